This design comes from an exercise in tuning for small area, a short achievable clock period and few clock cycles on the open sky130 flow, not from production work. Only simulation tests tie the RTL to the original design; equivalence was not proved. The runs stand in the order in which they began. Some may have run side by side, so a run need not build on the results above it, and the first need not be the original design. The series may have gaps, and a smaller design here may also do less where the tests do not look. Power and IR drop assume default switching activity.

==> flow/design.v <==
package pe_pkg;
  typedef logic signed [8-1:0]  opnd_t;     
  typedef logic signed [16-1:0]  prod_t;     
  typedef logic signed [32-1:0]   acc_t;      
  typedef logic signed [19-1:0]   pe_out_t;   
  typedef logic        [5-1:0] shift_t;    
  typedef struct packed {
    opnd_t   a;           
    opnd_t   b;           
    pe_out_t d;           
    logic    propagate;   
    shift_t  shift;       
  } pe_req_t;
  typedef struct packed {
    prod_t   prod_s;      
    prod_t   prod_c;      
    pe_out_t d;           
    logic    propagate;
    shift_t  shift;       
  } prod_beat_t;
  typedef struct packed {
    acc_t    drain_s;     
    acc_t    drain_c;     
    shift_t  shift;       
  } drain_beat_t;
endpackage
`timescale 1ns/10ps
module booth_mult_stage
(
  input  logic       CLK,
  input  logic       rst_n,
  input  logic       in_valid,       
  output logic       in_ready,       
  input  pe_pkg::pe_req_t    in_req,
  output logic       out_valid,      
  input  logic       out_ready,
  output pe_pkg::prod_beat_t out_beat
);
  localparam int MW  = 8 + 1;   
  localparam int NPP = 8 / 2;   
  logic [8:0] b_ext;            
  logic [NPP-1:0][2:0]    trip;         
  logic [NPP-1:0][MW-1:0] mult;         
  logic [NPP-1:0][MW-1:0] row;          
  logic [NPP-1:0][16-1:0] pp;       
  pe_pkg::prod_t               neg_vec;          
  pe_pkg::prod_t               s1;
  pe_pkg::prod_t               c1;
  pe_pkg::prod_t               s2;
  pe_pkg::prod_t               c2;
  pe_pkg::prod_t               s3;               
  pe_pkg::prod_t               c3;               
  logic                in_fire;
  always_comb begin
    b_ext   = {in_req.b, 1'b0};
    neg_vec = '0;
    for (int i = 0; i < NPP; i++) begin
      trip[i] = b_ext[2*i +: 3];
      case (trip[i])
        3'b001, 3'b010, 3'b101, 3'b110: mult[i] = {in_req.a[8-1], in_req.a};   
        3'b011, 3'b100:                 mult[i] = {in_req.a, 1'b0};                     
        default:                        mult[i] = '0;
      endcase
      row[i]        = trip[i][2] ? ~mult[i] : mult[i];   
      pp[i]         = {{(16 - MW){row[i][MW-1]}}, row[i]} << (2 * i);
      neg_vec[2*i]  = trip[i][2];                        
    end
    s1 = pp[0] ^ pp[1] ^ neg_vec;
    c1 = ((pp[0] & pp[1]) | (pp[0] & neg_vec) | (pp[1] & neg_vec)) << 1;
    s2 = s1 ^ c1 ^ pp[2];
    c2 = ((s1 & c1) | (s1 & pp[2]) | (c1 & pp[2])) << 1;
    s3 = s2 ^ c2 ^ pp[3];
    c3 = ((s2 & c2) | (s2 & pp[3]) | (c2 & pp[3])) << 1;
  end
  assign in_ready = !out_valid || out_ready;
  assign in_fire  = in_valid && in_ready;
  always_ff @(posedge CLK or negedge rst_n) begin
    if (!rst_n) begin
      out_valid <= 1'b0;
    end else if (in_ready) begin
      out_valid <= in_valid;            
    end
  end
  always_ff @(posedge CLK) begin
    if (in_fire) begin
      out_beat.prod_s    <= s3;
      out_beat.prod_c    <= c3;
      out_beat.d         <= in_req.d;
      out_beat.propagate <= in_req.propagate;
      out_beat.shift     <= in_req.shift;
    end
  end
endmodule
`timescale 1ns/10ps
module csa_accum_stage
(
  input  logic        CLK,
  input  logic        rst_n,
  input  logic        in_valid,
  output logic        in_ready,
  input  pe_pkg::prod_beat_t  in_beat,
  output logic        out_valid,      
  input  logic        out_ready,
  output pe_pkg::drain_beat_t out_beat
);
  localparam int PEXT = 32 - 16;   
  localparam int DEXT = 32 - 19;    
  pe_pkg::acc_t  buf1_s;           
  pe_pkg::acc_t  buf1_c;
  pe_pkg::acc_t  buf2_s;           
  pe_pkg::acc_t  buf2_c;
  logic  last_prop;        
  logic  in_fire;
  logic  flip;             
  pe_pkg::acc_t  d_ext;
  pe_pkg::acc_t  p_s_ext;
  pe_pkg::acc_t  p_c_ext;
  pe_pkg::acc_t  src_s;            
  pe_pkg::acc_t  src_c;
  pe_pkg::acc_t  r1_s;             
  pe_pkg::acc_t  r1_c;
  pe_pkg::acc_t  r2_s;             
  pe_pkg::acc_t  r2_c;
  always_comb begin
    flip    = in_beat.propagate != last_prop;
    d_ext   = {{DEXT{in_beat.d[19-1]}}, in_beat.d};
    p_s_ext = {{PEXT{in_beat.prod_s[16-1]}}, in_beat.prod_s};
    p_c_ext = {{PEXT{in_beat.prod_c[16-1]}}, in_beat.prod_c};
    src_s   = in_beat.propagate ? buf2_s : buf1_s;
    src_c   = in_beat.propagate ? buf2_c : buf1_c;
    r1_s    = src_s ^ src_c ^ p_s_ext;
    r1_c    = ((src_s & src_c) | (src_s & p_s_ext) | (src_c & p_s_ext)) << 1;
    r2_s    = r1_s ^ r1_c ^ p_c_ext;
    r2_c    = ((r1_s & r1_c) | (r1_s & p_c_ext) | (r1_c & p_c_ext)) << 1;
  end
  assign in_ready = !out_valid || out_ready;
  assign in_fire  = in_valid && in_ready;
  always_ff @(posedge CLK or negedge rst_n) begin
    if (!rst_n) begin
      buf1_s    <= '0;
      buf1_c    <= '0;
      buf2_s    <= '0;
      buf2_c    <= '0;
      last_prop <= 1'b0;
      out_valid <= 1'b0;
    end else begin
      if (in_ready) begin
        out_valid <= in_valid;
      end
      if (in_fire) begin
        if (in_beat.propagate) begin
          buf1_s <= d_ext;               
          buf1_c <= '0;
          buf2_s <= r2_s;
          buf2_c <= r2_c;
        end else begin
          buf2_s <= d_ext;
          buf2_c <= '0;
          buf1_s <= r2_s;
          buf1_c <= r2_c;
        end
        last_prop <= in_beat.propagate;
      end
    end
  end
  always_ff @(posedge CLK) begin
    if (in_fire) begin
      out_beat.drain_s <= in_beat.propagate ? buf1_s : buf2_s;   
      out_beat.drain_c <= in_beat.propagate ? buf1_c : buf2_c;
      out_beat.shift   <= flip ? in_beat.shift : '0;
    end
  end
endmodule
`timescale 1ns/10ps
module round_sat_stage
(
  input  logic        CLK,
  input  logic        rst_n,
  input  logic        in_valid,
  output logic        in_ready,
  input  pe_pkg::drain_beat_t in_beat,
  output logic        res_valid,     
  input  logic        res_ready,
  output pe_pkg::pe_out_t     res
);
  localparam pe_pkg::acc_t SAT_MAX = pe_pkg::acc_t'((1 << (19 - 1)) - 1);   
  localparam pe_pkg::acc_t SAT_MIN = pe_pkg::acc_t'(-(1 << (19 - 1)));      
  pe_pkg::acc_t    total;        
  pe_pkg::acc_t    shifted;      
  pe_pkg::acc_t    low_mask;     
  pe_pkg::acc_t    rounded;
  logic    half_bit;
  logic    sticky;       
  logic    round_up;
  pe_pkg::pe_out_t sat_val;
  logic    in_fire;
  always_comb begin
    total   = in_beat.drain_s + in_beat.drain_c;
    shifted = total >>> in_beat.shift;
    if (in_beat.shift != '0) begin
      low_mask = (pe_pkg::acc_t'(1) << (in_beat.shift - 1'b1)) - pe_pkg::acc_t'(1);
      half_bit = total[in_beat.shift - 1'b1];
      sticky   = |(total & low_mask);
      round_up = half_bit && (sticky || shifted[0]);   
    end else begin
      low_mask = '0;
      half_bit = 1'b0;
      sticky   = 1'b0;
      round_up = 1'b0;
    end
    rounded = shifted + pe_pkg::acc_t'(round_up);
    if (rounded > SAT_MAX) begin
      sat_val = SAT_MAX[19-1:0];
    end else if (rounded < SAT_MIN) begin
      sat_val = SAT_MIN[19-1:0];
    end else begin
      sat_val = rounded[19-1:0];
    end
  end
  assign in_ready = !res_valid || res_ready;
  assign in_fire  = in_valid && in_ready;
  always_ff @(posedge CLK or negedge rst_n) begin
    if (!rst_n) begin
      res_valid <= 1'b0;
    end else if (in_ready) begin
      res_valid <= in_valid;
    end
  end
  always_ff @(posedge CLK) begin
    if (in_fire) begin
      res <= sat_val;
    end
  end
endmodule
`timescale 1ns/10ps
module pe_top
(
  input  logic    CLK,
  input  logic    rst_n,
  input  logic    req_valid,      
  output logic    req_ready,      
  input  pe_pkg::opnd_t   req_a,          
  input  pe_pkg::opnd_t   req_b,          
  input  pe_pkg::pe_out_t req_d,          
  input  logic    req_propagate,  
  input  pe_pkg::shift_t  req_shift,      
  output logic    res_valid,      
  input  logic    res_ready,
  output pe_pkg::pe_out_t res
);
  logic        prod_valid;      
  logic        prod_ready;
  pe_pkg::prod_beat_t  prod_beat;
  logic        drain_valid;     
  logic        drain_ready;
  pe_pkg::drain_beat_t drain_beat;
  pe_pkg::pe_req_t     req;             
  assign req.a         = req_a;
  assign req.b         = req_b;
  assign req.d         = req_d;
  assign req.propagate = req_propagate;
  assign req.shift     = req_shift;
  booth_mult_stage mult_i (
    .CLK       (CLK),
    .rst_n     (rst_n),
    .in_valid  (req_valid),
    .in_ready  (req_ready),
    .in_req    (req),
    .out_valid (prod_valid),
    .out_ready (prod_ready),
    .out_beat  (prod_beat)
  );
  csa_accum_stage accum_i (
    .CLK       (CLK),
    .rst_n     (rst_n),
    .in_valid  (prod_valid),
    .in_ready  (prod_ready),
    .in_beat   (prod_beat),
    .out_valid (drain_valid),
    .out_ready (drain_ready),
    .out_beat  (drain_beat)
  );
  round_sat_stage round_i (
    .CLK       (CLK),
    .rst_n     (rst_n),
    .in_valid  (drain_valid),
    .in_ready  (drain_ready),
    .in_beat   (drain_beat),
    .res_valid (res_valid),
    .res_ready (res_ready),
    .res       (res)
  );
endmodule
==> flow/run.sh <==
#!/bin/bash
# synth_recipe.tcl (not shown) runs the flow's synth.tcl, then flattens the netlist and writes it again
# the make line also repeats each setting of config.mk as NAME=value (left out here)
make -C /OpenROAD-flow-scripts/flow DESIGN_CONFIG=/design/flow/config.mk WORK_HOME=/design/flow/orfs CLKGATE_MAP_FILE= SYNTH_SCRIPT=/design/flow/synth_recipe.tcl finish
==> flow/config.mk <==
export PLATFORM = sky130hd
export DESIGN_NAME = pe_top
export DESIGN_NICKNAME = pe_top
export VERILOG_FILES = /design/flow/design.v
export SDC_FILE = /design/flow/constraint.sdc
export NUM_CORES = 4
export LEC_CHECK = 0
export CAP_MARGIN = 20
export CORE_MARGIN = 2
export CORE_UTILIZATION = 40
export SLEW_MARGIN = 20
==> flow/constraint.sdc <==
create_clock -name core_clock -period 7.0 [get_ports {CLK}]
set_input_delay 1.4000 -clock core_clock [delete_from_list [all_inputs] [get_ports {CLK}]]
set_output_delay 1.4000 -clock core_clock [all_outputs]
set_load 0.01 [all_outputs]
==> impl_metrics.json, run 1 <==
{
  "status": "complete, no violations",
  "worst-path-buf-inv": 1,
  "cpPeakStageDelay_ns": 0.57,
  "slew-limit-headroom": 0.349,
  "diodes": 0,
  "worstPathRequired_ns": 7.32,
  "vdd_ir_drop_max_uv": 192,
  "wl_per_cell_um": 20.2,
  "p_total_uw": 11000,
  "cts_inserted_buffers": 30,
  "crit_path_frequent_cell": "ha_1",
  "die_area_sq_um": 56700,
  "yosysMostFrequentCell": "nand2_1",
  "fin_crit_sh": 0.955,
  "seqPwrFrac": 0.239,
  "max_freq_ghz": 0.150,
  "synthTopCellsByCount": "nand2_1 (292), nor2_1 (142), edfxtp_1 (138)",
  "ctsHoldBuffers": 0,
  "ant_nets": 0,
  "clockBufferDepth": 3,
  "r2r_slack_ns": 0.32,
  "critPathKind": "flop to flop",
  "drt-total-wl_um": 61900,
  "clkLatencyLatePin_ns": 0.59,
  "crit_chain": "ha_1, a21oi_1, o21a_1, o21ai_0, or3b_2, mux2_2, nand2_1, mux4_2, mux4_2, a21oi_1, o31a_1, ha_1, ha_1, nor2b_1, nand4b_1, or4_1, o211ai_1, o211ai_1, o41ai_4, buf_6, o21ai_1",
  "final_period_minus_worst_setup_slack_ns": 6.68,
  "place_inst": 3014,
  "final-hold-violation-count": 0,
  "maxSlewViolCount": 0,
  "cp_slowest_cell": "ha_1",
  "cts-htree-levels": 1,
  "synth-seq-cells": 266,
  "reg2regPathDepth": 21,
  "dr_total_vias": 18300,
  "clk_pin_slew_worst_paths_ns": 0.06,
  "areaGrowthSynthToFinish_pct": 11.0,
  "yosysWarnings": 3,
  "syn_area_per_cell_sq_um": 9.34,
  "cp-start-kind": "flop",
  "io_pins": 66,
  "critPathMaxFanout": 18,
  "tritoncts": "done",
  "gp_congestion": 0.978,
  "drive_gt1_frac": 0.151,
  "cts.sinks": 266,
  "remaining_drc_errors": 0,
  "grt_pass1_vias": 17900,
  "p_comb_frac": 0.619,
  "p_sw_frac": 0.459,
  "whs_ns": 0.493,
  "die_x_um": 238,
  "cp-startpoint": "accum_i.out_beat[19]",
  "yosysUniqueCellTypes": 112,
  "syn_area_sq_um": 21900,
  "p_switching_uw": 5050,
  "drt_iter0_drc": 1263,
  "rsz0062_at_grt": "no",
  "antenna_found_initial": 1,
  "arrival_ns": 7.00,
  "post_cts_buffers": 0,
  "fin_tns_setup_ns": 0,
  "core_sq_um": 54000,
  "start_util": 0.406,
  "endpoint": "round_i.res[1]",
  "grt_overflow": 0,
  "finalSetupViolCount": 0,
  "fin_cells": 3070,
  "grt_pass1_wl_um": 98400,
  "io_buffers": 65,
  "p_clk_frac": 0.143,
  "drv_cap": 0,
  "skew_ns": 0.0194,
  "die_y_um": 238,
  "ys_async_sr_fraction": 0.481,
  "grt_util_all_layers": 0.215,
  "yosysTopAreaCellShare": 0.189,
  "leakage_uw": 0.00950,
  "critical_path.endpoint_type": "flop",
  "timing.rr.start": "accum_i.out_beat[19]",
  "synth_edf_count": 138,
  "via_per_inst": 5.95,
  "synth_top_flop_cell": "edfxtp_1",
  "synthCells": 2347,
  "worst_pin_slew_ns": 0.964,
  "hold_path.class": "flop to flop",
  "power.density_nw_per_um2": 453,
  "cp.depth": 21,
  "root_buffer": "clkbuf_16",
  "place.detailed.hpwl_um": 45700,
  "nNetsFinal": 2525,
  "ys_seq_area_frac": 0.335,
  "ctsResizeCount": 0,
  "internal_power_uw": 5960,
  "grt_max_degree": 163,
  "cpLargestDelayFamily": "compound AO/OA/AOI/OAI gates",
  "drtPass1Iterations": 5,
  "r2r_end": "round_i.res[1]",
  "yosys.area.top_type": "edfxtp_1",
  "synth_area_leaders": "edfxtp_1 (19%), dfrtp_1 (15%), fa_1 (6.8%)",
  "num_rows": 85
}
cell type report:
class                   instances  area [sq um]
fillers                      5152         29700
multi-input cells            1782         13400
repair buffers                130          1150
clock buffers                  42           856
well taps                     696           871
clock inverters                14           146
inverters                     140           528
flip-flops and latches        266          7350
registers in the layout, summed over array words and instances, names as in the netlist, 19 cells and up:
signal / flops
accum_i.out_beat: 67
round_i.res: 19
mult_i.out_beat: 52
accum_i.buf2_c: 30
accum_i.buf2_s: 32
accum_i.buf1_c: 30
accum_i.buf1_s: 32
power groups by stage:
| stage | Combinational, uW | Clock (uW) | Sequential (uW) |
|---|---|---|---|
| CTS | 6720 | 1610 | 2640 |
| floorplan | 4760 | 0 | 2600 |
| detailed placement | 6680 | 0 | 2660 |
| global placement | 6600 | 0 | 2620 |
| finish | 6810 | 1570 | 2630 |
| global route | 7470 | 1680 | 2710 |
how the worst min path moves through the flow:
| stage | startpoint | to | slack [ns] | cells past startpoint |
|---|---|---|---|---|
| final | accum_i.buf2_c[18] | accum_i.buf2_c[18] | 0.49 | 2 |
| after global routing | accum_i.buf1_c[11] | accum_i.buf1_c[11] | 0.52 | 2 |
| after CTS | accum_i.buf2_c[18] | accum_i.buf2_c[18] | 0.50 | 2 |
| after detailed placement | accum_i.buf2_c[18] | accum_i.buf2_c[18] | 0.48 | 2 |
| after global placement | accum_i.buf2_c[2] | accum_i.buf2_c[2] | 0.46 | 2 |
| after floorplan | accum_i.buf2_c[2] | accum_i.buf2_c[2] | 0.45 | 2 |
tightest hold or removal path, stage by stage, from the launching register on:
cell,delay [ns]
dfrtp_1,0.35
nand2_1,0.05
o31ai_1,0.05
layer usage:
metal | vias to the layer above | routed length [um] | share of wire | GRT usage
met4 | 2 | 1680 | 0.027 | 0.0663
li1 | 8668 | - | - | -
met2 | 543 | 29300 | 0.47 | 0.361
met3 | 120 | 3260 | 0.053 | 0.0265
met1 | 8937 | 27600 | 0.45 | 0.290
met5 | - | 13 | 0.00021 | 0
cells by family (layout without fill, tap and decap cells):
kind of cell               Yosys count  in the layout  share of synthesized area
xor gates and xnor gates            68             68                     0.0275
adders and majority gates          149            149                      0.109
AOI/OAI and AO/OA                  679            679                      0.219
buffers and inverters              299            326                     0.0556
muxes                              177            177                     0.0987
and+or+nand+nor                    709            709                      0.155
DFF                                266            266                      0.335
through the flow:
| step | instance area (sq um) | worst slack [ns] | utilization |
|---|---|---|---|
| finish | 24300 | 0.318 | 0.451 |
| global route | 24300 | 0.00113 | 0.451 |
| CTS | 24300 | 0.0759 | 0.450 |
| detailed placement | 23300 | 0.134 | 0.431 |
| global placement | 23300 | 0.282 | 0.431 |
| floorplan | 22000 | 0.0442 | - |
layout by cell type (no fill, tap or decap), types with 12 or more instances in the layout:
| cell | instances |
|---|---|
| nand2_1 | 291 |
| nor2_1 | 142 |
| edfxtp_1 | 138 |
| inv_1 | 135 |
| a21oi_1 | 135 |
| mux2_2 | 133 |
| dfrtp_1 | 128 |
| o21ai_0 | 119 |
| fa_1 | 75 |
| clkdlybuf4s50_1 | 64 |
| buf_4 | 64 |
| o31ai_1 | 61 |
| ha_1 | 55 |
| nand3_1 | 45 |
| xnor2_1 | 45 |
| nor3_1 | 42 |
| o211ai_1 | 34 |
| a211oi_1 | 32 |
| nor2b_1 | 31 |
| clkbuf_16 | 30 |
| mux2i_1 | 26 |
| nand2b_1 | 24 |
| o22ai_1 | 24 |
| xor2_1 | 22 |
| o21a_1 | 22 |
| nand4_1 | 21 |
| maj3_1 | 19 |
| and2_1 | 18 |
| o21ai_1 | 18 |
| mux4_2 | 18 |
| a21o_1 | 16 |
| or3_1 | 15 |
| a31oi_1 | 15 |
| o311a_1 | 13 |
| o21ai_2 | 12 |
Testbench counts, summed over its fixed seeds: cycles 12,024.
==> run 2, diff against run 1 <==
==> flow/design.v (replaced) <==
package pe_pkg;
  typedef logic signed [8-1:0]  opnd_t;     
  typedef logic signed [16-1:0]  prod_t;     
  typedef logic signed [32-1:0]   acc_t;      
  typedef logic signed [19-1:0]   pe_out_t;   
  typedef logic        [5-1:0] shift_t;    
  typedef struct packed {
    opnd_t   a;           
    opnd_t   b;           
    pe_out_t d;           
    logic    propagate;   
    shift_t  shift;       
  } pe_req_t;
  typedef struct packed {
    prod_t   prod_s;      
    prod_t   prod_c;      
    pe_out_t d;           
    logic    propagate;
    shift_t  shift;       
  } prod_beat_t;
  typedef struct packed {
    acc_t    drain_s;     
    acc_t    drain_c;     
    shift_t  shift;       
  } drain_beat_t;
endpackage
`timescale 1ns/10ps
module pe_top
(
  input  logic    CLK,
  input  logic    rst_n,
  input  logic    req_valid,
  output logic    req_ready,
  input  pe_pkg::opnd_t   req_a,
  input  pe_pkg::opnd_t   req_b,
  input  pe_pkg::pe_out_t req_d,
  input  logic    req_propagate,
  input  pe_pkg::shift_t  req_shift,
  output logic    res_valid,
  input  logic    res_ready,
  output pe_pkg::pe_out_t res
);
  logic                   v0;
  logic signed [7:0]      a0, b0;
  logic [18:0]            d0;
  logic                   f0;       
  logic [4:0]             s0;
  logic                   last_prop;
  logic signed [31:0]     acc;
  logic signed [18:0]     pre;
  logic                   adv;
  logic signed [15:0]     prod;
  logic signed [31:0]     base;
  assign prod = a0 * b0;
  assign base = f0 ? {{13{pre[18]}}, pre} : acc;
  assign adv       = v0 && (!res_valid || res_ready);
  assign req_ready = !v0 || !res_valid || res_ready;
  always_ff @(posedge CLK or negedge rst_n) begin
    if (!rst_n) begin
      v0        <= 1'b0;
      last_prop <= 1'b0;
    end else if (req_ready) begin
      v0 <= req_valid;
      if (req_valid) last_prop <= req_propagate;
    end
  end
  always_ff @(posedge CLK) begin
    if (req_ready) begin
      a0 <= req_a;
      b0 <= req_b;
      d0 <= req_d;
      f0 <= req_propagate ^ last_prop;
      s0 <= req_shift;
    end
  end
  logic signed [31:0] q;
  logic               half, sticky, rnd, hi_ok;
  logic [19:0]        inc;
  logic [18:0]        rs;
  always_comb begin
    q      = acc >>> s0;
    half   = (s0 != 5'd0) && acc[s0 - 5'd1];
    sticky = (s0 > 5'd1) && |(acc & ((32'd1 << (s0 - 5'd1)) - 32'd1));
    rnd    = half && (sticky || q[0]);
    hi_ok  = (q[31:18] == {14{q[31]}});
    inc    = {q[18], q[18:0]} + 20'(rnd);
    if (!hi_ok)
      rs = q[31] ? 19'h40000 : 19'h3ffff;
    else if (inc[19] != inc[18])
      rs = 19'h3ffff;
    else
      rs = inc[18:0];
  end
  always_ff @(posedge CLK or negedge rst_n) begin
    if (!rst_n) begin
      acc       <= '0;
      pre       <= '0;
      res_valid <= 1'b0;
    end else begin
      if (!res_valid || res_ready) res_valid <= v0;
      if (adv) begin
        acc <= base + prod;
        pre <= d0;
      end
    end
  end
  always_ff @(posedge CLK) begin
    if (adv) res <= f0 ? rs : pre;
  end
endmodule
==> impl_metrics.json, run 2 <==
{
  "status": "complete, no violations",
  "timing.rr.start": "f0",
  "grt_max_degree": 72,
  "ctsHoldBuffers": 0,
  "synth_top_flop_cell": "edfxtp_1",
  "whs_path_depth": 2,
  "drv_cap": 0,
  "arrival_ns": 6.72,
  "cpLargestDelayFamily": "adder cells",
  "tritoncts": "done",
  "grt_pass1_vias": 11100,
  "final_period_minus_worst_setup_slack_ns": 6.44,
  "worstHoldEndpoint": "pre[4]",
  "yosysUniqueCellTypes": 82,
  "ctsResizeCount": 0,
  "worst-path-buf-inv": 5,
  "r2r_slack_ns": 0.56,
  "die_y_um": 193,
  "place_inst": 1943,
  "finalSetupViolCount": 0,
  "via_per_inst": 5.74,
  "yosys.area.top_type": "fa_1",
  "clk_pin_slew_worst_paths_ns": 0.06,
  "hold_path.class": "flop to flop",
  "cp.depth": 21,
  "cts.sinks": 114,
  "final_common_cell": "inv_1",
  "cts-htree-levels": 4,
  "cts_inserted_buffers": 17,
  "io_buffers": 65,
  "dr_total_vias": 11300,
  "critPathMaxFanout": 16,
  "areaGrowthSynthToFinish_pct": 11.4,
  "io_pins": 66,
  "core_sq_um": 35400,
  "wl_per_cell_um": 20.1,
  "gp_congestion": 0.931,
  "remaining_drc_errors": 0,
  "skew_ns": 0.00872,
  "yosysWarnings": 1,
  "syn_area_per_cell_sq_um": 9.72,
  "yosysMostFrequentCell": "inv_1",
  "fin_area_sq_um": 16000,
  "cp_slowest_cell": "edfxtp_1",
  "drt-total-wl_um": 39700,
  "syn_area_sq_um": 14300,
  "nNetsFinal": 1761,
  "post_cts_buffers": 0,
  "synthCells": 1476,
  "ant_nets": 0,
  "yosysTopAreaCellShare": 0.190,
  "cp-start-kind": "flop",
  "drtPass1Iterations": 7,
  "critical_path.endpoint_type": "flop",
  "placed_area_sq_um": 15400,
  "max_freq_ghz": 0.155,
  "grt_overflow": 0,
  "critPathKind": "flop to flop",
  "crit_chain": "buf_4, inv_1, a21oi_1, fa_1, inv_1, fa_1, inv_1, fa_1, inv_1, fa_1, ha_1, ha_1, nand3_1, or3_1, a31o_2, o31ai_1, o31ai_1, a21oi_1, a21oi_1, xnor2_1, o21ai_0",
  "clockBufferDepth": 2,
  "die_x_um": 193,
  "maxSlewViolCount": 0,
  "ys_seq_area_frac": 0.220,
  "start_util": 0.405,
  "synthTopCellsByCount": "inv_1 (188), nand2_1 (140), fa_1 (136)",
  "synth_area_leaders": "fa_1 (19%), edfxtp_1 (13%), dfrtp_1 (9.4%)",
  "slew-limit-headroom": 0.365,
  "root_buffer": "clkbuf_16",
  "synth-seq-cells": 114,
  "r2r_end": "acc[31]",
  "fin_crit_sh": 0.920,
  "fin_tns_setup_ns": 0,
  "drt_iter0_drc": 871,
  "diodes": 0,
  "cpPeakStageDelay_ns": 0.64,
  "final_cell_mix": "inv_1 (188), nand2_1 (139), fa_1 (136), o21ai_0 (84), ha_1 (79)",
  "worstPathRequired_ns": 7.28,
  "grt_pass1_wl_um": 63500,
  "grt_util_all_layers": 0.215,
  "worst_pin_slew_ns": 0.945,
  "rsz0062_at_grt": "no",
  "clkLatencyLatePin_ns": 0.43,
  "final-hold-violation-count": 0,
  "drive_gt1_frac": 0.120,
  "num_rows": 69,
  "min_from": "d0[4]",
  "die_area_sq_um": 37400,
  "antenna_found_initial": 0,
  "largest_reg_flops": 32,
  "place.detailed.hpwl_um": 30800,
  "synth_edf_count": 60,
  "cp-startpoint": "f0",
  "reg2regPathDepth": 21,
  "ys_async_sr_fraction": 0.474,
  "fin_cells": 1975
}
==> run 2: cell count changes after synthesis, moves of 26 or more <==
cell / previous run / this run
nand2_1: 292 / 140
nor2_1: 142 / 48
edfxtp_1: 138 / 60
mux2_2: 133 / 56
dfrtp_1: 128 / 54
a21oi_1: 137 / 64
fa_1: 75 / 136
o31ai_1: 61 / 6
inv_1: 135 / 188
mux2i_1: 26 / 65
clkbuf_1: 100 / 64
o21ai_0: 120 / 84
nor3_1: 43 / 17
==> run 2: kinds of logic (layout without fill, tap and decap cells) <==
family	after synthesis	after routing	share of synthesized area
flops	114	114	0.220
xor+xnor	62	62	0.0379
fa+ha+maj	215	215	0.259
simple gates	347	347	0.121
mux	155	155	0.142
compound gates	302	302	0.139
buf+inv	281	319	0.0814
==> run 2: per-stage QoR <==
step	hold slack [ns]	util	worst slack, ns
floorplan	0.426	-	0.513
global placement	0.449	0.435	0.777
detailed placement	0.457	0.435	0.619
CTS	0.467	0.451	0.631
global route	0.487	0.451	0.0626
finish	0.462	0.451	0.559
==> run 2: area by class of cell <==
type	instances	area, sq um
flip-flops and latches	114	3150
inverters	188	706
clock buffers	17	425
clock inverters	15	171
multi-input cells	1081	10000
well taps	461	577
fillers	3391	19400
repair buffers	99	913
==> run 2: worst max-delay path by stage <==
stage | end | slack, ns
floorplan | acc[31] | 0.51
global placement | acc[30] | 0.78
detailed placement | acc[31] | 0.62
CTS | acc[31] | 0.63
global route | acc[31] | 0.06
finish | acc[31] | 0.56
==> run 2: metal layers <==
layer	GRT usage	routed length, um	vias to the layer above
met2	0.337	18400	454
met1	0.312	17900	5603
met5	0	0	-
met4	0.0642	964	0
li1	-	-	5222
met3	0.0270	2380	58
==> run 2: worst min-delay path, delay by kind of cell (launching register included) <==
| kind | cells | cell delay [ns] |
|---|---|---|
| compound gates | 1 | 0.06 |
| flops | 1 | 0.33 |
| simple gates | 1 | 0.04 |
Testbench counts for the RTL of run 2, summed over its fixed seeds: cycles 12,016.
Power of run 2 is left out: the tool's default activity adds up to more than one toggle a clock period on the data nets, which glitch-free logic cannot reach.
==> run 3, diff against run 2 <==
==> flow/design.v (replaced) <==
package pe_pkg;
  typedef logic signed [8-1:0]  opnd_t;     
  typedef logic signed [16-1:0]  prod_t;     
  typedef logic signed [32-1:0]   acc_t;      
  typedef logic signed [19-1:0]   pe_out_t;   
  typedef logic        [5-1:0] shift_t;    
  typedef struct packed {
    opnd_t   a;           
    opnd_t   b;           
    pe_out_t d;           
    logic    propagate;   
    shift_t  shift;       
  } pe_req_t;
  typedef struct packed {
    prod_t   prod_s;      
    prod_t   prod_c;      
    pe_out_t d;           
    logic    propagate;
    shift_t  shift;       
  } prod_beat_t;
  typedef struct packed {
    acc_t    drain_s;     
    acc_t    drain_c;     
    shift_t  shift;       
  } drain_beat_t;
endpackage
`timescale 1ns/10ps
module booth_mult_stage
(
  input  logic [7:0]  a,
  input  logic [7:0]  b,
  input  logic [31:0] base,
  output logic [31:0] y
);
  logic pp_0_0;
  assign pp_0_0 = a[0] & b[0];
  logic pp_0_1;
  assign pp_0_1 = a[0] & b[1];
  logic pp_0_2;
  assign pp_0_2 = a[0] & b[2];
  logic pp_0_3;
  assign pp_0_3 = a[0] & b[3];
  logic pp_0_4;
  assign pp_0_4 = a[0] & b[4];
  logic pp_0_5;
  assign pp_0_5 = a[0] & b[5];
  logic pp_0_6;
  assign pp_0_6 = a[0] & b[6];
  logic pp_0_7;
  assign pp_0_7 = ~(a[0] & b[7]);
  logic pp_1_0;
  assign pp_1_0 = a[1] & b[0];
  logic pp_1_1;
  assign pp_1_1 = a[1] & b[1];
  logic pp_1_2;
  assign pp_1_2 = a[1] & b[2];
  logic pp_1_3;
  assign pp_1_3 = a[1] & b[3];
  logic pp_1_4;
  assign pp_1_4 = a[1] & b[4];
  logic pp_1_5;
  assign pp_1_5 = a[1] & b[5];
  logic pp_1_6;
  assign pp_1_6 = a[1] & b[6];
  logic pp_1_7;
  assign pp_1_7 = ~(a[1] & b[7]);
  logic pp_2_0;
  assign pp_2_0 = a[2] & b[0];
  logic pp_2_1;
  assign pp_2_1 = a[2] & b[1];
  logic pp_2_2;
  assign pp_2_2 = a[2] & b[2];
  logic pp_2_3;
  assign pp_2_3 = a[2] & b[3];
  logic pp_2_4;
  assign pp_2_4 = a[2] & b[4];
  logic pp_2_5;
  assign pp_2_5 = a[2] & b[5];
  logic pp_2_6;
  assign pp_2_6 = a[2] & b[6];
  logic pp_2_7;
  assign pp_2_7 = ~(a[2] & b[7]);
  logic pp_3_0;
  assign pp_3_0 = a[3] & b[0];
  logic pp_3_1;
  assign pp_3_1 = a[3] & b[1];
  logic pp_3_2;
  assign pp_3_2 = a[3] & b[2];
  logic pp_3_3;
  assign pp_3_3 = a[3] & b[3];
  logic pp_3_4;
  assign pp_3_4 = a[3] & b[4];
  logic pp_3_5;
  assign pp_3_5 = a[3] & b[5];
  logic pp_3_6;
  assign pp_3_6 = a[3] & b[6];
  logic pp_3_7;
  assign pp_3_7 = ~(a[3] & b[7]);
  logic pp_4_0;
  assign pp_4_0 = a[4] & b[0];
  logic pp_4_1;
  assign pp_4_1 = a[4] & b[1];
  logic pp_4_2;
  assign pp_4_2 = a[4] & b[2];
  logic pp_4_3;
  assign pp_4_3 = a[4] & b[3];
  logic pp_4_4;
  assign pp_4_4 = a[4] & b[4];
  logic pp_4_5;
  assign pp_4_5 = a[4] & b[5];
  logic pp_4_6;
  assign pp_4_6 = a[4] & b[6];
  logic pp_4_7;
  assign pp_4_7 = ~(a[4] & b[7]);
  logic pp_5_0;
  assign pp_5_0 = a[5] & b[0];
  logic pp_5_1;
  assign pp_5_1 = a[5] & b[1];
  logic pp_5_2;
  assign pp_5_2 = a[5] & b[2];
  logic pp_5_3;
  assign pp_5_3 = a[5] & b[3];
  logic pp_5_4;
  assign pp_5_4 = a[5] & b[4];
  logic pp_5_5;
  assign pp_5_5 = a[5] & b[5];
  logic pp_5_6;
  assign pp_5_6 = a[5] & b[6];
  logic pp_5_7;
  assign pp_5_7 = ~(a[5] & b[7]);
  logic pp_6_0;
  assign pp_6_0 = a[6] & b[0];
  logic pp_6_1;
  assign pp_6_1 = a[6] & b[1];
  logic pp_6_2;
  assign pp_6_2 = a[6] & b[2];
  logic pp_6_3;
  assign pp_6_3 = a[6] & b[3];
  logic pp_6_4;
  assign pp_6_4 = a[6] & b[4];
  logic pp_6_5;
  assign pp_6_5 = a[6] & b[5];
  logic pp_6_6;
  assign pp_6_6 = a[6] & b[6];
  logic pp_6_7;
  assign pp_6_7 = ~(a[6] & b[7]);
  logic pp_7_0;
  assign pp_7_0 = ~(a[7] & b[0]);
  logic pp_7_1;
  assign pp_7_1 = ~(a[7] & b[1]);
  logic pp_7_2;
  assign pp_7_2 = ~(a[7] & b[2]);
  logic pp_7_3;
  assign pp_7_3 = ~(a[7] & b[3]);
  logic pp_7_4;
  assign pp_7_4 = ~(a[7] & b[4]);
  logic pp_7_5;
  assign pp_7_5 = ~(a[7] & b[5]);
  logic pp_7_6;
  assign pp_7_6 = ~(a[7] & b[6]);
  logic pp_7_7;
  assign pp_7_7 = a[7] & b[7];
  logic hs0;
  logic hc0;
  assign hs0 = pp_0_5 ^ pp_1_4;
  assign hc0 = pp_0_5 & pp_1_4;
  logic fs1;
  logic fc1;
  assign fs1 = pp_0_6 ^ pp_1_5 ^ pp_2_4;
  assign fc1 = (pp_0_6 & pp_1_5) | (pp_0_6 & pp_2_4) | (pp_1_5 & pp_2_4);
  logic hs2;
  logic hc2;
  assign hs2 = pp_3_3 ^ pp_4_2;
  assign hc2 = pp_3_3 & pp_4_2;
  logic fs3;
  logic fc3;
  assign fs3 = pp_0_7 ^ pp_1_6 ^ pp_2_5;
  assign fc3 = (pp_0_7 & pp_1_6) | (pp_0_7 & pp_2_5) | (pp_1_6 & pp_2_5);
  logic fs4;
  logic fc4;
  assign fs4 = pp_3_4 ^ pp_4_3 ^ pp_5_2;
  assign fc4 = (pp_3_4 & pp_4_3) | (pp_3_4 & pp_5_2) | (pp_4_3 & pp_5_2);
  logic hs5;
  logic hc5;
  assign hs5 = pp_6_1 ^ pp_7_0;
  assign hc5 = pp_6_1 & pp_7_0;
  logic fs6;
  logic fc6;
  assign fs6 = pp_1_7 ^ pp_2_6 ^ pp_3_5;
  assign fc6 = (pp_1_7 & pp_2_6) | (pp_1_7 & pp_3_5) | (pp_2_6 & pp_3_5);
  logic fs7;
  logic fc7;
  assign fs7 = pp_4_4 ^ pp_5_3 ^ pp_6_2;
  assign fc7 = (pp_4_4 & pp_5_3) | (pp_4_4 & pp_6_2) | (pp_5_3 & pp_6_2);
  logic fs8;
  logic fc8;
  assign fs8 = pp_7_1 ^ base[8] ^ 1'b1;
  assign fc8 = (pp_7_1 & base[8]) | (pp_7_1 & 1'b1) | (base[8] & 1'b1);
  logic fs9;
  logic fc9;
  assign fs9 = pp_2_7 ^ pp_3_6 ^ pp_4_5;
  assign fc9 = (pp_2_7 & pp_3_6) | (pp_2_7 & pp_4_5) | (pp_3_6 & pp_4_5);
  logic fs10;
  logic fc10;
  assign fs10 = pp_5_4 ^ pp_6_3 ^ pp_7_2;
  assign fc10 = (pp_5_4 & pp_6_3) | (pp_5_4 & pp_7_2) | (pp_6_3 & pp_7_2);
  logic fs11;
  logic fc11;
  assign fs11 = pp_3_7 ^ pp_4_6 ^ pp_5_5;
  assign fc11 = (pp_3_7 & pp_4_6) | (pp_3_7 & pp_5_5) | (pp_4_6 & pp_5_5);
  logic hs12;
  logic hc12;
  assign hs12 = pp_0_3 ^ pp_1_2;
  assign hc12 = pp_0_3 & pp_1_2;
  logic fs13;
  logic fc13;
  assign fs13 = pp_0_4 ^ pp_1_3 ^ pp_2_2;
  assign fc13 = (pp_0_4 & pp_1_3) | (pp_0_4 & pp_2_2) | (pp_1_3 & pp_2_2);
  logic hs14;
  logic hc14;
  assign hs14 = pp_3_1 ^ pp_4_0;
  assign hc14 = pp_3_1 & pp_4_0;
  logic fs15;
  logic fc15;
  assign fs15 = hs0 ^ pp_2_3 ^ pp_3_2;
  assign fc15 = (hs0 & pp_2_3) | (hs0 & pp_3_2) | (pp_2_3 & pp_3_2);
  logic fs16;
  logic fc16;
  assign fs16 = pp_4_1 ^ pp_5_0 ^ base[5];
  assign fc16 = (pp_4_1 & pp_5_0) | (pp_4_1 & base[5]) | (pp_5_0 & base[5]);
  logic fs17;
  logic fc17;
  assign fs17 = hc0 ^ fs1 ^ hs2;
  assign fc17 = (hc0 & fs1) | (hc0 & hs2) | (fs1 & hs2);
  logic fs18;
  logic fc18;
  assign fs18 = pp_5_1 ^ pp_6_0 ^ base[6];
  assign fc18 = (pp_5_1 & pp_6_0) | (pp_5_1 & base[6]) | (pp_6_0 & base[6]);
  logic fs19;
  logic fc19;
  assign fs19 = fc1 ^ hc2 ^ fs3;
  assign fc19 = (fc1 & hc2) | (fc1 & fs3) | (hc2 & fs3);
  logic fs20;
  logic fc20;
  assign fs20 = fs4 ^ hs5 ^ base[7];
  assign fc20 = (fs4 & hs5) | (fs4 & base[7]) | (hs5 & base[7]);
  logic fs21;
  logic fc21;
  assign fs21 = fc3 ^ fc4 ^ hc5;
  assign fc21 = (fc3 & fc4) | (fc3 & hc5) | (fc4 & hc5);
  logic fs22;
  logic fc22;
  assign fs22 = fs6 ^ fs7 ^ fs8;
  assign fc22 = (fs6 & fs7) | (fs6 & fs8) | (fs7 & fs8);
  logic fs23;
  logic fc23;
  assign fs23 = fc6 ^ fc7 ^ fc8;
  assign fc23 = (fc6 & fc7) | (fc6 & fc8) | (fc7 & fc8);
  logic fs24;
  logic fc24;
  assign fs24 = fs9 ^ fs10 ^ base[9];
  assign fc24 = (fs9 & fs10) | (fs9 & base[9]) | (fs10 & base[9]);
  logic fs25;
  logic fc25;
  assign fs25 = fc9 ^ fc10 ^ fs11;
  assign fc25 = (fc9 & fc10) | (fc9 & fs11) | (fc10 & fs11);
  logic fs26;
  logic fc26;
  assign fs26 = pp_6_4 ^ pp_7_3 ^ base[10];
  assign fc26 = (pp_6_4 & pp_7_3) | (pp_6_4 & base[10]) | (pp_7_3 & base[10]);
  logic fs27;
  logic fc27;
  assign fs27 = fc11 ^ pp_4_7 ^ pp_5_6;
  assign fc27 = (fc11 & pp_4_7) | (fc11 & pp_5_6) | (pp_4_7 & pp_5_6);
  logic fs28;
  logic fc28;
  assign fs28 = pp_6_5 ^ pp_7_4 ^ base[11];
  assign fc28 = (pp_6_5 & pp_7_4) | (pp_6_5 & base[11]) | (pp_7_4 & base[11]);
  logic fs29;
  logic fc29;
  assign fs29 = pp_5_7 ^ pp_6_6 ^ pp_7_5;
  assign fc29 = (pp_5_7 & pp_6_6) | (pp_5_7 & pp_7_5) | (pp_6_6 & pp_7_5);
  logic hs30;
  logic hc30;
  assign hs30 = pp_0_2 ^ pp_1_1;
  assign hc30 = pp_0_2 & pp_1_1;
  logic fs31;
  logic fc31;
  assign fs31 = hs12 ^ pp_2_1 ^ pp_3_0;
  assign fc31 = (hs12 & pp_2_1) | (hs12 & pp_3_0) | (pp_2_1 & pp_3_0);
  logic fs32;
  logic fc32;
  assign fs32 = hc12 ^ fs13 ^ hs14;
  assign fc32 = (hc12 & fs13) | (hc12 & hs14) | (fs13 & hs14);
  logic fs33;
  logic fc33;
  assign fs33 = fc13 ^ hc14 ^ fs15;
  assign fc33 = (fc13 & hc14) | (fc13 & fs15) | (hc14 & fs15);
  logic fs34;
  logic fc34;
  assign fs34 = fc15 ^ fc16 ^ fs17;
  assign fc34 = (fc15 & fc16) | (fc15 & fs17) | (fc16 & fs17);
  logic fs35;
  logic fc35;
  assign fs35 = fc17 ^ fc18 ^ fs19;
  assign fc35 = (fc17 & fc18) | (fc17 & fs19) | (fc18 & fs19);
  logic fs36;
  logic fc36;
  assign fs36 = fc19 ^ fc20 ^ fs21;
  assign fc36 = (fc19 & fc20) | (fc19 & fs21) | (fc20 & fs21);
  logic fs37;
  logic fc37;
  assign fs37 = fc21 ^ fc22 ^ fs23;
  assign fc37 = (fc21 & fc22) | (fc21 & fs23) | (fc22 & fs23);
  logic fs38;
  logic fc38;
  assign fs38 = fc23 ^ fc24 ^ fs25;
  assign fc38 = (fc23 & fc24) | (fc23 & fs25) | (fc24 & fs25);
  logic fs39;
  logic fc39;
  assign fs39 = fc25 ^ fc26 ^ fs27;
  assign fc39 = (fc25 & fc26) | (fc25 & fs27) | (fc26 & fs27);
  logic fs40;
  logic fc40;
  assign fs40 = fc27 ^ fc28 ^ fs29;
  assign fc40 = (fc27 & fc28) | (fc27 & fs29) | (fc28 & fs29);
  logic fs41;
  logic fc41;
  assign fs41 = fc29 ^ pp_6_7 ^ pp_7_6;
  assign fc41 = (fc29 & pp_6_7) | (fc29 & pp_7_6) | (pp_6_7 & pp_7_6);
  logic hs42;
  logic hc42;
  assign hs42 = pp_0_1 ^ pp_1_0;
  assign hc42 = pp_0_1 & pp_1_0;
  logic fs43;
  logic fc43;
  assign fs43 = hs30 ^ pp_2_0 ^ base[2];
  assign fc43 = (hs30 & pp_2_0) | (hs30 & base[2]) | (pp_2_0 & base[2]);
  logic fs44;
  logic fc44;
  assign fs44 = hc30 ^ fs31 ^ base[3];
  assign fc44 = (hc30 & fs31) | (hc30 & base[3]) | (fs31 & base[3]);
  logic fs45;
  logic fc45;
  assign fs45 = fc31 ^ fs32 ^ base[4];
  assign fc45 = (fc31 & fs32) | (fc31 & base[4]) | (fs32 & base[4]);
  logic fs46;
  logic fc46;
  assign fs46 = fc32 ^ fs33 ^ fs16;
  assign fc46 = (fc32 & fs33) | (fc32 & fs16) | (fs33 & fs16);
  logic fs47;
  logic fc47;
  assign fs47 = fc33 ^ fs34 ^ fs18;
  assign fc47 = (fc33 & fs34) | (fc33 & fs18) | (fs34 & fs18);
  logic fs48;
  logic fc48;
  assign fs48 = fc34 ^ fs35 ^ fs20;
  assign fc48 = (fc34 & fs35) | (fc34 & fs20) | (fs35 & fs20);
  logic fs49;
  logic fc49;
  assign fs49 = fc35 ^ fs36 ^ fs22;
  assign fc49 = (fc35 & fs36) | (fc35 & fs22) | (fs36 & fs22);
  logic fs50;
  logic fc50;
  assign fs50 = fc36 ^ fs37 ^ fs24;
  assign fc50 = (fc36 & fs37) | (fc36 & fs24) | (fs37 & fs24);
  logic fs51;
  logic fc51;
  assign fs51 = fc37 ^ fs38 ^ fs26;
  assign fc51 = (fc37 & fs38) | (fc37 & fs26) | (fs38 & fs26);
  logic fs52;
  logic fc52;
  assign fs52 = fc38 ^ fs39 ^ fs28;
  assign fc52 = (fc38 & fs39) | (fc38 & fs28) | (fs39 & fs28);
  logic fs53;
  logic fc53;
  assign fs53 = fc39 ^ fs40 ^ base[12];
  assign fc53 = (fc39 & fs40) | (fc39 & base[12]) | (fs40 & base[12]);
  logic fs54;
  logic fc54;
  assign fs54 = fc40 ^ fs41 ^ base[13];
  assign fc54 = (fc40 & fs41) | (fc40 & base[13]) | (fs41 & base[13]);
  logic fs55;
  logic fc55;
  assign fs55 = fc41 ^ pp_7_7 ^ base[14];
  assign fc55 = (fc41 & pp_7_7) | (fc41 & base[14]) | (pp_7_7 & base[14]);
  logic hs56;
  logic hc56;
  assign hs56 = base[15] ^ 1'b1;
  assign hc56 = base[15] & 1'b1;
  logic [15:0] r0, r1;
  logic [16:0] lo;
  assign r0 = {fc55, fc54, fc53, fc52, fc51, fc50, fc49, fc48, fc47, fc46, fc45, fc44, fc43, hc42, hs42, pp_0_0};
  assign r1 = {hs56, fs55, fs54, fs53, fs52, fs51, fs50, fs49, fs48, fs47, fs46, fs45, fs44, fs43, base[1], base[0]};
  assign lo = {1'b0, r0} + {1'b0, r1};
  logic [1:0] kc;
  assign kc = {hc56, lo[16]};
  logic k0, k2;
  assign k0 = (kc == '0);
  always_comb begin
    k2 = 1'b0;
    for (int i = 0; i < 2; i++)
      for (int j = i + 1; j < 2; j++)
        k2 = k2 | (kc[i] & kc[j]);
  end
  logic [15:0] all1, all0, hi;
  always_comb begin
    all1[0] = 1'b1;
    all0[0] = 1'b1;
    for (int i = 1; i < 16; i++) begin
      all1[i] = all1[i-1] & base[16+i-1];
      all0[i] = all0[i-1] & ~base[16+i-1];
    end
    for (int i = 0; i < 16; i++)
      hi[i] = base[16+i] ^ ((k2 & all1[i]) | (k0 & all0[i]));
  end
  assign y = {hi, lo[15:0]};
endmodule
`timescale 1ns/10ps
module round_sat_stage
(
  input  logic signed [31:0] x,
  input  logic [4:0]         shift,
  output logic [18:0]        y,        
  output logic               up        
);
  logic [32:0] x0;
  logic [34:0] t16;
  logic [26:0] t8;
  logic [22:0] t4;
  logic [20:0] t2;
  logic [19:0] t1;
  logic        sticky;
  logic [13:0] above;      
  logic        hi_ok;      
  logic        rnd;
  logic [18:0] q;
  always_comb begin
    x0 = {x, 1'b0};
    for (int i = 0; i < 35; i++)
      t16[i] = shift[4] ? ((i + 16 < 33) ? x0[i+16] : x[31]) : ((i < 33) ? x0[i] : x[31]);
    for (int i = 0; i < 27; i++) t8[i] = shift[3] ? t16[i+8] : t16[i];
    for (int i = 0; i < 23; i++) t4[i] = shift[2] ? t8[i+4]  : t8[i];
    for (int i = 0; i < 21; i++) t2[i] = shift[1] ? t4[i+2]  : t4[i];
    for (int i = 0; i < 20; i++) t1[i] = shift[0] ? t2[i+1]  : t2[i];
    q = t1[19:1];
    sticky = (shift[4] && (|x0[15:0])) || (shift[3] && (|t16[7:0])) ||
             (shift[2] && (|t8[3:0]))  || (shift[1] && (|t4[1:0])) ||
             (shift[0] && t2[0]);
    above[13] = 1'b0;
    for (int k = 12; k >= 0; k--) above[k] = above[k+1] | (x[18+k] ^ x[31]);
    hi_ok = (shift >= 5'd14) ? 1'b1 : !above[shift[3:0]];
    rnd = t1[0] && (sticky || t1[1]);
    if (!hi_ok) begin
      y  = x[31] ? 19'h40000 : 19'h3ffff;
      up = 1'b0;
    end else begin
      y  = q;
      up = rnd && (q != 19'h3ffff);
    end
  end
endmodule
`timescale 1ns/10ps
module pe_top
(
  input  logic    CLK,
  input  logic    rst_n,
  input  logic    req_valid,
  output logic    req_ready,
  input  pe_pkg::opnd_t   req_a,
  input  pe_pkg::opnd_t   req_b,
  input  pe_pkg::pe_out_t req_d,
  input  logic    req_propagate,
  input  pe_pkg::shift_t  req_shift,
  output logic    res_valid,
  input  logic    res_ready,
  output pe_pkg::pe_out_t res
);
  logic        v0;
  logic [7:0]  a0, b0;
  logic [18:0] d0;
  logic        f0;           
  logic [4:0]  s0;
  logic        last_prop;
  logic [31:0] acc;
  logic [18:0] pre;
  logic [18:0] res_q;        
  logic        up_q;
  logic        slot;         
  logic        adv;          
  logic [31:0] base;
  logic [31:0] sum;
  logic [18:0] rs_y;
  logic        rs_up;
  assign slot      = !res_valid || res_ready;
  assign adv       = v0 && slot;
  assign req_ready = !v0 || slot;
  always_ff @(posedge CLK or negedge rst_n) begin
    if (!rst_n) begin
      v0        <= 1'b0;
      last_prop <= 1'b0;
    end else if (req_ready) begin
      v0 <= req_valid;
      if (req_valid) last_prop <= req_propagate;
    end
  end
  always_ff @(posedge CLK) begin
    if (req_ready) begin
      a0 <= req_a;
      b0 <= req_b;
      d0 <= req_d;
      f0 <= req_propagate ^ last_prop;
      s0 <= req_shift;
    end
  end
  assign base = f0 ? {{13{pre[18]}}, pre} : acc;
  booth_mult_stage mac_i (
    .a    (a0),
    .b    (b0),
    .base (base),
    .y    (sum)
  );
  round_sat_stage round_i (
    .x     (acc),
    .shift (s0),
    .y     (rs_y),
    .up    (rs_up)
  );
  always_ff @(posedge CLK or negedge rst_n) begin
    if (!rst_n) begin
      acc       <= '0;
      pre       <= '0;
      res_valid <= 1'b0;
    end else begin
      if (slot) res_valid <= v0;
      if (adv) begin
        acc <= sum;
        pre <= d0;
      end
    end
  end
  always_ff @(posedge CLK) begin
    if (slot) begin
      res_q <= f0 ? rs_y : pre;
      up_q  <= f0 && rs_up;
    end
  end
  assign res = res_q + 19'(up_q);
endmodule
==> impl_metrics.json, run 3 <==
{
  "synth_top_flop_cell": "edfxtp_1",
  "drv_cap": 0,
  "arrival_ns": 6.47,
  "cts.sinks": 115,
  "synthCells": 1010,
  "drive_gt1_frac": 0.102,
  "critPathKind": "flop to flop",
  "clkLatencyLatePin_ns": 0.43,
  "crit_path_frequent_cell": "inv_1",
  "tritoncts": "done",
  "maxSlewViolCount": 0,
  "yosysMostFrequentCell": "nand2_1",
  "power.density_nw_per_um2": 437,
  "status": "complete, no violations",
  "fin_cells": 1384,
  "leakage_uw": 0.00482,
  "cpLargestDelayFamily": "adder cells",
  "grt_max_degree": 56,
  "start_util": 0.405,
  "cts_inserted_buffers": 17,
  "nNetsFinal": 1170,
  "gp_congestion": 0.858,
  "max_freq_ghz": 0.162,
  "die_area_sq_um": 25800,
  "cts-htree-levels": 4,
  "ctsHoldBuffers": 0,
  "wl_met1_um": 11700,
  "ys_async_sr_fraction": 0.470,
  "rsz0062_at_grt": "no",
  "skew_ns": 0.0129,
  "worst-path-buf-inv": 5,
  "grt_overflow": 0,
  "worstPathRequired_ns": 7.28,
  "grt_pass1_wl_um": 41400,
  "vdd_ir_drop_max_uv": 241,
  "ant_nets": 0,
  "final_period_minus_worst_setup_slack_ns": 6.18,
  "root_buffer": "clkbuf_16",
  "top_layer": "met4",
  "n_fill_cell": 2271,
  "remaining_drc_errors": 0,
  "multi_input_area_sq_um": 5960,
  "via_per_inst": 5.45,
  "cp-start-kind": "flop",
  "die_x_um": 161,
  "io_buffers": 65,
  "cpPeakStageDelay_ns": 0.61,
  "ctsResizeCount": 0,
  "clockBufferDepth": 2,
  "syn_area_sq_um": 9800,
  "hold_path.class": "flop to flop",
  "clk_pin_slew_worst_paths_ns": 0.06,
  "wl_per_cell_um": 18.5,
  "num_rows": 57,
  "register_area_sq_um": 3180,
  "place_inst": 1352,
  "ys_seq_area_frac": 0.325,
  "cp_slowest_cell": "a2111oi_0",
  "fin_crit_sh": 0.883,
  "worst_pin_slew_ns": 1.07,
  "critical_path.endpoint_type": "flop",
  "synth_area_leaders": "edfxtp_1 (19%), dfrtp_1 (14%), fa_1 (10%)",
  "areaGrowthSynthToFinish_pct": 14.3,
  "slew-limit-headroom": 0.284,
  "die_y_um": 161,
  "p_total_uw": 4900,
  "drtPass1Iterations": 5,
  "drt_iter0_drc": 454,
  "critPathMaxFanout": 10,
  "largest_reg_flops": 32,
  "io_pins": 66,
  "routed-wl-met2_um": 12200,
  "synth_edf_count": 61,
  "synth-seq-cells": 115,
  "final_common_cell": "nand2_1",
  "post-place-ws_ns": 0.801,
  "yosysWarnings": 3,
  "final_cell_mix": "nand2_1 (168), inv_1 (94), clkdlybuf4s50_1 (64), edfxtp_1 (61), dfrtp_1 (54)",
  "yosysUniqueCellTypes": 82,
  "yosys.area.top_type": "edfxtp_1",
  "grt_pass1_vias": 7503,
  "antenna_found_initial": 0,
  "diodes": 0,
  "place.detailed.hpwl_um": 18800,
  "fin_tns_setup_ns": 0,
  "synthTopCellsByCount": "nand2_1 (168), inv_1 (94), edfxtp_1 (61)",
  "core_sq_um": 24200,
  "final-hold-violation-count": 0,
  "layout_setup_ws_ns": 0.816,
  "yosysTopAreaCellShare": 0.187,
  "grt_util_all_layers": 0.205,
  "dr_wl_met3_um": 1090,
  "finalSetupViolCount": 0,
  "post_cts_buffers": 0,
  "crit_chain": "and2_1, fa_1, inv_1, fa_1, inv_1, fa_1, inv_1, fa_1, inv_1, ha_1, a2111oi_0, o211ai_1, a41o_1, a31o_2, inv_1, ha_1, o21a_1, nand3_1, nand2_1, xor2_1, nor3_2, nor2_1",
  "drt-total-wl_um": 25600,
  "dr_total_vias": 7539,
  "syn_area_per_cell_sq_um": 9.70
}
-- run 3: changes by cell type in the layout (fill, tap and decap cells not counted), sizes merged, moves of 11 or more --
cell / before / now
a21oi: 64 / 34
inv: 194 / 103
fa: 136 / 49
ha: 79 / 29
mux2i: 65 / 44
nand2: 140 / 168
o21a: 13 / 2
o21ai: 84 / 47
buf: 35 / 13
mux2: 57 / 34
xnor2: 39 / 21
-- run 3: kinds of logic after synthesis --
family,Yosys count,share of synthesized area
buffers and inverters,155,0.0692
AND/OR/NAND/NOR,347,0.166
flip-flops,115,0.325
XOR/XNOR,36,0.0322
AO/OA/AOI/OAI,175,0.121
adder cells (fa/ha/maj),78,0.137
multiplexers,104,0.149
-- run 3: routing by layer --
layer / track usage / vias up
li1: - / 3634
met2: 0.335 / 205
met5: 0 / -
met1: 0.280 / 3668
met4: 0.0614 / 0
met3: 0.0372 / 32
-- run 3: layout make-up --
cell class / count / share of cell area
inverters: 96 / 0.0322
clock inverters: 14 / 0.0100
multi-input cells: 740 / 0.532
well taps: 324 / 0.0362
repair buffers: 77 / 0.0657
flip-flops and latches: 115 / 0.284
clock buffers: 18 / 0.0402
-- run 3: worst paths after layout --
| path | startpoint | endpoint | slack (ns) | cells past startpoint |
|---|---|---|---|---|
| max in group asynchronous | rst_n | pre[16] | 5.39 | 2 |
| min reg2reg | d0[12] | pre[12] | 0.44 | 2 |
| min in group asynchronous | rst_n | acc[23] | 1.09 | 2 |
| max reg2reg | a0[0] | acc[22] | 0.82 | 22 |
| max | a0[0] | acc[22] | 0.82 | 22 |
| min | d0[12] | pre[12] | 0.44 | 2 |
-- run 3: power by group --
part	total, uW	switching [uW]	internal [uW]
combinational	2780	1500	1280
sequential	1270	363	910
clock	848	366	482
-- run 3: worst min-delay path, delay by kind of cell (launching register included) --
kind	cells	cell delay (ns)
DFF	1	0.32
and+or+nand+nor	2	0.10
-- run 3: stage by stage --
stage / util / area, sq um / hold slack, ns
after floorplan: - / 9800 / 0.415
after global placement: 0.440 / 10600 / 0.420
after detailed placement: 0.440 / 10600 / 0.431
after CTS: 0.463 / 11200 / 0.445
after global routing: 0.463 / 11200 / 0.456
final: 0.463 / 11200 / 0.439
Testbench counts for the RTL of run 3, summed over its fixed seeds: cycles 12,016.
==> run 4, diff against run 3 <==
--- a/flow/config.mk
+++ b/flow/config.mk
@@ -5,7 +5,9 @@
 export SDC_FILE = /design/flow/constraint.sdc
 export NUM_CORES = 4
 export LEC_CHECK = 0
+export ABC_CLOCK_PERIOD_IN_PS = 3500
 export CAP_MARGIN = 20
 export CORE_MARGIN = 2
 export CORE_UTILIZATION = 40
+export SETUP_SLACK_MARGIN = 3.6
 export SLEW_MARGIN = 20
==> impl_metrics.json, run 4 <==
{
  "antenna_found_initial": 0,
  "p_sw_frac": 0.438,
  "fin_crit_sh": 0.771,
  "critPathKind": "flop to flop",
  "critical_path.endpoint_type": "flop",
  "synthCells": 1010,
  "root_buffer": "clkbuf_16",
  "slew-limit-headroom": 0.491,
  "dr_total_vias": 7989,
  "areaGrowthSynthToFinish_pct": 23.8,
  "status": "complete, no violations",
  "vdd_ir_drop_max_uv": 267,
  "p_clk_frac": 0.153,
  "yosysWarnings": 3,
  "maxSlewViolCount": 0,
  "ys_seq_area_frac": 0.325,
  "remaining_drc_errors": 0,
  "io_buffers": 65,
  "power.density_nw_per_um2": 482,
  "grt_pass1_wl_um": 42500,
  "rsz0062_at_grt": "yes",
  "gp_congestion": 0.845,
  "io_pins": 66,
  "seqPwrFrac": 0.217,
  "place.detailed.hpwl_um": 18700,
  "via_per_inst": 5.52,
  "fin_tns_setup_ns": 0,
  "worstPathRequired_ns": 7.29,
  "grt_pass1_vias": 7867,
  "final_cell_mix": "nand2_1 (166), inv_1 (88), buf_4 (63), edfxtp_1 (61), dfrtp_1 (54)",
  "diodes": 0,
  "grt_max_degree": 56,
  "nNetsFinal": 1233,
  "tritoncts": "done",
  "globalRoute.busiestLayer": "met2",
  "die_x_um": 161,
  "num_rows": 57,
  "drv_cap": 0,
  "cp-start-kind": "flop",
  "yosysMostFrequentCell": "nand2_1",
  "start_util": 0.405,
  "grt_util_all_layers": 0.211,
  "core_sq_um": 24200,
  "arrival_ns": 5.69,
  "drt-total-wl_um": 27100,
  "die_area_sq_um": 25800,
  "yosys.area.top_type": "edfxtp_1",
  "synthTopCellsByCount": "nand2_1 (168), inv_1 (94), edfxtp_1 (61)",
  "max_freq_ghz": 0.185,
  "clockBufferDepth": 2,
  "final_period_minus_worst_setup_slack_ns": 5.40,
  "global_route.usage.met3": 0.0390,
  "cts_inserted_buffers": 17,
  "final_common_cell": "nand2_1",
  "worst_pin_slew_ns": 0.762,
  "clk_pin_slew_worst_paths_ns": 0.06,
  "n_fill_cell": 2220,
  "leakage_uw": 0.00521,
  "synth_top_flop_cell": "edfxtp_1",
  "syn_area_sq_um": 9800,
  "skew_ns": 0.0121,
  "wl_per_cell_um": 18.7,
  "gr-usage-met2": 0.351,
  "internal_power_uw": 3280,
  "synth_area_leaders": "edfxtp_1 (19%), dfrtp_1 (14%), fa_1 (10%)",
  "ant_nets": 0,
  "clkLatencyLatePin_ns": 0.43,
  "global_route.usage.met1": 0.275,
  "finalSetupViolCount": 0,
  "synth-seq-cells": 115,
  "grt_overflow": 0,
  "drtPass1Iterations": 4,
  "cts-htree-levels": 4,
  "hold_path.class": "flop to flop",
  "die_y_um": 161,
  "p_comb_frac": 0.630,
  "final-hold-violation-count": 0,
  "cts.sinks": 115,
  "yosysUniqueCellTypes": 82,
  "syn_area_per_cell_sq_um": 9.70,
  "fin_util": 0.502,
  "critPathMaxFanout": 5,
  "yosysTopAreaCellShare": 0.187,
  "p_switching_uw": 2560,
  "largest_reg_flops": 32,
  "ctsHoldBuffers": 0,
  "ys_async_sr_fraction": 0.470,
  "drt_iter0_drc": 442,
  "synth_edf_count": 61,
  "drive_gt1_frac": 0.216
}
[run 4: cell counts after synthesis]
Identical to the previous run, type by type.
[run 4: power groups by stage]
| stage | clock network (uW) | registers (uW) | logic, uW |
|---|---|---|---|
| global placement | 0 | 1270 | 2870 |
| global route | 937 | 1290 | 4050 |
| finish | 893 | 1270 | 3680 |
| CTS | 909 | 1250 | 3390 |
| detailed placement | 0 | 1280 | 2910 |
| floorplan | 0 | 1030 | 2380 |
[run 4: routing by layer]
metal  vias to the layer above  part of all wire  routed length [um]
met1                      3916              0.43               11700
met5                         -                 0                   0
li1                       3777                 -                   -
met4                         0             0.027                 739
met2                       248              0.49               13300
met3                        48             0.047                1280
[run 4: worst paths after layout]
path,from,endpoint,slack (ns),depth (start not counted)
setup / recovery,a0[0],acc[25],1.60,24
hold / removal,d0[7],pre[7],0.44,2
setup reg to reg,a0[0],acc[25],1.60,24
hold reg to reg,d0[7],pre[7],0.44,2
max in group asynchronous,rst_n,pre[15],5.40,2
min in group asynchronous,rst_n,res_valid,1.10,2
[run 4: cells by family (layout without fill, tap and decap cells)]
family | count (synthesis) | count (layout) | synth area share
AND/OR/NAND/NOR | 347 | 347 | 0.166
AO/OA/AOI/OAI | 175 | 176 | 0.121
buffers and inverters | 155 | 267 | 0.0692
flip-flops | 115 | 115 | 0.325
multiplexers | 104 | 104 | 0.149
adder cells (fa/ha/maj) | 78 | 78 | 0.137
XOR/XNOR | 36 | 36 | 0.0322
[run 4: metrics by stage]
step	total power (uW)	cells	setup slack (ns)	hold WS (ns)	area, sq um
2_1_floorplan	3410	1010	1.88	0.415	9940
3_3_place_gp	4140	1351	1.50	0.424	10800
3_5_place_dp	4190	1351	1.44	0.429	10800
4_1_cts	5550	1429	1.72	0.439	11900
5_1_grt	6280	1447	1.39	0.459	12100
6_report	5840	1447	1.60	0.439	12100
[run 4: final cells by class]
class                           count  area (sq um)  share of cell area
Clock buffer                       17           425              0.0350
Tap cell                          324           405              0.0334
Clock inverter                     15           170              0.0140
Sequential cell                   115          3180               0.262
Timing Repair inverter              1          5.00            0.000412
Multi-Input combinational cell    741          6400               0.527
Timing Repair Buffer              138          1180              0.0976
Inverter                           96           364              0.0300
[run 4: timing repair]
item / CTS / global route
gates resized for setup: 75 / 43
setup endpoints to repair: 63 / 41
pin swaps: 27 / 20
setup buffers: 44 / 18
gates cloned: 2 / 0
[run 4: critical path, stage by stage, from the launching register on]
cell and delay, ns:
edfxtp_1 0.46, and2_4 0.20, fa_1 0.52, inv_1 0.05
fa_1 0.47, inv_1 0.05, fa_1 0.47, inv_1 0.05
fa_1 0.48, inv_2 0.04, ha_4 0.28, o21ai_4 0.06
a21boi_2 0.15, nand3_1 0.12, o211ai_1 0.26, a41o_1 0.23
a31o_4 0.18, ha_4 0.13, a21boi_4 0.23, nand4_1 0.17
nand2_4 0.14, xor2_4 0.09, nor3_4 0.23, buf_6 0.16
a211oi_2 0.03
==> run 5, diff against run 4 <==
==> flow/design.v (replaced) <==
package pe_pkg;
  typedef logic signed [8-1:0]  opnd_t;     
  typedef logic signed [16-1:0]  prod_t;     
  typedef logic signed [32-1:0]   acc_t;      
  typedef logic signed [19-1:0]   pe_out_t;   
  typedef logic        [5-1:0] shift_t;    
  typedef struct packed {
    opnd_t   a;           
    opnd_t   b;           
    pe_out_t d;           
    logic    propagate;   
    shift_t  shift;       
  } pe_req_t;
  typedef struct packed {
    prod_t   prod_s;      
    prod_t   prod_c;      
    pe_out_t d;           
    logic    propagate;
    shift_t  shift;       
  } prod_beat_t;
  typedef struct packed {
    acc_t    drain_s;     
    acc_t    drain_c;     
    shift_t  shift;       
  } drain_beat_t;
endpackage
`timescale 1ns/10ps
module mac_pp
(
  input  logic [7:0]  a,
  input  logic [7:0]  b,
  output logic [46:0] pp
);
  logic pp_0_0;
  assign pp_0_0 = a[0] & b[0];
  logic pp_0_1;
  assign pp_0_1 = a[0] & b[1];
  logic pp_0_2;
  assign pp_0_2 = a[0] & b[2];
  logic pp_0_3;
  assign pp_0_3 = a[0] & b[3];
  logic pp_0_4;
  assign pp_0_4 = a[0] & b[4];
  logic pp_0_5;
  assign pp_0_5 = a[0] & b[5];
  logic pp_0_6;
  assign pp_0_6 = a[0] & b[6];
  logic pp_0_7;
  assign pp_0_7 = ~(a[0] & b[7]);
  logic pp_1_0;
  assign pp_1_0 = a[1] & b[0];
  logic pp_1_1;
  assign pp_1_1 = a[1] & b[1];
  logic pp_1_2;
  assign pp_1_2 = a[1] & b[2];
  logic pp_1_3;
  assign pp_1_3 = a[1] & b[3];
  logic pp_1_4;
  assign pp_1_4 = a[1] & b[4];
  logic pp_1_5;
  assign pp_1_5 = a[1] & b[5];
  logic pp_1_6;
  assign pp_1_6 = a[1] & b[6];
  logic pp_1_7;
  assign pp_1_7 = ~(a[1] & b[7]);
  logic pp_2_0;
  assign pp_2_0 = a[2] & b[0];
  logic pp_2_1;
  assign pp_2_1 = a[2] & b[1];
  logic pp_2_2;
  assign pp_2_2 = a[2] & b[2];
  logic pp_2_3;
  assign pp_2_3 = a[2] & b[3];
  logic pp_2_4;
  assign pp_2_4 = a[2] & b[4];
  logic pp_2_5;
  assign pp_2_5 = a[2] & b[5];
  logic pp_2_6;
  assign pp_2_6 = a[2] & b[6];
  logic pp_2_7;
  assign pp_2_7 = ~(a[2] & b[7]);
  logic pp_3_0;
  assign pp_3_0 = a[3] & b[0];
  logic pp_3_1;
  assign pp_3_1 = a[3] & b[1];
  logic pp_3_2;
  assign pp_3_2 = a[3] & b[2];
  logic pp_3_3;
  assign pp_3_3 = a[3] & b[3];
  logic pp_3_4;
  assign pp_3_4 = a[3] & b[4];
  logic pp_3_5;
  assign pp_3_5 = a[3] & b[5];
  logic pp_3_6;
  assign pp_3_6 = a[3] & b[6];
  logic pp_3_7;
  assign pp_3_7 = ~(a[3] & b[7]);
  logic pp_4_0;
  assign pp_4_0 = a[4] & b[0];
  logic pp_4_1;
  assign pp_4_1 = a[4] & b[1];
  logic pp_4_2;
  assign pp_4_2 = a[4] & b[2];
  logic pp_4_3;
  assign pp_4_3 = a[4] & b[3];
  logic pp_4_4;
  assign pp_4_4 = a[4] & b[4];
  logic pp_4_5;
  assign pp_4_5 = a[4] & b[5];
  logic pp_4_6;
  assign pp_4_6 = a[4] & b[6];
  logic pp_4_7;
  assign pp_4_7 = ~(a[4] & b[7]);
  logic pp_5_0;
  assign pp_5_0 = a[5] & b[0];
  logic pp_5_1;
  assign pp_5_1 = a[5] & b[1];
  logic pp_5_2;
  assign pp_5_2 = a[5] & b[2];
  logic pp_5_3;
  assign pp_5_3 = a[5] & b[3];
  logic pp_5_4;
  assign pp_5_4 = a[5] & b[4];
  logic pp_5_5;
  assign pp_5_5 = a[5] & b[5];
  logic pp_5_6;
  assign pp_5_6 = a[5] & b[6];
  logic pp_5_7;
  assign pp_5_7 = ~(a[5] & b[7]);
  logic pp_6_0;
  assign pp_6_0 = a[6] & b[0];
  logic pp_6_1;
  assign pp_6_1 = a[6] & b[1];
  logic pp_6_2;
  assign pp_6_2 = a[6] & b[2];
  logic pp_6_3;
  assign pp_6_3 = a[6] & b[3];
  logic pp_6_4;
  assign pp_6_4 = a[6] & b[4];
  logic pp_6_5;
  assign pp_6_5 = a[6] & b[5];
  logic pp_6_6;
  assign pp_6_6 = a[6] & b[6];
  logic pp_6_7;
  assign pp_6_7 = ~(a[6] & b[7]);
  logic pp_7_0;
  assign pp_7_0 = ~(a[7] & b[0]);
  logic pp_7_1;
  assign pp_7_1 = ~(a[7] & b[1]);
  logic pp_7_2;
  assign pp_7_2 = ~(a[7] & b[2]);
  logic pp_7_3;
  assign pp_7_3 = ~(a[7] & b[3]);
  logic pp_7_4;
  assign pp_7_4 = ~(a[7] & b[4]);
  logic pp_7_5;
  assign pp_7_5 = ~(a[7] & b[5]);
  logic pp_7_6;
  assign pp_7_6 = ~(a[7] & b[6]);
  logic pp_7_7;
  assign pp_7_7 = a[7] & b[7];
  logic zs0;
  logic zc0;
  assign zs0 = pp_0_6 ^ pp_1_5;
  assign zc0 = pp_0_6 & pp_1_5;
  logic zs1;
  logic zc1;
  assign zs1 = pp_0_7 ^ pp_1_6 ^ pp_2_5;
  assign zc1 = (pp_0_7 & pp_1_6) | (pp_0_7 & pp_2_5) | (pp_1_6 & pp_2_5);
  logic zs2;
  logic zc2;
  assign zs2 = pp_1_7 ^ pp_2_6 ^ pp_3_5;
  assign zc2 = (pp_1_7 & pp_2_6) | (pp_1_7 & pp_3_5) | (pp_2_6 & pp_3_5);
  logic zs3;
  logic zc3;
  assign zs3 = pp_2_7 ^ pp_3_6;
  assign zc3 = pp_2_7 & pp_3_6;
  logic zs4;
  logic zc4;
  assign zs4 = pp_0_4 ^ pp_1_3;
  assign zc4 = pp_0_4 & pp_1_3;
  logic zs5;
  logic zc5;
  assign zs5 = pp_0_5 ^ pp_1_4 ^ pp_2_3;
  assign zc5 = (pp_0_5 & pp_1_4) | (pp_0_5 & pp_2_3) | (pp_1_4 & pp_2_3);
  logic zs6;
  logic zc6;
  assign zs6 = zs0 ^ pp_2_4 ^ pp_3_3;
  assign zc6 = (zs0 & pp_2_4) | (zs0 & pp_3_3) | (pp_2_4 & pp_3_3);
  logic zs7;
  logic zc7;
  assign zs7 = zc0 ^ zs1 ^ pp_3_4;
  assign zc7 = (zc0 & zs1) | (zc0 & pp_3_4) | (zs1 & pp_3_4);
  logic zs8;
  logic zc8;
  assign zs8 = pp_4_3 ^ pp_5_2;
  assign zc8 = pp_4_3 & pp_5_2;
  logic zs9;
  logic zc9;
  assign zs9 = zc1 ^ zs2 ^ pp_4_4;
  assign zc9 = (zc1 & zs2) | (zc1 & pp_4_4) | (zs2 & pp_4_4);
  logic zs10;
  logic zc10;
  assign zs10 = pp_5_3 ^ pp_6_2 ^ pp_7_1;
  assign zc10 = (pp_5_3 & pp_6_2) | (pp_5_3 & pp_7_1) | (pp_6_2 & pp_7_1);
  logic zs11;
  logic zc11;
  assign zs11 = zc2 ^ zs3 ^ pp_4_5;
  assign zc11 = (zc2 & zs3) | (zc2 & pp_4_5) | (zs3 & pp_4_5);
  logic zs12;
  logic zc12;
  assign zs12 = pp_5_4 ^ pp_6_3;
  assign zc12 = pp_5_4 & pp_6_3;
  logic zs13;
  logic zc13;
  assign zs13 = zc3 ^ pp_3_7 ^ pp_4_6;
  assign zc13 = (zc3 & pp_3_7) | (zc3 & pp_4_6) | (pp_3_7 & pp_4_6);
  logic zs14;
  logic zc14;
  assign zs14 = pp_5_5 ^ pp_6_4;
  assign zc14 = pp_5_5 & pp_6_4;
  logic zs15;
  logic zc15;
  assign zs15 = pp_4_7 ^ pp_5_6 ^ pp_6_5;
  assign zc15 = (pp_4_7 & pp_5_6) | (pp_4_7 & pp_6_5) | (pp_5_6 & pp_6_5);
  logic zs16;
  logic zc16;
  assign zs16 = pp_0_3 ^ pp_1_2;
  assign zc16 = pp_0_3 & pp_1_2;
  logic zs17;
  logic zc17;
  assign zs17 = zs4 ^ pp_2_2 ^ pp_3_1;
  assign zc17 = (zs4 & pp_2_2) | (zs4 & pp_3_1) | (pp_2_2 & pp_3_1);
  logic zs18;
  logic zc18;
  assign zs18 = zc4 ^ zs5 ^ pp_3_2;
  assign zc18 = (zc4 & zs5) | (zc4 & pp_3_2) | (zs5 & pp_3_2);
  logic zs19;
  logic zc19;
  assign zs19 = zc5 ^ zs6 ^ pp_4_2;
  assign zc19 = (zc5 & zs6) | (zc5 & pp_4_2) | (zs6 & pp_4_2);
  logic zs20;
  logic zc20;
  assign zs20 = zc6 ^ zs7 ^ zs8;
  assign zc20 = (zc6 & zs7) | (zc6 & zs8) | (zs7 & zs8);
  logic zs21;
  logic zc21;
  assign zs21 = zc7 ^ zc8 ^ zs9;
  assign zc21 = (zc7 & zc8) | (zc7 & zs9) | (zc8 & zs9);
  logic zs22;
  logic zc22;
  assign zs22 = zc9 ^ zc10 ^ zs11;
  assign zc22 = (zc9 & zc10) | (zc9 & zs11) | (zc10 & zs11);
  logic zs23;
  logic zc23;
  assign zs23 = zc11 ^ zc12 ^ zs13;
  assign zc23 = (zc11 & zc12) | (zc11 & zs13) | (zc12 & zs13);
  logic zs24;
  logic zc24;
  assign zs24 = zc13 ^ zc14 ^ zs15;
  assign zc24 = (zc13 & zc14) | (zc13 & zs15) | (zc14 & zs15);
  logic zs25;
  logic zc25;
  assign zs25 = zc15 ^ pp_5_7 ^ pp_6_6;
  assign zc25 = (zc15 & pp_5_7) | (zc15 & pp_6_6) | (pp_5_7 & pp_6_6);
  assign pp[0] = pp_0_0;
  assign pp[1] = pp_0_1;
  assign pp[2] = pp_1_0;
  assign pp[3] = pp_0_2;
  assign pp[4] = pp_1_1;
  assign pp[5] = pp_2_0;
  assign pp[6] = zs16;
  assign pp[7] = pp_2_1;
  assign pp[8] = pp_3_0;
  assign pp[9] = zc16;
  assign pp[10] = zs17;
  assign pp[11] = pp_4_0;
  assign pp[12] = zc17;
  assign pp[13] = zs18;
  assign pp[14] = pp_4_1;
  assign pp[15] = pp_5_0;
  assign pp[16] = zc18;
  assign pp[17] = zs19;
  assign pp[18] = pp_5_1;
  assign pp[19] = pp_6_0;
  assign pp[20] = zc19;
  assign pp[21] = zs20;
  assign pp[22] = pp_6_1;
  assign pp[23] = pp_7_0;
  assign pp[24] = zc20;
  assign pp[25] = zs21;
  assign pp[26] = zs10;
  assign pp[27] = 1'b1;
  assign pp[28] = zc21;
  assign pp[29] = zs22;
  assign pp[30] = zs12;
  assign pp[31] = pp_7_2;
  assign pp[32] = zc22;
  assign pp[33] = zs23;
  assign pp[34] = zs14;
  assign pp[35] = pp_7_3;
  assign pp[36] = zc23;
  assign pp[37] = zs24;
  assign pp[38] = pp_7_4;
  assign pp[39] = zc24;
  assign pp[40] = zs25;
  assign pp[41] = pp_7_5;
  assign pp[42] = zc25;
  assign pp[43] = pp_6_7;
  assign pp[44] = pp_7_6;
  assign pp[45] = pp_7_7;
  assign pp[46] = 1'b1;
endmodule
module mac_acc
(
  input  logic [46:0] pp,
  input  logic [31:0] base,
  output logic [31:0] y
);
  logic ys0;
  logic yc0;
  assign ys0 = pp[12] ^ pp[13];
  assign yc0 = pp[12] & pp[13];
  logic ys1;
  logic yc1;
  assign ys1 = pp[16] ^ pp[17] ^ pp[18];
  assign yc1 = (pp[16] & pp[17]) | (pp[16] & pp[18]) | (pp[17] & pp[18]);
  logic ys2;
  logic yc2;
  assign ys2 = pp[20] ^ pp[21] ^ pp[22];
  assign yc2 = (pp[20] & pp[21]) | (pp[20] & pp[22]) | (pp[21] & pp[22]);
  logic ys3;
  logic yc3;
  assign ys3 = pp[24] ^ pp[25] ^ pp[26];
  assign yc3 = (pp[24] & pp[25]) | (pp[24] & pp[26]) | (pp[25] & pp[26]);
  logic ys4;
  logic yc4;
  assign ys4 = pp[28] ^ pp[29] ^ pp[30];
  assign yc4 = (pp[28] & pp[29]) | (pp[28] & pp[30]) | (pp[29] & pp[30]);
  logic ys5;
  logic yc5;
  assign ys5 = pp[32] ^ pp[33] ^ pp[34];
  assign yc5 = (pp[32] & pp[33]) | (pp[32] & pp[34]) | (pp[33] & pp[34]);
  logic ys6;
  logic yc6;
  assign ys6 = pp[36] ^ pp[37];
  assign yc6 = pp[36] & pp[37];
  logic ys7;
  logic yc7;
  assign ys7 = pp[39] ^ pp[40];
  assign yc7 = pp[39] & pp[40];
  logic ys8;
  logic yc8;
  assign ys8 = pp[42] ^ pp[43];
  assign yc8 = pp[42] & pp[43];
  logic ys9;
  logic yc9;
  assign ys9 = pp[3] ^ pp[4];
  assign yc9 = pp[3] & pp[4];
  logic ys10;
  logic yc10;
  assign ys10 = pp[6] ^ pp[7] ^ pp[8];
  assign yc10 = (pp[6] & pp[7]) | (pp[6] & pp[8]) | (pp[7] & pp[8]);
  logic ys11;
  logic yc11;
  assign ys11 = pp[9] ^ pp[10] ^ pp[11];
  assign yc11 = (pp[9] & pp[10]) | (pp[9] & pp[11]) | (pp[10] & pp[11]);
  logic ys12;
  logic yc12;
  assign ys12 = ys0 ^ pp[14] ^ pp[15];
  assign yc12 = (ys0 & pp[14]) | (ys0 & pp[15]) | (pp[14] & pp[15]);
  logic ys13;
  logic yc13;
  assign ys13 = yc0 ^ ys1 ^ pp[19];
  assign yc13 = (yc0 & ys1) | (yc0 & pp[19]) | (ys1 & pp[19]);
  logic ys14;
  logic yc14;
  assign ys14 = yc1 ^ ys2 ^ pp[23];
  assign yc14 = (yc1 & ys2) | (yc1 & pp[23]) | (ys2 & pp[23]);
  logic ys15;
  logic yc15;
  assign ys15 = yc2 ^ ys3 ^ pp[27];
  assign yc15 = (yc2 & ys3) | (yc2 & pp[27]) | (ys3 & pp[27]);
  logic ys16;
  logic yc16;
  assign ys16 = yc3 ^ ys4 ^ pp[31];
  assign yc16 = (yc3 & ys4) | (yc3 & pp[31]) | (ys4 & pp[31]);
  logic ys17;
  logic yc17;
  assign ys17 = yc4 ^ ys5 ^ pp[35];
  assign yc17 = (yc4 & ys5) | (yc4 & pp[35]) | (ys5 & pp[35]);
  logic ys18;
  logic yc18;
  assign ys18 = yc5 ^ ys6 ^ pp[38];
  assign yc18 = (yc5 & ys6) | (yc5 & pp[38]) | (ys6 & pp[38]);
  logic ys19;
  logic yc19;
  assign ys19 = yc6 ^ ys7 ^ pp[41];
  assign yc19 = (yc6 & ys7) | (yc6 & pp[41]) | (ys7 & pp[41]);
  logic ys20;
  logic yc20;
  assign ys20 = yc7 ^ ys8 ^ pp[44];
  assign yc20 = (yc7 & ys8) | (yc7 & pp[44]) | (ys8 & pp[44]);
  logic ys21;
  logic yc21;
  assign ys21 = yc8 ^ pp[45];
  assign yc21 = yc8 & pp[45];
  logic ys22;
  logic yc22;
  assign ys22 = pp[1] ^ pp[2];
  assign yc22 = pp[1] & pp[2];
  logic ys23;
  logic yc23;
  assign ys23 = ys9 ^ pp[5] ^ base[2];
  assign yc23 = (ys9 & pp[5]) | (ys9 & base[2]) | (pp[5] & base[2]);
  logic ys24;
  logic yc24;
  assign ys24 = yc9 ^ ys10 ^ base[3];
  assign yc24 = (yc9 & ys10) | (yc9 & base[3]) | (ys10 & base[3]);
  logic ys25;
  logic yc25;
  assign ys25 = yc10 ^ ys11 ^ base[4];
  assign yc25 = (yc10 & ys11) | (yc10 & base[4]) | (ys11 & base[4]);
  logic ys26;
  logic yc26;
  assign ys26 = yc11 ^ ys12 ^ base[5];
  assign yc26 = (yc11 & ys12) | (yc11 & base[5]) | (ys12 & base[5]);
  logic ys27;
  logic yc27;
  assign ys27 = yc12 ^ ys13 ^ base[6];
  assign yc27 = (yc12 & ys13) | (yc12 & base[6]) | (ys13 & base[6]);
  logic ys28;
  logic yc28;
  assign ys28 = yc13 ^ ys14 ^ base[7];
  assign yc28 = (yc13 & ys14) | (yc13 & base[7]) | (ys14 & base[7]);
  logic ys29;
  logic yc29;
  assign ys29 = yc14 ^ ys15 ^ base[8];
  assign yc29 = (yc14 & ys15) | (yc14 & base[8]) | (ys15 & base[8]);
  logic ys30;
  logic yc30;
  assign ys30 = yc15 ^ ys16 ^ base[9];
  assign yc30 = (yc15 & ys16) | (yc15 & base[9]) | (ys16 & base[9]);
  logic ys31;
  logic yc31;
  assign ys31 = yc16 ^ ys17 ^ base[10];
  assign yc31 = (yc16 & ys17) | (yc16 & base[10]) | (ys17 & base[10]);
  logic ys32;
  logic yc32;
  assign ys32 = yc17 ^ ys18 ^ base[11];
  assign yc32 = (yc17 & ys18) | (yc17 & base[11]) | (ys18 & base[11]);
  logic ys33;
  logic yc33;
  assign ys33 = yc18 ^ ys19 ^ base[12];
  assign yc33 = (yc18 & ys19) | (yc18 & base[12]) | (ys19 & base[12]);
  logic ys34;
  logic yc34;
  assign ys34 = yc19 ^ ys20 ^ base[13];
  assign yc34 = (yc19 & ys20) | (yc19 & base[13]) | (ys20 & base[13]);
  logic ys35;
  logic yc35;
  assign ys35 = yc20 ^ ys21 ^ base[14];
  assign yc35 = (yc20 & ys21) | (yc20 & base[14]) | (ys21 & base[14]);
  logic ys36;
  logic yc36;
  assign ys36 = yc21 ^ pp[46] ^ base[15];
  assign yc36 = (yc21 & pp[46]) | (yc21 & base[15]) | (pp[46] & base[15]);
  logic [15:0] r0, r1;
  logic [16:0] lo;
  assign r0 = {yc35, yc34, yc33, yc32, yc31, yc30, yc29, yc28, yc27, yc26, yc25, yc24, yc23, yc22, ys22, pp[0]};
  assign r1 = {ys36, ys35, ys34, ys33, ys32, ys31, ys30, ys29, ys28, ys27, ys26, ys25, ys24, ys23, base[1], base[0]};
  assign lo = {1'b0, r0} + {1'b0, r1};
  logic [1:0] kc;
  assign kc = {yc36, lo[16]};
  logic k0, k2;
  assign k0 = (kc == '0);
  always_comb begin
    k2 = 1'b0;
    for (int i = 0; i < 2; i++)
      for (int j = i + 1; j < 2; j++)
        k2 = k2 | (kc[i] & kc[j]);
  end
  logic [15:0] hi_inc, hi_dec, hi;
  assign hi_inc = base[31:16] + 16'd1;
  assign hi_dec = base[31:16] - 16'd1;
  assign hi = k2 ? hi_inc : (k0 ? hi_dec : base[31:16]);
  assign y = {hi, lo[15:0]};
endmodule
`timescale 1ns/10ps
module round_sat_stage
(
  input  logic signed [31:0] x,
  input  logic [4:0]         shift,
  output logic [18:0]        y,        
  output logic               up        
);
  logic [32:0] x0;
  logic [34:0] t16;
  logic [26:0] t8;
  logic [22:0] t4;
  logic [20:0] t2;
  logic [19:0] t1;
  logic        sticky;
  logic [13:0] above;      
  logic        hi_ok;      
  logic        rnd;
  logic [18:0] q;
  always_comb begin
    x0 = {x, 1'b0};
    for (int i = 0; i < 35; i++)
      t16[i] = shift[4] ? ((i + 16 < 33) ? x0[i+16] : x[31]) : ((i < 33) ? x0[i] : x[31]);
    for (int i = 0; i < 27; i++) t8[i] = shift[3] ? t16[i+8] : t16[i];
    for (int i = 0; i < 23; i++) t4[i] = shift[2] ? t8[i+4]  : t8[i];
    for (int i = 0; i < 21; i++) t2[i] = shift[1] ? t4[i+2]  : t4[i];
    for (int i = 0; i < 20; i++) t1[i] = shift[0] ? t2[i+1]  : t2[i];
    q = t1[19:1];
    sticky = (shift[4] && (|x0[15:0])) || (shift[3] && (|t16[7:0])) ||
             (shift[2] && (|t8[3:0]))  || (shift[1] && (|t4[1:0])) ||
             (shift[0] && t2[0]);
    above[13] = 1'b0;
    for (int k = 12; k >= 0; k--) above[k] = above[k+1] | (x[18+k] ^ x[31]);
    hi_ok = (shift >= 5'd14) ? 1'b1 : !above[shift[3:0]];
    rnd = t1[0] && (sticky || t1[1]);
    if (!hi_ok) begin
      y  = x[31] ? 19'h40000 : 19'h3ffff;
      up = 1'b0;
    end else begin
      y  = q;
      up = rnd && (q != 19'h3ffff);
    end
  end
endmodule
`timescale 1ns/10ps
module pe_top
(
  input  logic    CLK,
  input  logic    rst_n,
  input  logic    req_valid,
  output logic    req_ready,
  input  pe_pkg::opnd_t   req_a,
  input  pe_pkg::opnd_t   req_b,
  input  pe_pkg::pe_out_t req_d,
  input  logic    req_propagate,
  input  pe_pkg::shift_t  req_shift,
  output logic    res_valid,
  input  logic    res_ready,
  output pe_pkg::pe_out_t res
);
  localparam int PPW = 47;
  logic        v0;
  logic [PPW-1:0] pp0;      
  logic [PPW-1:0] pp_in;
  logic [18:0] d0;
  logic        f0;           
  logic [4:0]  s0;
  logic        last_prop;
  logic [31:0] acc;
  logic [18:0] pre;
  logic [18:0] res_q;        
  logic        up_q;
  logic        slot;         
  logic        adv;          
  logic [31:0] base;
  logic [31:0] sum;
  logic [18:0] rs_y;
  logic        rs_up;
  assign slot      = !res_valid || res_ready;
  assign adv       = v0 && slot;
  assign req_ready = !v0 || slot;
  always_ff @(posedge CLK or negedge rst_n) begin
    if (!rst_n) begin
      v0        <= 1'b0;
      last_prop <= 1'b0;
    end else if (req_ready) begin
      v0 <= req_valid;
      if (req_valid) last_prop <= req_propagate;
    end
  end
  always_ff @(posedge CLK) begin
    if (req_ready) begin
      pp0 <= pp_in;
      d0 <= req_d;
      f0 <= req_propagate ^ last_prop;
      s0 <= req_shift;
    end
  end
  mac_pp pp_i (
    .a  (req_a),
    .b  (req_b),
    .pp (pp_in)
  );
  assign base = f0 ? {{13{pre[18]}}, pre} : acc;
  mac_acc mac_i (
    .pp   (pp0),
    .base (base),
    .y    (sum)
  );
  round_sat_stage round_i (
    .x     (acc),
    .shift (s0),
    .y     (rs_y),
    .up    (rs_up)
  );
  always_ff @(posedge CLK or negedge rst_n) begin
    if (!rst_n) begin
      acc       <= '0;
      pre       <= '0;
      res_valid <= 1'b0;
    end else begin
      if (slot) res_valid <= v0;
      if (adv) begin
        acc <= sum;
        pre <= d0;
      end
    end
  end
  always_ff @(posedge CLK) begin
    if (slot) begin
      res_q <= f0 ? rs_y : pre;
      up_q  <= f0 && rs_up;
    end
  end
  assign res = res_q + 19'(up_q);
endmodule
==> flow/config.mk (replaced) <==
export PLATFORM = sky130hd
export DESIGN_NAME = pe_top
export DESIGN_NICKNAME = pe_top
export VERILOG_FILES = /design/flow/design.v
export SDC_FILE = /design/flow/constraint.sdc
export NUM_CORES = 4
export LEC_CHECK = 0
export CAP_MARGIN = 20
export CORE_MARGIN = 2
export CORE_UTILIZATION = 40
export SLEW_MARGIN = 20
==> impl_metrics.json, run 5 <==
{
  "status": "complete, no violations",
  "antenna_found_initial": 0,
  "p_total_uw": 5420,
  "io_buffers": 65,
  "ys_seq_area_frac": 0.370,
  "worstPathRequired_ns": 7.27,
  "start_util": 0.406,
  "via_per_inst": 5.53,
  "synthTopCellsByCount": "nand2_1 (172), edfxtp_1 (90), inv_1 (72)",
  "critPathMaxFanout": 18,
  "die_y_um": 169,
  "fin_util": 0.461,
  "place.detailed.hpwl_um": 19800,
  "clkLatencyLatePin_ns": 0.43,
  "clockBufferDepth": 2,
  "hold_path.class": "flop to flop",
  "yosysTopAreaCellShare": 0.247,
  "gp_congestion": 0.864,
  "finalSetupViolCount": 0,
  "ant_nets": 0,
  "dr_total_vias": 8092,
  "reg2regPathDepth": 11,
  "r2r_slack_ns": 2.05,
  "grt_overflow": 0,
  "worst_pin_slew_ns": 1.06,
  "ctsResizeCount": 0,
  "core_sq_um": 27000,
  "routed-wl-met2_um": 12900,
  "largest_reg_flops": 45,
  "final_period_minus_worst_setup_slack_ns": 4.95,
  "post-place-ws_ns": 2.11,
  "max_freq_ghz": 0.202,
  "cts_inserted_buffers": 17,
  "yosysUniqueCellTypes": 66,
  "cts.sinks": 144,
  "root_buffer": "clkbuf_16",
  "syn_area_sq_um": 11000,
  "final_cell_mix": "nand2_1 (171), edfxtp_1 (90), inv_1 (72), clkdlybuf4s50_1 (64), mux2i_1 (63)",
  "drv_cap": 0,
  "fin_tns_setup_ns": 0,
  "synth-seq-cells": 144,
  "grt_pass1_wl_um": 43200,
  "cp-start-kind": "flop",
  "r2r_end": "acc[21]",
  "synth_area_leaders": "edfxtp_1 (25%), dfrtp_1 (12%), fa_1 (8.8%)",
  "grt_pass1_vias": 7819,
  "arrival_ns": 5.22,
  "cp-startpoint": "mac_i.pp[32]",
  "synth_top_flop_cell": "edfxtp_1",
  "timing.rr.start": "mac_i.pp[32]",
  "critPathKind": "flop to flop",
  "whs_ns": 0.438,
  "drt_iter0_drc": 738,
  "final-hold-violation-count": 0,
  "power.density_nw_per_um2": 436,
  "yosysWarnings": 3,
  "drt-total-wl_um": 27000,
  "post_cts_buffers": 0,
  "wl_per_cell_um": 18.4,
  "io_pins": 66,
  "cts-htree-levels": 4,
  "grt_max_degree": 68,
  "skew_ns": 0.0122,
  "dr_wl_met3_um": 1180,
  "synthCells": 1082,
  "die_x_um": 169,
  "nNetsFinal": 1239,
  "top_layer": "met4",
  "syn_area_per_cell_sq_um": 10.1,
  "synth_edf_count": 90,
  "diodes": 0,
  "tritoncts": "done",
  "whs_path_depth": 2,
  "layout_setup_ws_ns": 2.05,
  "clk_pin_slew_worst_paths_ns": 0.06,
  "ys_async_sr_fraction": 0.375,
  "slew-limit-headroom": 0.291,
  "drtPass1Iterations": 5,
  "num_rows": 60,
  "min_from": "d0[1]",
  "critical_path.endpoint_type": "flop",
  "grt_util_all_layers": 0.194,
  "worstHoldEndpoint": "pre[1]",
  "vdd_ir_drop_max_uv": 237,
  "maxSlewViolCount": 0,
  "wl_met1_um": 12200,
  "leakage_uw": 0.00517,
  "yosysMostFrequentCell": "nand2_1",
  "rsz0062_at_grt": "no",
  "fin_crit_sh": 0.707,
  "drive_gt1_frac": 0.119,
  "areaGrowthSynthToFinish_pct": 13.5,
  "ctsHoldBuffers": 0,
  "die_area_sq_um": 28700,
  "yosys.area.top_type": "edfxtp_1",
  "remaining_drc_errors": 0,
  "final_common_cell": "nand2_1"
}
## run 5: cell count changes after synthesis, sizes merged, moves of 8 or more
cell / change
edfxtp: +29
nand4: +9
mux2i: +20
inv: -22
clkbuf: +12
nor2b: +11
o22ai: -10
nand3: +8
## run 5: worst max-delay path by stage
stage	to	slack, ns	depth (start not counted)
2_1_floorplan	acc[28]	2.15	17
3_3_place_gp	acc[21]	2.23	11
3_5_place_dp	acc[21]	2.11	11
4_1_cts	acc[21]	2.05	11
5_1_grt	acc[21]	1.78	11
6_report	acc[21]	2.05	11
## run 5: cell type report
type | count | area, sq um
Fill cell | 2549 | 14500
Multi-Input combinational cell | 796 | 6330
Sequential cell | 144 | 4050
Timing Repair Buffer | 77 | 736
Clock buffer | 19 | 433
Tap cell | 341 | 427
Inverter | 74 | 278
Clock inverter | 13 | 175
## run 5: metal layers
metal  GRT usage  up-vias
met4      0.0721        0
met1       0.270     3936
li1            -     3896
met3      0.0296       46
met5           0        -
met2       0.309      214
## run 5: worst max-delay path, cell delays in order, from the launching register on
cell,delay (ns)
edfxtp_1,0.40
fa_1,0.46
fa_1,0.57
fa_1,0.43
ha_1,0.40
o21a_1,0.14
o21ai_0,0.14
a211oi_1,0.59
a21o_1,0.64
mux2_2,0.44
mux2i_2,0.41
o211ai_1,0.16
## run 5: report_power, final
group | leakage, uW | internal [uW] | total, uW | switching (uW)
combinational | 0.00331 | 1340 | 2960 | 1620
sequential | 0.00157 | 1140 | 1490 | 350
clock | 0.000284 | 569 | 967 | 398
total | 0.00517 | 3050 | 5420 | 2370
## run 5: cell families after synthesis
kind of cell / Yosys count / synth area share
and+or+nand+nor: 393 / 0.173
AOI/OAI and AO/OA: 159 / 0.100
DFF: 144 / 0.370
buffers and inverters: 142 / 0.0523
muxes: 128 / 0.150
adders and majority gates: 84 / 0.129
xor gates and xnor gates: 32 / 0.0256
## run 5: through the flow
stage,area (sq um),instances
2_1_floorplan,11000,1082
3_3_place_gp,11800,1432
3_5_place_dp,11800,1432
4_1_cts,12400,1464
5_1_grt,12400,1464
6_report,12400,1464
Testbench counts for the RTL of run 5, summed over its fixed seeds: cycles 12,016.
==> run 6, diff against run 5 <==
--- a/flow/config.mk
+++ b/flow/config.mk
@@ -5,7 +5,9 @@
 export SDC_FILE = /design/flow/constraint.sdc
 export NUM_CORES = 4
 export LEC_CHECK = 0
+export ABC_CLOCK_PERIOD_IN_PS = 3300
 export CAP_MARGIN = 20
 export CORE_MARGIN = 2
 export CORE_UTILIZATION = 40
+export SETUP_SLACK_MARGIN = 3.8
 export SLEW_MARGIN = 20
==> impl_metrics.json, run 6 <==
{
  "status": "complete, no violations",
  "post-place-ws_ns": 2.38,
  "grt_overflow": 0,
  "cp-start-kind": "flop",
  "num_rows": 60,
  "place_inst": 1430,
  "placed_area_sq_um": 12100,
  "fin_area_sq_um": 13200,
  "drt_iter0_drc": 598,
  "synthMuxAreaShare": 0.150,
  "drt-total-wl_um": 27700,
  "tritoncts": "done",
  "synthSimpleGateAreaFrac": 0.173,
  "synth_xor_area_frac": 0.0256,
  "finalSetupViolCount": 0,
  "critical_path.endpoint_type": "flop",
  "r2r_slack_ns": 2.98,
  "ys_seq_area_frac": 0.370,
  "largest_reg_flops": 45,
  "die_x_um": 169,
  "syn_area_per_cell_sq_um": 10.1,
  "reg2regPathDepth": 12,
  "r2r_end": "acc[29]",
  "dr_total_vias": 8268,
  "synth_top_flop_cell": "edfxtp_1",
  "final_period_minus_worst_setup_slack_ns": 4.02,
  "whs_ns": 0.443,
  "slew-limit-headroom": 0.340,
  "synthTopCellsByCount": "nand2_1 (172), edfxtp_1 (90), inv_1 (72)",
  "final_cell_mix": "nand2_1 (169), edfxtp_1 (90), inv_1 (69), mux2i_1 (60), dfrtp_1 (54)",
  "clockBufferDepth": 2,
  "synth_area_leaders": "edfxtp_1 (25%), dfrtp_1 (12%), fa_1 (8.8%)",
  "fin_tns_setup_ns": 0,
  "start_util": 0.406,
  "core_sq_um": 27000,
  "via_per_inst": 5.49,
  "timing.rr.start": "mac_i.pp[30]",
  "wl_per_cell_um": 18.4,
  "die_y_um": 169,
  "nNetsFinal": 1281,
  "grt_pass1_vias": 8111,
  "drive_gt1_frac": 0.227,
  "io_buffers": 65,
  "yosysTopAreaCellShare": 0.247,
  "worstPathRequired_ns": 7.37,
  "grt_pass1_wl_um": 44500,
  "critPathKind": "flop to flop",
  "maxSlewViolCount": 0,
  "clkLatencyLatePin_ns": 0.44,
  "arrival_ns": 4.39,
  "cts.sinks": 144,
  "syn_area_sq_um": 11000,
  "yosysUniqueCellTypes": 66,
  "synth_comb_area_leader": "simple AND/OR/NAND/NOR gates",
  "synth_compound_area_frac": 0.100,
  "final-hold-violation-count": 0,
  "place.detailed.hpwl_um": 19500,
  "areaGrowthSynthToFinish_pct": 20.3,
  "ant_nets": 0,
  "vdd_ir_drop_max_uv": 273,
  "gp_congestion": 0.843,
  "synth-seq-cells": 144,
  "leakage_uw": 0.00547,
  "power.density_nw_per_um2": 469,
  "cts_inserted_buffers": 17,
  "fin_crit_sh": 0.574,
  "grt_util_all_layers": 0.198,
  "io_pins": 66,
  "yosys.area.top_type": "edfxtp_1",
  "yosysWarnings": 3,
  "grt_max_degree": 83,
  "hold_path.class": "flop to flop",
  "fin_cells": 1506,
  "drtPass1Iterations": 5,
  "max_freq_ghz": 0.249,
  "yosysMostFrequentCell": "nand2_1",
  "rsz0062_at_grt": "yes",
  "final_common_cell": "nand2_1",
  "antenna_found_initial": 1,
  "diodes": 0,
  "remaining_drc_errors": 0,
  "cts-htree-levels": 4,
  "drv_cap": 0,
  "layout_setup_ws_ns": 2.98,
  "root_buffer": "clkbuf_16",
  "ys_async_sr_fraction": 0.375,
  "synth_edf_count": 90,
  "endpoint": "acc[29]",
  "clk_pin_slew_worst_paths_ns": 0.07,
  "cp-startpoint": "mac_i.pp[30]",
  "synth_fa_ha_area_frac": 0.129,
  "skew_ns": 0.0107,
  "worst_pin_slew_ns": 0.990,
  "die_area_sq_um": 28700,
  "critPathMaxFanout": 4,
  "synthCells": 1082
}
run 6: cell counts after synthesis:
Identical to the previous run, type by type.
run 6: stage by stage:
step,util,power (uW)
floorplan,-,4110
global placement,0.448,4790
detailed placement,0.448,4840
CTS,0.481,6070
global route,0.489,6640
finish,0.489,6170
run 6: per-layer routing:
metal	up-vias	track usage	share of wire
met4	0	0.0543	0.015
met1	4060	0.280	0.46
met2	202	0.319	0.48
met5	-	0	0
met3	26	0.0282	0.042
li1	3980	-	-
run 6: worst max-delay path, cell delays in order, from the launching register on:
cell      delay, ns
edfxtp_1       0.40
fa_1           0.56
fa_1           0.44
fa_1           0.55
ha_4           0.22
a211oi_2       0.20
nand3_1        0.12
a41o_4         0.28
a21o_4         0.22
buf_12         0.13
mux2_4         0.32
or4_1          0.40
nand4_1        0.10
run 6: cell families (layout without fill, tap and decap cells):
| family | count (synthesis) | count (layout) |
|---|---|---|
| simple gates | 393 | 393 |
| buf+inv | 142 | 225 |
| mux | 128 | 128 |
| xor+xnor | 32 | 32 |
| flops | 144 | 144 |
| fa+ha+maj | 84 | 84 |
| compound gates | 159 | 159 |
run 6: repair_timing:
| item | 4_1_cts | 5_1_grt |
|---|---|---|
| setup buffers | 28 | 16 |
| endpoints found under the setup margin | 97 | 59 |
| pin swaps | 29 | 21 |
| gates cloned | 0 | 0 |
| resized for setup | 106 | 46 |
| endpoints found under the hold margin | 0 | 0 |
| hold buffers | 0 | 0 |
run 6: power by group:
part           switching [uW]  internal (uW)
combinational            1930           1810
sequential                363           1140
clock                     426            509
total                    2720           3460
run 6: how the worst min path moves through the flow:
| stage | start | endpoint | depth (start not counted) |
|---|---|---|---|
| after floorplan | d0[0] | pre[0] | 2 |
| after global placement | d0[1] | pre[1] | 2 |
| after detailed placement | d0[17] | pre[17] | 2 |
| after CTS | d0[17] | pre[17] | 2 |
| after global routing | d0[17] | pre[17] | 2 |
| final | d0[17] | pre[17] | 2 |
run 6: cell type report:
type | instances | area, sq um
Inverter | 74 | 283
Fill cell | 2450 | 13800
Sequential cell | 144 | 4050
Tap cell | 341 | 427
Multi-Input combinational cell | 796 | 6800
Timing Repair Buffer | 119 | 1020
Clock inverter | 15 | 171
Clock buffer | 17 | 425
==> run 7, diff against run 6 <==
--- a/flow/design.v
+++ b/flow/design.v
@@ -29,7 +29,7 @@
 (
   input  logic [7:0]  a,
   input  logic [7:0]  b,
-  output logic [46:0] pp
+  output logic [35:0] pp
 );
   logic pp_0_0;
   assign pp_0_0 = a[0] & b[0];
@@ -263,215 +263,204 @@
   logic zc25;
   assign zs25 = zc15 ^ pp_5_7 ^ pp_6_6;
   assign zc25 = (zc15 & pp_5_7) | (zc15 & pp_6_6) | (pp_5_7 & pp_6_6);
+  logic zs26;
+  logic zc26;
+  assign zs26 = pp_0_2 ^ pp_1_1;
+  assign zc26 = pp_0_2 & pp_1_1;
+  logic zs27;
+  logic zc27;
+  assign zs27 = zs16 ^ pp_2_1 ^ pp_3_0;
+  assign zc27 = (zs16 & pp_2_1) | (zs16 & pp_3_0) | (pp_2_1 & pp_3_0);
+  logic zs28;
+  logic zc28;
+  assign zs28 = zc16 ^ zs17 ^ pp_4_0;
+  assign zc28 = (zc16 & zs17) | (zc16 & pp_4_0) | (zs17 & pp_4_0);
+  logic zs29;
+  logic zc29;
+  assign zs29 = zc17 ^ zs18 ^ pp_4_1;
+  assign zc29 = (zc17 & zs18) | (zc17 & pp_4_1) | (zs18 & pp_4_1);
+  logic zs30;
+  logic zc30;
+  assign zs30 = zc18 ^ zs19 ^ pp_5_1;
+  assign zc30 = (zc18 & zs19) | (zc18 & pp_5_1) | (zs19 & pp_5_1);
+  logic zs31;
+  logic zc31;
+  assign zs31 = zc19 ^ zs20 ^ pp_6_1;
+  assign zc31 = (zc19 & zs20) | (zc19 & pp_6_1) | (zs20 & pp_6_1);
+  logic zs32;
+  logic zc32;
+  assign zs32 = zc20 ^ zs21 ^ zs10;
+  assign zc32 = (zc20 & zs21) | (zc20 & zs10) | (zs21 & zs10);
+  logic zs33;
+  logic zc33;
+  assign zs33 = zc21 ^ zs22 ^ zs12;
+  assign zc33 = (zc21 & zs22) | (zc21 & zs12) | (zs22 & zs12);
+  logic zs34;
+  logic zc34;
+  assign zs34 = zc22 ^ zs23 ^ zs14;
+  assign zc34 = (zc22 & zs23) | (zc22 & zs14) | (zs23 & zs14);
+  logic zs35;
+  logic zc35;
+  assign zs35 = zc23 ^ zs24 ^ pp_7_4;
+  assign zc35 = (zc23 & zs24) | (zc23 & pp_7_4) | (zs24 & pp_7_4);
+  logic zs36;
+  logic zc36;
+  assign zs36 = zc24 ^ zs25 ^ pp_7_5;
+  assign zc36 = (zc24 & zs25) | (zc24 & pp_7_5) | (zs25 & pp_7_5);
+  logic zs37;
+  logic zc37;
+  assign zs37 = zc25 ^ pp_6_7 ^ pp_7_6;
+  assign zc37 = (zc25 & pp_6_7) | (zc25 & pp_7_6) | (pp_6_7 & pp_7_6);
   assign pp[0] = pp_0_0;
   assign pp[1] = pp_0_1;
   assign pp[2] = pp_1_0;
-  assign pp[3] = pp_0_2;
-  assign pp[4] = pp_1_1;
-  assign pp[5] = pp_2_0;
-  assign pp[6] = zs16;
-  assign pp[7] = pp_2_1;
-  assign pp[8] = pp_3_0;
-  assign pp[9] = zc16;
-  assign pp[10] = zs17;
-  assign pp[11] = pp_4_0;
-  assign pp[12] = zc17;
-  assign pp[13] = zs18;
-  assign pp[14] = pp_4_1;
-  assign pp[15] = pp_5_0;
-  assign pp[16] = zc18;
-  assign pp[17] = zs19;
-  assign pp[18] = pp_5_1;
-  assign pp[19] = pp_6_0;
-  assign pp[20] = zc19;
-  assign pp[21] = zs20;
-  assign pp[22] = pp_6_1;
-  assign pp[23] = pp_7_0;
-  assign pp[24] = zc20;
-  assign pp[25] = zs21;
-  assign pp[26] = zs10;
-  assign pp[27] = 1'b1;
-  assign pp[28] = zc21;
-  assign pp[29] = zs22;
-  assign pp[30] = zs12;
-  assign pp[31] = pp_7_2;
-  assign pp[32] = zc22;
-  assign pp[33] = zs23;
-  assign pp[34] = zs14;
-  assign pp[35] = pp_7_3;
-  assign pp[36] = zc23;
-  assign pp[37] = zs24;
-  assign pp[38] = pp_7_4;
-  assign pp[39] = zc24;
-  assign pp[40] = zs25;
-  assign pp[41] = pp_7_5;
-  assign pp[42] = zc25;
-  assign pp[43] = pp_6_7;
-  assign pp[44] = pp_7_6;
-  assign pp[45] = pp_7_7;
-  assign pp[46] = 1'b1;
+  assign pp[3] = zs26;
+  assign pp[4] = pp_2_0;
+  assign pp[5] = zc26;
+  assign pp[6] = zs27;
+  assign pp[7] = zc27;
+  assign pp[8] = zs28;
+  assign pp[9] = zc28;
+  assign pp[10] = zs29;
+  assign pp[11] = pp_5_0;
+  assign pp[12] = zc29;
+  assign pp[13] = zs30;
+  assign pp[14] = pp_6_0;
+  assign pp[15] = zc30;
+  assign pp[16] = zs31;
+  assign pp[17] = pp_7_0;
+  assign pp[18] = zc31;
+  assign pp[19] = zs32;
+  assign pp[20] = 1'b1;
+  assign pp[21] = zc32;
+  assign pp[22] = zs33;
+  assign pp[23] = pp_7_2;
+  assign pp[24] = zc33;
+  assign pp[25] = zs34;
+  assign pp[26] = pp_7_3;
+  assign pp[27] = zc34;
+  assign pp[28] = zs35;
+  assign pp[29] = zc35;
+  assign pp[30] = zs36;
+  assign pp[31] = zc36;
+  assign pp[32] = zs37;
+  assign pp[33] = zc37;
+  assign pp[34] = pp_7_7;
+  assign pp[35] = 1'b1;
 endmodule
 module mac_acc
 (
-  input  logic [46:0] pp,
+  input  logic [35:0] pp,
   input  logic [31:0] base,
   output logic [31:0] y
 );
   logic ys0;
   logic yc0;
-  assign ys0 = pp[12] ^ pp[13];
-  assign yc0 = pp[12] & pp[13];
+  assign ys0 = pp[9] ^ pp[10];
+  assign yc0 = pp[9] & pp[10];
   logic ys1;
   logic yc1;
-  assign ys1 = pp[16] ^ pp[17] ^ pp[18];
-  assign yc1 = (pp[16] & pp[17]) | (pp[16] & pp[18]) | (pp[17] & pp[18]);
+  assign ys1 = pp[12] ^ pp[13] ^ pp[14];
+  assign yc1 = (pp[12] & pp[13]) | (pp[12] & pp[14]) | (pp[13] & pp[14]);
   logic ys2;
   logic yc2;
-  assign ys2 = pp[20] ^ pp[21] ^ pp[22];
-  assign yc2 = (pp[20] & pp[21]) | (pp[20] & pp[22]) | (pp[21] & pp[22]);
+  assign ys2 = pp[15] ^ pp[16] ^ pp[17];
+  assign yc2 = (pp[15] & pp[16]) | (pp[15] & pp[17]) | (pp[16] & pp[17]);
   logic ys3;
   logic yc3;
-  assign ys3 = pp[24] ^ pp[25] ^ pp[26];
-  assign yc3 = (pp[24] & pp[25]) | (pp[24] & pp[26]) | (pp[25] & pp[26]);
+  assign ys3 = pp[18] ^ pp[19] ^ pp[20];
+  assign yc3 = (pp[18] & pp[19]) | (pp[18] & pp[20]) | (pp[19] & pp[20]);
   logic ys4;
   logic yc4;
-  assign ys4 = pp[28] ^ pp[29] ^ pp[30];
-  assign yc4 = (pp[28] & pp[29]) | (pp[28] & pp[30]) | (pp[29] & pp[30]);
+  assign ys4 = pp[21] ^ pp[22] ^ pp[23];
+  assign yc4 = (pp[21] & pp[22]) | (pp[21] & pp[23]) | (pp[22] & pp[23]);
   logic ys5;
   logic yc5;
-  assign ys5 = pp[32] ^ pp[33] ^ pp[34];
-  assign yc5 = (pp[32] & pp[33]) | (pp[32] & pp[34]) | (pp[33] & pp[34]);
+  assign ys5 = pp[24] ^ pp[25] ^ pp[26];
+  assign yc5 = (pp[24] & pp[25]) | (pp[24] & pp[26]) | (pp[25] & pp[26]);
   logic ys6;
   logic yc6;
-  assign ys6 = pp[36] ^ pp[37];
-  assign yc6 = pp[36] & pp[37];
+  assign ys6 = pp[27] ^ pp[28];
+  assign yc6 = pp[27] & pp[28];
   logic ys7;
   logic yc7;
-  assign ys7 = pp[39] ^ pp[40];
-  assign yc7 = pp[39] & pp[40];
+  assign ys7 = pp[29] ^ pp[30];
+  assign yc7 = pp[29] & pp[30];
   logic ys8;
   logic yc8;
-  assign ys8 = pp[42] ^ pp[43];
-  assign yc8 = pp[42] & pp[43];
+  assign ys8 = pp[31] ^ pp[32];
+  assign yc8 = pp[31] & pp[32];
   logic ys9;
   logic yc9;
-  assign ys9 = pp[3] ^ pp[4];
-  assign yc9 = pp[3] & pp[4];
+  assign ys9 = pp[33] ^ pp[34];
+  assign yc9 = pp[33] & pp[34];
   logic ys10;
   logic yc10;
-  assign ys10 = pp[6] ^ pp[7] ^ pp[8];
-  assign yc10 = (pp[6] & pp[7]) | (pp[6] & pp[8]) | (pp[7] & pp[8]);
+  assign ys10 = pp[1] ^ pp[2];
+  assign yc10 = pp[1] & pp[2];
   logic ys11;
   logic yc11;
-  assign ys11 = pp[9] ^ pp[10] ^ pp[11];
-  assign yc11 = (pp[9] & pp[10]) | (pp[9] & pp[11]) | (pp[10] & pp[11]);
+  assign ys11 = pp[3] ^ pp[4] ^ base[2];
+  assign yc11 = (pp[3] & pp[4]) | (pp[3] & base[2]) | (pp[4] & base[2]);
   logic ys12;
   logic yc12;
-  assign ys12 = ys0 ^ pp[14] ^ pp[15];
-  assign yc12 = (ys0 & pp[14]) | (ys0 & pp[15]) | (pp[14] & pp[15]);
+  assign ys12 = pp[5] ^ pp[6] ^ base[3];
+  assign yc12 = (pp[5] & pp[6]) | (pp[5] & base[3]) | (pp[6] & base[3]);
   logic ys13;
   logic yc13;
-  assign ys13 = yc0 ^ ys1 ^ pp[19];
-  assign yc13 = (yc0 & ys1) | (yc0 & pp[19]) | (ys1 & pp[19]);
+  assign ys13 = pp[7] ^ pp[8] ^ base[4];
+  assign yc13 = (pp[7] & pp[8]) | (pp[7] & base[4]) | (pp[8] & base[4]);
   logic ys14;
   logic yc14;
-  assign ys14 = yc1 ^ ys2 ^ pp[23];
-  assign yc14 = (yc1 & ys2) | (yc1 & pp[23]) | (ys2 & pp[23]);
+  assign ys14 = ys0 ^ pp[11] ^ base[5];
+  assign yc14 = (ys0 & pp[11]) | (ys0 & base[5]) | (pp[11] & base[5]);
   logic ys15;
   logic yc15;
-  assign ys15 = yc2 ^ ys3 ^ pp[27];
-  assign yc15 = (yc2 & ys3) | (yc2 & pp[27]) | (ys3 & pp[27]);
+  assign ys15 = yc0 ^ ys1 ^ base[6];
+  assign yc15 = (yc0 & ys1) | (yc0 & base[6]) | (ys1 & base[6]);
   logic ys16;
   logic yc16;
-  assign ys16 = yc3 ^ ys4 ^ pp[31];
-  assign yc16 = (yc3 & ys4) | (yc3 & pp[31]) | (ys4 & pp[31]);
+  assign ys16 = yc1 ^ ys2 ^ base[7];
+  assign yc16 = (yc1 & ys2) | (yc1 & base[7]) | (ys2 & base[7]);
   logic ys17;
   logic yc17;
-  assign ys17 = yc4 ^ ys5 ^ pp[35];
-  assign yc17 = (yc4 & ys5) | (yc4 & pp[35]) | (ys5 & pp[35]);
+  assign ys17 = yc2 ^ ys3 ^ base[8];
+  assign yc17 = (yc2 & ys3) | (yc2 & base[8]) | (ys3 & base[8]);
   logic ys18;
   logic yc18;
-  assign ys18 = yc5 ^ ys6 ^ pp[38];
-  assign yc18 = (yc5 & ys6) | (yc5 & pp[38]) | (ys6 & pp[38]);
+  assign ys18 = yc3 ^ ys4 ^ base[9];
+  assign yc18 = (yc3 & ys4) | (yc3 & base[9]) | (ys4 & base[9]);
   logic ys19;
   logic yc19;
-  assign ys19 = yc6 ^ ys7 ^ pp[41];
-  assign yc19 = (yc6 & ys7) | (yc6 & pp[41]) | (ys7 & pp[41]);
+  assign ys19 = yc4 ^ ys5 ^ base[10];
+  assign yc19 = (yc4 & ys5) | (yc4 & base[10]) | (ys5 & base[10]);
   logic ys20;
   logic yc20;
-  assign ys20 = yc7 ^ ys8 ^ pp[44];
-  assign yc20 = (yc7 & ys8) | (yc7 & pp[44]) | (ys8 & pp[44]);
+  assign ys20 = yc5 ^ ys6 ^ base[11];
+  assign yc20 = (yc5 & ys6) | (yc5 & base[11]) | (ys6 & base[11]);
   logic ys21;
   logic yc21;
-  assign ys21 = yc8 ^ pp[45];
-  assign yc21 = yc8 & pp[45];
+  assign ys21 = yc6 ^ ys7 ^ base[12];
+  assign yc21 = (yc6 & ys7) | (yc6 & base[12]) | (ys7 & base[12]);
   logic ys22;
   logic yc22;
-  assign ys22 = pp[1] ^ pp[2];
-  assign yc22 = pp[1] & pp[2];
+  assign ys22 = yc7 ^ ys8 ^ base[13];
+  assign yc22 = (yc7 & ys8) | (yc7 & base[13]) | (ys8 & base[13]);
   logic ys23;
   logic yc23;
-  assign ys23 = ys9 ^ pp[5] ^ base[2];
-  assign yc23 = (ys9 & pp[5]) | (ys9 & base[2]) | (pp[5] & base[2]);
+  assign ys23 = yc8 ^ ys9 ^ base[14];
+  assign yc23 = (yc8 & ys9) | (yc8 & base[14]) | (ys9 & base[14]);
   logic ys24;
   logic yc24;
-  assign ys24 = yc9 ^ ys10 ^ base[3];
-  assign yc24 = (yc9 & ys10) | (yc9 & base[3]) | (ys10 & base[3]);
-  logic ys25;
-  logic yc25;
-  assign ys25 = yc10 ^ ys11 ^ base[4];
-  assign yc25 = (yc10 & ys11) | (yc10 & base[4]) | (ys11 & base[4]);
-  logic ys26;
-  logic yc26;
-  assign ys26 = yc11 ^ ys12 ^ base[5];
-  assign yc26 = (yc11 & ys12) | (yc11 & base[5]) | (ys12 & base[5]);
-  logic ys27;
-  logic yc27;
-  assign ys27 = yc12 ^ ys13 ^ base[6];
-  assign yc27 = (yc12 & ys13) | (yc12 & base[6]) | (ys13 & base[6]);
-  logic ys28;
-  logic yc28;
-  assign ys28 = yc13 ^ ys14 ^ base[7];
-  assign yc28 = (yc13 & ys14) | (yc13 & base[7]) | (ys14 & base[7]);
-  logic ys29;
-  logic yc29;
-  assign ys29 = yc14 ^ ys15 ^ base[8];
-  assign yc29 = (yc14 & ys15) | (yc14 & base[8]) | (ys15 & base[8]);
-  logic ys30;
-  logic yc30;
-  assign ys30 = yc15 ^ ys16 ^ base[9];
-  assign yc30 = (yc15 & ys16) | (yc15 & base[9]) | (ys16 & base[9]);
-  logic ys31;
-  logic yc31;
-  assign ys31 = yc16 ^ ys17 ^ base[10];
-  assign yc31 = (yc16 & ys17) | (yc16 & base[10]) | (ys17 & base[10]);
-  logic ys32;
-  logic yc32;
-  assign ys32 = yc17 ^ ys18 ^ base[11];
-  assign yc32 = (yc17 & ys18) | (yc17 & base[11]) | (ys18 & base[11]);
-  logic ys33;
-  logic yc33;
-  assign ys33 = yc18 ^ ys19 ^ base[12];
-  assign yc33 = (yc18 & ys19) | (yc18 & base[12]) | (ys19 & base[12]);
-  logic ys34;
-  logic yc34;
-  assign ys34 = yc19 ^ ys20 ^ base[13];
-  assign yc34 = (yc19 & ys20) | (yc19 & base[13]) | (ys20 & base[13]);
-  logic ys35;
-  logic yc35;
-  assign ys35 = yc20 ^ ys21 ^ base[14];
-  assign yc35 = (yc20 & ys21) | (yc20 & base[14]) | (ys21 & base[14]);
-  logic ys36;
-  logic yc36;
-  assign ys36 = yc21 ^ pp[46] ^ base[15];
-  assign yc36 = (yc21 & pp[46]) | (yc21 & base[15]) | (pp[46] & base[15]);
+  assign ys24 = yc9 ^ pp[35] ^ base[15];
+  assign yc24 = (yc9 & pp[35]) | (yc9 & base[15]) | (pp[35] & base[15]);
   logic [15:0] r0, r1;
   logic [16:0] lo;
-  assign r0 = {yc35, yc34, yc33, yc32, yc31, yc30, yc29, yc28, yc27, yc26, yc25, yc24, yc23, yc22, ys22, pp[0]};
-  assign r1 = {ys36, ys35, ys34, ys33, ys32, ys31, ys30, ys29, ys28, ys27, ys26, ys25, ys24, ys23, base[1], base[0]};
+  assign r0 = {yc23, yc22, yc21, yc20, yc19, yc18, yc17, yc16, yc15, yc14, yc13, yc12, yc11, yc10, ys10, pp[0]};
+  assign r1 = {ys24, ys23, ys22, ys21, ys20, ys19, ys18, ys17, ys16, ys15, ys14, ys13, ys12, ys11, base[1], base[0]};
   assign lo = {1'b0, r0} + {1'b0, r1};
   logic [1:0] kc;
-  assign kc = {yc36, lo[16]};
+  assign kc = {yc24, lo[16]};
   logic k0, k2;
   assign k0 = (kc == '0);
   always_comb begin
@@ -546,7 +535,7 @@
   input  logic    res_ready,
   output pe_pkg::pe_out_t res
 );
-  localparam int PPW = 47;
+  localparam int PPW = 36;
   logic        v0;
   logic [PPW-1:0] pp0;      
   logic [PPW-1:0] pp_in;
==> impl_metrics.json, run 7 <==
{
  "ys_seq_area_frac": 0.360,
  "yosys.area.top_type": "edfxtp_1",
  "wl_per_cell_um": 17.9,
  "via_per_inst": 5.42,
  "grt_overflow": 0,
  "critPathMaxFanout": 6,
  "drt-total-wl_um": 26900,
  "num_rows": 58,
  "die_area_sq_um": 27200,
  "grt_max_degree": 62,
  "ant_nets": 0,
  "core_sq_um": 25300,
  "crit_chain": "buf_6, buf_12, mux2_4, fa_2, ha_4, inv_2, o21bai_4, a31oi_4, buf_4, buf_6, or4_4, a21oi_4, a211oi_4, nor3_4, a221oi_1",
  "nNetsFinal": 1291,
  "synthTopCellsByCount": "nand2_1 (158), inv_1 (84), edfxtp_1 (79)",
  "slew-limit-headroom": 0.440,
  "remaining_drc_errors": 0,
  "yosysMostFrequentCell": "nand2_1",
  "post-place-ws_ns": 2.57,
  "yosysTopAreaCellShare": 0.229,
  "cts-htree-levels": 4,
  "place_inst": 1417,
  "final_common_cell": "nand2_1",
  "syn_area_per_cell_sq_um": 9.65,
  "max_freq_ghz": 0.271,
  "skew_ns": 0.0143,
  "grt_util_all_layers": 0.205,
  "die_x_um": 165,
  "gp_congestion": 0.855,
  "diodes": 0,
  "leakage_uw": 0.00531,
  "n_fill_cell": 2277,
  "clkLatencyLatePin_ns": 0.43,
  "final-hold-violation-count": 0,
  "drv_cap": 0,
  "power.density_nw_per_um2": 464,
  "largest_reg_flops": 34,
  "vdd_ir_drop_max_uv": 283,
  "critical_path.endpoint_type": "flop",
  "globalRoute.busiestLayer": "met2",
  "cp-startpoint": "f0",
  "place.detailed.hpwl_um": 18800,
  "cp_slowest_cell": "fa_2",
  "tritoncts": "done",
  "cp-start-kind": "flop",
  "timing.rr.start": "f0",
  "global_route.usage.met1": 0.278,
  "synth_edf_count": 79,
  "fin_crit_sh": 0.528,
  "grt_pass1_vias": 7944,
  "drt_iter0_drc": 544,
  "layout_setup_ws_ns": 3.31,
  "antenna_found_initial": 0,
  "finalSetupViolCount": 0,
  "worstPathRequired_ns": 7.28,
  "fin_tns_setup_ns": 0,
  "rsz0062_at_grt": "yes",
  "cpPeakStageDelay_ns": 0.49,
  "r2r_slack_ns": 3.31,
  "critPathKind": "flop to flop",
  "io_pins": 66,
  "clk_pin_slew_worst_paths_ns": 0.07,
  "fin_cells": 1505,
  "dr_total_vias": 8164,
  "hold_path.class": "flop to flop",
  "p_total_uw": 6000,
  "syn_area_sq_um": 10400,
  "drive_gt1_frac": 0.248,
  "yosysUniqueCellTypes": 77,
  "maxSlewViolCount": 0,
  "arrival_ns": 3.97,
  "die_y_um": 165,
  "synthCells": 1073,
  "cts_inserted_buffers": 17,
  "gr-usage-met2": 0.338,
  "worst_pin_slew_ns": 0.839,
  "final_period_minus_worst_setup_slack_ns": 3.69,
  "cts.sinks": 133,
  "areaGrowthSynthToFinish_pct": 24.8,
  "crit_path_frequent_cell": "buf_6",
  "clockBufferDepth": 2,
  "final_cell_mix": "nand2_1 (154), edfxtp_1 (79), inv_1 (75), o21ai_0 (57), dfrtp_1 (53)",
  "status": "complete, no violations",
  "synth_top_flop_cell": "edfxtp_1",
  "synth_area_leaders": "edfxtp_1 (23%), dfrtp_1 (13%), fa_1 (9.3%)",
  "yosysWarnings": 3,
  "io_buffers": 65,
  "ys_async_sr_fraction": 0.406,
  "global_route.usage.met3": 0.0319,
  "synth-seq-cells": 133,
  "start_util": 0.409,
  "root_buffer": "clkbuf_16",
  "min_from": "d0[4]",
  "grt_pass1_wl_um": 42900,
  "drtPass1Iterations": 5
}
==> run 7: changes by cell type after synthesis, sizes merged, moves of 7 or more <==
cell,before,now
a21oi,29,45
a31o,10,0
clkbuf,43,35
edfxtp,90,79
inv,73,85
mux2,39,17
mux4,25,16
nand2,172,159
nand3,24,31
nand4,17,6
nor2,43,55
o21ai,43,77
==> run 7: worst max-delay path, delay by kind of cell (launching register included) <==
family                   cells  cell delay [ns]
multiplexers                 1             0.31
AO/OA/AOI/OAI                5             0.69
buffers and inverters        5             0.60
adder cells (fa/ha/maj)      2             0.78
AND/OR/NAND/NOR              2             0.78
flip-flops                   1             0.37
==> run 7: kinds of logic after synthesis <==
logic type / share of synthesized area
buf+inv: 0.0588
fa+ha+maj: 0.136
flops: 0.360
simple gates: 0.168
xor+xnor: 0.0279
compound gates: 0.139
mux: 0.110
==> run 7: per-stage QoR <==
step	cell area (sq um)	hold slack [ns]	util
finish	12900	0.436	0.510
global route	12900	0.471	0.510
CTS	12700	0.439	0.500
detailed placement	11400	0.428	0.452
global placement	11400	0.422	0.452
floorplan	10600	0.415	-
==> run 7: layer usage <==
layer | vias up | share of wire
li1 | 3964 | -
met1 | 3974 | 0.46
met2 | 199 | 0.49
met3 | 27 | 0.038
met4 | 0 | 0.016
met5 | - | 0
==> run 7: final cells by class <==
type | count | area, sq um | area share
multi-input cells | 792 | 6690 | 0.518
flip-flops and latches | 133 | 3720 | 0.288
repair buffers | 131 | 1190 | 0.0918
clock buffers | 18 | 439 | 0.0340
well taps | 330 | 413 | 0.0320
inverters | 86 | 329 | 0.0255
clock inverters | 14 | 135 | 0.0105
repair inverters | 1 | 5.00 | 0.000387
==> run 7: worst paths after layout <==
kind,end,cells after the start
max in group asynchronous,acc[31],2
min in group asynchronous,acc[27],2
hold / removal,pre[4],2
hold reg to reg,pre[4],2
setup / recovery,acc[31],15
setup reg to reg,acc[31],15
==> run 7: repair_timing <==
| action | 4_1_cts | 5_1_grt |
|---|---|---|
| cloned | 3 | 0 |
| pin swaps | 37 | 32 |
| hold buffers | 0 | 0 |
| setup buffers | 40 | 13 |
| resized for setup | 192 | 52 |
| endpoints found under the setup margin | 79 | 62 |
==> run 7: where the power goes <==
| group | internal (uW) | switching (uW) | leakage, uW |
|---|---|---|---|
| sequential | 1070 | 349 | 0.00146 |
| clock | 480 | 401 | 0.000271 |
| combinational | 1800 | 1890 | 0.00357 |
| total | 3350 | 2640 | 0.00531 |
Testbench counts for the RTL of run 7, summed over its fixed seeds: cycles 12,016.
==> run 8, diff against run 7 <==
--- a/flow/config.mk
+++ b/flow/config.mk
@@ -5,7 +5,7 @@
 export SDC_FILE = /design/flow/constraint.sdc
 export NUM_CORES = 4
 export LEC_CHECK = 0
-export ABC_CLOCK_PERIOD_IN_PS = 3300
+export ABC_CLOCK_PERIOD_IN_PS = 1500
 export CAP_MARGIN = 20
 export CORE_MARGIN = 2
 export CORE_UTILIZATION = 40
==> impl_metrics.json, run 8 <==
{
  "grt_pass1_wl_um": 42900,
  "gp_congestion": 0.855,
  "maxSlewViolCount": 0,
  "clkLatencyLatePin_ns": 0.43,
  "worstPathRequired_ns": 7.28,
  "wl_per_cell_um": 17.9,
  "cp-start-kind": "flop",
  "yosysWarnings": 3,
  "die_x_um": 165,
  "core_sq_um": 25300,
  "drive_gt1_frac": 0.248,
  "grt_max_degree": 62,
  "seqPwrFrac": 0.237,
  "placed_area_sq_um": 11400,
  "areaGrowthSynthToFinish_pct": 24.8,
  "synth-seq-cells": 133,
  "yosys.area.top_type": "edfxtp_1",
  "grt_pass1_vias": 7944,
  "dr_total_vias": 8164,
  "cts_inserted_buffers": 17,
  "largest_reg_flops": 34,
  "slew-limit-headroom": 0.440,
  "via_per_inst": 5.42,
  "hold_path.class": "flop to flop",
  "synthTopCellsByCount": "nand2_1 (158), inv_1 (84), edfxtp_1 (79)",
  "cpPeakStageDelay_ns": 0.49,
  "ant_nets": 0,
  "ctsHoldBuffers": 0,
  "clockBufferDepth": 2,
  "p_total_uw": 6000,
  "critPathKind": "flop to flop",
  "cts.sinks": 133,
  "fin_crit_sh": 0.528,
  "cts-htree-levels": 4,
  "cpLargestDelayFamily": "adder cells",
  "critPathMaxFanout": 6,
  "fin_area_sq_um": 12900,
  "max_freq_ghz": 0.271,
  "p_switching_uw": 2640,
  "leakage_uw": 0.00531,
  "crit_path_frequent_cell": "buf_6",
  "syn_area_sq_um": 10400,
  "yosysTopAreaCellShare": 0.229,
  "worst_pin_slew_ns": 0.839,
  "ys_seq_area_frac": 0.360,
  "grt_util_all_layers": 0.205,
  "post-place-ws_ns": 2.57,
  "root_buffer": "clkbuf_16",
  "arrival_ns": 3.97,
  "synth_area_leaders": "edfxtp_1 (23%), dfrtp_1 (13%), fa_1 (9.3%)",
  "rsz0062_at_grt": "yes",
  "finalSetupViolCount": 0,
  "nNetsFinal": 1291,
  "io_buffers": 65,
  "io_pins": 66,
  "status": "complete, no violations",
  "p_comb_frac": 0.616,
  "clk_pin_slew_worst_paths_ns": 0.07,
  "die_area_sq_um": 27200,
  "ys_async_sr_fraction": 0.406,
  "final_common_cell": "nand2_1",
  "drtPass1Iterations": 5,
  "power.density_nw_per_um2": 464,
  "diodes": 0,
  "final_period_minus_worst_setup_slack_ns": 3.69,
  "grt_overflow": 0,
  "drt_iter0_drc": 544,
  "synth_top_flop_cell": "edfxtp_1",
  "final_cell_mix": "nand2_1 (154), edfxtp_1 (79), inv_1 (75), o21ai_0 (57), dfrtp_1 (53)",
  "internal_power_uw": 3350,
  "num_rows": 58,
  "place.detailed.hpwl_um": 18800,
  "yosysMostFrequentCell": "nand2_1",
  "p_sw_frac": 0.441,
  "layout_setup_ws_ns": 3.31,
  "tritoncts": "done",
  "yosysUniqueCellTypes": 77,
  "remaining_drc_errors": 0,
  "antenna_found_initial": 0,
  "vdd_ir_drop_max_uv": 283,
  "crit_chain": "buf_6, buf_12, mux2_4, fa_2, ha_4, inv_2, o21bai_4, a31oi_4, buf_4, buf_6, or4_4, a21oi_4, a211oi_4, nor3_4, a221oi_1",
  "p_clk_frac": 0.147,
  "syn_area_per_cell_sq_um": 9.65,
  "cp_slowest_cell": "fa_2",
  "critical_path.endpoint_type": "flop",
  "drv_cap": 0,
  "start_util": 0.409,
  "synth_edf_count": 79,
  "final-hold-violation-count": 0,
  "fin_tns_setup_ns": 0,
  "die_y_um": 165,
  "drt-total-wl_um": 26900,
  "synthCells": 1073,
  "worst-path-buf-inv": 5,
  "skew_ns": 0.0143
}
-- run 8: cell counts after synthesis --
No cell type changed its count.
-- run 8: logic make-up (layout without fill, tap and decap cells) --
| group | count (synthesis) | in the layout | synth area share |
|---|---|---|---|
| xor+xnor | 33 | 33 | 0.0279 |
| buf+inv | 148 | 250 | 0.0588 |
| simple gates | 366 | 366 | 0.168 |
| mux | 91 | 91 | 0.110 |
| compound gates | 218 | 218 | 0.139 |
| fa+ha+maj | 84 | 84 | 0.136 |
| flops | 133 | 133 | 0.360 |
-- run 8: worst min-delay path, stage by stage (launching register included) --
cell      delay (ns)
edfxtp_1        0.32
nand2_1         0.05
nand2_1         0.04
-- run 8: stage by stage --
| step | util | hold slack (ns) | instances |
|---|---|---|---|
| 2_1_floorplan | - | 0.415 | 1073 |
| 3_3_place_gp | 0.452 | 0.422 | 1417 |
| 3_5_place_dp | 0.452 | 0.428 | 1417 |
| 4_1_cts | 0.500 | 0.439 | 1492 |
| 5_1_grt | 0.510 | 0.471 | 1505 |
| 6_report | 0.510 | 0.436 | 1505 |
-- run 8: power by group through the flow --
stage          clock network [uW]  logic [uW]  registers (uW)
2_1_floorplan                   0        2430            1200
3_3_place_gp                    0        2860            1410
3_5_place_dp                    0        2890            1420
4_1_cts                       892        3430            1410
5_1_grt                       932        4060            1450
6_report                      881        3690            1420
-- run 8: worst paths after layout --
kind | startpoint | end | slack, ns | cells after the start
setup / recovery | f0 | acc[31] | 3.31 | 15
hold / removal | d0[4] | pre[4] | 0.44 | 2
setup reg to reg | f0 | acc[31] | 3.31 | 15
hold reg to reg | d0[4] | pre[4] | 0.44 | 2
max in group asynchronous | rst_n | acc[31] | 5.33 | 2
min in group asynchronous | rst_n | acc[27] | 1.11 | 2
-- run 8: routing by layer --
metal  vias to the layer above  track usage  share of wire
li1                       3964            -              -
met1                      3974        0.278           0.46
met2                       199        0.338           0.49
met3                        27       0.0319          0.038
met4                         0       0.0625          0.016
met5                         -            0              0
-- run 8: what timing repair did --
action | CTS | global route
setup buffers | 40 | 13
pin swaps | 37 | 32
cloned | 3 | 0
setup endpoints to repair | 79 | 62
resized for setup | 192 | 52
-- run 8: area by class of cell --
cell class / instances / area (sq um)
well taps: 330 / 413
repair inverters: 1 / 5.00
clock inverters: 14 / 135
clock buffers: 18 / 439
multi-input cells: 792 / 6690
fillers: 2277 / 12400
flip-flops and latches: 133 / 3720
repair buffers: 131 / 1190
inverters: 86 / 329
==> run 9, diff against run 8 <==
--- a/flow/design.v
+++ b/flow/design.v
@@ -351,8 +351,10 @@
 module mac_acc
 (
   input  logic [35:0] pp,
-  input  logic [31:0] base,
-  output logic [31:0] y
+  input  logic [15:0] base,
+  output logic [15:0] y,
+  output logic        inc,
+  output logic        dec
 );
   logic ys0;
   logic yc0;
@@ -469,11 +471,9 @@
       for (int j = i + 1; j < 2; j++)
         k2 = k2 | (kc[i] & kc[j]);
   end
-  logic [15:0] hi_inc, hi_dec, hi;
-  assign hi_inc = base[31:16] + 16'd1;
-  assign hi_dec = base[31:16] - 16'd1;
-  assign hi = k2 ? hi_inc : (k0 ? hi_dec : base[31:16]);
-  assign y = {hi, lo[15:0]};
+  assign y = lo[15:0];
+  assign inc = k2;
+  assign dec = k0;
 endmodule
 `timescale 1ns/10ps
 module round_sat_stage
@@ -543,14 +543,21 @@
   logic        f0;           
   logic [4:0]  s0;
   logic        last_prop;
-  logic [31:0] acc;
+  logic [15:0] acc_lo;
+  logic [15:0] acc_hi;       
+  logic        acc_inc;      
+  logic        acc_dec;      
+  logic [15:0] hi_res;       
+  logic [31:0] acc;          
   logic [18:0] pre;
   logic [18:0] res_q;        
   logic        up_q;
   logic        slot;         
   logic        adv;          
   logic [31:0] base;
-  logic [31:0] sum;
+  logic [15:0] sum_lo;
+  logic        sum_inc;
+  logic        sum_dec;
   logic [18:0] rs_y;
   logic        rs_up;
   assign slot      = !res_valid || res_ready;
@@ -578,11 +585,24 @@
     .b  (req_b),
     .pp (pp_in)
   );
+  always_comb begin
+    logic ones, zeros;
+    ones  = 1'b1;
+    zeros = 1'b1;
+    for (int i = 0; i < 16; i++) begin
+      hi_res[i] = acc_hi[i] ^ ((acc_inc && ones) || (acc_dec && zeros));
+      ones  = ones && acc_hi[i];
+      zeros = zeros && !acc_hi[i];
+    end
+  end
+  assign acc  = {hi_res, acc_lo};
   assign base = f0 ? {{13{pre[18]}}, pre} : acc;
   mac_acc mac_i (
     .pp   (pp0),
-    .base (base),
-    .y    (sum)
+    .base (base[15:0]),
+    .y    (sum_lo),
+    .inc  (sum_inc),
+    .dec  (sum_dec)
   );
   round_sat_stage round_i (
     .x     (acc),
@@ -592,13 +612,19 @@
   );
   always_ff @(posedge CLK or negedge rst_n) begin
     if (!rst_n) begin
-      acc       <= '0;
+      acc_lo    <= '0;
+      acc_hi    <= '0;
+      acc_inc   <= 1'b0;
+      acc_dec   <= 1'b0;
       pre       <= '0;
       res_valid <= 1'b0;
     end else begin
       if (slot) res_valid <= v0;
       if (adv) begin
-        acc <= sum;
+        acc_lo  <= sum_lo;
+        acc_hi  <= base[31:16];
+        acc_inc <= sum_inc;
+        acc_dec <= sum_dec;
         pre <= d0;
       end
     end
--- a/flow/config.mk
+++ b/flow/config.mk
@@ -5,7 +5,7 @@
 export SDC_FILE = /design/flow/constraint.sdc
 export NUM_CORES = 4
 export LEC_CHECK = 0
-export ABC_CLOCK_PERIOD_IN_PS = 1500
+export ABC_CLOCK_PERIOD_IN_PS = 3300
 export CAP_MARGIN = 20
 export CORE_MARGIN = 2
 export CORE_UTILIZATION = 40
==> impl_metrics.json, run 9 <==
{
  "clockBufferDepth": 2,
  "critical_path.endpoint_type": "primary output",
  "ys_async_sr_fraction": 0.415,
  "cp-start-kind": "flop",
  "ys_seq_area_frac": 0.350,
  "ant_nets": 0,
  "final_period_minus_worst_setup_slack_ns": 3.51,
  "fin_cells": 1585,
  "worstPathRequired_ns": 5.60,
  "max_freq_ghz": 0.285,
  "crit_path_frequent_cell": "and3_4",
  "drt_iter0_drc": 699,
  "start_util": 0.404,
  "arrival_ns": 2.11,
  "p_total_uw": 5920,
  "critPathMaxFanout": 3,
  "yosys.area.top_type": "edfxtp_1",
  "synth_top_flop_cell": "edfxtp_1",
  "cts_inserted_buffers": 17,
  "drtPass1Iterations": 5,
  "cts.sinks": 135,
  "io_buffers": 65,
  "drt-total-wl_um": 32500,
  "cpLargestDelayFamily": "simple AND/OR/NAND/NOR gates",
  "worst_pin_slew_ns": 0.911,
  "gp_congestion": 0.955,
  "cp_slowest_cell": "edfxtp_1",
  "cpPeakStageDelay_ns": 0.36,
  "antenna_found_initial": 1,
  "yosysWarnings": 3,
  "yosysUniqueCellTypes": 86,
  "worst-path-buf-inv": 1,
  "synthTopCellsByCount": "nand2_1 (92), edfxtp_1 (79), nor2_1 (62)",
  "yosysMostFrequentCell": "nand2_1",
  "grt_overflow": 0,
  "hold_path.class": "flop to flop",
  "dr_wl_met3_um": 1520,
  "grt_pass1_wl_um": 51100,
  "grt_pass1_vias": 9313,
  "routed-wl-met2_um": 15700,
  "via_per_inst": 5.86,
  "critPathKind": "flop to primary output",
  "remaining_drc_errors": 0,
  "power.density_nw_per_um2": 421,
  "crit_chain": "and3_4, and3_4, nand3_4, nor2_4, and4_4, and2_4, nand4_1, xnor2_1, buf_2",
  "grt_max_degree": 62,
  "tritoncts": "done",
  "maxSlewViolCount": 0,
  "vdd_ir_drop_max_uv": 197,
  "core_sq_um": 26700,
  "die_x_um": 168,
  "fin_crit_sh": 0.502,
  "place.detailed.hpwl_um": 22600,
  "final-hold-violation-count": 0,
  "place_inst": 1454,
  "fin_area_sq_um": 14000,
  "clkLatencyLatePin_ns": 0.42,
  "syn_area_sq_um": 10800,
  "num_rows": 60,
  "fin_tns_setup_ns": 0,
  "nNetsFinal": 1357,
  "wl_met1_um": 14100,
  "synth_area_leaders": "edfxtp_1 (22%), dfrtp_1 (13%), fa_1 (8.9%)",
  "die_y_um": 168,
  "die_area_sq_um": 28300,
  "status": "complete, no violations",
  "synth-seq-cells": 135,
  "n_fill_cell": 2371,
  "finalSetupViolCount": 0,
  "final_common_cell": "buf_4",
  "yosysTopAreaCellShare": 0.220,
  "syn_area_per_cell_sq_um": 9.74,
  "io_pins": 66,
  "wl_per_cell_um": 20.5,
  "largest_reg_flops": 34,
  "grt_util_all_layers": 0.231,
  "drv_cap": 0,
  "rsz0062_at_grt": "yes",
  "ctsHoldBuffers": 0,
  "root_buffer": "clkbuf_16",
  "leakage_uw": 0.00554,
  "placed_area_sq_um": 11900,
  "synthCells": 1107,
  "top_layer": "met4",
  "final_cell_mix": "buf_4 (90), nand2_1 (85), edfxtp_1 (79), nor2_1 (57), inv_1 (52)",
  "cts-htree-levels": 4,
  "synth_edf_count": 79,
  "drive_gt1_frac": 0.329,
  "areaGrowthSynthToFinish_pct": 30.2,
  "whs_ns": 0.477,
  "dr_total_vias": 9283,
  "clk_pin_slew_worst_paths_ns": 0.06,
  "skew_ns": 0.0104,
  "slew-limit-headroom": 0.392
}
[run 9: cell types whose count changed in the layout (fill, tap and decap cells not counted), moves of 9 or more]
cell / change
mux4_2: -11
o21ai_0: -11
nor3_1: +12
nand2_1: -69
mux2i_1: -24
mux2_2: +23
xnor2_1: +9
inv_1: -23
dfrtp_2: +12
dfrtp_1: -10
o211ai_1: -12
buf_4: +46
a21oi_1: +11
[run 9: through the flow]
stage	setup slack, ns	util
2_1_floorplan	2.71	-
3_3_place_gp	2.61	0.444
3_5_place_dp	2.54	0.444
4_1_cts	3.44	0.514
5_1_grt	3.31	0.525
6_report	3.49	0.525
[run 9: final cells by class]
cell class | count | area (sq um) | share of cell area
Sequential cell | 135 | 3790 | 0.270
Clock buffer | 20 | 458 | 0.0326
Clock inverter | 12 | 114 | 0.00811
Timing Repair Buffer | 172 | 1440 | 0.102
Multi-Input combinational cell | 843 | 7580 | 0.540
Tap cell | 341 | 427 | 0.0304
Antenna cell | 1 | 2.50 | 0.000178
Inverter | 61 | 238 | 0.0169
[run 9: final timing paths]
check                      depth (start not counted)    endpoint      from  slack (ns)
max                                                9     res[18]  res_q[3]        3.49
min                                                1      pre[4]     d0[4]        0.48
max reg2reg                                       15  acc_lo[14]        f0        3.50
min in group asynchronous                          2   acc_hi[4]     rst_n        1.13
max in group asynchronous                          2   acc_lo[2]     rst_n        5.31
min reg2reg                                        1      pre[4]     d0[4]        0.48
[run 9: layer usage]
| metal | GRT usage | up-vias |
|---|---|---|
| li1 | - | 4338 |
| met1 | 0.299 | 4571 |
| met2 | 0.393 | 302 |
| met3 | 0.0355 | 72 |
| met4 | 0.0858 | 0 |
| met5 | 0 | - |
[run 9: cells by family (layout without fill, tap and decap cells)]
group                      count (synthesis)  in the layout  share of synthesized area
and+or+nand+nor                          369            370                      0.180
AOI/OAI and AO/OA                        263            263                      0.168
DFF                                      135            135                      0.350
buffers and inverters                    130            265                     0.0488
adders and majority gates                 82             82                      0.129
muxes                                     82             82                     0.0869
xor gates and xnor gates                  46             46                     0.0381
other                                      0              1                          0
[run 9: worst reg2reg max path: stages, from the launching register on]
cell and delay (ns):
edfxtp_1 0.47, buf_6 0.16, mux2_4 0.33, fa_1 0.53, ha_4 0.22, buf_4 0.14, a21o_1 0.16, a21oi_2 0.17
o21bai_2 0.08, a21oi_2 0.17, o21ai_2 0.11, a211oi_4 0.32, o31ai_1 0.11, a21oi_1 0.18, xor2_1 0.16, o21ai_1 0.07
[run 9: repair_timing]
action                     4_1_cts  5_1_grt
gates resized for setup        283       45
cloned                           1        0
setup endpoints to repair       87       52
setup buffers                   76       21
pin swaps                       72       47
[run 9: power breakdown]
part / leakage [uW] / switching [uW] / internal, uW
combinational: 0.00380 / 1880 / 1670
sequential: 0.00146 / 353 / 1110
clock: 0.000279 / 385 / 516
Testbench counts for the RTL of run 9, summed over its fixed seeds: cycles 12,016.
==> run 10, diff against run 9 <==
==> flow/design.v: back to that of run 7 <==
==> flow/config.mk (replaced) <==
export PLATFORM = sky130hd
export DESIGN_NAME = pe_top
export DESIGN_NICKNAME = pe_top
export VERILOG_FILES = /design/flow/design.v
export SDC_FILE = /design/flow/constraint.sdc
export NUM_CORES = 4
export LEC_CHECK = 0
export CAP_MARGIN = 20
export CORE_MARGIN = 2
export CORE_UTILIZATION = 65
export CTS_BUF_LIST = sky130_fd_sc_hd__clkbuf_4 sky130_fd_sc_hd__clkbuf_8
export SETUP_SLACK_MARGIN = 3.8
export SLEW_MARGIN = 20
==> impl_metrics.json, run 10 <==
{
  "status": "complete, no violations",
  "drv_cap": 0,
  "dr_wl_met3_um": 1990,
  "remaining_drc_errors": 0,
  "syn_area_per_cell_sq_um": 9.65,
  "final_period_minus_worst_setup_slack_ns": 3.76,
  "cts-htree-levels": 4,
  "leakage_uw": 0.00525,
  "critical_path.endpoint_type": "flop",
  "hold_path.class": "flop to flop",
  "die_y_um": 130,
  "yosysTopAreaCellShare": 0.229,
  "top_layer": "met4",
  "synthCells": 1073,
  "syn_area_sq_um": 10400,
  "fin_util": 0.807,
  "die_area_sq_um": 17000,
  "yosysUniqueCellTypes": 77,
  "place.detailed.hpwl_um": 18600,
  "drt-total-wl_um": 29000,
  "crit_path_frequent_cell": "o21a_1",
  "dr_total_vias": 8814,
  "cpPeakStageDelay_ns": 0.55,
  "n_fill_cell": 1001,
  "io_pins": 66,
  "ys_async_sr_fraction": 0.406,
  "grt_max_degree": 62,
  "tritoncts": "done",
  "rsz0062_at_grt": "yes",
  "drive_gt1_frac": 0.247,
  "ctsHoldBuffers": 0,
  "gp_congestion": 0.915,
  "areaGrowthSynthToFinish_pct": 22.5,
  "max_freq_ghz": 0.266,
  "synth_top_flop_cell": "edfxtp_1",
  "vdd_ir_drop_max_uv": 324,
  "synth-seq-cells": 133,
  "cts.sinks": 133,
  "ys_seq_area_frac": 0.360,
  "worst_pin_slew_ns": 1.02,
  "clockBufferDepth": 2,
  "yosys.area.top_type": "edfxtp_1",
  "synth_fa_ha_area_frac": 0.136,
  "final_common_cell": "nand2_1",
  "synth_xor_area_frac": 0.0279,
  "grt_overflow": 0,
  "final-hold-violation-count": 0,
  "fin_tns_setup_ns": 0,
  "wl_met1_um": 11400,
  "antenna_found_initial": 0,
  "arrival_ns": 4.10,
  "via_per_inst": 6.33,
  "final_cell_mix": "nand2_1 (155), edfxtp_1 (79), inv_1 (75), o21ai_0 (60), dfrtp_1 (54)",
  "die_x_um": 130,
  "io_buffers": 65,
  "crit_chain": "buf_12, buf_6, mux2i_4, fa_1, inv_2, ha_4, o21a_1, o21a_1, o21ai_4, nor4_4, buf_4, or3_4, o32ai_4, mux2i_1, o211ai_2",
  "synthTopCellsByCount": "nand2_1 (158), inv_1 (84), edfxtp_1 (79)",
  "grt_pass1_vias": 8382,
  "root_buffer": "clkbuf_8",
  "synth_edf_count": 79,
  "worstPathRequired_ns": 7.34,
  "drtPass1Iterations": 6,
  "synth_compound_area_frac": 0.139,
  "synthMuxAreaShare": 0.110,
  "cp_slowest_cell": "fa_1",
  "ant_nets": 0,
  "core_sq_um": 15700,
  "diodes": 0,
  "grt_pass1_wl_um": 44100,
  "skew_ns": 0.0177,
  "slew-limit-headroom": 0.321,
  "finalSetupViolCount": 0,
  "routed-wl-met2_um": 14500,
  "largest_reg_flops": 34,
  "critPathMaxFanout": 7,
  "cts_inserted_buffers": 17,
  "start_util": 0.659,
  "power.density_nw_per_um2": 481,
  "drt_iter0_drc": 818,
  "critPathKind": "flop to flop",
  "num_rows": 46,
  "clkLatencyLatePin_ns": 0.48,
  "maxSlewViolCount": 0,
  "yosysWarnings": 3,
  "grt_util_all_layers": 0.346,
  "cp-start-kind": "flop",
  "synth_comb_area_leader": "simple AND/OR/NAND/NOR gates",
  "synthSimpleGateAreaFrac": 0.168,
  "fin_crit_sh": 0.538,
  "synth_area_leaders": "edfxtp_1 (23%), dfrtp_1 (13%), fa_1 (9.3%)",
  "clk_pin_slew_worst_paths_ns": 0.08,
  "wl_per_cell_um": 20.8,
  "nNetsFinal": 1293,
  "yosysMostFrequentCell": "nand2_1"
}
run 10: cells by family after synthesis:
kind of cell             after synthesis
AO/OA/AOI/OAI                        218
flip-flops                           133
buffers and inverters                148
adder cells (fa/ha/maj)               84
AND/OR/NAND/NOR                      366
XOR/XNOR                              33
multiplexers                          91
run 10: stage by stage:
step	hold WS, ns	cells	setup WS [ns]	total power [uW]	instance area [sq um]
final	0.442	1393	3.24	6090	12700
after global routing	0.471	1393	3.16	6440	12700
after CTS	0.452	1382	3.35	5570	12500
after detailed placement	0.427	1301	2.55	4310	11300
after global placement	0.421	1301	2.61	4230	11300
after floorplan	0.415	1073	2.71	3630	10600
run 10: critical path, delay by kind of cell (launching register included):
kind,cells,cell delay [ns]
flip-flops,1,0.47
multiplexers,2,0.42
adder cells (fa/ha/maj),2,0.77
buffers and inverters,4,0.55
AO/OA/AOI/OAI,5,0.94
AND/OR/NAND/NOR,2,0.48
run 10: repair_timing:
action,CTS,global route
setup buffers,45,11
pin swaps,46,22
gates resized for setup,194,41
gates cloned,4,0
setup endpoints to repair,81,60
run 10: where the power goes:
part | switching (uW) | total, uW | internal (uW)
Sequential | 370 | 1440 | 1070
Combinational | 2120 | 4010 | 1890
Clock | 331 | 640 | 309
run 10: layout make-up:
cell class              count  area [sq um]  share of cell area
clock buffers              20           269              0.0212
clock inverters            12           120             0.00947
inverters                  86           329              0.0260
multi-input cells         792          6710               0.529
flip-flops and latches    133          3720               0.294
well taps                 216           270              0.0213
repair buffers            133          1250              0.0986
repair inverters            1          5.00            0.000395
run 10: final timing paths:
kind	end	from	depth (start not counted)	slack [ns]
min in group asynchronous	last_prop	rst_n	2	1.06
worst min register to register	pre[3]	d0[3]	2	0.44
worst min-delay path	pre[3]	d0[3]	2	0.44
max in group asynchronous	pre[2]	rst_n	2	5.45
worst max-delay path	acc[30]	f0	15	3.24
worst max register to register	acc[30]	f0	15	3.24
run 10: per-layer routing:
layer  vias up  global-route usage
met5         -                   0
met4         0               0.139
met3        87              0.0595
met2       418               0.590
met1      4346               0.441
li1       3963                   -
Testbench counts for the RTL of run 10, summed over its fixed seeds: cycles 12,016.
==> run 11, diff against run 10 <==
==> flow/design.v: back to that of run 9 <==
==> flow/config.mk (replaced) <==
export PLATFORM = sky130hd
export DESIGN_NAME = pe_top
export DESIGN_NICKNAME = pe_top
export VERILOG_FILES = /design/flow/design.v
export SDC_FILE = /design/flow/constraint.sdc
export NUM_CORES = 4
export LEC_CHECK = 0
export CAP_MARGIN = 20
export CORE_MARGIN = 2
export CORE_UTILIZATION = 40
export SETUP_SLACK_MARGIN = 3.3
export SLEW_MARGIN = 20
==> impl_metrics.json, run 11 <==
{
  "core_sq_um": 26700,
  "via_per_inst": 5.89,
  "drt_iter0_drc": 758,
  "post-place-ws_ns": 2.61,
  "synthCells": 1107,
  "gp_congestion": 0.939,
  "slew-limit-headroom": 0.432,
  "die_y_um": 168,
  "yosysMostFrequentCell": "nand2_1",
  "worstPathRequired_ns": 5.60,
  "final_common_cell": "nand2_1",
  "fin_crit_sh": 0.519,
  "final_cell_mix": "nand2_1 (90), edfxtp_1 (79), inv_1 (59), nor2_1 (58)",
  "syn_area_sq_um": 10800,
  "whs_ns": 0.477,
  "synth_comb_area_leader": "simple AND/OR/NAND/NOR gates",
  "leakage_uw": 0.00500,
  "synth_top_flop_cell": "edfxtp_1",
  "status": "complete, no violations",
  "critPathKind": "input pin to primary output",
  "hold_path.class": "flop to flop",
  "io_pins": 66,
  "ctsHoldBuffers": 0,
  "clkLatencyLatePin_ns": 0.43,
  "synthSimpleGateAreaFrac": 0.180,
  "placed_area_sq_um": 11600,
  "grt_pass1_vias": 8339,
  "yosysWarnings": 3,
  "maxSlewViolCount": 0,
  "wl_per_cell_um": 20.1,
  "remaining_drc_errors": 0,
  "final_period_minus_worst_setup_slack_ns": 3.63,
  "synth_compound_area_frac": 0.168,
  "syn_area_per_cell_sq_um": 9.74,
  "num_rows": 60,
  "yosysUniqueCellTypes": 86,
  "cts.sinks": 135,
  "io_buffers": 65,
  "synth_xor_area_frac": 0.0381,
  "die_area_sq_um": 28300,
  "arrival_ns": 2.23,
  "final-hold-violation-count": 0,
  "drt-total-wl_um": 30300,
  "ys_seq_area_frac": 0.350,
  "die_x_um": 168,
  "synth_edf_count": 79,
  "critical_path.endpoint_type": "primary output",
  "fin_util": 0.477,
  "grt_util_all_layers": 0.216,
  "critPathMaxFanout": 2,
  "finalSetupViolCount": 0,
  "cp-start-kind": "input pin",
  "skew_ns": 0.0197,
  "tritoncts": "done",
  "ys_async_sr_fraction": 0.415,
  "drv_cap": 0,
  "max_freq_ghz": 0.275,
  "synthTopCellsByCount": "nand2_1 (92), edfxtp_1 (79), nor2_1 (62)",
  "areaGrowthSynthToFinish_pct": 18.2,
  "worst_pin_slew_ns": 0.851,
  "layout_setup_ws_ns": 3.37,
  "nNetsFinal": 1285,
  "grt_max_degree": 62,
  "drtPass1Iterations": 6,
  "ant_nets": 0,
  "synthMuxAreaShare": 0.0869,
  "synth-seq-cells": 135,
  "place.detailed.hpwl_um": 22200,
  "yosys.area.top_type": "edfxtp_1",
  "power.density_nw_per_um2": 411,
  "grt_overflow": 0,
  "dr_total_vias": 8902,
  "start_util": 0.404,
  "clockBufferDepth": 2,
  "rsz0062_at_grt": "yes",
  "largest_reg_flops": 34,
  "clk_pin_slew_worst_paths_ns": 0.07,
  "cts-htree-levels": 4,
  "synth_fa_ha_area_frac": 0.129,
  "drive_gt1_frac": 0.185,
  "synth_area_leaders": "edfxtp_1 (22%), dfrtp_1 (13%), fa_1 (8.9%)",
  "fin_tns_setup_ns": 0,
  "antenna_found_initial": 0,
  "yosysTopAreaCellShare": 0.220,
  "grt_pass1_wl_um": 47600,
  "fin_area_sq_um": 12700,
  "vdd_ir_drop_max_uv": 194,
  "cts_inserted_buffers": 17,
  "diodes": 0,
  "root_buffer": "clkbuf_16"
}
==> run 11: cell families after synthesis <==
family,Yosys count
xor+xnor,46
buf+inv,130
mux,82
fa+ha+maj,82
flops,135
compound gates,263
simple gates,369
==> run 11: final timing paths <==
| check | startpoint | to | slack (ns) | depth (start not counted) |
|---|---|---|---|---|
| min in group asynchronous | rst_n | acc_hi[13] | 1.12 | 2 |
| setup reg to reg | f0 | acc_lo[15] | 3.37 | 13 |
| setup / recovery | res_ready | req_ready | 3.37 | 3 |
| max in group asynchronous | rst_n | acc_hi[0] | 5.34 | 2 |
| hold / removal | d0[8] | pre[8] | 0.48 | 1 |
| hold reg to reg | d0[8] | pre[8] | 0.48 | 1 |
==> run 11: layout make-up <==
class	count	area, sq um
fillers	2529	14000
multi-input cells	843	6860
flip-flops and latches	135	3790
repair buffers	100	868
clock buffers	19	443
well taps	341	427
inverters	61	231
clock inverters	13	133
==> run 11: metal layers <==
layer,global-route usage,part of all wire,up-vias
met2,0.356,0.48,281
met3,0.0266,0.046,48
met1,0.296,0.45,4373
met4,0.0708,0.026,0
met5,0,0,-
li1,-,-,4200
==> run 11: repair_timing <==
action,in CTS,in global routing
resized for setup,65,69
cloned,0,1
endpoints found under the hold margin,0,0
endpoints found under the setup margin,61,34
pin swaps,9,19
setup buffers,12,13
==> run 11: stage by stage <==
stage | total power, uW | instances
2_1_floorplan | 3350 | 1107
3_3_place_gp | 4030 | 1454
3_5_place_dp | 4070 | 1454
4_1_cts | 5030 | 1498
5_1_grt | 5620 | 1512
6_report | 5240 | 1512
==> run 11: report_power, final <==
part	total, uW	internal, uW	switching [uW]
clock	893	509	384
sequential	1440	1100	336
combinational	2910	1300	1600
total	5240	2910	2320
==> run 11: critical path, cell delays in order <==
cell and delay (ns):
clkdlybuf4s50_1 0.46, nand3b_1 0.12, clkdlybuf4s15_1 0.25
Testbench counts for the RTL of run 11, summed over its fixed seeds: cycles 12,016.
==> run 12, diff against run 11 <==
--- a/flow/design.v
+++ b/flow/design.v
@@ -620,12 +620,12 @@
       res_valid <= 1'b0;
     end else begin
       if (slot) res_valid <= v0;
+      acc_hi  <= (adv && f0) ? base[31:16] : hi_res;
+      acc_inc <= adv && sum_inc;
+      acc_dec <= adv && sum_dec;
       if (adv) begin
         acc_lo  <= sum_lo;
-        acc_hi  <= base[31:16];
-        acc_inc <= sum_inc;
-        acc_dec <= sum_dec;
-        pre <= d0;
+        pre     <= d0;
       end
     end
   end
--- a/flow/config.mk
+++ b/flow/config.mk
@@ -8,5 +8,5 @@
 export CAP_MARGIN = 20
 export CORE_MARGIN = 2
 export CORE_UTILIZATION = 40
-export SETUP_SLACK_MARGIN = 3.3
+export SETUP_SLACK_MARGIN = 3.5
 export SLEW_MARGIN = 20
==> impl_metrics.json, run 12 <==
{
  "root_buffer": "clkbuf_16",
  "diodes": 0,
  "cp-start-kind": "flop",
  "synth-seq-cells": 135,
  "fin_area_sq_um": 12900,
  "synth_top_flop_cell": "edfxtp_1",
  "critical_path.endpoint_type": "flop",
  "io_buffers": 65,
  "gp_congestion": 0.939,
  "vdd_ir_drop_max_uv": 232,
  "reg2regPathDepth": 11,
  "tritoncts": "done",
  "clkLatencyLatePin_ns": 0.43,
  "crit_chain": "or4b_4, nor3_1, a31oi_1, xnor2_4, a211oi_1, a21oi_1, mux2i_1, mux4_2, buf_4, a2111oi_0, o41a_1",
  "status": "complete, no violations",
  "n_fill_cell": 2273,
  "syn_area_per_cell_sq_um": 10.0,
  "dr_total_vias": 8267,
  "worst-path-buf-inv": 1,
  "cp_slowest_cell": "or4b_4",
  "areaGrowthSynthToFinish_pct": 27.3,
  "drtPass1Iterations": 5,
  "skew_ns": 0.00925,
  "final-hold-violation-count": 0,
  "yosysWarnings": 3,
  "synthCells": 1006,
  "critPathMaxFanout": 11,
  "cts-htree-levels": 4,
  "register_area_sq_um": 3790,
  "final_period_minus_worst_setup_slack_ns": 3.85,
  "grt_pass1_vias": 8191,
  "leakage_uw": 0.00525,
  "arrival_ns": 4.14,
  "final_common_cell": "nand2_1",
  "slew-limit-headroom": 0.414,
  "rsz0062_at_grt": "yes",
  "finalSetupViolCount": 0,
  "nNetsFinal": 1250,
  "start_util": 0.405,
  "clockBufferDepth": 2,
  "whs_ns": 0.476,
  "io_pins": 66,
  "place.detailed.hpwl_um": 20000,
  "drt-total-wl_um": 28500,
  "clk_pin_slew_worst_paths_ns": 0.07,
  "ys_seq_area_frac": 0.374,
  "via_per_inst": 5.64,
  "remaining_drc_errors": 0,
  "fin_util": 0.515,
  "multi_input_area_sq_um": 6500,
  "num_rows": 58,
  "timing.rr.start": "acc_hi[2]",
  "cp-startpoint": "acc_hi[2]",
  "largest_reg_flops": 34,
  "grt_pass1_wl_um": 44000,
  "drt_iter0_drc": 753,
  "fin_crit_sh": 0.549,
  "critPathKind": "flop to flop",
  "yosys.area.top_type": "edfxtp_1",
  "hold_path.class": "flop to flop",
  "ys_async_sr_fraction": 0.415,
  "grt_max_degree": 62,
  "cts_inserted_buffers": 17,
  "cpPeakStageDelay_ns": 0.58,
  "r2r_end": "up_q",
  "yosysTopAreaCellShare": 0.235,
  "cpLargestDelayFamily": "compound AO/OA/AOI/OAI gates",
  "grt_overflow": 0,
  "r2r_slack_ns": 3.15,
  "final_cell_mix": "nand2_1 (93), edfxtp_1 (79), buf_4 (67), inv_1 (60), o21ai_0 (55)",
  "core_sq_um": 25000,
  "antenna_found_initial": 0,
  "die_y_um": 163,
  "cts.sinks": 135,
  "wl_per_cell_um": 19.4,
  "min_from": "d0[18]",
  "synth_edf_count": 79,
  "synthTopCellsByCount": "nand2_1 (97), edfxtp_1 (79), inv_1 (63), o21ai_0 (63), dfrtp_1 (56)",
  "synth_area_leaders": "edfxtp_1 (23%), dfrtp_1 (14%), fa_1 (9.5%)",
  "worstHoldEndpoint": "pre[18]",
  "maxSlewViolCount": 0,
  "fin_tns_setup_ns": 0,
  "drv_cap": 0,
  "die_x_um": 163,
  "ant_nets": 0,
  "max_freq_ghz": 0.260,
  "p_total_uw": 5410,
  "placed_area_sq_um": 11100,
  "yosysUniqueCellTypes": 81,
  "power.density_nw_per_um2": 421,
  "whs_path_depth": 1,
  "die_area_sq_um": 26500,
  "syn_area_sq_um": 10100,
  "grt_util_all_layers": 0.215,
  "worstPathRequired_ns": 7.30,
  "worst_pin_slew_ns": 0.878,
  "yosysMostFrequentCell": "nand2_1",
  "drive_gt1_frac": 0.266
}
-- run 12: through the flow --
| stage | setup WS, ns | cells |
|---|---|---|
| after CTS | 3.19 | 1438 |
| after detailed placement | 2.44 | 1357 |
| after global placement | 2.52 | 1357 |
| final | 3.15 | 1466 |
| after global routing | 3.03 | 1466 |
| after floorplan | 2.71 | 1006 |
-- run 12: kinds of logic (layout without fill, tap and decap cells) --
kind of cell             after synthesis  count (layout)  synth area share
AND/OR/NAND/NOR                      329             331             0.168
buffers and inverters                120             246            0.0469
AO/OA/AOI/OAI                        215             215             0.145
XOR/XNOR                              52              54            0.0458
flip-flops                           135             135             0.374
multiplexers                          73              73            0.0839
adder cells (fa/ha/maj)               82              82             0.137
-- run 12: power by group --
group | internal (uW) | switching [uW] | total, uW
clock | 480 | 402 | 882
sequential | 1100 | 270 | 1370
combinational | 1480 | 1680 | 3160
-- run 12: area by class of cell --
type | count | share of cell area
clock buffer | 18 | 0.0342
clock inverter | 14 | 0.0100
inverter | 66 | 0.0196
multi-input combinational | 755 | 0.506
sequential | 135 | 0.295
tap | 330 | 0.0321
timing repair buffer | 147 | 0.103
timing repair inverter | 1 | 0.000389
-- run 12: repair_timing --
action | in CTS | in global routing
pin swaps | 37 | 43
setup endpoints to repair | 72 | 42
cloned | 3 | 3
gates resized for setup | 139 | 60
setup buffers | 46 | 25
hold buffers | 0 | 0
-- run 12: how the worst max path moves through the flow --
stage	cells after the start	end	slack, ns
finish	11	up_q	3.15
global route	11	up_q	3.03
CTS	15	acc_dec	3.19
detailed placement	11	up_q	2.44
global placement	11	up_q	2.52
floorplan	1	req_ready	2.71
-- run 12: layer usage --
metal	share of wire	wire, um	GRT usage	vias to the layer above
met5	0	0	0	-
met4	0.037	1060	0.101	0
met3	0.050	1430	0.0357	80
met2	0.47	13500	0.352	309
met1	0.44	12500	0.278	3999
li1	-	-	-	3879
Testbench counts for the RTL of run 12, summed over its fixed seeds: cycles 12,016.
==> run 13, diff against run 12 <==
--- a/flow/config.mk
+++ b/flow/config.mk
@@ -8,5 +8,5 @@
 export CAP_MARGIN = 20
 export CORE_MARGIN = 2
 export CORE_UTILIZATION = 40
-export SETUP_SLACK_MARGIN = 3.5
+export SETUP_SLACK_MARGIN = 3.1
 export SLEW_MARGIN = 20
==> impl_metrics.json, run 13 <==
{
  "routed-wl-met2_um": 12800,
  "grt_max_degree": 62,
  "r2r_slack_ns": 2.98,
  "hold_path.class": "flop to flop",
  "cp-start-kind": "flop",
  "fin_cells": 1435,
  "grt_util_all_layers": 0.207,
  "gp_congestion": 0.936,
  "r2r_end": "up_q",
  "post-place-ws_ns": 2.49,
  "wl_met1_um": 12000,
  "grt_overflow": 0,
  "fin_tns_setup_ns": 0,
  "areaGrowthSynthToFinish_pct": 20.9,
  "final_cell_mix": "nand2_1 (95), edfxtp_1 (79), inv_1 (62), o21ai_0 (62)",
  "yosys.area.top_type": "edfxtp_1",
  "ys_async_sr_fraction": 0.415,
  "io_buffers": 65,
  "ys_seq_area_frac": 0.374,
  "root_buffer": "clkbuf_16",
  "drive_gt1_frac": 0.181,
  "io_pins": 66,
  "maxSlewViolCount": 0,
  "synth_area_leaders": "edfxtp_1 (23%), dfrtp_1 (14%), fa_1 (9.5%)",
  "yosysTopAreaCellShare": 0.235,
  "drv_cap": 0,
  "grt_pass1_vias": 7736,
  "critical_path.endpoint_type": "flop",
  "slew-limit-headroom": 0.374,
  "synthCells": 1006,
  "syn_area_per_cell_sq_um": 10.0,
  "clkLatencyLatePin_ns": 0.43,
  "yosysUniqueCellTypes": 81,
  "remaining_drc_errors": 0,
  "whs_path_depth": 1,
  "dr_wl_met3_um": 1710,
  "die_x_um": 163,
  "synth-seq-cells": 135,
  "final-hold-violation-count": 0,
  "grt_pass1_wl_um": 42600,
  "wl_per_cell_um": 19.1,
  "arrival_ns": 4.20,
  "leakage_uw": 0.00500,
  "die_area_sq_um": 26500,
  "yosysWarnings": 3,
  "skew_ns": 0.0146,
  "clockBufferDepth": 2,
  "power.density_nw_per_um2": 411,
  "core_sq_um": 25000,
  "worstPathRequired_ns": 7.17,
  "min_from": "d0[7]",
  "timing.rr.start": "acc_hi[2]",
  "max_freq_ghz": 0.249,
  "yosysMostFrequentCell": "nand2_1",
  "place.detailed.hpwl_um": 19500,
  "critPathKind": "flop to flop",
  "final_common_cell": "nand2_1",
  "final_period_minus_worst_setup_slack_ns": 4.02,
  "clk_pin_slew_worst_paths_ns": 0.06,
  "syn_area_sq_um": 10100,
  "vdd_ir_drop_max_uv": 204,
  "top_layer": "met4",
  "critPathMaxFanout": 5,
  "synthTopCellsByCount": "nand2_1 (97), edfxtp_1 (79), inv_1 (63), o21ai_0 (63), dfrtp_1 (56)",
  "num_rows": 58,
  "drt-total-wl_um": 27500,
  "ant_nets": 0,
  "synth_edf_count": 79,
  "drt_iter0_drc": 727,
  "largest_reg_flops": 34,
  "cts-htree-levels": 4,
  "via_per_inst": 5.68,
  "die_y_um": 163,
  "rsz0062_at_grt": "yes",
  "worst_pin_slew_ns": 0.939,
  "tritoncts": "done",
  "diodes": 0,
  "worstHoldEndpoint": "pre[7]",
  "cts_inserted_buffers": 17,
  "reg2regPathDepth": 10,
  "drtPass1Iterations": 6,
  "status": "complete, no violations",
  "antenna_found_initial": 1,
  "cts.sinks": 135,
  "nNetsFinal": 1219,
  "layout_setup_ws_ns": 2.98,
  "start_util": 0.405,
  "synth_top_flop_cell": "edfxtp_1",
  "fin_crit_sh": 0.574,
  "place_inst": 1359,
  "finalSetupViolCount": 0,
  "dr_total_vias": 8155
}
## run 13: changes by cell type in the layout (fill, tap and decap cells not counted), sizes merged
cell	previous run	this run
dlygate4sd2	11	8
inv	73	71
buf	94	55
clkbuf	21	20
nor2	55	54
nand2b	11	10
clkdlybuf4s50	35	52
xor2	22	20
bufbuf	0	1
## run 13: what timing repair did
item / in CTS / in global routing
resized for setup: 31 / 36
pin swaps: 8 / 21
hold buffers: 0 / 0
setup endpoints to repair: 35 / 28
gates cloned: 1 / 1
setup buffers: 18 / 24
## run 13: final cells by class
class / count / area (sq um)
timing repair buffer: 120 / 1100
tap: 330 / 413
clock buffer: 20 / 447
fill: 2311 / 12800
timing repair inverter: 1 / 5.00
sequential: 135 / 3780
inverter: 66 / 251
multi-input combinational: 751 / 6100
clock inverter: 12 / 106
## run 13: per-layer routing
layer | track usage | up-vias
met5 | 0 | -
met4 | 0.0889 | 0
met3 | 0.0425 | 62
met2 | 0.332 | 332
met1 | 0.274 | 3943
li1 | - | 3818
## run 13: cell families after synthesis
kind of cell,share of synthesized area
simple gates,0.168
compound gates,0.145
flops,0.374
mux,0.0839
xor+xnor,0.0458
fa+ha+maj,0.137
buf+inv,0.0469
## run 13: critical path: stages (launching register included)
cell and delay [ns]:
dfrtp_2 0.42, or4b_4 0.58, nand2_1 0.13, xor2_1 0.34, a211oi_1 0.14, a311oi_1 0.58
mux2i_1 0.33, mux4_2 0.58, nor4_2 0.17, nand4_1 0.12, o41a_1 0.39
## run 13: worst max path at each step
stage              start            to  slack [ns]  cells past startpoint
3_5_place_dp    req_b[7]  mac_i.pp[22]        2.49                      8
5_1_grt        acc_hi[2]          up_q        2.90                     11
2_1_floorplan  res_ready     req_ready        2.71                      1
3_3_place_gp    req_b[7]  mac_i.pp[22]        2.54                      8
4_1_cts        acc_hi[0]          up_q        3.01                     10
6_report       acc_hi[2]          up_q        2.98                     10
## run 13: where the power goes
group | internal (uW) | switching [uW]
Combinational | 1290 | 1520
Clock | 475 | 378
Sequential | 1100 | 265
## run 13: metrics by stage
step | instance area [sq um] | total power, uW | hold slack, ns | util
after floorplan | 10100 | 3210 | 0.455 | -
after global placement | 11000 | 3840 | 0.461 | 0.442
after detailed placement | 11000 | 3870 | 0.466 | 0.442
after CTS | 11900 | 4860 | 0.480 | 0.475
after global routing | 12200 | 5400 | 0.503 | 0.489
final | 12200 | 5020 | 0.476 | 0.489
==> run 14, diff against run 13 <==
--- a/flow/design.v
+++ b/flow/design.v
@@ -620,12 +620,12 @@
       res_valid <= 1'b0;
     end else begin
       if (slot) res_valid <= v0;
-      acc_hi  <= (adv && f0) ? base[31:16] : hi_res;
-      acc_inc <= adv && sum_inc;
-      acc_dec <= adv && sum_dec;
       if (adv) begin
         acc_lo  <= sum_lo;
-        pre     <= d0;
+        acc_hi  <= base[31:16];
+        acc_inc <= sum_inc;
+        acc_dec <= sum_dec;
+        pre <= d0;
       end
     end
   end
--- a/flow/config.mk
+++ b/flow/config.mk
@@ -8,5 +8,6 @@
 export CAP_MARGIN = 20
 export CORE_MARGIN = 2
 export CORE_UTILIZATION = 40
-export SETUP_SLACK_MARGIN = 3.1
+export SETUP_SLACK_MARGIN = 3.3
 export SLEW_MARGIN = 20
+export TNS_END_PERCENT = 10
==> impl_metrics.json, run 14 <==
{
  "status": "complete, no violations",
  "routed-wl-met2_um": 15200,
  "max_freq_ghz": 0.254,
  "wl_met1_um": 13300,
  "rsz0062_at_grt": "yes",
  "synth_area_leaders": "edfxtp_1 (22%), dfrtp_1 (13%), fa_1 (8.9%)",
  "worst_pin_slew_ns": 0.860,
  "top_layer": "met4",
  "clk_pin_slew_worst_paths_ns": 0.06,
  "largest_reg_flops": 34,
  "syn_area_per_cell_sq_um": 9.74,
  "final_cell_mix": "nand2_1 (89), edfxtp_1 (79), inv_1 (59), nor2_1 (57), a21oi_1 (55)",
  "final_period_minus_worst_setup_slack_ns": 3.94,
  "clockBufferDepth": 2,
  "worstPathRequired_ns": 7.15,
  "via_per_inst": 5.88,
  "grt_util_all_layers": 0.218,
  "start_util": 0.404,
  "vdd_ir_drop_max_uv": 161,
  "cp-startpoint": "req_a[3]",
  "endpoint": "mac_i.pp[19]",
  "root_buffer": "clkbuf_16",
  "clkLatencyLatePin_ns": 0.42,
  "io_pins": 66,
  "hold_path.class": "flop to flop",
  "power.density_nw_per_um2": 409,
  "yosys.area.top_type": "edfxtp_1",
  "gp_congestion": 0.953,
  "core_sq_um": 26700,
  "dr_total_vias": 8915,
  "areaGrowthSynthToFinish_pct": 19.4,
  "grt_pass1_vias": 8518,
  "ys_seq_area_frac": 0.350,
  "critical_path.endpoint_type": "flop",
  "diodes": 0,
  "ys_async_sr_fraction": 0.415,
  "tritoncts": "done",
  "leakage_uw": 0.00512,
  "maxSlewViolCount": 0,
  "yosysUniqueCellTypes": 86,
  "slew-limit-headroom": 0.426,
  "grt_pass1_wl_um": 47700,
  "fin_area_sq_um": 12900,
  "synth_top_flop_cell": "edfxtp_1",
  "skew_ns": 0.0116,
  "critPathKind": "input pin to flop",
  "drv_cap": 0,
  "drive_gt1_frac": 0.172,
  "syn_area_sq_um": 10800,
  "final_common_cell": "nand2_1",
  "synthTopCellsByCount": "nand2_1 (92), edfxtp_1 (79), nor2_1 (62)",
  "arrival_ns": 4.10,
  "cp-start-kind": "input pin",
  "critPathMaxFanout": 8,
  "cts.sinks": 135,
  "nNetsFinal": 1290,
  "place.detailed.hpwl_um": 22200,
  "yosysWarnings": 3,
  "timing.rr.start": "f0",
  "reg2regPathDepth": 15,
  "die_y_um": 168,
  "placed_area_sq_um": 11600,
  "drt_iter0_drc": 740,
  "synthCells": 1107,
  "yosysTopAreaCellShare": 0.220,
  "drtPass1Iterations": 7,
  "fin_crit_sh": 0.563,
  "r2r_slack_ns": 3.26,
  "synth-seq-cells": 135,
  "r2r_end": "acc_dec",
  "grt_overflow": 0,
  "yosysMostFrequentCell": "nand2_1",
  "grt_max_degree": 62,
  "final-hold-violation-count": 0,
  "synth_edf_count": 79,
  "finalSetupViolCount": 0,
  "ant_nets": 0,
  "remaining_drc_errors": 0,
  "die_x_um": 168,
  "die_area_sq_um": 28300,
  "cts-htree-levels": 4,
  "antenna_found_initial": 0,
  "io_buffers": 65,
  "num_rows": 60,
  "dr_wl_met3_um": 1400,
  "fin_tns_setup_ns": 0,
  "wl_per_cell_um": 20.3,
  "drt-total-wl_um": 30800,
  "p_total_uw": 5260,
  "cts_inserted_buffers": 17
}
run 14: cell types whose count changed in the layout (fill, tap and decap cells not counted), moves of 7 or more:
cell	before	now
o21ai_0	62	54
buf_4	52	34
or3_1	6	13
a31oi_1	4	13
o31ai_1	3	10
a21oi_1	38	55
run 14: cells by family after synthesis:
group,after synthesis,synth area share
flip-flops,135,0.350
adder cells (fa/ha/maj),82,0.129
buffers and inverters,130,0.0488
multiplexers,82,0.0869
AND/OR/NAND/NOR,369,0.180
AO/OA/AOI/OAI,263,0.168
XOR/XNOR,46,0.0381
run 14: worst max-delay path: stages:
cell,delay (ns)
clkdlybuf4s50_1,0.54
and2_4,0.21
fa_2,0.56
fa_1,0.43
fa_1,0.53
fa_1,0.42
run 14: timing repair:
| item | in CTS | in global routing |
|---|---|---|
| cloned | 2 | 1 |
| hold buffers | 0 | 0 |
| resized for setup | 40 | 51 |
| pin swaps | 11 | 6 |
| setup buffers | 16 | 12 |
| endpoints found under the setup margin | 76 | 50 |
run 14: area by class of cell:
type | count | area [sq um]
clock buffers | 17 | 425
inverters | 61 | 230
clock inverters | 15 | 191
repair buffers | 104 | 992
well taps | 341 | 427
fillers | 2500 | 13900
flip-flops and latches | 135 | 3780
multi-input cells | 844 | 6830
run 14: routing by layer:
metal | track usage | vias to the layer above
li1 | - | 4210
met1 | 0.290 | 4379
met2 | 0.366 | 282
met3 | 0.0289 | 44
met4 | 0.0783 | 0
met5 | 0 | -
run 14: through the flow:
stage                     worst slack (ns)  hold WS [ns]  cells  utilization
final                                 3.06         0.479   1517        0.482
after global routing                  3.01         0.498   1517        0.482
after CTS                             3.07         0.481   1504        0.470
after detailed placement              2.58         0.465   1454        0.436
after global placement                2.62         0.457   1454        0.436
after floorplan                       2.71         0.455   1107            -
run 14: where the power goes:
part | switching [uW] | leakage, uW | internal (uW) | total, uW
Clock | 371 | 0.000304 | 569 | 940
Sequential | 338 | 0.00146 | 1100 | 1440
Combinational | 1610 | 0.00336 | 1270 | 2880
run 14: worst min-delay path by stage:
stage	startpoint	to	depth (start not counted)
floorplan	d0[0]	pre[0]	1
global placement	d0[9]	pre[9]	1
detailed placement	d0[5]	pre[5]	1
CTS	d0[5]	pre[5]	1
global route	d0[16]	pre[16]	1
finish	d0[11]	pre[11]	1
Testbench counts for the RTL of run 14, summed over its fixed seeds: cycles 12,016.
==> run 15, diff against run 14 <==
--- a/flow/design.v
+++ b/flow/design.v
@@ -29,7 +29,7 @@
 (
   input  logic [7:0]  a,
   input  logic [7:0]  b,
-  output logic [35:0] pp
+  output logic [46:0] pp
 );
   logic pp_0_0;
   assign pp_0_0 = a[0] & b[0];
@@ -263,94 +263,57 @@
   logic zc25;
   assign zs25 = zc15 ^ pp_5_7 ^ pp_6_6;
   assign zc25 = (zc15 & pp_5_7) | (zc15 & pp_6_6) | (pp_5_7 & pp_6_6);
-  logic zs26;
-  logic zc26;
-  assign zs26 = pp_0_2 ^ pp_1_1;
-  assign zc26 = pp_0_2 & pp_1_1;
-  logic zs27;
-  logic zc27;
-  assign zs27 = zs16 ^ pp_2_1 ^ pp_3_0;
-  assign zc27 = (zs16 & pp_2_1) | (zs16 & pp_3_0) | (pp_2_1 & pp_3_0);
-  logic zs28;
-  logic zc28;
-  assign zs28 = zc16 ^ zs17 ^ pp_4_0;
-  assign zc28 = (zc16 & zs17) | (zc16 & pp_4_0) | (zs17 & pp_4_0);
-  logic zs29;
-  logic zc29;
-  assign zs29 = zc17 ^ zs18 ^ pp_4_1;
-  assign zc29 = (zc17 & zs18) | (zc17 & pp_4_1) | (zs18 & pp_4_1);
-  logic zs30;
-  logic zc30;
-  assign zs30 = zc18 ^ zs19 ^ pp_5_1;
-  assign zc30 = (zc18 & zs19) | (zc18 & pp_5_1) | (zs19 & pp_5_1);
-  logic zs31;
-  logic zc31;
-  assign zs31 = zc19 ^ zs20 ^ pp_6_1;
-  assign zc31 = (zc19 & zs20) | (zc19 & pp_6_1) | (zs20 & pp_6_1);
-  logic zs32;
-  logic zc32;
-  assign zs32 = zc20 ^ zs21 ^ zs10;
-  assign zc32 = (zc20 & zs21) | (zc20 & zs10) | (zs21 & zs10);
-  logic zs33;
-  logic zc33;
-  assign zs33 = zc21 ^ zs22 ^ zs12;
-  assign zc33 = (zc21 & zs22) | (zc21 & zs12) | (zs22 & zs12);
-  logic zs34;
-  logic zc34;
-  assign zs34 = zc22 ^ zs23 ^ zs14;
-  assign zc34 = (zc22 & zs23) | (zc22 & zs14) | (zs23 & zs14);
-  logic zs35;
-  logic zc35;
-  assign zs35 = zc23 ^ zs24 ^ pp_7_4;
-  assign zc35 = (zc23 & zs24) | (zc23 & pp_7_4) | (zs24 & pp_7_4);
-  logic zs36;
-  logic zc36;
-  assign zs36 = zc24 ^ zs25 ^ pp_7_5;
-  assign zc36 = (zc24 & zs25) | (zc24 & pp_7_5) | (zs25 & pp_7_5);
-  logic zs37;
-  logic zc37;
-  assign zs37 = zc25 ^ pp_6_7 ^ pp_7_6;
-  assign zc37 = (zc25 & pp_6_7) | (zc25 & pp_7_6) | (pp_6_7 & pp_7_6);
   assign pp[0] = pp_0_0;
   assign pp[1] = pp_0_1;
   assign pp[2] = pp_1_0;
-  assign pp[3] = zs26;
-  assign pp[4] = pp_2_0;
-  assign pp[5] = zc26;
-  assign pp[6] = zs27;
-  assign pp[7] = zc27;
-  assign pp[8] = zs28;
-  assign pp[9] = zc28;
-  assign pp[10] = zs29;
-  assign pp[11] = pp_5_0;
-  assign pp[12] = zc29;
-  assign pp[13] = zs30;
-  assign pp[14] = pp_6_0;
-  assign pp[15] = zc30;
-  assign pp[16] = zs31;
-  assign pp[17] = pp_7_0;
-  assign pp[18] = zc31;
-  assign pp[19] = zs32;
-  assign pp[20] = 1'b1;
-  assign pp[21] = zc32;
-  assign pp[22] = zs33;
-  assign pp[23] = pp_7_2;
-  assign pp[24] = zc33;
-  assign pp[25] = zs34;
-  assign pp[26] = pp_7_3;
-  assign pp[27] = zc34;
-  assign pp[28] = zs35;
-  assign pp[29] = zc35;
-  assign pp[30] = zs36;
-  assign pp[31] = zc36;
-  assign pp[32] = zs37;
-  assign pp[33] = zc37;
-  assign pp[34] = pp_7_7;
-  assign pp[35] = 1'b1;
+  assign pp[3] = pp_0_2;
+  assign pp[4] = pp_1_1;
+  assign pp[5] = pp_2_0;
+  assign pp[6] = zs16;
+  assign pp[7] = pp_2_1;
+  assign pp[8] = pp_3_0;
+  assign pp[9] = zc16;
+  assign pp[10] = zs17;
+  assign pp[11] = pp_4_0;
+  assign pp[12] = zc17;
+  assign pp[13] = zs18;
+  assign pp[14] = pp_4_1;
+  assign pp[15] = pp_5_0;
+  assign pp[16] = zc18;
+  assign pp[17] = zs19;
+  assign pp[18] = pp_5_1;
+  assign pp[19] = pp_6_0;
+  assign pp[20] = zc19;
+  assign pp[21] = zs20;
+  assign pp[22] = pp_6_1;
+  assign pp[23] = pp_7_0;
+  assign pp[24] = zc20;
+  assign pp[25] = zs21;
+  assign pp[26] = zs10;
+  assign pp[27] = 1'b1;
+  assign pp[28] = zc21;
+  assign pp[29] = zs22;
+  assign pp[30] = zs12;
+  assign pp[31] = pp_7_2;
+  assign pp[32] = zc22;
+  assign pp[33] = zs23;
+  assign pp[34] = zs14;
+  assign pp[35] = pp_7_3;
+  assign pp[36] = zc23;
+  assign pp[37] = zs24;
+  assign pp[38] = pp_7_4;
+  assign pp[39] = zc24;
+  assign pp[40] = zs25;
+  assign pp[41] = pp_7_5;
+  assign pp[42] = zc25;
+  assign pp[43] = pp_6_7;
+  assign pp[44] = pp_7_6;
+  assign pp[45] = pp_7_7;
+  assign pp[46] = 1'b1;
 endmodule
 module mac_acc
 (
-  input  logic [35:0] pp,
+  input  logic [46:0] pp,
   input  logic [15:0] base,
   output logic [15:0] y,
   output logic        inc,
@@ -358,111 +321,159 @@
 );
   logic ys0;
   logic yc0;
-  assign ys0 = pp[9] ^ pp[10];
-  assign yc0 = pp[9] & pp[10];
+  assign ys0 = pp[12] ^ pp[13];
+  assign yc0 = pp[12] & pp[13];
   logic ys1;
   logic yc1;
-  assign ys1 = pp[12] ^ pp[13] ^ pp[14];
-  assign yc1 = (pp[12] & pp[13]) | (pp[12] & pp[14]) | (pp[13] & pp[14]);
+  assign ys1 = pp[16] ^ pp[17] ^ pp[18];
+  assign yc1 = (pp[16] & pp[17]) | (pp[16] & pp[18]) | (pp[17] & pp[18]);
   logic ys2;
   logic yc2;
-  assign ys2 = pp[15] ^ pp[16] ^ pp[17];
-  assign yc2 = (pp[15] & pp[16]) | (pp[15] & pp[17]) | (pp[16] & pp[17]);
+  assign ys2 = pp[20] ^ pp[21] ^ pp[22];
+  assign yc2 = (pp[20] & pp[21]) | (pp[20] & pp[22]) | (pp[21] & pp[22]);
   logic ys3;
   logic yc3;
-  assign ys3 = pp[18] ^ pp[19] ^ pp[20];
-  assign yc3 = (pp[18] & pp[19]) | (pp[18] & pp[20]) | (pp[19] & pp[20]);
+  assign ys3 = pp[24] ^ pp[25] ^ pp[26];
+  assign yc3 = (pp[24] & pp[25]) | (pp[24] & pp[26]) | (pp[25] & pp[26]);
   logic ys4;
   logic yc4;
-  assign ys4 = pp[21] ^ pp[22] ^ pp[23];
-  assign yc4 = (pp[21] & pp[22]) | (pp[21] & pp[23]) | (pp[22] & pp[23]);
+  assign ys4 = pp[28] ^ pp[29] ^ pp[30];
+  assign yc4 = (pp[28] & pp[29]) | (pp[28] & pp[30]) | (pp[29] & pp[30]);
   logic ys5;
   logic yc5;
-  assign ys5 = pp[24] ^ pp[25] ^ pp[26];
-  assign yc5 = (pp[24] & pp[25]) | (pp[24] & pp[26]) | (pp[25] & pp[26]);
+  assign ys5 = pp[32] ^ pp[33] ^ pp[34];
+  assign yc5 = (pp[32] & pp[33]) | (pp[32] & pp[34]) | (pp[33] & pp[34]);
   logic ys6;
   logic yc6;
-  assign ys6 = pp[27] ^ pp[28];
-  assign yc6 = pp[27] & pp[28];
+  assign ys6 = pp[36] ^ pp[37];
+  assign yc6 = pp[36] & pp[37];
   logic ys7;
   logic yc7;
-  assign ys7 = pp[29] ^ pp[30];
-  assign yc7 = pp[29] & pp[30];
+  assign ys7 = pp[39] ^ pp[40];
+  assign yc7 = pp[39] & pp[40];
   logic ys8;
   logic yc8;
-  assign ys8 = pp[31] ^ pp[32];
-  assign yc8 = pp[31] & pp[32];
+  assign ys8 = pp[42] ^ pp[43];
+  assign yc8 = pp[42] & pp[43];
   logic ys9;
   logic yc9;
-  assign ys9 = pp[33] ^ pp[34];
-  assign yc9 = pp[33] & pp[34];
+  assign ys9 = pp[3] ^ pp[4];
+  assign yc9 = pp[3] & pp[4];
   logic ys10;
   logic yc10;
-  assign ys10 = pp[1] ^ pp[2];
-  assign yc10 = pp[1] & pp[2];
+  assign ys10 = pp[6] ^ pp[7] ^ pp[8];
+  assign yc10 = (pp[6] & pp[7]) | (pp[6] & pp[8]) | (pp[7] & pp[8]);
   logic ys11;
   logic yc11;
-  assign ys11 = pp[3] ^ pp[4] ^ base[2];
-  assign yc11 = (pp[3] & pp[4]) | (pp[3] & base[2]) | (pp[4] & base[2]);
+  assign ys11 = pp[9] ^ pp[10] ^ pp[11];
+  assign yc11 = (pp[9] & pp[10]) | (pp[9] & pp[11]) | (pp[10] & pp[11]);
   logic ys12;
   logic yc12;
-  assign ys12 = pp[5] ^ pp[6] ^ base[3];
-  assign yc12 = (pp[5] & pp[6]) | (pp[5] & base[3]) | (pp[6] & base[3]);
+  assign ys12 = ys0 ^ pp[14] ^ pp[15];
+  assign yc12 = (ys0 & pp[14]) | (ys0 & pp[15]) | (pp[14] & pp[15]);
   logic ys13;
   logic yc13;
-  assign ys13 = pp[7] ^ pp[8] ^ base[4];
-  assign yc13 = (pp[7] & pp[8]) | (pp[7] & base[4]) | (pp[8] & base[4]);
+  assign ys13 = yc0 ^ ys1 ^ pp[19];
+  assign yc13 = (yc0 & ys1) | (yc0 & pp[19]) | (ys1 & pp[19]);
   logic ys14;
   logic yc14;
-  assign ys14 = ys0 ^ pp[11] ^ base[5];
-  assign yc14 = (ys0 & pp[11]) | (ys0 & base[5]) | (pp[11] & base[5]);
+  assign ys14 = yc1 ^ ys2 ^ pp[23];
+  assign yc14 = (yc1 & ys2) | (yc1 & pp[23]) | (ys2 & pp[23]);
   logic ys15;
   logic yc15;
-  assign ys15 = yc0 ^ ys1 ^ base[6];
-  assign yc15 = (yc0 & ys1) | (yc0 & base[6]) | (ys1 & base[6]);
+  assign ys15 = yc2 ^ ys3 ^ pp[27];
+  assign yc15 = (yc2 & ys3) | (yc2 & pp[27]) | (ys3 & pp[27]);
   logic ys16;
   logic yc16;
-  assign ys16 = yc1 ^ ys2 ^ base[7];
-  assign yc16 = (yc1 & ys2) | (yc1 & base[7]) | (ys2 & base[7]);
+  assign ys16 = yc3 ^ ys4 ^ pp[31];
+  assign yc16 = (yc3 & ys4) | (yc3 & pp[31]) | (ys4 & pp[31]);
   logic ys17;
   logic yc17;
-  assign ys17 = yc2 ^ ys3 ^ base[8];
-  assign yc17 = (yc2 & ys3) | (yc2 & base[8]) | (ys3 & base[8]);
+  assign ys17 = yc4 ^ ys5 ^ pp[35];
+  assign yc17 = (yc4 & ys5) | (yc4 & pp[35]) | (ys5 & pp[35]);
   logic ys18;
   logic yc18;
-  assign ys18 = yc3 ^ ys4 ^ base[9];
-  assign yc18 = (yc3 & ys4) | (yc3 & base[9]) | (ys4 & base[9]);
+  assign ys18 = yc5 ^ ys6 ^ pp[38];
+  assign yc18 = (yc5 & ys6) | (yc5 & pp[38]) | (ys6 & pp[38]);
   logic ys19;
   logic yc19;
-  assign ys19 = yc4 ^ ys5 ^ base[10];
-  assign yc19 = (yc4 & ys5) | (yc4 & base[10]) | (ys5 & base[10]);
+  assign ys19 = yc6 ^ ys7 ^ pp[41];
+  assign yc19 = (yc6 & ys7) | (yc6 & pp[41]) | (ys7 & pp[41]);
   logic ys20;
   logic yc20;
-  assign ys20 = yc5 ^ ys6 ^ base[11];
-  assign yc20 = (yc5 & ys6) | (yc5 & base[11]) | (ys6 & base[11]);
+  assign ys20 = yc7 ^ ys8 ^ pp[44];
+  assign yc20 = (yc7 & ys8) | (yc7 & pp[44]) | (ys8 & pp[44]);
   logic ys21;
   logic yc21;
-  assign ys21 = yc6 ^ ys7 ^ base[12];
-  assign yc21 = (yc6 & ys7) | (yc6 & base[12]) | (ys7 & base[12]);
+  assign ys21 = yc8 ^ pp[45];
+  assign yc21 = yc8 & pp[45];
   logic ys22;
   logic yc22;
-  assign ys22 = yc7 ^ ys8 ^ base[13];
-  assign yc22 = (yc7 & ys8) | (yc7 & base[13]) | (ys8 & base[13]);
+  assign ys22 = pp[1] ^ pp[2];
+  assign yc22 = pp[1] & pp[2];
   logic ys23;
   logic yc23;
-  assign ys23 = yc8 ^ ys9 ^ base[14];
-  assign yc23 = (yc8 & ys9) | (yc8 & base[14]) | (ys9 & base[14]);
+  assign ys23 = ys9 ^ pp[5] ^ base[2];
+  assign yc23 = (ys9 & pp[5]) | (ys9 & base[2]) | (pp[5] & base[2]);
   logic ys24;
   logic yc24;
-  assign ys24 = yc9 ^ pp[35] ^ base[15];
-  assign yc24 = (yc9 & pp[35]) | (yc9 & base[15]) | (pp[35] & base[15]);
+  assign ys24 = yc9 ^ ys10 ^ base[3];
+  assign yc24 = (yc9 & ys10) | (yc9 & base[3]) | (ys10 & base[3]);
+  logic ys25;
+  logic yc25;
+  assign ys25 = yc10 ^ ys11 ^ base[4];
+  assign yc25 = (yc10 & ys11) | (yc10 & base[4]) | (ys11 & base[4]);
+  logic ys26;
+  logic yc26;
+  assign ys26 = yc11 ^ ys12 ^ base[5];
+  assign yc26 = (yc11 & ys12) | (yc11 & base[5]) | (ys12 & base[5]);
+  logic ys27;
+  logic yc27;
+  assign ys27 = yc12 ^ ys13 ^ base[6];
+  assign yc27 = (yc12 & ys13) | (yc12 & base[6]) | (ys13 & base[6]);
+  logic ys28;
+  logic yc28;
+  assign ys28 = yc13 ^ ys14 ^ base[7];
+  assign yc28 = (yc13 & ys14) | (yc13 & base[7]) | (ys14 & base[7]);
+  logic ys29;
+  logic yc29;
+  assign ys29 = yc14 ^ ys15 ^ base[8];
+  assign yc29 = (yc14 & ys15) | (yc14 & base[8]) | (ys15 & base[8]);
+  logic ys30;
+  logic yc30;
+  assign ys30 = yc15 ^ ys16 ^ base[9];
+  assign yc30 = (yc15 & ys16) | (yc15 & base[9]) | (ys16 & base[9]);
+  logic ys31;
+  logic yc31;
+  assign ys31 = yc16 ^ ys17 ^ base[10];
+  assign yc31 = (yc16 & ys17) | (yc16 & base[10]) | (ys17 & base[10]);
+  logic ys32;
+  logic yc32;
+  assign ys32 = yc17 ^ ys18 ^ base[11];
+  assign yc32 = (yc17 & ys18) | (yc17 & base[11]) | (ys18 & base[11]);
+  logic ys33;
+  logic yc33;
+  assign ys33 = yc18 ^ ys19 ^ base[12];
+  assign yc33 = (yc18 & ys19) | (yc18 & base[12]) | (ys19 & base[12]);
+  logic ys34;
+  logic yc34;
+  assign ys34 = yc19 ^ ys20 ^ base[13];
+  assign yc34 = (yc19 & ys20) | (yc19 & base[13]) | (ys20 & base[13]);
+  logic ys35;
+  logic yc35;
+  assign ys35 = yc20 ^ ys21 ^ base[14];
+  assign yc35 = (yc20 & ys21) | (yc20 & base[14]) | (ys21 & base[14]);
+  logic ys36;
+  logic yc36;
+  assign ys36 = yc21 ^ pp[46] ^ base[15];
+  assign yc36 = (yc21 & pp[46]) | (yc21 & base[15]) | (pp[46] & base[15]);
   logic [15:0] r0, r1;
   logic [16:0] lo;
-  assign r0 = {yc23, yc22, yc21, yc20, yc19, yc18, yc17, yc16, yc15, yc14, yc13, yc12, yc11, yc10, ys10, pp[0]};
-  assign r1 = {ys24, ys23, ys22, ys21, ys20, ys19, ys18, ys17, ys16, ys15, ys14, ys13, ys12, ys11, base[1], base[0]};
+  assign r0 = {yc35, yc34, yc33, yc32, yc31, yc30, yc29, yc28, yc27, yc26, yc25, yc24, yc23, yc22, ys22, pp[0]};
+  assign r1 = {ys36, ys35, ys34, ys33, ys32, ys31, ys30, ys29, ys28, ys27, ys26, ys25, ys24, ys23, base[1], base[0]};
   assign lo = {1'b0, r0} + {1'b0, r1};
   logic [1:0] kc;
-  assign kc = {yc24, lo[16]};
+  assign kc = {yc36, lo[16]};
   logic k0, k2;
   assign k0 = (kc == '0);
   always_comb begin
@@ -535,7 +546,7 @@
   input  logic    res_ready,
   output pe_pkg::pe_out_t res
 );
-  localparam int PPW = 36;
+  localparam int PPW = 47;
   logic        v0;
   logic [PPW-1:0] pp0;      
   logic [PPW-1:0] pp_in;
--- a/flow/config.mk
+++ b/flow/config.mk
@@ -10,4 +10,3 @@
 export CORE_UTILIZATION = 40
 export SETUP_SLACK_MARGIN = 3.3
 export SLEW_MARGIN = 20
-export TNS_END_PERCENT = 10
==> impl_metrics.json, run 15 <==
{
  "fin_crit_sh": 0.561,
  "clk_pin_slew_worst_paths_ns": 0.07,
  "cts.sinks": 146,
  "drt_iter0_drc": 816,
  "io_pins": 66,
  "max_freq_ghz": 0.255,
  "diodes": 0,
  "ctsHoldBuffers": 0,
  "yosysWarnings": 3,
  "grt_max_degree": 67,
  "start_util": 0.406,
  "syn_area_per_cell_sq_um": 9.91,
  "ant_nets": 0,
  "final_period_minus_worst_setup_slack_ns": 3.93,
  "yosys.area.top_type": "edfxtp_1",
  "critical_path.endpoint_type": "flop",
  "io_buffers": 65,
  "leakage_uw": 0.00539,
  "syn_area_sq_um": 11000,
  "cp-start-kind": "flop",
  "tritoncts": "done",
  "final-hold-violation-count": 0,
  "ys_seq_area_frac": 0.375,
  "critPathKind": "flop to flop",
  "synth_area_leaders": "edfxtp_1 (25%), dfrtp_1 (13%), fa_1 (8.8%)",
  "root_buffer": "clkbuf_16",
  "power.density_nw_per_um2": 449,
  "multi_input_area_sq_um": 6780,
  "place_inst": 1450,
  "p_sw_frac": 0.429,
  "drive_gt1_frac": 0.224,
  "yosysTopAreaCellShare": 0.247,
  "remaining_drc_errors": 0,
  "synthTopCellsByCount": "edfxtp_1 (90), nand2_1 (79), inv_1 (66)",
  "internal_power_uw": 3430,
  "die_x_um": 169,
  "n_fill_cell": 2427,
  "critPathMaxFanout": 7,
  "largest_reg_flops": 45,
  "synthCells": 1105,
  "drv_cap": 0,
  "die_y_um": 169,
  "gp_congestion": 0.892,
  "final_common_cell": "edfxtp_1",
  "synth_top_flop_cell": "edfxtp_1",
  "p_switching_uw": 2580,
  "nNetsFinal": 1320,
  "via_per_inst": 5.85,
  "worstPathRequired_ns": 7.18,
  "status": "complete, no violations",
  "drt-total-wl_um": 30800,
  "reg2regPathDepth": 11,
  "register_area_sq_um": 4120,
  "slew-limit-headroom": 0.277,
  "num_rows": 60,
  "r2r_slack_ns": 3.07,
  "seqPwrFrac": 0.246,
  "p_comb_frac": 0.602,
  "maxSlewViolCount": 0,
  "clockBufferDepth": 2,
  "dr_total_vias": 9053,
  "place.detailed.hpwl_um": 21600,
  "wl_per_cell_um": 19.9,
  "fin_tns_setup_ns": 0,
  "die_area_sq_um": 28700,
  "arrival_ns": 4.11,
  "final_cell_mix": "edfxtp_1 (90), nand2_1 (78), buf_4 (63), inv_1 (62), a21oi_1 (61)",
  "ys_async_sr_fraction": 0.384,
  "synth-seq-cells": 146,
  "antenna_found_initial": 0,
  "skew_ns": 0.0172,
  "drtPass1Iterations": 6,
  "yosysUniqueCellTypes": 75,
  "vdd_ir_drop_max_uv": 206,
  "yosysMostFrequentCell": "edfxtp_1",
  "hold_path.class": "flop to flop",
  "core_sq_um": 27000,
  "synth_edf_count": 90,
  "cts_inserted_buffers": 17,
  "grt_pass1_vias": 8666,
  "cts-htree-levels": 4,
  "clkLatencyLatePin_ns": 0.43,
  "finalSetupViolCount": 0,
  "rsz0062_at_grt": "yes",
  "areaGrowthSynthToFinish_pct": 22.4,
  "worst_pin_slew_ns": 1.08,
  "whs_path_depth": 1,
  "grt_overflow": 0,
  "fin_cells": 1547,
  "p_clk_frac": 0.152,
  "grt_pass1_wl_um": 47900,
  "grt_util_all_layers": 0.215
}
run 15: changes by cell type in the layout (fill, tap and decap cells not counted), sizes merged, moves of 9 or more:
cell	previous run	this run
nand2	92	79
a211o	3	12
edfxtp	79	90
buf	39	77
mux2	43	54
run 15: timing repair:
item                       4_1_cts  5_1_grt
gates cloned                     5        1
pin swaps                       16       29
setup buffers                   31       28
setup endpoints to repair       67       58
gates resized for setup         91       70
run 15: cell families after synthesis:
family | synth area share
simple gates | 0.178
compound gates | 0.147
flops | 0.375
buf+inv | 0.0491
mux | 0.0867
fa+ha+maj | 0.127
xor+xnor | 0.0384
run 15: final timing paths:
path / end / startpoint
max: res_q[5] / acc_hi[7]
min: pre[2] / d0[2]
max reg2reg: res_q[5] / acc_hi[7]
max in group asynchronous: acc_hi[0] / rst_n
min in group asynchronous: acc_hi[4] / rst_n
min reg2reg: pre[2] / d0[2]
run 15: final cells by class:
class                   count  share of cell area
multi-input cells         821               0.505
repair buffers            139              0.0928
clock buffers              19              0.0323
inverters                  67              0.0190
flip-flops and latches    146               0.307
repair inverters            1            0.000373
clock inverters            13              0.0109
well taps                 341              0.0318
run 15: critical path, stage by stage (launching register included):
cell and delay (ns):
dfrtp_2 0.41, buf_4 0.16, nor4_2 0.40, nand4_1 0.25
mux2_4 0.41, or2_4 0.30, mux4_2 0.49, mux2_4 0.30
mux2_4 0.29, mux2_4 0.28, and3_4 0.18, a211o_1 0.22
run 15: power by group through the flow:
stage / combinational [uW] / clock, uW / sequential (uW)
2_1_floorplan: 2310 / 0 / 1310
3_3_place_gp: 2830 / 0 / 1510
3_5_place_dp: 2850 / 0 / 1520
4_1_cts: 3180 / 933 / 1480
5_1_grt: 3990 / 964 / 1520
6_report: 3620 / 915 / 1480
run 15: per-stage QoR:
step / utilization / total power (uW) / hold slack [ns] / instance area, sq um / worst slack (ns)
4_1_cts: 0.480 / 5590 / 0.479 / 12900 / 3.14
6_report: 0.497 / 6010 / 0.475 / 13400 / 3.07
3_5_place_dp: 0.439 / 4370 / 0.465 / 11800 / 2.16
5_1_grt: 0.497 / 6470 / 0.484 / 13400 / 3.00
2_1_floorplan: - / 3620 / 0.455 / 11000 / 2.47
3_3_place_gp: 0.439 / 4340 / 0.457 / 11800 / 2.35
run 15: metal layers:
metal | track usage | vias to the layer above | share of wire
met3 | 0.0266 | 80 | 0.056
met2 | 0.356 | 354 | 0.48
li1 | - | 4208 | -
met1 | 0.290 | 4411 | 0.43
met4 | 0.0806 | 0 | 0.032
met5 | 0 | - | 0
Testbench counts for the RTL of run 15, summed over its fixed seeds: cycles 12,016.
==> run 16, diff against run 15 <==
==> flow/design.v: back to that of run 9 <==
--- a/flow/config.mk
+++ b/flow/config.mk
@@ -7,6 +7,7 @@
 export LEC_CHECK = 0
 export CAP_MARGIN = 20
 export CORE_MARGIN = 2
-export CORE_UTILIZATION = 40
+export CORE_UTILIZATION = 60
+export CTS_BUF_LIST = sky130_fd_sc_hd__clkbuf_4 sky130_fd_sc_hd__clkbuf_8
 export SETUP_SLACK_MARGIN = 3.3
 export SLEW_MARGIN = 20
==> impl_metrics.json, run 16 <==
{
  "status": "complete, no violations",
  "drv_cap": 0,
  "root_buffer": "clkbuf_8",
  "fin_cells": 1402,
  "synthMuxAreaShare": 0.0869,
  "yosysWarnings": 3,
  "r2r_slack_ns": 3.35,
  "critPathKind": "flop to flop",
  "clkLatencyLatePin_ns": 0.46,
  "register_area_sq_um": 3790,
  "n_fill_cell": 1390,
  "max_freq_ghz": 0.274,
  "p_switching_uw": 2350,
  "synthTopCellsByCount": "nand2_1 (92), edfxtp_1 (79), nor2_1 (62)",
  "synth_top_flop_cell": "edfxtp_1",
  "synthCells": 1107,
  "hold_path.class": "flop to flop",
  "synth_edf_count": 79,
  "p_total_uw": 5070,
  "slew-limit-headroom": 0.473,
  "antenna_found_initial": 1,
  "yosysUniqueCellTypes": 86,
  "final_common_cell": "nand2_1",
  "whs_path_depth": 1,
  "power.density_nw_per_um2": 404,
  "yosys.area.top_type": "edfxtp_1",
  "final_period_minus_worst_setup_slack_ns": 3.65,
  "skew_ns": 0.0130,
  "ant_nets": 0,
  "grt_pass1_wl_um": 46500,
  "vdd_ir_drop_max_uv": 238,
  "synth_xor_area_frac": 0.0381,
  "rsz0062_at_grt": "yes",
  "gp_congestion": 1.01,
  "io_pins": 66,
  "fin_tns_setup_ns": 0,
  "synth_comb_area_leader": "simple AND/OR/NAND/NOR gates",
  "place.detailed.hpwl_um": 21400,
  "num_rows": 49,
  "drt-total-wl_um": 29400,
  "p_comb_frac": 0.585,
  "final_cell_mix": "nand2_1 (90), edfxtp_1 (79), inv_1 (59), nor2_1 (59), and2_1 (53)",
  "synthSimpleGateAreaFrac": 0.180,
  "finalSetupViolCount": 0,
  "drt_iter0_drc": 838,
  "syn_area_per_cell_sq_um": 9.74,
  "grt_pass1_vias": 8553,
  "yosysMostFrequentCell": "nand2_1",
  "critPathMaxFanout": 8,
  "worstPathRequired_ns": 7.19,
  "drtPass1Iterations": 5,
  "yosysTopAreaCellShare": 0.220,
  "critical_path.endpoint_type": "flop",
  "grt_overflow": 0,
  "worstHoldEndpoint": "pre[16]",
  "cts-htree-levels": 4,
  "die_y_um": 138,
  "largest_reg_flops": 34,
  "diodes": 0,
  "reg2regPathDepth": 10,
  "clockBufferDepth": 2,
  "drive_gt1_frac": 0.191,
  "r2r_end": "up_q",
  "start_util": 0.607,
  "maxSlewViolCount": 0,
  "cts.sinks": 135,
  "synth_compound_area_frac": 0.168,
  "final-hold-violation-count": 0,
  "die_area_sq_um": 19100,
  "grt_max_degree": 62,
  "min_from": "d0[16]",
  "die_x_um": 138,
  "timing.rr.start": "acc_hi[0]",
  "ys_async_sr_fraction": 0.415,
  "areaGrowthSynthToFinish_pct": 16.3,
  "ys_seq_area_frac": 0.350,
  "cpLargestDelayFamily": "simple AND/OR/NAND/NOR gates",
  "worst-path-buf-inv": 1,
  "remaining_drc_errors": 0,
  "leakage_uw": 0.00498,
  "internal_power_uw": 2720,
  "io_buffers": 65,
  "seqPwrFrac": 0.285,
  "clk_pin_slew_worst_paths_ns": 0.09,
  "cp_slowest_cell": "or4b_4",
  "arrival_ns": 3.84,
  "synth-seq-cells": 135,
  "cp-start-kind": "flop",
  "worst_pin_slew_ns": 0.789,
  "synth_fa_ha_area_frac": 0.129,
  "p_clk_frac": 0.130,
  "p_sw_frac": 0.464,
  "cpPeakStageDelay_ns": 0.67,
  "synth_area_leaders": "edfxtp_1 (22%), dfrtp_1 (13%), fa_1 (8.9%)",
  "place_inst": 1342,
  "wl_per_cell_um": 21.0,
  "placed_area_sq_um": 11500,
  "nNetsFinal": 1287,
  "fin_area_sq_um": 12500,
  "core_sq_um": 17800,
  "tritoncts": "done",
  "fin_crit_sh": 0.521,
  "cp-startpoint": "acc_hi[0]",
  "grt_util_all_layers": 0.307,
  "syn_area_sq_um": 10800,
  "cts_inserted_buffers": 17,
  "dr_total_vias": 8959,
  "multi_input_area_sq_um": 6900,
  "crit_chain": "or4b_4, or4_4, nand3_4, a31oi_2, mux2_4, o22ai_4, inv_1, mux4_2, nor3_1, a31oi_1",
  "via_per_inst": 6.39,
  "ctsHoldBuffers": 0
}
run 16: kinds of logic after synthesis:
logic type / Yosys count
adders and majority gates: 82
xor gates and xnor gates: 46
DFF: 135
buffers and inverters: 130
AOI/OAI and AO/OA: 263
muxes: 82
and+or+nand+nor: 369
run 16: worst register-to-register path, delay by kind of cell, from the launching register on:
family,cells,cell delay [ns]
compound gates,3,0.42
buf+inv,1,0.08
flops,1,0.47
mux,2,0.84
simple gates,4,1.57
run 16: power groups by stage:
stage	Clock (uW)	Combinational [uW]	Sequential, uW
floorplan	0	2120	1230
global placement	0	2570	1420
detailed placement	0	2620	1430
CTS	666	2790	1420
global route	695	3260	1480
finish	658	2960	1450
run 16: metrics by stage:
step	worst slack (ns)	util	hold slack, ns
floorplan	2.71	-	0.455
global placement	2.66	0.647	0.460
detailed placement	2.60	0.647	0.463
CTS	3.24	0.687	0.484
global route	3.27	0.706	0.487
finish	3.35	0.706	0.478
run 16: cell type report:
class,count,area share
tap,229,0.0228
timing repair buffer,102,0.0744
clock inverter,15,0.0141
clock buffer,17,0.0186
inverter,61,0.0184
multi-input combinational,843,0.550
sequential,135,0.302
run 16: repair_timing:
action | CTS | global route
pin swaps | 12 | 23
setup buffers | 14 | 11
cloned | 2 | 1
endpoints found under the setup margin | 81 | 82
resized for setup | 71 | 71
run 16: layer usage:
| metal | part of all wire | global-route usage | vias to the layer above |
|---|---|---|---|
| met1 | 0.41 | 0.406 | 4337 |
| met2 | 0.49 | 0.514 | 349 |
| met4 | 0.037 | 0.113 | 0 |
| met3 | 0.067 | 0.0492 | 79 |
| met5 | 0 | 0 | - |
| li1 | - | - | 4194 |
run 16: worst max path at each step:
| stage | to | slack [ns] | depth (start not counted) |
|---|---|---|---|
| 3_3_place_gp | mac_i.pp[16] | 2.66 | 8 |
| 3_5_place_dp | mac_i.pp[16] | 2.60 | 8 |
| 2_1_floorplan | req_ready | 2.71 | 1 |
| 6_report | up_q | 3.35 | 10 |
| 4_1_cts | res_q[17] | 3.24 | 9 |
| 5_1_grt | res_q[15] | 3.27 | 14 |
Testbench counts for the RTL of run 16, summed over its fixed seeds: cycles 12,016.
==> run 17, diff against run 16 <==
==> flow/config.mk (replaced) <==
export PLATFORM = sky130hd
export DESIGN_NAME = pe_top
export DESIGN_NICKNAME = pe_top
export VERILOG_FILES = /design/flow/design.v
export SDC_FILE = /design/flow/constraint.sdc
export NUM_CORES = 4
export LEC_CHECK = 0
export CAP_MARGIN = 20
export CORE_MARGIN = 2
export CORE_UTILIZATION = 40
export SETUP_SLACK_MARGIN = 3.0
export SLEW_MARGIN = 20
==> impl_metrics.json, run 17 <==
{
  "fin_crit_sh": 0.563,
  "multi_input_area_sq_um": 6610,
  "internal_power_uw": 2770,
  "cp-start-kind": "input pin",
  "r2r_slack_ns": 3.15,
  "synthTopCellsByCount": "nand2_1 (92), edfxtp_1 (79), nor2_1 (62)",
  "dr_total_vias": 8698,
  "drt_iter0_drc": 820,
  "wl_per_cell_um": 20.1,
  "grt_max_degree": 62,
  "rsz0062_at_grt": "no",
  "gp_congestion": 0.958,
  "yosysTopAreaCellShare": 0.220,
  "yosysMostFrequentCell": "nand2_1",
  "final-hold-violation-count": 0,
  "place.detailed.hpwl_um": 22300,
  "synthSimpleGateAreaFrac": 0.180,
  "ant_nets": 0,
  "grt_util_all_layers": 0.217,
  "io_pins": 66,
  "nNetsFinal": 1267,
  "drt-total-wl_um": 30000,
  "clkLatencyLatePin_ns": 0.43,
  "p_switching_uw": 2270,
  "synth_fa_ha_area_frac": 0.129,
  "register_area_sq_um": 3780,
  "die_x_um": 168,
  "synth_xor_area_frac": 0.0381,
  "start_util": 0.404,
  "worstPathRequired_ns": 5.60,
  "power.density_nw_per_um2": 406,
  "synth-seq-cells": 135,
  "remaining_drc_errors": 0,
  "n_fill_cell": 2590,
  "final_period_minus_worst_setup_slack_ns": 3.94,
  "status": "complete, no violations",
  "synth_area_leaders": "edfxtp_1 (22%), dfrtp_1 (13%), fa_1 (8.9%)",
  "antenna_found_initial": 0,
  "r2r_end": "up_q",
  "syn_area_sq_um": 10800,
  "drv_cap": 0,
  "critPathMaxFanout": 2,
  "fin_area_sq_um": 12400,
  "syn_area_per_cell_sq_um": 9.74,
  "drtPass1Iterations": 7,
  "clk_pin_slew_worst_paths_ns": 0.07,
  "p_sw_frac": 0.450,
  "skew_ns": 0.0211,
  "reg2regPathDepth": 10,
  "ys_async_sr_fraction": 0.415,
  "largest_reg_flops": 34,
  "placed_area_sq_um": 11600,
  "fin_tns_setup_ns": 0,
  "ys_seq_area_frac": 0.350,
  "yosysWarnings": 3,
  "p_clk_frac": 0.177,
  "maxSlewViolCount": 0,
  "cts-htree-levels": 4,
  "synth_top_flop_cell": "edfxtp_1",
  "ctsHoldBuffers": 0,
  "max_freq_ghz": 0.254,
  "root_buffer": "clkbuf_16",
  "die_y_um": 168,
  "diodes": 0,
  "grt_overflow": 0,
  "cp-startpoint": "res_ready",
  "synth_edf_count": 79,
  "clockBufferDepth": 2,
  "finalSetupViolCount": 0,
  "p_comb_frac": 0.542,
  "worst_pin_slew_ns": 0.841,
  "arrival_ns": 2.54,
  "slew-limit-headroom": 0.439,
  "areaGrowthSynthToFinish_pct": 14.9,
  "grt_pass1_wl_um": 47900,
  "cts.sinks": 135,
  "seqPwrFrac": 0.282,
  "final_cell_mix": "nand2_1 (91), edfxtp_1 (79), inv_1 (59), nor2_1 (58)",
  "core_sq_um": 26700,
  "io_buffers": 65,
  "endpoint": "req_ready",
  "timing.rr.start": "acc_hi[1]",
  "yosys.area.top_type": "edfxtp_1",
  "hold_path.class": "flop to flop",
  "grt_pass1_vias": 8547,
  "tritoncts": "done",
  "cts_inserted_buffers": 17,
  "synth_comb_area_leader": "simple AND/OR/NAND/NOR gates",
  "leakage_uw": 0.00490,
  "die_area_sq_um": 28300,
  "vdd_ir_drop_max_uv": 170,
  "num_rows": 60,
  "synthCells": 1107,
  "synth_compound_area_frac": 0.168,
  "final_common_cell": "nand2_1",
  "synthMuxAreaShare": 0.0869,
  "via_per_inst": 5.82,
  "critPathKind": "input pin to primary output",
  "drive_gt1_frac": 0.129,
  "critical_path.endpoint_type": "primary output",
  "yosysUniqueCellTypes": 86
}
[run 17: worst min-delay path by stage]
| stage | end | start | cells after the start |
|---|---|---|---|
| after floorplan | pre[0] | d0[0] | 1 |
| after global placement | pre[11] | d0[11] | 1 |
| after detailed placement | pre[10] | d0[10] | 1 |
| after CTS | pre[2] | d0[2] | 1 |
| after global routing | pre[15] | d0[15] | 1 |
| final | pre[2] | d0[2] | 1 |
[run 17: power groups by stage]
stage          combinational [uW]  sequential, uW  clock [uW]
6_report                     2730            1420         889
3_3_place_gp                 2610            1420           0
2_1_floorplan                2120            1230           0
5_1_grt                      3060            1460         940
4_1_cts                      2690            1410         911
3_5_place_dp                 2640            1430           0
[run 17: logic make-up after synthesis]
group	after synthesis
AND/OR/NAND/NOR	369
adder cells (fa/ha/maj)	82
XOR/XNOR	46
AO/OA/AOI/OAI	263
multiplexers	82
buffers and inverters	130
flip-flops	135
[run 17: critical path, stage by stage]
cell             delay, ns
clkdlybuf4s50_1       0.46
nand3b_1              0.13
clkdlybuf4s50_1       0.55
[run 17: metrics by stage]
stage	util	setup slack [ns]	std cells	power [uW]	hold slack, ns
after floorplan	-	2.71	1107	3350	0.455
after global placement	0.436	2.52	1455	4040	0.459
after detailed placement	0.436	2.46	1455	4070	0.466
after CTS	0.460	3.01	1492	5010	0.476
after global routing	0.464	2.99	1494	5470	0.501
final	0.464	3.06	1494	5040	0.472
[run 17: repair_timing]
item | in CTS | in global routing
endpoints found under the setup margin | 33 | 41
resized for setup | 21 | 28
setup buffers | 5 | 2
pin swaps | 4 | 3
[run 17: metal layers]
| layer | share of wire | routed length (um) | track usage | vias to the layer above |
|---|---|---|---|---|
| met4 | 0.022 | 663 | 0.0637 | 0 |
| met1 | 0.44 | 13200 | 0.287 | 4295 |
| met5 | 0 | 0 | 0 | - |
| met2 | 0.49 | 14800 | 0.371 | 220 |
| li1 | - | - | - | 4145 |
| met3 | 0.045 | 1340 | 0.0322 | 38 |
[run 17: area by class of cell]
type                    instances  share of cell area
inverters                      61              0.0186
multi-input cells             842               0.533
clock buffers                  17              0.0343
flip-flops and latches        135               0.305
repair buffers                 83              0.0623
well taps                     341              0.0344
clock inverters                15              0.0125
==> run 18, diff against run 17 <==
--- a/flow/design.v
+++ b/flow/design.v
@@ -515,7 +515,7 @@
       up = 1'b0;
     end else begin
       y  = q;
-      up = rnd && (q != 19'h3ffff);
+      up = rnd;
     end
   end
 endmodule
@@ -620,12 +620,12 @@
       res_valid <= 1'b0;
     end else begin
       if (slot) res_valid <= v0;
+      acc_hi  <= (adv && f0) ? base[31:16] : hi_res;
+      acc_inc <= adv && sum_inc;
+      acc_dec <= adv && sum_dec;
       if (adv) begin
         acc_lo  <= sum_lo;
-        acc_hi  <= base[31:16];
-        acc_inc <= sum_inc;
-        acc_dec <= sum_dec;
-        pre <= d0;
+        pre     <= d0;
       end
     end
   end
@@ -635,5 +635,7 @@
       up_q  <= f0 && rs_up;
     end
   end
-  assign res = res_q + 19'(up_q);
+  logic [19:0] res_inc;
+  assign res_inc = {1'b0, res_q} + 20'(up_q);
+  assign res = (up_q && res_q == 19'h3ffff) ? 19'h3ffff : res_inc[18:0];
 endmodule
--- a/flow/config.mk
+++ b/flow/config.mk
@@ -7,6 +7,7 @@
 export LEC_CHECK = 0
 export CAP_MARGIN = 20
 export CORE_MARGIN = 2
-export CORE_UTILIZATION = 40
-export SETUP_SLACK_MARGIN = 3.0
+export CORE_UTILIZATION = 60
+export CTS_BUF_LIST = sky130_fd_sc_hd__clkbuf_4 sky130_fd_sc_hd__clkbuf_8
+export SETUP_SLACK_MARGIN = 3.3
 export SLEW_MARGIN = 20
==> impl_metrics.json, run 18 <==
{
  "cts-htree-levels": 4,
  "final_period_minus_worst_setup_slack_ns": 3.78,
  "p_switching_uw": 2100,
  "timing.rr.start": "acc_hi[1]",
  "synthTopCellsByCount": "nand2_1 (157), edfxtp_1 (79), inv_1 (62)",
  "drtPass1Iterations": 6,
  "slew-limit-headroom": 0.410,
  "ys_async_sr_fraction": 0.415,
  "drt_iter0_drc": 938,
  "crit_chain": "ha_1, ha_1, nand2_2, or3_1, a21boi_1, clkdlybuf4s15_1",
  "arrival_ns": 2.38,
  "via_per_inst": 6.24,
  "grt_util_all_layers": 0.295,
  "ant_nets": 0,
  "leakage_uw": 0.00514,
  "remaining_drc_errors": 0,
  "areaGrowthSynthToFinish_pct": 18.3,
  "syn_area_sq_um": 10400,
  "p_sw_frac": 0.448,
  "worst_pin_slew_ns": 0.883,
  "grt_overflow": 0,
  "final_cell_mix": "nand2_1 (148), edfxtp_1 (79), inv_1 (62), o21ai_0 (53), and2_1 (52)",
  "critPathMaxFanout": 6,
  "antenna_found_initial": 0,
  "worstPathRequired_ns": 5.60,
  "rsz0062_at_grt": "yes",
  "max_freq_ghz": 0.264,
  "core_sq_um": 17100,
  "grt_pass1_vias": 7955,
  "yosysMostFrequentCell": "nand2_1",
  "dr_total_vias": 8533,
  "hold_path.class": "flop to flop",
  "clockBufferDepth": 2,
  "seqPwrFrac": 0.294,
  "register_area_sq_um": 3780,
  "yosysWarnings": 3,
  "r2r_slack_ns": 3.23,
  "yosysUniqueCellTypes": 83,
  "cts.sinks": 135,
  "cp_slowest_cell": "edfxtp_1",
  "fin_tns_setup_ns": 0,
  "root_buffer": "clkbuf_8",
  "die_x_um": 135,
  "drv_cap": 0,
  "num_rows": 48,
  "synth_area_leaders": "edfxtp_1 (23%), dfrtp_1 (14%), fa_1 (9.3%)",
  "skew_ns": 0.0193,
  "io_pins": 66,
  "p_comb_frac": 0.563,
  "grt_pass1_wl_um": 41300,
  "diodes": 0,
  "power.density_nw_per_um2": 383,
  "critPathKind": "flop to primary output",
  "nNetsFinal": 1256,
  "maxSlewViolCount": 0,
  "tritoncts": "done",
  "grt_max_degree": 62,
  "gp_congestion": 0.930,
  "fin_crit_sh": 0.541,
  "start_util": 0.607,
  "layout_setup_ws_ns": 3.22,
  "multi_input_area_sq_um": 6480,
  "p_clk_frac": 0.143,
  "yosys.area.top_type": "edfxtp_1",
  "synthCells": 1055,
  "clkLatencyLatePin_ns": 0.47,
  "cts_inserted_buffers": 17,
  "largest_reg_flops": 34,
  "die_area_sq_um": 18300,
  "critical_path.endpoint_type": "primary output",
  "clk_pin_slew_worst_paths_ns": 0.10,
  "cpPeakStageDelay_ns": 0.39,
  "crit_path_frequent_cell": "ha_1",
  "final_common_cell": "nand2_1",
  "place.detailed.hpwl_um": 19100,
  "synth-seq-cells": 135,
  "internal_power_uw": 2600,
  "ys_seq_area_frac": 0.364,
  "p_total_uw": 4700,
  "yosysTopAreaCellShare": 0.229,
  "post-place-ws_ns": 2.60,
  "synth_top_flop_cell": "edfxtp_1",
  "io_buffers": 65,
  "min_from": "d0[10]",
  "wl_per_cell_um": 19.9,
  "finalSetupViolCount": 0,
  "cp-startpoint": "up_q",
  "cp-start-kind": "flop",
  "vdd_ir_drop_max_uv": 204,
  "final-hold-violation-count": 0,
  "die_y_um": 135,
  "status": "complete, no violations",
  "synth_edf_count": 79,
  "drt-total-wl_um": 27100,
  "drive_gt1_frac": 0.207,
  "n_fill_cell": 1325,
  "syn_area_per_cell_sq_um": 9.82
}
## run 18: cell count changes in the layout (fill, tap and decap cells not counted), sizes merged, moves of 9 or more
cell	change
nand2	+65
buf	+40
a21oi	-23
mux2	-20
nor2	-17
nor3	-15
clkdlybuf4s50	-13
clkbuf	+12
a211oi	-11
xor2	+9
## run 18: critical path: cells and delay by family, from the launching register on
| family | cells | cell delay [ns] |
|---|---|---|
| AOI/OAI and AO/OA | 1 | 0.18 |
| adders and majority gates | 2 | 0.57 |
| DFF | 1 | 0.39 |
| buffers and inverters | 1 | 0.26 |
| and+or+nand+nor | 2 | 0.51 |
## run 18: kinds of logic after synthesis
group | after synthesis | synth area share
flip-flops | 135 | 0.364
adder cells (fa/ha/maj) | 82 | 0.134
XOR/XNOR | 47 | 0.0397
AND/OR/NAND/NOR | 395 | 0.200
buffers and inverters | 127 | 0.0502
multiplexers | 61 | 0.0666
AO/OA/AOI/OAI | 208 | 0.146
## run 18: per-stage QoR
step           hold WS, ns  cell area (sq um)  utilization  instances
2_1_floorplan        0.415              10400            -       1055
3_3_place_gp         0.422              11100        0.650       1292
3_5_place_dp         0.430              11100        0.650       1292
4_1_cts              0.457              11800        0.693       1347
5_1_grt              0.463              12300        0.719       1367
6_report             0.457              12300        0.719       1367
## run 18: per-layer routing
metal,global-route usage,up-vias,wire (um)
met5,0,-,0
met4,0.122,0,1080
met3,0.0576,82,1900
met2,0.493,382,13300
met1,0.378,4116,10900
li1,-,3953,-
## run 18: final timing paths
kind,to,cells after the start
min in group asynchronous,acc_hi[9],2
max in group asynchronous,acc_hi[1],2
min,pre[10],2
min reg2reg,pre[10],2
max reg2reg,res_q[8],12
max,res[18],6
## run 18: final cells by class
class                   instances  share of cell area
flip-flops and latches        135               0.309
clock inverters                15              0.0144
repair buffers                114              0.0869
clock buffers                  17              0.0191
multi-input cells             797               0.528
well taps                     225              0.0230
inverters                      64              0.0196
## run 18: what timing repair did
item / 4_1_cts / 5_1_grt
hold buffers: 0 / 0
setup buffers: 19 / 16
cloned: 4 / 4
endpoints found under the hold margin: 0 / 0
pin swaps: 11 / 27
endpoints found under the setup margin: 57 / 56
gates resized for setup: 98 / 93
## run 18: power by group through the flow
| stage | logic (uW) | registers [uW] | clock network [uW] |
|---|---|---|---|
| 4_1_cts | 2460 | 1360 | 680 |
| 3_3_place_gp | 2360 | 1350 | 0 |
| 6_report | 2650 | 1380 | 672 |
| 2_1_floorplan | 1960 | 1200 | 0 |
| 5_1_grt | 2930 | 1410 | 711 |
| 3_5_place_dp | 2420 | 1360 | 0 |
Testbench counts for the RTL of run 18, summed over its fixed seeds: cycles 12,016.
==> run 19, diff against run 18 <==
--- a/flow/design.v
+++ b/flow/design.v
@@ -515,7 +515,7 @@
       up = 1'b0;
     end else begin
       y  = q;
-      up = rnd;
+      up = rnd && (q != 19'h3ffff);
     end
   end
 endmodule
@@ -620,12 +620,12 @@
       res_valid <= 1'b0;
     end else begin
       if (slot) res_valid <= v0;
-      acc_hi  <= (adv && f0) ? base[31:16] : hi_res;
-      acc_inc <= adv && sum_inc;
-      acc_dec <= adv && sum_dec;
       if (adv) begin
         acc_lo  <= sum_lo;
-        pre     <= d0;
+        acc_hi  <= base[31:16];
+        acc_inc <= sum_inc;
+        acc_dec <= sum_dec;
+        pre <= d0;
       end
     end
   end
@@ -635,7 +635,5 @@
       up_q  <= f0 && rs_up;
     end
   end
-  logic [19:0] res_inc;
-  assign res_inc = {1'b0, res_q} + 20'(up_q);
-  assign res = (up_q && res_q == 19'h3ffff) ? 19'h3ffff : res_inc[18:0];
+  assign res = res_q + 19'(up_q);
 endmodule
--- a/flow/config.mk
+++ b/flow/config.mk
@@ -9,5 +9,5 @@
 export CORE_MARGIN = 2
 export CORE_UTILIZATION = 60
 export CTS_BUF_LIST = sky130_fd_sc_hd__clkbuf_4 sky130_fd_sc_hd__clkbuf_8
-export SETUP_SLACK_MARGIN = 3.3
+export SETUP_SLACK_MARGIN = 3.45
 export SLEW_MARGIN = 20
==> impl_metrics.json, run 19 <==
{
  "hold_path.class": "flop to flop",
  "n_fill_cell": 1295,
  "wl_per_cell_um": 21.6,
  "synthCells": 1107,
  "largest_reg_flops": 34,
  "yosysWarnings": 3,
  "gp_congestion": 1.01,
  "die_area_sq_um": 19100,
  "drive_gt1_frac": 0.263,
  "final_common_cell": "nand2_1",
  "drtPass1Iterations": 6,
  "syn_area_per_cell_sq_um": 9.74,
  "grt_overflow": 0,
  "final_cell_mix": "nand2_1 (87), edfxtp_1 (79), buf_4 (69), inv_1 (59), nor2_1 (56)",
  "grt_max_degree": 62,
  "drt-total-wl_um": 31300,
  "clk_pin_slew_worst_paths_ns": 0.09,
  "drv_cap": 0,
  "leakage_uw": 0.00529,
  "synth_edf_count": 79,
  "via_per_inst": 6.52,
  "clkLatencyLatePin_ns": 0.46,
  "slew-limit-headroom": 0.481,
  "timing.rr.start": "acc_hi[1]",
  "yosysMostFrequentCell": "nand2_1",
  "num_rows": 49,
  "fin_tns_setup_ns": 0,
  "start_util": 0.607,
  "areaGrowthSynthToFinish_pct": 22.1,
  "remaining_drc_errors": 0,
  "skew_ns": 0.0135,
  "dr_total_vias": 9448,
  "final-hold-violation-count": 0,
  "synth_top_flop_cell": "edfxtp_1",
  "cp-start-kind": "flop",
  "arrival_ns": 3.87,
  "die_x_um": 138,
  "final_period_minus_worst_setup_slack_ns": 3.68,
  "yosysTopAreaCellShare": 0.220,
  "rsz0062_at_grt": "yes",
  "diodes": 0,
  "cts-htree-levels": 4,
  "critical_path.endpoint_type": "flop",
  "placed_area_sq_um": 11500,
  "yosysUniqueCellTypes": 86,
  "ys_seq_area_frac": 0.350,
  "min_from": "d0[13]",
  "grt_pass1_vias": 8795,
  "root_buffer": "clkbuf_8",
  "yosys.area.top_type": "edfxtp_1",
  "nNetsFinal": 1333,
  "critPathKind": "flop to flop",
  "grt_pass1_wl_um": 47400,
  "cp-startpoint": "acc_hi[1]",
  "fin_crit_sh": 0.525,
  "core_sq_um": 17800,
  "grt_util_all_layers": 0.316,
  "place.detailed.hpwl_um": 21800,
  "io_pins": 66,
  "io_buffers": 65,
  "synthTopCellsByCount": "nand2_1 (92), edfxtp_1 (79), nor2_1 (62)",
  "critPathMaxFanout": 5,
  "ctsHoldBuffers": 0,
  "ant_nets": 0,
  "fin_area_sq_um": 13200,
  "cts.sinks": 135,
  "syn_area_sq_um": 10800,
  "worstPathRequired_ns": 7.20,
  "antenna_found_initial": 1,
  "die_y_um": 138,
  "ys_async_sr_fraction": 0.415,
  "cts_inserted_buffers": 17,
  "synth_area_leaders": "edfxtp_1 (22%), dfrtp_1 (13%), fa_1 (8.9%)",
  "clockBufferDepth": 2,
  "worst_pin_slew_ns": 0.779,
  "tritoncts": "done",
  "vdd_ir_drop_max_uv": 219,
  "synth-seq-cells": 135,
  "finalSetupViolCount": 0,
  "power.density_nw_per_um2": 404,
  "drt_iter0_drc": 884,
  "status": "complete, no violations",
  "max_freq_ghz": 0.272,
  "maxSlewViolCount": 0
}
==> run 19: worst paths after layout <==
| check | to | slack, ns | cells past startpoint |
|---|---|---|---|
| min in group asynchronous | acc_lo[15] | 1.09 | 2 |
| min reg2reg | pre[13] | 0.47 | 1 |
| max | up_q | 3.32 | 11 |
| min | pre[13] | 0.47 | 1 |
| max reg2reg | up_q | 3.32 | 11 |
| max in group asynchronous | acc_hi[0] | 5.36 | 2 |
==> run 19: repair_timing <==
item	4_1_cts	5_1_grt
setup buffers	26	44
gates resized for setup	136	95
hold endpoints to repair	0	0
pin swaps	25	44
endpoints found under the setup margin	99	66
cloned	2	2
==> run 19: critical path, stage by stage, from the launching register on <==
cell and delay, ns:
dfrtp_2 0.45, or4b_4 0.61, buf_12 0.17, nor4_4 0.32, or3_4 0.23, a311oi_1 0.09, a211oi_1 0.34, a21oi_1 0.13
mux2_2 0.32, or3_1 0.38, nor4_2 0.23, a31oi_1 0.13
==> run 19: metrics by stage <==
stage	utilization	setup WS [ns]	hold WS [ns]	instances	total power, uW
global placement	0.648	2.62	0.457	1342	4000
finish	0.740	3.32	0.471	1448	5310
CTS	0.697	3.37	0.473	1402	4940
detailed placement	0.648	2.54	0.464	1342	4070
global route	0.740	3.21	0.480	1448	5710
floorplan	-	2.71	0.455	1107	3360
==> run 19: logic make-up (layout without fill, tap and decap cells) <==
group,after synthesis,count (layout),share of synthesized area
AND/OR/NAND/NOR,369,370,0.180
buffers and inverters,130,241,0.0488
adder cells (fa/ha/maj),82,82,0.129
XOR/XNOR,46,46,0.0381
flip-flops,135,135,0.350
AO/OA/AOI/OAI,263,263,0.168
multiplexers,82,82,0.0869
==> run 19: layout make-up <==
class,count,area (sq um),share of cell area
Timing Repair Buffer,148,1310,0.0994
Inverter,61,230,0.0175
Tap cell,229,287,0.0218
Clock buffer,19,255,0.0194
Sequential cell,135,3790,0.288
Multi-Input combinational cell,843,7160,0.544
Clock inverter,13,133,0.0101
==> run 19: report_power, final <==
part	total, uW	leakage (uW)	switching, uW	internal (uW)
registers	1430	0.00146	320	1110
clock network	649	0.000194	344	305
logic	3240	0.00364	1750	1490
==> run 19: routing by layer <==
| metal | vias to the layer above | part of all wire | global-route usage |
|---|---|---|---|
| met3 | 93 | 0.073 | 0.0599 |
| met5 | - | 0 | 0 |
| met4 | 0 | 0.042 | 0.129 |
| met2 | 489 | 0.49 | 0.526 |
| met1 | 4569 | 0.39 | 0.410 |
| li1 | 4297 | - | - |
Testbench counts for the RTL of run 19, summed over its fixed seeds: cycles 12,016.
==> run 20, diff against run 19 <==
==> flow/flow/run.sh (new file) <==
#!/bin/bash
# The standard layout, with the port buffers inserted as the smallest
# buffer cell (the repair steps resize them where timing needs it).
set -euo pipefail
export BUFFER_PORTS_ARGS="-buffer_cell sky130_fd_sc_hd__buf_1"
bash standard.sh finish > standard_flow.log 2>&1
==> flow/standard.sh (new file) <==
#!/bin/bash
# synth_recipe.tcl (not shown) runs the flow's synth.tcl, then flattens the netlist and writes it again
# the make line also repeats each setting of config.mk as NAME=value (left out here)
make -C /OpenROAD-flow-scripts/flow DESIGN_CONFIG=/design/flow/config.mk WORK_HOME=/design/flow/orfs CLKGATE_MAP_FILE= SYNTH_SCRIPT=/design/flow/synth_recipe.tcl "${@:-finish}"
--- a/flow/config.mk
+++ b/flow/config.mk
@@ -9,5 +9,5 @@
 export CORE_MARGIN = 2
 export CORE_UTILIZATION = 60
 export CTS_BUF_LIST = sky130_fd_sc_hd__clkbuf_4 sky130_fd_sc_hd__clkbuf_8
-export SETUP_SLACK_MARGIN = 3.45
+export SETUP_SLACK_MARGIN = 3.3
 export SLEW_MARGIN = 20
removed: flow/run.sh
==> impl_metrics.json, run 20 <==
{
  "synthTopCellsByCount": "nand2_1 (92), edfxtp_1 (79), nor2_1 (62)",
  "drv_cap": 0,
  "ant_nets": 0,
  "final_period_minus_worst_setup_slack_ns": 3.69,
  "cts.sinks": 135,
  "finalSetupViolCount": 0,
  "whs_ns": 0.478,
  "placed_area_sq_um": 11100,
  "cts_inserted_buffers": 17,
  "drt_iter0_drc": 828,
  "leakage_uw": 0.00481,
  "place.detailed.hpwl_um": 21100,
  "root_buffer": "clkbuf_8",
  "gp_congestion": 0.989,
  "top_layer": "met4",
  "synth_edf_count": 79,
  "die_area_sq_um": 19100,
  "synth-seq-cells": 135,
  "tritoncts": "done",
  "synth_area_leaders": "edfxtp_1 (22%), dfrtp_1 (13%), fa_1 (8.9%)",
  "grt_max_degree": 62,
  "ys_seq_area_frac": 0.350,
  "remaining_drc_errors": 0,
  "cts-htree-levels": 4,
  "grt_pass1_vias": 8592,
  "fin_crit_sh": 0.527,
  "fin_tns_setup_ns": 0,
  "whs_path_depth": 1,
  "critPathMaxFanout": 14,
  "vdd_ir_drop_max_uv": 266,
  "drtPass1Iterations": 6,
  "status": "complete, no violations",
  "yosysMostFrequentCell": "nand2_1",
  "skew_ns": 0.0136,
  "dr_wl_met3_um": 1940,
  "io_buffers": 65,
  "io_pins": 66,
  "die_y_um": 138,
  "slew-limit-headroom": 0.455,
  "start_util": 0.607,
  "ys_async_sr_fraction": 0.415,
  "clkLatencyLatePin_ns": 0.46,
  "dr_total_vias": 9025,
  "via_per_inst": 6.41,
  "core_sq_um": 17800,
  "final_common_cell": "nand2_1",
  "power.density_nw_per_um2": 407,
  "arrival_ns": 3.90,
  "rsz0062_at_grt": "yes",
  "worst_pin_slew_ns": 0.817,
  "die_x_um": 138,
  "reg2regPathDepth": 9,
  "num_rows": 49,
  "synth_top_flop_cell": "edfxtp_1",
  "fin_area_sq_um": 12200,
  "grt_util_all_layers": 0.306,
  "max_freq_ghz": 0.271,
  "clockBufferDepth": 2,
  "worstPathRequired_ns": 7.21,
  "areaGrowthSynthToFinish_pct": 12.9,
  "synthCells": 1107,
  "p_total_uw": 4950,
  "syn_area_per_cell_sq_um": 9.74,
  "grt_pass1_wl_um": 46200,
  "critPathKind": "flop to flop",
  "final-hold-violation-count": 0,
  "syn_area_sq_um": 10800,
  "yosys.area.top_type": "edfxtp_1",
  "yosysWarnings": 3,
  "cp-start-kind": "flop",
  "wl_met1_um": 11900,
  "maxSlewViolCount": 0,
  "critical_path.endpoint_type": "flop",
  "grt_overflow": 0,
  "drt-total-wl_um": 29100,
  "yosysTopAreaCellShare": 0.220,
  "yosysUniqueCellTypes": 86,
  "final_cell_mix": "nand2_1 (88), edfxtp_1 (79), buf_1 (60), inv_1 (59), nor2_1 (58)",
  "wl_per_cell_um": 20.6,
  "antenna_found_initial": 1,
  "drive_gt1_frac": 0.186,
  "routed-wl-met2_um": 14100,
  "nNetsFinal": 1292,
  "hold_path.class": "flop to flop",
  "largest_reg_flops": 34,
  "clk_pin_slew_worst_paths_ns": 0.10
}
-- run 20: cell counts after synthesis --
Identical to the previous run, type by type.
-- run 20: area by class of cell --
| type | instances | area (sq um) |
|---|---|---|
| flip-flops and latches | 135 | 3790 |
| multi-input cells | 844 | 6880 |
| repair buffers | 106 | 586 |
| diodes | 1 | 2.50 |
| clock buffers | 17 | 234 |
| clock inverters | 15 | 173 |
| inverters | 61 | 230 |
| well taps | 229 | 287 |
| fillers | 1469 | 5600 |
-- run 20: kinds of logic (layout without fill, tap and decap cells) --
group	after synthesis	in the layout	synth area share
flip-flops	135	135	0.350
buffers and inverters	130	199	0.0488
other	0	1	0
AND/OR/NAND/NOR	369	370	0.180
XOR/XNOR	46	47	0.0381
adder cells (fa/ha/maj)	82	82	0.129
multiplexers	82	82	0.0869
AO/OA/AOI/OAI	263	263	0.168
-- run 20: power breakdown --
group / leakage (uW) / internal (uW) / total, uW / switching, uW
registers: 0.00146 / 1100 / 1450 / 347
logic: 0.00315 / 1250 / 2840 / 1590
clock network: 0.000205 / 275 / 660 / 384
-- run 20: timing repair --
action | in CTS | in global routing
setup buffers | 15 | 16
resized for setup | 30 | 66
cloned | 1 | 1
hold buffers | 0 | 0
hold endpoints to repair | 0 | 0
setup endpoints to repair | 41 | 31
pin swaps | 7 | 16
-- run 20: per-stage QoR --
| stage | worst slack (ns) | utilization | cells |
|---|---|---|---|
| 2_1_floorplan | 2.71 | - | 1107 |
| 3_3_place_gp | 2.82 | 0.624 | 1342 |
| 3_5_place_dp | 2.66 | 0.624 | 1342 |
| 4_1_cts | 3.30 | 0.662 | 1390 |
| 5_1_grt | 3.21 | 0.685 | 1407 |
| 6_report | 3.31 | 0.685 | 1408 |
-- run 20: worst paths after layout --
kind | start | slack [ns] | to
max | acc_hi[0] | 3.31 | res_q[2]
min | d0[0] | 0.48 | pre[0]
max reg2reg | acc_hi[0] | 3.31 | res_q[2]
min reg2reg | d0[0] | 0.48 | pre[0]
max in group asynchronous | rst_n | 5.40 | acc_hi[0]
min in group asynchronous | rst_n | 1.05 | acc_hi[15]
-- run 20: metal layers --
| layer | vias to the layer above | track usage |
|---|---|---|
| li1 | 4220 | - |
| met1 | 4351 | 0.406 |
| met2 | 378 | 0.495 |
| met3 | 76 | 0.0613 |
| met4 | 0 | 0.131 |
| met5 | - | 0 |
-- run 20: worst max-delay path, stage by stage, from the launching register on --
cell and delay (ns):
dfrtp_2 0.46, or4b_2 0.82, mux2i_4 0.31, nand2_2 0.16, and3_1 0.23, a221oi_1 0.32, o221ai_1 0.19, a32oi_2 0.46
nor2_4 0.15, a221o_1 0.34
==> run 21, diff against run 20 <==
==> flow/run.sh (new file) <==
#!/bin/bash
# synth_recipe.tcl (not shown) runs the flow's synth.tcl, then flattens the netlist and writes it again
# the make line also repeats each setting of config.mk as NAME=value (left out here)
make -C /OpenROAD-flow-scripts/flow DESIGN_CONFIG=/design/flow/config.mk WORK_HOME=/design/flow/orfs CLKGATE_MAP_FILE= SYNTH_SCRIPT=/design/flow/synth_recipe.tcl finish
--- a/flow/config.mk
+++ b/flow/config.mk
@@ -11,3 +11,4 @@
 export CTS_BUF_LIST = sky130_fd_sc_hd__clkbuf_4 sky130_fd_sc_hd__clkbuf_8
 export SETUP_SLACK_MARGIN = 3.3
 export SLEW_MARGIN = 20
+export SYNTH_HIERARCHICAL = 1
removed: flow/flow/run.sh
removed: flow/standard.sh
==> impl_metrics.json, run 21 <==
{
  "worst_pin_slew_ns": 1.03,
  "cts.sinks": 137,
  "ys_seq_area_frac": 0.356,
  "slew-limit-headroom": 0.311,
  "seqPwrFrac": 0.277,
  "dr_total_vias": 8146,
  "fin_crit_sh": 0.582,
  "nNetsFinal": 1244,
  "worstPathRequired_ns": 7.23,
  "dr_wl_met3_um": 1620,
  "finalSetupViolCount": 0,
  "synth-seq-cells": 137,
  "remaining_drc_errors": 0,
  "whs_ns": 0.443,
  "antenna_found_initial": 0,
  "wl_per_cell_um": 19.1,
  "io_buffers": 65,
  "largest_reg_flops": 36,
  "die_x_um": 138,
  "die_y_um": 138,
  "p_clk_frac": 0.130,
  "cp-start-kind": "flop",
  "diodes": 0,
  "die_area_sq_um": 19000,
  "rsz0062_at_grt": "yes",
  "p_sw_frac": 0.459,
  "p_comb_frac": 0.593,
  "clockBufferDepth": 2,
  "io_pins": 66,
  "areaGrowthSynthToFinish_pct": 12.8,
  "syn_area_per_cell_sq_um": 10.0,
  "power.density_nw_per_um2": 410,
  "clkLatencyLatePin_ns": 0.47,
  "grt_pass1_vias": 7981,
  "yosysMostFrequentCell": "nand2_1",
  "gp_congestion": 0.968,
  "drv_cap": 0,
  "internal_power_uw": 2690,
  "yosysUniqueCellTypes": 91,
  "tritoncts": "done",
  "hold_path.class": "flop to flop",
  "n_fill_cell": 1422,
  "critical_path.endpoint_type": "flop",
  "arrival_ns": 4.30,
  "cts_inserted_buffers": 17,
  "synth_area_leaders": "edfxtp_1 (23%), dfrtp_1 (13%), fa_1 (9.3%)",
  "drive_gt1_frac": 0.210,
  "synthTopCellsByCount": "nand2_1 (188), edfxtp_1 (81), mux2_2 (58)",
  "p_switching_uw": 2290,
  "place.detailed.hpwl_um": 18500,
  "synthCells": 1075,
  "grt_max_degree": 64,
  "synth_top_flop_cell": "edfxtp_1",
  "via_per_inst": 5.99,
  "max_freq_ghz": 0.245,
  "yosysWarnings": 9,
  "final_common_cell": "nand2_1",
  "critPathMaxFanout": 7,
  "root_buffer": "clkbuf_8",
  "wl_met1_um": 11400,
  "core_sq_um": 17800,
  "yosysTopAreaCellShare": 0.226,
  "drt-total-wl_um": 25900,
  "yosys.area.top_type": "edfxtp_1",
  "fin_tns_setup_ns": 0,
  "ant_nets": 0,
  "synth_edf_count": 81,
  "num_rows": 49,
  "status": "complete, no violations",
  "routed-wl-met2_um": 12200,
  "vdd_ir_drop_max_uv": 211,
  "top_layer": "met4",
  "final_period_minus_worst_setup_slack_ns": 4.07,
  "grt_util_all_layers": 0.278,
  "grt_overflow": 0,
  "final_cell_mix": "nand2_1 (186), edfxtp_1 (81), mux2_2 (57), dfrtp_1 (52), clkdlybuf4s50_1 (46)",
  "leakage_uw": 0.00511,
  "start_util": 0.606,
  "maxSlewViolCount": 0,
  "final-hold-violation-count": 0,
  "clk_pin_slew_worst_paths_ns": 0.09,
  "syn_area_sq_um": 10800,
  "critPathKind": "flop to flop",
  "drtPass1Iterations": 5,
  "grt_pass1_wl_um": 42100,
  "ys_async_sr_fraction": 0.409,
  "cts-htree-levels": 4,
  "drt_iter0_drc": 666,
  "skew_ns": 0.0175
}
run 21: through the flow:
stage / cell area, sq um / cells / worst slack [ns] / utilization / power [uW]
after floorplan: 10800 / 1076 / 2.67 / - / 3610
after global placement: 11200 / 1290 / 2.58 / 0.633 / 4110
after detailed placement: 11200 / 1290 / 2.56 / 0.633 / 4140
after CTS: 12000 / 1346 / 3.09 / 0.675 / 4910
after global routing: 12200 / 1359 / 2.78 / 0.684 / 5380
final: 12200 / 1359 / 2.93 / 0.684 / 4980
run 21: path summary, 6_finish.rpt:
path / start / to / slack [ns] / cells after the start
worst min-delay path: d0[15] / pre[15] / 0.44 / 2
min in group asynchronous: rst_n / acc_hi[13] / 1.07 / 2
max in group asynchronous: rst_n / acc_hi[6] / 5.41 / 2
worst min register to register: d0[15] / pre[15] / 0.44 / 2
worst max register to register: acc_hi[1] / up_q / 2.93 / 11
worst max-delay path: acc_hi[1] / up_q / 2.93 / 11
run 21: power groups by stage:
stage	Sequential [uW]	Combinational [uW]	Clock, uW
4_1_cts	1370	2880	661
6_report	1380	2960	648
5_1_grt	1410	3280	691
2_1_floorplan	1250	2360	0
3_3_place_gp	1380	2730	0
3_5_place_dp	1390	2750	0
run 21: critical path: stages, from the launching register on:
cell	delay, ns
dfrtp_2	0.43
or4b_4	0.57
buf_4	0.16
nor4b_2	0.27
nor2_1	0.15
xnor2_2	0.39
mux2i_1	0.33
a221oi_2	0.47
a311oi_1	0.14
or4_1	0.55
o31a_1	0.24
and2_1	0.15
run 21: logic make-up after synthesis:
group | Yosys count | synth area share
adders and majority gates | 82 | 0.130
buffers and inverters | 125 | 0.0671
muxes | 101 | 0.105
xor gates and xnor gates | 47 | 0.0382
and+or+nand+nor | 391 | 0.178
other | 1 | 0.000348
DFF | 137 | 0.356
AOI/OAI and AO/OA | 191 | 0.126
run 21: layer usage:
| metal | global-route usage | vias up |
|---|---|---|
| met1 | 0.379 | 3911 |
| met3 | 0.0620 | 60 |
| met5 | 0 | - |
| met4 | 0.107 | 0 |
| li1 | - | 3888 |
| met2 | 0.438 | 287 |
run 21: repair_timing:
| action | CTS | global route |
|---|---|---|
| setup buffers | 22 | 13 |
| gates resized for setup | 70 | 38 |
| setup endpoints to repair | 43 | 33 |
| pin swaps | 12 | 9 |
| gates cloned | 2 | 0 |
| hold buffers | 0 | 0 |
run 21: per-module statistics from Yosys (local to each module, per instance):
module	copies in the design	cells
pe_top	1	484
round_sat_stage	1	298
mac_pp	1	154
mac_acc	1	139
run 21: area by class of cell:
class,count,area (sq um),share of cell area
Sequential cell,137,3840,0.316
Clock buffer,17,234,0.0192
Tap cell,229,287,0.0236
Clock inverter,15,153,0.0126
Timing Repair Buffer,114,998,0.0821
Multi-Input combinational cell,814,6520,0.537
Inverter,33,124,0.0102
==> run 22, diff against run 21 <==
==> flow/flow/run.sh (new file) <==
#!/bin/bash
# The standard layout with two changes: synthesis maps the adder logic with
# ABC instead of extracting full/half adder cells (ADDER_MAP_FILE empty), and
# the port buffers are inserted as the smallest buffer cell (the repair
# steps resize them where timing needs it).
set -euo pipefail
export BUFFER_PORTS_ARGS="-buffer_cell sky130_fd_sc_hd__buf_1"
bash standard.sh ADDER_MAP_FILE= finish > standard_flow.log 2>&1
==> flow/standard.sh (new file) <==
#!/bin/bash
# synth_recipe.tcl (not shown) runs the flow's synth.tcl, then flattens the netlist and writes it again
# the make line also repeats each setting of config.mk as NAME=value (left out here)
make -C /OpenROAD-flow-scripts/flow DESIGN_CONFIG=/design/flow/config.mk WORK_HOME=/design/flow/orfs CLKGATE_MAP_FILE= SYNTH_SCRIPT=/design/flow/synth_recipe.tcl "${@:-finish}"
--- a/flow/config.mk
+++ b/flow/config.mk
@@ -11,4 +11,3 @@
 export CTS_BUF_LIST = sky130_fd_sc_hd__clkbuf_4 sky130_fd_sc_hd__clkbuf_8
 export SETUP_SLACK_MARGIN = 3.3
 export SLEW_MARGIN = 20
-export SYNTH_HIERARCHICAL = 1
removed: flow/run.sh
==> impl_metrics.json, run 22 <==
{
  "critPathMaxFanout": 3,
  "drt_iter0_drc": 811,
  "critPathKind": "flop to primary output",
  "yosys.area.top_type": "edfxtp_1",
  "synth_edf_count": 79,
  "drv_cap": 0,
  "die_y_um": 139,
  "placed_area_sq_um": 11100,
  "nNetsFinal": 1387,
  "io_pins": 66,
  "cp_slowest_cell": "edfxtp_1",
  "diodes": 0,
  "gp_congestion": 0.927,
  "grt_pass1_wl_um": 44800,
  "status": "complete, no violations",
  "syn_area_per_cell_sq_um": 8.58,
  "root_buffer": "clkbuf_8",
  "drtPass1Iterations": 6,
  "synthTopCellsByCount": "nand2_1 (204), xnor2_1 (111), nor2_1 (94)",
  "clk_pin_slew_worst_paths_ns": 0.09,
  "final_common_cell": "nand2_1",
  "rsz0062_at_grt": "yes",
  "remaining_drc_errors": 0,
  "wl_per_cell_um": 18.1,
  "drt-total-wl_um": 28600,
  "final-hold-violation-count": 0,
  "clockBufferDepth": 2,
  "cp-start-kind": "flop",
  "grt_pass1_vias": 8870,
  "die_x_um": 139,
  "via_per_inst": 6.08,
  "num_rows": 49,
  "synth_area_leaders": "edfxtp_1 (22%), dfrtp_1 (13%), xnor2_1 (8.9%)",
  "antenna_found_initial": 0,
  "grt_overflow": 0,
  "cts-htree-levels": 4,
  "core_sq_um": 17900,
  "maxSlewViolCount": 0,
  "dr_total_vias": 9629,
  "tritoncts": "done",
  "n_fill_cell": 1422,
  "grt_max_degree": 63,
  "leakage_uw": 0.00489,
  "crit_path_frequent_cell": "nor2_4",
  "final_cell_mix": "nand2_1 (200), xnor2_1 (97), nor2_1 (89), o21ai_0 (81), edfxtp_1 (79)",
  "yosysMostFrequentCell": "nand2_1",
  "worstPathRequired_ns": 5.60,
  "finalSetupViolCount": 0,
  "yosysWarnings": 3,
  "slew-limit-headroom": 0.476,
  "drive_gt1_frac": 0.170,
  "final_period_minus_worst_setup_slack_ns": 3.94,
  "die_area_sq_um": 19300,
  "worst_pin_slew_ns": 0.784,
  "io_buffers": 65,
  "cts_inserted_buffers": 17,
  "largest_reg_flops": 34,
  "fin_area_sq_um": 12500,
  "max_freq_ghz": 0.254,
  "skew_ns": 0.0185,
  "cts.sinks": 135,
  "areaGrowthSynthToFinish_pct": 14.7,
  "ant_nets": 0,
  "grt_util_all_layers": 0.287,
  "register_area_sq_um": 3790,
  "arrival_ns": 2.54,
  "synthCells": 1275,
  "fin_tns_setup_ns": 0,
  "hold_path.class": "flop to flop",
  "cpPeakStageDelay_ns": 0.37,
  "multi_input_area_sq_um": 7050,
  "syn_area_sq_um": 10900,
  "crit_chain": "and4_4, and3_4, nand3_4, nor2_4, nand3_4, nor2_4, nand3_2, nor2_4, nand3_4, nor2_4, nand2_2, xnor2_2, buf_2",
  "ys_async_sr_fraction": 0.415,
  "critical_path.endpoint_type": "primary output",
  "yosysTopAreaCellShare": 0.217,
  "yosysUniqueCellTypes": 94,
  "power.density_nw_per_um2": 387,
  "fin_crit_sh": 0.562,
  "synth_top_flop_cell": "edfxtp_1",
  "synth-seq-cells": 135,
  "place.detailed.hpwl_um": 19700,
  "start_util": 0.611,
  "clkLatencyLatePin_ns": 0.48,
  "vdd_ir_drop_max_uv": 212,
  "ys_seq_area_frac": 0.345
}
run 22: cell count changes after synthesis, moves of 26 or more:
cell,delta
fa_1,-50
xnor2_1,+80
xor2_1,+33
and2_1,-26
maj3_1,+31
ha_1,-32
a21oi_1,+42
clkbuf_1,+36
o21ai_0,+50
nor2_1,+51
mux2_2,-51
buf_4,-33
run 22: area by class of cell:
type | count | share of cell area
multi-input combinational | 1017 | 0.562
clock inverter | 15 | 0.0146
clock buffer | 17 | 0.0186
tap | 229 | 0.0228
sequential | 135 | 0.302
inverter | 39 | 0.0117
timing repair buffer | 132 | 0.0688
run 22: power breakdown:
part           internal [uW]  switching (uW)
combinational           1230            1530
clock                    332             362
sequential              1090             318
total                   2650            2210
run 22: final timing paths:
check	slack [ns]	from	endpoint	depth (start not counted)
min in group asynchronous	1.07	rst_n	acc_hi[15]	2
max in group asynchronous	5.39	rst_n	acc_hi[1]	2
min reg2reg	0.45	d0[18]	pre[18]	2
max reg2reg	3.39	acc_hi[2]	res_q[3]	16
min	0.45	d0[18]	pre[18]	2
max	3.06	res_q[0]	res[18]	13
run 22: repair_timing:
| action | 4_1_cts | 5_1_grt |
|---|---|---|
| setup endpoints to repair | 33 | 41 |
| endpoints found under the hold margin | 0 | 0 |
| hold buffers | 0 | 0 |
| pin swaps | 16 | 33 |
| gates cloned | 2 | 1 |
| setup buffers | 27 | 29 |
| resized for setup | 59 | 74 |
run 22: per-stage QoR:
step                      utilization  setup slack (ns)  hold WS [ns]  power [uW]  instances
final                           0.701              3.06         0.452        4860       1584
after global routing            0.701              2.94         0.475        5210       1584
after CTS                       0.669              3.01         0.457        4620       1554
after detailed placement        0.619              2.59         0.433        3820       1493
after global placement          0.619              2.70         0.419        3790       1493
after floorplan                     -              2.71         0.415        3370       1275
run 22: kinds of logic after synthesis:
group,count (synthesis),share of synthesized area
and+or+nand+nor,457,0.197
AOI/OAI and AO/OA,313,0.184
xor gates and xnor gates,163,0.134
DFF,135,0.345
buffers and inverters,125,0.0564
muxes,51,0.0550
adders and majority gates,31,0.0284
run 22: metal layers:
metal	track usage	part of all wire	vias to the layer above	wire, um
li1	-	-	4669	-
met1	0.367	0.41	4517	11700
met2	0.484	0.48	360	13800
met3	0.0456	0.060	83	1720
met4	0.129	0.046	0	1320
met5	0	0	-	0
run 22: critical path, delay by kind of cell (launching register included):
family | cells | cell delay (ns)
simple gates | 11 | 1.44
flops | 1 | 0.37
buf+inv | 1 | 0.15
xor+xnor | 1 | 0.12
==> run 23, diff against run 22 <==
--- a/flow/design.v
+++ b/flow/design.v
@@ -515,7 +515,7 @@
       up = 1'b0;
     end else begin
       y  = q;
-      up = rnd && (q != 19'h3ffff);
+      up = rnd;
     end
   end
 endmodule
@@ -620,12 +620,12 @@
       res_valid <= 1'b0;
     end else begin
       if (slot) res_valid <= v0;
+      acc_hi  <= (adv && f0) ? base[31:16] : hi_res;
+      acc_inc <= adv && sum_inc;
+      acc_dec <= adv && sum_dec;
       if (adv) begin
         acc_lo  <= sum_lo;
-        acc_hi  <= base[31:16];
-        acc_inc <= sum_inc;
-        acc_dec <= sum_dec;
-        pre <= d0;
+        pre     <= d0;
       end
     end
   end
@@ -635,5 +635,7 @@
       up_q  <= f0 && rs_up;
     end
   end
-  assign res = res_q + 19'(up_q);
+  logic [19:0] res_inc;
+  assign res_inc = {1'b0, res_q} + 20'(up_q);
+  assign res = (up_q && res_q == 19'h3ffff) ? 19'h3ffff : res_inc[18:0];
 endmodule
==> impl_metrics.json, run 23 <==
{
  "final_cell_mix": "nand2_1 (138), xnor2_1 (97), nor2_1 (90), edfxtp_1 (79), o21ai_0 (75)",
  "final-hold-violation-count": 0,
  "core_sq_um": 17200,
  "grt_util_all_layers": 0.290,
  "tritoncts": "done",
  "io_pins": 66,
  "post-place-ws_ns": 2.74,
  "ys_async_sr_fraction": 0.415,
  "rsz0062_at_grt": "yes",
  "yosysMostFrequentCell": "nand2_1",
  "hold_path.class": "flop to flop",
  "synth_area_leaders": "edfxtp_1 (22%), dfrtp_1 (13%), xnor2_1 (8.4%)",
  "grt_overflow": 0,
  "antenna_found_initial": 1,
  "ant_nets": 0,
  "gp_congestion": 0.935,
  "slew-limit-headroom": 0.275,
  "cts.sinks": 135,
  "start_util": 0.612,
  "register_area_sq_um": 3780,
  "drt-total-wl_um": 26700,
  "synth_top_flop_cell": "edfxtp_1",
  "multi_input_area_sq_um": 6890,
  "yosysUniqueCellTypes": 78,
  "synth_compound_area_frac": 0.164,
  "yosys.area.top_type": "edfxtp_1",
  "clockBufferDepth": 2,
  "drv_cap": 0,
  "worstPathRequired_ns": 5.60,
  "synth_comb_area_leader": "simple AND/OR/NAND/NOR gates",
  "max_freq_ghz": 0.229,
  "diodes": 0,
  "clkLatencyLatePin_ns": 0.47,
  "root_buffer": "clkbuf_8",
  "critPathMaxFanout": 8,
  "final_common_cell": "nand2_1",
  "worst_pin_slew_ns": 1.09,
  "n_fill_cell": 1313,
  "drt_iter0_drc": 721,
  "grt_max_degree": 59,
  "syn_area_sq_um": 10600,
  "synthMuxAreaShare": 0.0941,
  "place.detailed.hpwl_um": 18800,
  "status": "complete, no violations",
  "fin_tns_setup_ns": 0,
  "critical_path.endpoint_type": "primary output",
  "yosysWarnings": 3,
  "drtPass1Iterations": 6,
  "synthSimpleGateAreaFrac": 0.178,
  "yosysTopAreaCellShare": 0.225,
  "wl_per_cell_um": 18.2,
  "clk_pin_slew_worst_paths_ns": 0.08,
  "io_buffers": 65,
  "grt_pass1_wl_um": 42100,
  "die_y_um": 137,
  "synthCells": 1163,
  "cts-htree-levels": 4,
  "drive_gt1_frac": 0.207,
  "dr_total_vias": 8996,
  "critPathKind": "flop to primary output",
  "grt_pass1_vias": 8172,
  "finalSetupViolCount": 0,
  "synthTopCellsByCount": "nand2_1 (151), xnor2_1 (101), nor2_1 (95)",
  "nNetsFinal": 1272,
  "via_per_inst": 6.14,
  "largest_reg_flops": 34,
  "arrival_ns": 2.97,
  "leakage_uw": 0.00463,
  "layout_setup_ws_ns": 2.63,
  "num_rows": 48,
  "vdd_ir_drop_max_uv": 227,
  "synth_edf_count": 79,
  "remaining_drc_errors": 0,
  "synth-seq-cells": 135,
  "synth_fa_ha_area_frac": 0.0285,
  "die_area_sq_um": 18700,
  "skew_ns": 0.0121,
  "ys_seq_area_frac": 0.358,
  "die_x_um": 137,
  "ctsHoldBuffers": 0,
  "synth_xor_area_frac": 0.136,
  "fin_crit_sh": 0.625,
  "syn_area_per_cell_sq_um": 9.07,
  "power.density_nw_per_um2": 392,
  "cts_inserted_buffers": 17,
  "final_period_minus_worst_setup_slack_ns": 4.37,
  "areaGrowthSynthToFinish_pct": 15.8,
  "cp-start-kind": "flop",
  "maxSlewViolCount": 0
}
[run 23: routing by layer]
layer / GRT usage / vias to the layer above / wire length [um] / share of wire
li1: - / 4322 / - / -
met1: 0.364 / 4273 / 10900 / 0.41
met2: 0.484 / 322 / 13100 / 0.49
met3: 0.0596 / 77 / 1640 / 0.061
met4: 0.129 / 2 / 1080 / 0.040
met5: 0 / - / 12 / 0.00045
[run 23: where the power goes]
part | total [uW] | internal (uW) | switching (uW)
logic | 2840 | 1290 | 1550
clock network | 583 | 255 | 329
registers | 1370 | 1090 | 274
total | 4790 | 2640 | 2150
[run 23: what timing repair did]
item	in CTS	in global routing
gates resized for setup	62	60
pin swaps	7	29
setup endpoints to repair	60	47
gates cloned	2	2
setup buffers	15	18
[run 23: cell families after synthesis]
kind of cell             count (synthesis)
AO/OA/AOI/OAI                          261
XOR/XNOR                               156
adder cells (fa/ha/maj)                 30
buffers and inverters                  108
flip-flops                             135
multiplexers                            80
AND/OR/NAND/NOR                        393
[run 23: path summary, 6_finish.rpt]
check                           startpoint         end  slack [ns]  depth (start not counted)
min in group asynchronous            rst_n  acc_hi[15]        1.06                          2
worst max-delay path              res_q[1]      res[2]        2.63                         12
worst min register to register       d0[5]      pre[5]        0.48                          1
worst max register to register   acc_hi[0]    res_q[6]        3.33                         11
max in group asynchronous            rst_n   acc_hi[6]        5.39                          2
worst min-delay path                 d0[5]      pre[5]        0.48                          1
[run 23: cell type report]
type                       count  area share
clock buffer                  19      0.0204
clock inverter                13     0.00799
inverter                      39      0.0120
multi-input combinational    922       0.563
sequential                   135       0.310
tap                          225      0.0230
timing repair buffer         112      0.0636
[run 23: critical path, cell delays in order (launching register included)]
cell,delay (ns)
edfxtp_1,0.36
and4_4,0.24
and3_4,0.18
and4_4,0.21
and2_4,0.14
and3_4,0.21
nand3_4,0.09
nor2_4,0.12
nand3_2,0.08
or4_4,0.49
buf_16,0.19
o21ai_2,0.05
buf_2,0.14
[run 23: stage by stage]
step | hold slack [ns] | area [sq um] | std cells | utilization | total power (uW)
after floorplan | 0.455 | 10700 | 1163 | - | 3340
after global placement | 0.460 | 11000 | 1396 | 0.640 | 3830
after detailed placement | 0.463 | 11000 | 1396 | 0.640 | 3880
after CTS | 0.485 | 11800 | 1445 | 0.682 | 4570
after global routing | 0.505 | 12200 | 1465 | 0.709 | 5150
final | 0.480 | 12200 | 1465 | 0.709 | 4790
Testbench counts for the RTL of run 23, summed over its fixed seeds: cycles 12,016.
==> run 24, diff against run 23 <==
--- a/flow/design.v
+++ b/flow/design.v
@@ -515,7 +515,7 @@
       up = 1'b0;
     end else begin
       y  = q;
-      up = rnd;
+      up = rnd && (q != 19'h3ffff);
     end
   end
 endmodule
@@ -620,12 +620,12 @@
       res_valid <= 1'b0;
     end else begin
       if (slot) res_valid <= v0;
-      acc_hi  <= (adv && f0) ? base[31:16] : hi_res;
-      acc_inc <= adv && sum_inc;
-      acc_dec <= adv && sum_dec;
       if (adv) begin
         acc_lo  <= sum_lo;
-        pre     <= d0;
+        acc_hi  <= base[31:16];
+        acc_inc <= sum_inc;
+        acc_dec <= sum_dec;
+        pre <= d0;
       end
     end
   end
@@ -635,7 +635,5 @@
       up_q  <= f0 && rs_up;
     end
   end
-  logic [19:0] res_inc;
-  assign res_inc = {1'b0, res_q} + 20'(up_q);
-  assign res = (up_q && res_q == 19'h3ffff) ? 19'h3ffff : res_inc[18:0];
+  assign res = res_q + 19'(up_q);
 endmodule
==> flow/flow/run.sh (replaced) <==
#!/bin/bash
# The standard layout, with the port buffers inserted as the smallest
# buffer cell (the repair steps resize them where timing needs it).
set -euo pipefail
export BUFFER_PORTS_ARGS="-buffer_cell sky130_fd_sc_hd__buf_1"
bash standard.sh finish > standard_flow.log 2>&1
--- a/flow/config.mk
+++ b/flow/config.mk
@@ -5,6 +5,7 @@
 export SDC_FILE = /design/flow/constraint.sdc
 export NUM_CORES = 4
 export LEC_CHECK = 0
+export ABC_AREA = 1
 export CAP_MARGIN = 20
 export CORE_MARGIN = 2
 export CORE_UTILIZATION = 60
==> impl_metrics.json, run 24 <==
{
  "worstHoldEndpoint": "pre[12]",
  "root_buffer": "clkbuf_8",
  "final_cell_mix": "nand2_1 (474), inv_1 (152), nand3_1 (134), edfxtp_1 (79), o21ai_0 (56)",
  "fin_crit_sh": 0.570,
  "ys_async_sr_fraction": 0.415,
  "critPathKind": "flop to primary output",
  "drv_cap": 0,
  "maxSlewViolCount": 0,
  "ant_nets": 0,
  "drive_gt1_frac": 0.126,
  "cpPeakStageDelay_ns": 0.40,
  "clk_pin_slew_worst_paths_ns": 0.09,
  "r2r_slack_ns": 3.43,
  "critical_path.endpoint_type": "primary output",
  "synth-seq-cells": 135,
  "cts-htree-levels": 4,
  "diodes": 0,
  "grt_pass1_vias": 8440,
  "largest_reg_flops": 34,
  "skew_ns": 0.0189,
  "vdd_ir_drop_max_uv": 234,
  "yosysTopAreaCellShare": 0.231,
  "num_rows": 47,
  "cts_inserted_buffers": 17,
  "ys_seq_area_frac": 0.367,
  "status": "complete, no violations",
  "worst_pin_slew_ns": 1.06,
  "wl_per_cell_um": 16.3,
  "dr_total_vias": 9046,
  "yosysMostFrequentCell": "nand2_1",
  "grt_util_all_layers": 0.289,
  "gp_congestion": 0.917,
  "finalSetupViolCount": 0,
  "power.density_nw_per_um2": 392,
  "nNetsFinal": 1523,
  "drt_iter0_drc": 637,
  "die_y_um": 135,
  "cp-start-kind": "flop",
  "crit_path_frequent_cell": "ha_4",
  "remaining_drc_errors": 0,
  "io_pins": 66,
  "synth_top_flop_cell": "edfxtp_1",
  "syn_area_sq_um": 10300,
  "timing.rr.start": "acc_hi[1]",
  "leakage_uw": 0.00586,
  "via_per_inst": 5.55,
  "final-hold-violation-count": 0,
  "synth_area_leaders": "edfxtp_1 (23%), nand2_1 (17%), dfrtp_1 (14%)",
  "yosysWarnings": 3,
  "yosys.area.top_type": "edfxtp_1",
  "critPathMaxFanout": 2,
  "ctsHoldBuffers": 0,
  "syn_area_per_cell_sq_um": 7.73,
  "grt_overflow": 0,
  "die_x_um": 135,
  "max_freq_ghz": 0.250,
  "core_sq_um": 16600,
  "final_common_cell": "nand2_1",
  "p_total_uw": 4590,
  "clkLatencyLatePin_ns": 0.46,
  "crit_chain": "ha_4, ha_4, nand3_2, nand3b_1, nor3_2, and3_4, nand3_4, nor2_4, and2_4, nand4_1, xnor2_1, buf_2",
  "drt-total-wl_um": 26500,
  "arrival_ns": 2.59,
  "worstPathRequired_ns": 5.60,
  "min_from": "d0[12]",
  "rsz0062_at_grt": "yes",
  "final_period_minus_worst_setup_slack_ns": 3.99,
  "r2r_end": "res_q[8]",
  "hold_path.class": "flop to flop",
  "die_area_sq_um": 18200,
  "grt_max_degree": 64,
  "cts.sinks": 135,
  "whs_path_depth": 2,
  "drtPass1Iterations": 6,
  "start_util": 0.618,
  "grt_pass1_wl_um": 41100,
  "synth_edf_count": 79,
  "slew-limit-headroom": 0.293,
  "antenna_found_initial": 0,
  "fin_tns_setup_ns": 0,
  "reg2regPathDepth": 19,
  "place.detailed.hpwl_um": 18100,
  "clockBufferDepth": 2,
  "areaGrowthSynthToFinish_pct": 13.8,
  "cp_slowest_cell": "edfxtp_1",
  "synthCells": 1330,
  "yosysUniqueCellTypes": 47,
  "tritoncts": "done",
  "synthTopCellsByCount": "nand2_1 (477), inv_1 (154), nand3_1 (142)",
  "n_fill_cell": 1345,
  "io_buffers": 65
}
run 24: cell count changes after synthesis, sizes merged, moves of 48 or more:
cell / delta
xnor2: -89
fa: +48
nand3: +125
inv: +119
nor2: -52
nand2: +346
run 24: how the worst max path moves through the flow:
| stage | endpoint | cells after the start | slack [ns] | start |
|---|---|---|---|---|
| final | res[18] | 12 | 3.01 | res_q[0] |
| after floorplan | mac_i.pp[16] | 9 | 3.20 | req_b[5] |
| after global routing | res[18] | 12 | 2.81 | res_q[0] |
| after detailed placement | acc_lo[14] | 22 | 2.85 | f0 |
| after CTS | res[18] | 12 | 2.98 | up_q |
| after global placement | acc_hi[8] | 7 | 2.88 | res_ready |
run 24: repair_timing:
item,4_1_cts,5_1_grt
gates resized for setup,26,60
hold endpoints to repair,0,0
gates cloned,3,6
setup endpoints to repair,17,47
setup buffers,13,19
pin swaps,8,25
run 24: where the power goes:
part           total, uW  leakage [uW]  switching [uW]  internal (uW)
logic               2610       0.00418            1590           1020
clock network        640      0.000192             346            294
registers           1340       0.00149             240           1100
total               4590       0.00586            2180           2410
run 24: cell type report:
type	count	area, sq um	share of cell area
sequential	135	3780	0.323
timing repair inverter	1	7.51	0.000642
multi-input combinational	977	5950	0.508
tap	220	275	0.0235
inverter	157	597	0.0510
clock inverter	15	153	0.0130
clock buffer	17	234	0.0200
timing repair buffer	107	711	0.0607
run 24: metal layers:
metal	part of all wire	vias to the layer above	global-route usage
met1	0.41	4204	0.373
met4	0.030	0	0.115
met2	0.49	357	0.491
li1	-	4422	-
met3	0.062	63	0.0462
met5	0	-	0
run 24: logic make-up (layout without fill, tap and decap cells):
family,after synthesis,in the layout,synth area share
buffers and inverters,222,297,0.0857
DFF,135,135,0.367
and+or+nand+nor,723,727,0.307
xor gates and xnor gates,36,36,0.0307
AOI/OAI and AO/OA,127,127,0.0696
adders and majority gates,82,82,0.135
muxes,5,5,0.00487
run 24: worst max-delay path: cells and delay by family (launching register included):
family	cells	cell delay, ns
buffers and inverters	1	0.14
and+or+nand+nor	8	1.14
adders and majority gates	2	0.31
DFF	1	0.40
xor gates and xnor gates	1	0.14
run 24: metrics by stage:
step                hold slack (ns)  setup WS [ns]  cell area, sq um   util  std cells
floorplan                     0.418           3.20             10400      -       1330
global placement              0.425           2.88             10600  0.635       1556
detailed placement            0.429           2.85             10600  0.636       1556
CTS                           0.450           2.98             11300  0.676       1604
global route                  0.460           2.81             11700  0.703       1629
finish                        0.448           3.01             11700  0.703       1629
Testbench counts for the RTL of run 24, summed over its fixed seeds: cycles 12,016.
==> run 25, diff against run 24 <==
--- a/flow/design.v
+++ b/flow/design.v
@@ -620,12 +620,12 @@
       res_valid <= 1'b0;
     end else begin
       if (slot) res_valid <= v0;
+      acc_hi  <= (adv && f0) ? base[31:16] : hi_res;
+      acc_inc <= adv && sum_inc;
+      acc_dec <= adv && sum_dec;
       if (adv) begin
         acc_lo  <= sum_lo;
-        acc_hi  <= base[31:16];
-        acc_inc <= sum_inc;
-        acc_dec <= sum_dec;
-        pre <= d0;
+        pre     <= d0;
       end
     end
   end
==> impl_metrics.json, run 25 <==
{
  "worstPathRequired_ns": 5.60,
  "synth_comb_area_leader": "simple AND/OR/NAND/NOR gates",
  "ys_seq_area_frac": 0.373,
  "yosys.area.top_type": "edfxtp_1",
  "final_common_cell": "nand2_1",
  "diodes": 0,
  "die_x_um": 134,
  "worst_pin_slew_ns": 0.987,
  "yosysTopAreaCellShare": 0.234,
  "wl_per_cell_um": 15.2,
  "critPathMaxFanout": 3,
  "cts-htree-levels": 4,
  "clk_pin_slew_worst_paths_ns": 0.09,
  "slew-limit-headroom": 0.342,
  "dr_total_vias": 8546,
  "synth-seq-cells": 135,
  "yosysUniqueCellTypes": 47,
  "start_util": 0.612,
  "synth_xor_area_frac": 0.0312,
  "synth_edf_count": 79,
  "final-hold-violation-count": 0,
  "cp-start-kind": "flop",
  "synth_top_flop_cell": "edfxtp_1",
  "ctsHoldBuffers": 0,
  "whs_ns": 0.448,
  "cts_inserted_buffers": 17,
  "final_period_minus_worst_setup_slack_ns": 3.78,
  "nNetsFinal": 1482,
  "yosysWarnings": 3,
  "ant_nets": 0,
  "grt_overflow": 0,
  "synthSimpleGateAreaFrac": 0.309,
  "p_total_uw": 4450,
  "tritoncts": "done",
  "synthTopCellsByCount": "nand2_1 (475), inv_1 (154), nand3_1 (136)",
  "core_sq_um": 16500,
  "synthMuxAreaShare": 0.00396,
  "skew_ns": 0.0127,
  "clkLatencyLatePin_ns": 0.46,
  "maxSlewViolCount": 0,
  "num_rows": 47,
  "grt_pass1_wl_um": 39100,
  "register_area_sq_um": 3770,
  "io_buffers": 65,
  "max_freq_ghz": 0.265,
  "final_cell_mix": "nand2_1 (474), inv_1 (153), nand3_1 (129), edfxtp_1 (79), o21ai_0 (68)",
  "antenna_found_initial": 0,
  "critPathKind": "flop to primary output",
  "die_area_sq_um": 17900,
  "die_y_um": 134,
  "syn_area_per_cell_sq_um": 7.75,
  "power.density_nw_per_um2": 396,
  "fin_crit_sh": 0.540,
  "place_inst": 1533,
  "grt_pass1_vias": 7960,
  "largest_reg_flops": 34,
  "drive_gt1_frac": 0.0987,
  "critical_path.endpoint_type": "primary output",
  "drt-total-wl_um": 24100,
  "multi_input_area_sq_um": 5690,
  "gp_congestion": 0.971,
  "grt_max_degree": 63,
  "synth_fa_ha_area_frac": 0.137,
  "drv_cap": 0,
  "n_fill_cell": 1394,
  "leakage_uw": 0.00564,
  "remaining_drc_errors": 0,
  "ys_async_sr_fraction": 0.415,
  "fin_tns_setup_ns": 0,
  "via_per_inst": 5.38,
  "synth_area_leaders": "edfxtp_1 (23%), nand2_1 (18%), dfrtp_1 (14%)",
  "fin_util": 0.680,
  "areaGrowthSynthToFinish_pct": 11.1,
  "io_pins": 66,
  "hold_path.class": "flop to flop",
  "yosysMostFrequentCell": "nand2_1",
  "place.detailed.hpwl_um": 17900,
  "cts.sinks": 135,
  "root_buffer": "clkbuf_8",
  "rsz0062_at_grt": "yes",
  "drt_iter0_drc": 642,
  "finalSetupViolCount": 0,
  "drtPass1Iterations": 7,
  "grt_util_all_layers": 0.280,
  "status": "complete, no violations",
  "syn_area_sq_um": 10100,
  "arrival_ns": 2.38,
  "vdd_ir_drop_max_uv": 205,
  "synth_compound_area_frac": 0.0616,
  "clockBufferDepth": 2,
  "fin_cells": 1588,
  "synthCells": 1306
}
run 25: changes by cell type after synthesis, sizes merged, moves of 5 or more:
cell	before	now
nor2	43	49
nor3	4	10
o21ai	68	76
nand2	497	486
a21oi	25	20
a22oi	14	0
or2	11	6
run 25: layout make-up:
type                       instances  area share
multi-input combinational        951       0.506
sequential                       135       0.336
clock inverter                    15      0.0138
tap                              220      0.0245
inverter                         158      0.0538
timing repair inverter             2     0.00111
clock buffer                      17      0.0208
timing repair buffer              90      0.0441
run 25: worst paths after layout:
kind,start,to,slack [ns],cells after the start
max,up_q,res[17],3.22,9
min,d0[13],pre[13],0.45,2
max reg2reg,f0,acc_lo[15],3.51,19
min reg2reg,d0[13],pre[13],0.45,2
max in group asynchronous,rst_n,pre[1],5.43,2
min in group asynchronous,rst_n,acc_hi[9],1.09,2
run 25: kinds of logic after synthesis:
| kind of cell | Yosys count |
|---|---|
| flip-flops | 135 |
| adder cells (fa/ha/maj) | 82 |
| XOR/XNOR | 36 |
| buffers and inverters | 220 |
| multiplexers | 4 |
| AO/OA/AOI/OAI | 115 |
| AND/OR/NAND/NOR | 714 |
run 25: stage by stage:
step | area [sq um] | setup slack, ns
3_3_place_gp | 10400 | 2.65
5_1_grt | 11200 | 3.06
6_report | 11200 | 3.22
4_1_cts | 11000 | 3.20
3_5_place_dp | 10400 | 2.50
2_1_floorplan | 10200 | 3.20
run 25: routing by layer:
layer | vias up | GRT usage | wire length (um)
li1 | 4275 | - | -
met1 | 3995 | 0.364 | 10300
met2 | 224 | 0.470 | 11800
met3 | 52 | 0.0431 | 1070
met4 | 0 | 0.118 | 821
met5 | - | 0 | 0
run 25: critical path, cell delays in order, from the launching register on:
cell and delay [ns]:
edfxtp_1 0.39, ha_4 0.18, nand3_4 0.10, nor3_4 0.22, nand3_2 0.14, nor4b_4 0.33
nand3_2 0.13, nor3_2 0.14, xor2_1 0.15, buf_2 0.14
run 25: repair_timing:
item,in CTS,in global routing
gates resized for setup,27,28
endpoints found under the hold margin,0,0
pin swaps,3,10
setup endpoints to repair,17,46
gates cloned,1,3
setup buffers,12,6
run 25: power breakdown:
part,leakage (uW),internal [uW],total (uW),switching [uW]
clock network,0.000193,295,632,337
registers,0.00152,1110,1340,229
logic,0.00393,938,2480,1540
Testbench counts for the RTL of run 25, summed over its fixed seeds: cycles 12,016.
==> run 26, diff against run 25 <==
--- a/flow/design.v
+++ b/flow/design.v
@@ -480,8 +480,7 @@
 (
   input  logic signed [31:0] x,
   input  logic [4:0]         shift,
-  output logic [18:0]        y,        
-  output logic               up        
+  output logic [18:0]        y
 );
   logic [32:0] x0;
   logic [34:0] t16;
@@ -510,13 +509,12 @@
     for (int k = 12; k >= 0; k--) above[k] = above[k+1] | (x[18+k] ^ x[31]);
     hi_ok = (shift >= 5'd14) ? 1'b1 : !above[shift[3:0]];
     rnd = t1[0] && (sticky || t1[1]);
-    if (!hi_ok) begin
-      y  = x[31] ? 19'h40000 : 19'h3ffff;
-      up = 1'b0;
-    end else begin
-      y  = q;
-      up = rnd && (q != 19'h3ffff);
-    end
+    if (!hi_ok)
+      y = x[31] ? 19'h40000 : 19'h3ffff;
+    else if (rnd && q != 19'h3ffff)
+      y = q + 19'd1;
+    else
+      y = q;
   end
 endmodule
 `timescale 1ns/10ps
@@ -550,8 +548,6 @@
   logic [15:0] hi_res;       
   logic [31:0] acc;          
   logic [18:0] pre;
-  logic [18:0] res_q;        
-  logic        up_q;
   logic        slot;         
   logic        adv;          
   logic [31:0] base;
@@ -559,7 +555,6 @@
   logic        sum_inc;
   logic        sum_dec;
   logic [18:0] rs_y;
-  logic        rs_up;
   assign slot      = !res_valid || res_ready;
   assign adv       = v0 && slot;
   assign req_ready = !v0 || slot;
@@ -607,8 +602,7 @@
   round_sat_stage round_i (
     .x     (acc),
     .shift (s0),
-    .y     (rs_y),
-    .up    (rs_up)
+    .y     (rs_y)
   );
   always_ff @(posedge CLK or negedge rst_n) begin
     if (!rst_n) begin
@@ -620,20 +614,18 @@
       res_valid <= 1'b0;
     end else begin
       if (slot) res_valid <= v0;
-      acc_hi  <= (adv && f0) ? base[31:16] : hi_res;
-      acc_inc <= adv && sum_inc;
-      acc_dec <= adv && sum_dec;
       if (adv) begin
         acc_lo  <= sum_lo;
-        pre     <= d0;
+        acc_hi  <= base[31:16];
+        acc_inc <= sum_inc;
+        acc_dec <= sum_dec;
+        pre <= d0;
       end
     end
   end
   always_ff @(posedge CLK) begin
     if (slot) begin
-      res_q <= f0 ? rs_y : pre;
-      up_q  <= f0 && rs_up;
+      res <= f0 ? rs_y : pre;
     end
   end
-  assign res = res_q + 19'(up_q);
 endmodule
==> impl_metrics.json, run 26 <==
{
  "dr_total_vias": 9613,
  "die_area_sq_um": 18800,
  "grt_max_degree": 66,
  "root_buffer": "clkbuf_8",
  "hold_path.class": "flop to flop",
  "critPathKind": "input pin to flop",
  "finalSetupViolCount": 0,
  "synthMuxAreaShare": 0.00283,
  "ctsHoldBuffers": 0,
  "drive_gt1_frac": 0.152,
  "synthTopCellsByCount": "nand2_1 (479), inv_1 (166), nand3_1 (148)",
  "worst_pin_slew_ns": 0.995,
  "cp_slowest_cell": "fa_2",
  "ant_nets": 0,
  "cts_inserted_buffers": 17,
  "grt_pass1_vias": 8663,
  "clockBufferDepth": 2,
  "via_per_inst": 5.63,
  "drtPass1Iterations": 8,
  "leakage_uw": 0.00595,
  "nNetsFinal": 1594,
  "worst-path-buf-inv": 1,
  "synthCells": 1403,
  "num_rows": 48,
  "yosys.area.top_type": "edfxtp_1",
  "yosysUniqueCellTypes": 50,
  "die_x_um": 137,
  "clkLatencyLatePin_ns": 0.46,
  "gp_congestion": 0.951,
  "grt_pass1_wl_um": 42400,
  "vdd_ir_drop_max_uv": 212,
  "cp-start-kind": "input pin",
  "fin_cells": 1706,
  "final_period_minus_worst_setup_slack_ns": 3.62,
  "cts-htree-levels": 4,
  "drt-total-wl_um": 27800,
  "min_from": "d0[8]",
  "die_y_um": 137,
  "placed_area_sq_um": 10900,
  "ys_async_sr_fraction": 0.418,
  "grt_util_all_layers": 0.293,
  "yosysTopAreaCellShare": 0.221,
  "synth_fa_ha_area_frac": 0.130,
  "syn_area_sq_um": 10600,
  "slew-limit-headroom": 0.336,
  "tritoncts": "done",
  "critPathMaxFanout": 8,
  "synth_xor_area_frac": 0.0198,
  "fin_tns_setup_ns": 0,
  "clk_pin_slew_worst_paths_ns": 0.09,
  "wl_per_cell_um": 16.3,
  "synth_compound_area_frac": 0.0852,
  "final_cell_mix": "nand2_1 (462), inv_1 (164), nand3_1 (122), edfxtp_1 (78), buf_1 (60)",
  "core_sq_um": 17300,
  "maxSlewViolCount": 0,
  "syn_area_per_cell_sq_um": 7.56,
  "areaGrowthSynthToFinish_pct": 13.3,
  "synth_top_flop_cell": "edfxtp_1",
  "cts.sinks": 134,
  "arrival_ns": 3.81,
  "ys_seq_area_frac": 0.353,
  "fin_area_sq_um": 12000,
  "timing.rr.start": "acc_hi[1]",
  "cpLargestDelayFamily": "adder cells",
  "yosysMostFrequentCell": "nand2_1",
  "synth_edf_count": 78,
  "fin_crit_sh": 0.516,
  "cpPeakStageDelay_ns": 0.60,
  "crit_chain": "buf_1, nand2_1, fa_2, fa_1, fa_2, fa_1",
  "place_inst": 1635,
  "final-hold-violation-count": 0,
  "cp-startpoint": "req_b[7]",
  "diodes": 0,
  "synth_comb_area_leader": "simple AND/OR/NAND/NOR gates",
  "drv_cap": 0,
  "synth_area_leaders": "edfxtp_1 (22%), nand2_1 (17%), dfrtp_1 (13%)",
  "io_pins": 66,
  "largest_reg_flops": 34,
  "place.detailed.hpwl_um": 20300,
  "status": "complete, no violations",
  "remaining_drc_errors": 0,
  "io_buffers": 65,
  "drt_iter0_drc": 831,
  "skew_ns": 0.0229,
  "yosysWarnings": 3,
  "max_freq_ghz": 0.277,
  "final_common_cell": "nand2_1",
  "worstPathRequired_ns": 7.19,
  "synth-seq-cells": 134,
  "fin_util": 0.695,
  "power.density_nw_per_um2": 378,
  "grt_overflow": 0,
  "synthSimpleGateAreaFrac": 0.317,
  "rsz0062_at_grt": "yes",
  "start_util": 0.613,
  "antenna_found_initial": 0,
  "critical_path.endpoint_type": "flop"
}
==> run 26: final timing paths <==
path                                 to  slack (ns)  cells past startpoint
setup / recovery           mac_i.pp[19]        3.38                      6
hold / removal                   pre[8]        0.45                      2
setup reg to reg                 res[1]        3.49                     21
hold reg to reg                  pre[8]        0.45                      2
max in group asynchronous     acc_hi[1]        5.38                      2
min in group asynchronous    acc_hi[11]        1.07                      2
==> run 26: cells by family (layout without fill, tap and decap cells) <==
family                   after synthesis  in the layout
AO/OA/AOI/OAI                        154            154
XOR/XNOR                              24             24
adder cells (fa/ha/maj)               81             81
buffers and inverters                244            319
flip-flops                           134            134
multiplexers                           3              3
AND/OR/NAND/NOR                      763            766
==> run 26: worst min-delay path: stages, from the launching register on <==
cell      delay [ns]
edfxtp_1        0.33
nand2_1         0.05
nand2_1         0.04
==> run 26: what timing repair did <==
item,in CTS,in global routing
cloned,2,5
gates resized for setup,17,84
pin swaps,3,22
setup endpoints to repair,25,29
endpoints found under the hold margin,0,0
setup buffers,6,26
==> run 26: metrics by stage <==
stage               worst slack, ns  hold WS [ns]  total power [uW]
finish                         3.38         0.450              4540
global route                   3.26         0.476              4930
CTS                            3.32         0.451              4300
detailed placement             2.79         0.431              3610
global placement               2.83         0.423              3560
floorplan                      3.20         0.418              3080
==> run 26: area by class of cell <==
class | count | area [sq um]
tap | 225 | 282
clock buffer | 17 | 234
multi-input combinational | 1028 | 6260
sequential | 134 | 3750
timing repair buffer | 109 | 644
inverter | 176 | 676
clock inverter | 15 | 156
timing repair inverter | 2 | 12.5
fill | 1536 | 5280
==> run 26: power breakdown <==
part	switching, uW	internal (uW)	total (uW)
Clock	356	298	653
Combinational	1620	990	2610
Sequential	178	1090	1270
==> run 26: routing by layer <==
layer	wire, um	up-vias	global-route usage	part of all wire
met5	0	-	0	0
met4	752	0	0.0888	0.027
met3	1500	65	0.0389	0.054
met2	13600	352	0.501	0.49
met1	11900	4538	0.389	0.43
li1	-	4658	-	-
Testbench counts for the RTL of run 26, summed over its fixed seeds: cycles 12,016.
==> run 27, diff against run 26 <==
--- a/flow/design.v
+++ b/flow/design.v
@@ -351,10 +351,8 @@
 module mac_acc
 (
   input  logic [35:0] pp,
-  input  logic [15:0] base,
-  output logic [15:0] y,
-  output logic        inc,
-  output logic        dec
+  input  logic [31:0] base,
+  output logic [31:0] y
 );
   logic ys0;
   logic yc0;
@@ -471,9 +469,11 @@
       for (int j = i + 1; j < 2; j++)
         k2 = k2 | (kc[i] & kc[j]);
   end
-  assign y = lo[15:0];
-  assign inc = k2;
-  assign dec = k0;
+  logic [15:0] hi_inc, hi_dec, hi;
+  assign hi_inc = base[31:16] + 16'd1;
+  assign hi_dec = base[31:16] - 16'd1;
+  assign hi = k2 ? hi_inc : (k0 ? hi_dec : base[31:16]);
+  assign y = {hi, lo[15:0]};
 endmodule
 `timescale 1ns/10ps
 module round_sat_stage
@@ -541,19 +541,12 @@
   logic        f0;           
   logic [4:0]  s0;
   logic        last_prop;
-  logic [15:0] acc_lo;
-  logic [15:0] acc_hi;       
-  logic        acc_inc;      
-  logic        acc_dec;      
-  logic [15:0] hi_res;       
-  logic [31:0] acc;          
+  logic [31:0] acc;
   logic [18:0] pre;
   logic        slot;         
   logic        adv;          
   logic [31:0] base;
-  logic [15:0] sum_lo;
-  logic        sum_inc;
-  logic        sum_dec;
+  logic [31:0] sum;
   logic [18:0] rs_y;
   assign slot      = !res_valid || res_ready;
   assign adv       = v0 && slot;
@@ -580,24 +573,11 @@
     .b  (req_b),
     .pp (pp_in)
   );
-  always_comb begin
-    logic ones, zeros;
-    ones  = 1'b1;
-    zeros = 1'b1;
-    for (int i = 0; i < 16; i++) begin
-      hi_res[i] = acc_hi[i] ^ ((acc_inc && ones) || (acc_dec && zeros));
-      ones  = ones && acc_hi[i];
-      zeros = zeros && !acc_hi[i];
-    end
-  end
-  assign acc  = {hi_res, acc_lo};
   assign base = f0 ? {{13{pre[18]}}, pre} : acc;
   mac_acc mac_i (
     .pp   (pp0),
-    .base (base[15:0]),
-    .y    (sum_lo),
-    .inc  (sum_inc),
-    .dec  (sum_dec)
+    .base (base),
+    .y    (sum)
   );
   round_sat_stage round_i (
     .x     (acc),
@@ -606,19 +586,13 @@
   );
   always_ff @(posedge CLK or negedge rst_n) begin
     if (!rst_n) begin
-      acc_lo    <= '0;
-      acc_hi    <= '0;
-      acc_inc   <= 1'b0;
-      acc_dec   <= 1'b0;
+      acc       <= '0;
       pre       <= '0;
       res_valid <= 1'b0;
     end else begin
       if (slot) res_valid <= v0;
       if (adv) begin
-        acc_lo  <= sum_lo;
-        acc_hi  <= base[31:16];
-        acc_inc <= sum_inc;
-        acc_dec <= sum_dec;
+        acc <= sum;
         pre <= d0;
       end
     end
==> impl_metrics.json, run 27 <==
{
  "final_period_minus_worst_setup_slack_ns": 3.62,
  "fin_crit_sh": 0.517,
  "final_common_cell": "nand2_1",
  "r2r_end": "acc[19]",
  "yosysWarnings": 3,
  "status": "complete, no violations",
  "drv_cap": 0,
  "rsz0062_at_grt": "yes",
  "placed_area_sq_um": 11000,
  "syn_area_per_cell_sq_um": 7.43,
  "worst-path-buf-inv": 1,
  "power.density_nw_per_um2": 400,
  "drive_gt1_frac": 0.0698,
  "cts-htree-levels": 4,
  "core_sq_um": 17400,
  "start_util": 0.617,
  "ant_nets": 0,
  "maxSlewViolCount": 0,
  "crit_chain": "buf_1, nand2_1, fa_2, fa_1, fa_2, fa_1",
  "antenna_found_initial": 0,
  "clockBufferDepth": 2,
  "yosysUniqueCellTypes": 46,
  "syn_area_sq_um": 10700,
  "yosys.area.top_type": "edfxtp_1",
  "register_area_sq_um": 3690,
  "worst_pin_slew_ns": 0.954,
  "die_y_um": 138,
  "cts.sinks": 132,
  "whs_path_depth": 2,
  "grt_overflow": 0,
  "die_area_sq_um": 19000,
  "synth-seq-cells": 132,
  "fin_tns_setup_ns": 0,
  "grt_pass1_wl_um": 44800,
  "slew-limit-headroom": 0.363,
  "wl_per_cell_um": 16.3,
  "final_cell_mix": "nand2_1 (442), nand3_1 (224), inv_1 (167), edfxtp_1 (78), nor2_1 (66)",
  "clk_pin_slew_worst_paths_ns": 0.08,
  "skew_ns": 0.0173,
  "grt_pass1_vias": 8999,
  "internal_power_uw": 2400,
  "cp-start-kind": "input pin",
  "worstPathRequired_ns": 7.19,
  "critPathMaxFanout": 8,
  "reg2regPathDepth": 19,
  "yosysTopAreaCellShare": 0.218,
  "cpPeakStageDelay_ns": 0.59,
  "vdd_ir_drop_max_uv": 216,
  "p_switching_uw": 2220,
  "n_fill_cell": 1601,
  "synth_top_flop_cell": "edfxtp_1",
  "gp_congestion": 0.912,
  "grt_util_all_layers": 0.307,
  "diodes": 0,
  "whs_ns": 0.448,
  "io_pins": 66,
  "worstHoldEndpoint": "pre[13]",
  "num_rows": 48,
  "cpLargestDelayFamily": "adder cells",
  "areaGrowthSynthToFinish_pct": 7.69,
  "synth_edf_count": 78,
  "cp_slowest_cell": "fa_2",
  "cts_inserted_buffers": 17,
  "drt-total-wl_um": 27900,
  "synth_area_leaders": "edfxtp_1 (22%), nand2_1 (16%), dfrtp_1 (13%)",
  "arrival_ns": 3.81,
  "p_sw_frac": 0.481,
  "ys_async_sr_fraction": 0.409,
  "ys_seq_area_frac": 0.344,
  "root_buffer": "clkbuf_8",
  "nNetsFinal": 1605,
  "hold_path.class": "flop to flop",
  "remaining_drc_errors": 0,
  "synthCells": 1446,
  "min_from": "d0[13]",
  "timing.rr.start": "f0",
  "fin_area_sq_um": 11600,
  "yosysMostFrequentCell": "nand2_1",
  "grt_max_degree": 72,
  "drtPass1Iterations": 6,
  "largest_reg_flops": 34,
  "p_clk_frac": 0.154,
  "die_x_um": 138,
  "critical_path.endpoint_type": "flop",
  "finalSetupViolCount": 0,
  "multi_input_area_sq_um": 6050,
  "p_comb_frac": 0.569,
  "clkLatencyLatePin_ns": 0.46,
  "critPathKind": "input pin to flop",
  "place.detailed.hpwl_um": 20700,
  "synthTopCellsByCount": "nand2_1 (446), nand3_1 (226), inv_1 (170)",
  "tritoncts": "done",
  "dr_total_vias": 9654,
  "max_freq_ghz": 0.276,
  "drt_iter0_drc": 884,
  "r2r_slack_ns": 3.47,
  "io_buffers": 65,
  "seqPwrFrac": 0.277,
  "via_per_inst": 5.63,
  "leakage_uw": 0.00575,
  "final-hold-violation-count": 0
}
run 27: through the flow:
step / std cells / setup slack, ns / power, uW / util
floorplan: 1446 / 3.20 / 3240 / -
global placement: 1671 / 2.76 / 3770 / 0.630
detailed placement: 1671 / 2.72 / 3820 / 0.630
CTS: 1705 / 3.21 / 4570 / 0.657
global route: 1715 / 3.26 / 5060 / 0.664
finish: 1715 / 3.38 / 4630 / 0.664
run 27: layer usage:
layer / vias up / share of wire / routed length (um) / global-route usage
li1: 4745 / - / - / -
met3: 61 / 0.065 / 1830 / 0.0423
met1: 4465 / 0.42 / 11800 / 0.413
met5: - / 0 / 0 / 0
met4: 0 / 0.026 / 719 / 0.105
met2: 383 / 0.48 / 13500 / 0.513
run 27: worst max path at each step:
stage	startpoint	end	slack (ns)	depth (start not counted)
3_5_place_dp	f0	acc[30]	2.72	19
6_report	req_a[1]	mac_i.pp[19]	3.38	6
4_1_cts	f0	acc[30]	3.21	20
3_3_place_gp	f0	acc[30]	2.76	19
5_1_grt	f0	acc[19]	3.26	19
2_1_floorplan	req_b[5]	mac_i.pp[16]	3.20	9
run 27: timing repair:
item / 4_1_cts / 5_1_grt
hold buffers: 0 / 0
pin swaps: 1 / 2
resized for setup: 9 / 22
gates cloned: 0 / 2
endpoints found under the setup margin: 32 / 50
setup buffers: 2 / 8
run 27: power by group through the flow:
stage                     registers, uW  logic, uW  clock network, uW
after floorplan                    1220       2020                  0
after global placement             1300       2470                  0
after detailed placement           1300       2520                  0
after CTS                          1280       2560                728
after global routing               1310       3000                756
final                              1280       2630                711
run 27: cell type report:
cell class                      instances  share of cell area
Clock buffer                           18              0.0209
Clock inverter                         14              0.0165
Inverter                              178              0.0597
Multi-Input combinational cell       1062               0.523
Sequential cell                       132               0.319
Tap cell                              225              0.0243
Timing Repair Buffer                   84              0.0354
Timing Repair inverter                  2             0.00108
run 27: cell families (layout without fill, tap and decap cells):
group | after synthesis | count (layout) | synth area share
multiplexers | 8 | 8 | 0.00745
buffers and inverters | 252 | 296 | 0.0982
XOR/XNOR | 35 | 35 | 0.0285
AND/OR/NAND/NOR | 793 | 793 | 0.320
AO/OA/AOI/OAI | 143 | 143 | 0.0714
adder cells (fa/ha/maj) | 83 | 83 | 0.130
flip-flops | 132 | 132 | 0.344
run 27: worst register-to-register path, delay by kind of cell, from the launching register on:
family | cells | cell delay (ns)
simple gates | 9 | 1.05
flops | 1 | 0.43
fa+ha+maj | 2 | 0.83
xor+xnor | 1 | 0.16
compound gates | 6 | 0.71
buf+inv | 1 | 0.21
Testbench counts for the RTL of run 27, summed over its fixed seeds: cycles 12,016.
==> run 28, diff against run 27 <==
--- a/flow/design.v
+++ b/flow/design.v
@@ -351,8 +351,10 @@
 module mac_acc
 (
   input  logic [35:0] pp,
-  input  logic [31:0] base,
-  output logic [31:0] y
+  input  logic [15:0] base,
+  output logic [15:0] y,
+  output logic        inc,
+  output logic        dec
 );
   logic ys0;
   logic yc0;
@@ -469,18 +471,17 @@
       for (int j = i + 1; j < 2; j++)
         k2 = k2 | (kc[i] & kc[j]);
   end
-  logic [15:0] hi_inc, hi_dec, hi;
-  assign hi_inc = base[31:16] + 16'd1;
-  assign hi_dec = base[31:16] - 16'd1;
-  assign hi = k2 ? hi_inc : (k0 ? hi_dec : base[31:16]);
-  assign y = {hi, lo[15:0]};
+  assign y = lo[15:0];
+  assign inc = k2;
+  assign dec = k0;
 endmodule
 `timescale 1ns/10ps
 module round_sat_stage
 (
   input  logic signed [31:0] x,
   input  logic [4:0]         shift,
-  output logic [18:0]        y
+  output logic [18:0]        y,        
+  output logic               up        
 );
   logic [32:0] x0;
   logic [34:0] t16;
@@ -509,12 +510,13 @@
     for (int k = 12; k >= 0; k--) above[k] = above[k+1] | (x[18+k] ^ x[31]);
     hi_ok = (shift >= 5'd14) ? 1'b1 : !above[shift[3:0]];
     rnd = t1[0] && (sticky || t1[1]);
-    if (!hi_ok)
-      y = x[31] ? 19'h40000 : 19'h3ffff;
-    else if (rnd && q != 19'h3ffff)
-      y = q + 19'd1;
-    else
-      y = q;
+    if (!hi_ok) begin
+      y  = x[31] ? 19'h40000 : 19'h3ffff;
+      up = 1'b0;
+    end else begin
+      y  = q;
+      up = rnd && (q != 19'h3ffff);
+    end
   end
 endmodule
 `timescale 1ns/10ps
@@ -541,13 +543,26 @@
   logic        f0;           
   logic [4:0]  s0;
   logic        last_prop;
-  logic [31:0] acc;
+  logic [15:0] acc_lo;
+  logic [15:0] acc_hi;       
+  logic        acc_inc;      
+  logic        acc_dec;      
+  logic [15:0] hi_res;       
+  logic [31:0] acc;          
   logic [18:0] pre;
+  logic [18:0] res_q;        
+  logic        up_q;         
+  logic [18:0] res_y;        
+  logic        res_up;
+  logic [6:0]  res_lo;       
   logic        slot;         
   logic        adv;          
   logic [31:0] base;
-  logic [31:0] sum;
+  logic [15:0] sum_lo;
+  logic        sum_inc;
+  logic        sum_dec;
   logic [18:0] rs_y;
+  logic        rs_up;
   assign slot      = !res_valid || res_ready;
   assign adv       = v0 && slot;
   assign req_ready = !v0 || slot;
@@ -573,33 +588,58 @@
     .b  (req_b),
     .pp (pp_in)
   );
+  always_comb begin
+    logic ones, zeros;
+    ones  = 1'b1;
+    zeros = 1'b1;
+    for (int i = 0; i < 16; i++) begin
+      hi_res[i] = acc_hi[i] ^ ((acc_inc && ones) || (acc_dec && zeros));
+      ones  = ones && acc_hi[i];
+      zeros = zeros && !acc_hi[i];
+    end
+  end
+  assign acc  = {hi_res, acc_lo};
   assign base = f0 ? {{13{pre[18]}}, pre} : acc;
   mac_acc mac_i (
     .pp   (pp0),
-    .base (base),
-    .y    (sum)
+    .base (base[15:0]),
+    .y    (sum_lo),
+    .inc  (sum_inc),
+    .dec  (sum_dec)
   );
   round_sat_stage round_i (
     .x     (acc),
     .shift (s0),
-    .y     (rs_y)
+    .y     (rs_y),
+    .up    (rs_up)
   );
   always_ff @(posedge CLK or negedge rst_n) begin
     if (!rst_n) begin
-      acc       <= '0;
+      acc_lo    <= '0;
+      acc_hi    <= '0;
+      acc_inc   <= 1'b0;
+      acc_dec   <= 1'b0;
       pre       <= '0;
       res_valid <= 1'b0;
     end else begin
       if (slot) res_valid <= v0;
+      acc_hi  <= (adv && f0) ? base[31:16] : hi_res;
+      acc_inc <= adv && sum_inc;
+      acc_dec <= adv && sum_dec;
       if (adv) begin
-        acc <= sum;
-        pre <= d0;
+        acc_lo  <= sum_lo;
+        pre     <= d0;
       end
     end
   end
   always_ff @(posedge CLK) begin
     if (slot) begin
-      res <= f0 ? rs_y : pre;
+      res_q <= {res_y[18:6], res_lo[5:0]};
+      up_q  <= res_lo[6];
     end
   end
+  assign res_y  = f0 ? rs_y : pre;
+  assign res_up = f0 && rs_up;
+  assign res_lo = {1'b0, res_y[5:0]} + 7'(res_up);
+  assign res    = {res_q[18:6] + 13'(up_q), res_q[5:0]};
 endmodule
==> impl_metrics.json, run 28 <==
{
  "status": "complete, no violations",
  "min_from": "d0[2]",
  "arrival_ns": 3.92,
  "clk_pin_slew_worst_paths_ns": 0.09,
  "synth_xor_area_frac": 0.0251,
  "synth_edf_count": 79,
  "yosys.area.top_type": "edfxtp_1",
  "root_buffer": "clkbuf_8",
  "grt_pass1_vias": 7999,
  "r2r_end": "res_q[2]",
  "p_total_uw": 4540,
  "p_sw_frac": 0.474,
  "grt_max_degree": 64,
  "finalSetupViolCount": 0,
  "register_area_sq_um": 3780,
  "areaGrowthSynthToFinish_pct": 15.1,
  "r2r_slack_ns": 3.29,
  "ys_async_sr_fraction": 0.415,
  "hold_path.class": "flop to flop",
  "drv_cap": 0,
  "synthTopCellsByCount": "nand2_1 (418), inv_1 (165), o21ai_0 (118)",
  "syn_area_sq_um": 10100,
  "vdd_ir_drop_max_uv": 232,
  "ant_nets": 0,
  "n_fill_cell": 1376,
  "drtPass1Iterations": 5,
  "global_route.usage.met1": 0.362,
  "whs_path_depth": 2,
  "dr_total_vias": 8735,
  "start_util": 0.613,
  "cp_slowest_cell": "dfrtp_1",
  "critPathKind": "flop to flop",
  "max_freq_ghz": 0.270,
  "cts_inserted_buffers": 17,
  "synth_top_flop_cell": "edfxtp_1",
  "whs_ns": 0.446,
  "cp-start-kind": "flop",
  "drt-total-wl_um": 24700,
  "die_area_sq_um": 17900,
  "globalRoute.busiestLayer": "met2",
  "num_rows": 47,
  "grt_util_all_layers": 0.280,
  "crit_path_frequent_cell": "nand2_2",
  "via_per_inst": 5.47,
  "synth_compound_area_frac": 0.0975,
  "rsz0062_at_grt": "yes",
  "syn_area_per_cell_sq_um": 7.87,
  "yosysUniqueCellTypes": 51,
  "synthMuxAreaShare": 0.000989,
  "final_period_minus_worst_setup_slack_ns": 3.71,
  "slew-limit-headroom": 0.408,
  "io_buffers": 65,
  "clkLatencyLatePin_ns": 0.46,
  "critPathMaxFanout": 8,
  "synthSimpleGateAreaFrac": 0.270,
  "power.density_nw_per_um2": 390,
  "core_sq_um": 16500,
  "internal_power_uw": 2390,
  "cpPeakStageDelay_ns": 0.44,
  "multi_input_area_sq_um": 5800,
  "worst_pin_slew_ns": 0.886,
  "skew_ns": 0.0120,
  "cts-htree-levels": 4,
  "final_cell_mix": "nand2_1 (390), inv_1 (154), o21ai_0 (103), nand3_1 (82), edfxtp_1 (79)",
  "place.detailed.hpwl_um": 17900,
  "final_common_cell": "nand2_1",
  "timing.rr.start": "acc_hi[0]",
  "reg2regPathDepth": 26,
  "yosysWarnings": 3,
  "antenna_found_initial": 0,
  "ys_seq_area_frac": 0.373,
  "die_x_um": 134,
  "synth_area_leaders": "edfxtp_1 (23%), nand2_1 (16%), dfrtp_1 (14%)",
  "seqPwrFrac": 0.283,
  "worst-path-buf-inv": 2,
  "worstPathRequired_ns": 7.21,
  "cts.sinks": 135,
  "yosysMostFrequentCell": "nand2_1",
  "gp_congestion": 0.921,
  "synth-seq-cells": 135,
  "grt_pass1_wl_um": 39100,
  "die_y_um": 134,
  "wl_per_cell_um": 15.5,
  "tritoncts": "done",
  "critical_path.endpoint_type": "flop",
  "p_comb_frac": 0.579,
  "fin_crit_sh": 0.530,
  "nNetsFinal": 1493,
  "ctsHoldBuffers": 0,
  "yosysTopAreaCellShare": 0.234,
  "grt_overflow": 0,
  "cpLargestDelayFamily": "simple AND/OR/NAND/NOR gates",
  "final-hold-violation-count": 0,
  "drt_iter0_drc": 673,
  "leakage_uw": 0.00570,
  "p_clk_frac": 0.138,
  "p_switching_uw": 2150,
  "gr-usage-met2": 0.484,
  "cp-startpoint": "acc_hi[0]",
  "synth_fa_ha_area_frac": 0.139,
  "fin_tns_setup_ns": 0,
  "remaining_drc_errors": 0,
  "largest_reg_flops": 34,
  "worstHoldEndpoint": "pre[2]",
  "layout_setup_ws_ns": 3.29,
  "post-place-ws_ns": 2.08,
  "synth_comb_area_leader": "simple AND/OR/NAND/NOR gates",
  "drive_gt1_frac": 0.173,
  "diodes": 0,
  "maxSlewViolCount": 0,
  "global_route.usage.met3": 0.0397,
  "clockBufferDepth": 2,
  "fin_util": 0.705,
  "synthCells": 1286,
  "io_pins": 66
}
run 28: power groups by stage:
stage | combinational (uW) | clock, uW | sequential, uW
CTS | 2380 | 639 | 1280
detailed placement | 2280 | 0 | 1310
floorplan | 1810 | 0 | 1240
global route | 2970 | 665 | 1310
global placement | 2220 | 0 | 1300
finish | 2630 | 626 | 1290
run 28: what timing repair did:
action,4_1_cts,5_1_grt
gates cloned,2,2
endpoints found under the setup margin,21,27
pin swaps,5,53
gates resized for setup,24,102
setup buffers,14,33
hold endpoints to repair,0,0
run 28: cells by family after synthesis:
family                   Yosys count
AND/OR/NAND/NOR                  618
buffers and inverters            239
AO/OA/AOI/OAI                    180
flip-flops                       135
adder cells (fa/ha/maj)           84
XOR/XNOR                          29
multiplexers                       1
run 28: routing by layer:
layer	vias up	wire (um)
met5	-	0
met4	0	699
li1	4285	-
met1	4127	10400
met2	275	12300
met3	48	1240
run 28: worst max path at each step:
stage	end	cells past startpoint
floorplan	mac_i.pp[16]	9
global placement	acc_lo[14]	17
detailed placement	acc_lo[14]	17
CTS	acc_lo[14]	20
global route	res_q[2]	26
finish	res_q[2]	26
run 28: stage by stage:
| stage | instances | area, sq um |
|---|---|---|
| floorplan | 1286 | 10200 |
| global placement | 1513 | 10400 |
| detailed placement | 1513 | 10400 |
| CTS | 1561 | 11000 |
| global route | 1597 | 11700 |
| finish | 1597 | 11700 |
run 28: worst min-delay path: stages, from the launching register on:
cell      delay [ns]
edfxtp_1        0.33
nand2_1         0.05
nand2_1         0.04
run 28: layout make-up:
cell class                 instances  area share
clock buffer                      17      0.0201
clock inverter                    15      0.0131
inverter                         174      0.0587
multi-input combinational        913       0.498
sequential                       135       0.324
tap                              220      0.0236
timing repair buffer             120      0.0613
timing repair inverter             3     0.00129
Testbench counts for the RTL of run 28, summed over its fixed seeds: cycles 12,016.
==> run 29, diff against run 28 <==
==> flow/design.v: back to that of run 27 <==
--- a/flow/config.mk
+++ b/flow/config.mk
@@ -10,5 +10,5 @@
 export CORE_MARGIN = 2
 export CORE_UTILIZATION = 60
 export CTS_BUF_LIST = sky130_fd_sc_hd__clkbuf_4 sky130_fd_sc_hd__clkbuf_8
-export SETUP_SLACK_MARGIN = 3.3
+export SETUP_SLACK_MARGIN = 3.5
 export SLEW_MARGIN = 20
==> impl_metrics.json, run 29 <==
{
  "post-place-ws_ns": 2.55,
  "final_period_minus_worst_setup_slack_ns": 3.45,
  "worstPathRequired_ns": 7.20,
  "remaining_drc_errors": 0,
  "final_common_cell": "nand2_1",
  "endpoint": "mac_i.pp[19]",
  "grt_util_all_layers": 0.313,
  "skew_ns": 0.0173,
  "power.density_nw_per_um2": 414,
  "ctsHoldBuffers": 0,
  "ys_seq_area_frac": 0.344,
  "largest_reg_flops": 34,
  "vdd_ir_drop_max_uv": 230,
  "yosysUniqueCellTypes": 46,
  "critPathMaxFanout": 8,
  "cts-htree-levels": 4,
  "areaGrowthSynthToFinish_pct": 11.7,
  "grt_pass1_wl_um": 45400,
  "root_buffer": "clkbuf_8",
  "synth_top_flop_cell": "edfxtp_1",
  "synthCells": 1446,
  "drt_iter0_drc": 846,
  "dr_total_vias": 9836,
  "place.detailed.hpwl_um": 20600,
  "cp-startpoint": "req_a[1]",
  "ys_async_sr_fraction": 0.409,
  "finalSetupViolCount": 0,
  "leakage_uw": 0.00589,
  "status": "complete, no violations",
  "num_rows": 48,
  "cp-start-kind": "input pin",
  "syn_area_per_cell_sq_um": 7.43,
  "crit_chain": "clkbuf_4, nand2_1, fa_2, fa_1, fa_2, fa_1",
  "io_buffers": 65,
  "cpLargestDelayFamily": "adder cells",
  "layout_setup_ws_ns": 3.55,
  "synthTopCellsByCount": "nand2_1 (446), nand3_1 (226), inv_1 (170)",
  "cts_inserted_buffers": 17,
  "wl_per_cell_um": 16.7,
  "worst-path-buf-inv": 1,
  "critical_path.endpoint_type": "flop",
  "clkLatencyLatePin_ns": 0.48,
  "syn_area_sq_um": 10700,
  "diodes": 0,
  "timing.rr.start": "f0",
  "slew-limit-headroom": 0.395,
  "clockBufferDepth": 2,
  "p_total_uw": 4970,
  "yosysTopAreaCellShare": 0.218,
  "cp.depth": 6,
  "antenna_found_initial": 0,
  "synth_edf_count": 78,
  "drtPass1Iterations": 7,
  "cpPeakStageDelay_ns": 0.58,
  "yosysWarnings": 3,
  "die_area_sq_um": 19000,
  "cp_slowest_cell": "fa_2",
  "tritoncts": "done",
  "synth_area_leaders": "edfxtp_1 (22%), nand2_1 (16%), dfrtp_1 (13%)",
  "final-hold-violation-count": 0,
  "fin_crit_sh": 0.493,
  "nNetsFinal": 1626,
  "grt_overflow": 0,
  "arrival_ns": 3.66,
  "drt-total-wl_um": 29000,
  "synth-seq-cells": 132,
  "drive_gt1_frac": 0.103,
  "start_util": 0.617,
  "maxSlewViolCount": 0,
  "via_per_inst": 5.67,
  "fin_tns_setup_ns": 0,
  "drv_cap": 0,
  "ant_nets": 0,
  "grt_max_degree": 73,
  "worst_pin_slew_ns": 0.906,
  "reg2regPathDepth": 19,
  "yosysMostFrequentCell": "nand2_1",
  "gp_congestion": 0.907,
  "max_freq_ghz": 0.290,
  "die_x_um": 138,
  "r2r_end": "acc[19]",
  "hold_path.class": "flop to flop",
  "grt_pass1_vias": 9080,
  "critPathKind": "input pin to flop",
  "clk_pin_slew_worst_paths_ns": 0.08,
  "yosys.area.top_type": "edfxtp_1",
  "rsz0062_at_grt": "yes",
  "die_y_um": 138,
  "r2r_slack_ns": 3.58,
  "final_cell_mix": "nand2_1 (441), nand3_1 (224), inv_1 (164), edfxtp_1 (78), nor2_1 (66)",
  "cts.sinks": 132,
  "core_sq_um": 17400,
  "io_pins": 66,
  "whs_ns": 0.449
}
run 29: metrics by stage:
stage / cell area [sq um] / utilization / cells
floorplan: 10800 / - / 1446
global placement: 11000 / 0.630 / 1671
detailed placement: 11000 / 0.630 / 1671
CTS: 11600 / 0.664 / 1714
global route: 12000 / 0.689 / 1736
finish: 12000 / 0.689 / 1736
run 29: layer usage:
metal	track usage	part of all wire	vias to the layer above
met5	0	0	-
met4	0.125	0.037	0
li1	-	-	4806
met3	0.0574	0.059	81
met1	0.405	0.41	4588
met2	0.523	0.49	361
run 29: how the worst min path moves through the flow:
| stage | from | endpoint | depth (start not counted) |
|---|---|---|---|
| finish | d0[18] | pre[18] | 2 |
| global route | d0[3] | pre[3] | 2 |
| CTS | d0[6] | pre[6] | 2 |
| detailed placement | d0[2] | pre[2] | 2 |
| floorplan | d0[0] | pre[0] | 2 |
| global placement | d0[13] | pre[13] | 2 |
run 29: repair_timing:
item / CTS / global route
setup endpoints to repair: 47 / 60
gates resized for setup: 25 / 51
cloned: 4 / 3
pin swaps: 0 / 14
setup buffers: 7 / 19
run 29: power breakdown:
part           total, uW  internal, uW  switching, uW
Combinational       3010          1180           1830
Sequential          1290          1070            218
Clock                662           303            359
run 29: cell type report:
type	instances	area [sq um]
Multi-Input combinational cell	1063	6220
Fill cell	1497	5420
Sequential cell	132	3690
Inverter	178	709
Timing Repair Buffer	102	654
Tap cell	225	282
Clock buffer	17	234
Clock inverter	15	175
Timing Repair inverter	4	28.8
run 29: worst register-to-register path: stages (launching register included):
cell	delay, ns
edfxtp_1	0.47
buf_12	0.17
buf_12	0.14
mux2i_2	0.16
fa_1	0.50
inv_2	0.05
ha_4	0.28
nand2_1	0.07
o21ai_2	0.15
nand2_1	0.08
nand2_2	0.09
nand4_1	0.14
nand2_2	0.17
nand2_8	0.09
buf_12	0.14
nand2_4	0.08
o21ai_0	0.09
a21oi_1	0.17
xor2_1	0.16
o21ai_0	0.08
run 29: logic make-up (layout without fill, tap and decap cells):
family | Yosys count | count (layout) | synth area share
AO/OA/AOI/OAI | 143 | 143 | 0.0714
XOR/XNOR | 35 | 35 | 0.0285
adder cells (fa/ha/maj) | 83 | 83 | 0.130
buffers and inverters | 252 | 316 | 0.0982
flip-flops | 132 | 132 | 0.344
multiplexers | 8 | 8 | 0.00745
AND/OR/NAND/NOR | 793 | 794 | 0.320
Testbench counts for the RTL of run 29, summed over its fixed seeds: cycles 12,016.
==> run 30, diff against run 29 <==
==> flow/flow/run.sh (replaced) <==
#!/bin/bash
# The standard layout (standard.sh) with two changes:
#  - synthesis is the standard flow's synthesis script with ABC's mapping script replaced
#    by flow/abc_map_area.script (area-oriented mapping); registers are the
#    same as the standard synthesis's;
#  - the port buffers are inserted as the smallest buffer cell (the repair
#    steps resize them where timing needs it).
set -euo pipefail
here=$(pwd)
export BUFFER_PORTS_ARGS="-buffer_cell sky130_fd_sc_hd__buf_1"
export MY_ABC_SCRIPT="$here/flow/abc_map_area.script"
bash standard.sh SYNTH_SCRIPT="$here/flow/synth.tcl" finish > standard_flow.log 2>&1
==> flow/flow/abc_map_area.script (new file) <==
strash
dch
map -a
topo
stime -c
buffer -c
upsize -c
dnsize -c
==> flow/flow/synth.tcl (new file) <==
# The standard flow's synthesis script (synth_recipe.tcl), with ABC's mapping script
# replaced by flow/abc_map_area.script: area-oriented mapping (map -a).
proc synth {args} { yosys synth -nofsm -noshare {*}$args }
proc abc {args} {
  set i [lsearch $args -script]
  if { $i >= 0 && [info exists ::env(MY_ABC_SCRIPT)] } {
    lset args [expr {$i + 1}] $::env(MY_ABC_SCRIPT)
  }
  yosys abc {*}$args
}
source $::env(SCRIPTS_DIR)/synth.tcl
# left out here: clear keep_hierarchy, flatten, clean up, hide names made inside functions, write 1_2_yosys.v
--- a/flow/config.mk
+++ b/flow/config.mk
@@ -10,5 +10,5 @@
 export CORE_MARGIN = 2
 export CORE_UTILIZATION = 60
 export CTS_BUF_LIST = sky130_fd_sc_hd__clkbuf_4 sky130_fd_sc_hd__clkbuf_8
-export SETUP_SLACK_MARGIN = 3.5
+export SETUP_SLACK_MARGIN = 3.3
 export SLEW_MARGIN = 20
==> impl_metrics.json, run 30 <==
{
  "io_pins": 66,
  "drt-total-wl_um": 25000,
  "syn_area_per_cell_sq_um": 8.25,
  "final-hold-violation-count": 0,
  "ys_seq_area_frac": 0.385,
  "yosysUniqueCellTypes": 53,
  "clkLatencyLatePin_ns": 0.47,
  "yosysWarnings": 3,
  "die_area_sq_um": 17000,
  "die_y_um": 130,
  "drt_iter0_drc": 652,
  "worstPathRequired_ns": 7.33,
  "drive_gt1_frac": 0.173,
  "fin_crit_sh": 0.528,
  "finalSetupViolCount": 0,
  "ys_async_sr_fraction": 0.409,
  "grt_overflow": 0,
  "critical_path.endpoint_type": "flop",
  "cp_slowest_cell": "fa_1",
  "dr_total_vias": 8314,
  "synthTopCellsByCount": "nand2_1 (234), inv_1 (156), o21ai_0 (118)",
  "ctsHoldBuffers": 0,
  "via_per_inst": 5.59,
  "syn_area_sq_um": 9600,
  "antenna_found_initial": 0,
  "rsz0062_at_grt": "yes",
  "clk_pin_slew_worst_paths_ns": 0.10,
  "worst_pin_slew_ns": 0.814,
  "whs_path_depth": 2,
  "largest_reg_flops": 34,
  "yosys.area.top_type": "edfxtp_1",
  "slew-limit-headroom": 0.457,
  "cpPeakStageDelay_ns": 0.56,
  "place.detailed.hpwl_um": 17300,
  "synth_area_leaders": "edfxtp_1 (24%), dfrtp_1 (14%), fa_1 (10%)",
  "gp_congestion": 0.930,
  "hold_path.class": "flop to flop",
  "synth-seq-cells": 132,
  "vdd_ir_drop_max_uv": 254,
  "fin_util": 0.714,
  "grt_max_degree": 61,
  "drv_cap": 0,
  "cts_inserted_buffers": 17,
  "cts.sinks": 132,
  "die_x_um": 130,
  "nNetsFinal": 1385,
  "crit_chain": "fa_1, inv_2, fa_1, inv_2, ha_4, a21oi_2, nand2_2, nand3_2, nand2_2, nand3_2, nand2_2, nand3_2, a21oi_2, o21ai_1, nand2_2, nand2_4, clkinvlp_4, nand2_1, nor2_1, a31oi_1, xnor2_1, o21ai_0",
  "power.density_nw_per_um2": 406,
  "max_freq_ghz": 0.271,
  "whs_ns": 0.456,
  "post-place-ws_ns": 2.34,
  "synthCells": 1164,
  "layout_setup_ws_ns": 3.30,
  "grt_util_all_layers": 0.299,
  "critPathMaxFanout": 6,
  "diodes": 0,
  "wl_per_cell_um": 16.8,
  "synth_edf_count": 78,
  "ant_nets": 0,
  "arrival_ns": 4.03,
  "cp-start-kind": "flop",
  "r2r_slack_ns": 3.30,
  "reg2regPathDepth": 22,
  "min_from": "d0[14]",
  "timing.rr.start": "mac_i.pp[17]",
  "tritoncts": "done",
  "grt_pass1_vias": 7695,
  "critPathKind": "flop to flop",
  "remaining_drc_errors": 0,
  "areaGrowthSynthToFinish_pct": 17.3,
  "cts-htree-levels": 4,
  "final_cell_mix": "nand2_1 (220), inv_1 (141), nor2_1 (96), o21ai_0 (95), edfxtp_1 (78)",
  "root_buffer": "clkbuf_8",
  "leakage_uw": 0.00494,
  "yosysTopAreaCellShare": 0.244,
  "crit_path_frequent_cell": "nand2_2",
  "grt_pass1_wl_um": 38800,
  "start_util": 0.609,
  "skew_ns": 0.0213,
  "num_rows": 46,
  "core_sq_um": 15800,
  "n_fill_cell": 1276,
  "yosysMostFrequentCell": "nand2_1",
  "synth_top_flop_cell": "edfxtp_1",
  "r2r_end": "acc[31]",
  "p_total_uw": 4570,
  "io_buffers": 65,
  "status": "complete, no violations",
  "maxSlewViolCount": 0,
  "clockBufferDepth": 2,
  "final_common_cell": "nand2_1",
  "fin_tns_setup_ns": 0,
  "drtPass1Iterations": 5,
  "final_period_minus_worst_setup_slack_ns": 3.70,
  "worstHoldEndpoint": "pre[14]"
}
[run 30: critical path, delay by kind of cell, from the launching register on]
kind | cells | cell delay [ns]
buf+inv | 3 | 0.28
compound gates | 5 | 0.64
simple gates | 10 | 0.81
flops | 1 | 0.41
fa+ha+maj | 3 | 1.29
xor+xnor | 1 | 0.14
[run 30: cells by family (layout without fill, tap and decap cells)]
family / Yosys count / in the layout / synth area share
XOR/XNOR: 28 / 28 / 0.0255
flip-flops: 132 / 132 / 0.385
multiplexers: 11 / 11 / 0.0116
adder cells (fa/ha/maj): 83 / 83 / 0.146
AO/OA/AOI/OAI: 281 / 281 / 0.167
buffers and inverters: 217 / 322 / 0.0893
AND/OR/NAND/NOR: 412 / 413 / 0.176
[run 30: where the power goes]
group / switching (uW) / internal (uW)
clock: 379 / 304
combinational: 1570 / 1100
sequential: 169 / 1050
[run 30: how the worst max path moves through the flow]
stage                 start         to  slack [ns]  cells after the start
2_1_floorplan     res_ready  req_ready        3.11                      4
3_3_place_gp             f0    acc[27]        2.46                     23
3_5_place_dp             f0    acc[27]        2.34                     23
4_1_cts        mac_i.pp[15]    acc[19]        3.30                     22
5_1_grt                  f0    acc[31]        3.09                     18
6_report       mac_i.pp[17]    acc[31]        3.30                     22
[run 30: metrics by stage]
stage               cell area [sq um]  instances
CTS                             10700       1458
finish                          11300       1486
global placement                10000       1404
floorplan                        9670       1164
global route                    11300       1486
detailed placement              10000       1404
[run 30: repair_timing]
item | 4_1_cts | 5_1_grt
resized for setup | 26 | 105
pin swaps | 11 | 42
setup endpoints to repair | 39 | 38
hold endpoints to repair | 0 | 0
setup buffers | 21 | 25
gates cloned | 1 | 3
[run 30: final cells by class]
cell class / count / area [sq um] / area share
clock inverter: 15 / 183 / 0.0162
tap: 216 / 270 / 0.0240
multi-input combinational: 816 / 5460 / 0.485
timing repair buffer: 121 / 728 / 0.0647
sequential: 132 / 3690 / 0.328
timing repair inverter: 2 / 15.0 / 0.00133
inverter: 167 / 671 / 0.0596
clock buffer: 17 / 234 / 0.0208
[run 30: per-layer routing]
metal  vias to the layer above  global-route usage  share of wire
li1                       4049                   -              -
met1                      3963               0.418           0.44
met2                       259               0.478           0.48
met3                        43              0.0440          0.058
met4                         0               0.113          0.022
met5                         -                   0              0
==> run 31, diff against run 30 <==
==> flow/design.v: back to that of run 12 <==
==> impl_metrics.json, run 31 <==
{
  "critPathKind": "flop to flop",
  "arrival_ns": 4.29,
  "synth_top_flop_cell": "edfxtp_1",
  "syn_area_per_cell_sq_um": 8.47,
  "drv_cap": 0,
  "yosys.area.top_type": "edfxtp_1",
  "synthCells": 1106,
  "fin_crit_sh": 0.583,
  "yosysWarnings": 3,
  "ys_async_sr_fraction": 0.415,
  "synth-seq-cells": 135,
  "syn_area_sq_um": 9360,
  "critPathMaxFanout": 7,
  "maxSlewViolCount": 0,
  "io_pins": 66,
  "clk_pin_slew_worst_paths_ns": 0.09,
  "skew_ns": 0.0154,
  "power.density_nw_per_um2": 405,
  "max_freq_ghz": 0.245,
  "critical_path.endpoint_type": "flop",
  "core_sq_um": 15200,
  "diodes": 0,
  "die_area_sq_um": 16600,
  "finalSetupViolCount": 0,
  "final_period_minus_worst_setup_slack_ns": 4.08,
  "die_x_um": 129,
  "synth_edf_count": 79,
  "grt_pass1_vias": 7747,
  "remaining_drc_errors": 0,
  "drive_gt1_frac": 0.166,
  "drt_iter0_drc": 758,
  "reg2regPathDepth": 27,
  "antenna_found_initial": 0,
  "final_cell_mix": "nand2_1 (200), inv_1 (138), nor2_1 (126), o21ai_0 (96), edfxtp_1 (79)",
  "rsz0062_at_grt": "yes",
  "grt_util_all_layers": 0.290,
  "status": "complete, no violations",
  "ant_nets": 0,
  "yosysTopAreaCellShare": 0.253,
  "largest_reg_flops": 34,
  "vdd_ir_drop_max_uv": 209,
  "ys_seq_area_frac": 0.403,
  "place_inst": 1322,
  "yosysUniqueCellTypes": 55,
  "leakage_uw": 0.00492,
  "grt_pass1_wl_um": 37000,
  "final_common_cell": "nand2_1",
  "synth_area_leaders": "edfxtp_1 (25%), dfrtp_1 (15%), fa_1 (10%)",
  "whs_path_depth": 2,
  "tritoncts": "done",
  "synthTopCellsByCount": "nand2_1 (205), inv_1 (147), nor2_1 (141)",
  "clkLatencyLatePin_ns": 0.46,
  "worst_pin_slew_ns": 0.989,
  "cts_inserted_buffers": 17,
  "drt-total-wl_um": 23300,
  "cp_slowest_cell": "dfrtp_1",
  "whs_ns": 0.505,
  "via_per_inst": 5.68,
  "num_rows": 45,
  "fin_util": 0.730,
  "fin_tns_setup_ns": 0,
  "cpPeakStageDelay_ns": 0.42,
  "root_buffer": "clkbuf_8",
  "cts-htree-levels": 4,
  "cts.sinks": 135,
  "worstPathRequired_ns": 7.20,
  "yosysMostFrequentCell": "nand2_1",
  "start_util": 0.616,
  "gp_congestion": 0.915,
  "hold_path.class": "flop to flop",
  "final-hold-violation-count": 0,
  "place.detailed.hpwl_um": 16000,
  "io_buffers": 65,
  "dr_total_vias": 7988,
  "ctsHoldBuffers": 0,
  "slew-limit-headroom": 0.341,
  "drtPass1Iterations": 7,
  "areaGrowthSynthToFinish_pct": 18.5,
  "grt_overflow": 0,
  "grt_max_degree": 71,
  "fin_cells": 1407,
  "clockBufferDepth": 2,
  "wl_per_cell_um": 16.5,
  "nNetsFinal": 1333,
  "cp-start-kind": "flop",
  "die_y_um": 129
}
==> run 31: cell count changes after synthesis, moves of 14 or more <==
cell	before	now
nand3_1	33	15
a31oi_1	4	18
o21ai_0	118	104
nor2_1	109	141
nand2_1	234	205
o21ai_1	44	16
==> run 31: power breakdown <==
part           switching [uW]  internal [uW]
Clock                     350            296
Combinational            1510           1030
Sequential                204           1100
Total                    2070           2420
==> run 31: cells by family (layout without fill, tap and decap cells) <==
logic type / count (synthesis) / after routing / share of synthesized area
AND/OR/NAND/NOR: 408 / 411 / 0.180
AO/OA/AOI/OAI: 249 / 249 / 0.152
buffers and inverters: 193 / 303 / 0.0803
flip-flops: 135 / 135 / 0.403
adder cells (fa/ha/maj): 82 / 82 / 0.148
XOR/XNOR: 37 / 37 / 0.0346
multiplexers: 2 / 2 / 0.00227
==> run 31: metal layers <==
metal / up-vias / share of wire / global-route usage
met5: - / 0 / 0
met4: 0 / 0.021 / 0.0870
met3: 50 / 0.049 / 0.0474
met2: 260 / 0.51 / 0.510
met1: 3812 / 0.42 / 0.370
li1: 3866 / - / -
==> run 31: what timing repair did <==
item | in CTS | in global routing
gates cloned | 3 | 1
setup buffers | 32 | 17
resized for setup | 52 | 58
pin swaps | 21 | 41
setup endpoints to repair | 32 | 32
==> run 31: worst paths after layout <==
| path | end | slack [ns] | startpoint |
|---|---|---|---|
| max | up_q | 2.92 | acc_hi[1] |
| min in group asynchronous | acc_hi[8] | 1.09 | rst_n |
| min reg2reg | pre[9] | 0.51 | d0[9] |
| max in group asynchronous | pre[2] | 5.38 | rst_n |
| max reg2reg | up_q | 2.92 | acc_hi[1] |
| min | pre[9] | 0.51 | d0[9] |
==> run 31: stage by stage <==
stage,power [uW],cell area [sq um],setup WS [ns]
2_1_floorplan,2850,9440,3.15
6_report,4490,11100,2.92
3_5_place_dp,3320,9770,2.63
4_1_cts,4190,10700,3.03
5_1_grt,4880,11100,2.55
3_3_place_gp,3280,9770,2.77
==> run 31: cell type report <==
type | instances | area, sq um
well taps | 188 | 235
inverters | 151 | 606
flip-flops and latches | 135 | 3770
multi-input cells | 781 | 5340
fillers | 1237 | 4110
clock buffers | 17 | 234
clock inverters | 15 | 163
repair buffers | 120 | 742
==> run 31: critical path, delay by kind of cell (launching register included) <==
kind                   cells  cell delay [ns]
DFF                        1             0.42
buffers and inverters      2             0.24
AOI/OAI and AO/OA          6             0.94
and+or+nand+nor           19             2.21
Testbench counts for the RTL of run 31, summed over its fixed seeds: cycles 12,016.
==> run 32, diff against run 31 <==
==> flow/design.v: back to that of run 27 <==
--- a/flow/config.mk
+++ b/flow/config.mk
@@ -10,5 +10,5 @@
 export CORE_MARGIN = 2
 export CORE_UTILIZATION = 60
 export CTS_BUF_LIST = sky130_fd_sc_hd__clkbuf_4 sky130_fd_sc_hd__clkbuf_8
-export SETUP_SLACK_MARGIN = 3.3
+export SETUP_SLACK_MARGIN = 3.5
 export SLEW_MARGIN = 20
==> impl_metrics.json, run 32 <==
{
  "status": "complete, no violations",
  "yosys.area.top_type": "edfxtp_1",
  "final_period_minus_worst_setup_slack_ns": 3.68,
  "antenna_found_initial": 0,
  "areaGrowthSynthToFinish_pct": 23.2,
  "yosysUniqueCellTypes": 53,
  "clockBufferDepth": 2,
  "ctsHoldBuffers": 0,
  "ys_async_sr_fraction": 0.409,
  "synthMuxAreaShare": 0.0116,
  "place.detailed.hpwl_um": 17600,
  "wl_per_cell_um": 17.5,
  "crit_path_frequent_cell": "nor2_1",
  "worstPathRequired_ns": 7.33,
  "whs_ns": 0.466,
  "yosysMostFrequentCell": "nand2_1",
  "synth_edf_count": 78,
  "cts.sinks": 132,
  "fin_tns_setup_ns": 0,
  "timing.rr.start": "f0",
  "dr_total_vias": 8717,
  "maxSlewViolCount": 0,
  "final_common_cell": "nand2_1",
  "ys_seq_area_frac": 0.385,
  "synth_top_flop_cell": "edfxtp_1",
  "grt_pass1_vias": 7866,
  "drtPass1Iterations": 5,
  "gp_congestion": 0.917,
  "yosysWarnings": 3,
  "whs_path_depth": 2,
  "remaining_drc_errors": 0,
  "synth_comb_area_leader": "simple AND/OR/NAND/NOR gates",
  "critPathKind": "flop to flop",
  "grt_max_degree": 57,
  "via_per_inst": 5.74,
  "min_from": "d0[10]",
  "clk_pin_slew_worst_paths_ns": 0.09,
  "die_y_um": 130,
  "synth_xor_area_frac": 0.0255,
  "layout_setup_ws_ns": 3.32,
  "cpLargestDelayFamily": "simple AND/OR/NAND/NOR gates",
  "post-place-ws_ns": 2.52,
  "worstHoldEndpoint": "pre[10]",
  "die_x_um": 130,
  "start_util": 0.609,
  "cts_inserted_buffers": 17,
  "synthSimpleGateAreaFrac": 0.176,
  "leakage_uw": 0.00521,
  "cpPeakStageDelay_ns": 0.48,
  "ant_nets": 0,
  "die_area_sq_um": 17000,
  "slew-limit-headroom": 0.517,
  "worst_pin_slew_ns": 0.724,
  "diodes": 0,
  "r2r_end": "acc[15]",
  "clkLatencyLatePin_ns": 0.47,
  "nNetsFinal": 1418,
  "crit_chain": "buf_4, nand2_2, o21ai_2, fa_1, ha_4, nand3_1, nand2_1, and2_4, nor2_1, nor2_1, o21a_1, nor2_1, nor2_1, nor2_2, o31ai_2, nand3_1, nand2_2, nand3_1, nand2_2, a21oi_1, nor2_1, nor2_1, xor2_1, o21ai_0",
  "arrival_ns": 4.01,
  "synthTopCellsByCount": "nand2_1 (234), inv_1 (156), o21ai_0 (118)",
  "hold_path.class": "flop to flop",
  "cts-htree-levels": 4,
  "io_buffers": 65,
  "fin_crit_sh": 0.525,
  "grt_pass1_wl_um": 40700,
  "cp_slowest_cell": "fa_1",
  "grt_overflow": 0,
  "drt-total-wl_um": 26500,
  "drive_gt1_frac": 0.222,
  "max_freq_ghz": 0.272,
  "grt_util_all_layers": 0.314,
  "root_buffer": "clkbuf_8",
  "cp-startpoint": "f0",
  "r2r_slack_ns": 3.32,
  "syn_area_sq_um": 9600,
  "vdd_ir_drop_max_uv": 291,
  "skew_ns": 0.0163,
  "final_cell_mix": "nand2_1 (216), inv_1 (137), nor2_1 (86), o21ai_0 (85), edfxtp_1 (78)",
  "tritoncts": "done",
  "synthCells": 1164,
  "syn_area_per_cell_sq_um": 8.25,
  "yosysTopAreaCellShare": 0.244,
  "synth_area_leaders": "edfxtp_1 (24%), dfrtp_1 (14%), fa_1 (10%)",
  "synth_compound_area_frac": 0.167,
  "synth-seq-cells": 132,
  "rsz0062_at_grt": "yes",
  "critPathMaxFanout": 4,
  "finalSetupViolCount": 0,
  "worst-path-buf-inv": 1,
  "final-hold-violation-count": 0,
  "critical_path.endpoint_type": "flop",
  "drv_cap": 0,
  "num_rows": 46,
  "io_pins": 66,
  "largest_reg_flops": 34,
  "synth_fa_ha_area_frac": 0.146,
  "cp-start-kind": "flop",
  "power.density_nw_per_um2": 398,
  "reg2regPathDepth": 24,
  "n_fill_cell": 1229,
  "drt_iter0_drc": 675,
  "core_sq_um": 15800
}
==> run 32: changes by cell type after synthesis, sizes merged, moves of 7 or more <==
cell | previous run | this run
xor2 | 27 | 20
nor2 | 148 | 112
inv | 149 | 166
mux2i | 1 | 10
nand3 | 16 | 33
nand2 | 209 | 237
a31oi | 18 | 4
a21oi | 65 | 57
o211ai | 3 | 10
o21ai | 120 | 170
==> run 32: report_power, final <==
group | switching, uW | total (uW) | internal, uW
Combinational | 1610 | 2780 | 1170
Clock | 358 | 705 | 347
Sequential | 170 | 1220 | 1050
==> run 32: routing by layer <==
| layer | up-vias | wire (um) | track usage |
|---|---|---|---|
| met5 | - | 0 | 0 |
| met4 | 0 | 1050 | 0.139 |
| met3 | 69 | 1700 | 0.0574 |
| met2 | 371 | 12500 | 0.490 |
| met1 | 4162 | 11300 | 0.434 |
| li1 | 4115 | - | - |
==> run 32: kinds of logic (layout without fill, tap and decap cells) <==
logic type,after synthesis,in the layout
and+or+nand+nor,412,412
AOI/OAI and AO/OA,281,281
buffers and inverters,217,356
DFF,132,132
adders and majority gates,83,83
xor gates and xnor gates,28,28
muxes,11,11
==> run 32: how the worst max path moves through the flow <==
| stage | endpoint | slack, ns | cells after the start |
|---|---|---|---|
| finish | acc[15] | 3.32 | 24 |
| detailed placement | acc[27] | 2.52 | 22 |
| global route | acc[15] | 3.11 | 24 |
| global placement | acc[27] | 2.69 | 24 |
| floorplan | req_ready | 3.11 | 4 |
| CTS | acc[15] | 3.39 | 23 |
==> run 32: area by class of cell <==
cell class,count,area (sq um),share of cell area
Clock buffer,18,248,0.0209
Clock inverter,14,180,0.0152
Inverter,167,701,0.0592
Multi-Input combinational cell,815,5580,0.471
Sequential cell,132,3690,0.312
Tap cell,216,270,0.0228
Timing Repair Buffer,153,1140,0.0960
Timing Repair inverter,4,25.0,0.00212
==> run 32: metrics by stage <==
| step | power [uW] | instance area, sq um | utilization | cells |
|---|---|---|---|---|
| 3_5_place_dp | 3470 | 10100 | 0.644 | 1402 |
| 3_3_place_gp | 3420 | 10100 | 0.644 | 1402 |
| 2_1_floorplan | 2980 | 9860 | - | 1164 |
| 4_1_cts | 4500 | 11400 | 0.724 | 1495 |
| 6_report | 4710 | 11800 | 0.750 | 1519 |
| 5_1_grt | 5080 | 11800 | 0.750 | 1519 |
==> run 32: what timing repair did <==
item | in CTS | in global routing
setup buffers | 52 | 23
gates resized for setup | 90 | 78
setup endpoints to repair | 45 | 44
gates cloned | 9 | 1
pin swaps | 26 | 34
==> run 32: tightest hold or removal path: stages (launching register included) <==
cell      delay (ns)
edfxtp_1        0.33
nand2_1         0.05
o21ai_0         0.06
Testbench counts for the RTL of run 32, summed over its fixed seeds: cycles 12,016.
==> run 33, diff against run 32 <==
==> flow/flow/run.sh (replaced) <==
#!/bin/bash
# The standard layout, with the port buffers inserted as the smallest
# buffer cell (the repair steps resize them where timing needs it).
set -euo pipefail
export BUFFER_PORTS_ARGS="-buffer_cell sky130_fd_sc_hd__buf_1"
bash standard.sh finish > standard_flow.log 2>&1
--- a/flow/config.mk
+++ b/flow/config.mk
@@ -8,7 +8,7 @@
 export ABC_AREA = 1
 export CAP_MARGIN = 20
 export CORE_MARGIN = 2
-export CORE_UTILIZATION = 60
+export CORE_UTILIZATION = 70
 export CTS_BUF_LIST = sky130_fd_sc_hd__clkbuf_4 sky130_fd_sc_hd__clkbuf_8
 export SETUP_SLACK_MARGIN = 3.5
 export SLEW_MARGIN = 20
removed: flow/flow/abc_map_area.script
removed: flow/flow/synth.tcl
==> impl_metrics.json, run 33 <==
{
  "final_common_cell": "nand2_1",
  "clk_pin_slew_worst_paths_ns": 0.09,
  "syn_area_per_cell_sq_um": 7.43,
  "timing.rr.start": "f0",
  "worst_pin_slew_ns": 0.884,
  "r2r_end": "acc[19]",
  "drt-total-wl_um": 31100,
  "io_buffers": 65,
  "num_rows": 45,
  "fin_util": 0.800,
  "final_cell_mix": "nand2_1 (430), nand3_1 (223), inv_1 (159), edfxtp_1 (78), nor2_1 (65)",
  "fin_crit_sh": 0.525,
  "synthMuxAreaShare": 0.00745,
  "yosysWarnings": 3,
  "critPathMaxFanout": 8,
  "global_route.usage.met1": 0.449,
  "cts.sinks": 132,
  "cts-htree-levels": 4,
  "place.detailed.hpwl_um": 20000,
  "via_per_inst": 6.22,
  "die_x_um": 128,
  "ant_nets": 0,
  "yosysTopAreaCellShare": 0.218,
  "yosysUniqueCellTypes": 46,
  "final-hold-violation-count": 0,
  "hold_path.class": "flop to flop",
  "max_freq_ghz": 0.272,
  "ys_seq_area_frac": 0.344,
  "synth_comb_area_leader": "simple AND/OR/NAND/NOR gates",
  "globalRoute.busiestLayer": "met2",
  "r2r_slack_ns": 3.32,
  "arrival_ns": 3.98,
  "cp-start-kind": "flop",
  "yosys.area.top_type": "edfxtp_1",
  "io_pins": 66,
  "ys_async_sr_fraction": 0.409,
  "core_sq_um": 15100,
  "antenna_found_initial": 0,
  "fin_tns_setup_ns": 0,
  "drive_gt1_frac": 0.123,
  "drt_iter0_drc": 1430,
  "cts_inserted_buffers": 17,
  "status": "complete, no violations",
  "clockBufferDepth": 2,
  "root_buffer": "clkbuf_8",
  "areaGrowthSynthToFinish_pct": 12.3,
  "finalSetupViolCount": 0,
  "global_route.usage.met3": 0.0576,
  "drtPass1Iterations": 8,
  "synth_fa_ha_area_frac": 0.130,
  "grt_overflow": 0,
  "maxSlewViolCount": 0,
  "vdd_ir_drop_max_uv": 315,
  "grt_util_all_layers": 0.354,
  "remaining_drc_errors": 0,
  "die_area_sq_um": 16400,
  "synth_compound_area_frac": 0.0714,
  "drv_cap": 0,
  "min_from": "d0[12]",
  "die_y_um": 128,
  "synthSimpleGateAreaFrac": 0.320,
  "largest_reg_flops": 34,
  "dr_total_vias": 10500,
  "worstHoldEndpoint": "pre[12]",
  "synth-seq-cells": 132,
  "rsz0062_at_grt": "yes",
  "gp_congestion": 0.981,
  "synthTopCellsByCount": "nand2_1 (446), nand3_1 (226), inv_1 (170)",
  "final_period_minus_worst_setup_slack_ns": 3.68,
  "whs_path_depth": 2,
  "gr-usage-met2": 0.598,
  "wl_per_cell_um": 18.3,
  "worstPathRequired_ns": 7.30,
  "clkLatencyLatePin_ns": 0.45,
  "grt_pass1_wl_um": 45300,
  "reg2regPathDepth": 17,
  "skew_ns": 0.0160,
  "leakage_uw": 0.00590,
  "critPathKind": "flop to flop",
  "diodes": 0,
  "grt_pass1_vias": 9412,
  "start_util": 0.712,
  "synth_xor_area_frac": 0.0285,
  "power.density_nw_per_um2": 434,
  "nNetsFinal": 1624,
  "synth_area_leaders": "edfxtp_1 (22%), nand2_1 (16%), dfrtp_1 (13%)",
  "tritoncts": "done",
  "yosysMostFrequentCell": "nand2_1",
  "slew-limit-headroom": 0.410,
  "synthCells": 1446,
  "synth_edf_count": 78,
  "syn_area_sq_um": 10700,
  "synth_top_flop_cell": "edfxtp_1",
  "grt_max_degree": 72,
  "critical_path.endpoint_type": "flop"
}
-- run 33: worst max-delay path: stages (launching register included) --
cell,delay [ns]
edfxtp_1,0.55
clkbuf_16,0.22
mux2i_1,0.26
fa_1,0.46
inv_1,0.13
ha_4,0.24
a21oi_1,0.22
o21ai_2,0.12
nand2_1,0.13
nand2_2,0.09
nand4_1,0.17
nand3_4,0.17
buf_4,0.19
nand2_4,0.10
o21ai_0,0.09
a21oi_1,0.16
xor2_1,0.15
o21ai_0,0.09
-- run 33: layout make-up --
type	count	area, sq um
clock buffer	17	234
timing repair inverter	3	20.0
multi-input combinational	1062	6340
inverter	178	709
fill	1011	3020
timing repair buffer	102	699
tap	188	235
sequential	132	3690
clock inverter	15	138
-- run 33: power breakdown --
part           leakage, uW  switching, uW  internal (uW)
combinational      0.00424           2050           1280
sequential         0.00147            228           1080
clock             0.000181            348            260
total              0.00590           2630           2610
-- run 33: through the flow --
step / hold slack [ns] / std cells / total power (uW) / setup slack [ns] / area [sq um]
6_report: 0.469 / 1697 / 5240 / 3.32 / 12100
5_1_grt: 0.483 / 1697 / 5600 / 3.14 / 12100
4_1_cts: 0.453 / 1673 / 4500 / 3.40 / 11500
3_5_place_dp: 0.426 / 1633 / 3810 / 2.81 / 10900
3_3_place_gp: 0.423 / 1633 / 3750 / 2.79 / 10900
2_1_floorplan: 0.418 / 1446 / 3240 / 3.20 / 10800
-- run 33: cells by family after synthesis --
logic type               Yosys count
flip-flops                       132
adder cells (fa/ha/maj)           83
XOR/XNOR                          35
AO/OA/AOI/OAI                    143
AND/OR/NAND/NOR                  793
buffers and inverters            252
multiplexers                       8
-- run 33: repair_timing --
| item | in CTS | in global routing |
|---|---|---|
| resized for setup | 29 | 106 |
| endpoints found under the setup margin | 42 | 61 |
| gates cloned | 4 | 3 |
| setup buffers | 4 | 21 |
| hold buffers | 0 | 0 |
| pin swaps | 3 | 19 |
-- run 33: worst max-delay path by stage --
stage | start | endpoint | slack, ns
finish | f0 | acc[19] | 3.32
global route | f0 | acc[19] | 3.14
CTS | mac_i.pp[21] | acc[30] | 3.40
detailed placement | f0 | acc[30] | 2.81
global placement | f0 | acc[30] | 2.79
floorplan | req_b[5] | mac_i.pp[16] | 3.20
-- run 33: per-layer routing --
metal  routed length (um)  up-vias  part of all wire
met3                 2960      161             0.095
met5                    0        -                 0
met4                 1840        0             0.059
li1                     -     4795                 -
met2                15000      749              0.48
met1                11300     4843              0.36
==> run 34, diff against run 33 <==
==> flow/flow/run.sh (replaced) <==
#!/bin/bash
# The standard layout (standard.sh) with two changes:
#  - synthesis is the standard flow's synthesis script with ABC's mapping script replaced
#    by flow/abc_map_area.script (area-oriented mapping); registers are the
#    same as the standard synthesis's;
#  - the port buffers are inserted as the smallest buffer cell (the repair
#    steps resize them where timing needs it).
set -euo pipefail
here=$(pwd)
export BUFFER_PORTS_ARGS="-buffer_cell sky130_fd_sc_hd__buf_1"
export MY_ABC_SCRIPT="$here/flow/abc_map_area.script"
bash standard.sh SYNTH_SCRIPT="$here/flow/synth.tcl" finish > standard_flow.log 2>&1
==> flow/flow/abc_map_area.script (new file) <==
strash
dch
map -a
topo
stime -c
buffer -c
upsize -c
dnsize -c
==> flow/flow/synth.tcl (new file) <==
# The standard flow's synthesis script (synth_recipe.tcl), with ABC's mapping script
# replaced by flow/abc_map_area.script: area-oriented mapping (map -a).
proc synth {args} { yosys synth -nofsm -noshare {*}$args }
proc abc {args} {
  set i [lsearch $args -script]
  if { $i >= 0 && [info exists ::env(MY_ABC_SCRIPT)] } {
    lset args [expr {$i + 1}] $::env(MY_ABC_SCRIPT)
  }
  yosys abc {*}$args
}
source $::env(SCRIPTS_DIR)/synth.tcl
# left out here: clear keep_hierarchy, flatten, clean up, hide names made inside functions, write 1_2_yosys.v
--- a/flow/config.mk
+++ b/flow/config.mk
@@ -8,7 +8,7 @@
 export ABC_AREA = 1
 export CAP_MARGIN = 20
 export CORE_MARGIN = 2
-export CORE_UTILIZATION = 70
+export CORE_UTILIZATION = 60
 export CTS_BUF_LIST = sky130_fd_sc_hd__clkbuf_4 sky130_fd_sc_hd__clkbuf_8
-export SETUP_SLACK_MARGIN = 3.5
+export SETUP_SLACK_MARGIN = 3.1
 export SLEW_MARGIN = 20
==> impl_metrics.json, run 34 <==
{
  "grt_pass1_wl_um": 37300,
  "synthCells": 1164,
  "grt_overflow": 0,
  "via_per_inst": 5.62,
  "slew-limit-headroom": 0.465,
  "critical_path.endpoint_type": "flop",
  "rsz0062_at_grt": "yes",
  "remaining_drc_errors": 0,
  "worst_pin_slew_ns": 0.803,
  "dr_total_vias": 8247,
  "yosysWarnings": 3,
  "fin_tns_setup_ns": 0,
  "die_y_um": 130,
  "skew_ns": 0.0188,
  "place_inst": 1404,
  "yosysMostFrequentCell": "nand2_1",
  "cpPeakStageDelay_ns": 0.53,
  "maxSlewViolCount": 0,
  "clockBufferDepth": 2,
  "worst-path-buf-inv": 2,
  "die_x_um": 130,
  "cp_slowest_cell": "fa_1",
  "cpLargestDelayFamily": "simple AND/OR/NAND/NOR gates",
  "io_buffers": 65,
  "final-hold-violation-count": 0,
  "crit_path_frequent_cell": "nand2_2",
  "gp_congestion": 0.909,
  "hold_path.class": "flop to flop",
  "cp-start-kind": "flop",
  "seqPwrFrac": 0.293,
  "synth-seq-cells": 132,
  "grt_pass1_vias": 7500,
  "fin_crit_sh": 0.541,
  "final_common_cell": "nand2_1",
  "drtPass1Iterations": 14,
  "p_comb_frac": 0.556,
  "ant_nets": 0,
  "global_route.usage.met3": 0.0537,
  "antenna_found_initial": 0,
  "place.detailed.hpwl_um": 17000,
  "final_cell_mix": "nand2_1 (227), inv_1 (151), o21ai_0 (110), nor2_1 (102), edfxtp_1 (78)",
  "clk_pin_slew_worst_paths_ns": 0.09,
  "internal_power_uw": 2230,
  "register_area_sq_um": 3690,
  "yosysTopAreaCellShare": 0.244,
  "core_sq_um": 15800,
  "ctsHoldBuffers": 0,
  "ys_seq_area_frac": 0.385,
  "clkLatencyLatePin_ns": 0.48,
  "n_fill_cell": 1340,
  "cts_inserted_buffers": 17,
  "status": "complete, no violations",
  "areaGrowthSynthToFinish_pct": 12.4,
  "vdd_ir_drop_max_uv": 239,
  "p_switching_uw": 1940,
  "syn_area_sq_um": 9600,
  "ys_async_sr_fraction": 0.409,
  "grt_max_degree": 61,
  "grt_util_all_layers": 0.287,
  "final_period_minus_worst_setup_slack_ns": 3.78,
  "drt_iter0_drc": 837,
  "multi_input_area_sq_um": 5220,
  "finalSetupViolCount": 0,
  "fin_util": 0.684,
  "synth_area_leaders": "edfxtp_1 (24%), dfrtp_1 (14%), fa_1 (10%)",
  "yosys.area.top_type": "edfxtp_1",
  "io_pins": 66,
  "yosysUniqueCellTypes": 53,
  "diodes": 0,
  "critPathMaxFanout": 7,
  "start_util": 0.609,
  "tritoncts": "done",
  "globalRoute.busiestLayer": "met2",
  "gr-usage-met2": 0.445,
  "drv_cap": 0,
  "max_freq_ghz": 0.264,
  "num_rows": 46,
  "cts.sinks": 132,
  "drt-total-wl_um": 24200,
  "whs_ns": 0.465,
  "p_clk_frac": 0.152,
  "p_sw_frac": 0.465,
  "syn_area_per_cell_sq_um": 8.25,
  "drive_gt1_frac": 0.113,
  "largest_reg_flops": 34,
  "synth_edf_count": 78,
  "critPathKind": "flop to flop",
  "die_area_sq_um": 17000,
  "global_route.usage.met1": 0.402,
  "worstPathRequired_ns": 7.34,
  "root_buffer": "clkbuf_8",
  "nNetsFinal": 1367,
  "fin_cells": 1468,
  "p_total_uw": 4170,
  "synthTopCellsByCount": "nand2_1 (234), inv_1 (156), o21ai_0 (118)",
  "power.density_nw_per_um2": 386,
  "arrival_ns": 4.13,
  "leakage_uw": 0.00480,
  "wl_per_cell_um": 16.5,
  "synth_top_flop_cell": "edfxtp_1",
  "cts-htree-levels": 4
}
-- run 34: cell types whose count changed after synthesis, moves of 6 or more --
| cell | change |
|---|---|
| a22oi_1 | +19 |
| buf_2 | -7 |
| inv_1 | -14 |
| nand2_1 | -212 |
| nand3_1 | -193 |
| nand4_1 | -8 |
| nor2_1 | +43 |
| o21ai_0 | +58 |
| o21ai_1 | +34 |
| or2_2 | -6 |
-- run 34: logic make-up after synthesis --
group | after synthesis | synth area share
compound gates | 281 | 0.167
simple gates | 412 | 0.176
mux | 11 | 0.0116
xor+xnor | 28 | 0.0255
fa+ha+maj | 83 | 0.146
flops | 132 | 0.385
buf+inv | 217 | 0.0893
-- run 34: per-layer routing --
metal	wire length, um	part of all wire
met2	11300	0.47
met1	10700	0.44
met4	486	0.020
met5	0	0
met3	1670	0.069
-- run 34: final cells by class --
type,instances,share of cell area
sequential,132,0.342
inverter,167,0.0602
tap,216,0.0250
timing repair buffer,104,0.0529
timing repair inverter,1,0.000696
clock inverter,14,0.0123
multi-input combinational,816,0.484
clock buffer,18,0.0230
-- run 34: power groups by stage --
stage                     sequential (uW)  combinational [uW]  clock, uW
after detailed placement             1250                2030          0
after global routing                 1240                2630        668
after CTS                            1210                2110        641
after floorplan                      1180                1620          0
after global placement               1240                2000          0
final                                1220                2320        633
-- run 34: path summary, 6_finish.rpt --
path                       startpoint      end  slack [ns]  cells after the start
max                                f0  acc[23]        3.22                     25
min                            d0[16]  pre[16]        0.46                      2
max reg2reg                        f0  acc[23]        3.22                     25
min reg2reg                    d0[16]  pre[16]        0.46                      2
max in group asynchronous       rst_n   pre[4]        5.40                      2
min in group asynchronous       rst_n  pre[17]        1.05                      2
-- run 34: tightest hold or removal path, stage by stage (launching register included) --
cell      delay [ns]
edfxtp_1        0.33
nand2_1         0.04
o21ai_0         0.06
-- run 34: per-stage QoR --
step                      cell area [sq um]  setup slack [ns]
after floorplan                        9630              3.11
after global placement                 9980              2.21
after detailed placement               9980              2.10
after CTS                             10500              3.05
after global routing                  10800              2.92
final                                 10800              3.22
-- run 34: repair_timing --
| item | 4_1_cts | 5_1_grt |
|---|---|---|
| cloned | 1 | 2 |
| resized for setup | 10 | 45 |
| setup buffers | 13 | 16 |
| pin swaps | 2 | 11 |
| setup endpoints to repair | 38 | 30 |
==> run 35, diff against run 34 <==
--- a/flow/config.mk
+++ b/flow/config.mk
@@ -10,5 +10,5 @@
 export CORE_MARGIN = 2
 export CORE_UTILIZATION = 60
 export CTS_BUF_LIST = sky130_fd_sc_hd__clkbuf_4 sky130_fd_sc_hd__clkbuf_8
-export SETUP_SLACK_MARGIN = 3.1
+export SETUP_SLACK_MARGIN = 2.9
 export SLEW_MARGIN = 20
==> impl_metrics.json, run 35 <==
{
  "grt_util_all_layers": 0.286,
  "status": "complete, no violations",
  "cts.sinks": 132,
  "areaGrowthSynthToFinish_pct": 11.6,
  "nNetsFinal": 1355,
  "remaining_drc_errors": 0,
  "cpPeakStageDelay_ns": 0.53,
  "wl_per_cell_um": 16.2,
  "cp-start-kind": "flop",
  "grt_max_degree": 61,
  "diodes": 0,
  "final-hold-violation-count": 0,
  "ctsHoldBuffers": 0,
  "yosys.area.top_type": "edfxtp_1",
  "critPathMaxFanout": 6,
  "clkLatencyLatePin_ns": 0.46,
  "drive_gt1_frac": 0.0968,
  "leakage_uw": 0.00475,
  "core_sq_um": 15800,
  "root_buffer": "clkbuf_8",
  "p_total_uw": 4190,
  "hold_path.class": "flop to flop",
  "die_y_um": 130,
  "whs_ns": 0.460,
  "synthTopCellsByCount": "nand2_1 (234), inv_1 (156), o21ai_0 (118)",
  "synth_edf_count": 78,
  "synthCells": 1164,
  "final_cell_mix": "nand2_1 (228), inv_1 (152), o21ai_0 (111), nor2_1 (104), edfxtp_1 (78)",
  "dr_total_vias": 8049,
  "cpLargestDelayFamily": "simple AND/OR/NAND/NOR gates",
  "num_rows": 46,
  "die_area_sq_um": 17000,
  "fin_tns_setup_ns": 0,
  "ys_async_sr_fraction": 0.409,
  "yosysTopAreaCellShare": 0.244,
  "maxSlewViolCount": 0,
  "final_period_minus_worst_setup_slack_ns": 3.84,
  "tritoncts": "done",
  "io_buffers": 65,
  "place.detailed.hpwl_um": 16900,
  "clockBufferDepth": 2,
  "drt_iter0_drc": 523,
  "start_util": 0.609,
  "synth_top_flop_cell": "edfxtp_1",
  "fin_area_sq_um": 10700,
  "ant_nets": 0,
  "drv_cap": 0,
  "die_x_um": 130,
  "max_freq_ghz": 0.260,
  "grt_pass1_vias": 7446,
  "fin_util": 0.679,
  "synth-seq-cells": 132,
  "reg2regPathDepth": 25,
  "cts-htree-levels": 4,
  "drt-total-wl_um": 23500,
  "cp.depth": 25,
  "cp_slowest_cell": "fa_1",
  "crit_path_frequent_cell": "nand2_2",
  "whs_path_depth": 2,
  "syn_area_sq_um": 9600,
  "placed_area_sq_um": 9960,
  "yosysWarnings": 3,
  "ys_seq_area_frac": 0.385,
  "gp_congestion": 0.900,
  "antenna_found_initial": 0,
  "cts_inserted_buffers": 17,
  "final_common_cell": "nand2_1",
  "drtPass1Iterations": 5,
  "worstPathRequired_ns": 7.31,
  "largest_reg_flops": 34,
  "clk_pin_slew_worst_paths_ns": 0.10,
  "fin_crit_sh": 0.549,
  "skew_ns": 0.0200,
  "syn_area_per_cell_sq_um": 8.25,
  "critPathKind": "flop to flop",
  "via_per_inst": 5.53,
  "critical_path.endpoint_type": "flop",
  "yosysUniqueCellTypes": 53,
  "rsz0062_at_grt": "no",
  "worst-path-buf-inv": 3,
  "slew-limit-headroom": 0.446,
  "yosysMostFrequentCell": "nand2_1",
  "n_fill_cell": 1358,
  "worst_pin_slew_ns": 0.830,
  "io_pins": 66,
  "power.density_nw_per_um2": 391,
  "arrival_ns": 4.15,
  "grt_pass1_wl_um": 37400,
  "synth_area_leaders": "edfxtp_1 (24%), dfrtp_1 (14%), fa_1 (10%)",
  "grt_overflow": 0,
  "vdd_ir_drop_max_uv": 254,
  "finalSetupViolCount": 0
}
## run 35: power by group
| part | internal, uW | switching (uW) | total [uW] |
|---|---|---|---|
| logic | 915 | 1390 | 2300 |
| clock network | 304 | 367 | 671 |
| registers | 1050 | 164 | 1220 |
| total | 2270 | 1920 | 4190 |
## run 35: cell families (layout without fill, tap and decap cells)
family | after synthesis | after routing | share of synthesized area
adders and majority gates | 83 | 83 | 0.146
xor gates and xnor gates | 28 | 28 | 0.0255
DFF | 132 | 132 | 0.385
buffers and inverters | 217 | 293 | 0.0893
AOI/OAI and AO/OA | 281 | 281 | 0.167
muxes | 11 | 11 | 0.0116
and+or+nand+nor | 412 | 412 | 0.176
## run 35: metal layers
metal  global-route usage  routed length, um  up-vias
met5                    0                  0        -
met3               0.0525               1550       31
li1                     -                  -     3991
met4               0.0876                349        0
met2                0.452              11100      266
met1                0.406              10600     3761
## run 35: worst paths after layout
path                        start      end  slack (ns)
setup / recovery               f0  acc[20]        3.16
setup reg to reg               f0  acc[20]        3.16
max in group asynchronous   rst_n       v0        5.40
hold reg to reg            d0[18]  pre[18]        0.46
hold / removal             d0[18]  pre[18]        0.46
min in group asynchronous   rst_n  pre[17]        1.06
## run 35: worst min-delay path: stages (launching register included)
cell	delay (ns)
edfxtp_1	0.33
nand2_1	0.05
o21ai_0	0.06
## run 35: metrics by stage
stage	setup slack (ns)	instances
floorplan	2.94	1164
global placement	2.17	1404
detailed placement	2.11	1404
CTS	2.92	1444
global route	2.84	1456
finish	3.16	1456
## run 35: cell type report
class / count / area, sq um / area share
Timing Repair Buffer: 93 / 495 / 0.0463
Timing Repair inverter: 1 / 7.51 / 0.000701
Inverter: 167 / 643 / 0.0600
Multi-Input combinational cell: 815 / 5180 / 0.484
Tap cell: 216 / 270 / 0.0252
Clock buffer: 17 / 234 / 0.0218
Sequential cell: 132 / 3690 / 0.345
Clock inverter: 15 / 183 / 0.0171
## run 35: what timing repair did
| item | CTS | global route |
|---|---|---|
| setup buffers | 8 | 11 |
| resized for setup | 4 | 39 |
| setup endpoints to repair | 27 | 36 |
| gates cloned | 0 | 1 |
| pin swaps | 0 | 7 |
| hold endpoints to repair | 0 | 0 |
==> run 36, diff against run 35 <==
--- a/flow/design.v
+++ b/flow/design.v
@@ -461,18 +461,12 @@
   assign lo = {1'b0, r0} + {1'b0, r1};
   logic [1:0] kc;
   assign kc = {yc24, lo[16]};
-  logic k0, k2;
-  assign k0 = (kc == '0);
-  always_comb begin
-    k2 = 1'b0;
-    for (int i = 0; i < 2; i++)
-      for (int j = i + 1; j < 2; j++)
-        k2 = k2 | (kc[i] & kc[j]);
-  end
-  logic [15:0] hi_inc, hi_dec, hi;
+  logic [15:0] hi_inc, hi_dec, hi_c1, hi_c0, hi;
   assign hi_inc = base[31:16] + 16'd1;
   assign hi_dec = base[31:16] - 16'd1;
-  assign hi = k2 ? hi_inc : (k0 ? hi_dec : base[31:16]);
+  assign hi_c1 = kc[1] ? hi_inc : base[31:16];
+  assign hi_c0 = kc[1] ? base[31:16] : hi_dec;
+  assign hi = kc[0] ? hi_c1 : hi_c0;
   assign y = {hi, lo[15:0]};
 endmodule
 `timescale 1ns/10ps
--- a/flow/config.mk
+++ b/flow/config.mk
@@ -10,5 +10,5 @@
 export CORE_MARGIN = 2
 export CORE_UTILIZATION = 60
 export CTS_BUF_LIST = sky130_fd_sc_hd__clkbuf_4 sky130_fd_sc_hd__clkbuf_8
-export SETUP_SLACK_MARGIN = 2.9
+export SETUP_SLACK_MARGIN = 3.1
 export SLEW_MARGIN = 20
==> impl_metrics.json, run 36 <==
{
  "status": "complete, no violations",
  "power.density_nw_per_um2": 383,
  "critical_path.endpoint_type": "primary output",
  "cp_slowest_cell": "buf_16",
  "clk_pin_slew_worst_paths_ns": 0.09,
  "dr_total_vias": 8117,
  "clkLatencyLatePin_ns": 0.46,
  "yosysMostFrequentCell": "nand2_1",
  "min_from": "d0[3]",
  "worst-path-buf-inv": 5,
  "die_x_um": 130,
  "final_cell_mix": "nand2_1 (233), inv_1 (145), o21ai_0 (112), nor2_1 (99), edfxtp_1 (78)",
  "start_util": 0.608,
  "grt_pass1_vias": 7322,
  "post-place-ws_ns": 2.78,
  "ys_seq_area_frac": 0.385,
  "core_sq_um": 15800,
  "io_pins": 66,
  "synth_top_flop_cell": "edfxtp_1",
  "fin_crit_sh": 0.543,
  "layout_setup_ws_ns": 3.20,
  "drt-total-wl_um": 23900,
  "rsz0062_at_grt": "yes",
  "vdd_ir_drop_max_uv": 312,
  "drv_cap": 0,
  "synth-seq-cells": 132,
  "timing.rr.start": "acc[31]",
  "die_y_um": 130,
  "maxSlewViolCount": 0,
  "reg2regPathDepth": 11,
  "gp_congestion": 1.00,
  "cpPeakStageDelay_ns": 0.20,
  "finalSetupViolCount": 0,
  "synth_area_leaders": "edfxtp_1 (24%), dfrtp_1 (14%), fa_1 (10%)",
  "cts.sinks": 132,
  "skew_ns": 0.0173,
  "yosysUniqueCellTypes": 53,
  "r2r_end": "res[3]",
  "diodes": 0,
  "clockBufferDepth": 2,
  "cp-start-kind": "input pin",
  "largest_reg_flops": 34,
  "ys_async_sr_fraction": 0.409,
  "num_rows": 46,
  "grt_util_all_layers": 0.286,
  "grt_max_degree": 62,
  "worstPathRequired_ns": 5.60,
  "fin_tns_setup_ns": 0,
  "final_period_minus_worst_setup_slack_ns": 3.80,
  "root_buffer": "clkbuf_8",
  "yosysTopAreaCellShare": 0.244,
  "wl_per_cell_um": 16.4,
  "slew-limit-headroom": 0.490,
  "ctsHoldBuffers": 0,
  "p_total_uw": 4150,
  "hold_path.class": "flop to flop",
  "remaining_drc_errors": 0,
  "antenna_found_initial": 0,
  "whs_path_depth": 2,
  "drtPass1Iterations": 5,
  "critPathKind": "input pin to primary output",
  "drt_iter0_drc": 603,
  "cts_inserted_buffers": 17,
  "worst_pin_slew_ns": 0.765,
  "io_buffers": 65,
  "tritoncts": "done",
  "synthTopCellsByCount": "nand2_1 (235), inv_1 (150), o21ai_0 (120)",
  "drive_gt1_frac": 0.109,
  "worstHoldEndpoint": "pre[3]",
  "cts-htree-levels": 4,
  "grt_pass1_wl_um": 37100,
  "r2r_slack_ns": 3.34,
  "max_freq_ghz": 0.263,
  "grt_overflow": 0,
  "cpLargestDelayFamily": "buffers and inverters",
  "ant_nets": 0,
  "yosysWarnings": 2,
  "syn_area_sq_um": 9590,
  "yosys.area.top_type": "edfxtp_1",
  "final-hold-violation-count": 0,
  "synthCells": 1154,
  "syn_area_per_cell_sq_um": 8.31,
  "place.detailed.hpwl_um": 17300,
  "nNetsFinal": 1357,
  "crit_chain": "buf_1, nor2_4, inv_6, nor2_4, clkinvlp_4, buf_16, buf_1",
  "areaGrowthSynthToFinish_pct": 12.9,
  "via_per_inst": 5.57,
  "synth_edf_count": 78,
  "n_fill_cell": 1339,
  "die_area_sq_um": 17000,
  "arrival_ns": 2.40,
  "final_common_cell": "nand2_1",
  "leakage_uw": 0.00483,
  "critPathMaxFanout": 31
}
## run 36: cell count changes in the layout (fill, tap and decap cells not counted), moves of 9 or more
| cell | previous run | this run |
|---|---|---|
| nand3_1 | 32 | 22 |
| buf_4 | 21 | 30 |
| a21oi_1 | 52 | 74 |
| o21ai_1 | 49 | 38 |
| a22oi_1 | 19 | 10 |
## run 36: timing repair
item                                    CTS  global route
resized for setup                        10            46
setup buffers                             4            21
cloned                                    1             4
pin swaps                                 1            11
endpoints found under the setup margin   27            29
## run 36: how the worst max path moves through the flow
stage,startpoint,end,depth (start not counted)
final,res_ready,req_ready,7
after global routing,s0[4],res[17],28
after CTS,res_ready,req_ready,7
after detailed placement,res_ready,req_ready,7
after global placement,res_ready,req_ready,7
after floorplan,res_ready,req_ready,4
## run 36: report_power, final
part           switching [uW]  total (uW)  internal [uW]  leakage, uW
clock                     349         683            334     0.000216
sequential                159        1210           1050      0.00146
combinational            1400        2250            852      0.00315
total                    1910        4150           2240      0.00483
## run 36: metrics by stage
| stage | cells | utilization | cell area, sq um | hold slack (ns) |
|---|---|---|---|---|
| 6_report | 1458 | 0.686 | 10800 | 0.460 |
| 5_1_grt | 1458 | 0.686 | 10800 | 0.496 |
| 2_1_floorplan | 1154 | - | 9610 | 0.430 |
| 3_5_place_dp | 1396 | 0.631 | 9960 | 0.448 |
| 4_1_cts | 1433 | 0.662 | 10400 | 0.469 |
| 3_3_place_gp | 1396 | 0.631 | 9960 | 0.434 |
## run 36: tightest hold or removal path: cells and delay by family, from the launching register on
family          cells  cell delay, ns
simple gates        1            0.05
flops               1            0.33
compound gates      1            0.06
## run 36: routing by layer
layer / vias to the layer above / wire (um) / track usage
li1: 3981 / - / -
met3: 46 / 1510 / 0.0643
met1: 3797 / 10700 / 0.395
met2: 293 / 11100 / 0.451
met5: - / 0 / 0
met4: 0 / 612 / 0.0982
## run 36: cell type report
class,instances,area (sq um),area share
clock inverters,15,188,0.0173
multi-input cells,818,5210,0.481
well taps,216,270,0.0250
inverters,157,624,0.0577
repair buffers,101,594,0.0549
clock buffers,17,234,0.0216
repair inverters,2,12.5,0.00116
flip-flops and latches,132,3690,0.341
## run 36: logic make-up after synthesis
| logic type | count (synthesis) | synth area share |
|---|---|---|
| fa+ha+maj | 83 | 0.146 |
| flops | 132 | 0.385 |
| simple gates | 400 | 0.171 |
| buf+inv | 205 | 0.0879 |
| compound gates | 290 | 0.168 |
| mux | 12 | 0.0127 |
| xor+xnor | 32 | 0.0292 |
Testbench counts for the RTL of run 36, summed over its fixed seeds: cycles 12,016.
==> run 37, diff against run 36 <==
--- a/flow/config.mk
+++ b/flow/config.mk
@@ -10,5 +10,5 @@
 export CORE_MARGIN = 2
 export CORE_UTILIZATION = 60
 export CTS_BUF_LIST = sky130_fd_sc_hd__clkbuf_4 sky130_fd_sc_hd__clkbuf_8
-export SETUP_SLACK_MARGIN = 3.1
+export SETUP_SLACK_MARGIN = 3.3
 export SLEW_MARGIN = 20
==> impl_metrics.json, run 37 <==
{
  "synth-seq-cells": 132,
  "yosysWarnings": 2,
  "syn_area_per_cell_sq_um": 8.31,
  "yosysMostFrequentCell": "nand2_1",
  "final-hold-violation-count": 0,
  "start_util": 0.608,
  "skew_ns": 0.0194,
  "yosysUniqueCellTypes": 53,
  "clkLatencyLatePin_ns": 0.47,
  "via_per_inst": 5.64,
  "final_period_minus_worst_setup_slack_ns": 3.60,
  "grt_util_all_layers": 0.290,
  "worst_pin_slew_ns": 0.784,
  "nNetsFinal": 1369,
  "synthCells": 1154,
  "final_common_cell": "nand2_1",
  "status": "complete, no violations",
  "worstPathRequired_ns": 7.20,
  "syn_area_sq_um": 9590,
  "clockBufferDepth": 2,
  "grt_max_degree": 61,
  "fin_crit_sh": 0.514,
  "core_sq_um": 15800,
  "critical_path.endpoint_type": "flop",
  "crit_path_frequent_cell": "fa_1",
  "largest_reg_flops": 34,
  "remaining_drc_errors": 0,
  "antenna_found_initial": 0,
  "arrival_ns": 3.80,
  "die_y_um": 130,
  "crit_chain": "buf_1, clkinvlp_4, nor2_4, fa_2, fa_1, fa_1, fa_1",
  "clk_pin_slew_worst_paths_ns": 0.09,
  "die_area_sq_um": 17000,
  "cp_slowest_cell": "fa_1",
  "root_buffer": "clkbuf_8",
  "cpPeakStageDelay_ns": 0.53,
  "vdd_ir_drop_max_uv": 287,
  "diodes": 0,
  "io_pins": 66,
  "grt_pass1_vias": 7481,
  "ys_seq_area_frac": 0.385,
  "cp-start-kind": "input pin",
  "slew-limit-headroom": 0.478,
  "gp_congestion": 0.953,
  "maxSlewViolCount": 0,
  "grt_pass1_wl_um": 37300,
  "finalSetupViolCount": 0,
  "synth_area_leaders": "edfxtp_1 (24%), dfrtp_1 (14%), fa_1 (10%)",
  "rsz0062_at_grt": "yes",
  "cts_inserted_buffers": 17,
  "synth_edf_count": 78,
  "grt_overflow": 0,
  "io_buffers": 65,
  "power.density_nw_per_um2": 388,
  "areaGrowthSynthToFinish_pct": 15.1,
  "critPathMaxFanout": 7,
  "critPathKind": "input pin to flop",
  "leakage_uw": 0.00486,
  "final_cell_mix": "nand2_1 (228), inv_1 (138), o21ai_0 (100), nor2_1 (95), edfxtp_1 (78)",
  "drt-total-wl_um": 24700,
  "yosys.area.top_type": "edfxtp_1",
  "hold_path.class": "flop to flop",
  "die_x_um": 130,
  "synthTopCellsByCount": "nand2_1 (235), inv_1 (150), o21ai_0 (120)",
  "drtPass1Iterations": 5,
  "cts-htree-levels": 4,
  "num_rows": 46,
  "drive_gt1_frac": 0.146,
  "synth_top_flop_cell": "edfxtp_1",
  "drt_iter0_drc": 704,
  "fin_tns_setup_ns": 0,
  "wl_per_cell_um": 16.8,
  "ctsHoldBuffers": 0,
  "place.detailed.hpwl_um": 17500,
  "cts.sinks": 132,
  "dr_total_vias": 8289,
  "whs_ns": 0.451,
  "max_freq_ghz": 0.278,
  "ys_async_sr_fraction": 0.409,
  "n_fill_cell": 1318,
  "drv_cap": 0,
  "ant_nets": 0,
  "tritoncts": "done",
  "yosysTopAreaCellShare": 0.244
}
## run 37: cell counts after synthesis
Identical to the previous run, type by type.
## run 37: repair_timing
action / in CTS / in global routing
pin swaps: 1 / 17
cloned: 2 / 3
resized for setup: 11 / 85
setup buffers: 11 / 26
endpoints found under the setup margin: 35 / 35
## run 37: report_power, final
group / switching [uW] / internal, uW / leakage, uW / total (uW)
sequential: 172 / 1050 / 0.00146 / 1220
combinational: 1480 / 914 / 0.00320 / 2390
clock: 369 / 304 / 0.000204 / 673
total: 2020 / 2270 / 0.00486 / 4290
## run 37: stage by stage
stage	util	area (sq um)	worst slack, ns	power, uW	instances
2_1_floorplan	-	9650	3.11	2800	1154
3_3_place_gp	0.633	9980	2.58	3260	1396
3_5_place_dp	0.633	9980	2.48	3310	1396
4_1_cts	0.666	10500	3.32	4020	1441
5_1_grt	0.700	11000	3.20	4650	1470
6_report	0.700	11000	3.40	4290	1470
## run 37: worst paths after layout
kind                           from            to  slack [ns]  depth (start not counted)
max                        req_a[3]  mac_i.pp[19]        3.40                          7
min reg2reg                  d0[12]       pre[12]        0.45                          2
min in group asynchronous     rst_n       pre[18]        1.03                          2
max reg2reg                   s0[4]       res[17]        3.42                         26
max in group asynchronous     rst_n       acc[31]        5.37                          2
min                          d0[12]       pre[12]        0.45                          2
## run 37: area by class of cell
type / instances / area (sq um) / share of cell area
clock buffer: 17 / 234 / 0.0212
inverter: 157 / 638 / 0.0578
clock inverter: 15 / 175 / 0.0159
timing repair inverter: 2 / 12.5 / 0.00113
multi-input combinational: 817 / 5320 / 0.482
timing repair buffer: 114 / 691 / 0.0626
tap: 216 / 270 / 0.0245
sequential: 132 / 3690 / 0.335
## run 37: kinds of logic (layout without fill, tap and decap cells)
| group | Yosys count | after routing | synth area share |
|---|---|---|---|
| AO/OA/AOI/OAI | 290 | 290 | 0.168 |
| XOR/XNOR | 32 | 32 | 0.0292 |
| adder cells (fa/ha/maj) | 83 | 83 | 0.146 |
| buffers and inverters | 205 | 305 | 0.0879 |
| flip-flops | 132 | 132 | 0.385 |
| multiplexers | 12 | 12 | 0.0127 |
| AND/OR/NAND/NOR | 400 | 400 | 0.171 |
## run 37: worst max-delay path, delay by kind of cell
family,cells,cell delay [ns]
AND/OR/NAND/NOR,1,0.16
adder cells (fa/ha/maj),4,1.86
buffers and inverters,2,0.36
## run 37: per-layer routing
| layer | part of all wire | global-route usage |
|---|---|---|
| met1 | 0.44 | 0.405 |
| met4 | 0.024 | 0.105 |
| met5 | 0 | 0 |
| met2 | 0.47 | 0.459 |
| met3 | 0.064 | 0.0521 |
==> run 38, diff against run 37 <==
--- a/flow/config.mk
+++ b/flow/config.mk
@@ -10,5 +10,5 @@
 export CORE_MARGIN = 2
 export CORE_UTILIZATION = 60
 export CTS_BUF_LIST = sky130_fd_sc_hd__clkbuf_4 sky130_fd_sc_hd__clkbuf_8
-export SETUP_SLACK_MARGIN = 3.3
+export SETUP_SLACK_MARGIN = 3.45
 export SLEW_MARGIN = 20
==> impl_metrics.json, run 38 <==
{
  "skew_ns": 0.0156,
  "drtPass1Iterations": 8,
  "status": "complete, no violations",
  "syn_area_per_cell_sq_um": 8.31,
  "die_x_um": 130,
  "worstPathRequired_ns": 7.21,
  "start_util": 0.608,
  "p_sw_frac": 0.469,
  "n_fill_cell": 1222,
  "ctsHoldBuffers": 0,
  "max_freq_ghz": 0.281,
  "yosys.area.top_type": "edfxtp_1",
  "drive_gt1_frac": 0.213,
  "fin_util": 0.742,
  "worstHoldEndpoint": "pre[14]",
  "grt_overflow": 0,
  "io_buffers": 65,
  "r2r_slack_ns": 3.47,
  "yosysTopAreaCellShare": 0.244,
  "timing.rr.start": "f0",
  "yosysMostFrequentCell": "nand2_1",
  "grt_pass1_vias": 7603,
  "antenna_found_initial": 1,
  "drt-total-wl_um": 26500,
  "arrival_ns": 3.76,
  "finalSetupViolCount": 0,
  "synthTopCellsByCount": "nand2_1 (235), inv_1 (150), o21ai_0 (120)",
  "rsz0062_at_grt": "yes",
  "reg2regPathDepth": 22,
  "slew-limit-headroom": 0.471,
  "leakage_uw": 0.00511,
  "synthCells": 1154,
  "vdd_ir_drop_max_uv": 388,
  "drv_cap": 0,
  "ys_seq_area_frac": 0.385,
  "cts_inserted_buffers": 17,
  "via_per_inst": 5.72,
  "place.detailed.hpwl_um": 17600,
  "synth_edf_count": 78,
  "nNetsFinal": 1401,
  "final-hold-violation-count": 0,
  "final_period_minus_worst_setup_slack_ns": 3.55,
  "ant_nets": 0,
  "cts.sinks": 132,
  "dr_total_vias": 8592,
  "die_y_um": 130,
  "power.density_nw_per_um2": 401,
  "r2r_end": "acc[15]",
  "whs_path_depth": 2,
  "grt_util_all_layers": 0.296,
  "gp_congestion": 0.959,
  "layout_setup_ws_ns": 3.45,
  "fin_tns_setup_ns": 0,
  "wl_per_cell_um": 17.7,
  "remaining_drc_errors": 0,
  "hold_path.class": "flop to flop",
  "ys_async_sr_fraction": 0.409,
  "synth_area_leaders": "edfxtp_1 (24%), dfrtp_1 (14%), fa_1 (10%)",
  "placed_area_sq_um": 10000,
  "grt_pass1_wl_um": 38200,
  "core_sq_um": 15800,
  "seqPwrFrac": 0.261,
  "maxSlewViolCount": 0,
  "syn_area_sq_um": 9590,
  "p_clk_frac": 0.143,
  "internal_power_uw": 2490,
  "grt_max_degree": 61,
  "drt_iter0_drc": 820,
  "fin_crit_sh": 0.508,
  "num_rows": 46,
  "fin_area_sq_um": 11700,
  "p_switching_uw": 2210,
  "synth_top_flop_cell": "edfxtp_1",
  "diodes": 0,
  "fin_cells": 1502,
  "yosysUniqueCellTypes": 53,
  "synth-seq-cells": 132,
  "clockBufferDepth": 2,
  "worst_pin_slew_ns": 0.793,
  "post-place-ws_ns": 2.76,
  "areaGrowthSynthToFinish_pct": 22.1,
  "io_pins": 66,
  "final_cell_mix": "nand2_1 (219), inv_1 (133), o21ai_0 (91), nor2_1 (88), edfxtp_1 (78)",
  "critPathMaxFanout": 6,
  "final_common_cell": "nand2_1",
  "root_buffer": "clkbuf_8",
  "tritoncts": "done",
  "critical_path.endpoint_type": "flop",
  "cp-start-kind": "input pin",
  "cts-htree-levels": 4,
  "largest_reg_flops": 34,
  "clk_pin_slew_worst_paths_ns": 0.08,
  "yosysWarnings": 2,
  "clkLatencyLatePin_ns": 0.47,
  "place_inst": 1396,
  "die_area_sq_um": 17000,
  "min_from": "d0[14]",
  "p_comb_frac": 0.596,
  "critPathKind": "input pin to flop"
}
run 38: area by class of cell:
class,instances,area (sq um),share of cell area
clock inverters,14,159,0.0136
repair inverters,4,27.5,0.00235
multi-input cells,817,5620,0.480
flip-flops and latches,132,3690,0.316
repair buffers,144,1030,0.0876
well taps,216,270,0.0231
inverters,157,666,0.0568
clock buffers,18,248,0.0212
run 38: logic make-up (layout without fill, tap and decap cells):
family	count (synthesis)	count (layout)	share of synthesized area
AOI/OAI and AO/OA	290	290	0.168
and+or+nand+nor	400	400	0.171
muxes	12	12	0.0127
xor gates and xnor gates	32	32	0.0292
buffers and inverters	205	337	0.0879
DFF	132	132	0.385
adders and majority gates	83	83	0.146
run 38: critical path, stage by stage:
cell,delay (ns)
buf_8,0.07
clkinvlp_4,0.14
nor2_2,0.14
fa_1,0.46
fa_1,0.54
inv_1,0.05
fa_1,0.48
inv_2,0.04
fa_2,0.44
run 38: worst max-delay path by stage:
stage	startpoint	endpoint	slack, ns	cells past startpoint
finish	req_b[6]	mac_i.pp[16]	3.45	9
floorplan	res_ready	req_ready	3.11	4
global route	f0	acc[15]	3.28	22
global placement	f0	acc[22]	2.87	18
CTS	f0	acc[22]	3.44	19
detailed placement	f0	acc[22]	2.76	18
run 38: what timing repair did:
item / in CTS / in global routing
resized for setup: 30 / 157
endpoints found under the hold margin: 0 / 0
pin swaps: 6 / 47
cloned: 3 / 6
setup buffers: 17 / 48
endpoints found under the setup margin: 40 / 42
run 38: power groups by stage:
stage	sequential (uW)	combinational (uW)	clock (uW)
after global routing	1250	3090	711
final	1230	2800	670
after CTS	1220	2160	677
after detailed placement	1230	2060	0
after global placement	1230	2030	0
after floorplan	1180	1630	0
run 38: stage by stage:
stage	total power, uW	hold WS (ns)
2_1_floorplan	2810	0.430
3_3_place_gp	3260	0.436
3_5_place_dp	3290	0.445
4_1_cts	4060	0.466
5_1_grt	5050	0.490
6_report	4700	0.465
run 38: metal layers:
metal	share of wire	global-route usage	vias up
met1	0.42	0.408	4045
met3	0.071	0.0546	85
met5	0	0	-
met2	0.47	0.471	381
li1	-	-	4081
met4	0.035	0.115	0
==> run 39, diff against run 38 <==
--- a/flow/design.v
+++ b/flow/design.v
@@ -555,7 +555,7 @@
     end
   end
   always_ff @(posedge CLK) begin
-    if (req_ready) begin
+    if (req_valid && req_ready) begin
       pp0 <= pp_in;
       d0 <= req_d;
       f0 <= req_propagate ^ last_prop;
--- a/flow/config.mk
+++ b/flow/config.mk
@@ -10,5 +10,5 @@
 export CORE_MARGIN = 2
 export CORE_UTILIZATION = 60
 export CTS_BUF_LIST = sky130_fd_sc_hd__clkbuf_4 sky130_fd_sc_hd__clkbuf_8
-export SETUP_SLACK_MARGIN = 3.45
+export SETUP_SLACK_MARGIN = 3.3
 export SLEW_MARGIN = 20
==> impl_metrics.json, run 39 <==
{
  "status": "complete, no violations",
  "p_sw_frac": 0.455,
  "global_route.usage.met3": 0.0574,
  "dr_total_vias": 8573,
  "clk_pin_slew_worst_paths_ns": 0.10,
  "cts.sinks": 132,
  "grt_pass1_vias": 7573,
  "critPathKind": "flop to flop",
  "diodes": 0,
  "reg2regPathDepth": 23,
  "yosysWarnings": 2,
  "grt_overflow": 0,
  "ys_async_sr_fraction": 0.409,
  "skew_ns": 0.0195,
  "power.density_nw_per_um2": 331,
  "die_area_sq_um": 17100,
  "synth_edf_count": 78,
  "drt_iter0_drc": 827,
  "drt-total-wl_um": 25500,
  "cp_slowest_cell": "edfxtp_1",
  "worstPathRequired_ns": 7.21,
  "vdd_ir_drop_max_uv": 269,
  "arrival_ns": 4.01,
  "wl_per_cell_um": 17.0,
  "internal_power_uw": 2060,
  "clockBufferDepth": 2,
  "drtPass1Iterations": 6,
  "r2r_end": "res[17]",
  "globalRoute.busiestLayer": "met2",
  "max_freq_ghz": 0.263,
  "whs_ns": 0.468,
  "cp-start-kind": "flop",
  "io_pins": 66,
  "p_comb_frac": 0.516,
  "maxSlewViolCount": 0,
  "ys_seq_area_frac": 0.383,
  "syn_area_sq_um": 9650,
  "tritoncts": "done",
  "timing.rr.start": "s0[4]",
  "global_route.usage.met1": 0.402,
  "critical_path.endpoint_type": "flop",
  "synthCells": 1166,
  "fin_tns_setup_ns": 0,
  "final_common_cell": "nand2_1",
  "critPathMaxFanout": 7,
  "p_total_uw": 3780,
  "ant_nets": 0,
  "fin_crit_sh": 0.544,
  "grt_util_all_layers": 0.291,
  "yosysMostFrequentCell": "nand2_1",
  "start_util": 0.610,
  "crit_path_frequent_cell": "nand2_1",
  "r2r_slack_ns": 3.20,
  "placed_area_sq_um": 10000,
  "min_from": "d0[13]",
  "drv_cap": 0,
  "fin_util": 0.723,
  "rsz0062_at_grt": "yes",
  "worstHoldEndpoint": "pre[13]",
  "die_x_um": 131,
  "n_fill_cell": 1223,
  "via_per_inst": 5.72,
  "cts-htree-levels": 4,
  "clkLatencyLatePin_ns": 0.47,
  "final_period_minus_worst_setup_slack_ns": 3.80,
  "synth_top_flop_cell": "edfxtp_1",
  "root_buffer": "clkbuf_8",
  "synth-seq-cells": 132,
  "p_clk_frac": 0.178,
  "ctsHoldBuffers": 0,
  "largest_reg_flops": 34,
  "remaining_drc_errors": 0,
  "drive_gt1_frac": 0.172,
  "finalSetupViolCount": 0,
  "worst_pin_slew_ns": 0.813,
  "gr-usage-met2": 0.468,
  "yosysTopAreaCellShare": 0.243,
  "antenna_found_initial": 0,
  "hold_path.class": "flop to flop",
  "yosysUniqueCellTypes": 57,
  "num_rows": 46,
  "io_buffers": 65,
  "core_sq_um": 15800,
  "cts_inserted_buffers": 17,
  "synthTopCellsByCount": "nand2_1 (228), inv_1 (152), o21ai_0 (123)",
  "final-hold-violation-count": 0,
  "areaGrowthSynthToFinish_pct": 18.6,
  "final_cell_mix": "nand2_1 (213), inv_1 (144), o21ai_0 (99), nor2_1 (99), edfxtp_1 (78)",
  "die_y_um": 131,
  "p_switching_uw": 1720,
  "slew-limit-headroom": 0.458,
  "grt_pass1_wl_um": 38000,
  "nNetsFinal": 1397,
  "seqPwrFrac": 0.306,
  "whs_path_depth": 2,
  "grt_max_degree": 61,
  "place.detailed.hpwl_um": 17800,
  "fin_area_sq_um": 11400,
  "cpPeakStageDelay_ns": 0.36,
  "crit_chain": "buf_6, inv_8, nor2_4, buf_4, a21oi_1, o21ai_1, nand2_1, nand2_1, inv_1, o21ai_1, nand2_1, o21ai_2, nor2_1, nand4_4, nor3_2, nand2_1, nand2_4, nor4_4, inv_2, nor4_4, xnor2_1, a21oi_1, a21oi_1",
  "synth_area_leaders": "edfxtp_1 (24%), dfrtp_1 (14%), fa_1 (10%)",
  "yosys.area.top_type": "edfxtp_1",
  "syn_area_per_cell_sq_um": 8.28,
  "gp_congestion": 0.922,
  "leakage_uw": 0.00497
}
[run 39: cell count changes after synthesis, moves of 3 or more]
cell      previous run  this run
o21ai_2              2        11
clkbuf_1            27        34
nand2_1            235       228
a21oi_2              7         2
buf_2               11         6
nand3_1             22        27
nor2_1             107       112
o21ai_1             41        36
clkinv_1             0         4
xor2_1              27        23
o21ai_0            120       123
[run 39: layout make-up]
| cell class | count | area (sq um) | area share |
|---|---|---|---|
| clock buffers | 17 | 234 | 0.0204 |
| clock inverters | 15 | 181 | 0.0159 |
| inverters | 163 | 646 | 0.0564 |
| multi-input cells | 823 | 5530 | 0.483 |
| flip-flops and latches | 132 | 3690 | 0.323 |
| well taps | 216 | 270 | 0.0236 |
| repair buffers | 128 | 862 | 0.0753 |
| repair inverters | 4 | 25.0 | 0.00219 |
[run 39: cells by family (layout without fill, tap and decap cells)]
logic type	count (synthesis)	count (layout)	share of synthesized area
AND/OR/NAND/NOR	404	404	0.175
AO/OA/AOI/OAI	295	295	0.172
buffers and inverters	211	327	0.0866
multiplexers	12	12	0.0126
XOR/XNOR	29	29	0.0263
adder cells (fa/ha/maj)	83	83	0.145
flip-flops	132	132	0.383
[run 39: how the worst max path moves through the flow]
stage	start	to	slack, ns	depth (start not counted)
after floorplan	req_b[6]	mac_i.pp[16]	3.17	8
after global placement	s0[4]	res[18]	2.20	24
after detailed placement	s0[4]	res[18]	2.37	24
after CTS	s0[4]	res[18]	3.21	23
after global routing	s0[4]	res[17]	3.03	25
final	s0[4]	res[17]	3.20	23
[run 39: power groups by stage]
stage	logic [uW]	clock network, uW	registers (uW)
after floorplan	1260	0	1120
after global placement	1590	0	1160
after detailed placement	1620	0	1170
after CTS	1670	679	1150
after global routing	2200	708	1180
final	1950	673	1160
[run 39: metrics by stage]
stage	cells	worst slack, ns
2_1_floorplan	1166	3.17
3_3_place_gp	1405	2.20
3_5_place_dp	1405	2.37
4_1_cts	1452	3.21
5_1_grt	1498	3.03
6_report	1498	3.20
[run 39: critical path: cells and delay by family, from the launching register on]
family	cells	cell delay (ns)
simple gates	11	1.58
flops	1	0.36
buf+inv	5	0.52
compound gates	6	0.92
xor+xnor	1	0.15
[run 39: what timing repair did]
action	in CTS	in global routing
pin swaps	1	48
resized for setup	18	125
gates cloned	3	3
setup buffers	12	43
setup endpoints to repair	35	39
[run 39: layer usage]
layer,vias up,part of all wire
met1,4031,0.43
li1,4097,-
met3,80,0.069
met4,0,0.031
met5,-,0
met2,365,0.47
Testbench counts for the RTL of run 39, summed over its fixed seeds: cycles 12,016.
==> run 40, diff against run 39 <==
--- a/flow/design.v
+++ b/flow/design.v
@@ -555,7 +555,7 @@
     end
   end
   always_ff @(posedge CLK) begin
-    if (req_valid && req_ready) begin
+    if (req_ready) begin
       pp0 <= pp_in;
       d0 <= req_d;
       f0 <= req_propagate ^ last_prop;
--- a/flow/flow/run.sh
+++ b/flow/flow/run.sh
@@ -1,7 +1,7 @@
 #!/bin/bash
 # The standard layout (standard.sh) with two changes:
 #  - synthesis is the standard flow's synthesis script with ABC's mapping script replaced
-#    by flow/abc_map_area.script (area-oriented mapping); registers are the
+#    by flow/abc_map_area.script (mapping to a 2.5 ns target); registers are the
 #    same as the standard synthesis's;
 #  - the port buffers are inserted as the smallest buffer cell (the repair
 #    steps resize them where timing needs it).
==> flow/flow/abc_map_area.script (replaced) <==
strash
dch
map -D 2500
topo
stime -c
buffer -c
upsize -c
dnsize -c
--- a/flow/flow/synth.tcl
+++ b/flow/flow/synth.tcl
@@ -1,5 +1,5 @@
 # The standard flow's synthesis script (synth_recipe.tcl), with ABC's mapping script
-# replaced by flow/abc_map_area.script: area-oriented mapping (map -a).
+# replaced by flow/abc_map_area.script: mapping to a 2.5 ns delay target with area recovery (map -D 2500).
 proc synth {args} { yosys synth -nofsm -noshare {*}$args }
 proc abc {args} {
   set i [lsearch $args -script]
==> impl_metrics.json, run 40 <==
{
  "ys_seq_area_frac": 0.386,
  "synthTopCellsByCount": "nand2_1 (235), inv_1 (147), o21ai_0 (116)",
  "grt_overflow": 0,
  "timing.rr.start": "s0[4]",
  "worstPathRequired_ns": 7.19,
  "cp-start-kind": "input pin",
  "io_buffers": 65,
  "rsz0062_at_grt": "yes",
  "min_from": "d0[12]",
  "root_buffer": "clkbuf_8",
  "placed_area_sq_um": 9970,
  "place.detailed.hpwl_um": 17500,
  "drive_gt1_frac": 0.158,
  "grt_pass1_vias": 7533,
  "fin_tns_setup_ns": 0,
  "die_x_um": 130,
  "yosysMostFrequentCell": "nand2_1",
  "worstHoldEndpoint": "pre[12]",
  "drt-total-wl_um": 24500,
  "drtPass1Iterations": 7,
  "status": "complete, no violations",
  "die_area_sq_um": 17000,
  "power.density_nw_per_um2": 379,
  "r2r_end": "res[17]",
  "yosysUniqueCellTypes": 54,
  "maxSlewViolCount": 0,
  "via_per_inst": 5.65,
  "fin_area_sq_um": 11100,
  "r2r_slack_ns": 3.40,
  "ctsHoldBuffers": 0,
  "critPathKind": "input pin to flop",
  "n_fill_cell": 1341,
  "syn_area_per_cell_sq_um": 8.36,
  "die_y_um": 130,
  "start_util": 0.608,
  "clk_pin_slew_worst_paths_ns": 0.09,
  "clkLatencyLatePin_ns": 0.46,
  "areaGrowthSynthToFinish_pct": 16.3,
  "remaining_drc_errors": 0,
  "finalSetupViolCount": 0,
  "clockBufferDepth": 2,
  "final_cell_mix": "nand2_1 (226), inv_1 (135), o21ai_0 (99), nor2_1 (85), edfxtp_1 (78)",
  "leakage_uw": 0.00484,
  "tritoncts": "done",
  "yosysTopAreaCellShare": 0.245,
  "diodes": 0,
  "synth_area_leaders": "edfxtp_1 (25%), dfrtp_1 (14%), fa_1 (10%)",
  "drt_iter0_drc": 700,
  "io_pins": 66,
  "vdd_ir_drop_max_uv": 231,
  "ys_async_sr_fraction": 0.409,
  "antenna_found_initial": 0,
  "synthCells": 1143,
  "final_period_minus_worst_setup_slack_ns": 3.64,
  "skew_ns": 0.0177,
  "whs_path_depth": 2,
  "syn_area_sq_um": 9560,
  "cts_inserted_buffers": 17,
  "critPathMaxFanout": 4,
  "ant_nets": 0,
  "yosys.area.top_type": "edfxtp_1",
  "slew-limit-headroom": 0.491,
  "fin_crit_sh": 0.520,
  "core_sq_um": 15700,
  "yosysWarnings": 2,
  "worst_pin_slew_ns": 0.763,
  "synth_edf_count": 78,
  "synth_top_flop_cell": "edfxtp_1",
  "cts.sinks": 132,
  "final_common_cell": "nand2_1",
  "grt_util_all_layers": 0.291,
  "num_rows": 46,
  "max_freq_ghz": 0.274,
  "largest_reg_flops": 34,
  "nNetsFinal": 1365,
  "critical_path.endpoint_type": "flop",
  "hold_path.class": "flop to flop",
  "final-hold-violation-count": 0,
  "dr_total_vias": 8281,
  "synth-seq-cells": 132,
  "reg2regPathDepth": 22,
  "gp_congestion": 0.932,
  "arrival_ns": 3.84,
  "wl_per_cell_um": 16.7,
  "grt_max_degree": 61,
  "grt_pass1_wl_um": 37800,
  "drv_cap": 0,
  "cts-htree-levels": 4
}
-- run 40: cell types whose count changed in the layout (fill, tap and decap cells not counted), moves of 5 or more --
| cell | delta |
|---|---|
| o21ai_1 | -7 |
| nand2_1 | +13 |
| xor2_1 | +6 |
| a21oi_1 | +5 |
| nor2_1 | -14 |
| buf_4 | -7 |
| inv_1 | -9 |
-- run 40: timing repair --
action	4_1_cts	5_1_grt
setup endpoints to repair	36	40
endpoints found under the hold margin	0	0
gates resized for setup	12	97
pin swaps	1	23
setup buffers	6	32
gates cloned	2	7
-- run 40: worst max path at each step --
stage / startpoint / to / slack (ns) / depth (start not counted)
final: req_b[6] / mac_i.pp[19] / 3.36 / 8
after CTS: acc[31] / res[10] / 3.29 / 22
after floorplan: res_ready / req_ready / 3.11 / 4
after detailed placement: s0[4] / res[10] / 2.30 / 23
after global routing: s0[4] / res[17] / 3.12 / 22
after global placement: s0[4] / res[10] / 2.37 / 23
-- run 40: power by group --
part / leakage (uW) / switching, uW / internal (uW)
clock network: 0.000206 / 376 / 275
registers: 0.00146 / 167 / 1050
logic: 0.00318 / 1460 / 889
-- run 40: kinds of logic (layout without fill, tap and decap cells) --
kind of cell,count (synthesis),count (layout),synth area share
flip-flops,132,132,0.386
multiplexers,14,14,0.0148
AO/OA/AOI/OAI,284,284,0.166
XOR/XNOR,34,34,0.0312
buffers and inverters,201,307,0.0842
adder cells (fa/ha/maj),83,83,0.146
AND/OR/NAND/NOR,395,396,0.171
-- run 40: through the flow --
stage / std cells / power, uW / utilization / worst slack (ns) / hold WS [ns]
final: 1466 / 4210 / 0.707 / 3.36 / 0.459
after global routing: 1466 / 4590 / 0.707 / 3.12 / 0.495
after CTS: 1427 / 3980 / 0.668 / 3.29 / 0.461
after detailed placement: 1387 / 3290 / 0.635 / 2.30 / 0.442
after global placement: 1387 / 3260 / 0.635 / 2.37 / 0.436
after floorplan: 1143 / 2800 / - / 3.11 / 0.430
-- run 40: critical path, cell delays in order --
cell	delay (ns)
clkbuf_2	0.11
clkinvlp_4	0.15
buf_4	0.17
nor2_2	0.10
fa_2	0.47
fa_1	0.53
fa_1	0.43
fa_1	0.46
-- run 40: final cells by class --
type | count | area (sq um) | area share
multi-input combinational | 811 | 5390 | 0.485
sequential | 132 | 3690 | 0.332
timing repair buffer | 115 | 688 | 0.0619
inverter | 155 | 624 | 0.0562
tap | 216 | 270 | 0.0243
clock buffer | 17 | 234 | 0.0211
clock inverter | 15 | 185 | 0.0167
timing repair inverter | 5 | 27.5 | 0.00248
-- run 40: routing by layer --
metal	global-route usage	wire [um]	part of all wire
met4	0.0911	561	0.023
met5	0	0	0
met3	0.0541	1390	0.057
met2	0.478	11800	0.48
met1	0.395	10700	0.44
Testbench counts for the RTL of run 40, summed over its fixed seeds: cycles 12,016.
==> run 41, diff against run 40 <==
--- a/flow/flow/run.sh
+++ b/flow/flow/run.sh
@@ -1,7 +1,7 @@
 #!/bin/bash
 # The standard layout (standard.sh) with two changes:
 #  - synthesis is the standard flow's synthesis script with ABC's mapping script replaced
-#    by flow/abc_map_area.script (mapping to a 2.5 ns target); registers are the
+#    by flow/abc_map_area.script (area-oriented mapping); registers are the
 #    same as the standard synthesis's;
 #  - the port buffers are inserted as the smallest buffer cell (the repair
 #    steps resize them where timing needs it).
==> flow/flow/abc_map_area.script (replaced) <==
strash
dch
map -a
topo
stime -c
buffer -c
upsize -c
dnsize -c
--- a/flow/flow/synth.tcl
+++ b/flow/flow/synth.tcl
@@ -1,5 +1,5 @@
 # The standard flow's synthesis script (synth_recipe.tcl), with ABC's mapping script
-# replaced by flow/abc_map_area.script: mapping to a 2.5 ns delay target with area recovery (map -D 2500).
+# replaced by flow/abc_map_area.script: area-oriented mapping (map -a).
 proc synth {args} { yosys synth -nofsm -noshare {*}$args }
 proc abc {args} {
   set i [lsearch $args -script]
--- a/flow/config.mk
+++ b/flow/config.mk
@@ -8,7 +8,7 @@
 export ABC_AREA = 1
 export CAP_MARGIN = 20
 export CORE_MARGIN = 2
-export CORE_UTILIZATION = 60
+export CORE_UTILIZATION = 50
 export CTS_BUF_LIST = sky130_fd_sc_hd__clkbuf_4 sky130_fd_sc_hd__clkbuf_8
 export SETUP_SLACK_MARGIN = 3.3
 export SLEW_MARGIN = 20
==> impl_metrics.json, run 41 <==
{
  "status": "complete, no violations",
  "syn_area_per_cell_sq_um": 8.31,
  "n_fill_cell": 1751,
  "start_util": 0.511,
  "grt_pass1_wl_um": 41400,
  "arrival_ns": 2.24,
  "skew_ns": 0.0220,
  "drv_cap": 0,
  "critPathKind": "input pin to primary output",
  "vdd_ir_drop_max_uv": 209,
  "dr_total_vias": 8222,
  "grt_overflow": 0,
  "p_comb_frac": 0.552,
  "finalSetupViolCount": 0,
  "internal_power_uw": 2250,
  "largest_reg_flops": 34,
  "clkLatencyLatePin_ns": 0.48,
  "cts-htree-levels": 4,
  "fin_tns_setup_ns": 0,
  "place_inst": 1413,
  "drtPass1Iterations": 6,
  "root_buffer": "clkbuf_8",
  "gp_congestion": 0.919,
  "seqPwrFrac": 0.286,
  "yosysMostFrequentCell": "nand2_1",
  "p_clk_frac": 0.162,
  "wl_per_cell_um": 17.6,
  "remaining_drc_errors": 0,
  "grt_pass1_vias": 8056,
  "yosysTopAreaCellShare": 0.244,
  "crit_chain": "buf_1, nor2_4, inv_8, nor2_4, clkinvlp_4, buf_16, buf_2",
  "antenna_found_initial": 0,
  "clockBufferDepth": 2,
  "nNetsFinal": 1378,
  "synth_area_leaders": "edfxtp_1 (24%), dfrtp_1 (14%), fa_1 (10%)",
  "leakage_uw": 0.00491,
  "diodes": 0,
  "ant_nets": 0,
  "yosys.area.top_type": "edfxtp_1",
  "ctsHoldBuffers": 0,
  "via_per_inst": 5.49,
  "hold_path.class": "flop to flop",
  "r2r_slack_ns": 3.51,
  "cts.sinks": 132,
  "maxSlewViolCount": 0,
  "io_pins": 66,
  "num_rows": 50,
  "drt-total-wl_um": 26300,
  "final_common_cell": "nand2_1",
  "core_sq_um": 18800,
  "post-place-ws_ns": 2.41,
  "synth-seq-cells": 132,
  "syn_area_sq_um": 9590,
  "io_buffers": 65,
  "p_total_uw": 4250,
  "critPathMaxFanout": 2,
  "layout_setup_ws_ns": 3.36,
  "critical_path.endpoint_type": "primary output",
  "grt_util_all_layers": 0.267,
  "final_period_minus_worst_setup_slack_ns": 3.64,
  "final-hold-violation-count": 0,
  "fin_cells": 1497,
  "whs_ns": 0.451,
  "synthCells": 1154,
  "worst_pin_slew_ns": 0.770,
  "cts_inserted_buffers": 17,
  "synth_edf_count": 78,
  "cp_slowest_cell": "nor2_4",
  "worstPathRequired_ns": 5.60,
  "p_switching_uw": 2000,
  "slew-limit-headroom": 0.487,
  "cp-start-kind": "input pin",
  "yosysWarnings": 2,
  "ys_async_sr_fraction": 0.409,
  "tritoncts": "done",
  "synth_top_flop_cell": "edfxtp_1",
  "cpPeakStageDelay_ns": 0.17,
  "place.detailed.hpwl_um": 18500,
  "power.density_nw_per_um2": 384,
  "crit_path_frequent_cell": "nor2_4",
  "rsz0062_at_grt": "yes",
  "areaGrowthSynthToFinish_pct": 15.4,
  "drive_gt1_frac": 0.135,
  "final_cell_mix": "nand2_1 (232), inv_1 (140), o21ai_0 (104), nor2_1 (97), edfxtp_1 (78)",
  "p_sw_frac": 0.470,
  "clk_pin_slew_worst_paths_ns": 0.10,
  "yosysUniqueCellTypes": 53,
  "fin_crit_sh": 0.520,
  "die_area_sq_um": 20300,
  "die_x_um": 142,
  "drt_iter0_drc": 524,
  "ys_seq_area_frac": 0.385,
  "grt_max_degree": 58,
  "synthTopCellsByCount": "nand2_1 (235), inv_1 (150), o21ai_0 (120)",
  "max_freq_ghz": 0.275,
  "die_y_um": 142
}
[run 41: cells by family after synthesis]
logic type               after synthesis  synth area share
buffers and inverters                205            0.0879
flip-flops                           132             0.385
adder cells (fa/ha/maj)               83             0.146
XOR/XNOR                              32            0.0292
AND/OR/NAND/NOR                      400             0.171
multiplexers                          12            0.0127
AO/OA/AOI/OAI                        290             0.168
[run 41: area by class of cell]
| class | count | area (sq um) | area share |
|---|---|---|---|
| clock buffer | 17 | 234 | 0.0211 |
| sequential | 132 | 3690 | 0.334 |
| timing repair inverter | 4 | 26.3 | 0.00237 |
| clock inverter | 15 | 181 | 0.0164 |
| tap | 234 | 293 | 0.0265 |
| inverter | 157 | 636 | 0.0574 |
| timing repair buffer | 121 | 766 | 0.0692 |
| multi-input combinational | 817 | 5230 | 0.473 |
[run 41: worst max-delay path, delay by kind of cell]
| kind | cells | cell delay [ns] |
|---|---|---|
| and+or+nand+nor | 2 | 0.28 |
| buffers and inverters | 5 | 0.54 |
[run 41: stage by stage]
stage           util  instance area (sq um)
2_1_floorplan      -                   9650
3_3_place_gp   0.533                  10000
3_5_place_dp   0.533                  10000
4_1_cts        0.570                  10700
5_1_grt        0.590                  11100
6_report       0.590                  11100
[run 41: routing by layer]
metal	track usage	up-vias	wire, um
li1	-	4027	-
met1	0.346	3932	11700
met2	0.449	225	12700
met3	0.0622	38	1490
met4	0.0782	0	549
met5	0	-	0
[run 41: power groups by stage]
stage | clock network (uW) | logic, uW | registers (uW)
6_report | 689 | 2350 | 1220
3_3_place_gp | 0 | 2050 | 1240
5_1_grt | 729 | 2670 | 1240
4_1_cts | 697 | 2150 | 1220
2_1_floorplan | 0 | 1620 | 1180
3_5_place_dp | 0 | 2070 | 1240
[run 41: worst paths after layout]
kind                                start        end  depth (start not counted)
worst max-delay path            res_ready  req_ready                          7
worst min-delay path                d0[1]     pre[1]                          2
worst max register to register      s0[4]    res[18]                         23
worst min register to register      d0[1]     pre[1]                          2
max in group asynchronous           rst_n    acc[31]                          2
min in group asynchronous           rst_n    pre[15]                          2
[run 41: timing repair]
item                       CTS  global route
pin swaps                    3            12
setup buffers               19            27
gates resized for setup     16            51
setup endpoints to repair   37            39
cloned                       6             0
==> run 42, diff against run 41 <==
--- a/flow/design.v
+++ b/flow/design.v
@@ -555,7 +555,7 @@
     end
   end
   always_ff @(posedge CLK) begin
-    if (req_ready) begin
+    if (req_valid && req_ready) begin
       pp0 <= pp_in;
       d0 <= req_d;
       f0 <= req_propagate ^ last_prop;
==> impl_metrics.json, run 42 <==
{
  "start_util": 0.512,
  "grt_pass1_wl_um": 40100,
  "grt_util_all_layers": 0.258,
  "yosysWarnings": 2,
  "drt_iter0_drc": 595,
  "cts-htree-levels": 4,
  "final_cell_mix": "nand2_1 (224), inv_1 (145), o21ai_0 (112), nor2_1 (100), edfxtp_1 (78)",
  "die_x_um": 143,
  "crit_chain": "buf_1, nor2_4, clkinvlp_4, nor2_2, inv_1, buf_1",
  "power.density_nw_per_um2": 328,
  "multi_input_area_sq_um": 5370,
  "final_common_cell": "nand2_1",
  "worstPathRequired_ns": 5.60,
  "cp_slowest_cell": "nor2_4",
  "leakage_uw": 0.00483,
  "fin_crit_sh": 0.519,
  "syn_area_per_cell_sq_um": 8.28,
  "wl_per_cell_um": 16.9,
  "grt_max_degree": 61,
  "skew_ns": 0.0215,
  "ctsHoldBuffers": 0,
  "dr_total_vias": 8269,
  "clkLatencyLatePin_ns": 0.49,
  "tritoncts": "done",
  "endpoint": "req_ready",
  "core_sq_um": 18800,
  "cts_inserted_buffers": 17,
  "drive_gt1_frac": 0.133,
  "clockBufferDepth": 2,
  "drt-total-wl_um": 25800,
  "diodes": 0,
  "r2r_end": "res[11]",
  "place.detailed.hpwl_um": 18500,
  "final_period_minus_worst_setup_slack_ns": 3.63,
  "timing.rr.start": "s0[4]",
  "remaining_drc_errors": 0,
  "arrival_ns": 2.23,
  "antenna_found_initial": 0,
  "whs_path_depth": 2,
  "cp-startpoint": "res_ready",
  "n_fill_cell": 1706,
  "cts.sinks": 132,
  "ys_seq_area_frac": 0.383,
  "final-hold-violation-count": 0,
  "grt_pass1_vias": 7556,
  "critPathKind": "input pin to primary output",
  "fin_area_sq_um": 11100,
  "yosys.area.top_type": "edfxtp_1",
  "yosysUniqueCellTypes": 57,
  "drv_cap": 0,
  "synth_edf_count": 78,
  "die_y_um": 143,
  "clk_pin_slew_worst_paths_ns": 0.10,
  "cp-start-kind": "input pin",
  "maxSlewViolCount": 0,
  "worst_pin_slew_ns": 0.853,
  "via_per_inst": 5.42,
  "r2r_slack_ns": 3.45,
  "synth-seq-cells": 132,
  "reg2regPathDepth": 23,
  "die_area_sq_um": 20400,
  "nNetsFinal": 1380,
  "areaGrowthSynthToFinish_pct": 14.9,
  "register_area_sq_um": 3690,
  "syn_area_sq_um": 9650,
  "largest_reg_flops": 34,
  "rsz0062_at_grt": "yes",
  "fin_tns_setup_ns": 0,
  "critPathMaxFanout": 3,
  "finalSetupViolCount": 0,
  "gp_congestion": 0.953,
  "ys_async_sr_fraction": 0.409,
  "vdd_ir_drop_max_uv": 196,
  "whs_ns": 0.452,
  "num_rows": 50,
  "grt_overflow": 0,
  "critical_path.endpoint_type": "primary output",
  "fin_util": 0.589,
  "synth_area_leaders": "edfxtp_1 (24%), dfrtp_1 (14%), fa_1 (10%)",
  "drtPass1Iterations": 5,
  "min_from": "d0[12]",
  "io_buffers": 65,
  "yosysTopAreaCellShare": 0.243,
  "crit_path_frequent_cell": "buf_1",
  "io_pins": 66,
  "root_buffer": "clkbuf_8",
  "hold_path.class": "flop to flop",
  "synth_top_flop_cell": "edfxtp_1",
  "slew-limit-headroom": 0.431,
  "synthCells": 1166,
  "yosysMostFrequentCell": "nand2_1",
  "ant_nets": 0,
  "cpPeakStageDelay_ns": 0.22,
  "status": "complete, no violations",
  "placed_area_sq_um": 10100,
  "max_freq_ghz": 0.275,
  "synthTopCellsByCount": "nand2_1 (228), inv_1 (152), o21ai_0 (123)"
}
==> run 42: critical path, delay by kind of cell <==
kind,cells,cell delay [ns]
buffers and inverters,4,0.45
and+or+nand+nor,2,0.38
==> run 42: cells by family (layout without fill, tap and decap cells) <==
group | count (synthesis) | in the layout | synth area share
and+or+nand+nor | 404 | 406 | 0.175
AOI/OAI and AO/OA | 295 | 295 | 0.172
buffers and inverters | 211 | 308 | 0.0866
DFF | 132 | 132 | 0.383
adders and majority gates | 83 | 83 | 0.145
xor gates and xnor gates | 29 | 29 | 0.0263
muxes | 12 | 12 | 0.0126
==> run 42: worst min-delay path by stage <==
stage                     endpoint  slack, ns
after detailed placement    pre[3]       0.44
final                      pre[12]       0.45
after CTS                  pre[12]       0.46
after global placement      pre[3]       0.43
after global routing       pre[12]       0.48
after floorplan             pre[0]       0.43
==> run 42: layer usage <==
metal  part of all wire  wire (um)  GRT usage
met2               0.46      11900      0.410
met3              0.053       1380     0.0382
met4              0.029        755     0.0943
met1               0.46      11800      0.359
met5                  0          0          0
==> run 42: layout make-up <==
type,count,share of cell area
Clock inverter,15,0.0163
Timing Repair Buffer,110,0.0550
Sequential cell,132,0.333
Tap cell,260,0.0294
Inverter,163,0.0588
Timing Repair inverter,3,0.00158
Multi-Input combinational cell,825,0.485
Clock buffer,17,0.0211
==> run 42: per-stage QoR <==
step                std cells  total power, uW  setup WS [ns]
floorplan                1166             2380           3.17
finish                   1525             3640           3.37
global placement         1449             2790           2.17
detailed placement       1449             2800           2.22
CTS                      1503             3520           3.27
global route             1525             3940           3.18
==> run 42: power breakdown <==
| part | internal [uW] | leakage [uW] | switching [uW] |
|---|---|---|---|
| sequential | 1010 | 0.00142 | 143 |
| clock | 303 | 0.000212 | 382 |
| combinational | 665 | 0.00320 | 1140 |
==> run 42: repair_timing <==
| action | in CTS | in global routing |
|---|---|---|
| pin swaps | 2 | 14 |
| endpoints found under the setup margin | 35 | 36 |
| resized for setup | 18 | 63 |
| cloned | 4 | 1 |
| setup buffers | 18 | 21 |
Testbench counts for the RTL of run 42, summed over its fixed seeds: cycles 12,016.
==> run 43, diff against run 42 <==
--- a/flow/flow/run.sh
+++ b/flow/flow/run.sh
@@ -1,7 +1,7 @@
 #!/bin/bash
 # The standard layout (standard.sh) with two changes:
 #  - synthesis is the standard flow's synthesis script with ABC's mapping script replaced
-#    by flow/abc_map_area.script (area-oriented mapping); registers are the
+#    by flow/abc_map_area.script (mapping to a 2.5 ns target); registers are the
 #    same as the standard synthesis's;
 #  - the port buffers are inserted as the smallest buffer cell (the repair
 #    steps resize them where timing needs it).
==> flow/flow/abc_map_area.script (replaced) <==
strash
dch
map -D 2500
topo
stime -c
buffer -c
upsize -c
dnsize -c
--- a/flow/flow/synth.tcl
+++ b/flow/flow/synth.tcl
@@ -1,5 +1,5 @@
 # The standard flow's synthesis script (synth_recipe.tcl), with ABC's mapping script
-# replaced by flow/abc_map_area.script: area-oriented mapping (map -a).
+# replaced by flow/abc_map_area.script: mapping to a 2.5 ns delay target with area recovery (map -D 2500).
 proc synth {args} { yosys synth -nofsm -noshare {*}$args }
 proc abc {args} {
   set i [lsearch $args -script]
==> impl_metrics.json, run 43 <==
{
  "status": "complete, no violations",
  "syn_area_per_cell_sq_um": 8.29,
  "worst-path-buf-inv": 2,
  "cp-startpoint": "req_a[3]",
  "ys_async_sr_fraction": 0.409,
  "yosysUniqueCellTypes": 57,
  "cts_inserted_buffers": 17,
  "die_y_um": 143,
  "rsz0062_at_grt": "yes",
  "tritoncts": "done",
  "reg2regPathDepth": 24,
  "whs_path_depth": 2,
  "io_pins": 66,
  "worst_pin_slew_ns": 1.00,
  "root_buffer": "clkbuf_8",
  "drtPass1Iterations": 5,
  "whs_ns": 0.447,
  "io_buffers": 65,
  "synth_top_flop_cell": "edfxtp_1",
  "synth_area_leaders": "edfxtp_1 (24%), dfrtp_1 (14%), fa_1 (10%)",
  "cts-htree-levels": 4,
  "cp.depth": 7,
  "synth_edf_count": 78,
  "drt-total-wl_um": 26000,
  "slew-limit-headroom": 0.329,
  "antenna_found_initial": 0,
  "largest_reg_flops": 34,
  "grt_pass1_vias": 8100,
  "die_area_sq_um": 20400,
  "r2r_end": "res[18]",
  "power.density_nw_per_um2": 325,
  "vdd_ir_drop_max_uv": 228,
  "fin_tns_setup_ns": 0,
  "cp_slowest_cell": "fa_1",
  "yosysWarnings": 2,
  "arrival_ns": 3.81,
  "synthCells": 1162,
  "fin_area_sq_um": 11200,
  "diodes": 0,
  "clk_pin_slew_worst_paths_ns": 0.10,
  "worstPathRequired_ns": 7.19,
  "max_freq_ghz": 0.277,
  "critPathMaxFanout": 7,
  "timing.rr.start": "s0[4]",
  "yosysMostFrequentCell": "nand2_1",
  "clockBufferDepth": 2,
  "areaGrowthSynthToFinish_pct": 16.4,
  "final-hold-violation-count": 0,
  "start_util": 0.512,
  "die_x_um": 143,
  "num_rows": 50,
  "synthTopCellsByCount": "nand2_1 (230), inv_1 (148), o21ai_0 (120)",
  "via_per_inst": 5.45,
  "final_common_cell": "nand2_1",
  "critPathKind": "input pin to flop",
  "leakage_uw": 0.00483,
  "skew_ns": 0.0259,
  "cts.sinks": 132,
  "nNetsFinal": 1382,
  "grt_max_degree": 55,
  "maxSlewViolCount": 0,
  "grt_overflow": 0,
  "crit_path_frequent_cell": "fa_1",
  "ys_seq_area_frac": 0.383,
  "syn_area_sq_um": 9640,
  "dr_total_vias": 8327,
  "clkLatencyLatePin_ns": 0.47,
  "finalSetupViolCount": 0,
  "yosys.area.top_type": "edfxtp_1",
  "drive_gt1_frac": 0.161,
  "synth-seq-cells": 132,
  "post-place-ws_ns": 2.17,
  "place.detailed.hpwl_um": 18700,
  "fin_crit_sh": 0.516,
  "grt_util_all_layers": 0.263,
  "grt_pass1_wl_um": 41000,
  "cp-start-kind": "input pin",
  "cpLargestDelayFamily": "adder cells",
  "critical_path.endpoint_type": "flop",
  "remaining_drc_errors": 0,
  "drt_iter0_drc": 659,
  "drv_cap": 0,
  "gp_congestion": 0.962,
  "layout_setup_ws_ns": 3.39,
  "crit_chain": "buf_1, clkinvlp_4, nor2_2, fa_2, fa_1, fa_1, fa_1",
  "wl_per_cell_um": 17.0,
  "ctsHoldBuffers": 0,
  "r2r_slack_ns": 3.42,
  "hold_path.class": "flop to flop",
  "ant_nets": 0,
  "endpoint": "mac_i.pp[19]",
  "final_period_minus_worst_setup_slack_ns": 3.61,
  "cpPeakStageDelay_ns": 0.53,
  "final_cell_mix": "nand2_1 (218), inv_1 (139), o21ai_0 (103), nor2_1 (97), edfxtp_1 (78)",
  "yosysTopAreaCellShare": 0.243,
  "core_sq_um": 18800,
  "p_total_uw": 3650,
  "placed_area_sq_um": 10100
}
## run 43: metrics by stage
| step | util | std cells |
|---|---|---|
| 6_report | 0.596 | 1527 |
| 5_1_grt | 0.596 | 1527 |
| 4_1_cts | 0.568 | 1503 |
| 3_5_place_dp | 0.535 | 1447 |
| 3_3_place_gp | 0.535 | 1447 |
| 2_1_floorplan | - | 1162 |
## run 43: worst register-to-register path, stage by stage, from the launching register on
cell and delay (ns):
edfxtp_1 0.43, buf_6 0.15, clkinv_8 0.07, nor2_4 0.18
buf_4 0.16, a21oi_1 0.04, inv_1 0.08, nand2_1 0.05
o21ai_1 0.13, nand2_1 0.09, nand2_1 0.09, nand2_1 0.05
o21ai_1 0.13, nand2_1 0.06, o21ai_0 0.13, nor2_2 0.09
nand3_1 0.12, nor2_2 0.08, nand2_2 0.11, nor3_4 0.06
a21boi_4 0.29, nand4_1 0.20, o31a_1 0.29, o21ai_1 0.12
o21ai_1 0.10
## run 43: worst min path at each step
stage                          to    from  slack (ns)
final                      pre[1]   d0[1]        0.45
after global routing      pre[18]  d0[18]        0.49
after CTS                  pre[1]   d0[1]        0.45
after detailed placement  pre[13]  d0[13]        0.45
after global placement     pre[1]   d0[1]        0.44
after floorplan            pre[0]   d0[0]        0.43
## run 43: where the power goes
group	switching, uW	total, uW	internal (uW)
clock	380	650	270
sequential	152	1160	1010
combinational	1150	1840	686
total	1680	3650	1970
## run 43: routing by layer
metal	up-vias	track usage	part of all wire
met4	0	0.0928	0.020
met5	-	0	0
li1	4069	-	-
met3	39	0.0426	0.047
met2	253	0.436	0.48
met1	3966	0.350	0.45
## run 43: logic make-up (layout without fill, tap and decap cells)
family	Yosys count	after routing	share of synthesized area
AND/OR/NAND/NOR	404	404	0.174
AO/OA/AOI/OAI	294	294	0.172
buffers and inverters	207	312	0.0860
flip-flops	132	132	0.383
adder cells (fa/ha/maj)	83	83	0.145
XOR/XNOR	30	30	0.0273
multiplexers	12	12	0.0126
## run 43: cell type report
class,count,area (sq um)
clock buffers,17,234
repair inverters,5,31.3
inverters,159,639
fillers,1754,7610
clock inverters,15,156
flip-flops and latches,132,3700
multi-input cells,823,5460
repair buffers,116,678
well taps,260,325
## run 43: repair_timing
action	in CTS	in global routing
gates resized for setup	21	95
cloned	4	1
pin swaps	2	24
setup buffers	20	23
setup endpoints to repair	39	40

[what the ideal ports hide]
In the flow no input, the clock included, has a driving cell. The finished layouts below were timed again as built, in two steps. Step 1 assumes that a clkbuf_16 drives the clock port and a buf_2 every other input. Step 2 adds t to the input delays and takes it off the output delays; t is the mean of the earliest and latest rising clock arrival at the registers after step 1. Input paths then give back, and output paths get back, about the clock's delay inside the block. a / b / c = ideal ports / drivers / drivers and shift; a / b = the first two.
| run | t (ns) | setup slack, ns | worst register clock-pin slew, ns | cell pins on the clock port's net |
|---|---|---|---|---|
| run 1 | 0.638 | 0.318 / 0.318 / 0.318 | 0.06 / 0.06 | 1 |
| run 2 | 0.479 | 0.559 / 0.559 / 0.559 | 0.06 / 0.06 | 1 |
| run 3 | 0.472 | 0.816 / 0.816 / 0.816 | 0.07 / 0.07 | 1 |
| run 4 | 0.468 | 1.600 / 1.600 / 1.600 | 0.06 / 0.06 | 1 |
| run 5 | 0.475 | 2.053 / 2.053 / 2.053 | 0.07 / 0.07 | 1 |
| run 6 | 0.476 | 2.982 / 2.982 / 2.982 | 0.07 / 0.07 | 1 |
| run 7 | 0.472 | 3.306 / 3.306 / 3.084 | 0.07 / 0.07 | 1 |
| run 8 | 0.472 | 3.306 / 3.306 / 3.084 | 0.07 / 0.07 | 1 |
| run 9 | 0.460 | 3.486 / 3.441 / 3.084 | 0.07 / 0.07 | 1 |
| run 10 | 0.513 | 3.237 / 3.237 / 3.054 | 0.09 / 0.09 | 1 |
| run 11 | 0.469 | 3.367 / 3.342 / 2.965 | 0.07 / 0.07 | 1 |
| run 12 | 0.471 | 3.154 / 3.154 / 3.059 | 0.07 / 0.07 | 1 |
| run 13 | 0.469 | 2.979 / 2.979 / 2.785 | 0.07 / 0.07 | 1 |
| run 14 | 0.463 | 3.057 / 3.053 / 2.617 | 0.07 / 0.07 | 1 |
| run 15 | 0.466 | 3.073 / 3.073 / 3.000 | 0.07 / 0.07 | 1 |
| run 16 | 0.488 | 3.353 / 3.353 / 2.901 | 0.10 / 0.10 | 1 |
| run 17 | 0.461 | 3.061 / 3.037 / 2.721 | 0.07 / 0.07 | 1 |
| run 18 | 0.502 | 3.216 / 3.176 / 2.895 | 0.10 / 0.10 | 1 |
| run 19 | 0.495 | 3.323 / 3.323 / 3.010 | 0.09 / 0.09 | 1 |
| run 20 | 0.492 | 3.314 / 3.314 / 2.937 | 0.10 / 0.10 | 1 |
| run 21 | 0.503 | 2.925 / 2.925 / 2.848 | 0.10 / 0.10 | 1 |
| run 22 | 0.505 | 3.063 / 3.022 / 3.221 | 0.10 / 0.10 | 1 |
| run 23 | 0.504 | 2.626 / 2.588 / 3.093 | 0.08 / 0.08 | 1 |
| run 24 | 0.494 | 3.007 / 2.967 / 2.906 | 0.09 / 0.09 | 1 |
| run 25 | 0.487 | 3.220 / 3.182 / 2.926 | 0.09 / 0.09 | 1 |
| run 26 | 0.487 | 3.385 / 3.402 / 2.915 | 0.11 / 0.11 | 1 |
| run 27 | 0.492 | 3.378 / 3.368 / 2.907 | 0.09 / 0.09 | 1 |
| run 28 | 0.494 | 3.290 / 3.290 / 2.955 | 0.09 / 0.09 | 1 |
| run 29 | 0.508 | 3.546 / 3.565 / 3.057 | 0.09 / 0.09 | 1 |
| run 30 | 0.502 | 3.304 / 3.304 / 2.911 | 0.11 / 0.11 | 1 |
| run 31 | 0.488 | 2.917 / 2.917 / 2.895 | 0.09 / 0.09 | 1 |
| run 32 | 0.497 | 3.324 / 3.324 / 2.956 | 0.10 / 0.10 | 1 |
| run 33 | 0.484 | 3.322 / 3.322 / 3.054 | 0.09 / 0.09 | 1 |
| run 34 | 0.505 | 3.216 / 3.216 / 2.853 | 0.09 / 0.09 | 1 |
| run 35 | 0.494 | 3.158 / 3.158 / 2.807 | 0.10 / 0.10 | 1 |
| run 36 | 0.497 | 3.197 / 3.174 / 2.897 | 0.09 / 0.09 | 1 |
| run 37 | 0.503 | 3.401 / 3.384 / 2.918 | 0.10 / 0.10 | 1 |
| run 38 | 0.501 | 3.446 / 3.428 / 2.936 | 0.10 / 0.10 | 1 |
| run 39 | 0.497 | 3.195 / 3.195 / 2.910 | 0.10 / 0.10 | 1 |
| run 40 | 0.484 | 3.357 / 3.372 / 2.888 | 0.10 / 0.10 | 1 |
| run 41 | 0.510 | 3.361 / 3.341 / 2.905 | 0.10 / 0.10 | 1 |
| run 42 | 0.515 | 3.368 / 3.347 / 2.890 | 0.11 / 0.11 | 1 |
| run 43 | 0.497 | 3.385 / 3.364 / 2.906 | 0.11 / 0.11 | 1 |
After both steps setup and hold are still met in every run listed. The setup slack of run 38, which loses most, moves by -0.018 ns with the drivers and by -0.510 ns with both steps.
